What follows belongs to an exercise in optimizing a design on an open flow for small area, a short achievable clock period and few clock cycles per item; a production flow would make more cautious choices. Where RTL was checked, it was by simulation tests only, not by an equivalence proof against the original. Order is by start time. A run may have started before the one above it ended, and the first run may already hold edits. Some runs may be left out. An edit can pass the tests and still lose a function that they never use. The RTL of runs 6 to 13 was laid out without a check of its function. Power figures rest on the tool's default switching activity, not on a simulated workload.

==> design/flow/design.v <==
module conv_loader (
    input  logic        clk,
    input  logic        reset,
    input  logic [7:0]  in_data,
    input  logic        v_r,
    input  logic [1:0]  kind_r,
    input  logic        start_r,
    input  logic [1:0]  ta_r,
    input  logic [1:0]  tb_r,
    input  logic        win_r,
    input  logic        win4_r,
    output logic [71:0] pix,
    output logic [71:0] wgt,
    output logic [7:0]  bias,
    output logic        wv,
    output logic        w4,
    output logic        ph2
);
    logic [7:0] d_r;
    logic [7:0] sr [0:27];
    logic [7:0] w  [0:15];
    always_ff @(posedge clk)
        d_r <= in_data;
    always_ff @(posedge clk) begin
        if (v_r && kind_r == 2'd2) begin
            sr[0] <= d_r;
            for (int i = 1; i < 28; i++)
                sr[i] <= sr[i-1];
        end
        if (v_r && kind_r == 2'd1)
            bias <= d_r;
        for (int t = 0; t < 16; t++) begin
            if (v_r && kind_r == 2'd0) begin
                if (4'(t) == {ta_r, tb_r})
                    w[t] <= d_r;
                else if (start_r)
                    w[t] <= '0;
            end
        end
    end
    always_ff @(posedge clk) begin
        if (reset) begin
            wv  <= 1'b0;
            ph2 <= 1'b0;
        end else begin
            wv  <= v_r && win_r;
            ph2 <= wv && w4;
        end
        w4 <= win4_r;
    end
    always_comb begin
        for (int m = 0; m < 9; m++) begin
            if (!ph2) begin
                pix[8*m +: 8] = sr[(m / 3) * 8 + (m % 3)];
                wgt[8*m +: 8] = w[(m / 3) * 4 + (m % 3)];
            end else if (m < 7) begin
                pix[8*m +: 8] = sr[(m < 3) ? m * 8 + 3 : 24 + m - 3];
                wgt[8*m +: 8] = w[(m < 3) ? m * 4 + 3 : 12 + m - 3];
            end else begin
                pix[8*m +: 8] = sr[(m / 3) * 8 + (m % 3)];
                wgt[8*m +: 8] = '0;
            end
        end
    end
endmodule
module conv_sequencer #(
    parameter int DEPTH = 5
) (
    input  logic       clk,
    input  logic       reset,
    input  logic       in_valid,
    input  logic [3:0] in_user,
    input  logic       pop,
    output logic       in_ready,
    output logic       v_r,
    output logic [1:0] kind_r,
    output logic       start_r,
    output logic [1:0] ta_r,
    output logic [1:0] tb_r,
    output logic       win_r,
    output logic       win4_r
);
    localparam logic [1:0] PH_W = 2'd0;
    localparam logic [1:0] PH_B = 2'd1;
    localparam logic [1:0] PH_P = 2'd2;
    logic [1:0] ph;
    logic [2:0] k;
    logic [1:0] wa, wb;
    logic [2:0] x, y;
    logic [2:0] cred;
    logic       take, st;
    logic [2:0] kk;
    logic [1:0] km1, ta, tb, kind;
    logic       win, win4;
    logic [2:0] cred_next;
    always_comb begin
        take = in_valid && in_ready;
        st   = in_user[3];
        kk   = st ? in_user[2:0] : k;
        km1  = kk[1:0] - 2'd1;
        ta   = st ? km1 : wa;
        tb   = st ? km1 : wb;
        kind = st ? PH_W : ph;
        win  = (kind == PH_P) && (x >= {1'b0, km1}) && (y >= {1'b0, km1});
        win4 = win && kk[2];
        cred_next = cred + {2'b00, take && win} - {2'b00, pop};
    end
    always_ff @(posedge clk) begin
        if (reset) begin
            ph       <= PH_W;
            k        <= 3'd1;
            wa       <= '0;
            wb       <= '0;
            x        <= '0;
            y        <= '0;
            cred     <= '0;
            in_ready <= 1'b1;
            v_r      <= 1'b0;
        end else begin
            cred     <= cred_next;
            in_ready <= !(take && win4) && (cred_next < 3'(DEPTH));
            v_r      <= take;
            if (take) begin
                case (kind)
                    PH_W: begin
                        k <= kk;
                        if (ta == 2'd0 && tb == 2'd0) begin
                            ph <= PH_B;
                        end else if (tb == 2'd0) begin
                            ph <= PH_W;
                            wa <= ta - 2'd1;
                            wb <= km1;
                        end else begin
                            ph <= PH_W;
                            wa <= ta;
                            wb <= tb - 2'd1;
                        end
                    end
                    PH_B: begin
                        ph <= PH_P;
                        x  <= '0;
                        y  <= '0;
                    end
                    default: begin
                        x <= x + 3'd1;
                        if (x == 3'd7) begin
                            y <= y + 3'd1;
                            if (y == 3'd7)
                                ph <= PH_W;
                        end
                    end
                endcase
            end
        end
    end
    always_ff @(posedge clk) begin
        kind_r  <= kind;
        start_r <= st;
        ta_r    <= ta;
        tb_r    <= tb;
        win_r   <= win;
        win4_r  <= win4;
    end
endmodule
module conv_mac (
    input  logic        clk,
    input  logic [71:0] pix,
    input  logic [71:0] wgt,
    input  logic [20:0] extra,
    output logic [20:0] sum
);
    wire ac10;
    wire ac100;
    wire ac1000;
    wire ac1002;
    wire ac1004;
    wire ac1006;
    wire ac1008;
    wire ac1010;
    wire ac1012;
    wire ac1014;
    wire ac1016;
    wire ac1018;
    wire ac102;
    wire ac1020;
    wire ac1022;
    wire ac1024;
    wire ac1026;
    wire ac1028;
    wire ac1030;
    wire ac1032;
    wire ac1034;
    wire ac1036;
    wire ac1038;
    wire ac104;
    wire ac1040;
    wire ac1042;
    wire ac1044;
    wire ac1046;
    wire ac1048;
    wire ac1050;
    wire ac1052;
    wire ac1054;
    wire ac1056;
    wire ac1058;
    wire ac106;
    wire ac108;
    wire ac110;
    wire ac112;
    wire ac114;
    wire ac116;
    wire ac118;
    wire ac12;
    wire ac120;
    wire ac122;
    wire ac124;
    wire ac126;
    wire ac128;
    wire ac130;
    wire ac132;
    wire ac134;
    wire ac136;
    wire ac138;
    wire ac14;
    wire ac140;
    wire ac142;
    wire ac144;
    wire ac146;
    wire ac148;
    wire ac150;
    wire ac152;
    wire ac154;
    wire ac156;
    wire ac158;
    wire ac16;
    wire ac160;
    wire ac162;
    wire ac164;
    wire ac166;
    wire ac168;
    wire ac170;
    wire ac172;
    wire ac174;
    wire ac176;
    wire ac178;
    wire ac18;
    wire ac180;
    wire ac182;
    wire ac184;
    wire ac186;
    wire ac188;
    wire ac190;
    wire ac192;
    wire ac194;
    wire ac196;
    wire ac198;
    wire ac2;
    wire ac20;
    wire ac200;
    wire ac202;
    wire ac204;
    wire ac206;
    wire ac208;
    wire ac210;
    wire ac212;
    wire ac214;
    wire ac216;
    wire ac218;
    wire ac22;
    wire ac220;
    wire ac222;
    wire ac224;
    wire ac226;
    wire ac228;
    wire ac230;
    wire ac232;
    wire ac234;
    wire ac236;
    wire ac238;
    wire ac24;
    wire ac240;
    wire ac242;
    wire ac244;
    wire ac246;
    wire ac248;
    wire ac250;
    wire ac252;
    wire ac254;
    wire ac256;
    wire ac258;
    wire ac26;
    wire ac260;
    wire ac262;
    wire ac264;
    wire ac266;
    wire ac268;
    wire ac270;
    wire ac272;
    wire ac274;
    wire ac276;
    wire ac278;
    wire ac28;
    wire ac280;
    wire ac282;
    wire ac284;
    wire ac286;
    wire ac288;
    wire ac290;
    wire ac292;
    wire ac294;
    wire ac296;
    wire ac298;
    wire ac30;
    wire ac300;
    wire ac302;
    wire ac304;
    wire ac306;
    wire ac308;
    wire ac310;
    wire ac312;
    wire ac314;
    wire ac316;
    wire ac318;
    wire ac32;
    wire ac320;
    wire ac322;
    wire ac324;
    wire ac326;
    wire ac328;
    wire ac330;
    wire ac332;
    wire ac334;
    wire ac336;
    wire ac338;
    wire ac34;
    wire ac340;
    wire ac342;
    wire ac344;
    wire ac346;
    wire ac348;
    wire ac350;
    wire ac352;
    wire ac354;
    wire ac356;
    wire ac358;
    wire ac36;
    wire ac360;
    wire ac362;
    wire ac364;
    wire ac366;
    wire ac368;
    wire ac370;
    wire ac372;
    wire ac374;
    wire ac376;
    wire ac378;
    wire ac38;
    wire ac380;
    wire ac382;
    wire ac384;
    wire ac386;
    wire ac388;
    wire ac390;
    wire ac392;
    wire ac394;
    wire ac396;
    wire ac398;
    wire ac4;
    wire ac40;
    wire ac400;
    wire ac402;
    wire ac404;
    wire ac406;
    wire ac408;
    wire ac410;
    wire ac412;
    wire ac414;
    wire ac416;
    wire ac418;
    wire ac42;
    wire ac420;
    wire ac422;
    wire ac424;
    wire ac426;
    wire ac428;
    wire ac430;
    wire ac432;
    wire ac434;
    wire ac436;
    wire ac438;
    wire ac44;
    wire ac440;
    wire ac442;
    wire ac444;
    wire ac446;
    wire ac448;
    wire ac450;
    wire ac452;
    wire ac454;
    wire ac456;
    wire ac458;
    wire ac46;
    wire ac460;
    wire ac462;
    wire ac464;
    wire ac466;
    wire ac468;
    wire ac470;
    wire ac472;
    wire ac474;
    wire ac476;
    wire ac478;
    wire ac48;
    wire ac480;
    wire ac482;
    wire ac484;
    wire ac486;
    wire ac488;
    wire ac490;
    wire ac492;
    wire ac494;
    wire ac496;
    wire ac498;
    wire ac50;
    wire ac500;
    wire ac502;
    wire ac504;
    wire ac506;
    wire ac508;
    wire ac510;
    wire ac512;
    wire ac514;
    wire ac516;
    wire ac518;
    wire ac52;
    wire ac520;
    wire ac522;
    wire ac524;
    wire ac526;
    wire ac528;
    wire ac530;
    wire ac532;
    wire ac534;
    wire ac536;
    wire ac538;
    wire ac54;
    wire ac540;
    wire ac542;
    wire ac544;
    wire ac546;
    wire ac548;
    wire ac550;
    wire ac552;
    wire ac554;
    wire ac556;
    wire ac558;
    wire ac56;
    wire ac560;
    wire ac562;
    wire ac564;
    wire ac566;
    wire ac568;
    wire ac570;
    wire ac572;
    wire ac574;
    wire ac576;
    wire ac578;
    wire ac58;
    wire ac580;
    wire ac582;
    wire ac584;
    wire ac586;
    wire ac588;
    wire ac590;
    wire ac592;
    wire ac594;
    wire ac596;
    wire ac598;
    wire ac6;
    wire ac60;
    wire ac600;
    wire ac602;
    wire ac604;
    wire ac606;
    wire ac608;
    wire ac610;
    wire ac612;
    wire ac614;
    wire ac616;
    wire ac618;
    wire ac62;
    wire ac620;
    wire ac622;
    wire ac624;
    wire ac626;
    wire ac628;
    wire ac630;
    wire ac632;
    wire ac634;
    wire ac636;
    wire ac638;
    wire ac64;
    wire ac640;
    wire ac642;
    wire ac644;
    wire ac646;
    wire ac648;
    wire ac650;
    wire ac652;
    wire ac654;
    wire ac656;
    wire ac658;
    wire ac66;
    wire ac660;
    wire ac662;
    wire ac664;
    wire ac666;
    wire ac668;
    wire ac670;
    wire ac672;
    wire ac674;
    wire ac676;
    wire ac678;
    wire ac68;
    wire ac680;
    wire ac682;
    wire ac684;
    wire ac686;
    wire ac688;
    wire ac690;
    wire ac692;
    wire ac694;
    wire ac696;
    wire ac698;
    wire ac70;
    wire ac700;
    wire ac702;
    wire ac704;
    wire ac706;
    wire ac708;
    wire ac710;
    wire ac712;
    wire ac714;
    wire ac716;
    wire ac718;
    wire ac72;
    wire ac720;
    wire ac722;
    wire ac724;
    wire ac726;
    wire ac728;
    wire ac730;
    wire ac732;
    wire ac734;
    wire ac736;
    wire ac738;
    wire ac74;
    wire ac740;
    wire ac742;
    wire ac744;
    wire ac746;
    wire ac748;
    wire ac750;
    wire ac752;
    wire ac754;
    wire ac756;
    wire ac758;
    wire ac76;
    wire ac760;
    wire ac762;
    wire ac764;
    wire ac766;
    wire ac768;
    wire ac770;
    wire ac772;
    wire ac774;
    wire ac776;
    wire ac778;
    wire ac78;
    wire ac780;
    wire ac782;
    wire ac784;
    wire ac786;
    wire ac788;
    wire ac790;
    wire ac792;
    wire ac794;
    wire ac796;
    wire ac798;
    wire ac8;
    wire ac80;
    wire ac800;
    wire ac802;
    wire ac804;
    wire ac806;
    wire ac808;
    wire ac810;
    wire ac812;
    wire ac814;
    wire ac816;
    wire ac818;
    wire ac82;
    wire ac820;
    wire ac822;
    wire ac824;
    wire ac826;
    wire ac828;
    wire ac830;
    wire ac832;
    wire ac834;
    wire ac836;
    wire ac838;
    wire ac84;
    wire ac840;
    wire ac842;
    wire ac844;
    wire ac846;
    wire ac848;
    wire ac850;
    wire ac852;
    wire ac854;
    wire ac856;
    wire ac858;
    wire ac86;
    wire ac860;
    wire ac862;
    wire ac864;
    wire ac866;
    wire ac868;
    wire ac870;
    wire ac872;
    wire ac874;
    wire ac876;
    wire ac878;
    wire ac88;
    wire ac880;
    wire ac882;
    wire ac884;
    wire ac886;
    wire ac888;
    wire ac890;
    wire ac892;
    wire ac894;
    wire ac896;
    wire ac898;
    wire ac90;
    wire ac900;
    wire ac902;
    wire ac904;
    wire ac906;
    wire ac908;
    wire ac910;
    wire ac912;
    wire ac914;
    wire ac916;
    wire ac918;
    wire ac92;
    wire ac920;
    wire ac922;
    wire ac924;
    wire ac926;
    wire ac928;
    wire ac930;
    wire ac932;
    wire ac934;
    wire ac936;
    wire ac938;
    wire ac94;
    wire ac940;
    wire ac942;
    wire ac944;
    wire ac946;
    wire ac948;
    wire ac950;
    wire ac952;
    wire ac954;
    wire ac956;
    wire ac958;
    wire ac96;
    wire ac960;
    wire ac962;
    wire ac964;
    wire ac966;
    wire ac968;
    wire ac970;
    wire ac972;
    wire ac974;
    wire ac976;
    wire ac978;
    wire ac98;
    wire ac980;
    wire ac982;
    wire ac984;
    wire ac986;
    wire ac988;
    wire ac990;
    wire ac992;
    wire ac994;
    wire ac996;
    wire ac998;
    wire as1;
    wire as1001;
    wire as1003;
    wire as1005;
    wire as1007;
    wire as1009;
    wire as101;
    wire as1011;
    wire as1013;
    wire as1015;
    wire as1017;
    wire as1019;
    wire as1021;
    wire as1023;
    wire as1025;
    wire as1027;
    wire as1029;
    wire as103;
    wire as1031;
    wire as1033;
    wire as1035;
    wire as1037;
    wire as1039;
    wire as1041;
    wire as1043;
    wire as1045;
    wire as1047;
    wire as1049;
    wire as105;
    wire as1051;
    wire as1053;
    wire as1055;
    wire as1057;
    wire as107;
    wire as109;
    wire as11;
    wire as111;
    wire as113;
    wire as115;
    wire as117;
    wire as119;
    wire as121;
    wire as123;
    wire as125;
    wire as127;
    wire as129;
    wire as13;
    wire as131;
    wire as133;
    wire as135;
    wire as137;
    wire as139;
    wire as141;
    wire as143;
    wire as145;
    wire as147;
    wire as149;
    wire as15;
    wire as151;
    wire as153;
    wire as155;
    wire as157;
    wire as159;
    wire as161;
    wire as163;
    wire as165;
    wire as167;
    wire as169;
    wire as17;
    wire as171;
    wire as173;
    wire as175;
    wire as177;
    wire as179;
    wire as181;
    wire as183;
    wire as185;
    wire as187;
    wire as189;
    wire as19;
    wire as191;
    wire as193;
    wire as195;
    wire as197;
    wire as199;
    wire as201;
    wire as203;
    wire as205;
    wire as207;
    wire as209;
    wire as21;
    wire as211;
    wire as213;
    wire as215;
    wire as217;
    wire as219;
    wire as221;
    wire as223;
    wire as225;
    wire as227;
    wire as229;
    wire as23;
    wire as231;
    wire as233;
    wire as235;
    wire as237;
    wire as239;
    wire as241;
    wire as243;
    wire as245;
    wire as247;
    wire as249;
    wire as25;
    wire as251;
    wire as253;
    wire as255;
    wire as257;
    wire as259;
    wire as261;
    wire as263;
    wire as265;
    wire as267;
    wire as269;
    wire as27;
    wire as271;
    wire as273;
    wire as275;
    wire as277;
    wire as279;
    wire as281;
    wire as283;
    wire as285;
    wire as287;
    wire as289;
    wire as29;
    wire as291;
    wire as293;
    wire as295;
    wire as297;
    wire as299;
    wire as3;
    wire as301;
    wire as303;
    wire as305;
    wire as307;
    wire as309;
    wire as31;
    wire as311;
    wire as313;
    wire as315;
    wire as317;
    wire as319;
    wire as321;
    wire as323;
    wire as325;
    wire as327;
    wire as329;
    wire as33;
    wire as331;
    wire as333;
    wire as335;
    wire as337;
    wire as339;
    wire as341;
    wire as343;
    wire as345;
    wire as347;
    wire as349;
    wire as35;
    wire as351;
    wire as353;
    wire as355;
    wire as357;
    wire as359;
    wire as361;
    wire as363;
    wire as365;
    wire as367;
    wire as369;
    wire as37;
    wire as371;
    wire as373;
    wire as375;
    wire as377;
    wire as379;
    wire as381;
    wire as383;
    wire as385;
    wire as387;
    wire as389;
    wire as39;
    wire as391;
    wire as393;
    wire as395;
    wire as397;
    wire as399;
    wire as401;
    wire as403;
    wire as405;
    wire as407;
    wire as409;
    wire as41;
    wire as411;
    wire as413;
    wire as415;
    wire as417;
    wire as419;
    wire as421;
    wire as423;
    wire as425;
    wire as427;
    wire as429;
    wire as43;
    wire as431;
    wire as433;
    wire as435;
    wire as437;
    wire as439;
    wire as441;
    wire as443;
    wire as445;
    wire as447;
    wire as449;
    wire as45;
    wire as451;
    wire as453;
    wire as455;
    wire as457;
    wire as459;
    wire as461;
    wire as463;
    wire as465;
    wire as467;
    wire as469;
    wire as47;
    wire as471;
    wire as473;
    wire as475;
    wire as477;
    wire as479;
    wire as481;
    wire as483;
    wire as485;
    wire as487;
    wire as489;
    wire as49;
    wire as491;
    wire as493;
    wire as495;
    wire as497;
    wire as499;
    wire as5;
    wire as501;
    wire as503;
    wire as505;
    wire as507;
    wire as509;
    wire as51;
    wire as511;
    wire as513;
    wire as515;
    wire as517;
    wire as519;
    wire as521;
    wire as523;
    wire as525;
    wire as527;
    wire as529;
    wire as53;
    wire as531;
    wire as533;
    wire as535;
    wire as537;
    wire as539;
    wire as541;
    wire as543;
    wire as545;
    wire as547;
    wire as549;
    wire as55;
    wire as551;
    wire as553;
    wire as555;
    wire as557;
    wire as559;
    wire as561;
    wire as563;
    wire as565;
    wire as567;
    wire as569;
    wire as57;
    wire as571;
    wire as573;
    wire as575;
    wire as577;
    wire as579;
    wire as581;
    wire as583;
    wire as585;
    wire as587;
    wire as589;
    wire as59;
    wire as591;
    wire as593;
    wire as595;
    wire as597;
    wire as599;
    wire as601;
    wire as603;
    wire as605;
    wire as607;
    wire as609;
    wire as61;
    wire as611;
    wire as613;
    wire as615;
    wire as617;
    wire as619;
    wire as621;
    wire as623;
    wire as625;
    wire as627;
    wire as629;
    wire as63;
    wire as631;
    wire as633;
    wire as635;
    wire as637;
    wire as639;
    wire as641;
    wire as643;
    wire as645;
    wire as647;
    wire as649;
    wire as65;
    wire as651;
    wire as653;
    wire as655;
    wire as657;
    wire as659;
    wire as661;
    wire as663;
    wire as665;
    wire as667;
    wire as669;
    wire as67;
    wire as671;
    wire as673;
    wire as675;
    wire as677;
    wire as679;
    wire as681;
    wire as683;
    wire as685;
    wire as687;
    wire as689;
    wire as69;
    wire as691;
    wire as693;
    wire as695;
    wire as697;
    wire as699;
    wire as7;
    wire as701;
    wire as703;
    wire as705;
    wire as707;
    wire as709;
    wire as71;
    wire as711;
    wire as713;
    wire as715;
    wire as717;
    wire as719;
    wire as721;
    wire as723;
    wire as725;
    wire as727;
    wire as729;
    wire as73;
    wire as731;
    wire as733;
    wire as735;
    wire as737;
    wire as739;
    wire as741;
    wire as743;
    wire as745;
    wire as747;
    wire as749;
    wire as75;
    wire as751;
    wire as753;
    wire as755;
    wire as757;
    wire as759;
    wire as761;
    wire as763;
    wire as765;
    wire as767;
    wire as769;
    wire as77;
    wire as771;
    wire as773;
    wire as775;
    wire as777;
    wire as779;
    wire as781;
    wire as783;
    wire as785;
    wire as787;
    wire as789;
    wire as79;
    wire as791;
    wire as793;
    wire as795;
    wire as797;
    wire as799;
    wire as801;
    wire as803;
    wire as805;
    wire as807;
    wire as809;
    wire as81;
    wire as811;
    wire as813;
    wire as815;
    wire as817;
    wire as819;
    wire as821;
    wire as823;
    wire as825;
    wire as827;
    wire as829;
    wire as83;
    wire as831;
    wire as833;
    wire as835;
    wire as837;
    wire as839;
    wire as841;
    wire as843;
    wire as845;
    wire as847;
    wire as849;
    wire as85;
    wire as851;
    wire as853;
    wire as855;
    wire as857;
    wire as859;
    wire as861;
    wire as863;
    wire as865;
    wire as867;
    wire as869;
    wire as87;
    wire as871;
    wire as873;
    wire as875;
    wire as877;
    wire as879;
    wire as881;
    wire as883;
    wire as885;
    wire as887;
    wire as889;
    wire as89;
    wire as891;
    wire as893;
    wire as895;
    wire as897;
    wire as899;
    wire as9;
    wire as901;
    wire as903;
    wire as905;
    wire as907;
    wire as909;
    wire as91;
    wire as911;
    wire as913;
    wire as915;
    wire as917;
    wire as919;
    wire as921;
    wire as923;
    wire as925;
    wire as927;
    wire as929;
    wire as93;
    wire as931;
    wire as933;
    wire as935;
    wire as937;
    wire as939;
    wire as941;
    wire as943;
    wire as945;
    wire as947;
    wire as949;
    wire as95;
    wire as951;
    wire as953;
    wire as955;
    wire as957;
    wire as959;
    wire as961;
    wire as963;
    wire as965;
    wire as967;
    wire as969;
    wire as97;
    wire as971;
    wire as973;
    wire as975;
    wire as977;
    wire as979;
    wire as981;
    wire as983;
    wire as985;
    wire as987;
    wire as989;
    wire as99;
    wire as991;
    wire as993;
    wire as995;
    wire as997;
    wire as999;
    wire bc1060;
    wire bc1062;
    wire bc1064;
    wire bc1066;
    wire bc1068;
    wire bc1070;
    wire bc1072;
    wire bc1074;
    wire bc1076;
    wire bc1078;
    wire bc1080;
    wire bc1082;
    wire bc1084;
    wire bc1086;
    wire bc1088;
    wire bc1090;
    wire bc1092;
    wire bc1094;
    wire bc1096;
    wire bc1098;
    wire bc1100;
    wire bc1102;
    wire bc1104;
    wire bc1106;
    wire bc1108;
    wire bc1110;
    wire bc1112;
    wire bc1114;
    wire bc1116;
    wire bc1118;
    wire bc1120;
    wire bc1122;
    wire bc1124;
    wire bc1126;
    wire bc1128;
    wire bc1130;
    wire bc1132;
    wire bc1134;
    wire bc1136;
    wire bc1138;
    wire bc1140;
    wire bc1142;
    wire bc1144;
    wire bc1146;
    wire bc1148;
    wire bc1150;
    wire bc1152;
    wire bc1154;
    wire bc1156;
    wire bc1158;
    wire bc1160;
    wire bc1162;
    wire bc1164;
    wire bc1166;
    wire bc1168;
    wire bc1170;
    wire bc1172;
    wire bs1059;
    wire bs1061;
    wire bs1063;
    wire bs1065;
    wire bs1067;
    wire bs1069;
    wire bs1071;
    wire bs1073;
    wire bs1075;
    wire bs1077;
    wire bs1079;
    wire bs1081;
    wire bs1083;
    wire bs1085;
    wire bs1087;
    wire bs1089;
    wire bs1091;
    wire bs1093;
    wire bs1095;
    wire bs1097;
    wire bs1099;
    wire bs1101;
    wire bs1103;
    wire bs1105;
    wire bs1107;
    wire bs1109;
    wire bs1111;
    wire bs1113;
    wire bs1115;
    wire bs1117;
    wire bs1119;
    wire bs1121;
    wire bs1123;
    wire bs1125;
    wire bs1127;
    wire bs1129;
    wire bs1131;
    wire bs1133;
    wire bs1135;
    wire bs1137;
    wire bs1139;
    wire bs1141;
    wire bs1143;
    wire bs1145;
    wire bs1147;
    wire bs1149;
    wire bs1151;
    wire bs1153;
    wire bs1155;
    wire bs1157;
    wire bs1159;
    wire bs1161;
    wire bs1163;
    wire bs1165;
    wire bs1167;
    wire bs1169;
    wire bs1171;
    wire pp0_0_0 = (pix[0] & wgt[0]);
    wire pp0_0_1 = (pix[0] & wgt[1]);
    wire pp0_0_2 = (pix[0] & wgt[2]);
    wire pp0_0_3 = (pix[0] & wgt[3]);
    wire pp0_0_4 = (pix[0] & wgt[4]);
    wire pp0_0_5 = (pix[0] & wgt[5]);
    wire pp0_0_6 = (pix[0] & wgt[6]);
    wire pp0_0_7 = ~(pix[0] & wgt[7]);
    wire pp0_1_0 = (pix[1] & wgt[0]);
    wire pp0_1_1 = (pix[1] & wgt[1]);
    wire pp0_1_2 = (pix[1] & wgt[2]);
    wire pp0_1_3 = (pix[1] & wgt[3]);
    wire pp0_1_4 = (pix[1] & wgt[4]);
    wire pp0_1_5 = (pix[1] & wgt[5]);
    wire pp0_1_6 = (pix[1] & wgt[6]);
    wire pp0_1_7 = ~(pix[1] & wgt[7]);
    wire pp0_2_0 = (pix[2] & wgt[0]);
    wire pp0_2_1 = (pix[2] & wgt[1]);
    wire pp0_2_2 = (pix[2] & wgt[2]);
    wire pp0_2_3 = (pix[2] & wgt[3]);
    wire pp0_2_4 = (pix[2] & wgt[4]);
    wire pp0_2_5 = (pix[2] & wgt[5]);
    wire pp0_2_6 = (pix[2] & wgt[6]);
    wire pp0_2_7 = ~(pix[2] & wgt[7]);
    wire pp0_3_0 = (pix[3] & wgt[0]);
    wire pp0_3_1 = (pix[3] & wgt[1]);
    wire pp0_3_2 = (pix[3] & wgt[2]);
    wire pp0_3_3 = (pix[3] & wgt[3]);
    wire pp0_3_4 = (pix[3] & wgt[4]);
    wire pp0_3_5 = (pix[3] & wgt[5]);
    wire pp0_3_6 = (pix[3] & wgt[6]);
    wire pp0_3_7 = ~(pix[3] & wgt[7]);
    wire pp0_4_0 = (pix[4] & wgt[0]);
    wire pp0_4_1 = (pix[4] & wgt[1]);
    wire pp0_4_2 = (pix[4] & wgt[2]);
    wire pp0_4_3 = (pix[4] & wgt[3]);
    wire pp0_4_4 = (pix[4] & wgt[4]);
    wire pp0_4_5 = (pix[4] & wgt[5]);
    wire pp0_4_6 = (pix[4] & wgt[6]);
    wire pp0_4_7 = ~(pix[4] & wgt[7]);
    wire pp0_5_0 = (pix[5] & wgt[0]);
    wire pp0_5_1 = (pix[5] & wgt[1]);
    wire pp0_5_2 = (pix[5] & wgt[2]);
    wire pp0_5_3 = (pix[5] & wgt[3]);
    wire pp0_5_4 = (pix[5] & wgt[4]);
    wire pp0_5_5 = (pix[5] & wgt[5]);
    wire pp0_5_6 = (pix[5] & wgt[6]);
    wire pp0_5_7 = ~(pix[5] & wgt[7]);
    wire pp0_6_0 = (pix[6] & wgt[0]);
    wire pp0_6_1 = (pix[6] & wgt[1]);
    wire pp0_6_2 = (pix[6] & wgt[2]);
    wire pp0_6_3 = (pix[6] & wgt[3]);
    wire pp0_6_4 = (pix[6] & wgt[4]);
    wire pp0_6_5 = (pix[6] & wgt[5]);
    wire pp0_6_6 = (pix[6] & wgt[6]);
    wire pp0_6_7 = ~(pix[6] & wgt[7]);
    wire pp0_7_0 = ~(pix[7] & wgt[0]);
    wire pp0_7_1 = ~(pix[7] & wgt[1]);
    wire pp0_7_2 = ~(pix[7] & wgt[2]);
    wire pp0_7_3 = ~(pix[7] & wgt[3]);
    wire pp0_7_4 = ~(pix[7] & wgt[4]);
    wire pp0_7_5 = ~(pix[7] & wgt[5]);
    wire pp0_7_6 = ~(pix[7] & wgt[6]);
    wire pp0_7_7 = (pix[7] & wgt[7]);
    wire pp1_0_0 = (pix[8] & wgt[8]);
    wire pp1_0_1 = (pix[8] & wgt[9]);
    wire pp1_0_2 = (pix[8] & wgt[10]);
    wire pp1_0_3 = (pix[8] & wgt[11]);
    wire pp1_0_4 = (pix[8] & wgt[12]);
    wire pp1_0_5 = (pix[8] & wgt[13]);
    wire pp1_0_6 = (pix[8] & wgt[14]);
    wire pp1_0_7 = ~(pix[8] & wgt[15]);
    wire pp1_1_0 = (pix[9] & wgt[8]);
    wire pp1_1_1 = (pix[9] & wgt[9]);
    wire pp1_1_2 = (pix[9] & wgt[10]);
    wire pp1_1_3 = (pix[9] & wgt[11]);
    wire pp1_1_4 = (pix[9] & wgt[12]);
    wire pp1_1_5 = (pix[9] & wgt[13]);
    wire pp1_1_6 = (pix[9] & wgt[14]);
    wire pp1_1_7 = ~(pix[9] & wgt[15]);
    wire pp1_2_0 = (pix[10] & wgt[8]);
    wire pp1_2_1 = (pix[10] & wgt[9]);
    wire pp1_2_2 = (pix[10] & wgt[10]);
    wire pp1_2_3 = (pix[10] & wgt[11]);
    wire pp1_2_4 = (pix[10] & wgt[12]);
    wire pp1_2_5 = (pix[10] & wgt[13]);
    wire pp1_2_6 = (pix[10] & wgt[14]);
    wire pp1_2_7 = ~(pix[10] & wgt[15]);
    wire pp1_3_0 = (pix[11] & wgt[8]);
    wire pp1_3_1 = (pix[11] & wgt[9]);
    wire pp1_3_2 = (pix[11] & wgt[10]);
    wire pp1_3_3 = (pix[11] & wgt[11]);
    wire pp1_3_4 = (pix[11] & wgt[12]);
    wire pp1_3_5 = (pix[11] & wgt[13]);
    wire pp1_3_6 = (pix[11] & wgt[14]);
    wire pp1_3_7 = ~(pix[11] & wgt[15]);
    wire pp1_4_0 = (pix[12] & wgt[8]);
    wire pp1_4_1 = (pix[12] & wgt[9]);
    wire pp1_4_2 = (pix[12] & wgt[10]);
    wire pp1_4_3 = (pix[12] & wgt[11]);
    wire pp1_4_4 = (pix[12] & wgt[12]);
    wire pp1_4_5 = (pix[12] & wgt[13]);
    wire pp1_4_6 = (pix[12] & wgt[14]);
    wire pp1_4_7 = ~(pix[12] & wgt[15]);
    wire pp1_5_0 = (pix[13] & wgt[8]);
    wire pp1_5_1 = (pix[13] & wgt[9]);
    wire pp1_5_2 = (pix[13] & wgt[10]);
    wire pp1_5_3 = (pix[13] & wgt[11]);
    wire pp1_5_4 = (pix[13] & wgt[12]);
    wire pp1_5_5 = (pix[13] & wgt[13]);
    wire pp1_5_6 = (pix[13] & wgt[14]);
    wire pp1_5_7 = ~(pix[13] & wgt[15]);
    wire pp1_6_0 = (pix[14] & wgt[8]);
    wire pp1_6_1 = (pix[14] & wgt[9]);
    wire pp1_6_2 = (pix[14] & wgt[10]);
    wire pp1_6_3 = (pix[14] & wgt[11]);
    wire pp1_6_4 = (pix[14] & wgt[12]);
    wire pp1_6_5 = (pix[14] & wgt[13]);
    wire pp1_6_6 = (pix[14] & wgt[14]);
    wire pp1_6_7 = ~(pix[14] & wgt[15]);
    wire pp1_7_0 = ~(pix[15] & wgt[8]);
    wire pp1_7_1 = ~(pix[15] & wgt[9]);
    wire pp1_7_2 = ~(pix[15] & wgt[10]);
    wire pp1_7_3 = ~(pix[15] & wgt[11]);
    wire pp1_7_4 = ~(pix[15] & wgt[12]);
    wire pp1_7_5 = ~(pix[15] & wgt[13]);
    wire pp1_7_6 = ~(pix[15] & wgt[14]);
    wire pp1_7_7 = (pix[15] & wgt[15]);
    wire pp2_0_0 = (pix[16] & wgt[16]);
    wire pp2_0_1 = (pix[16] & wgt[17]);
    wire pp2_0_2 = (pix[16] & wgt[18]);
    wire pp2_0_3 = (pix[16] & wgt[19]);
    wire pp2_0_4 = (pix[16] & wgt[20]);
    wire pp2_0_5 = (pix[16] & wgt[21]);
    wire pp2_0_6 = (pix[16] & wgt[22]);
    wire pp2_0_7 = ~(pix[16] & wgt[23]);
    wire pp2_1_0 = (pix[17] & wgt[16]);
    wire pp2_1_1 = (pix[17] & wgt[17]);
    wire pp2_1_2 = (pix[17] & wgt[18]);
    wire pp2_1_3 = (pix[17] & wgt[19]);
    wire pp2_1_4 = (pix[17] & wgt[20]);
    wire pp2_1_5 = (pix[17] & wgt[21]);
    wire pp2_1_6 = (pix[17] & wgt[22]);
    wire pp2_1_7 = ~(pix[17] & wgt[23]);
    wire pp2_2_0 = (pix[18] & wgt[16]);
    wire pp2_2_1 = (pix[18] & wgt[17]);
    wire pp2_2_2 = (pix[18] & wgt[18]);
    wire pp2_2_3 = (pix[18] & wgt[19]);
    wire pp2_2_4 = (pix[18] & wgt[20]);
    wire pp2_2_5 = (pix[18] & wgt[21]);
    wire pp2_2_6 = (pix[18] & wgt[22]);
    wire pp2_2_7 = ~(pix[18] & wgt[23]);
    wire pp2_3_0 = (pix[19] & wgt[16]);
    wire pp2_3_1 = (pix[19] & wgt[17]);
    wire pp2_3_2 = (pix[19] & wgt[18]);
    wire pp2_3_3 = (pix[19] & wgt[19]);
    wire pp2_3_4 = (pix[19] & wgt[20]);
    wire pp2_3_5 = (pix[19] & wgt[21]);
    wire pp2_3_6 = (pix[19] & wgt[22]);
    wire pp2_3_7 = ~(pix[19] & wgt[23]);
    wire pp2_4_0 = (pix[20] & wgt[16]);
    wire pp2_4_1 = (pix[20] & wgt[17]);
    wire pp2_4_2 = (pix[20] & wgt[18]);
    wire pp2_4_3 = (pix[20] & wgt[19]);
    wire pp2_4_4 = (pix[20] & wgt[20]);
    wire pp2_4_5 = (pix[20] & wgt[21]);
    wire pp2_4_6 = (pix[20] & wgt[22]);
    wire pp2_4_7 = ~(pix[20] & wgt[23]);
    wire pp2_5_0 = (pix[21] & wgt[16]);
    wire pp2_5_1 = (pix[21] & wgt[17]);
    wire pp2_5_2 = (pix[21] & wgt[18]);
    wire pp2_5_3 = (pix[21] & wgt[19]);
    wire pp2_5_4 = (pix[21] & wgt[20]);
    wire pp2_5_5 = (pix[21] & wgt[21]);
    wire pp2_5_6 = (pix[21] & wgt[22]);
    wire pp2_5_7 = ~(pix[21] & wgt[23]);
    wire pp2_6_0 = (pix[22] & wgt[16]);
    wire pp2_6_1 = (pix[22] & wgt[17]);
    wire pp2_6_2 = (pix[22] & wgt[18]);
    wire pp2_6_3 = (pix[22] & wgt[19]);
    wire pp2_6_4 = (pix[22] & wgt[20]);
    wire pp2_6_5 = (pix[22] & wgt[21]);
    wire pp2_6_6 = (pix[22] & wgt[22]);
    wire pp2_6_7 = ~(pix[22] & wgt[23]);
    wire pp2_7_0 = ~(pix[23] & wgt[16]);
    wire pp2_7_1 = ~(pix[23] & wgt[17]);
    wire pp2_7_2 = ~(pix[23] & wgt[18]);
    wire pp2_7_3 = ~(pix[23] & wgt[19]);
    wire pp2_7_4 = ~(pix[23] & wgt[20]);
    wire pp2_7_5 = ~(pix[23] & wgt[21]);
    wire pp2_7_6 = ~(pix[23] & wgt[22]);
    wire pp2_7_7 = (pix[23] & wgt[23]);
    wire pp3_0_0 = (pix[24] & wgt[24]);
    wire pp3_0_1 = (pix[24] & wgt[25]);
    wire pp3_0_2 = (pix[24] & wgt[26]);
    wire pp3_0_3 = (pix[24] & wgt[27]);
    wire pp3_0_4 = (pix[24] & wgt[28]);
    wire pp3_0_5 = (pix[24] & wgt[29]);
    wire pp3_0_6 = (pix[24] & wgt[30]);
    wire pp3_0_7 = ~(pix[24] & wgt[31]);
    wire pp3_1_0 = (pix[25] & wgt[24]);
    wire pp3_1_1 = (pix[25] & wgt[25]);
    wire pp3_1_2 = (pix[25] & wgt[26]);
    wire pp3_1_3 = (pix[25] & wgt[27]);
    wire pp3_1_4 = (pix[25] & wgt[28]);
    wire pp3_1_5 = (pix[25] & wgt[29]);
    wire pp3_1_6 = (pix[25] & wgt[30]);
    wire pp3_1_7 = ~(pix[25] & wgt[31]);
    wire pp3_2_0 = (pix[26] & wgt[24]);
    wire pp3_2_1 = (pix[26] & wgt[25]);
    wire pp3_2_2 = (pix[26] & wgt[26]);
    wire pp3_2_3 = (pix[26] & wgt[27]);
    wire pp3_2_4 = (pix[26] & wgt[28]);
    wire pp3_2_5 = (pix[26] & wgt[29]);
    wire pp3_2_6 = (pix[26] & wgt[30]);
    wire pp3_2_7 = ~(pix[26] & wgt[31]);
    wire pp3_3_0 = (pix[27] & wgt[24]);
    wire pp3_3_1 = (pix[27] & wgt[25]);
    wire pp3_3_2 = (pix[27] & wgt[26]);
    wire pp3_3_3 = (pix[27] & wgt[27]);
    wire pp3_3_4 = (pix[27] & wgt[28]);
    wire pp3_3_5 = (pix[27] & wgt[29]);
    wire pp3_3_6 = (pix[27] & wgt[30]);
    wire pp3_3_7 = ~(pix[27] & wgt[31]);
    wire pp3_4_0 = (pix[28] & wgt[24]);
    wire pp3_4_1 = (pix[28] & wgt[25]);
    wire pp3_4_2 = (pix[28] & wgt[26]);
    wire pp3_4_3 = (pix[28] & wgt[27]);
    wire pp3_4_4 = (pix[28] & wgt[28]);
    wire pp3_4_5 = (pix[28] & wgt[29]);
    wire pp3_4_6 = (pix[28] & wgt[30]);
    wire pp3_4_7 = ~(pix[28] & wgt[31]);
    wire pp3_5_0 = (pix[29] & wgt[24]);
    wire pp3_5_1 = (pix[29] & wgt[25]);
    wire pp3_5_2 = (pix[29] & wgt[26]);
    wire pp3_5_3 = (pix[29] & wgt[27]);
    wire pp3_5_4 = (pix[29] & wgt[28]);
    wire pp3_5_5 = (pix[29] & wgt[29]);
    wire pp3_5_6 = (pix[29] & wgt[30]);
    wire pp3_5_7 = ~(pix[29] & wgt[31]);
    wire pp3_6_0 = (pix[30] & wgt[24]);
    wire pp3_6_1 = (pix[30] & wgt[25]);
    wire pp3_6_2 = (pix[30] & wgt[26]);
    wire pp3_6_3 = (pix[30] & wgt[27]);
    wire pp3_6_4 = (pix[30] & wgt[28]);
    wire pp3_6_5 = (pix[30] & wgt[29]);
    wire pp3_6_6 = (pix[30] & wgt[30]);
    wire pp3_6_7 = ~(pix[30] & wgt[31]);
    wire pp3_7_0 = ~(pix[31] & wgt[24]);
    wire pp3_7_1 = ~(pix[31] & wgt[25]);
    wire pp3_7_2 = ~(pix[31] & wgt[26]);
    wire pp3_7_3 = ~(pix[31] & wgt[27]);
    wire pp3_7_4 = ~(pix[31] & wgt[28]);
    wire pp3_7_5 = ~(pix[31] & wgt[29]);
    wire pp3_7_6 = ~(pix[31] & wgt[30]);
    wire pp3_7_7 = (pix[31] & wgt[31]);
    wire pp4_0_0 = (pix[32] & wgt[32]);
    wire pp4_0_1 = (pix[32] & wgt[33]);
    wire pp4_0_2 = (pix[32] & wgt[34]);
    wire pp4_0_3 = (pix[32] & wgt[35]);
    wire pp4_0_4 = (pix[32] & wgt[36]);
    wire pp4_0_5 = (pix[32] & wgt[37]);
    wire pp4_0_6 = (pix[32] & wgt[38]);
    wire pp4_0_7 = ~(pix[32] & wgt[39]);
    wire pp4_1_0 = (pix[33] & wgt[32]);
    wire pp4_1_1 = (pix[33] & wgt[33]);
    wire pp4_1_2 = (pix[33] & wgt[34]);
    wire pp4_1_3 = (pix[33] & wgt[35]);
    wire pp4_1_4 = (pix[33] & wgt[36]);
    wire pp4_1_5 = (pix[33] & wgt[37]);
    wire pp4_1_6 = (pix[33] & wgt[38]);
    wire pp4_1_7 = ~(pix[33] & wgt[39]);
    wire pp4_2_0 = (pix[34] & wgt[32]);
    wire pp4_2_1 = (pix[34] & wgt[33]);
    wire pp4_2_2 = (pix[34] & wgt[34]);
    wire pp4_2_3 = (pix[34] & wgt[35]);
    wire pp4_2_4 = (pix[34] & wgt[36]);
    wire pp4_2_5 = (pix[34] & wgt[37]);
    wire pp4_2_6 = (pix[34] & wgt[38]);
    wire pp4_2_7 = ~(pix[34] & wgt[39]);
    wire pp4_3_0 = (pix[35] & wgt[32]);
    wire pp4_3_1 = (pix[35] & wgt[33]);
    wire pp4_3_2 = (pix[35] & wgt[34]);
    wire pp4_3_3 = (pix[35] & wgt[35]);
    wire pp4_3_4 = (pix[35] & wgt[36]);
    wire pp4_3_5 = (pix[35] & wgt[37]);
    wire pp4_3_6 = (pix[35] & wgt[38]);
    wire pp4_3_7 = ~(pix[35] & wgt[39]);
    wire pp4_4_0 = (pix[36] & wgt[32]);
    wire pp4_4_1 = (pix[36] & wgt[33]);
    wire pp4_4_2 = (pix[36] & wgt[34]);
    wire pp4_4_3 = (pix[36] & wgt[35]);
    wire pp4_4_4 = (pix[36] & wgt[36]);
    wire pp4_4_5 = (pix[36] & wgt[37]);
    wire pp4_4_6 = (pix[36] & wgt[38]);
    wire pp4_4_7 = ~(pix[36] & wgt[39]);
    wire pp4_5_0 = (pix[37] & wgt[32]);
    wire pp4_5_1 = (pix[37] & wgt[33]);
    wire pp4_5_2 = (pix[37] & wgt[34]);
    wire pp4_5_3 = (pix[37] & wgt[35]);
    wire pp4_5_4 = (pix[37] & wgt[36]);
    wire pp4_5_5 = (pix[37] & wgt[37]);
    wire pp4_5_6 = (pix[37] & wgt[38]);
    wire pp4_5_7 = ~(pix[37] & wgt[39]);
    wire pp4_6_0 = (pix[38] & wgt[32]);
    wire pp4_6_1 = (pix[38] & wgt[33]);
    wire pp4_6_2 = (pix[38] & wgt[34]);
    wire pp4_6_3 = (pix[38] & wgt[35]);
    wire pp4_6_4 = (pix[38] & wgt[36]);
    wire pp4_6_5 = (pix[38] & wgt[37]);
    wire pp4_6_6 = (pix[38] & wgt[38]);
    wire pp4_6_7 = ~(pix[38] & wgt[39]);
    wire pp4_7_0 = ~(pix[39] & wgt[32]);
    wire pp4_7_1 = ~(pix[39] & wgt[33]);
    wire pp4_7_2 = ~(pix[39] & wgt[34]);
    wire pp4_7_3 = ~(pix[39] & wgt[35]);
    wire pp4_7_4 = ~(pix[39] & wgt[36]);
    wire pp4_7_5 = ~(pix[39] & wgt[37]);
    wire pp4_7_6 = ~(pix[39] & wgt[38]);
    wire pp4_7_7 = (pix[39] & wgt[39]);
    wire pp5_0_0 = (pix[40] & wgt[40]);
    wire pp5_0_1 = (pix[40] & wgt[41]);
    wire pp5_0_2 = (pix[40] & wgt[42]);
    wire pp5_0_3 = (pix[40] & wgt[43]);
    wire pp5_0_4 = (pix[40] & wgt[44]);
    wire pp5_0_5 = (pix[40] & wgt[45]);
    wire pp5_0_6 = (pix[40] & wgt[46]);
    wire pp5_0_7 = ~(pix[40] & wgt[47]);
    wire pp5_1_0 = (pix[41] & wgt[40]);
    wire pp5_1_1 = (pix[41] & wgt[41]);
    wire pp5_1_2 = (pix[41] & wgt[42]);
    wire pp5_1_3 = (pix[41] & wgt[43]);
    wire pp5_1_4 = (pix[41] & wgt[44]);
    wire pp5_1_5 = (pix[41] & wgt[45]);
    wire pp5_1_6 = (pix[41] & wgt[46]);
    wire pp5_1_7 = ~(pix[41] & wgt[47]);
    wire pp5_2_0 = (pix[42] & wgt[40]);
    wire pp5_2_1 = (pix[42] & wgt[41]);
    wire pp5_2_2 = (pix[42] & wgt[42]);
    wire pp5_2_3 = (pix[42] & wgt[43]);
    wire pp5_2_4 = (pix[42] & wgt[44]);
    wire pp5_2_5 = (pix[42] & wgt[45]);
    wire pp5_2_6 = (pix[42] & wgt[46]);
    wire pp5_2_7 = ~(pix[42] & wgt[47]);
    wire pp5_3_0 = (pix[43] & wgt[40]);
    wire pp5_3_1 = (pix[43] & wgt[41]);
    wire pp5_3_2 = (pix[43] & wgt[42]);
    wire pp5_3_3 = (pix[43] & wgt[43]);
    wire pp5_3_4 = (pix[43] & wgt[44]);
    wire pp5_3_5 = (pix[43] & wgt[45]);
    wire pp5_3_6 = (pix[43] & wgt[46]);
    wire pp5_3_7 = ~(pix[43] & wgt[47]);
    wire pp5_4_0 = (pix[44] & wgt[40]);
    wire pp5_4_1 = (pix[44] & wgt[41]);
    wire pp5_4_2 = (pix[44] & wgt[42]);
    wire pp5_4_3 = (pix[44] & wgt[43]);
    wire pp5_4_4 = (pix[44] & wgt[44]);
    wire pp5_4_5 = (pix[44] & wgt[45]);
    wire pp5_4_6 = (pix[44] & wgt[46]);
    wire pp5_4_7 = ~(pix[44] & wgt[47]);
    wire pp5_5_0 = (pix[45] & wgt[40]);
    wire pp5_5_1 = (pix[45] & wgt[41]);
    wire pp5_5_2 = (pix[45] & wgt[42]);
    wire pp5_5_3 = (pix[45] & wgt[43]);
    wire pp5_5_4 = (pix[45] & wgt[44]);
    wire pp5_5_5 = (pix[45] & wgt[45]);
    wire pp5_5_6 = (pix[45] & wgt[46]);
    wire pp5_5_7 = ~(pix[45] & wgt[47]);
    wire pp5_6_0 = (pix[46] & wgt[40]);
    wire pp5_6_1 = (pix[46] & wgt[41]);
    wire pp5_6_2 = (pix[46] & wgt[42]);
    wire pp5_6_3 = (pix[46] & wgt[43]);
    wire pp5_6_4 = (pix[46] & wgt[44]);
    wire pp5_6_5 = (pix[46] & wgt[45]);
    wire pp5_6_6 = (pix[46] & wgt[46]);
    wire pp5_6_7 = ~(pix[46] & wgt[47]);
    wire pp5_7_0 = ~(pix[47] & wgt[40]);
    wire pp5_7_1 = ~(pix[47] & wgt[41]);
    wire pp5_7_2 = ~(pix[47] & wgt[42]);
    wire pp5_7_3 = ~(pix[47] & wgt[43]);
    wire pp5_7_4 = ~(pix[47] & wgt[44]);
    wire pp5_7_5 = ~(pix[47] & wgt[45]);
    wire pp5_7_6 = ~(pix[47] & wgt[46]);
    wire pp5_7_7 = (pix[47] & wgt[47]);
    wire pp6_0_0 = (pix[48] & wgt[48]);
    wire pp6_0_1 = (pix[48] & wgt[49]);
    wire pp6_0_2 = (pix[48] & wgt[50]);
    wire pp6_0_3 = (pix[48] & wgt[51]);
    wire pp6_0_4 = (pix[48] & wgt[52]);
    wire pp6_0_5 = (pix[48] & wgt[53]);
    wire pp6_0_6 = (pix[48] & wgt[54]);
    wire pp6_0_7 = ~(pix[48] & wgt[55]);
    wire pp6_1_0 = (pix[49] & wgt[48]);
    wire pp6_1_1 = (pix[49] & wgt[49]);
    wire pp6_1_2 = (pix[49] & wgt[50]);
    wire pp6_1_3 = (pix[49] & wgt[51]);
    wire pp6_1_4 = (pix[49] & wgt[52]);
    wire pp6_1_5 = (pix[49] & wgt[53]);
    wire pp6_1_6 = (pix[49] & wgt[54]);
    wire pp6_1_7 = ~(pix[49] & wgt[55]);
    wire pp6_2_0 = (pix[50] & wgt[48]);
    wire pp6_2_1 = (pix[50] & wgt[49]);
    wire pp6_2_2 = (pix[50] & wgt[50]);
    wire pp6_2_3 = (pix[50] & wgt[51]);
    wire pp6_2_4 = (pix[50] & wgt[52]);
    wire pp6_2_5 = (pix[50] & wgt[53]);
    wire pp6_2_6 = (pix[50] & wgt[54]);
    wire pp6_2_7 = ~(pix[50] & wgt[55]);
    wire pp6_3_0 = (pix[51] & wgt[48]);
    wire pp6_3_1 = (pix[51] & wgt[49]);
    wire pp6_3_2 = (pix[51] & wgt[50]);
    wire pp6_3_3 = (pix[51] & wgt[51]);
    wire pp6_3_4 = (pix[51] & wgt[52]);
    wire pp6_3_5 = (pix[51] & wgt[53]);
    wire pp6_3_6 = (pix[51] & wgt[54]);
    wire pp6_3_7 = ~(pix[51] & wgt[55]);
    wire pp6_4_0 = (pix[52] & wgt[48]);
    wire pp6_4_1 = (pix[52] & wgt[49]);
    wire pp6_4_2 = (pix[52] & wgt[50]);
    wire pp6_4_3 = (pix[52] & wgt[51]);
    wire pp6_4_4 = (pix[52] & wgt[52]);
    wire pp6_4_5 = (pix[52] & wgt[53]);
    wire pp6_4_6 = (pix[52] & wgt[54]);
    wire pp6_4_7 = ~(pix[52] & wgt[55]);
    wire pp6_5_0 = (pix[53] & wgt[48]);
    wire pp6_5_1 = (pix[53] & wgt[49]);
    wire pp6_5_2 = (pix[53] & wgt[50]);
    wire pp6_5_3 = (pix[53] & wgt[51]);
    wire pp6_5_4 = (pix[53] & wgt[52]);
    wire pp6_5_5 = (pix[53] & wgt[53]);
    wire pp6_5_6 = (pix[53] & wgt[54]);
    wire pp6_5_7 = ~(pix[53] & wgt[55]);
    wire pp6_6_0 = (pix[54] & wgt[48]);
    wire pp6_6_1 = (pix[54] & wgt[49]);
    wire pp6_6_2 = (pix[54] & wgt[50]);
    wire pp6_6_3 = (pix[54] & wgt[51]);
    wire pp6_6_4 = (pix[54] & wgt[52]);
    wire pp6_6_5 = (pix[54] & wgt[53]);
    wire pp6_6_6 = (pix[54] & wgt[54]);
    wire pp6_6_7 = ~(pix[54] & wgt[55]);
    wire pp6_7_0 = ~(pix[55] & wgt[48]);
    wire pp6_7_1 = ~(pix[55] & wgt[49]);
    wire pp6_7_2 = ~(pix[55] & wgt[50]);
    wire pp6_7_3 = ~(pix[55] & wgt[51]);
    wire pp6_7_4 = ~(pix[55] & wgt[52]);
    wire pp6_7_5 = ~(pix[55] & wgt[53]);
    wire pp6_7_6 = ~(pix[55] & wgt[54]);
    wire pp6_7_7 = (pix[55] & wgt[55]);
    wire pp7_0_0 = (pix[56] & wgt[56]);
    wire pp7_0_1 = (pix[56] & wgt[57]);
    wire pp7_0_2 = (pix[56] & wgt[58]);
    wire pp7_0_3 = (pix[56] & wgt[59]);
    wire pp7_0_4 = (pix[56] & wgt[60]);
    wire pp7_0_5 = (pix[56] & wgt[61]);
    wire pp7_0_6 = (pix[56] & wgt[62]);
    wire pp7_0_7 = ~(pix[56] & wgt[63]);
    wire pp7_1_0 = (pix[57] & wgt[56]);
    wire pp7_1_1 = (pix[57] & wgt[57]);
    wire pp7_1_2 = (pix[57] & wgt[58]);
    wire pp7_1_3 = (pix[57] & wgt[59]);
    wire pp7_1_4 = (pix[57] & wgt[60]);
    wire pp7_1_5 = (pix[57] & wgt[61]);
    wire pp7_1_6 = (pix[57] & wgt[62]);
    wire pp7_1_7 = ~(pix[57] & wgt[63]);
    wire pp7_2_0 = (pix[58] & wgt[56]);
    wire pp7_2_1 = (pix[58] & wgt[57]);
    wire pp7_2_2 = (pix[58] & wgt[58]);
    wire pp7_2_3 = (pix[58] & wgt[59]);
    wire pp7_2_4 = (pix[58] & wgt[60]);
    wire pp7_2_5 = (pix[58] & wgt[61]);
    wire pp7_2_6 = (pix[58] & wgt[62]);
    wire pp7_2_7 = ~(pix[58] & wgt[63]);
    wire pp7_3_0 = (pix[59] & wgt[56]);
    wire pp7_3_1 = (pix[59] & wgt[57]);
    wire pp7_3_2 = (pix[59] & wgt[58]);
    wire pp7_3_3 = (pix[59] & wgt[59]);
    wire pp7_3_4 = (pix[59] & wgt[60]);
    wire pp7_3_5 = (pix[59] & wgt[61]);
    wire pp7_3_6 = (pix[59] & wgt[62]);
    wire pp7_3_7 = ~(pix[59] & wgt[63]);
    wire pp7_4_0 = (pix[60] & wgt[56]);
    wire pp7_4_1 = (pix[60] & wgt[57]);
    wire pp7_4_2 = (pix[60] & wgt[58]);
    wire pp7_4_3 = (pix[60] & wgt[59]);
    wire pp7_4_4 = (pix[60] & wgt[60]);
    wire pp7_4_5 = (pix[60] & wgt[61]);
    wire pp7_4_6 = (pix[60] & wgt[62]);
    wire pp7_4_7 = ~(pix[60] & wgt[63]);
    wire pp7_5_0 = (pix[61] & wgt[56]);
    wire pp7_5_1 = (pix[61] & wgt[57]);
    wire pp7_5_2 = (pix[61] & wgt[58]);
    wire pp7_5_3 = (pix[61] & wgt[59]);
    wire pp7_5_4 = (pix[61] & wgt[60]);
    wire pp7_5_5 = (pix[61] & wgt[61]);
    wire pp7_5_6 = (pix[61] & wgt[62]);
    wire pp7_5_7 = ~(pix[61] & wgt[63]);
    wire pp7_6_0 = (pix[62] & wgt[56]);
    wire pp7_6_1 = (pix[62] & wgt[57]);
    wire pp7_6_2 = (pix[62] & wgt[58]);
    wire pp7_6_3 = (pix[62] & wgt[59]);
    wire pp7_6_4 = (pix[62] & wgt[60]);
    wire pp7_6_5 = (pix[62] & wgt[61]);
    wire pp7_6_6 = (pix[62] & wgt[62]);
    wire pp7_6_7 = ~(pix[62] & wgt[63]);
    wire pp7_7_0 = ~(pix[63] & wgt[56]);
    wire pp7_7_1 = ~(pix[63] & wgt[57]);
    wire pp7_7_2 = ~(pix[63] & wgt[58]);
    wire pp7_7_3 = ~(pix[63] & wgt[59]);
    wire pp7_7_4 = ~(pix[63] & wgt[60]);
    wire pp7_7_5 = ~(pix[63] & wgt[61]);
    wire pp7_7_6 = ~(pix[63] & wgt[62]);
    wire pp7_7_7 = (pix[63] & wgt[63]);
    wire pp8_0_0 = (pix[64] & wgt[64]);
    wire pp8_0_1 = (pix[64] & wgt[65]);
    wire pp8_0_2 = (pix[64] & wgt[66]);
    wire pp8_0_3 = (pix[64] & wgt[67]);
    wire pp8_0_4 = (pix[64] & wgt[68]);
    wire pp8_0_5 = (pix[64] & wgt[69]);
    wire pp8_0_6 = (pix[64] & wgt[70]);
    wire pp8_0_7 = ~(pix[64] & wgt[71]);
    wire pp8_1_0 = (pix[65] & wgt[64]);
    wire pp8_1_1 = (pix[65] & wgt[65]);
    wire pp8_1_2 = (pix[65] & wgt[66]);
    wire pp8_1_3 = (pix[65] & wgt[67]);
    wire pp8_1_4 = (pix[65] & wgt[68]);
    wire pp8_1_5 = (pix[65] & wgt[69]);
    wire pp8_1_6 = (pix[65] & wgt[70]);
    wire pp8_1_7 = ~(pix[65] & wgt[71]);
    wire pp8_2_0 = (pix[66] & wgt[64]);
    wire pp8_2_1 = (pix[66] & wgt[65]);
    wire pp8_2_2 = (pix[66] & wgt[66]);
    wire pp8_2_3 = (pix[66] & wgt[67]);
    wire pp8_2_4 = (pix[66] & wgt[68]);
    wire pp8_2_5 = (pix[66] & wgt[69]);
    wire pp8_2_6 = (pix[66] & wgt[70]);
    wire pp8_2_7 = ~(pix[66] & wgt[71]);
    wire pp8_3_0 = (pix[67] & wgt[64]);
    wire pp8_3_1 = (pix[67] & wgt[65]);
    wire pp8_3_2 = (pix[67] & wgt[66]);
    wire pp8_3_3 = (pix[67] & wgt[67]);
    wire pp8_3_4 = (pix[67] & wgt[68]);
    wire pp8_3_5 = (pix[67] & wgt[69]);
    wire pp8_3_6 = (pix[67] & wgt[70]);
    wire pp8_3_7 = ~(pix[67] & wgt[71]);
    wire pp8_4_0 = (pix[68] & wgt[64]);
    wire pp8_4_1 = (pix[68] & wgt[65]);
    wire pp8_4_2 = (pix[68] & wgt[66]);
    wire pp8_4_3 = (pix[68] & wgt[67]);
    wire pp8_4_4 = (pix[68] & wgt[68]);
    wire pp8_4_5 = (pix[68] & wgt[69]);
    wire pp8_4_6 = (pix[68] & wgt[70]);
    wire pp8_4_7 = ~(pix[68] & wgt[71]);
    wire pp8_5_0 = (pix[69] & wgt[64]);
    wire pp8_5_1 = (pix[69] & wgt[65]);
    wire pp8_5_2 = (pix[69] & wgt[66]);
    wire pp8_5_3 = (pix[69] & wgt[67]);
    wire pp8_5_4 = (pix[69] & wgt[68]);
    wire pp8_5_5 = (pix[69] & wgt[69]);
    wire pp8_5_6 = (pix[69] & wgt[70]);
    wire pp8_5_7 = ~(pix[69] & wgt[71]);
    wire pp8_6_0 = (pix[70] & wgt[64]);
    wire pp8_6_1 = (pix[70] & wgt[65]);
    wire pp8_6_2 = (pix[70] & wgt[66]);
    wire pp8_6_3 = (pix[70] & wgt[67]);
    wire pp8_6_4 = (pix[70] & wgt[68]);
    wire pp8_6_5 = (pix[70] & wgt[69]);
    wire pp8_6_6 = (pix[70] & wgt[70]);
    wire pp8_6_7 = ~(pix[70] & wgt[71]);
    wire pp8_7_0 = ~(pix[71] & wgt[64]);
    wire pp8_7_1 = ~(pix[71] & wgt[65]);
    wire pp8_7_2 = ~(pix[71] & wgt[66]);
    wire pp8_7_3 = ~(pix[71] & wgt[67]);
    wire pp8_7_4 = ~(pix[71] & wgt[68]);
    wire pp8_7_5 = ~(pix[71] & wgt[69]);
    wire pp8_7_6 = ~(pix[71] & wgt[70]);
    wire pp8_7_7 = (pix[71] & wgt[71]);
    assign as1 = pp0_0_7 ^ pp0_1_6 ^ pp0_2_5;
    assign ac2 = (pp0_0_7 & pp0_1_6) | (pp0_0_7 & pp0_2_5) | (pp0_1_6 & pp0_2_5);
    assign as3 = pp0_3_4 ^ pp0_4_3 ^ pp0_5_2;
    assign ac4 = (pp0_3_4 & pp0_4_3) | (pp0_3_4 & pp0_5_2) | (pp0_4_3 & pp0_5_2);
    assign as5 = pp0_6_1 ^ pp0_7_0 ^ pp1_0_7;
    assign ac6 = (pp0_6_1 & pp0_7_0) | (pp0_6_1 & pp1_0_7) | (pp0_7_0 & pp1_0_7);
    assign as7 = pp1_1_6 ^ pp1_2_5 ^ pp1_3_4;
    assign ac8 = (pp1_1_6 & pp1_2_5) | (pp1_1_6 & pp1_3_4) | (pp1_2_5 & pp1_3_4);
    assign as9 = pp1_4_3 ^ pp1_5_2;
    assign ac10 = pp1_4_3 & pp1_5_2;
    assign as11 = pp0_1_7 ^ pp0_2_6 ^ pp0_3_5;
    assign ac12 = (pp0_1_7 & pp0_2_6) | (pp0_1_7 & pp0_3_5) | (pp0_2_6 & pp0_3_5);
    assign as13 = pp0_4_4 ^ pp0_5_3 ^ pp0_6_2;
    assign ac14 = (pp0_4_4 & pp0_5_3) | (pp0_4_4 & pp0_6_2) | (pp0_5_3 & pp0_6_2);
    assign as15 = pp0_7_1 ^ pp1_1_7 ^ pp1_2_6;
    assign ac16 = (pp0_7_1 & pp1_1_7) | (pp0_7_1 & pp1_2_6) | (pp1_1_7 & pp1_2_6);
    assign as17 = pp0_0_4 ^ pp0_1_3 ^ pp0_2_2;
    assign ac18 = (pp0_0_4 & pp0_1_3) | (pp0_0_4 & pp0_2_2) | (pp0_1_3 & pp0_2_2);
    assign as19 = pp0_3_1 ^ pp0_4_0;
    assign ac20 = pp0_3_1 & pp0_4_0;
    assign as21 = pp0_0_5 ^ pp0_1_4 ^ pp0_2_3;
    assign ac22 = (pp0_0_5 & pp0_1_4) | (pp0_0_5 & pp0_2_3) | (pp0_1_4 & pp0_2_3);
    assign as23 = pp0_3_2 ^ pp0_4_1 ^ pp0_5_0;
    assign ac24 = (pp0_3_2 & pp0_4_1) | (pp0_3_2 & pp0_5_0) | (pp0_4_1 & pp0_5_0);
    assign as25 = pp1_0_5 ^ pp1_1_4 ^ pp1_2_3;
    assign ac26 = (pp1_0_5 & pp1_1_4) | (pp1_0_5 & pp1_2_3) | (pp1_1_4 & pp1_2_3);
    assign as27 = pp1_3_2 ^ pp1_4_1 ^ pp1_5_0;
    assign ac28 = (pp1_3_2 & pp1_4_1) | (pp1_3_2 & pp1_5_0) | (pp1_4_1 & pp1_5_0);
    assign as29 = pp2_0_5 ^ pp2_1_4 ^ pp2_2_3;
    assign ac30 = (pp2_0_5 & pp2_1_4) | (pp2_0_5 & pp2_2_3) | (pp2_1_4 & pp2_2_3);
    assign as31 = pp2_3_2 ^ pp2_4_1 ^ pp2_5_0;
    assign ac32 = (pp2_3_2 & pp2_4_1) | (pp2_3_2 & pp2_5_0) | (pp2_4_1 & pp2_5_0);
    assign as33 = pp3_0_5 ^ pp3_1_4 ^ pp3_2_3;
    assign ac34 = (pp3_0_5 & pp3_1_4) | (pp3_0_5 & pp3_2_3) | (pp3_1_4 & pp3_2_3);
    assign as35 = pp0_0_6 ^ pp0_1_5 ^ pp0_2_4;
    assign ac36 = (pp0_0_6 & pp0_1_5) | (pp0_0_6 & pp0_2_4) | (pp0_1_5 & pp0_2_4);
    assign as37 = pp0_3_3 ^ pp0_4_2 ^ pp0_5_1;
    assign ac38 = (pp0_3_3 & pp0_4_2) | (pp0_3_3 & pp0_5_1) | (pp0_4_2 & pp0_5_1);
    assign as39 = pp0_6_0 ^ pp1_0_6 ^ pp1_1_5;
    assign ac40 = (pp0_6_0 & pp1_0_6) | (pp0_6_0 & pp1_1_5) | (pp1_0_6 & pp1_1_5);
    assign as41 = pp1_2_4 ^ pp1_3_3 ^ pp1_4_2;
    assign ac42 = (pp1_2_4 & pp1_3_3) | (pp1_2_4 & pp1_4_2) | (pp1_3_3 & pp1_4_2);
    assign as43 = pp1_5_1 ^ pp1_6_0 ^ pp2_0_6;
    assign ac44 = (pp1_5_1 & pp1_6_0) | (pp1_5_1 & pp2_0_6) | (pp1_6_0 & pp2_0_6);
    assign as45 = pp2_1_5 ^ pp2_2_4 ^ pp2_3_3;
    assign ac46 = (pp2_1_5 & pp2_2_4) | (pp2_1_5 & pp2_3_3) | (pp2_2_4 & pp2_3_3);
    assign as47 = pp2_4_2 ^ pp2_5_1 ^ pp2_6_0;
    assign ac48 = (pp2_4_2 & pp2_5_1) | (pp2_4_2 & pp2_6_0) | (pp2_5_1 & pp2_6_0);
    assign as49 = pp3_0_6 ^ pp3_1_5 ^ pp3_2_4;
    assign ac50 = (pp3_0_6 & pp3_1_5) | (pp3_0_6 & pp3_2_4) | (pp3_1_5 & pp3_2_4);
    assign as51 = pp3_3_3 ^ pp3_4_2 ^ pp3_5_1;
    assign ac52 = (pp3_3_3 & pp3_4_2) | (pp3_3_3 & pp3_5_1) | (pp3_4_2 & pp3_5_1);
    assign as53 = pp3_6_0 ^ pp4_0_6 ^ pp4_1_5;
    assign ac54 = (pp3_6_0 & pp4_0_6) | (pp3_6_0 & pp4_1_5) | (pp4_0_6 & pp4_1_5);
    assign as55 = pp4_2_4 ^ pp4_3_3 ^ pp4_4_2;
    assign ac56 = (pp4_2_4 & pp4_3_3) | (pp4_2_4 & pp4_4_2) | (pp4_3_3 & pp4_4_2);
    assign as57 = pp4_5_1 ^ pp4_6_0 ^ pp5_0_6;
    assign ac58 = (pp4_5_1 & pp4_6_0) | (pp4_5_1 & pp5_0_6) | (pp4_6_0 & pp5_0_6);
    assign as59 = pp5_1_5 ^ pp5_2_4 ^ pp5_3_3;
    assign ac60 = (pp5_1_5 & pp5_2_4) | (pp5_1_5 & pp5_3_3) | (pp5_2_4 & pp5_3_3);
    assign as61 = pp5_4_2 ^ pp5_5_1 ^ pp5_6_0;
    assign ac62 = (pp5_4_2 & pp5_5_1) | (pp5_4_2 & pp5_6_0) | (pp5_5_1 & pp5_6_0);
    assign as63 = pp1_6_1 ^ pp1_7_0 ^ pp2_0_7;
    assign ac64 = (pp1_6_1 & pp1_7_0) | (pp1_6_1 & pp2_0_7) | (pp1_7_0 & pp2_0_7);
    assign as65 = pp2_1_6 ^ pp2_2_5 ^ pp2_3_4;
    assign ac66 = (pp2_1_6 & pp2_2_5) | (pp2_1_6 & pp2_3_4) | (pp2_2_5 & pp2_3_4);
    assign as67 = pp2_4_3 ^ pp2_5_2 ^ pp2_6_1;
    assign ac68 = (pp2_4_3 & pp2_5_2) | (pp2_4_3 & pp2_6_1) | (pp2_5_2 & pp2_6_1);
    assign as69 = pp2_7_0 ^ pp3_0_7 ^ pp3_1_6;
    assign ac70 = (pp2_7_0 & pp3_0_7) | (pp2_7_0 & pp3_1_6) | (pp3_0_7 & pp3_1_6);
    assign as71 = pp3_2_5 ^ pp3_3_4 ^ pp3_4_3;
    assign ac72 = (pp3_2_5 & pp3_3_4) | (pp3_2_5 & pp3_4_3) | (pp3_3_4 & pp3_4_3);
    assign as73 = pp3_5_2 ^ pp3_6_1 ^ pp3_7_0;
    assign ac74 = (pp3_5_2 & pp3_6_1) | (pp3_5_2 & pp3_7_0) | (pp3_6_1 & pp3_7_0);
    assign as75 = pp4_0_7 ^ pp4_1_6 ^ pp4_2_5;
    assign ac76 = (pp4_0_7 & pp4_1_6) | (pp4_0_7 & pp4_2_5) | (pp4_1_6 & pp4_2_5);
    assign as77 = pp4_3_4 ^ pp4_4_3 ^ pp4_5_2;
    assign ac78 = (pp4_3_4 & pp4_4_3) | (pp4_3_4 & pp4_5_2) | (pp4_4_3 & pp4_5_2);
    assign as79 = pp4_6_1 ^ pp4_7_0 ^ pp5_0_7;
    assign ac80 = (pp4_6_1 & pp4_7_0) | (pp4_6_1 & pp5_0_7) | (pp4_7_0 & pp5_0_7);
    assign as81 = pp5_1_6 ^ pp5_2_5 ^ pp5_3_4;
    assign ac82 = (pp5_1_6 & pp5_2_5) | (pp5_1_6 & pp5_3_4) | (pp5_2_5 & pp5_3_4);
    assign as83 = pp5_4_3 ^ pp5_5_2 ^ pp5_6_1;
    assign ac84 = (pp5_4_3 & pp5_5_2) | (pp5_4_3 & pp5_6_1) | (pp5_5_2 & pp5_6_1);
    assign as85 = pp5_7_0 ^ pp6_0_7 ^ pp6_1_6;
    assign ac86 = (pp5_7_0 & pp6_0_7) | (pp5_7_0 & pp6_1_6) | (pp6_0_7 & pp6_1_6);
    assign as87 = pp6_2_5 ^ pp6_3_4 ^ pp6_4_3;
    assign ac88 = (pp6_2_5 & pp6_3_4) | (pp6_2_5 & pp6_4_3) | (pp6_3_4 & pp6_4_3);
    assign as89 = pp6_5_2 ^ pp6_6_1 ^ pp6_7_0;
    assign ac90 = (pp6_5_2 & pp6_6_1) | (pp6_5_2 & pp6_7_0) | (pp6_6_1 & pp6_7_0);
    assign as91 = pp7_0_7 ^ pp7_1_6 ^ pp7_2_5;
    assign ac92 = (pp7_0_7 & pp7_1_6) | (pp7_0_7 & pp7_2_5) | (pp7_1_6 & pp7_2_5);
    assign as93 = pp7_3_4 ^ pp7_4_3 ^ pp7_5_2;
    assign ac94 = (pp7_3_4 & pp7_4_3) | (pp7_3_4 & pp7_5_2) | (pp7_4_3 & pp7_5_2);
    assign as95 = pp7_6_1 ^ pp7_7_0 ^ pp8_0_7;
    assign ac96 = (pp7_6_1 & pp7_7_0) | (pp7_6_1 & pp8_0_7) | (pp7_7_0 & pp8_0_7);
    assign as97 = pp8_1_6 ^ pp8_2_5;
    assign ac98 = pp8_1_6 & pp8_2_5;
    assign as99 = pp1_3_5 ^ pp1_4_4 ^ pp1_5_3;
    assign ac100 = (pp1_3_5 & pp1_4_4) | (pp1_3_5 & pp1_5_3) | (pp1_4_4 & pp1_5_3);
    assign as101 = pp1_6_2 ^ pp1_7_1 ^ pp2_1_7;
    assign ac102 = (pp1_6_2 & pp1_7_1) | (pp1_6_2 & pp2_1_7) | (pp1_7_1 & pp2_1_7);
    assign as103 = pp2_2_6 ^ pp2_3_5 ^ pp2_4_4;
    assign ac104 = (pp2_2_6 & pp2_3_5) | (pp2_2_6 & pp2_4_4) | (pp2_3_5 & pp2_4_4);
    assign as105 = pp2_5_3 ^ pp2_6_2 ^ pp2_7_1;
    assign ac106 = (pp2_5_3 & pp2_6_2) | (pp2_5_3 & pp2_7_1) | (pp2_6_2 & pp2_7_1);
    assign as107 = pp3_1_7 ^ pp3_2_6 ^ pp3_3_5;
    assign ac108 = (pp3_1_7 & pp3_2_6) | (pp3_1_7 & pp3_3_5) | (pp3_2_6 & pp3_3_5);
    assign as109 = pp3_4_4 ^ pp3_5_3 ^ pp3_6_2;
    assign ac110 = (pp3_4_4 & pp3_5_3) | (pp3_4_4 & pp3_6_2) | (pp3_5_3 & pp3_6_2);
    assign as111 = pp3_7_1 ^ pp4_1_7 ^ pp4_2_6;
    assign ac112 = (pp3_7_1 & pp4_1_7) | (pp3_7_1 & pp4_2_6) | (pp4_1_7 & pp4_2_6);
    assign as113 = pp4_3_5 ^ pp4_4_4 ^ pp4_5_3;
    assign ac114 = (pp4_3_5 & pp4_4_4) | (pp4_3_5 & pp4_5_3) | (pp4_4_4 & pp4_5_3);
    assign as115 = pp4_6_2 ^ pp4_7_1 ^ pp5_1_7;
    assign ac116 = (pp4_6_2 & pp4_7_1) | (pp4_6_2 & pp5_1_7) | (pp4_7_1 & pp5_1_7);
    assign as117 = pp5_2_6 ^ pp5_3_5 ^ pp5_4_4;
    assign ac118 = (pp5_2_6 & pp5_3_5) | (pp5_2_6 & pp5_4_4) | (pp5_3_5 & pp5_4_4);
    assign as119 = pp5_5_3 ^ pp5_6_2 ^ pp5_7_1;
    assign ac120 = (pp5_5_3 & pp5_6_2) | (pp5_5_3 & pp5_7_1) | (pp5_6_2 & pp5_7_1);
    assign as121 = pp6_1_7 ^ pp6_2_6 ^ pp6_3_5;
    assign ac122 = (pp6_1_7 & pp6_2_6) | (pp6_1_7 & pp6_3_5) | (pp6_2_6 & pp6_3_5);
    assign as123 = pp6_4_4 ^ pp6_5_3 ^ pp6_6_2;
    assign ac124 = (pp6_4_4 & pp6_5_3) | (pp6_4_4 & pp6_6_2) | (pp6_5_3 & pp6_6_2);
    assign as125 = pp6_7_1 ^ pp7_1_7 ^ pp7_2_6;
    assign ac126 = (pp6_7_1 & pp7_1_7) | (pp6_7_1 & pp7_2_6) | (pp7_1_7 & pp7_2_6);
    assign as127 = pp7_3_5 ^ pp7_4_4 ^ pp7_5_3;
    assign ac128 = (pp7_3_5 & pp7_4_4) | (pp7_3_5 & pp7_5_3) | (pp7_4_4 & pp7_5_3);
    assign as129 = pp7_6_2 ^ pp7_7_1 ^ pp8_1_7;
    assign ac130 = (pp7_6_2 & pp7_7_1) | (pp7_6_2 & pp8_1_7) | (pp7_7_1 & pp8_1_7);
    assign as131 = pp8_2_6 ^ pp8_3_5 ^ pp8_4_4;
    assign ac132 = (pp8_2_6 & pp8_3_5) | (pp8_2_6 & pp8_4_4) | (pp8_3_5 & pp8_4_4);
    assign as133 = pp8_5_3 ^ pp8_6_2 ^ pp8_7_1;
    assign ac134 = (pp8_5_3 & pp8_6_2) | (pp8_5_3 & pp8_7_1) | (pp8_6_2 & pp8_7_1);
    assign as135 = 1'b1 ^ as11 ^ as13;
    assign ac136 = (1'b1 & as11) | (1'b1 & as13) | (as11 & as13);
    assign as137 = as15 ^ ac2;
    assign ac138 = as15 & ac2;
    assign as139 = pp0_2_7 ^ pp0_3_6 ^ pp0_4_5;
    assign ac140 = (pp0_2_7 & pp0_3_6) | (pp0_2_7 & pp0_4_5) | (pp0_3_6 & pp0_4_5);
    assign as141 = pp0_5_4 ^ pp0_6_3 ^ pp0_7_2;
    assign ac142 = (pp0_5_4 & pp0_6_3) | (pp0_5_4 & pp0_7_2) | (pp0_6_3 & pp0_7_2);
    assign as143 = pp1_2_7 ^ pp1_3_6 ^ pp1_4_5;
    assign ac144 = (pp1_2_7 & pp1_3_6) | (pp1_2_7 & pp1_4_5) | (pp1_3_6 & pp1_4_5);
    assign as145 = pp1_5_4 ^ pp1_6_3 ^ pp1_7_2;
    assign ac146 = (pp1_5_4 & pp1_6_3) | (pp1_5_4 & pp1_7_2) | (pp1_6_3 & pp1_7_2);
    assign as147 = pp2_2_7 ^ pp2_3_6 ^ pp2_4_5;
    assign ac148 = (pp2_2_7 & pp2_3_6) | (pp2_2_7 & pp2_4_5) | (pp2_3_6 & pp2_4_5);
    assign as149 = pp2_5_4 ^ pp2_6_3 ^ pp2_7_2;
    assign ac150 = (pp2_5_4 & pp2_6_3) | (pp2_5_4 & pp2_7_2) | (pp2_6_3 & pp2_7_2);
    assign as151 = pp3_2_7 ^ pp3_3_6 ^ pp3_4_5;
    assign ac152 = (pp3_2_7 & pp3_3_6) | (pp3_2_7 & pp3_4_5) | (pp3_3_6 & pp3_4_5);
    assign as153 = pp3_5_4 ^ pp3_6_3 ^ pp3_7_2;
    assign ac154 = (pp3_5_4 & pp3_6_3) | (pp3_5_4 & pp3_7_2) | (pp3_6_3 & pp3_7_2);
    assign as155 = pp4_2_7 ^ pp4_3_6 ^ pp4_4_5;
    assign ac156 = (pp4_2_7 & pp4_3_6) | (pp4_2_7 & pp4_4_5) | (pp4_3_6 & pp4_4_5);
    assign as157 = pp4_5_4 ^ pp4_6_3 ^ pp4_7_2;
    assign ac158 = (pp4_5_4 & pp4_6_3) | (pp4_5_4 & pp4_7_2) | (pp4_6_3 & pp4_7_2);
    assign as159 = pp5_2_7 ^ pp5_3_6 ^ pp5_4_5;
    assign ac160 = (pp5_2_7 & pp5_3_6) | (pp5_2_7 & pp5_4_5) | (pp5_3_6 & pp5_4_5);
    assign as161 = pp5_5_4 ^ pp5_6_3 ^ pp5_7_2;
    assign ac162 = (pp5_5_4 & pp5_6_3) | (pp5_5_4 & pp5_7_2) | (pp5_6_3 & pp5_7_2);
    assign as163 = pp6_2_7 ^ pp6_3_6 ^ pp6_4_5;
    assign ac164 = (pp6_2_7 & pp6_3_6) | (pp6_2_7 & pp6_4_5) | (pp6_3_6 & pp6_4_5);
    assign as165 = pp6_5_4 ^ pp6_6_3 ^ pp6_7_2;
    assign ac166 = (pp6_5_4 & pp6_6_3) | (pp6_5_4 & pp6_7_2) | (pp6_6_3 & pp6_7_2);
    assign as167 = pp7_2_7 ^ pp7_3_6 ^ pp7_4_5;
    assign ac168 = (pp7_2_7 & pp7_3_6) | (pp7_2_7 & pp7_4_5) | (pp7_3_6 & pp7_4_5);
    assign as169 = pp7_5_4 ^ pp7_6_3 ^ pp7_7_2;
    assign ac170 = (pp7_5_4 & pp7_6_3) | (pp7_5_4 & pp7_7_2) | (pp7_6_3 & pp7_7_2);
    assign as171 = pp8_2_7 ^ pp8_3_6 ^ pp8_4_5;
    assign ac172 = (pp8_2_7 & pp8_3_6) | (pp8_2_7 & pp8_4_5) | (pp8_3_6 & pp8_4_5);
    assign as173 = pp8_5_4 ^ pp8_6_3;
    assign ac174 = pp8_5_4 & pp8_6_3;
    assign as175 = pp0_3_7 ^ pp0_4_6 ^ pp0_5_5;
    assign ac176 = (pp0_3_7 & pp0_4_6) | (pp0_3_7 & pp0_5_5) | (pp0_4_6 & pp0_5_5);
    assign as177 = pp0_6_4 ^ pp0_7_3 ^ pp1_3_7;
    assign ac178 = (pp0_6_4 & pp0_7_3) | (pp0_6_4 & pp1_3_7) | (pp0_7_3 & pp1_3_7);
    assign as179 = pp1_4_6 ^ pp1_5_5 ^ pp1_6_4;
    assign ac180 = (pp1_4_6 & pp1_5_5) | (pp1_4_6 & pp1_6_4) | (pp1_5_5 & pp1_6_4);
    assign as181 = pp1_7_3 ^ pp2_3_7 ^ pp2_4_6;
    assign ac182 = (pp1_7_3 & pp2_3_7) | (pp1_7_3 & pp2_4_6) | (pp2_3_7 & pp2_4_6);
    assign as183 = pp2_5_5 ^ pp2_6_4 ^ pp2_7_3;
    assign ac184 = (pp2_5_5 & pp2_6_4) | (pp2_5_5 & pp2_7_3) | (pp2_6_4 & pp2_7_3);
    assign as185 = pp3_3_7 ^ pp3_4_6 ^ pp3_5_5;
    assign ac186 = (pp3_3_7 & pp3_4_6) | (pp3_3_7 & pp3_5_5) | (pp3_4_6 & pp3_5_5);
    assign as187 = pp3_6_4 ^ pp3_7_3 ^ pp4_3_7;
    assign ac188 = (pp3_6_4 & pp3_7_3) | (pp3_6_4 & pp4_3_7) | (pp3_7_3 & pp4_3_7);
    assign as189 = pp4_4_6 ^ pp4_5_5 ^ pp4_6_4;
    assign ac190 = (pp4_4_6 & pp4_5_5) | (pp4_4_6 & pp4_6_4) | (pp4_5_5 & pp4_6_4);
    assign as191 = pp4_7_3 ^ pp5_3_7 ^ pp5_4_6;
    assign ac192 = (pp4_7_3 & pp5_3_7) | (pp4_7_3 & pp5_4_6) | (pp5_3_7 & pp5_4_6);
    assign as193 = pp5_5_5 ^ pp5_6_4 ^ pp5_7_3;
    assign ac194 = (pp5_5_5 & pp5_6_4) | (pp5_5_5 & pp5_7_3) | (pp5_6_4 & pp5_7_3);
    assign as195 = pp6_3_7 ^ pp6_4_6;
    assign ac196 = pp6_3_7 & pp6_4_6;
    assign as197 = pp0_4_7 ^ pp0_5_6 ^ pp0_6_5;
    assign ac198 = (pp0_4_7 & pp0_5_6) | (pp0_4_7 & pp0_6_5) | (pp0_5_6 & pp0_6_5);
    assign as199 = pp0_7_4 ^ pp1_4_7 ^ pp1_5_6;
    assign ac200 = (pp0_7_4 & pp1_4_7) | (pp0_7_4 & pp1_5_6) | (pp1_4_7 & pp1_5_6);
    assign as201 = pp1_6_5 ^ pp1_7_4 ^ pp2_4_7;
    assign ac202 = (pp1_6_5 & pp1_7_4) | (pp1_6_5 & pp2_4_7) | (pp1_7_4 & pp2_4_7);
    assign as203 = pp0_0_3 ^ pp0_1_2 ^ pp0_2_1;
    assign ac204 = (pp0_0_3 & pp0_1_2) | (pp0_0_3 & pp0_2_1) | (pp0_1_2 & pp0_2_1);
    assign as205 = pp0_3_0 ^ pp1_0_3 ^ pp1_1_2;
    assign ac206 = (pp0_3_0 & pp1_0_3) | (pp0_3_0 & pp1_1_2) | (pp1_0_3 & pp1_1_2);
    assign as207 = pp1_2_1 ^ pp1_3_0 ^ pp2_0_3;
    assign ac208 = (pp1_2_1 & pp1_3_0) | (pp1_2_1 & pp2_0_3) | (pp1_3_0 & pp2_0_3);
    assign as209 = pp2_1_2 ^ pp2_2_1 ^ pp2_3_0;
    assign ac210 = (pp2_1_2 & pp2_2_1) | (pp2_1_2 & pp2_3_0) | (pp2_2_1 & pp2_3_0);
    assign as211 = pp1_0_4 ^ pp1_1_3 ^ pp1_2_2;
    assign ac212 = (pp1_0_4 & pp1_1_3) | (pp1_0_4 & pp1_2_2) | (pp1_1_3 & pp1_2_2);
    assign as213 = pp1_3_1 ^ pp1_4_0 ^ pp2_0_4;
    assign ac214 = (pp1_3_1 & pp1_4_0) | (pp1_3_1 & pp2_0_4) | (pp1_4_0 & pp2_0_4);
    assign as215 = pp2_1_3 ^ pp2_2_2 ^ pp2_3_1;
    assign ac216 = (pp2_1_3 & pp2_2_2) | (pp2_1_3 & pp2_3_1) | (pp2_2_2 & pp2_3_1);
    assign as217 = pp2_4_0 ^ pp3_0_4 ^ pp3_1_3;
    assign ac218 = (pp2_4_0 & pp3_0_4) | (pp2_4_0 & pp3_1_3) | (pp3_0_4 & pp3_1_3);
    assign as219 = pp3_2_2 ^ pp3_3_1 ^ pp3_4_0;
    assign ac220 = (pp3_2_2 & pp3_3_1) | (pp3_2_2 & pp3_4_0) | (pp3_3_1 & pp3_4_0);
    assign as221 = pp4_0_4 ^ pp4_1_3 ^ pp4_2_2;
    assign ac222 = (pp4_0_4 & pp4_1_3) | (pp4_0_4 & pp4_2_2) | (pp4_1_3 & pp4_2_2);
    assign as223 = pp4_3_1 ^ pp4_4_0 ^ pp5_0_4;
    assign ac224 = (pp4_3_1 & pp4_4_0) | (pp4_3_1 & pp5_0_4) | (pp4_4_0 & pp5_0_4);
    assign as225 = pp5_1_3 ^ pp5_2_2 ^ pp5_3_1;
    assign ac226 = (pp5_1_3 & pp5_2_2) | (pp5_1_3 & pp5_3_1) | (pp5_2_2 & pp5_3_1);
    assign as227 = pp5_4_0 ^ pp6_0_4 ^ pp6_1_3;
    assign ac228 = (pp5_4_0 & pp6_0_4) | (pp5_4_0 & pp6_1_3) | (pp6_0_4 & pp6_1_3);
    assign as229 = pp3_3_2 ^ pp3_4_1 ^ pp3_5_0;
    assign ac230 = (pp3_3_2 & pp3_4_1) | (pp3_3_2 & pp3_5_0) | (pp3_4_1 & pp3_5_0);
    assign as231 = pp4_0_5 ^ pp4_1_4 ^ pp4_2_3;
    assign ac232 = (pp4_0_5 & pp4_1_4) | (pp4_0_5 & pp4_2_3) | (pp4_1_4 & pp4_2_3);
    assign as233 = pp4_3_2 ^ pp4_4_1 ^ pp4_5_0;
    assign ac234 = (pp4_3_2 & pp4_4_1) | (pp4_3_2 & pp4_5_0) | (pp4_4_1 & pp4_5_0);
    assign as235 = pp5_0_5 ^ pp5_1_4 ^ pp5_2_3;
    assign ac236 = (pp5_0_5 & pp5_1_4) | (pp5_0_5 & pp5_2_3) | (pp5_1_4 & pp5_2_3);
    assign as237 = pp5_3_2 ^ pp5_4_1 ^ pp5_5_0;
    assign ac238 = (pp5_3_2 & pp5_4_1) | (pp5_3_2 & pp5_5_0) | (pp5_4_1 & pp5_5_0);
    assign as239 = pp6_0_5 ^ pp6_1_4 ^ pp6_2_3;
    assign ac240 = (pp6_0_5 & pp6_1_4) | (pp6_0_5 & pp6_2_3) | (pp6_1_4 & pp6_2_3);
    assign as241 = pp6_3_2 ^ pp6_4_1 ^ pp6_5_0;
    assign ac242 = (pp6_3_2 & pp6_4_1) | (pp6_3_2 & pp6_5_0) | (pp6_4_1 & pp6_5_0);
    assign as243 = pp7_0_5 ^ pp7_1_4 ^ pp7_2_3;
    assign ac244 = (pp7_0_5 & pp7_1_4) | (pp7_0_5 & pp7_2_3) | (pp7_1_4 & pp7_2_3);
    assign as245 = pp7_3_2 ^ pp7_4_1 ^ pp7_5_0;
    assign ac246 = (pp7_3_2 & pp7_4_1) | (pp7_3_2 & pp7_5_0) | (pp7_4_1 & pp7_5_0);
    assign as247 = pp8_0_5 ^ pp8_1_4 ^ pp8_2_3;
    assign ac248 = (pp8_0_5 & pp8_1_4) | (pp8_0_5 & pp8_2_3) | (pp8_1_4 & pp8_2_3);
    assign as249 = pp8_3_2 ^ pp8_4_1 ^ pp8_5_0;
    assign ac250 = (pp8_3_2 & pp8_4_1) | (pp8_3_2 & pp8_5_0) | (pp8_4_1 & pp8_5_0);
    assign as251 = as21 ^ as23;
    assign ac252 = as21 & as23;
    assign as253 = pp6_0_6 ^ pp6_1_5 ^ pp6_2_4;
    assign ac254 = (pp6_0_6 & pp6_1_5) | (pp6_0_6 & pp6_2_4) | (pp6_1_5 & pp6_2_4);
    assign as255 = pp6_3_3 ^ pp6_4_2 ^ pp6_5_1;
    assign ac256 = (pp6_3_3 & pp6_4_2) | (pp6_3_3 & pp6_5_1) | (pp6_4_2 & pp6_5_1);
    assign as257 = pp6_6_0 ^ pp7_0_6 ^ pp7_1_5;
    assign ac258 = (pp6_6_0 & pp7_0_6) | (pp6_6_0 & pp7_1_5) | (pp7_0_6 & pp7_1_5);
    assign as259 = pp7_2_4 ^ pp7_3_3 ^ pp7_4_2;
    assign ac260 = (pp7_2_4 & pp7_3_3) | (pp7_2_4 & pp7_4_2) | (pp7_3_3 & pp7_4_2);
    assign as261 = pp7_5_1 ^ pp7_6_0 ^ pp8_0_6;
    assign ac262 = (pp7_5_1 & pp7_6_0) | (pp7_5_1 & pp8_0_6) | (pp7_6_0 & pp8_0_6);
    assign as263 = pp8_1_5 ^ pp8_2_4 ^ pp8_3_3;
    assign ac264 = (pp8_1_5 & pp8_2_4) | (pp8_1_5 & pp8_3_3) | (pp8_2_4 & pp8_3_3);
    assign as265 = pp8_4_2 ^ pp8_5_1 ^ pp8_6_0;
    assign ac266 = (pp8_4_2 & pp8_5_1) | (pp8_4_2 & pp8_6_0) | (pp8_5_1 & pp8_6_0);
    assign as267 = as35 ^ as37 ^ as39;
    assign ac268 = (as35 & as37) | (as35 & as39) | (as37 & as39);
    assign as269 = as41 ^ as43 ^ as45;
    assign ac270 = (as41 & as43) | (as41 & as45) | (as43 & as45);
    assign as271 = as47 ^ as49 ^ as51;
    assign ac272 = (as47 & as49) | (as47 & as51) | (as49 & as51);
    assign as273 = as53 ^ as55 ^ as57;
    assign ac274 = (as53 & as55) | (as53 & as57) | (as55 & as57);
    assign as275 = as59 ^ as61 ^ ac22;
    assign ac276 = (as59 & as61) | (as59 & ac22) | (as61 & ac22);
    assign as277 = ac24 ^ ac26 ^ ac28;
    assign ac278 = (ac24 & ac26) | (ac24 & ac28) | (ac26 & ac28);
    assign as279 = pp8_3_4 ^ pp8_4_3 ^ pp8_5_2;
    assign ac280 = (pp8_3_4 & pp8_4_3) | (pp8_3_4 & pp8_5_2) | (pp8_4_3 & pp8_5_2);
    assign as281 = pp8_6_1 ^ pp8_7_0 ^ as1;
    assign ac282 = (pp8_6_1 & pp8_7_0) | (pp8_6_1 & as1) | (pp8_7_0 & as1);
    assign as283 = as3 ^ as5 ^ as7;
    assign ac284 = (as3 & as5) | (as3 & as7) | (as5 & as7);
    assign as285 = as9 ^ as63 ^ as65;
    assign ac286 = (as9 & as63) | (as9 & as65) | (as63 & as65);
    assign as287 = as67 ^ as69 ^ as71;
    assign ac288 = (as67 & as69) | (as67 & as71) | (as69 & as71);
    assign as289 = as73 ^ as75 ^ as77;
    assign ac290 = (as73 & as75) | (as73 & as77) | (as75 & as77);
    assign as291 = as79 ^ as81 ^ as83;
    assign ac292 = (as79 & as81) | (as79 & as83) | (as81 & as83);
    assign as293 = as85 ^ as87 ^ as89;
    assign ac294 = (as85 & as87) | (as85 & as89) | (as87 & as89);
    assign as295 = as91 ^ as93 ^ as95;
    assign ac296 = (as91 & as93) | (as91 & as95) | (as93 & as95);
    assign as297 = as97 ^ ac36 ^ ac38;
    assign ac298 = (as97 & ac36) | (as97 & ac38) | (ac36 & ac38);
    assign as299 = ac40 ^ ac42 ^ ac44;
    assign ac300 = (ac40 & ac42) | (ac40 & ac44) | (ac42 & ac44);
    assign as301 = ac46 ^ ac48 ^ ac50;
    assign ac302 = (ac46 & ac48) | (ac46 & ac50) | (ac48 & ac50);
    assign as303 = ac52 ^ ac54 ^ ac56;
    assign ac304 = (ac52 & ac54) | (ac52 & ac56) | (ac54 & ac56);
    assign as305 = ac58 ^ ac60;
    assign ac306 = ac58 & ac60;
    assign as307 = ac4 ^ ac6 ^ ac8;
    assign ac308 = (ac4 & ac6) | (ac4 & ac8) | (ac6 & ac8);
    assign as309 = ac10 ^ as99 ^ as101;
    assign ac310 = (ac10 & as99) | (ac10 & as101) | (as99 & as101);
    assign as311 = as103 ^ as105 ^ as107;
    assign ac312 = (as103 & as105) | (as103 & as107) | (as105 & as107);
    assign as313 = as109 ^ as111 ^ as113;
    assign ac314 = (as109 & as111) | (as109 & as113) | (as111 & as113);
    assign as315 = as115 ^ as117 ^ as119;
    assign ac316 = (as115 & as117) | (as115 & as119) | (as117 & as119);
    assign as317 = as121 ^ as123 ^ as125;
    assign ac318 = (as121 & as123) | (as121 & as125) | (as123 & as125);
    assign as319 = as127 ^ as129 ^ as131;
    assign ac320 = (as127 & as129) | (as127 & as131) | (as129 & as131);
    assign as321 = as133 ^ as135 ^ as137;
    assign ac322 = (as133 & as135) | (as133 & as137) | (as135 & as137);
    assign as323 = ac64 ^ ac66 ^ ac68;
    assign ac324 = (ac64 & ac66) | (ac64 & ac68) | (ac66 & ac68);
    assign as325 = ac70 ^ ac72 ^ ac74;
    assign ac326 = (ac70 & ac72) | (ac70 & ac74) | (ac72 & ac74);
    assign as327 = ac76 ^ ac78 ^ ac80;
    assign ac328 = (ac76 & ac78) | (ac76 & ac80) | (ac78 & ac80);
    assign as329 = ac82 ^ ac84 ^ ac86;
    assign ac330 = (ac82 & ac84) | (ac82 & ac86) | (ac84 & ac86);
    assign as331 = ac88 ^ ac90 ^ ac92;
    assign ac332 = (ac88 & ac90) | (ac88 & ac92) | (ac90 & ac92);
    assign as333 = ac94 ^ ac96 ^ ac98;
    assign ac334 = (ac94 & ac96) | (ac94 & ac98) | (ac96 & ac98);
    assign as335 = pp8_7_2 ^ ac12 ^ ac14;
    assign ac336 = (pp8_7_2 & ac12) | (pp8_7_2 & ac14) | (ac12 & ac14);
    assign as337 = ac16 ^ as139 ^ as141;
    assign ac338 = (ac16 & as139) | (ac16 & as141) | (as139 & as141);
    assign as339 = as143 ^ as145 ^ as147;
    assign ac340 = (as143 & as145) | (as143 & as147) | (as145 & as147);
    assign as341 = as149 ^ as151 ^ as153;
    assign ac342 = (as149 & as151) | (as149 & as153) | (as151 & as153);
    assign as343 = as155 ^ as157 ^ as159;
    assign ac344 = (as155 & as157) | (as155 & as159) | (as157 & as159);
    assign as345 = as161 ^ as163 ^ as165;
    assign ac346 = (as161 & as163) | (as161 & as165) | (as163 & as165);
    assign as347 = as167 ^ as169 ^ as171;
    assign ac348 = (as167 & as169) | (as167 & as171) | (as169 & as171);
    assign as349 = as173 ^ ac100 ^ ac102;
    assign ac350 = (as173 & ac100) | (as173 & ac102) | (ac100 & ac102);
    assign as351 = ac104 ^ ac106 ^ ac108;
    assign ac352 = (ac104 & ac106) | (ac104 & ac108) | (ac106 & ac108);
    assign as353 = ac110 ^ ac112 ^ ac114;
    assign ac354 = (ac110 & ac112) | (ac110 & ac114) | (ac112 & ac114);
    assign as355 = ac116 ^ ac118 ^ ac120;
    assign ac356 = (ac116 & ac118) | (ac116 & ac120) | (ac118 & ac120);
    assign as357 = ac122 ^ ac124 ^ ac126;
    assign ac358 = (ac122 & ac124) | (ac122 & ac126) | (ac124 & ac126);
    assign as359 = ac128 ^ ac130 ^ ac132;
    assign ac360 = (ac128 & ac130) | (ac128 & ac132) | (ac130 & ac132);
    assign as361 = ac134 ^ ac136 ^ ac138;
    assign ac362 = (ac134 & ac136) | (ac134 & ac138) | (ac136 & ac138);
    assign as363 = pp6_5_5 ^ pp6_6_4 ^ pp6_7_3;
    assign ac364 = (pp6_5_5 & pp6_6_4) | (pp6_5_5 & pp6_7_3) | (pp6_6_4 & pp6_7_3);
    assign as365 = pp7_3_7 ^ pp7_4_6 ^ pp7_5_5;
    assign ac366 = (pp7_3_7 & pp7_4_6) | (pp7_3_7 & pp7_5_5) | (pp7_4_6 & pp7_5_5);
    assign as367 = pp7_6_4 ^ pp7_7_3 ^ pp8_3_7;
    assign ac368 = (pp7_6_4 & pp7_7_3) | (pp7_6_4 & pp8_3_7) | (pp7_7_3 & pp8_3_7);
    assign as369 = pp8_4_6 ^ pp8_5_5 ^ pp8_6_4;
    assign ac370 = (pp8_4_6 & pp8_5_5) | (pp8_4_6 & pp8_6_4) | (pp8_5_5 & pp8_6_4);
    assign as371 = pp8_7_3 ^ as175 ^ as177;
    assign ac372 = (pp8_7_3 & as175) | (pp8_7_3 & as177) | (as175 & as177);
    assign as373 = as179 ^ as181 ^ as183;
    assign ac374 = (as179 & as181) | (as179 & as183) | (as181 & as183);
    assign as375 = as185 ^ as187 ^ as189;
    assign ac376 = (as185 & as187) | (as185 & as189) | (as187 & as189);
    assign as377 = as191 ^ as193 ^ as195;
    assign ac378 = (as191 & as193) | (as191 & as195) | (as193 & as195);
    assign as379 = ac140 ^ ac142 ^ ac144;
    assign ac380 = (ac140 & ac142) | (ac140 & ac144) | (ac142 & ac144);
    assign as381 = ac146 ^ ac148 ^ ac150;
    assign ac382 = (ac146 & ac148) | (ac146 & ac150) | (ac148 & ac150);
    assign as383 = ac152 ^ ac154 ^ ac156;
    assign ac384 = (ac152 & ac154) | (ac152 & ac156) | (ac154 & ac156);
    assign as385 = ac158 ^ ac160 ^ ac162;
    assign ac386 = (ac158 & ac160) | (ac158 & ac162) | (ac160 & ac162);
    assign as387 = ac164 ^ ac166 ^ ac168;
    assign ac388 = (ac164 & ac166) | (ac164 & ac168) | (ac166 & ac168);
    assign as389 = ac170 ^ ac172 ^ ac174;
    assign ac390 = (ac170 & ac172) | (ac170 & ac174) | (ac172 & ac174);
    assign as391 = pp2_5_6 ^ pp2_6_5 ^ pp2_7_4;
    assign ac392 = (pp2_5_6 & pp2_6_5) | (pp2_5_6 & pp2_7_4) | (pp2_6_5 & pp2_7_4);
    assign as393 = pp3_4_7 ^ pp3_5_6 ^ pp3_6_5;
    assign ac394 = (pp3_4_7 & pp3_5_6) | (pp3_4_7 & pp3_6_5) | (pp3_5_6 & pp3_6_5);
    assign as395 = pp3_7_4 ^ pp4_4_7 ^ pp4_5_6;
    assign ac396 = (pp3_7_4 & pp4_4_7) | (pp3_7_4 & pp4_5_6) | (pp4_4_7 & pp4_5_6);
    assign as397 = pp4_6_5 ^ pp4_7_4 ^ pp5_4_7;
    assign ac398 = (pp4_6_5 & pp4_7_4) | (pp4_6_5 & pp5_4_7) | (pp4_7_4 & pp5_4_7);
    assign as399 = pp5_5_6 ^ pp5_6_5 ^ pp5_7_4;
    assign ac400 = (pp5_5_6 & pp5_6_5) | (pp5_5_6 & pp5_7_4) | (pp5_6_5 & pp5_7_4);
    assign as401 = pp6_4_7 ^ pp6_5_6 ^ pp6_6_5;
    assign ac402 = (pp6_4_7 & pp6_5_6) | (pp6_4_7 & pp6_6_5) | (pp6_5_6 & pp6_6_5);
    assign as403 = pp6_7_4 ^ pp7_4_7 ^ pp7_5_6;
    assign ac404 = (pp6_7_4 & pp7_4_7) | (pp6_7_4 & pp7_5_6) | (pp7_4_7 & pp7_5_6);
    assign as405 = pp7_6_5 ^ pp7_7_4 ^ pp8_4_7;
    assign ac406 = (pp7_6_5 & pp7_7_4) | (pp7_6_5 & pp8_4_7) | (pp7_7_4 & pp8_4_7);
    assign as407 = pp8_5_6 ^ pp8_6_5 ^ pp8_7_4;
    assign ac408 = (pp8_5_6 & pp8_6_5) | (pp8_5_6 & pp8_7_4) | (pp8_6_5 & pp8_7_4);
    assign as409 = 1'b1 ^ as197 ^ as199;
    assign ac410 = (1'b1 & as197) | (1'b1 & as199) | (as197 & as199);
    assign as411 = as201 ^ ac176 ^ ac178;
    assign ac412 = (as201 & ac176) | (as201 & ac178) | (ac176 & ac178);
    assign as413 = ac180 ^ ac182 ^ ac184;
    assign ac414 = (ac180 & ac182) | (ac180 & ac184) | (ac182 & ac184);
    assign as415 = ac186 ^ ac188 ^ ac190;
    assign ac416 = (ac186 & ac188) | (ac186 & ac190) | (ac188 & ac190);
    assign as417 = ac192 ^ ac194 ^ ac196;
    assign ac418 = (ac192 & ac194) | (ac192 & ac196) | (ac194 & ac196);
    assign as419 = pp0_5_7 ^ pp0_6_6 ^ pp0_7_5;
    assign ac420 = (pp0_5_7 & pp0_6_6) | (pp0_5_7 & pp0_7_5) | (pp0_6_6 & pp0_7_5);
    assign as421 = pp1_5_7 ^ pp1_6_6 ^ pp1_7_5;
    assign ac422 = (pp1_5_7 & pp1_6_6) | (pp1_5_7 & pp1_7_5) | (pp1_6_6 & pp1_7_5);
    assign as423 = pp2_5_7 ^ pp2_6_6 ^ pp2_7_5;
    assign ac424 = (pp2_5_7 & pp2_6_6) | (pp2_5_7 & pp2_7_5) | (pp2_6_6 & pp2_7_5);
    assign as425 = pp3_5_7 ^ pp3_6_6 ^ pp3_7_5;
    assign ac426 = (pp3_5_7 & pp3_6_6) | (pp3_5_7 & pp3_7_5) | (pp3_6_6 & pp3_7_5);
    assign as427 = pp4_5_7 ^ pp4_6_6 ^ pp4_7_5;
    assign ac428 = (pp4_5_7 & pp4_6_6) | (pp4_5_7 & pp4_7_5) | (pp4_6_6 & pp4_7_5);
    assign as429 = pp5_5_7 ^ pp5_6_6 ^ pp5_7_5;
    assign ac430 = (pp5_5_7 & pp5_6_6) | (pp5_5_7 & pp5_7_5) | (pp5_6_6 & pp5_7_5);
    assign as431 = pp6_5_7 ^ pp6_6_6 ^ pp6_7_5;
    assign ac432 = (pp6_5_7 & pp6_6_6) | (pp6_5_7 & pp6_7_5) | (pp6_6_6 & pp6_7_5);
    assign as433 = pp7_5_7 ^ pp7_6_6 ^ pp7_7_5;
    assign ac434 = (pp7_5_7 & pp7_6_6) | (pp7_5_7 & pp7_7_5) | (pp7_6_6 & pp7_7_5);
    assign as435 = pp0_0_2 ^ pp0_1_1 ^ pp0_2_0;
    assign ac436 = (pp0_0_2 & pp0_1_1) | (pp0_0_2 & pp0_2_0) | (pp0_1_1 & pp0_2_0);
    assign as437 = pp1_0_2 ^ pp1_1_1 ^ pp1_2_0;
    assign ac438 = (pp1_0_2 & pp1_1_1) | (pp1_0_2 & pp1_2_0) | (pp1_1_1 & pp1_2_0);
    assign as439 = pp2_0_2 ^ pp2_1_1 ^ pp2_2_0;
    assign ac440 = (pp2_0_2 & pp2_1_1) | (pp2_0_2 & pp2_2_0) | (pp2_1_1 & pp2_2_0);
    assign as441 = pp3_0_2 ^ pp3_1_1 ^ pp3_2_0;
    assign ac442 = (pp3_0_2 & pp3_1_1) | (pp3_0_2 & pp3_2_0) | (pp3_1_1 & pp3_2_0);
    assign as443 = pp3_0_3 ^ pp3_1_2 ^ pp3_2_1;
    assign ac444 = (pp3_0_3 & pp3_1_2) | (pp3_0_3 & pp3_2_1) | (pp3_1_2 & pp3_2_1);
    assign as445 = pp3_3_0 ^ pp4_0_3 ^ pp4_1_2;
    assign ac446 = (pp3_3_0 & pp4_0_3) | (pp3_3_0 & pp4_1_2) | (pp4_0_3 & pp4_1_2);
    assign as447 = pp4_2_1 ^ pp4_3_0 ^ pp5_0_3;
    assign ac448 = (pp4_2_1 & pp4_3_0) | (pp4_2_1 & pp5_0_3) | (pp4_3_0 & pp5_0_3);
    assign as449 = pp5_1_2 ^ pp5_2_1 ^ pp5_3_0;
    assign ac450 = (pp5_1_2 & pp5_2_1) | (pp5_1_2 & pp5_3_0) | (pp5_2_1 & pp5_3_0);
    assign as451 = pp6_0_3 ^ pp6_1_2 ^ pp6_2_1;
    assign ac452 = (pp6_0_3 & pp6_1_2) | (pp6_0_3 & pp6_2_1) | (pp6_1_2 & pp6_2_1);
    assign as453 = pp6_3_0 ^ pp7_0_3 ^ pp7_1_2;
    assign ac454 = (pp6_3_0 & pp7_0_3) | (pp6_3_0 & pp7_1_2) | (pp7_0_3 & pp7_1_2);
    assign as455 = pp7_2_1 ^ pp7_3_0;
    assign ac456 = pp7_2_1 & pp7_3_0;
    assign as457 = pp6_2_2 ^ pp6_3_1 ^ pp6_4_0;
    assign ac458 = (pp6_2_2 & pp6_3_1) | (pp6_2_2 & pp6_4_0) | (pp6_3_1 & pp6_4_0);
    assign as459 = pp7_0_4 ^ pp7_1_3 ^ pp7_2_2;
    assign ac460 = (pp7_0_4 & pp7_1_3) | (pp7_0_4 & pp7_2_2) | (pp7_1_3 & pp7_2_2);
    assign as461 = pp7_3_1 ^ pp7_4_0 ^ pp8_0_4;
    assign ac462 = (pp7_3_1 & pp7_4_0) | (pp7_3_1 & pp8_0_4) | (pp7_4_0 & pp8_0_4);
    assign as463 = pp8_1_3 ^ pp8_2_2 ^ pp8_3_1;
    assign ac464 = (pp8_1_3 & pp8_2_2) | (pp8_1_3 & pp8_3_1) | (pp8_2_2 & pp8_3_1);
    assign as465 = pp8_4_0 ^ as17 ^ as19;
    assign ac466 = (pp8_4_0 & as17) | (pp8_4_0 & as19) | (as17 & as19);
    assign as467 = as211 ^ as213 ^ as215;
    assign ac468 = (as211 & as213) | (as211 & as215) | (as213 & as215);
    assign as469 = as217 ^ as219 ^ as221;
    assign ac470 = (as217 & as219) | (as217 & as221) | (as219 & as221);
    assign as471 = as223 ^ as225 ^ as227;
    assign ac472 = (as223 & as225) | (as223 & as227) | (as225 & as227);
    assign as473 = as25 ^ as27 ^ as29;
    assign ac474 = (as25 & as27) | (as25 & as29) | (as27 & as29);
    assign as475 = as31 ^ as33 ^ ac18;
    assign ac476 = (as31 & as33) | (as31 & ac18) | (as33 & ac18);
    assign as477 = ac20 ^ as229 ^ as231;
    assign ac478 = (ac20 & as229) | (ac20 & as231) | (as229 & as231);
    assign as479 = as233 ^ as235 ^ as237;
    assign ac480 = (as233 & as235) | (as233 & as237) | (as235 & as237);
    assign as481 = as239 ^ as241 ^ as243;
    assign ac482 = (as239 & as241) | (as239 & as243) | (as241 & as243);
    assign as483 = as245 ^ as247 ^ as249;
    assign ac484 = (as245 & as247) | (as245 & as249) | (as247 & as249);
    assign as485 = as251 ^ ac212 ^ ac214;
    assign ac486 = (as251 & ac212) | (as251 & ac214) | (ac212 & ac214);
    assign as487 = ac216 ^ ac218 ^ ac220;
    assign ac488 = (ac216 & ac218) | (ac216 & ac220) | (ac218 & ac220);
    assign as489 = ac222 ^ ac224;
    assign ac490 = ac222 & ac224;
    assign as491 = ac30 ^ ac32 ^ ac34;
    assign ac492 = (ac30 & ac32) | (ac30 & ac34) | (ac32 & ac34);
    assign as493 = as253 ^ as255 ^ as257;
    assign ac494 = (as253 & as255) | (as253 & as257) | (as255 & as257);
    assign as495 = as259 ^ as261 ^ as263;
    assign ac496 = (as259 & as261) | (as259 & as263) | (as261 & as263);
    assign as497 = as265 ^ as267 ^ as269;
    assign ac498 = (as265 & as267) | (as265 & as269) | (as267 & as269);
    assign as499 = as271 ^ as273 ^ as275;
    assign ac500 = (as271 & as273) | (as271 & as275) | (as273 & as275);
    assign as501 = as277 ^ ac230 ^ ac232;
    assign ac502 = (as277 & ac230) | (as277 & ac232) | (ac230 & ac232);
    assign as503 = ac234 ^ ac236 ^ ac238;
    assign ac504 = (ac234 & ac236) | (ac234 & ac238) | (ac236 & ac238);
    assign as505 = ac240 ^ ac242 ^ ac244;
    assign ac506 = (ac240 & ac242) | (ac240 & ac244) | (ac242 & ac244);
    assign as507 = ac246 ^ ac248 ^ ac250;
    assign ac508 = (ac246 & ac248) | (ac246 & ac250) | (ac248 & ac250);
    assign as509 = ac62 ^ as279 ^ as281;
    assign ac510 = (ac62 & as279) | (ac62 & as281) | (as279 & as281);
    assign as511 = as283 ^ as285 ^ as287;
    assign ac512 = (as283 & as285) | (as283 & as287) | (as285 & as287);
    assign as513 = as289 ^ as291 ^ as293;
    assign ac514 = (as289 & as291) | (as289 & as293) | (as291 & as293);
    assign as515 = as295 ^ as297 ^ as299;
    assign ac516 = (as295 & as297) | (as295 & as299) | (as297 & as299);
    assign as517 = as301 ^ as303 ^ as305;
    assign ac518 = (as301 & as303) | (as301 & as305) | (as303 & as305);
    assign as519 = ac254 ^ ac256 ^ ac258;
    assign ac520 = (ac254 & ac256) | (ac254 & ac258) | (ac256 & ac258);
    assign as521 = ac260 ^ ac262 ^ ac264;
    assign ac522 = (ac260 & ac262) | (ac260 & ac264) | (ac262 & ac264);
    assign as523 = ac266 ^ ac268 ^ ac270;
    assign ac524 = (ac266 & ac268) | (ac266 & ac270) | (ac268 & ac270);
    assign as525 = ac272 ^ ac274 ^ ac276;
    assign ac526 = (ac272 & ac274) | (ac272 & ac276) | (ac274 & ac276);
    assign as527 = as307 ^ as309 ^ as311;
    assign ac528 = (as307 & as309) | (as307 & as311) | (as309 & as311);
    assign as529 = as313 ^ as315 ^ as317;
    assign ac530 = (as313 & as315) | (as313 & as317) | (as315 & as317);
    assign as531 = as319 ^ as321 ^ as323;
    assign ac532 = (as319 & as321) | (as319 & as323) | (as321 & as323);
    assign as533 = as325 ^ as327 ^ as329;
    assign ac534 = (as325 & as327) | (as325 & as329) | (as327 & as329);
    assign as535 = as331 ^ as333 ^ ac280;
    assign ac536 = (as331 & as333) | (as331 & ac280) | (as333 & ac280);
    assign as537 = ac282 ^ ac284 ^ ac286;
    assign ac538 = (ac282 & ac284) | (ac282 & ac286) | (ac284 & ac286);
    assign as539 = ac288 ^ ac290 ^ ac292;
    assign ac540 = (ac288 & ac290) | (ac288 & ac292) | (ac290 & ac292);
    assign as541 = ac294 ^ ac296 ^ ac298;
    assign ac542 = (ac294 & ac296) | (ac294 & ac298) | (ac296 & ac298);
    assign as543 = ac300 ^ ac302 ^ ac304;
    assign ac544 = (ac300 & ac302) | (ac300 & ac304) | (ac302 & ac304);
    assign as545 = as335 ^ as337 ^ as339;
    assign ac546 = (as335 & as337) | (as335 & as339) | (as337 & as339);
    assign as547 = as341 ^ as343 ^ as345;
    assign ac548 = (as341 & as343) | (as341 & as345) | (as343 & as345);
    assign as549 = as347 ^ as349 ^ as351;
    assign ac550 = (as347 & as349) | (as347 & as351) | (as349 & as351);
    assign as551 = as353 ^ as355 ^ as357;
    assign ac552 = (as353 & as355) | (as353 & as357) | (as355 & as357);
    assign as553 = as359 ^ as361 ^ ac308;
    assign ac554 = (as359 & as361) | (as359 & ac308) | (as361 & ac308);
    assign as555 = ac310 ^ ac312 ^ ac314;
    assign ac556 = (ac310 & ac312) | (ac310 & ac314) | (ac312 & ac314);
    assign as557 = ac316 ^ ac318 ^ ac320;
    assign ac558 = (ac316 & ac318) | (ac316 & ac320) | (ac318 & ac320);
    assign as559 = ac322 ^ ac324 ^ ac326;
    assign ac560 = (ac322 & ac324) | (ac322 & ac326) | (ac324 & ac326);
    assign as561 = ac328 ^ ac330 ^ ac332;
    assign ac562 = (ac328 & ac330) | (ac328 & ac332) | (ac330 & ac332);
    assign as563 = as363 ^ as365 ^ as367;
    assign ac564 = (as363 & as365) | (as363 & as367) | (as365 & as367);
    assign as565 = as369 ^ as371 ^ as373;
    assign ac566 = (as369 & as371) | (as369 & as373) | (as371 & as373);
    assign as567 = as375 ^ as377 ^ as379;
    assign ac568 = (as375 & as377) | (as375 & as379) | (as377 & as379);
    assign as569 = as381 ^ as383 ^ as385;
    assign ac570 = (as381 & as383) | (as381 & as385) | (as383 & as385);
    assign as571 = as387 ^ as389 ^ ac336;
    assign ac572 = (as387 & as389) | (as387 & ac336) | (as389 & ac336);
    assign as573 = ac338 ^ ac340 ^ ac342;
    assign ac574 = (ac338 & ac340) | (ac338 & ac342) | (ac340 & ac342);
    assign as575 = ac344 ^ ac346 ^ ac348;
    assign ac576 = (ac344 & ac346) | (ac344 & ac348) | (ac346 & ac348);
    assign as577 = ac350 ^ ac352 ^ ac354;
    assign ac578 = (ac350 & ac352) | (ac350 & ac354) | (ac352 & ac354);
    assign as579 = ac356 ^ ac358 ^ ac360;
    assign ac580 = (ac356 & ac358) | (ac356 & ac360) | (ac358 & ac360);
    assign as581 = as391 ^ as393 ^ as395;
    assign ac582 = (as391 & as393) | (as391 & as395) | (as393 & as395);
    assign as583 = as397 ^ as399 ^ as401;
    assign ac584 = (as397 & as399) | (as397 & as401) | (as399 & as401);
    assign as585 = as403 ^ as405 ^ as407;
    assign ac586 = (as403 & as405) | (as403 & as407) | (as405 & as407);
    assign as587 = as409 ^ as411 ^ as413;
    assign ac588 = (as409 & as411) | (as409 & as413) | (as411 & as413);
    assign as589 = as415 ^ as417 ^ ac364;
    assign ac590 = (as415 & as417) | (as415 & ac364) | (as417 & ac364);
    assign as591 = ac366 ^ ac368 ^ ac370;
    assign ac592 = (ac366 & ac368) | (ac366 & ac370) | (ac368 & ac370);
    assign as593 = ac372 ^ ac374 ^ ac376;
    assign ac594 = (ac372 & ac374) | (ac372 & ac376) | (ac374 & ac376);
    assign as595 = ac378 ^ ac380 ^ ac382;
    assign ac596 = (ac378 & ac380) | (ac378 & ac382) | (ac380 & ac382);
    assign as597 = ac384 ^ ac386 ^ ac388;
    assign ac598 = (ac384 & ac386) | (ac384 & ac388) | (ac386 & ac388);
    assign as599 = pp8_5_7 ^ pp8_6_6 ^ pp8_7_5;
    assign ac600 = (pp8_5_7 & pp8_6_6) | (pp8_5_7 & pp8_7_5) | (pp8_6_6 & pp8_7_5);
    assign as601 = ac198 ^ ac200 ^ ac202;
    assign ac602 = (ac198 & ac200) | (ac198 & ac202) | (ac200 & ac202);
    assign as603 = as419 ^ as421 ^ as423;
    assign ac604 = (as419 & as421) | (as419 & as423) | (as421 & as423);
    assign as605 = as425 ^ as427 ^ as429;
    assign ac606 = (as425 & as427) | (as425 & as429) | (as427 & as429);
    assign as607 = as431 ^ as433 ^ ac392;
    assign ac608 = (as431 & as433) | (as431 & ac392) | (as433 & ac392);
    assign as609 = ac394 ^ ac396 ^ ac398;
    assign ac610 = (ac394 & ac396) | (ac394 & ac398) | (ac396 & ac398);
    assign as611 = ac400 ^ ac402 ^ ac404;
    assign ac612 = (ac400 & ac402) | (ac400 & ac404) | (ac402 & ac404);
    assign as613 = ac406 ^ ac408 ^ ac410;
    assign ac614 = (ac406 & ac408) | (ac406 & ac410) | (ac408 & ac410);
    assign as615 = ac412 ^ ac414 ^ ac416;
    assign ac616 = (ac412 & ac414) | (ac412 & ac416) | (ac414 & ac416);
    assign as617 = pp0_6_7 ^ pp0_7_6 ^ pp1_6_7;
    assign ac618 = (pp0_6_7 & pp0_7_6) | (pp0_6_7 & pp1_6_7) | (pp0_7_6 & pp1_6_7);
    assign as619 = pp1_7_6 ^ pp2_6_7 ^ pp2_7_6;
    assign ac620 = (pp1_7_6 & pp2_6_7) | (pp1_7_6 & pp2_7_6) | (pp2_6_7 & pp2_7_6);
    assign as621 = pp3_6_7 ^ pp3_7_6 ^ pp4_6_7;
    assign ac622 = (pp3_6_7 & pp3_7_6) | (pp3_6_7 & pp4_6_7) | (pp3_7_6 & pp4_6_7);
    assign as623 = pp4_7_6 ^ pp5_6_7 ^ pp5_7_6;
    assign ac624 = (pp4_7_6 & pp5_6_7) | (pp4_7_6 & pp5_7_6) | (pp5_6_7 & pp5_7_6);
    assign as625 = pp6_6_7 ^ pp6_7_6 ^ pp7_6_7;
    assign ac626 = (pp6_6_7 & pp6_7_6) | (pp6_6_7 & pp7_6_7) | (pp6_7_6 & pp7_6_7);
    assign as627 = pp7_7_6 ^ pp8_6_7 ^ pp8_7_6;
    assign ac628 = (pp7_7_6 & pp8_6_7) | (pp7_7_6 & pp8_7_6) | (pp8_6_7 & pp8_7_6);
    assign as629 = ac420 ^ ac422 ^ ac424;
    assign ac630 = (ac420 & ac422) | (ac420 & ac424) | (ac422 & ac424);
    assign as631 = ac426 ^ ac428 ^ ac430;
    assign ac632 = (ac426 & ac428) | (ac426 & ac430) | (ac428 & ac430);
    assign as633 = pp0_0_1 ^ pp0_1_0 ^ pp1_0_1;
    assign ac634 = (pp0_0_1 & pp0_1_0) | (pp0_0_1 & pp1_0_1) | (pp0_1_0 & pp1_0_1);
    assign as635 = pp1_1_0 ^ pp2_0_1 ^ pp2_1_0;
    assign ac636 = (pp1_1_0 & pp2_0_1) | (pp1_1_0 & pp2_1_0) | (pp2_0_1 & pp2_1_0);
    assign as637 = pp3_0_1 ^ pp3_1_0;
    assign ac638 = pp3_0_1 & pp3_1_0;
    assign as639 = pp4_0_2 ^ pp4_1_1 ^ pp4_2_0;
    assign ac640 = (pp4_0_2 & pp4_1_1) | (pp4_0_2 & pp4_2_0) | (pp4_1_1 & pp4_2_0);
    assign as641 = pp5_0_2 ^ pp5_1_1 ^ pp5_2_0;
    assign ac642 = (pp5_0_2 & pp5_1_1) | (pp5_0_2 & pp5_2_0) | (pp5_1_1 & pp5_2_0);
    assign as643 = pp6_0_2 ^ pp6_1_1 ^ pp6_2_0;
    assign ac644 = (pp6_0_2 & pp6_1_1) | (pp6_0_2 & pp6_2_0) | (pp6_1_1 & pp6_2_0);
    assign as645 = pp7_0_2 ^ pp7_1_1 ^ pp7_2_0;
    assign ac646 = (pp7_0_2 & pp7_1_1) | (pp7_0_2 & pp7_2_0) | (pp7_1_1 & pp7_2_0);
    assign as647 = pp8_0_2 ^ pp8_1_1;
    assign ac648 = pp8_0_2 & pp8_1_1;
    assign as649 = pp8_0_3 ^ pp8_1_2 ^ pp8_2_1;
    assign ac650 = (pp8_0_3 & pp8_1_2) | (pp8_0_3 & pp8_2_1) | (pp8_1_2 & pp8_2_1);
    assign as651 = pp8_3_0 ^ as203 ^ as205;
    assign ac652 = (pp8_3_0 & as203) | (pp8_3_0 & as205) | (as203 & as205);
    assign as653 = as207 ^ as209 ^ as443;
    assign ac654 = (as207 & as209) | (as207 & as443) | (as209 & as443);
    assign as655 = as445 ^ as447 ^ as449;
    assign ac656 = (as445 & as447) | (as445 & as449) | (as447 & as449);
    assign as657 = as451 ^ as453 ^ as455;
    assign ac658 = (as451 & as453) | (as451 & as455) | (as453 & as455);
    assign as659 = ac436 ^ ac438;
    assign ac660 = ac436 & ac438;
    assign as661 = ac204 ^ ac206 ^ ac208;
    assign ac662 = (ac204 & ac206) | (ac204 & ac208) | (ac206 & ac208);
    assign as663 = ac210 ^ as457 ^ as459;
    assign ac664 = (ac210 & as457) | (ac210 & as459) | (as457 & as459);
    assign as665 = as461 ^ as463 ^ as465;
    assign ac666 = (as461 & as463) | (as461 & as465) | (as463 & as465);
    assign as667 = as467 ^ as469 ^ as471;
    assign ac668 = (as467 & as469) | (as467 & as471) | (as469 & as471);
    assign as669 = ac444 ^ ac446 ^ ac448;
    assign ac670 = (ac444 & ac446) | (ac444 & ac448) | (ac446 & ac448);
    assign as671 = ac450 ^ ac452 ^ ac454;
    assign ac672 = (ac450 & ac452) | (ac450 & ac454) | (ac452 & ac454);
    assign as673 = ac226 ^ ac228 ^ as473;
    assign ac674 = (ac226 & ac228) | (ac226 & as473) | (ac228 & as473);
    assign as675 = as475 ^ as477 ^ as479;
    assign ac676 = (as475 & as477) | (as475 & as479) | (as477 & as479);
    assign as677 = as481 ^ as483 ^ as485;
    assign ac678 = (as481 & as483) | (as481 & as485) | (as483 & as485);
    assign as679 = as487 ^ as489 ^ ac458;
    assign ac680 = (as487 & as489) | (as487 & ac458) | (as489 & ac458);
    assign as681 = ac460 ^ ac462 ^ ac464;
    assign ac682 = (ac460 & ac462) | (ac460 & ac464) | (ac462 & ac464);
    assign as683 = ac466 ^ ac468 ^ ac470;
    assign ac684 = (ac466 & ac468) | (ac466 & ac470) | (ac468 & ac470);
    assign as685 = ac252 ^ as491 ^ as493;
    assign ac686 = (ac252 & as491) | (ac252 & as493) | (as491 & as493);
    assign as687 = as495 ^ as497 ^ as499;
    assign ac688 = (as495 & as497) | (as495 & as499) | (as497 & as499);
    assign as689 = as501 ^ as503 ^ as505;
    assign ac690 = (as501 & as503) | (as501 & as505) | (as503 & as505);
    assign as691 = as507 ^ ac474 ^ ac476;
    assign ac692 = (as507 & ac474) | (as507 & ac476) | (ac474 & ac476);
    assign as693 = ac478 ^ ac480 ^ ac482;
    assign ac694 = (ac478 & ac480) | (ac478 & ac482) | (ac480 & ac482);
    assign as695 = ac484 ^ ac486 ^ ac488;
    assign ac696 = (ac484 & ac486) | (ac484 & ac488) | (ac486 & ac488);
    assign as697 = ac278 ^ as509 ^ as511;
    assign ac698 = (ac278 & as509) | (ac278 & as511) | (as509 & as511);
    assign as699 = as513 ^ as515 ^ as517;
    assign ac700 = (as513 & as515) | (as513 & as517) | (as515 & as517);
    assign as701 = as519 ^ as521 ^ as523;
    assign ac702 = (as519 & as521) | (as519 & as523) | (as521 & as523);
    assign as703 = as525 ^ ac492 ^ ac494;
    assign ac704 = (as525 & ac492) | (as525 & ac494) | (ac492 & ac494);
    assign as705 = ac496 ^ ac498 ^ ac500;
    assign ac706 = (ac496 & ac498) | (ac496 & ac500) | (ac498 & ac500);
    assign as707 = ac502 ^ ac504 ^ ac506;
    assign ac708 = (ac502 & ac504) | (ac502 & ac506) | (ac504 & ac506);
    assign as709 = ac306 ^ as527 ^ as529;
    assign ac710 = (ac306 & as527) | (ac306 & as529) | (as527 & as529);
    assign as711 = as531 ^ as533 ^ as535;
    assign ac712 = (as531 & as533) | (as531 & as535) | (as533 & as535);
    assign as713 = as537 ^ as539 ^ as541;
    assign ac714 = (as537 & as539) | (as537 & as541) | (as539 & as541);
    assign as715 = as543 ^ ac510 ^ ac512;
    assign ac716 = (as543 & ac510) | (as543 & ac512) | (ac510 & ac512);
    assign as717 = ac514 ^ ac516 ^ ac518;
    assign ac718 = (ac514 & ac516) | (ac514 & ac518) | (ac516 & ac518);
    assign as719 = ac520 ^ ac522 ^ ac524;
    assign ac720 = (ac520 & ac522) | (ac520 & ac524) | (ac522 & ac524);
    assign as721 = ac334 ^ as545 ^ as547;
    assign ac722 = (ac334 & as545) | (ac334 & as547) | (as545 & as547);
    assign as723 = as549 ^ as551 ^ as553;
    assign ac724 = (as549 & as551) | (as549 & as553) | (as551 & as553);
    assign as725 = as555 ^ as557 ^ as559;
    assign ac726 = (as555 & as557) | (as555 & as559) | (as557 & as559);
    assign as727 = as561 ^ ac528 ^ ac530;
    assign ac728 = (as561 & ac528) | (as561 & ac530) | (ac528 & ac530);
    assign as729 = ac532 ^ ac534 ^ ac536;
    assign ac730 = (ac532 & ac534) | (ac532 & ac536) | (ac534 & ac536);
    assign as731 = ac538 ^ ac540 ^ ac542;
    assign ac732 = (ac538 & ac540) | (ac538 & ac542) | (ac540 & ac542);
    assign as733 = ac362 ^ as563 ^ as565;
    assign ac734 = (ac362 & as563) | (ac362 & as565) | (as563 & as565);
    assign as735 = as567 ^ as569 ^ as571;
    assign ac736 = (as567 & as569) | (as567 & as571) | (as569 & as571);
    assign as737 = as573 ^ as575 ^ as577;
    assign ac738 = (as573 & as575) | (as573 & as577) | (as575 & as577);
    assign as739 = as579 ^ ac546 ^ ac548;
    assign ac740 = (as579 & ac546) | (as579 & ac548) | (ac546 & ac548);
    assign as741 = ac550 ^ ac552 ^ ac554;
    assign ac742 = (ac550 & ac552) | (ac550 & ac554) | (ac552 & ac554);
    assign as743 = ac556 ^ ac558 ^ ac560;
    assign ac744 = (ac556 & ac558) | (ac556 & ac560) | (ac558 & ac560);
    assign as745 = ac390 ^ as581 ^ as583;
    assign ac746 = (ac390 & as581) | (ac390 & as583) | (as581 & as583);
    assign as747 = as585 ^ as587 ^ as589;
    assign ac748 = (as585 & as587) | (as585 & as589) | (as587 & as589);
    assign as749 = as591 ^ as593 ^ as595;
    assign ac750 = (as591 & as593) | (as591 & as595) | (as593 & as595);
    assign as751 = as597 ^ ac564 ^ ac566;
    assign ac752 = (as597 & ac564) | (as597 & ac566) | (ac564 & ac566);
    assign as753 = ac568 ^ ac570 ^ ac572;
    assign ac754 = (ac568 & ac570) | (ac568 & ac572) | (ac570 & ac572);
    assign as755 = ac574 ^ ac576 ^ ac578;
    assign ac756 = (ac574 & ac576) | (ac574 & ac578) | (ac576 & ac578);
    assign as757 = ac418 ^ as599 ^ as601;
    assign ac758 = (ac418 & as599) | (ac418 & as601) | (as599 & as601);
    assign as759 = as603 ^ as605 ^ as607;
    assign ac760 = (as603 & as605) | (as603 & as607) | (as605 & as607);
    assign as761 = as609 ^ as611 ^ as613;
    assign ac762 = (as609 & as611) | (as609 & as613) | (as611 & as613);
    assign as763 = as615 ^ ac582 ^ ac584;
    assign ac764 = (as615 & ac582) | (as615 & ac584) | (ac582 & ac584);
    assign as765 = ac586 ^ ac588 ^ ac590;
    assign ac766 = (ac586 & ac588) | (ac586 & ac590) | (ac588 & ac590);
    assign as767 = ac592 ^ ac594 ^ ac596;
    assign ac768 = (ac592 & ac594) | (ac592 & ac596) | (ac594 & ac596);
    assign as769 = ac432 ^ ac434 ^ as617;
    assign ac770 = (ac432 & ac434) | (ac432 & as617) | (ac434 & as617);
    assign as771 = as619 ^ as621 ^ as623;
    assign ac772 = (as619 & as621) | (as619 & as623) | (as621 & as623);
    assign as773 = as625 ^ as627 ^ as629;
    assign ac774 = (as625 & as627) | (as625 & as629) | (as627 & as629);
    assign as775 = as631 ^ ac600 ^ ac602;
    assign ac776 = (as631 & ac600) | (as631 & ac602) | (ac600 & ac602);
    assign as777 = ac604 ^ ac606 ^ ac608;
    assign ac778 = (ac604 & ac606) | (ac604 & ac608) | (ac606 & ac608);
    assign as779 = ac610 ^ ac612 ^ ac614;
    assign ac780 = (ac610 & ac612) | (ac610 & ac614) | (ac612 & ac614);
    assign as781 = pp0_7_7 ^ pp1_7_7 ^ pp2_7_7;
    assign ac782 = (pp0_7_7 & pp1_7_7) | (pp0_7_7 & pp2_7_7) | (pp1_7_7 & pp2_7_7);
    assign as783 = pp3_7_7 ^ pp4_7_7 ^ pp5_7_7;
    assign ac784 = (pp3_7_7 & pp4_7_7) | (pp3_7_7 & pp5_7_7) | (pp4_7_7 & pp5_7_7);
    assign as785 = pp6_7_7 ^ pp7_7_7 ^ pp8_7_7;
    assign ac786 = (pp6_7_7 & pp7_7_7) | (pp6_7_7 & pp8_7_7) | (pp7_7_7 & pp8_7_7);
    assign as787 = ac618 ^ ac620 ^ ac622;
    assign ac788 = (ac618 & ac620) | (ac618 & ac622) | (ac620 & ac622);
    assign as789 = ac624 ^ ac626 ^ ac628;
    assign ac790 = (ac624 & ac626) | (ac624 & ac628) | (ac626 & ac628);
    assign as791 = pp4_0_1 ^ pp4_1_0 ^ pp5_0_1;
    assign ac792 = (pp4_0_1 & pp4_1_0) | (pp4_0_1 & pp5_0_1) | (pp4_1_0 & pp5_0_1);
    assign as793 = pp5_1_0 ^ pp6_0_1 ^ pp6_1_0;
    assign ac794 = (pp5_1_0 & pp6_0_1) | (pp5_1_0 & pp6_1_0) | (pp6_0_1 & pp6_1_0);
    assign as795 = pp8_2_0 ^ as435 ^ as437;
    assign ac796 = (pp8_2_0 & as435) | (pp8_2_0 & as437) | (as435 & as437);
    assign as797 = as439 ^ as441 ^ as639;
    assign ac798 = (as439 & as441) | (as439 & as639) | (as441 & as639);
    assign as799 = as641 ^ as643 ^ as645;
    assign ac800 = (as641 & as643) | (as641 & as645) | (as643 & as645);
    assign as801 = ac440 ^ ac442 ^ as649;
    assign ac802 = (ac440 & ac442) | (ac440 & as649) | (ac442 & as649);
    assign as803 = as651 ^ as653 ^ as655;
    assign ac804 = (as651 & as653) | (as651 & as655) | (as653 & as655);
    assign as805 = as657 ^ as659 ^ ac640;
    assign ac806 = (as657 & as659) | (as657 & ac640) | (as659 & ac640);
    assign as807 = ac642 ^ ac644;
    assign ac808 = ac642 & ac644;
    assign as809 = ac456 ^ as661 ^ as663;
    assign ac810 = (ac456 & as661) | (ac456 & as663) | (as661 & as663);
    assign as811 = as665 ^ as667 ^ as669;
    assign ac812 = (as665 & as667) | (as665 & as669) | (as667 & as669);
    assign as813 = as671 ^ ac650 ^ ac652;
    assign ac814 = (as671 & ac650) | (as671 & ac652) | (ac650 & ac652);
    assign as815 = ac654 ^ ac656 ^ ac658;
    assign ac816 = (ac654 & ac656) | (ac654 & ac658) | (ac656 & ac658);
    assign as817 = ac472 ^ as673 ^ as675;
    assign ac818 = (ac472 & as673) | (ac472 & as675) | (as673 & as675);
    assign as819 = as677 ^ as679 ^ as681;
    assign ac820 = (as677 & as679) | (as677 & as681) | (as679 & as681);
    assign as821 = as683 ^ ac662 ^ ac664;
    assign ac822 = (as683 & ac662) | (as683 & ac664) | (ac662 & ac664);
    assign as823 = ac666 ^ ac668 ^ ac670;
    assign ac824 = (ac666 & ac668) | (ac666 & ac670) | (ac668 & ac670);
    assign as825 = ac490 ^ as685 ^ as687;
    assign ac826 = (ac490 & as685) | (ac490 & as687) | (as685 & as687);
    assign as827 = as689 ^ as691 ^ as693;
    assign ac828 = (as689 & as691) | (as689 & as693) | (as691 & as693);
    assign as829 = as695 ^ ac674 ^ ac676;
    assign ac830 = (as695 & ac674) | (as695 & ac676) | (ac674 & ac676);
    assign as831 = ac678 ^ ac680 ^ ac682;
    assign ac832 = (ac678 & ac680) | (ac678 & ac682) | (ac680 & ac682);
    assign as833 = ac508 ^ as697 ^ as699;
    assign ac834 = (ac508 & as697) | (ac508 & as699) | (as697 & as699);
    assign as835 = as701 ^ as703 ^ as705;
    assign ac836 = (as701 & as703) | (as701 & as705) | (as703 & as705);
    assign as837 = as707 ^ ac686 ^ ac688;
    assign ac838 = (as707 & ac686) | (as707 & ac688) | (ac686 & ac688);
    assign as839 = ac690 ^ ac692 ^ ac694;
    assign ac840 = (ac690 & ac692) | (ac690 & ac694) | (ac692 & ac694);
    assign as841 = ac526 ^ as709 ^ as711;
    assign ac842 = (ac526 & as709) | (ac526 & as711) | (as709 & as711);
    assign as843 = as713 ^ as715 ^ as717;
    assign ac844 = (as713 & as715) | (as713 & as717) | (as715 & as717);
    assign as845 = as719 ^ ac698 ^ ac700;
    assign ac846 = (as719 & ac698) | (as719 & ac700) | (ac698 & ac700);
    assign as847 = ac702 ^ ac704 ^ ac706;
    assign ac848 = (ac702 & ac704) | (ac702 & ac706) | (ac704 & ac706);
    assign as849 = ac544 ^ as721 ^ as723;
    assign ac850 = (ac544 & as721) | (ac544 & as723) | (as721 & as723);
    assign as851 = as725 ^ as727 ^ as729;
    assign ac852 = (as725 & as727) | (as725 & as729) | (as727 & as729);
    assign as853 = as731 ^ ac710 ^ ac712;
    assign ac854 = (as731 & ac710) | (as731 & ac712) | (ac710 & ac712);
    assign as855 = ac714 ^ ac716 ^ ac718;
    assign ac856 = (ac714 & ac716) | (ac714 & ac718) | (ac716 & ac718);
    assign as857 = ac562 ^ as733 ^ as735;
    assign ac858 = (ac562 & as733) | (ac562 & as735) | (as733 & as735);
    assign as859 = as737 ^ as739 ^ as741;
    assign ac860 = (as737 & as739) | (as737 & as741) | (as739 & as741);
    assign as861 = as743 ^ ac722 ^ ac724;
    assign ac862 = (as743 & ac722) | (as743 & ac724) | (ac722 & ac724);
    assign as863 = ac726 ^ ac728 ^ ac730;
    assign ac864 = (ac726 & ac728) | (ac726 & ac730) | (ac728 & ac730);
    assign as865 = ac580 ^ as745 ^ as747;
    assign ac866 = (ac580 & as745) | (ac580 & as747) | (as745 & as747);
    assign as867 = as749 ^ as751 ^ as753;
    assign ac868 = (as749 & as751) | (as749 & as753) | (as751 & as753);
    assign as869 = as755 ^ ac734 ^ ac736;
    assign ac870 = (as755 & ac734) | (as755 & ac736) | (ac734 & ac736);
    assign as871 = ac738 ^ ac740 ^ ac742;
    assign ac872 = (ac738 & ac740) | (ac738 & ac742) | (ac740 & ac742);
    assign as873 = ac598 ^ as757 ^ as759;
    assign ac874 = (ac598 & as757) | (ac598 & as759) | (as757 & as759);
    assign as875 = as761 ^ as763 ^ as765;
    assign ac876 = (as761 & as763) | (as761 & as765) | (as763 & as765);
    assign as877 = as767 ^ ac746 ^ ac748;
    assign ac878 = (as767 & ac746) | (as767 & ac748) | (ac746 & ac748);
    assign as879 = ac750 ^ ac752 ^ ac754;
    assign ac880 = (ac750 & ac752) | (ac750 & ac754) | (ac752 & ac754);
    assign as881 = ac616 ^ as769 ^ as771;
    assign ac882 = (ac616 & as769) | (ac616 & as771) | (as769 & as771);
    assign as883 = as773 ^ as775 ^ as777;
    assign ac884 = (as773 & as775) | (as773 & as777) | (as775 & as777);
    assign as885 = as779 ^ ac758 ^ ac760;
    assign ac886 = (as779 & ac758) | (as779 & ac760) | (ac758 & ac760);
    assign as887 = ac762 ^ ac764 ^ ac766;
    assign ac888 = (ac762 & ac764) | (ac762 & ac766) | (ac764 & ac766);
    assign as889 = ac630 ^ ac632 ^ as781;
    assign ac890 = (ac630 & ac632) | (ac630 & as781) | (ac632 & as781);
    assign as891 = as783 ^ as785 ^ as787;
    assign ac892 = (as783 & as785) | (as783 & as787) | (as785 & as787);
    assign as893 = as789 ^ ac770 ^ ac772;
    assign ac894 = (as789 & ac770) | (as789 & ac772) | (ac770 & ac772);
    assign as895 = ac774 ^ ac776 ^ ac778;
    assign ac896 = (ac774 & ac776) | (ac774 & ac778) | (ac776 & ac778);
    assign as897 = 1'b1 ^ ac782;
    assign ac898 = 1'b1 & ac782;
    assign as899 = pp0_0_0 ^ pp1_0_0 ^ pp2_0_0;
    assign ac900 = (pp0_0_0 & pp1_0_0) | (pp0_0_0 & pp2_0_0) | (pp1_0_0 & pp2_0_0);
    assign as901 = pp3_0_0 ^ pp4_0_0;
    assign ac902 = pp3_0_0 & pp4_0_0;
    assign as903 = pp7_0_1 ^ pp7_1_0 ^ pp8_0_1;
    assign ac904 = (pp7_0_1 & pp7_1_0) | (pp7_0_1 & pp8_0_1) | (pp7_1_0 & pp8_0_1);
    assign as905 = pp8_1_0 ^ as633 ^ as635;
    assign ac906 = (pp8_1_0 & as633) | (pp8_1_0 & as635) | (as633 & as635);
    assign as907 = as637 ^ as791;
    assign ac908 = as637 & as791;
    assign as909 = as647 ^ ac634 ^ ac636;
    assign ac910 = (as647 & ac634) | (as647 & ac636) | (ac634 & ac636);
    assign as911 = ac638 ^ as795 ^ as797;
    assign ac912 = (ac638 & as795) | (ac638 & as797) | (as795 & as797);
    assign as913 = as799 ^ ac792 ^ ac794;
    assign ac914 = (as799 & ac792) | (as799 & ac794) | (ac792 & ac794);
    assign as915 = ac646 ^ ac648 ^ as801;
    assign ac916 = (ac646 & ac648) | (ac646 & as801) | (ac648 & as801);
    assign as917 = as803 ^ as805 ^ as807;
    assign ac918 = (as803 & as805) | (as803 & as807) | (as805 & as807);
    assign as919 = ac796 ^ ac798 ^ ac800;
    assign ac920 = (ac796 & ac798) | (ac796 & ac800) | (ac798 & ac800);
    assign as921 = ac660 ^ as809 ^ as811;
    assign ac922 = (ac660 & as809) | (ac660 & as811) | (as809 & as811);
    assign as923 = as813 ^ as815 ^ ac802;
    assign ac924 = (as813 & as815) | (as813 & ac802) | (as815 & ac802);
    assign as925 = ac804 ^ ac806 ^ ac808;
    assign ac926 = (ac804 & ac806) | (ac804 & ac808) | (ac806 & ac808);
    assign as927 = ac672 ^ as817 ^ as819;
    assign ac928 = (ac672 & as817) | (ac672 & as819) | (as817 & as819);
    assign as929 = as821 ^ as823 ^ ac810;
    assign ac930 = (as821 & as823) | (as821 & ac810) | (as823 & ac810);
    assign as931 = ac812 ^ ac814 ^ ac816;
    assign ac932 = (ac812 & ac814) | (ac812 & ac816) | (ac814 & ac816);
    assign as933 = ac684 ^ as825 ^ as827;
    assign ac934 = (ac684 & as825) | (ac684 & as827) | (as825 & as827);
    assign as935 = as829 ^ as831 ^ ac818;
    assign ac936 = (as829 & as831) | (as829 & ac818) | (as831 & ac818);
    assign as937 = ac820 ^ ac822 ^ ac824;
    assign ac938 = (ac820 & ac822) | (ac820 & ac824) | (ac822 & ac824);
    assign as939 = ac696 ^ as833 ^ as835;
    assign ac940 = (ac696 & as833) | (ac696 & as835) | (as833 & as835);
    assign as941 = as837 ^ as839 ^ ac826;
    assign ac942 = (as837 & as839) | (as837 & ac826) | (as839 & ac826);
    assign as943 = ac828 ^ ac830 ^ ac832;
    assign ac944 = (ac828 & ac830) | (ac828 & ac832) | (ac830 & ac832);
    assign as945 = ac708 ^ as841 ^ as843;
    assign ac946 = (ac708 & as841) | (ac708 & as843) | (as841 & as843);
    assign as947 = as845 ^ as847 ^ ac834;
    assign ac948 = (as845 & as847) | (as845 & ac834) | (as847 & ac834);
    assign as949 = ac836 ^ ac838 ^ ac840;
    assign ac950 = (ac836 & ac838) | (ac836 & ac840) | (ac838 & ac840);
    assign as951 = ac720 ^ as849 ^ as851;
    assign ac952 = (ac720 & as849) | (ac720 & as851) | (as849 & as851);
    assign as953 = as853 ^ as855 ^ ac842;
    assign ac954 = (as853 & as855) | (as853 & ac842) | (as855 & ac842);
    assign as955 = ac844 ^ ac846 ^ ac848;
    assign ac956 = (ac844 & ac846) | (ac844 & ac848) | (ac846 & ac848);
    assign as957 = ac732 ^ as857 ^ as859;
    assign ac958 = (ac732 & as857) | (ac732 & as859) | (as857 & as859);
    assign as959 = as861 ^ as863 ^ ac850;
    assign ac960 = (as861 & as863) | (as861 & ac850) | (as863 & ac850);
    assign as961 = ac852 ^ ac854 ^ ac856;
    assign ac962 = (ac852 & ac854) | (ac852 & ac856) | (ac854 & ac856);
    assign as963 = ac744 ^ as865 ^ as867;
    assign ac964 = (ac744 & as865) | (ac744 & as867) | (as865 & as867);
    assign as965 = as869 ^ as871 ^ ac858;
    assign ac966 = (as869 & as871) | (as869 & ac858) | (as871 & ac858);
    assign as967 = ac860 ^ ac862 ^ ac864;
    assign ac968 = (ac860 & ac862) | (ac860 & ac864) | (ac862 & ac864);
    assign as969 = ac756 ^ as873 ^ as875;
    assign ac970 = (ac756 & as873) | (ac756 & as875) | (as873 & as875);
    assign as971 = as877 ^ as879 ^ ac866;
    assign ac972 = (as877 & as879) | (as877 & ac866) | (as879 & ac866);
    assign as973 = ac868 ^ ac870 ^ ac872;
    assign ac974 = (ac868 & ac870) | (ac868 & ac872) | (ac870 & ac872);
    assign as975 = ac768 ^ as881 ^ as883;
    assign ac976 = (ac768 & as881) | (ac768 & as883) | (as881 & as883);
    assign as977 = as885 ^ as887 ^ ac874;
    assign ac978 = (as885 & as887) | (as885 & ac874) | (as887 & ac874);
    assign as979 = ac876 ^ ac878 ^ ac880;
    assign ac980 = (ac876 & ac878) | (ac876 & ac880) | (ac878 & ac880);
    assign as981 = ac780 ^ as889 ^ as891;
    assign ac982 = (ac780 & as889) | (ac780 & as891) | (as889 & as891);
    assign as983 = as893 ^ as895 ^ ac882;
    assign ac984 = (as893 & as895) | (as893 & ac882) | (as895 & ac882);
    assign as985 = ac884 ^ ac886 ^ ac888;
    assign ac986 = (ac884 & ac886) | (ac884 & ac888) | (ac886 & ac888);
    assign as987 = ac784 ^ ac786 ^ ac788;
    assign ac988 = (ac784 & ac786) | (ac784 & ac788) | (ac786 & ac788);
    assign as989 = ac790 ^ as897 ^ ac890;
    assign ac990 = (ac790 & as897) | (ac790 & ac890) | (as897 & ac890);
    assign as991 = ac892 ^ ac894 ^ ac896;
    assign ac992 = (ac892 & ac894) | (ac892 & ac896) | (ac894 & ac896);
    assign as993 = pp5_0_0 ^ pp6_0_0 ^ pp7_0_0;
    assign ac994 = (pp5_0_0 & pp6_0_0) | (pp5_0_0 & pp7_0_0) | (pp6_0_0 & pp7_0_0);
    assign as995 = as793 ^ as903 ^ as905;
    assign ac996 = (as793 & as903) | (as793 & as905) | (as903 & as905);
    assign as997 = as907 ^ ac900;
    assign ac998 = as907 & ac900;
    assign as999 = as909 ^ as911 ^ as913;
    assign ac1000 = (as909 & as911) | (as909 & as913) | (as911 & as913);
    assign as1001 = ac904 ^ ac906 ^ ac908;
    assign ac1002 = (ac904 & ac906) | (ac904 & ac908) | (ac906 & ac908);
    assign as1003 = as915 ^ as917 ^ as919;
    assign ac1004 = (as915 & as917) | (as915 & as919) | (as917 & as919);
    assign as1005 = ac910 ^ ac912 ^ ac914;
    assign ac1006 = (ac910 & ac912) | (ac910 & ac914) | (ac912 & ac914);
    assign as1007 = as921 ^ as923 ^ as925;
    assign ac1008 = (as921 & as923) | (as921 & as925) | (as923 & as925);
    assign as1009 = ac916 ^ ac918 ^ ac920;
    assign ac1010 = (ac916 & ac918) | (ac916 & ac920) | (ac918 & ac920);
    assign as1011 = as927 ^ as929 ^ as931;
    assign ac1012 = (as927 & as929) | (as927 & as931) | (as929 & as931);
    assign as1013 = ac922 ^ ac924 ^ ac926;
    assign ac1014 = (ac922 & ac924) | (ac922 & ac926) | (ac924 & ac926);
    assign as1015 = as933 ^ as935 ^ as937;
    assign ac1016 = (as933 & as935) | (as933 & as937) | (as935 & as937);
    assign as1017 = ac928 ^ ac930 ^ ac932;
    assign ac1018 = (ac928 & ac930) | (ac928 & ac932) | (ac930 & ac932);
    assign as1019 = as939 ^ as941 ^ as943;
    assign ac1020 = (as939 & as941) | (as939 & as943) | (as941 & as943);
    assign as1021 = ac934 ^ ac936 ^ ac938;
    assign ac1022 = (ac934 & ac936) | (ac934 & ac938) | (ac936 & ac938);
    assign as1023 = as945 ^ as947 ^ as949;
    assign ac1024 = (as945 & as947) | (as945 & as949) | (as947 & as949);
    assign as1025 = ac940 ^ ac942 ^ ac944;
    assign ac1026 = (ac940 & ac942) | (ac940 & ac944) | (ac942 & ac944);
    assign as1027 = as951 ^ as953 ^ as955;
    assign ac1028 = (as951 & as953) | (as951 & as955) | (as953 & as955);
    assign as1029 = ac946 ^ ac948 ^ ac950;
    assign ac1030 = (ac946 & ac948) | (ac946 & ac950) | (ac948 & ac950);
    assign as1031 = as957 ^ as959 ^ as961;
    assign ac1032 = (as957 & as959) | (as957 & as961) | (as959 & as961);
    assign as1033 = ac952 ^ ac954 ^ ac956;
    assign ac1034 = (ac952 & ac954) | (ac952 & ac956) | (ac954 & ac956);
    assign as1035 = as963 ^ as965 ^ as967;
    assign ac1036 = (as963 & as965) | (as963 & as967) | (as965 & as967);
    assign as1037 = ac958 ^ ac960 ^ ac962;
    assign ac1038 = (ac958 & ac960) | (ac958 & ac962) | (ac960 & ac962);
    assign as1039 = as969 ^ as971 ^ as973;
    assign ac1040 = (as969 & as971) | (as969 & as973) | (as971 & as973);
    assign as1041 = ac964 ^ ac966 ^ ac968;
    assign ac1042 = (ac964 & ac966) | (ac964 & ac968) | (ac966 & ac968);
    assign as1043 = as975 ^ as977 ^ as979;
    assign ac1044 = (as975 & as977) | (as975 & as979) | (as977 & as979);
    assign as1045 = ac970 ^ ac972 ^ ac974;
    assign ac1046 = (ac970 & ac972) | (ac970 & ac974) | (ac972 & ac974);
    assign as1047 = as981 ^ as983 ^ as985;
    assign ac1048 = (as981 & as983) | (as981 & as985) | (as983 & as985);
    assign as1049 = ac976 ^ ac978 ^ ac980;
    assign ac1050 = (ac976 & ac978) | (ac976 & ac980) | (ac978 & ac980);
    assign as1051 = as987 ^ as989 ^ as991;
    assign ac1052 = (as987 & as989) | (as987 & as991) | (as989 & as991);
    assign as1053 = ac982 ^ ac984 ^ ac986;
    assign ac1054 = (ac982 & ac984) | (ac982 & ac986) | (ac984 & ac986);
    assign as1055 = 1'b1 ^ ac898 ^ ac988;
    assign ac1056 = (1'b1 & ac898) | (1'b1 & ac988) | (ac898 & ac988);
    assign as1057 = ac990 ^ ac992;
    assign ac1058 = ac990 & ac992;
    logic r_0_0;
    logic r_0_1;
    logic r_0_2;
    logic r_0_3;
    logic r_1_0;
    logic r_1_1;
    logic r_1_2;
    logic r_1_3;
    logic r_2_0;
    logic r_2_1;
    logic r_2_2;
    logic r_2_3;
    logic r_3_0;
    logic r_3_1;
    logic r_3_2;
    logic r_3_3;
    logic r_4_0;
    logic r_4_1;
    logic r_4_2;
    logic r_4_3;
    logic r_5_0;
    logic r_5_1;
    logic r_5_2;
    logic r_5_3;
    logic r_6_0;
    logic r_6_1;
    logic r_6_2;
    logic r_6_3;
    logic r_7_0;
    logic r_7_1;
    logic r_7_2;
    logic r_7_3;
    logic r_8_0;
    logic r_8_1;
    logic r_8_2;
    logic r_8_3;
    logic r_9_0;
    logic r_9_1;
    logic r_9_2;
    logic r_9_3;
    logic r_10_0;
    logic r_10_1;
    logic r_10_2;
    logic r_10_3;
    logic r_11_0;
    logic r_11_1;
    logic r_11_2;
    logic r_11_3;
    logic r_12_0;
    logic r_12_1;
    logic r_12_2;
    logic r_12_3;
    logic r_13_0;
    logic r_13_1;
    logic r_13_2;
    logic r_13_3;
    logic r_14_0;
    logic r_14_1;
    logic r_14_2;
    logic r_14_3;
    logic r_15_0;
    logic r_15_1;
    logic r_15_2;
    logic r_15_3;
    logic r_16_0;
    logic r_16_1;
    logic r_16_2;
    logic r_16_3;
    logic r_17_1;
    logic r_17_2;
    always_ff @(posedge clk) begin
        r_0_0 <= pp8_0_0;
        r_0_1 <= as899;
        r_0_2 <= as901;
        r_0_3 <= as993;
        r_1_0 <= ac902;
        r_1_1 <= as995;
        r_1_2 <= as997;
        r_1_3 <= ac994;
        r_2_0 <= as999;
        r_2_1 <= as1001;
        r_2_2 <= ac996;
        r_2_3 <= ac998;
        r_3_0 <= as1003;
        r_3_1 <= as1005;
        r_3_2 <= ac1000;
        r_3_3 <= ac1002;
        r_4_0 <= as1007;
        r_4_1 <= as1009;
        r_4_2 <= ac1004;
        r_4_3 <= ac1006;
        r_5_0 <= as1011;
        r_5_1 <= as1013;
        r_5_2 <= ac1008;
        r_5_3 <= ac1010;
        r_6_0 <= as1015;
        r_6_1 <= as1017;
        r_6_2 <= ac1012;
        r_6_3 <= ac1014;
        r_7_0 <= as1019;
        r_7_1 <= as1021;
        r_7_2 <= ac1016;
        r_7_3 <= ac1018;
        r_8_0 <= as1023;
        r_8_1 <= as1025;
        r_8_2 <= ac1020;
        r_8_3 <= ac1022;
        r_9_0 <= as1027;
        r_9_1 <= as1029;
        r_9_2 <= ac1024;
        r_9_3 <= ac1026;
        r_10_0 <= as1031;
        r_10_1 <= as1033;
        r_10_2 <= ac1028;
        r_10_3 <= ac1030;
        r_11_0 <= as1035;
        r_11_1 <= as1037;
        r_11_2 <= ac1032;
        r_11_3 <= ac1034;
        r_12_0 <= as1039;
        r_12_1 <= as1041;
        r_12_2 <= ac1036;
        r_12_3 <= ac1038;
        r_13_0 <= as1043;
        r_13_1 <= as1045;
        r_13_2 <= ac1040;
        r_13_3 <= ac1042;
        r_14_0 <= as1047;
        r_14_1 <= as1049;
        r_14_2 <= ac1044;
        r_14_3 <= ac1046;
        r_15_0 <= as1051;
        r_15_1 <= as1053;
        r_15_2 <= ac1048;
        r_15_3 <= ac1050;
        r_16_0 <= as1055;
        r_16_1 <= as1057;
        r_16_2 <= ac1052;
        r_16_3 <= ac1054;
        r_17_1 <= ac1056;
        r_17_2 <= ac1058;
    end
    assign bs1059 = r_0_0 ^ r_0_1;
    assign bc1060 = r_0_0 & r_0_1;
    assign bs1061 = r_1_0 ^ r_1_1 ^ r_1_2;
    assign bc1062 = (r_1_0 & r_1_1) | (r_1_0 & r_1_2) | (r_1_1 & r_1_2);
    assign bs1063 = r_2_0 ^ r_2_1 ^ r_2_2;
    assign bc1064 = (r_2_0 & r_2_1) | (r_2_0 & r_2_2) | (r_2_1 & r_2_2);
    assign bs1065 = r_3_0 ^ r_3_1 ^ r_3_2;
    assign bc1066 = (r_3_0 & r_3_1) | (r_3_0 & r_3_2) | (r_3_1 & r_3_2);
    assign bs1067 = r_4_0 ^ r_4_1 ^ r_4_2;
    assign bc1068 = (r_4_0 & r_4_1) | (r_4_0 & r_4_2) | (r_4_1 & r_4_2);
    assign bs1069 = r_5_0 ^ r_5_1 ^ r_5_2;
    assign bc1070 = (r_5_0 & r_5_1) | (r_5_0 & r_5_2) | (r_5_1 & r_5_2);
    assign bs1071 = r_6_0 ^ r_6_1 ^ r_6_2;
    assign bc1072 = (r_6_0 & r_6_1) | (r_6_0 & r_6_2) | (r_6_1 & r_6_2);
    assign bs1073 = r_7_0 ^ r_7_1 ^ r_7_2;
    assign bc1074 = (r_7_0 & r_7_1) | (r_7_0 & r_7_2) | (r_7_1 & r_7_2);
    assign bs1075 = r_8_0 ^ r_8_1 ^ r_8_2;
    assign bc1076 = (r_8_0 & r_8_1) | (r_8_0 & r_8_2) | (r_8_1 & r_8_2);
    assign bs1077 = r_9_0 ^ r_9_1 ^ r_9_2;
    assign bc1078 = (r_9_0 & r_9_1) | (r_9_0 & r_9_2) | (r_9_1 & r_9_2);
    assign bs1079 = r_10_0 ^ r_10_1 ^ r_10_2;
    assign bc1080 = (r_10_0 & r_10_1) | (r_10_0 & r_10_2) | (r_10_1 & r_10_2);
    assign bs1081 = r_11_0 ^ r_11_1 ^ r_11_2;
    assign bc1082 = (r_11_0 & r_11_1) | (r_11_0 & r_11_2) | (r_11_1 & r_11_2);
    assign bs1083 = r_12_0 ^ r_12_1 ^ r_12_2;
    assign bc1084 = (r_12_0 & r_12_1) | (r_12_0 & r_12_2) | (r_12_1 & r_12_2);
    assign bs1085 = r_13_0 ^ r_13_1 ^ r_13_2;
    assign bc1086 = (r_13_0 & r_13_1) | (r_13_0 & r_13_2) | (r_13_1 & r_13_2);
    assign bs1087 = r_14_0 ^ r_14_1 ^ r_14_2;
    assign bc1088 = (r_14_0 & r_14_1) | (r_14_0 & r_14_2) | (r_14_1 & r_14_2);
    assign bs1089 = r_15_0 ^ r_15_1 ^ r_15_2;
    assign bc1090 = (r_15_0 & r_15_1) | (r_15_0 & r_15_2) | (r_15_1 & r_15_2);
    assign bs1091 = r_16_0 ^ r_16_1 ^ r_16_2;
    assign bc1092 = (r_16_0 & r_16_1) | (r_16_0 & r_16_2) | (r_16_1 & r_16_2);
    assign bs1093 = 1'b1 ^ r_17_1;
    assign bc1094 = 1'b1 & r_17_1;
    assign bs1095 = r_0_2 ^ r_0_3;
    assign bc1096 = r_0_2 & r_0_3;
    assign bs1097 = r_1_3 ^ extra[1] ^ bs1061;
    assign bc1098 = (r_1_3 & extra[1]) | (r_1_3 & bs1061) | (extra[1] & bs1061);
    assign bs1099 = r_2_3 ^ extra[2] ^ bs1063;
    assign bc1100 = (r_2_3 & extra[2]) | (r_2_3 & bs1063) | (extra[2] & bs1063);
    assign bs1101 = r_3_3 ^ extra[3] ^ bs1065;
    assign bc1102 = (r_3_3 & extra[3]) | (r_3_3 & bs1065) | (extra[3] & bs1065);
    assign bs1103 = r_4_3 ^ extra[4] ^ bs1067;
    assign bc1104 = (r_4_3 & extra[4]) | (r_4_3 & bs1067) | (extra[4] & bs1067);
    assign bs1105 = r_5_3 ^ extra[5] ^ bs1069;
    assign bc1106 = (r_5_3 & extra[5]) | (r_5_3 & bs1069) | (extra[5] & bs1069);
    assign bs1107 = r_6_3 ^ extra[6] ^ bs1071;
    assign bc1108 = (r_6_3 & extra[6]) | (r_6_3 & bs1071) | (extra[6] & bs1071);
    assign bs1109 = r_7_3 ^ extra[7] ^ bs1073;
    assign bc1110 = (r_7_3 & extra[7]) | (r_7_3 & bs1073) | (extra[7] & bs1073);
    assign bs1111 = r_8_3 ^ extra[8] ^ bs1075;
    assign bc1112 = (r_8_3 & extra[8]) | (r_8_3 & bs1075) | (extra[8] & bs1075);
    assign bs1113 = r_9_3 ^ extra[9] ^ bs1077;
    assign bc1114 = (r_9_3 & extra[9]) | (r_9_3 & bs1077) | (extra[9] & bs1077);
    assign bs1115 = r_10_3 ^ extra[10] ^ bs1079;
    assign bc1116 = (r_10_3 & extra[10]) | (r_10_3 & bs1079) | (extra[10] & bs1079);
    assign bs1117 = r_11_3 ^ extra[11] ^ bs1081;
    assign bc1118 = (r_11_3 & extra[11]) | (r_11_3 & bs1081) | (extra[11] & bs1081);
    assign bs1119 = r_12_3 ^ extra[12] ^ bs1083;
    assign bc1120 = (r_12_3 & extra[12]) | (r_12_3 & bs1083) | (extra[12] & bs1083);
    assign bs1121 = r_13_3 ^ extra[13] ^ bs1085;
    assign bc1122 = (r_13_3 & extra[13]) | (r_13_3 & bs1085) | (extra[13] & bs1085);
    assign bs1123 = r_14_3 ^ extra[14] ^ bs1087;
    assign bc1124 = (r_14_3 & extra[14]) | (r_14_3 & bs1087) | (extra[14] & bs1087);
    assign bs1125 = r_15_3 ^ extra[15] ^ bs1089;
    assign bc1126 = (r_15_3 & extra[15]) | (r_15_3 & bs1089) | (extra[15] & bs1089);
    assign bs1127 = r_16_3 ^ extra[16] ^ bs1091;
    assign bc1128 = (r_16_3 & extra[16]) | (r_16_3 & bs1091) | (extra[16] & bs1091);
    assign bs1129 = r_17_2 ^ extra[17] ^ bs1093;
    assign bc1130 = (r_17_2 & extra[17]) | (r_17_2 & bs1093) | (extra[17] & bs1093);
    assign bs1131 = extra[0] ^ bs1059;
    assign bc1132 = extra[0] & bs1059;
    assign bs1133 = bc1060 ^ bs1097 ^ bc1096;
    assign bc1134 = (bc1060 & bs1097) | (bc1060 & bc1096) | (bs1097 & bc1096);
    assign bs1135 = bc1062 ^ bs1099 ^ bc1098;
    assign bc1136 = (bc1062 & bs1099) | (bc1062 & bc1098) | (bs1099 & bc1098);
    assign bs1137 = bc1064 ^ bs1101 ^ bc1100;
    assign bc1138 = (bc1064 & bs1101) | (bc1064 & bc1100) | (bs1101 & bc1100);
    assign bs1139 = bc1066 ^ bs1103 ^ bc1102;
    assign bc1140 = (bc1066 & bs1103) | (bc1066 & bc1102) | (bs1103 & bc1102);
    assign bs1141 = bc1068 ^ bs1105 ^ bc1104;
    assign bc1142 = (bc1068 & bs1105) | (bc1068 & bc1104) | (bs1105 & bc1104);
    assign bs1143 = bc1070 ^ bs1107 ^ bc1106;
    assign bc1144 = (bc1070 & bs1107) | (bc1070 & bc1106) | (bs1107 & bc1106);
    assign bs1145 = bc1072 ^ bs1109 ^ bc1108;
    assign bc1146 = (bc1072 & bs1109) | (bc1072 & bc1108) | (bs1109 & bc1108);
    assign bs1147 = bc1074 ^ bs1111 ^ bc1110;
    assign bc1148 = (bc1074 & bs1111) | (bc1074 & bc1110) | (bs1111 & bc1110);
    assign bs1149 = bc1076 ^ bs1113 ^ bc1112;
    assign bc1150 = (bc1076 & bs1113) | (bc1076 & bc1112) | (bs1113 & bc1112);
    assign bs1151 = bc1078 ^ bs1115 ^ bc1114;
    assign bc1152 = (bc1078 & bs1115) | (bc1078 & bc1114) | (bs1115 & bc1114);
    assign bs1153 = bc1080 ^ bs1117 ^ bc1116;
    assign bc1154 = (bc1080 & bs1117) | (bc1080 & bc1116) | (bs1117 & bc1116);
    assign bs1155 = bc1082 ^ bs1119 ^ bc1118;
    assign bc1156 = (bc1082 & bs1119) | (bc1082 & bc1118) | (bs1119 & bc1118);
    assign bs1157 = bc1084 ^ bs1121 ^ bc1120;
    assign bc1158 = (bc1084 & bs1121) | (bc1084 & bc1120) | (bs1121 & bc1120);
    assign bs1159 = bc1086 ^ bs1123 ^ bc1122;
    assign bc1160 = (bc1086 & bs1123) | (bc1086 & bc1122) | (bs1123 & bc1122);
    assign bs1161 = bc1088 ^ bs1125 ^ bc1124;
    assign bc1162 = (bc1088 & bs1125) | (bc1088 & bc1124) | (bs1125 & bc1124);
    assign bs1163 = bc1090 ^ bs1127 ^ bc1126;
    assign bc1164 = (bc1090 & bs1127) | (bc1090 & bc1126) | (bs1127 & bc1126);
    assign bs1165 = bc1092 ^ bs1129 ^ bc1128;
    assign bc1166 = (bc1092 & bs1129) | (bc1092 & bc1128) | (bs1129 & bc1128);
    assign bs1167 = extra[18] ^ bc1094 ^ bc1130;
    assign bc1168 = (extra[18] & bc1094) | (extra[18] & bc1130) | (bc1094 & bc1130);
    assign bs1169 = 1'b1 ^ extra[19];
    assign bc1170 = 1'b1 & extra[19];
    assign bs1171 = 1'b1 ^ extra[20];
    assign bc1172 = 1'b1 & extra[20];
    wire [20:0] ra = {bs1171, bs1169, bs1167, bs1165, bs1163, bs1161, bs1159, bs1157, bs1155, bs1153, bs1151, bs1149, bs1147, bs1145, bs1143, bs1141, bs1139, bs1137, bs1135, bs1133, bs1095};
    wire [20:0] rb = {bc1170, bc1168, bc1166, bc1164, bc1162, bc1160, bc1158, bc1156, bc1154, bc1152, bc1150, bc1148, bc1146, bc1144, bc1142, bc1140, bc1138, bc1136, bc1134, bc1132, bs1131};
    assign sum = ra + rb;
endmodule
module result_fifo #(
    parameter int DEPTH = 5
) (
    input  logic        clk,
    input  logic        reset,
    input  logic [20:0] wr_data,
    input  logic        wr_valid,
    output logic [20:0] rd_data,
    output logic        rd_valid,
    input  logic        rd_ready
);
    localparam int TD = DEPTH - 1;
    localparam int PW = $clog2(TD);
    logic [20:0]     mem [0:TD-1];
    logic [PW-1:0]   wr_ptr, rd_ptr;
    logic [PW:0]     cnt;
    logic            pop, head_free, from_tail, to_tail;
    always_comb begin
        pop       = rd_valid && rd_ready;
        head_free = !rd_valid || pop;
        from_tail = head_free && (cnt != '0);
        to_tail   = wr_valid && !(head_free && cnt == '0);
    end
    always_ff @(posedge clk) begin
        if (reset) begin
            rd_valid <= 1'b0;
            wr_ptr   <= '0;
            rd_ptr   <= '0;
            cnt      <= '0;
        end else begin
            if (head_free)
                rd_valid <= (cnt != '0) || wr_valid;
            if (to_tail)
                wr_ptr <= (wr_ptr == PW'(TD - 1)) ? '0 : wr_ptr + 1'b1;
            if (from_tail)
                rd_ptr <= (rd_ptr == PW'(TD - 1)) ? '0 : rd_ptr + 1'b1;
            cnt <= cnt + (PW+1)'(to_tail) - (PW+1)'(from_tail);
        end
    end
    always_ff @(posedge clk) begin
        if (to_tail)
            mem[wr_ptr] <= wr_data;
        if (head_free)
            rd_data <= (cnt != '0) ? mem[rd_ptr] : wr_data;
    end
endmodule
module conv_top (
    input  logic        clk,
    input  logic        reset,
    input  logic [7:0]  in_data,
    input  logic [3:0]  in_user,
    input  logic        in_valid,
    output logic        in_ready,
    output logic [20:0] out_data,
    output logic        out_valid,
    input  logic        out_ready
);
    localparam int DEPTH = 5;
    logic        v_r, start_r, win_r, win4_r;
    logic [1:0]  kind_r, ta_r, tb_r;
    logic [71:0] pix, wgt;
    logic [7:0]  bias;
    logic        wv, w4, ph2;
    logic        t_done1, t_part, t_done2;
    logic [20:0] acc, extra, sum;
    conv_sequencer #(.DEPTH(DEPTH)) u_conv_sequencer (
        .clk      (clk),
        .reset    (reset),
        .in_valid (in_valid),
        .in_user  (in_user),
        .pop      (out_valid && out_ready),
        .in_ready (in_ready),
        .v_r      (v_r),
        .kind_r   (kind_r),
        .start_r  (start_r),
        .ta_r     (ta_r),
        .tb_r     (tb_r),
        .win_r    (win_r),
        .win4_r   (win4_r)
    );
    conv_loader u_conv_loader (
        .clk     (clk),
        .reset   (reset),
        .in_data (in_data),
        .v_r     (v_r),
        .kind_r  (kind_r),
        .start_r (start_r),
        .ta_r    (ta_r),
        .tb_r    (tb_r),
        .win_r   (win_r),
        .win4_r  (win4_r),
        .pix     (pix),
        .wgt     (wgt),
        .bias    (bias),
        .wv      (wv),
        .w4      (w4),
        .ph2     (ph2)
    );
    always_ff @(posedge clk) begin
        if (reset) begin
            t_done1 <= 1'b0;
            t_part  <= 1'b0;
            t_done2 <= 1'b0;
        end else begin
            t_done1 <= wv && !w4;
            t_part  <= wv && w4;
            t_done2 <= ph2;
        end
    end
    assign extra = t_done2 ? acc : {{13{bias[7]}}, bias};
    conv_mac u_conv_mac (
        .clk   (clk),
        .pix   (pix),
        .wgt   (wgt),
        .extra (extra),
        .sum   (sum)
    );
    always_ff @(posedge clk)
        if (t_part)
            acc <= sum;
    result_fifo #(.DEPTH(DEPTH)) u_result_fifo (
        .clk      (clk),
        .reset    (reset),
        .wr_data  (sum),
        .wr_valid (t_done1 || t_done2),
        .rd_data  (out_data),
        .rd_valid (out_valid),
        .rd_ready (out_ready)
    );
endmodule
==> design/flow/run.sh <==
#!/bin/bash
# synth_recipe.tcl (not shown) runs the flow's synth.tcl, then flattens the netlist and writes it again
# the make line also repeats each setting of config.mk as NAME=value (left out here)
make -C /OpenROAD-flow-scripts/flow DESIGN_CONFIG=/design/flow/config.mk WORK_HOME=/design/flow/orfs CLKGATE_MAP_FILE= SYNTH_SCRIPT=/design/flow/synth_recipe.tcl finish
==> design/flow/config.mk <==
export PLATFORM = sky130hd
export DESIGN_NAME = conv_top
export DESIGN_NICKNAME = conv_top
export VERILOG_FILES = /design/flow/design.v
export SDC_FILE = /design/flow/constraint.sdc
export NUM_CORES = 4
export LEC_CHECK = 0
export CAP_MARGIN = 20
export CORE_MARGIN = 2
export CORE_UTILIZATION = 40
export SLEW_MARGIN = 20
==> design/flow/constraint.sdc <==
create_clock -name core_clock -period 9.0 [get_ports {clk}]
set_input_delay 1.8000 -clock core_clock [delete_from_list [all_inputs] [get_ports {clk}]]
set_output_delay 1.8000 -clock core_clock [all_outputs]
set_load 0.01 [all_outputs]
==> results of run 1 <==
-- layout make-up --
type | instances | area, µm² | share of cell area (%)
Timing Repair Buffer | 102 | 873 | 1.99
Clock buffer | 87 | 1890 | 4.30
Inverter | 573 | 2150 | 4.90
Tap cell | 1287 | 1610 | 3.67
Multi-Input combinational cell | 1903 | 20000 | 45.6
Clock inverter | 36 | 333 | 0.758
Sequential cell | 608 | 17000 | 38.8
-- synthesized netlist by cell type (2+ instances only) --
cell	count	area, µm²
a211o_1	3	26.3
buf_2	23	115
dfxtp_1	122	2440
nor4_1	2	12.5
inv_2	2	7.51
or2_2	43	269
inv_1	571	2140
o211ai_1	3	22.5
fa_1	561	11200
nor3b_1	3	22.5
clkbuf_1	25	93.8
and2_1	218	1360
mux2_2	72	811
ha_1	62	776
nand2_1	214	803
nand2b_1	39	244
a21o_1	9	67.6
mux2i_1	122	1220
o21a_1	19	143
nor3_1	14	70.1
a31oi_1	3	18.8
mux4_2	21	473
nand3_1	15	75.1
nand4_1	2	12.5
a21boi_1	2	15.0
nor2b_1	28	175
xor2_1	9	78.8
or3_1	5	31.3
and3b_1	3	26.3
edfxtp_1	486	14600
and3_1	3	18.8
xnor2_1	10	87.6
nor2_1	314	1180
a21oi_1	49	245
buf_1	3	11.3
o21ai_1	4	20.0
o21bai_1	5	37.5
o21ai_0	10	50.1
and4_1	5	43.8
o211ai_2	2	25.0
o31ai_1	5	37.5
a211oi_1	3	22.5
buf_4	5	37.5
-- per-stage QoR --
| step | instances | total power, µW |
|---|---|---|
| finish | 4596 | 17800 |
| global route | 4596 | 19400 |
| CTS | 4596 | 17900 |
| detailed placement | 4473 | 15100 |
| global placement | 4473 | 15000 |
| floorplan | 3141 | 12100 |
-- flip-flops by register name, indices dropped and copies added (netlist names), 2 cells and up, named ones only --
name,cells
u_conv_sequencer.k,3
u_conv_sequencer.cred,3
u_conv_loader.sr,224
acc,21
u_result_fifo.wr_ptr,2
u_conv_sequencer.y,3
u_conv_loader.d_r,8
u_conv_sequencer.ph,2
u_result_fifo.rd_data,21
u_result_fifo.cnt,3
u_conv_sequencer.tb_r,2
u_conv_loader.w,128
u_conv_loader.bias,8
u_conv_sequencer.x,3
u_result_fifo.mem,84
u_conv_sequencer.wb,2
u_conv_sequencer.kind_r,2
u_conv_sequencer.ta_r,2
u_conv_sequencer.wa,2
u_result_fifo.rd_ptr,2
-- how the worst min path moves through the flow --
stage | end | cells past startpoint | start | slack, ps
finish | u_conv_loader.w4 | 0 | u_conv_sequencer.win4_r | 330
detailed placement | u_conv_loader.w4 | 0 | u_conv_sequencer.win4_r | 320
global placement | u_conv_loader.w4 | 0 | u_conv_sequencer.win4_r | 310
floorplan | u_conv_loader.w4 | 0 | u_conv_sequencer.win4_r | 310
CTS | u_conv_loader.w4 | 0 | u_conv_sequencer.win4_r | 330
global route | u_conv_loader.w4 | 0 | u_conv_sequencer.win4_r | 340
-- critical path, stage by stage, from the launching register on --
cell,delay [ps]
dfxtp_4,760
buf_12,580
mux2i_1,1070
or2_2,270
fa_1,420
ha_1,320
fa_1,420
fa_1,570
fa_1,450
fa_1,550
inv_1,50
fa_1,470
fa_1,500
-- cell usage in the layout, fill, tap and decap left out, types with 12 or more instances in the layout --
cell type        Yosys  routed
clkbuf_1            25      13
nand2_1            214     214
ha_1                62      62
buf_4                5      63
mux2i_1            122     117
clkdlybuf4s50_1      0      38
or2_2               43      43
mux2_2              72      72
and2_1             218     218
o21a_1              19      19
a21oi_1             49      49
nand2b_1            39      39
clkbuf_16            0      73
nand3_1             15      15
nor2_1             314     314
clkinv_2             0      14
mux4_2              21      21
nor2b_1             28      28
dfxtp_1            122     120
inv_1              571     571
edfxtp_1           486     486
fa_1               561     561
nor3_1              14      12
-- routing by layer --
layer / up-vias / part of all wire (%) / global-route usage [%]
li1: 10173 / - / -
met1: 12205 / 40 / 29.3
met2: 1030 / 46 / 35.4
met3: 213 / 8.2 / 4.09
met4: 0 / 5.3 / 11.2
met5: - / 0 / 0
-- cells by family (layout without fill, tap and decap cells) --
group / Yosys count / in the layout
mux: 217 / 217
buf+inv: 630 / 798
fa+ha+maj: 623 / 623
compound gates: 133 / 133
flops: 608 / 608
simple gates: 910 / 910
xor+xnor: 20 / 20
-- power breakdown --
group	internal [µW]	leakage (µW)	switching, µW	total [µW]
clock network	1610	0.00109	1160	2770
registers	4730	0.00548	165	4890
logic	3760	0.0111	6400	10200
==> impl_metrics.csv, run 1 <==
group,metric,value,unit
worst_setup_path,rrSetupSlack,2350,ps
power,p_leak,0.0177,µW
cts,cts_sinks,608,
layout,nNetsFinal,3896,
cts,clockBufferDepth,3,
floorplan,fp.dieArea,101000,µm²
route,dr.pass1.iters,6,
floorplan,core_region_area,98100,µm²
synthesis,synthXorXnorAreaFrac,0.463,%
timing,slew_headroom,14.4,%
cts,cts_hold_buf,0,
timing,tightestPinTransition,1250,ps
placement,dp_slack,2410,ps
synthesis,syn_area_per_cell,12.6,µm²
worst_setup_path,reg2reg_to,"u_conv_mac.r_9_0",
layout,drive_gt1_share,9.88,%
timing,worst_clock_skew,36.0,ps
layout,final_cell_area,43900,µm²
synthesis,ys_seq_elements,608,
floorplan,die_x,318,µm
worst_setup_path,start_kind,"flop",
route,drt_wl_total,110000,µm
floorplan,fp.dieH,318,µm
layout,n_antenna_cell,0,
synthesis,yosysWarnings,7,
global_route,grt_pass1_vias,25036,
synthesis,ys_types,65,
cts,clk_latency,640,ps
synthesis,synth_edf_count,486,
timing,fmax,150,MHz
placement,gp_congestion,1.03,
layout,fillers,9042,
synthesis,async_reset_ff_share,0,%
global_route,antenna_found_initial,4,
timing,final.min_clock_period,6650,ps
worst_setup_path,crit_arrival,7150,ps
route,drc,0,
power,powerDensity,406,nW/µm²
synthesis,syn-num-nets,3780,
route,drt_iter0_drc,2197,
outcome,status,"no timing/DRC/antenna violations",
synthesis,netlist_area,39400,µm²
cts,clkTransAtPathRegs,60,ps
worst_setup_path,r2r-start,"u_conv_loader.ph2",
cts,cts.repair.resized,0,
worst_setup_path,startpoint,"u_conv_loader.ph2",
worst_setup_path,end_kind,"flop",
placement,placed_area,41700,µm²
cts,cts_tree,"built",
timing,min_period_over_period,73.9,%
global_route,grt_util_all_layers,22.2,%
placement,io_buffers,38,
timing,slew_violations,0,
timing,rsz0062_at_grt,"no",
floorplan,ios,39,
cts,cts_setup_buffers,0,
timing,final_hold_viol_count,0,
floorplan,initial_core_util,40.2,%
worst_setup_path,critPathRequiredTime,9500,ps
synthesis,yosys.area_share.simple,11.1,%
global_route,grt_max_degree,109,
timing,setup_viol,0,
synthesis,synth_compound_area_share,2.28,%
layout,synthToLayoutAreaGrowth,11.4,%
worst_setup_path,crit_type,"flop to flop",
cts,cts-root-buf,"clkbuf_16",
worst_hold_path,hold_path_class,"flop to flop",
synthesis,synth_ff_type,"edfxtp_1",
synthesis,synth_comb_area_leader,"adder cells",
layout,fin_util,44.8,%
route,via_per_inst,5.14,
flow_run,max_cap_violations,0,
floorplan,rows,115,
timing,setup_tns,0,ps
synthesis,synth_fa_ha_area_share,30.4,%
global_route,grt_pass1_wl,162000,µm
route,postRouteAntennaNets,0,
timing,setup_ws,2350,ps
route,dr_total_vias,23621,
synthesis,synth_mux_area_share,6.44,%
global_route,grt_overflow,0,
worst_setup_path,r2r_cells,12,
cts,cts-buffers-inserted,69,
power,vdd_drop_max,0.640,mV
synthesis,syn_inst,3141,
route,avgRoutedWirePerCell,23.9,µm
placement,place_hpwl,87500,µm
synthesis,yosysSeqAreaShare,43.2,%
worst_setup_path,path_max_fanout,108,
timing,hold_slack,329,ps
worst_setup_path,cp-endpoint,"u_conv_mac.r_9_0",
cts,htree_num_levels,3,
Testbench counts, summed over its fixed seeds: cycles 10,425, frames 128.
==> run 2, diff against run 1 <==
--- a/design/flow/config.mk
+++ b/design/flow/config.mk
@@ -6,6 +6,8 @@
 export NUM_CORES = 4
 export LEC_CHECK = 0
+export ABC_CLOCK_PERIOD_IN_PS = 3500
 export CAP_MARGIN = 20
 export CORE_MARGIN = 2
 export CORE_UTILIZATION = 40
+export SETUP_SLACK_MARGIN = 5
 export SLEW_MARGIN = 20
==> impl_metrics.csv, run 2 <==
group,metric,value,unit
power,vdd_drop_max,0.868,mV
cts,clk_latency,650,ps
worst_setup_path,crit_arrival,5840,ps
placement,place_hpwl,86800,µm
timing,tightestPinTransition,1130,ps
timing,min_period_over_period,59.1,%
synthesis,synth_edf_count,486,
floorplan,initial_core_util,40.2,%
synthesis,synth_top_area_share,37.0,%
worst_hold_path,min-delay-start,"u_conv_sequencer.win4_r",
placement,io_buffers,38,
synthesis,synthMostInstantiatedCell,"inv_1",
worst_setup_path,end_kind,"flop",
timing,slew_violations,0,
route,drc,0,
floorplan,rows,115,
placement,gp_congestion,0.971,
global_route,grt_max_degree,78,
timing,final.min_clock_period,5320,ps
flow_run,max_cap_violations,0,
synthesis,netlist_area,39400,µm²
route,avgRoutedWirePerCell,24.3,µm
layout,final_cell_mix,"inv_1, fa_1, edfxtp_1, nor2_1, and2_1",
worst_setup_path,crit_type,"flop to flop",
worst_setup_path,reg2reg_to,"u_conv_mac.r_8_0",
timing,setup_viol,0,
layout,fin_util,48.8,%
synthesis,syn_area_per_cell,12.6,µm²
cts,cts_sinks,608,
timing,fmax,188,MHz
cts,cts-buffers-inserted,70,
global_route,grt_util_all_layers,23.3,%
timing,rsz0062_at_grt,"yes",
global_route,grt_pass1_vias,26117,
route,dr.pass1.iters,5,
layout,final_common_cell,"inv_1",
power,powerDensity,426,nW/µm²
worst_setup_path,r2r-start,"u_conv_loader.ph2",
worst_setup_path,path_max_fanout,10,
global_route,antenna_found_initial,4,
worst_hold_path,whs_endpoint,"u_conv_loader.w4",
synthesis,synth_ff_type,"edfxtp_1",
synthesis,synth.largest_area_cell,"edfxtp_1",
layout,drive_gt1_share,21.7,%
timing,hold_slack,328,ps
route,drt_iter0_drc,2416,
floorplan,fp.dieH,318,µm
cts,clkTransAtPathRegs,60,ps
power,p_leak,0.0191,µW
placement,dp_slack,2730,ps
layout,n_antenna_cell,0,
worst_hold_path,min_path_cells,0,
layout,synthToLayoutAreaGrowth,21.3,%
synthesis,ys_types,65,
timing,setup_ws,3680,ps
route,dr_total_vias,24704,
worst_setup_path,rrSetupSlack,3680,ps
worst_hold_path,hold_path_class,"flop to flop",
floorplan,fp.dieArea,101000,µm²
cts,htree_num_levels,3,
timing,worst_clock_skew,30.2,ps
synthesis,async_reset_ff_share,0,%
synthesis,yosysSeqAreaShare,43.2,%
layout,nNetsFinal,4052,
synthesis,syn_inst,3141,
layout,top_regs,"u_conv_loader.sr: 224 flops, u_conv_loader.w: 128 flops, u_result_fifo.mem: 84 flops",
synthesis,yosysWarnings,7,
synthesis,syn-num-nets,3780,
route,postRouteAntennaNets,0,
route,drt_wl_total,116000,µm
timing,final_hold_viol_count,0,
cts,clockBufferDepth,3,
layout,largest_register_ffs,224,
worst_setup_path,critPathRequiredTime,9520,ps
worst_setup_path,r2r_cells,14,
worst_setup_path,start_kind,"flop",
synthesis,synth_area_leaders,"edfxtp_1, fa_1, dfxtp_1",
global_route,grt_overflow,0,
cts,cts-root-buf,"clkbuf_16",
floorplan,ios,39,
timing,slew_headroom,24.3,%
route,via_per_inst,5.20,
outcome,status,"no timing/DRC/antenna violations",
cts,cts_hold_buf,0,
global_route,grt_pass1_wl,170000,µm
synthesis,ys_seq_elements,608,
layout,top_register,"u_conv_loader.sr",
synthesis,synth.top_cells.by_count,"inv_1, fa_1, edfxtp_1",
timing,setup_tns,0,ps
floorplan,die_x,318,µm
floorplan,core_region_area,98100,µm²
cts,cts_tree,"built",
run 2: cell counts after synthesis:
Identical to the previous run, type by type.
run 2: how the worst max path moves through the flow:
stage / cells after the start / endpoint / start
3_5_place_dp: 14 / u_conv_mac.r_7_0 / u_conv_loader.ph2
3_3_place_gp: 14 / u_conv_mac.r_7_0 / u_conv_loader.ph2
5_1_grt: 15 / u_conv_mac.r_10_0 / u_conv_loader.ph2
6_report: 14 / u_conv_mac.r_8_0 / u_conv_loader.ph2
2_1_floorplan: 17 / u_conv_mac.r_8_0 / u_conv_loader.ph2
4_1_cts: 17 / u_conv_mac.r_9_0 / u_conv_loader.ph2
run 2: stage by stage:
stage               area [µm²]  instances  total power (µW)
CTS                      46900       4707             18700
finish                   47900       4754             20400
global route             47900       4754             22000
global placement         42000       4462             15100
floorplan                40000       3141             12100
detailed placement       42000       4462             15200
run 2: cell families after synthesis:
logic type | count (synthesis) | share of synthesized area (%)
buf+inv | 630 | 6.13
mux | 217 | 6.44
compound gates | 133 | 2.28
fa+ha+maj | 623 | 30.4
flops | 608 | 43.2
xor+xnor | 20 | 0.463
simple gates | 910 | 11.1
run 2: power by group:
part / switching, µW / leakage (µW) / internal (µW) / total, µW
combinational: 7400 / 0.0125 / 5280 / 12700
sequential: 188 / 0.00548 / 4720 / 4910
clock: 1170 / 0.00109 / 1630 / 2800
total: 8760 / 0.0191 / 11600 / 20400
run 2: timing repair:
action | CTS | global route
setup buffers | 103 | 43
cloned | 16 | 4
pin swaps | 52 | 50
gates resized for setup | 260 | 146
setup endpoints to repair | 140 | 117
run 2: worst max-delay path, stage by stage (launching register included):
cell	delay (ps)
dfxtp_4	430
buf_12	200
buf_4	140
mux2i_2	650
nor2_1	140
fa_1	540
fa_1	460
fa_1	500
inv_1	50
fa_2	520
inv_2	50
fa_2	540
inv_2	40
fa_2	520
fa_2	420
run 2: layout make-up:
cell class,count,area (µm²)
Clock buffer,92,1960
Clock inverter,34,280
Fill cell,8633,50300
Inverter,573,2150
Multi-Input combinational cell,1904,21800
Sequential cell,608,17000
Tap cell,1287,1610
Timing Repair Buffer,256,3000
run 2: metal layers:
metal  track usage (%)  routed length, µm
met1              30.8              45400
met2              35.7              52000
met3              5.65              11200
met4              12.1               6930
met5                 0                 14
## Run 3: large edit since run 2, in outline
design/flow/design.v: 3367 -> 4139 lines; modules unchanged: 1
  conv_loader: edited, 65 -> 63 lines
  conv_sequencer: edited, 99 -> 88 lines
  conv_mac: edited, 3073 -> 3848 lines, shown in part
  conv_top: edited, 84 -> 94 lines
==> module conv_loader as of run 3 <==
module conv_loader (
    input  logic        clk,
    input  logic        reset,
    input  logic [7:0]  in_data,
    input  logic        take_w,
    input  logic        take_b,
    input  logic        take_p,
    input  logic        start,
    input  logic [1:0]  ta,
    input  logic [1:0]  tb,
    input  logic        win,
    input  logic        win4,
    output logic [71:0] pix,
    output logic [71:0] wgt,
    output logic [7:0]  bias,
    output logic        wv,
    output logic        w4,
    output logic        ph2
);
    logic [7:0] sr [0:27];
    logic [7:0] w  [0:15];
    always_ff @(posedge clk) begin
        if (take_p) begin
            sr[0] <= in_data;
            for (int i = 1; i < 28; i++)
                sr[i] <= sr[i-1];
        end
        if (take_b)
            bias <= in_data;
        for (int t = 0; t < 16; t++) begin
            if (take_w) begin
                if (4'(t) == {ta, tb})
                    w[t] <= in_data;
                else if (start)
                    w[t] <= '0;
            end
        end
    end
    always_ff @(posedge clk) begin
        if (reset) begin
            wv  <= 1'b0;
            ph2 <= 1'b0;
        end else begin
            wv  <= win;
            ph2 <= wv && w4;
        end
        w4 <= win4;
    end
    always_comb begin
        for (int m = 0; m < 9; m++) begin
            if (!ph2) begin
                pix[8*m +: 8] = sr[(m / 3) * 8 + (m % 3)];
                wgt[8*m +: 8] = w[(m / 3) * 4 + (m % 3)];
            end else if (m < 7) begin
                pix[8*m +: 8] = sr[(m < 3) ? m * 8 + 3 : 24 + m - 3];
                wgt[8*m +: 8] = w[(m < 3) ? m * 4 + 3 : 12 + m - 3];
            end else begin
                pix[8*m +: 8] = sr[(m / 3) * 8 + (m % 3)];
                wgt[8*m +: 8] = '0;
            end
        end
    end
endmodule
==> module conv_sequencer as of run 3 <==
module conv_sequencer #(
    parameter int DEPTH = 5
) (
    input  logic       clk,
    input  logic       reset,
    input  logic       in_valid,
    input  logic [3:0] in_user,
    input  logic       pop,
    output logic       in_ready,
    output logic       take_w,
    output logic       take_b,
    output logic       take_p,
    output logic       start,
    output logic [1:0] ta,
    output logic [1:0] tb,
    output logic       win,
    output logic       win4
);
    localparam logic [1:0] PH_W = 2'd0;
    localparam logic [1:0] PH_B = 2'd1;
    localparam logic [1:0] PH_P = 2'd2;
    logic [1:0] ph;
    logic [2:0] k;
    logic [1:0] wa, wb;
    logic [2:0] x, y;
    logic [2:0] cred;
    logic       take;
    logic [2:0] kk;
    logic [1:0] km1, kind;
    logic [2:0] cred_next;
    always_comb begin
        take   = in_valid && in_ready;
        start  = in_user[3];
        kk     = start ? in_user[2:0] : k;
        km1    = kk[1:0] - 2'd1;
        ta     = start ? km1 : wa;
        tb     = start ? km1 : wb;
        kind   = start ? PH_W : ph;
        take_w = take && kind == PH_W;
        take_b = take && kind == PH_B;
        take_p = take && kind == PH_P;
        win    = take_p && (x >= {1'b0, km1}) && (y >= {1'b0, km1});
        win4   = win && kk[2];
        cred_next = cred + {2'b00, win} - {2'b00, pop};
    end
    always_ff @(posedge clk) begin
        if (reset) begin
            ph       <= PH_W;
            k        <= 3'd1;
            wa       <= '0;
            wb       <= '0;
            x        <= '0;
            y        <= '0;
            cred     <= '0;
            in_ready <= 1'b1;
        end else begin
            cred     <= cred_next;
            in_ready <= !win4 && (cred_next < 3'(DEPTH));
            if (take_w) begin
                k <= kk;
                if (ta == 2'd0 && tb == 2'd0) begin
                    ph <= PH_B;
                end else if (tb == 2'd0) begin
                    ph <= PH_W;
                    wa <= ta - 2'd1;
                    wb <= km1;
                end else begin
                    ph <= PH_W;
                    wa <= ta;
                    wb <= tb - 2'd1;
                end
            end
            if (take_b) begin
                ph <= PH_P;
                x  <= '0;
                y  <= '0;
            end
            if (take_p) begin
                x <= x + 3'd1;
                if (x == 3'd7) begin
                    y <= y + 3'd1;
                    if (y == 3'd7)
                        ph <= PH_W;
                end
            end
        end
    end
endmodule
==> module conv_mac as of run 3, first 107 of 3848 lines <==
module conv_mac (
    input  logic        clk,
    input  logic [71:0] pix,
    input  logic [71:0] wgt,
    input  logic [7:0]  bias,
    input  logic        pass2,
    input  logic [20:0] extra,
    output logic [20:0] sum
);
    logic pp1;
    logic pp2;
    logic pp3;
    logic pp4;
    logic pp5;
    logic pp6;
    logic pp7;
    logic pp8;
    logic pp9;
    logic pp10;
    logic pp11;
    logic pp12;
    logic pp13;
    logic pp14;
    logic pp15;
    logic pp16;
    logic pp17;
    logic pp18;
    logic pp19;
    logic pp20;
    logic pp21;
    logic pp22;
    logic pp23;
    logic pp24;
    logic pp25;
    logic pp26;
    logic pp27;
    logic pp28;
    logic pp29;
    logic pp30;
    logic pp31;
    logic pp32;
    logic pp33;
    logic pp34;
    logic pp35;
    logic pp36;
    logic pp37;
    logic pp38;
    logic pp39;
    logic pp40;
    logic pp41;
    logic pp42;
    logic pp43;
    logic pp44;
    logic pp45;
    logic pp46;
    logic pp47;
    logic pp48;
    logic pp49;
    logic pp50;
    logic pp51;
    logic pp52;
    logic pp53;
    logic pp54;
    logic pp55;
    logic pp56;
    logic pp57;
    logic pp58;
    logic pp59;
    logic pp60;
    logic pp61;
    logic pp62;
    logic pp63;
    logic pp64;
    logic pp65;
    logic pp66;
    logic pp67;
    logic pp68;
    logic pp69;
    logic pp70;
    logic pp71;
    logic pp72;
    logic pp73;
    logic pp74;
    logic pp75;
    logic pp76;
    logic pp77;
    logic pp78;
    logic pp79;
    logic pp80;
    logic pp81;
    logic pp82;
    logic pp83;
    logic pp84;
    logic pp85;
    logic pp86;
    logic pp87;
    logic pp88;
    logic pp89;
    logic pp90;
    logic pp91;
    logic pp92;
    logic pp93;
    logic pp94;
    logic pp95;
    logic pp96;
    logic pp97;
    logic pp98;
==> module conv_top as of run 3 <==
module conv_top (
    input  logic        clk,
    input  logic        reset,
    input  logic [7:0]  in_data,
    input  logic [3:0]  in_user,
    input  logic        in_valid,
    output logic        in_ready,
    output logic [20:0] out_data,
    output logic        out_valid,
    input  logic        out_ready
);
    localparam int DEPTH = 5;
    logic        take_w, take_b, take_p, start, win, win4;
    logic [1:0]  ta, tb;
    logic [71:0] pix, wgt;
    logic [7:0]  bias;
    logic        wv, w4, ph2;
    logic        d1, p1, q1, d2, p2, q2;
    logic [20:0] acc, extra, sum;
    conv_sequencer #(.DEPTH(DEPTH)) u_conv_sequencer (
        .clk      (clk),
        .reset    (reset),
        .in_valid (in_valid),
        .in_user  (in_user),
        .pop      (out_valid && out_ready),
        .in_ready (in_ready),
        .take_w   (take_w),
        .take_b   (take_b),
        .take_p   (take_p),
        .start    (start),
        .ta       (ta),
        .tb       (tb),
        .win      (win),
        .win4     (win4)
    );
    conv_loader u_conv_loader (
        .clk     (clk),
        .reset   (reset),
        .in_data (in_data),
        .take_w  (take_w),
        .take_b  (take_b),
        .take_p  (take_p),
        .start   (start),
        .ta      (ta),
        .tb      (tb),
        .win     (win),
        .win4    (win4),
        .pix     (pix),
        .wgt     (wgt),
        .bias    (bias),
        .wv      (wv),
        .w4      (w4),
        .ph2     (ph2)
    );
    always_ff @(posedge clk) begin
        if (reset) begin
            d1 <= 1'b0;
            p1 <= 1'b0;
            q1 <= 1'b0;
            d2 <= 1'b0;
            p2 <= 1'b0;
            q2 <= 1'b0;
        end else begin
            d1 <= wv && !w4;
            p1 <= wv && w4;
            q1 <= ph2;
            d2 <= d1;
            p2 <= p1;
            q2 <= q1;
        end
    end
    assign extra = acc & {21{q2}};
    conv_mac u_conv_mac (
        .clk   (clk),
        .pix   (pix),
        .wgt   (wgt),
        .bias  (bias),
        .pass2 (ph2),
        .extra (extra),
        .sum   (sum)
    );
    always_ff @(posedge clk)
        if (p2)
            acc <= sum;
    result_fifo #(.DEPTH(DEPTH)) u_result_fifo (
        .clk      (clk),
        .reset    (reset),
        .wr_data  (sum),
        .wr_valid (d2 || q2),
        .rd_data  (out_data),
        .rd_valid (out_valid),
        .rd_ready (out_ready)
    );
endmodule
--- a/design/flow/config.mk
+++ b/design/flow/config.mk
@@ -6,8 +6,8 @@
 export NUM_CORES = 4
 export LEC_CHECK = 0
-export ABC_CLOCK_PERIOD_IN_PS = 3500
+export ABC_CLOCK_PERIOD_IN_PS = 3000
 export CAP_MARGIN = 20
 export CORE_MARGIN = 2
-export CORE_UTILIZATION = 40
+export CORE_UTILIZATION = 60
 export SETUP_SLACK_MARGIN = 5
 export SLEW_MARGIN = 20
==> impl_metrics.csv, run 3 <==
group,metric,value,unit
placement,placed_area,42600,µm²
cts,clk_latency,640,ps
worst_setup_path,path_max_fanout,173,
route,drt_iter0_drc,2568,
route,drc,0,
synthesis,synth.top_cells.by_count,"inv_1, fa_1, edfxtp_1",
power,vdd_drop_max,0.358,mV
placement,gp_congestion,1.03,
worst_setup_path,r2r-start,"u_conv_loader.ph2",
power,p_leak,0.0190,µW
cts,clkTransAtPathRegs,60,ps
power,swShare,37.5,%
placement,place_hpwl,94400,µm
cts,cts_tree,"built",
layout,synthToLayoutAreaGrowth,11.6,%
layout,final_common_cell,"inv_1",
timing,rsz0062_at_grt,"yes",
power,clkPwrFrac,23.0,%
floorplan,core_region_area,68200,µm²
worst_setup_path,reg2reg_to,"u_conv_mac.r1_10_10",
worst_setup_path,critPathRequiredTime,9240,ps
route,dr.pass1.iters,6,
layout,largest_register_ffs,224,
layout,top_regs,"u_conv_loader.sr: 224 flops, u_conv_loader.w: 128 flops, u_result_fifo.mem: 84 flops",
global_route,grt_util_all_layers,34.6,%
flow_run,max_cap_violations,0,
worst_setup_path,r2r_cells,11,
floorplan,fp.dieArea,70800,µm²
worst_hold_path,whs_endpoint,"u_conv_mac.r2_1_0",
synthesis,synth_top_area_share,35.4,%
timing,fmax,248,MHz
outcome,status,"no timing/DRC/antenna violations",
route,dr_total_vias,25019,
synthesis,yosysSeqAreaShare,45.0,%
route,avgRoutedWirePerCell,27.8,µm
global_route,grt_pass1_wl,173000,µm
timing,slew_violations,0,
cts,htree_num_levels,3,
worst_hold_path,min_path_cells,0,
route,drt_wl_total,120000,µm
global_route,antenna_found_initial,4,
global_route,grt_max_degree,174,
timing,tightestPinTransition,1120,ps
worst_setup_path,start_kind,"primary input",
worst_setup_path,crit_type,"primary input to flop",
timing,setup_tns,0,ps
synthesis,synth.largest_area_cell,"edfxtp_1",
route,postRouteAntennaNets,0,
worst_hold_path,hold_path_class,"flop to flop",
synthesis,synth_ff_type,"edfxtp_1",
cts,cts-root-buf,"clkbuf_16",
power,p_sw,5070,µW
cts,cts-buffers-inserted,75,
floorplan,fp.dieH,266,µm
layout,n_antenna_cell,0,
synthesis,synth_edf_count,486,
layout,nNetsFinal,4012,
cts,cts_sinks,683,
worst_setup_path,rrSetupSlack,5030,ps
cts,cts_hold_buf,0,
cts,clockBufferDepth,3,
power,seqPwrFrac,33.1,%
floorplan,initial_core_util,60.4,%
power,p_int,8460,µW
layout,final_cell_mix,"inv_1, fa_1, edfxtp_1, nand2_1, nor2_1",
worst_setup_path,startpoint,"in_valid",
power,powerDensity,294,nW/µm²
timing,final_hold_viol_count,0,
timing,final.min_clock_period,4030,ps
floorplan,die_x,266,µm
timing,setup_viol,0,
route,via_per_inst,5.80,
timing,slew_headroom,24.9,%
worst_setup_path,crit_arrival,4280,ps
global_route,grt_overflow,0,
synthesis,ys_seq_elements,683,
timing,min_period_over_period,44.8,%
synthesis,yosysWarnings,7,
synthesis,syn_inst,3290,
synthesis,syn-num-nets,3933,
worst_setup_path,end_kind,"flop",
synthesis,syn_area_per_cell,12.5,µm²
layout,drive_gt1_share,12.4,%
synthesis,netlist_area,41200,µm²
floorplan,ios,39,
synthesis,synthMostInstantiatedCell,"inv_1",
layout,final_cell_area,46000,µm²
placement,io_buffers,38,
synthesis,async_reset_ff_share,0,%
timing,worst_clock_skew,26.7,ps
global_route,grt_pass1_vias,26223,
layout,top_register,"u_conv_loader.sr",
floorplan,rows,96,
synthesis,ys_types,59,
worst_hold_path,min-delay-start,"u_conv_mac.r1_1_0",
synthesis,synth_area_leaders,"edfxtp_1, fa_1, dfxtp_1",
power,p_comb_share,43.9,%
-- run 3: changes by cell type after synthesis, moves of 9 or more --
cell / delta
inv_1: +51
nor2b_1: +13
and3_1: +62
nor3_1: -9
nand2_1: +145
clkbuf_1: +18
mux2_2: +37
o21a_1: -15
and2_1: -51
nand2b_1: -26
mux2i_1: -23
or2_2: -35
nor2_1: -73
dfxtp_1: +75
-- run 3: power groups by stage --
stage / logic (µW) / registers, µW / clock network [µW]
4_1_cts: 5990 / 4480 / 3160
3_5_place_dp: 5860 / 4540 / 0
5_1_grt: 6740 / 4500 / 3270
3_3_place_gp: 5670 / 4530 / 0
6_report: 5940 / 4470 / 3120
2_1_floorplan: 3850 / 4510 / 0
-- run 3: routing by layer --
layer  GRT usage, %  vias up  routed length (µm)
met4           13.8        4                5790
li1               -    10501                   -
met2           54.7     1200               55800
met1           46.7    13000               47200
met3           8.24      314               11100
met5              0        -                  17
-- run 3: repair_timing --
action | CTS | global route
gates cloned | 4 | 2
pin swaps | 4 | 4
gates resized for setup | 107 | 35
setup buffers | 13 | 1
setup endpoints to repair | 490 | 273
-- run 3: final cells by class --
class                   instances  area (µm²)
fillers                      4989       22300
clock buffers                 100        2070
inverters                     622        2330
repair buffers                 80         911
multi-input cells            1907       20600
well taps                     882        1100
clock inverters                39         423
flip-flops and latches        683       18500
-- run 3: cell families after synthesis --
kind of cell	synth area share, %
AND/OR/NAND/NOR	10.4
buffers and inverters	6.50
flip-flops	45.0
adder cells (fa/ha/maj)	29.4
multiplexers	6.53
AO/OA/AOI/OAI	1.62
XOR/XNOR	0.553
-- run 3: critical path, cell delays in order --
cell	delay [ps]
clkdlybuf4s50_1	460
nand2_1	120
nor4b_4	260
buf_4	730
buf_16	590
-- run 3: per-stage QoR --
step                power [µW]  std cells  setup WS (ps)  utilization, %  hold WS, ps
floorplan                 8360       3290          -2510               -          310
global placement         10200       4153           3450            62.4          319
detailed placement       10400       4154           3340            62.4          312
CTS                      13600       4310           4990            67.1          325
global route             14500       4313           4830            67.4          346
finish                   13500       4313           4970            67.4          326
-- run 3: worst max path at each step --
| stage | end | slack, ps | depth (start not counted) |
|---|---|---|---|
| after floorplan | u_conv_sequencer.in_ready | -2510 | 12 |
| final | u_conv_loader.sr[20][6] | 4970 | 5 |
| after global routing | u_conv_sequencer.in_ready | 4830 | 17 |
| after detailed placement | u_conv_loader.w[10][2] | 3340 | 10 |
| after CTS | u_conv_mac.r1_13_6 | 4990 | 9 |
| after global placement | u_conv_sequencer.in_ready | 3450 | 18 |
Testbench counts for the RTL of run 3, summed over its fixed seeds: cycles 10,425, frames 128.
==> run 4, diff against run 3 <==
--- a/design/flow/config.mk
+++ b/design/flow/config.mk
@@ -9,5 +9,5 @@
 export CAP_MARGIN = 20
 export CORE_MARGIN = 2
-export CORE_UTILIZATION = 60
+export CORE_UTILIZATION = 40
 export SETUP_SLACK_MARGIN = 5
 export SLEW_MARGIN = 20
==> impl_metrics.csv, run 4 <==
group,metric,value,unit
worst_setup_path,r2r_cells,10,
synthesis,syn_inst,3290,
route,drc,0,
route,dr.pass1.iters,6,
layout,final_common_cell,"inv_1",
power,powerDensity,286,nW/µm²
timing,setup_tns,0,ps
worst_setup_path,reg2reg_to,"u_conv_mac.r1_6_8",
worst_setup_path,cpPeakStageDelay,730,ps
global_route,grt_pass1_wl,164000,µm
route,dr_total_vias,24198,
synthesis,synth_ff_type,"edfxtp_1",
synthesis,synth_area_leaders,"edfxtp_1, fa_1, dfxtp_1",
synthesis,yosysWarnings,7,
global_route,grt_util_met1,28.3,%
global_route,grt_util_all_layers,21.3,%
placement,place_hpwl,86700,µm
flow_run,max_cap_violations,0,
worst_setup_path,cp-endpoint,"u_conv_mac.r1_6_8",
global_route,met3_usage,3.73,%
worst_setup_path,end_kind,"flop",
cts,cts_sinks,683,
worst_hold_path,hold_path_class,"flop to flop",
global_route,grt_max_degree,83,
route,drt_iter0_drc,2108,
worst_setup_path,rrSetupSlack,4960,ps
floorplan,die_x,325,µm
timing,rsz0062_at_grt,"yes",
timing,final.min_clock_period,4040,ps
cts,clkTransAtPathRegs,60,ps
synthesis,synth_top_area_share,35.4,%
placement,io_buffers,38,
synthesis,synth.top_cells.by_count,"inv_1, fa_1, edfxtp_1",
synthesis,ys_types,59,
worst_setup_path,startpoint,"u_conv_loader.ph2",
worst_setup_path,cp_slowest_cell,"mux2i_1",
synthesis,syn-num-nets,3933,
global_route,grt_overflow,0,
layout,top_regs,"u_conv_loader.sr: 224 flops, u_conv_loader.w: 128 flops, u_result_fifo.mem: 84 flops",
timing,worst_clock_skew,37.3,ps
worst_setup_path,path_max_fanout,7,
floorplan,core_region_area,102000,µm²
synthesis,yosysSeqAreaShare,45.0,%
worst_hold_path,min-delay-start,"u_conv_mac.r1_3_4",
timing,hold_slack,325,ps
synthesis,synthMostInstantiatedCell,"inv_1",
floorplan,ios,39,
worst_setup_path,critPathTopFamily,"adder cells",
global_route,antenna_found_initial,2,
route,via_per_inst,5.04,
cts,htree_num_levels,3,
outcome,status,"no timing/DRC/antenna violations",
floorplan,fp.dieArea,106000,µm²
synthesis,syn_area_per_cell,12.5,µm²
route,drt_wl_total,112000,µm
floorplan,fp.dieH,325,µm
worst_setup_path,start_kind,"flop",
timing,slew_headroom,19.5,%
global_route,grt_busiest_layer,"met2",
timing,tightestPinTransition,1200,ps
timing,fmax,248,MHz
timing,setup_viol,0,
floorplan,rows,117,
layout,drive_gt1_share,12.2,%
power,vdd_drop_max,0.252,mV
worst_setup_path,cp_common_cell,"fa_1",
floorplan,initial_core_util,40.4,%
layout,final_cell_mix,"inv_1, fa_1, edfxtp_1, nand2_1, nor2_1",
route,postRouteAntennaNets,0,
layout,synthToLayoutAreaGrowth,12.9,%
worst_setup_path,crit_type,"flop to flop",
cts,cts_hold_buf,0,
worst_setup_path,worstSetupPathDepth,10,
cts,clockBufferDepth,3,
worst_setup_path,cp_num_buf_inv,4,
synthesis,netlist_area,41200,µm²
layout,final_cell_area,46500,µm²
global_route,grt_pass1_vias,25210,
synthesis,synth.largest_area_cell,"edfxtp_1",
power,p_leak,0.0189,µW
synthesis,ys_seq_elements,683,
cts,clk_latency,670,ps
cts,cts_tree,"built",
timing,slew_violations,0,
layout,top_register,"u_conv_loader.sr",
cts,cts-buffers-inserted,76,
worst_setup_path,crit_chain,"buf_12 -> buf_4 -> mux2i_1 -> nor2_1 -> fa_1 -> inv_1 -> fa_1 -> inv_1 -> fa_2 -> fa_1",
timing,min_period_over_period,44.9,%
synthesis,async_reset_ff_share,0,%
layout,largest_register_ffs,224,
placement,gp_congestion,1.00,
layout,nNetsFinal,4014,
global_route,grtUsageMet2,34.9,%
synthesis,synth_edf_count,486,
placement,placed_area,43200,µm²
cts,cts-root-buf,"clkbuf_16",
worst_setup_path,critPathRequiredTime,9520,ps
worst_setup_path,crit_arrival,4550,ps
timing,final_hold_viol_count,0,
worst_setup_path,r2r-start,"u_conv_loader.ph2",
route,avgRoutedWirePerCell,23.4,µm
## run 4: cell count changes in the layout (fill, tap and decap cells not counted), moves of 3 or more
cell / change
and2_1: +3
clkbuf_8: -4
inv_6: -4
mux2_4: -3
clkbuf_16: +3
mux2i_4: -9
nor2b_1: +3
and2_2: -3
nor2b_2: -3
mux2i_2: +6
mux2i_1: +3
mux2_2: +3
## run 4: worst min path at each step
stage / slack, ps / depth (start not counted) / to
detailed placement: 320 / 0 / u_conv_mac.r2_0_0
CTS: 330 / 0 / u_conv_mac.r2_3_1
floorplan: 310 / 0 / u_conv_mac.r2_0_0
finish: 330 / 0 / u_conv_mac.r2_3_1
global route: 330 / 0 / u_conv_mac.r2_0_0
global placement: 320 / 0 / u_conv_mac.r2_3_1
## run 4: routing by layer
metal / wire (µm) / vias to the layer above
li1: - / 10503
met1: 46800 / 12418
met2: 52500 / 1014
met3: 7860 / 263
met4: 4900 / 0
met5: 0 / -
## run 4: logic make-up (layout without fill, tap and decap cells)
logic type	count (synthesis)	count (layout)	share of synthesized area, %
and+or+nand+nor	921	921	10.4
buffers and inverters	700	840	6.50
DFF	683	683	45.0
adders and majority gates	627	627	29.4
muxes	229	229	6.53
AOI/OAI and AO/OA	104	104	1.62
xor gates and xnor gates	26	26	0.553
other	0	2	0
## run 4: final cells by class
type | instances | area, µm²
Clock inverter | 43 | 499
Inverter | 622 | 2330
Timing Repair Buffer | 81 | 935
Clock buffer | 94 | 1990
Fill cell | 9241 | 55400
Multi-Input combinational cell | 1907 | 20500
Sequential cell | 683 | 18500
Antenna cell | 2 | 5.00
Tap cell | 1368 | 1710
## run 4: power breakdown
part / switching (µW) / internal (µW) / total, µW
Combinational: 3460 / 2250 / 5710
Clock: 1320 / 1800 / 3120
Sequential: 146 / 4320 / 4460
Total: 4920 / 8370 / 13300
## run 4: per-stage QoR
step           power (µW)  util [%]  setup slack [ps]  std cells
6_report            13300      45.6              4960       4800
5_1_grt             14500      45.6              4870       4798
4_1_cts             13400      45.3              4980       4790
3_5_place_dp        10200      42.4              3410       4636
3_3_place_gp        10000      42.4              3550       4636
2_1_floorplan        8360         -             -2510       3290
## run 4: what timing repair did
| action | 4_1_cts | 5_1_grt |
|---|---|---|
| setup buffers | 13 | 3 |
| setup endpoints to repair | 427 | 113 |
| pin swaps | 2 | 0 |
| cloned | 4 | 5 |
| resized for setup | 71 | 50 |
==> run 5, diff against run 4 <==
--- a/design/flow/config.mk
+++ b/design/flow/config.mk
@@ -10,4 +10,5 @@
 export CORE_MARGIN = 2
 export CORE_UTILIZATION = 40
+export CTS_BUF_LIST = sky130_fd_sc_hd__clkbuf_4
 export SETUP_SLACK_MARGIN = 5
 export SLEW_MARGIN = 20
==> impl_metrics.csv, run 5 <==
group,metric,value,unit
synthesis,synth_edf_count,486,
global_route,grt_overflow,0,
synthesis,yosysSeqAreaShare,45.0,%
synthesis,ys_types,59,
layout,top_regs,"u_conv_loader.sr: 224 flops, u_conv_loader.w: 128 flops, u_result_fifo.mem: 84 flops",
floorplan,core_region_area,102000,µm²
power,p_comb_share,43.8,%
floorplan,initial_core_util,40.4,%
layout,drive_gt1_share,16.0,%
route,dr_total_vias,24578,
timing,slew_violations,0,
worst_setup_path,cpPeakStageDelay,630,ps
timing,fmax,248,MHz
power,power,12900,µW
layout,final_cell_mix,"inv_1, fa_1, edfxtp_1, nand2_1, clkbuf_4",
worst_setup_path,crit_chain,"buf_12 -> buf_16 -> mux2i_1 -> nor2_1 -> fa_1 -> inv_1 -> fa_1 -> inv_1 -> fa_1 -> fa_1",
flow_run,max_cap_violations,0,
cts,clockBufferDepth,3,
timing,rsz0062_at_grt,"yes",
synthesis,syn_area_per_cell,12.5,µm²
placement,dp_slack,3410,ps
timing,final_hold_viol_count,0,
cts,cts_sinks,683,
synthesis,yosysWarnings,7,
power,p_leak,0.0191,µW
synthesis,syn_inst,3290,
placement,place_hpwl,86700,µm
power,vdd_drop_max,0.291,mV
synthesis,synthMostInstantiatedCell,"inv_1",
timing,tightestPinTransition,1130,ps
cts,clkTransAtPathRegs,60,ps
layout,final_common_cell,"inv_1",
route,avgRoutedWirePerCell,22.2,µm
synthesis,synth.largest_area_cell,"edfxtp_1",
cts,cts_hold_buf,0,
cts,cts-root-buf,"clkbuf_4",
worst_setup_path,crit_arrival,4960,ps
cts,cts-buffers-inserted,181,
worst_setup_path,end_kind,"flop",
synthesis,syn-num-nets,3933,
power,powerDensity,280,nW/µm²
power,swShare,38.2,%
power,seqPwrFrac,34.4,%
synthesis,async_reset_ff_share,0,%
floorplan,die_x,325,µm
power,clkPwrFrac,21.7,%
placement,io_buffers,38,
worst_setup_path,cp_common_cell,"fa_1",
floorplan,fp.dieArea,106000,µm²
global_route,antenna_found_initial,5,
timing,hold_slack,327,ps
layout,fillers,9454,
timing,setup_viol,0,
cts,cts_tree,"built",
floorplan,ios,39,
layout,top_register,"u_conv_loader.sr",
timing,setup_ws,4970,ps
worst_setup_path,cp_slowest_cell,"mux2i_1",
timing,min_period_over_period,44.8,%
worst_hold_path,hold_path_class,"flop to flop",
layout,nNetsFinal,4107,
power,p_int,8000,µW
power,p_sw,4940,µW
worst_setup_path,critPathRequiredTime,9930,ps
worst_setup_path,path_max_fanout,32,
global_route,grt_pass1_vias,25919,
timing,final.min_clock_period,4030,ps
timing,slew_headroom,24.6,%
route,drt_wl_total,111000,µm
layout,largest_register_ffs,224,
route,dr.pass1.iters,8,
global_route,grt_max_degree,151,
global_route,grt_pass1_wl,164000,µm
placement,gp_congestion,1.00,
outcome,status,"no timing/DRC/antenna violations",
synthesis,synth_top_area_share,35.4,%
layout,synthToLayoutAreaGrowth,12.2,%
floorplan,fp.dieH,325,µm
cts,htree_num_levels,4,
synthesis,netlist_area,41200,µm²
global_route,grt_util_all_layers,21.2,%
worst_setup_path,crit_type,"flop to flop",
route,drt_iter0_drc,1933,
route,postRouteAntennaNets,0,
cts,clk_latency,1160,ps
worst_setup_path,start_kind,"flop",
synthesis,synth_area_leaders,"edfxtp_1, fa_1, dfxtp_1",
timing,worst_clock_skew,116,ps
synthesis,ys_seq_elements,683,
synthesis,synth.top_cells.by_count,"inv_1, fa_1, edfxtp_1",
placement,placed_area,43200,µm²
floorplan,rows,117,
synthesis,synth_ff_type,"edfxtp_1",
route,via_per_inst,4.92,
route,drc,0,
layout,final_cell_area,46200,µm²
run 5: cell counts after synthesis:
No cell type changed its count.
run 5: routing by layer:
layer / share of wire, % / routed length, µm / vias to the layer above / global-route usage (%)
li1: - / - / 10828 / -
met1: 42 / 46300 / 12497 / 27.6
met2: 46 / 51200 / 998 / 34.0
met3: 7.6 / 8370 / 253 / 4.93
met4: 4.3 / 4730 / 2 / 9.25
met5: 0.012 / 13 / - / 0
run 5: final timing paths:
check | start | end | slack [ps] | depth (start not counted)
worst max-delay path | u_conv_loader.ph2 | u_conv_mac.r1_6_8 | 4970 | 10
worst min-delay path | u_conv_mac.r1_3_4 | u_conv_mac.r2_3_1 | 330 | 0
worst max register to register | u_conv_loader.ph2 | u_conv_mac.r1_6_8 | 4970 | 10
worst min register to register | u_conv_mac.r1_3_4 | u_conv_mac.r2_3_1 | 330 | 0
run 5: metrics by stage:
stage	utilization, %	std cells	TNS [ps]
finish	45.4	4991	0
global route	45.4	4990	0
CTS	45.1	4981	0
detailed placement	42.4	4636	0
global placement	42.4	4636	0
floorplan	-	3290	-158520
run 5: worst max-delay path: cells and delay by family (launching register included):
family        cells  cell delay, ps
buf+inv           4             530
mux               1             630
flops             1             420
fa+ha+maj         4            2070
simple gates      1             190
run 5: cell families after synthesis:
family	count (synthesis)	share of synthesized area (%)
AO/OA/AOI/OAI	104	1.62
XOR/XNOR	26	0.553
adder cells (fa/ha/maj)	627	29.4
buffers and inverters	700	6.50
flip-flops	683	45.0
multiplexers	229	6.53
AND/OR/NAND/NOR	921	10.4
run 5: power by group through the flow:
| stage | registers, µW | logic, µW | clock network [µW] |
|---|---|---|---|
| global placement | 4520 | 5500 | 0 |
| finish | 4460 | 5680 | 2810 |
| floorplan | 4510 | 3850 | 0 |
| global route | 4500 | 6610 | 3080 |
| detailed placement | 4530 | 5670 | 0 |
| CTS | 4460 | 5710 | 2900 |
run 5: cell type report:
cell class / instances / area [µm²] / share of cell area (%)
Sequential cell: 683 / 18500 / 40.1
Tap cell: 1368 / 1710 / 3.70
Timing Repair Buffer: 69 / 762 / 1.65
Clock inverter: 61 / 378 / 0.818
Clock buffer: 274 / 2060 / 4.45
Inverter: 622 / 2330 / 5.05
Multi-Input combinational cell: 1907 / 20400 / 44.2
Antenna cell: 7 / 17.5 / 0.0379
run 5: timing repair:
item,4_1_cts,5_1_grt
setup endpoints to repair,210,119
gates resized for setup,56,39
setup buffers,9,0
cloned,1,3
==> run 6, diff against run 5 <==
--- a/design/flow/design.v
+++ b/design/flow/design.v
@@ -9,12 +9,8 @@
     input  logic [1:0]  ta,
     input  logic [1:0]  tb,
-    input  logic        win,
-    input  logic        win4,
+    input  logic        pass2,
     output logic [71:0] pix,
     output logic [71:0] wgt,
-    output logic [7:0]  bias,
-    output logic        wv,
-    output logic        w4,
-    output logic        ph2
+    output logic [7:0]  bias
 );
     logic [7:0] sr [0:27];
@@ -38,24 +34,17 @@
     end
     always_ff @(posedge clk) begin
-        if (reset) begin
-            wv  <= 1'b0;
-            ph2 <= 1'b0;
-        end else begin
-            wv  <= win;
-            ph2 <= wv && w4;
-        end
-        w4 <= win4;
-    end
-    always_comb begin
         for (int m = 0; m < 9; m++) begin
-            if (!ph2) begin
-                pix[8*m +: 8] = sr[(m / 3) * 8 + (m % 3)];
-                wgt[8*m +: 8] = w[(m / 3) * 4 + (m % 3)];
+            if (!pass2) begin
+                if (m == 0)
+                    pix[7:0] <= in_data;
+                else
+                    pix[8*m +: 8] <= sr[(m / 3) * 8 + (m % 3) - 1];
+                wgt[8*m +: 8] <= w[(m / 3) * 4 + (m % 3)];
             end else if (m < 7) begin
-                pix[8*m +: 8] = sr[(m < 3) ? m * 8 + 3 : 24 + m - 3];
-                wgt[8*m +: 8] = w[(m < 3) ? m * 4 + 3 : 12 + m - 3];
+                pix[8*m +: 8] <= sr[(m < 3) ? m * 8 + 3 : 24 + m - 3];
+                wgt[8*m +: 8] <= w[(m < 3) ? m * 4 + 3 : 12 + m - 3];
             end else begin
-                pix[8*m +: 8] = sr[(m / 3) * 8 + (m % 3)];
-                wgt[8*m +: 8] = '0;
+                pix[8*m +: 8] <= '0;
+                wgt[8*m +: 8] <= w[(m / 3) * 4 + (m % 3)];
             end
         end
@@ -63,5 +52,5 @@
 endmodule
 module conv_sequencer #(
-    parameter int DEPTH = 5
+    parameter int DEPTH = 6
 ) (
     input  logic       clk,
@@ -84,25 +73,23 @@
     localparam logic [1:0] PH_P = 2'd2;
     logic [1:0] ph;
-    logic [2:0] k;
+    logic [1:0] km1;       
     logic [1:0] wa, wb;
     logic [2:0] x, y;
+    logic       xok, yok;  
     logic [2:0] cred;
     logic       take;
-    logic [2:0] kk;
-    logic [1:0] km1, kind;
+    logic [1:0] skm1;
     logic [2:0] cred_next;
     always_comb begin
         take   = in_valid && in_ready;
         start  = in_user[3];
-        kk     = start ? in_user[2:0] : k;
-        km1    = kk[1:0] - 2'd1;
-        ta     = start ? km1 : wa;
-        tb     = start ? km1 : wb;
-        kind   = start ? PH_W : ph;
-        take_w = take && kind == PH_W;
-        take_b = take && kind == PH_B;
-        take_p = take && kind == PH_P;
-        win    = take_p && (x >= {1'b0, km1}) && (y >= {1'b0, km1});
-        win4   = win && kk[2];
+        skm1   = in_user[1:0] - 2'd1;
+        ta     = start ? skm1 : wa;
+        tb     = start ? skm1 : wb;
+        take_w = take && ph == PH_W;
+        take_b = take && ph == PH_B;
+        take_p = take && ph == PH_P;
+        win    = take_p && xok && yok;
+        win4   = win && km1 == 2'd3;
         cred_next = cred + {2'b00, win} - {2'b00, pop};
     end
@@ -110,9 +97,11 @@
         if (reset) begin
             ph       <= PH_W;
-            k        <= 3'd1;
+            km1      <= '0;
             wa       <= '0;
             wb       <= '0;
             x        <= '0;
             y        <= '0;
+            xok      <= 1'b0;
+            yok      <= 1'b0;
             cred     <= '0;
             in_ready <= 1'b1;
@@ -121,13 +110,12 @@
             in_ready <= !win4 && (cred_next < 3'(DEPTH));
             if (take_w) begin
-                k <= kk;
+                if (start)
+                    km1 <= skm1;
                 if (ta == 2'd0 && tb == 2'd0) begin
                     ph <= PH_B;
                 end else if (tb == 2'd0) begin
-                    ph <= PH_W;
                     wa <= ta - 2'd1;
-                    wb <= km1;
+                    wb <= start ? skm1 : km1;
                 end else begin
-                    ph <= PH_W;
                     wa <= ta;
                     wb <= tb - 2'd1;
@@ -135,12 +123,16 @@
             end
             if (take_b) begin
-                ph <= PH_P;
-                x  <= '0;
-                y  <= '0;
+                ph  <= PH_P;
+                x   <= '0;
+                y   <= '0;
+                xok <= km1 == 2'd0;
+                yok <= km1 == 2'd0;
             end
             if (take_p) begin
-                x <= x + 3'd1;
+                x   <= x + 3'd1;
+                xok <= (x == 3'd7) ? km1 == 2'd0 : xok || (x + 3'd1 == {1'b0, km1});
                 if (x == 3'd7) begin
-                    y <= y + 3'd1;
+                    y   <= y + 3'd1;
+                    yok <= yok || (y + 3'd1 == {1'b0, km1});
                     if (y == 3'd7)
                         ph <= PH_W;
@@ -1729,6 +1721,6 @@
     logic m0_s1569;
     logic m0_c1570;
-    logic m1_s1571;
-    logic m1_c1572;
+    logic m0_s1571;
+    logic m0_c1572;
     logic m1_s1573;
     logic m1_c1574;
@@ -1779,6 +1771,6 @@
     logic m1_s1619;
     logic m1_c1620;
-    logic m2_s1621;
-    logic m2_c1622;
+    logic m1_s1621;
+    logic m1_c1622;
     logic m2_s1623;
     logic m2_c1624;
@@ -1811,8 +1803,8 @@
     logic m2_s1651;
     logic m2_c1652;
-    logic m3_s1653;
-    logic m3_c1654;
-    logic m3_s1655;
-    logic m3_c1656;
+    logic m2_s1653;
+    logic m2_c1654;
+    logic m2_s1655;
+    logic m2_c1656;
     logic m3_s1657;
     logic m3_c1658;
@@ -1829,12 +1821,12 @@
     logic m3_s1669;
     logic m3_c1670;
-    logic m4_s1671;
-    logic m4_c1672;
-    logic m4_s1673;
-    logic m4_c1674;
-    logic m4_s1675;
-    logic m4_c1676;
-    logic m4_s1677;
-    logic m4_c1678;
+    logic m3_s1671;
+    logic m3_c1672;
+    logic m3_s1673;
+    logic m3_c1674;
+    logic m3_s1675;
+    logic m3_c1676;
+    logic m3_s1677;
+    logic m3_c1678;
     logic m4_s1679;
     logic m4_c1680;
@@ -1845,10 +1837,10 @@
     logic m4_s1685;
     logic m4_c1686;
-    logic fs1687;
-    logic fc1688;
-    logic fs1689;
-    logic fc1690;
-    logic fs1691;
-    logic fc1692;
+    logic m4_s1687;
+    logic m4_c1688;
+    logic m4_s1689;
+    logic m4_c1690;
+    logic m4_s1691;
+    logic m4_c1692;
     logic fs1693;
     logic fc1694;
@@ -1905,12 +1897,4 @@
     logic fs1745;
     logic fc1746;
-    logic fs1747;
-    logic fc1748;
-    logic fs1749;
-    logic fc1750;
-    logic fs1751;
-    logic fc1752;
-    logic fs1753;
-    logic fc1754;
     logic r1_0_0;
     logic r1_0_1;
@@ -2052,6 +2036,6 @@
     logic r2_7_0;
     logic r2_7_1;
-    logic r2_7_2;
     logic r2_8_0;
+    logic r2_8_1;
     logic r2_9_0;
     logic r2_9_1;
@@ -2060,4 +2044,5 @@
     logic r2_11_0;
     logic r2_11_1;
+    logic r2_11_2;
     logic r2_12_0;
     logic r2_12_1;
@@ -2069,9 +2054,12 @@
     logic r2_15_0;
     logic r2_15_1;
+    logic r2_15_2;
     logic r2_16_0;
     logic r2_16_1;
-    logic r2_16_2;
     logic r2_17_0;
     logic r2_17_1;
+    logic r2_18_0;
+    logic r2_19_0;
+    logic r2_20_0;
     assign pp1 = (pix[0] & wgt[0]);
     assign pp2 = (pix[0] & wgt[1]);
@@ -3756,138 +3744,144 @@
     assign m0_s1551 = r1_11_6 ^ r1_11_7 ^ r1_11_8;
     assign m0_c1552 = (r1_11_6 & r1_11_7) | (r1_11_6 & r1_11_8) | (r1_11_7 & r1_11_8);
-    assign m0_s1553 = r1_12_0 ^ r1_12_1 ^ r1_12_2;
-    assign m0_c1554 = (r1_12_0 & r1_12_1) | (r1_12_0 & r1_12_2) | (r1_12_1 & r1_12_2);
-    assign m0_s1555 = r1_12_3 ^ r1_12_4 ^ r1_12_5;
-    assign m0_c1556 = (r1_12_3 & r1_12_4) | (r1_12_3 & r1_12_5) | (r1_12_4 & r1_12_5);
-    assign m0_s1557 = r1_12_6 ^ r1_12_7 ^ r1_12_8;
-    assign m0_c1558 = (r1_12_6 & r1_12_7) | (r1_12_6 & r1_12_8) | (r1_12_7 & r1_12_8);
-    assign m0_s1559 = r1_13_0 ^ r1_13_1 ^ r1_13_2;
-    assign m0_c1560 = (r1_13_0 & r1_13_1) | (r1_13_0 & r1_13_2) | (r1_13_1 & r1_13_2);
-    assign m0_s1561 = r1_13_3 ^ r1_13_4 ^ r1_13_5;
-    assign m0_c1562 = (r1_13_3 & r1_13_4) | (r1_13_3 & r1_13_5) | (r1_13_4 & r1_13_5);
-    assign m0_s1563 = r1_14_0 ^ r1_14_1 ^ r1_14_2;
-    assign m0_c1564 = (r1_14_0 & r1_14_1) | (r1_14_0 & r1_14_2) | (r1_14_1 & r1_14_2);
-    assign m0_s1565 = r1_14_3 ^ r1_14_4 ^ r1_14_5;
-    assign m0_c1566 = (r1_14_3 & r1_14_4) | (r1_14_3 & r1_14_5) | (r1_14_4 & r1_14_5);
-    assign m0_s1567 = r1_15_0 ^ r1_15_1 ^ r1_15_2;
-    assign m0_c1568 = (r1_15_0 & r1_15_1) | (r1_15_0 & r1_15_2) | (r1_15_1 & r1_15_2);
-    assign m0_s1569 = r1_16_0 ^ r1_16_1 ^ r1_16_2;
-    assign m0_c1570 = (r1_16_0 & r1_16_1) | (r1_16_0 & r1_16_2) | (r1_16_1 & r1_16_2);
-    assign m1_s1571 = m0_c1498 ^ m0_s1499 ^ r1_3_3;
-    assign m1_c1572 = (m0_c1498 & m0_s1499) | (m0_c1498 & r1_3_3) | (m0_s1499 & r1_3_3);
-    assign m1_s1573 = m0_c1500 ^ m0_s1501 ^ m0_s1503;
-    assign m1_c1574 = (m0_c1500 & m0_s1501) | (m0_c1500 & m0_s1503) | (m0_s1501 & m0_s1503);
-    assign m1_s1575 = m0_c1502 ^ m0_c1504 ^ m0_s1505;
-    assign m1_c1576 = (m0_c1502 & m0_c1504) | (m0_c1502 & m0_s1505) | (m0_c1504 & m0_s1505);
-    assign m1_s1577 = m0_c1506 ^ m0_c1508 ^ m0_s1509;
-    assign m1_c1578 = (m0_c1506 & m0_c1508) | (m0_c1506 & m0_s1509) | (m0_c1508 & m0_s1509);
-    assign m1_s1579 = m0_s1511 ^ m0_s1513 ^ r1_6_9;
-    assign m1_c1580 = (m0_s1511 & m0_s1513) | (m0_s1511 & r1_6_9) | (m0_s1513 & r1_6_9);
-    assign m1_s1581 = m0_c1510 ^ m0_c1512 ^ m0_c1514;
-    assign m1_c1582 = (m0_c1510 & m0_c1512) | (m0_c1510 & m0_c1514) | (m0_c1512 & m0_c1514);
-    assign m1_s1583 = m0_s1515 ^ m0_s1517 ^ m0_s1519;
-    assign m1_c1584 = (m0_s1515 & m0_s1517) | (m0_s1515 & m0_s1519) | (m0_s1517 & m0_s1519);
-    assign m1_s1585 = m0_c1516 ^ m0_c1518 ^ m0_c1520;
-    assign m1_c1586 = (m0_c1516 & m0_c1518) | (m0_c1516 & m0_c1520) | (m0_c1518 & m0_c1520);
-    assign m1_s1587 = m0_c1522 ^ m0_s1523 ^ m0_s1525;
-    assign m1_c1588 = (m0_c1522 & m0_s1523) | (m0_c1522 & m0_s1525) | (m0_s1523 & m0_s1525);
-    assign m1_s1589 = m0_s1527 ^ m0_s1529 ^ r1_8_12;
-    assign m1_c1590 = (m0_s1527 & m0_s1529) | (m0_s1527 & r1_8_12) | (m0_s1529 & r1_8_12);
-    assign m1_s1591 = m0_c1524 ^ m0_c1526 ^ m0_c1528;
-    assign m1_c1592 = (m0_c1524 & m0_c1526) | (m0_c1524 & m0_c1528) | (m0_c1526 & m0_c1528);
-    assign m1_s1593 = m0_c1530 ^ m0_s1531 ^ m0_s1533;
-    assign m1_c1594 = (m0_c1530 & m0_s1531) | (m0_c1530 & m0_s1533) | (m0_s1531 & m0_s1533);
-    assign m1_s1595 = m0_s1535 ^ m0_s1537 ^ r1_9_12;
-    assign m1_c1596 = (m0_s1535 & m0_s1537) | (m0_s1535 & r1_9_12) | (m0_s1537 & r1_9_12);
-    assign m1_s1597 = m0_c1532 ^ m0_c1534 ^ m0_c1536;
-    assign m1_c1598 = (m0_c1532 & m0_c1534) | (m0_c1532 & m0_c1536) | (m0_c1534 & m0_c1536);
-    assign m1_s1599 = m0_c1538 ^ m0_s1539 ^ m0_s1541;
-    assign m1_c1600 = (m0_c1538 & m0_s1539) | (m0_c1538 & m0_s1541) | (m0_s1539 & m0_s1541);
-    assign m1_s1601 = m0_s1543 ^ m0_s1545 ^ r1_10_12;
-    assign m1_c1602 = (m0_s1543 & m0_s1545) | (m0_s1543 & r1_10_12) | (m0_s1545 & r1_10_12);
-    assign m1_s1603 = m0_c1540 ^ m0_c1542 ^ m0_c1544;
-    assign m1_c1604 = (m0_c1540 & m0_c1542) | (m0_c1540 & m0_c1544) | (m0_c1542 & m0_c1544);
-    assign m1_s1605 = m0_c1546 ^ m0_s1547 ^ m0_s1549;
-    assign m1_c1606 = (m0_c1546 & m0_s1547) | (m0_c1546 & m0_s1549) | (m0_s1547 & m0_s1549);
-    assign m1_s1607 = m0_s1551 ^ r1_11_9 ^ r1_11_10;
-    assign m1_c1608 = (m0_s1551 & r1_11_9) | (m0_s1551 & r1_11_10) | (r1_11_9 & r1_11_10);
+    assign m0_s1553 = r1_11_9 ^ r1_11_10 ^ 1'b1;
+    assign m0_c1554 = (r1_11_9 & r1_11_10) | (r1_11_9 & 1'b1) | (r1_11_10 & 1'b1);
+    assign m0_s1555 = r1_12_0 ^ r1_12_1 ^ r1_12_2;
+    assign m0_c1556 = (r1_12_0 & r1_12_1) | (r1_12_0 & r1_12_2) | (r1_12_1 & r1_12_2);
+    assign m0_s1557 = r1_12_3 ^ r1_12_4 ^ r1_12_5;
+    assign m0_c1558 = (r1_12_3 & r1_12_4) | (r1_12_3 & r1_12_5) | (r1_12_4 & r1_12_5);
+    assign m0_s1559 = r1_12_6 ^ r1_12_7 ^ r1_12_8;
+    assign m0_c1560 = (r1_12_6 & r1_12_7) | (r1_12_6 & r1_12_8) | (r1_12_7 & r1_12_8);
+    assign m0_s1561 = r1_13_0 ^ r1_13_1 ^ r1_13_2;
+    assign m0_c1562 = (r1_13_0 & r1_13_1) | (r1_13_0 & r1_13_2) | (r1_13_1 & r1_13_2);
+    assign m0_s1563 = r1_13_3 ^ r1_13_4 ^ r1_13_5;
+    assign m0_c1564 = (r1_13_3 & r1_13_4) | (r1_13_3 & r1_13_5) | (r1_13_4 & r1_13_5);
+    assign m0_s1565 = r1_14_0 ^ r1_14_1 ^ r1_14_2;
+    assign m0_c1566 = (r1_14_0 & r1_14_1) | (r1_14_0 & r1_14_2) | (r1_14_1 & r1_14_2);
+    assign m0_s1567 = r1_14_3 ^ r1_14_4 ^ r1_14_5;
+    assign m0_c1568 = (r1_14_3 & r1_14_4) | (r1_14_3 & r1_14_5) | (r1_14_4 & r1_14_5);
+    assign m0_s1569 = r1_15_0 ^ r1_15_1 ^ r1_15_2;
+    assign m0_c1570 = (r1_15_0 & r1_15_1) | (r1_15_0 & r1_15_2) | (r1_15_1 & r1_15_2);
+    assign m0_s1571 = r1_16_0 ^ r1_16_1 ^ r1_16_2;
+    assign m0_c1572 = (r1_16_0 & r1_16_1) | (r1_16_0 & r1_16_2) | (r1_16_1 & r1_16_2);
+    assign m1_s1573 = m0_c1498 ^ m0_s1499 ^ r1_3_3;
+    assign m1_c1574 = (m0_c1498 & m0_s1499) | (m0_c1498 & r1_3_3) | (m0_s1499 & r1_3_3);
+    assign m1_s1575 = m0_c1500 ^ m0_s1501 ^ m0_s1503;
+    assign m1_c1576 = (m0_c1500 & m0_s1501) | (m0_c1500 & m0_s1503) | (m0_s1501 & m0_s1503);
+    assign m1_s1577 = m0_c1502 ^ m0_c1504 ^ m0_s1505;
+    assign m1_c1578 = (m0_c1502 & m0_c1504) | (m0_c1502 & m0_s1505) | (m0_c1504 & m0_s1505);
+    assign m1_s1579 = m0_c1506 ^ m0_c1508 ^ m0_s1509;
+    assign m1_c1580 = (m0_c1506 & m0_c1508) | (m0_c1506 & m0_s1509) | (m0_c1508 & m0_s1509);
+    assign m1_s1581 = m0_s1511 ^ m0_s1513 ^ r1_6_9;
+    assign m1_c1582 = (m0_s1511 & m0_s1513) | (m0_s1511 & r1_6_9) | (m0_s1513 & r1_6_9);
+    assign m1_s1583 = m0_c1510 ^ m0_c1512 ^ m0_c1514;
+    assign m1_c1584 = (m0_c1510 & m0_c1512) | (m0_c1510 & m0_c1514) | (m0_c1512 & m0_c1514);
+    assign m1_s1585 = m0_s1515 ^ m0_s1517 ^ m0_s1519;
+    assign m1_c1586 = (m0_s1515 & m0_s1517) | (m0_s1515 & m0_s1519) | (m0_s1517 & m0_s1519);
+    assign m1_s1587 = m0_c1516 ^ m0_c1518 ^ m0_c1520;
+    assign m1_c1588 = (m0_c1516 & m0_c1518) | (m0_c1516 & m0_c1520) | (m0_c1518 & m0_c1520);
+    assign m1_s1589 = m0_c1522 ^ m0_s1523 ^ m0_s1525;
+    assign m1_c1590 = (m0_c1522 & m0_s1523) | (m0_c1522 & m0_s1525) | (m0_s1523 & m0_s1525);
+    assign m1_s1591 = m0_s1527 ^ m0_s1529 ^ r1_8_12;
+    assign m1_c1592 = (m0_s1527 & m0_s1529) | (m0_s1527 & r1_8_12) | (m0_s1529 & r1_8_12);
+    assign m1_s1593 = m0_c1524 ^ m0_c1526 ^ m0_c1528;
+    assign m1_c1594 = (m0_c1524 & m0_c1526) | (m0_c1524 & m0_c1528) | (m0_c1526 & m0_c1528);
+    assign m1_s1595 = m0_c1530 ^ m0_s1531 ^ m0_s1533;
+    assign m1_c1596 = (m0_c1530 & m0_s1531) | (m0_c1530 & m0_s1533) | (m0_s1531 & m0_s1533);
+    assign m1_s1597 = m0_s1535 ^ m0_s1537 ^ r1_9_12;
+    assign m1_c1598 = (m0_s1535 & m0_s1537) | (m0_s1535 & r1_9_12) | (m0_s1537 & r1_9_12);
+    assign m1_s1599 = m0_c1532 ^ m0_c1534 ^ m0_c1536;
+    assign m1_c1600 = (m0_c1532 & m0_c1534) | (m0_c1532 & m0_c1536) | (m0_c1534 & m0_c1536);
+    assign m1_s1601 = m0_c1538 ^ m0_s1539 ^ m0_s1541;
+    assign m1_c1602 = (m0_c1538 & m0_s1539) | (m0_c1538 & m0_s1541) | (m0_s1539 & m0_s1541);
+    assign m1_s1603 = m0_s1543 ^ m0_s1545 ^ r1_10_12;
+    assign m1_c1604 = (m0_s1543 & m0_s1545) | (m0_s1543 & r1_10_12) | (m0_s1545 & r1_10_12);
+    assign m1_s1605 = m0_c1540 ^ m0_c1542 ^ m0_c1544;
+    assign m1_c1606 = (m0_c1540 & m0_c1542) | (m0_c1540 & m0_c1544) | (m0_c1542 & m0_c1544);
+    assign m1_s1607 = m0_c1546 ^ m0_s1547 ^ m0_s1549;
+    assign m1_c1608 = (m0_c1546 & m0_s1547) | (m0_c1546 & m0_s1549) | (m0_s1547 & m0_s1549);
     assign m1_s1609 = m0_c1548 ^ m0_c1550 ^ m0_c1552;
     assign m1_c1610 = (m0_c1548 & m0_c1550) | (m0_c1548 & m0_c1552) | (m0_c1550 & m0_c1552);
-    assign m1_s1611 = m0_s1553 ^ m0_s1555 ^ m0_s1557;
-    assign m1_c1612 = (m0_s1553 & m0_s1555) | (m0_s1553 & m0_s1557) | (m0_s1555 & m0_s1557);
-    assign m1_s1613 = m0_c1554 ^ m0_c1556 ^ m0_c1558;
-    assign m1_c1614 = (m0_c1554 & m0_c1556) | (m0_c1554 & m0_c1558) | (m0_c1556 & m0_c1558);
-    assign m1_s1615 = m0_s1559 ^ m0_s1561 ^ r1_13_6;
-    assign m1_c1616 = (m0_s1559 & m0_s1561) | (m0_s1559 & r1_13_6) | (m0_s1561 & r1_13_6);
-    assign m1_s1617 = m0_c1560 ^ m0_c1562 ^ m0_s1563;
-    assign m1_c1618 = (m0_c1560 & m0_c1562) | (m0_c1560 & m0_s1563) | (m0_c1562 & m0_s1563);
-    assign m1_s1619 = m0_c1564 ^ m0_c1566 ^ m0_s1567;
-    assign m1_c1620 = (m0_c1564 & m0_c1566) | (m0_c1564 & m0_s1567) | (m0_c1566 & m0_s1567);
-    assign m2_s1621 = m1_c1572 ^ m1_s1573 ^ r1_4_6;
-    assign m2_c1622 = (m1_c1572 & m1_s1573) | (m1_c1572 & r1_4_6) | (m1_s1573 & r1_4_6);
-    assign m2_s1623 = m1_c1574 ^ m1_s1575 ^ m0_s1507;
-    assign m2_c1624 = (m1_c1574 & m1_s1575) | (m1_c1574 & m0_s1507) | (m1_s1575 & m0_s1507);
-    assign m2_s1625 = m1_c1576 ^ m1_s1577 ^ m1_s1579;
-    assign m2_c1626 = (m1_c1576 & m1_s1577) | (m1_c1576 & m1_s1579) | (m1_s1577 & m1_s1579);
-    assign m2_s1627 = m1_c1578 ^ m1_c1580 ^ m1_s1581;
-    assign m2_c1628 = (m1_c1578 & m1_c1580) | (m1_c1578 & m1_s1581) | (m1_c1580 & m1_s1581);
-    assign m2_s1629 = m1_c1582 ^ m1_c1584 ^ m1_s1585;
-    assign m2_c1630 = (m1_c1582 & m1_c1584) | (m1_c1582 & m1_s1585) | (m1_c1584 & m1_s1585);
-    assign m2_s1631 = m1_c1586 ^ m1_c1588 ^ m1_c1590;
-    assign m2_c1632 = (m1_c1586 & m1_c1588) | (m1_c1586 & m1_c1590) | (m1_c1588 & m1_c1590);
-    assign m2_s1633 = m1_s1591 ^ m1_s1593 ^ m1_s1595;
-    assign m2_c1634 = (m1_s1591 & m1_s1593) | (m1_s1591 & m1_s1595) | (m1_s1593 & m1_s1595);
-    assign m2_s1635 = m1_c1592 ^ m1_c1594 ^ m1_c1596;
-    assign m2_c1636 = (m1_c1592 & m1_c1594) | (m1_c1592 & m1_c1596) | (m1_c1594 & m1_c1596);
-    assign m2_s1637 = m1_s1597 ^ m1_s1599 ^ m1_s1601;
-    assign m2_c1638 = (m1_s1597 & m1_s1599) | (m1_s1597 & m1_s1601) | (m1_s1599 & m1_s1601);
-    assign m2_s1639 = m1_c1598 ^ m1_c1600 ^ m1_c1602;
-    assign m2_c1640 = (m1_c1598 & m1_c1600) | (m1_c1598 & m1_c1602) | (m1_c1600 & m1_c1602);
-    assign m2_s1641 = m1_s1603 ^ m1_s1605 ^ m1_s1607;
-    assign m2_c1642 = (m1_s1603 & m1_s1605) | (m1_s1603 & m1_s1607) | (m1_s1605 & m1_s1607);
-    assign m2_s1643 = m1_c1604 ^ m1_c1606 ^ m1_c1608;
-    assign m2_c1644 = (m1_c1604 & m1_c1606) | (m1_c1604 & m1_c1608) | (m1_c1606 & m1_c1608);
-    assign m2_s1645 = m1_c1610 ^ m1_c1612 ^ m1_s1613;
-    assign m2_c1646 = (m1_c1610 & m1_c1612) | (m1_c1610 & m1_s1613) | (m1_c1612 & m1_s1613);
-    assign m2_s1647 = m1_c1614 ^ m1_c1616 ^ m1_s1617;
-    assign m2_c1648 = (m1_c1614 & m1_c1616) | (m1_c1614 & m1_s1617) | (m1_c1616 & m1_s1617);
-    assign m2_s1649 = m1_c1618 ^ m1_s1619 ^ r1_15_3;
-    assign m2_c1650 = (m1_c1618 & m1_s1619) | (m1_c1618 & r1_15_3) | (m1_s1619 & r1_15_3);
-    assign m2_s1651 = m1_c1620 ^ m0_c1568 ^ m0_s1569;
-    assign m2_c1652 = (m1_c1620 & m0_c1568) | (m1_c1620 & m0_s1569) | (m0_c1568 & m0_s1569);
-    assign m3_s1653 = m2_c1622 ^ m2_s1623 ^ r1_5_6;
-    assign m3_c1654 = (m2_c1622 & m2_s1623) | (m2_c1622 & r1_5_6) | (m2_s1623 & r1_5_6);
-    assign m3_s1655 = m2_c1626 ^ m2_s1627 ^ m1_s1583;
-    assign m3_c1656 = (m2_c1626 & m2_s1627) | (m2_c1626 & m1_s1583) | (m2_s1627 & m1_s1583);
-    assign m3_s1657 = m2_c1628 ^ m2_s1629 ^ m1_s1587;
-    assign m3_c1658 = (m2_c1628 & m2_s1629) | (m2_c1628 & m1_s1587) | (m2_s1629 & m1_s1587);
-    assign m3_s1659 = m2_c1630 ^ m2_s1631 ^ m2_s1633;
-    assign m3_c1660 = (m2_c1630 & m2_s1631) | (m2_c1630 & m2_s1633) | (m2_s1631 & m2_s1633);
-    assign m3_s1661 = m2_c1632 ^ m2_c1634 ^ m2_s1635;
-    assign m3_c1662 = (m2_c1632 & m2_c1634) | (m2_c1632 & m2_s1635) | (m2_c1634 & m2_s1635);
-    assign m3_s1663 = m2_c1636 ^ m2_c1638 ^ m2_s1639;
-    assign m3_c1664 = (m2_c1636 & m2_c1638) | (m2_c1636 & m2_s1639) | (m2_c1638 & m2_s1639);
-    assign m3_s1665 = m2_c1640 ^ m2_c1642 ^ m2_s1643;
-    assign m3_c1666 = (m2_c1640 & m2_c1642) | (m2_c1640 & m2_s1643) | (m2_c1642 & m2_s1643);
-    assign m3_s1667 = m2_c1644 ^ m2_s1645 ^ m1_s1615;
-    assign m3_c1668 = (m2_c1644 & m2_s1645) | (m2_c1644 & m1_s1615) | (m2_s1645 & m1_s1615);
-    assign m3_s1669 = m2_c1646 ^ m2_s1647 ^ m0_s1565;
-    assign m3_c1670 = (m2_c1646 & m2_s1647) | (m2_c1646 & m0_s1565) | (m2_s1647 & m0_s1565);
-    assign m4_s1671 = m3_c1654 ^ m2_c1624 ^ m2_s1625;
-    assign m4_c1672 = (m3_c1654 & m2_c1624) | (m3_c1654 & m2_s1625) | (m2_c1624 & m2_s1625);
-    assign m4_s1673 = m3_c1656 ^ m3_s1657 ^ m1_s1589;
-    assign m4_c1674 = (m3_c1656 & m3_s1657) | (m3_c1656 & m1_s1589) | (m3_s1657 & m1_s1589);
-    assign m4_s1675 = m3_c1658 ^ m3_s1659 ^ r1_9_13;
-    assign m4_c1676 = (m3_c1658 & m3_s1659) | (m3_c1658 & r1_9_13) | (m3_s1659 & r1_9_13);
-    assign m4_s1677 = m3_c1660 ^ m3_s1661 ^ m2_s1637;
-    assign m4_c1678 = (m3_c1660 & m3_s1661) | (m3_c1660 & m2_s1637) | (m3_s1661 & m2_s1637);
-    assign m4_s1679 = m3_c1662 ^ m3_s1663 ^ m2_s1641;
-    assign m4_c1680 = (m3_c1662 & m3_s1663) | (m3_c1662 & m2_s1641) | (m3_s1663 & m2_s1641);
-    assign m4_s1681 = m3_c1664 ^ m3_s1665 ^ m1_s1609;
-    assign m4_c1682 = (m3_c1664 & m3_s1665) | (m3_c1664 & m1_s1609) | (m3_s1665 & m1_s1609);
-    assign m4_s1683 = m3_c1668 ^ m3_s1669 ^ r1_14_6;
-    assign m4_c1684 = (m3_c1668 & m3_s1669) | (m3_c1668 & r1_14_6) | (m3_s1669 & r1_14_6);
-    assign m4_s1685 = m3_c1670 ^ m2_c1648 ^ m2_s1649;
-    assign m4_c1686 = (m3_c1670 & m2_c1648) | (m3_c1670 & m2_s1649) | (m2_c1648 & m2_s1649);
+    assign m1_s1611 = m0_c1554 ^ m0_s1555 ^ m0_s1557;
+    assign m1_c1612 = (m0_c1554 & m0_s1555) | (m0_c1554 & m0_s1557) | (m0_s1555 & m0_s1557);
+    assign m1_s1613 = m0_c1556 ^ m0_c1558 ^ m0_c1560;
+    assign m1_c1614 = (m0_c1556 & m0_c1558) | (m0_c1556 & m0_c1560) | (m0_c1558 & m0_c1560);
+    assign m1_s1615 = m0_s1561 ^ m0_s1563 ^ r1_13_6;
+    assign m1_c1616 = (m0_s1561 & m0_s1563) | (m0_s1561 & r1_13_6) | (m0_s1563 & r1_13_6);
+    assign m1_s1617 = m0_c1562 ^ m0_c1564 ^ m0_s1565;
+    assign m1_c1618 = (m0_c1562 & m0_c1564) | (m0_c1562 & m0_s1565) | (m0_c1564 & m0_s1565);
+    assign m1_s1619 = m0_c1566 ^ m0_c1568 ^ m0_s1569;
+    assign m1_c1620 = (m0_c1566 & m0_c1568) | (m0_c1566 & m0_s1569) | (m0_c1568 & m0_s1569);
+    assign m1_s1621 = m0_c1570 ^ m0_s1571 ^ 1'b1;
+    assign m1_c1622 = (m0_c1570 & m0_s1571) | (m0_c1570 & 1'b1) | (m0_s1571 & 1'b1);
+    assign m2_s1623 = m1_c1574 ^ m1_s1575 ^ r1_4_6;
+    assign m2_c1624 = (m1_c1574 & m1_s1575) | (m1_c1574 & r1_4_6) | (m1_s1575 & r1_4_6);
+    assign m2_s1625 = m1_c1576 ^ m1_s1577 ^ m0_s1507;
+    assign m2_c1626 = (m1_c1576 & m1_s1577) | (m1_c1576 & m0_s1507) | (m1_s1577 & m0_s1507);
+    assign m2_s1627 = m1_c1578 ^ m1_s1579 ^ m1_s1581;
+    assign m2_c1628 = (m1_c1578 & m1_s1579) | (m1_c1578 & m1_s1581) | (m1_s1579 & m1_s1581);
+    assign m2_s1629 = m1_c1580 ^ m1_c1582 ^ m1_s1583;
+    assign m2_c1630 = (m1_c1580 & m1_c1582) | (m1_c1580 & m1_s1583) | (m1_c1582 & m1_s1583);
+    assign m2_s1631 = m1_s1585 ^ m0_s1521 ^ 1'b1;
+    assign m2_c1632 = (m1_s1585 & m0_s1521) | (m1_s1585 & 1'b1) | (m0_s1521 & 1'b1);
+    assign m2_s1633 = m1_c1584 ^ m1_c1586 ^ m1_s1587;
+    assign m2_c1634 = (m1_c1584 & m1_c1586) | (m1_c1584 & m1_s1587) | (m1_c1586 & m1_s1587);
+    assign m2_s1635 = m1_c1588 ^ m1_c1590 ^ m1_c1592;
+    assign m2_c1636 = (m1_c1588 & m1_c1590) | (m1_c1588 & m1_c1592) | (m1_c1590 & m1_c1592);
+    assign m2_s1637 = m1_s1593 ^ m1_s1595 ^ m1_s1597;
+    assign m2_c1638 = (m1_s1593 & m1_s1595) | (m1_s1593 & m1_s1597) | (m1_s1595 & m1_s1597);
+    assign m2_s1639 = m1_c1594 ^ m1_c1596 ^ m1_c1598;
+    assign m2_c1640 = (m1_c1594 & m1_c1596) | (m1_c1594 & m1_c1598) | (m1_c1596 & m1_c1598);
+    assign m2_s1641 = m1_s1599 ^ m1_s1601 ^ m1_s1603;
+    assign m2_c1642 = (m1_s1599 & m1_s1601) | (m1_s1599 & m1_s1603) | (m1_s1601 & m1_s1603);
+    assign m2_s1643 = m1_c1600 ^ m1_c1602 ^ m1_c1604;
+    assign m2_c1644 = (m1_c1600 & m1_c1602) | (m1_c1600 & m1_c1604) | (m1_c1602 & m1_c1604);
+    assign m2_s1645 = m1_s1605 ^ m1_s1607 ^ m0_s1551;
+    assign m2_c1646 = (m1_s1605 & m1_s1607) | (m1_s1605 & m0_s1551) | (m1_s1607 & m0_s1551);
+    assign m2_s1647 = m1_c1606 ^ m1_c1608 ^ m1_s1609;
+    assign m2_c1648 = (m1_c1606 & m1_c1608) | (m1_c1606 & m1_s1609) | (m1_c1608 & m1_s1609);
+    assign m2_s1649 = m1_c1610 ^ m1_c1612 ^ m1_s1613;
+    assign m2_c1650 = (m1_c1610 & m1_c1612) | (m1_c1610 & m1_s1613) | (m1_c1612 & m1_s1613);
+    assign m2_s1651 = m1_c1614 ^ m1_c1616 ^ m1_s1617;
+    assign m2_c1652 = (m1_c1614 & m1_c1616) | (m1_c1614 & m1_s1617) | (m1_c1616 & m1_s1617);
+    assign m2_s1653 = m1_c1618 ^ m1_s1619 ^ r1_15_3;
+    assign m2_c1654 = (m1_c1618 & m1_s1619) | (m1_c1618 & r1_15_3) | (m1_s1619 & r1_15_3);
+    assign m2_s1655 = m1_c1622 ^ m0_c1572 ^ 1'b1;
+    assign m2_c1656 = (m1_c1622 & m0_c1572) | (m1_c1622 & 1'b1) | (m0_c1572 & 1'b1);
+    assign m3_s1657 = m2_c1624 ^ m2_s1625 ^ r1_5_6;
+    assign m3_c1658 = (m2_c1624 & m2_s1625) | (m2_c1624 & r1_5_6) | (m2_s1625 & r1_5_6);
+    assign m3_s1659 = m2_c1628 ^ m2_s1629 ^ m2_s1631;
+    assign m3_c1660 = (m2_c1628 & m2_s1629) | (m2_c1628 & m2_s1631) | (m2_s1629 & m2_s1631);
+    assign m3_s1661 = m2_c1630 ^ m2_c1632 ^ m2_s1633;
+    assign m3_c1662 = (m2_c1630 & m2_c1632) | (m2_c1630 & m2_s1633) | (m2_c1632 & m2_s1633);
+    assign m3_s1663 = m2_c1634 ^ m2_s1635 ^ m2_s1637;
+    assign m3_c1664 = (m2_c1634 & m2_s1635) | (m2_c1634 & m2_s1637) | (m2_s1635 & m2_s1637);
+    assign m3_s1665 = m2_c1636 ^ m2_c1638 ^ m2_s1639;
+    assign m3_c1666 = (m2_c1636 & m2_c1638) | (m2_c1636 & m2_s1639) | (m2_c1638 & m2_s1639);
+    assign m3_s1667 = m2_c1640 ^ m2_c1642 ^ m2_s1643;
+    assign m3_c1668 = (m2_c1640 & m2_c1642) | (m2_c1640 & m2_s1643) | (m2_c1642 & m2_s1643);
+    assign m3_s1669 = m2_c1644 ^ m2_c1646 ^ m2_s1647;
+    assign m3_c1670 = (m2_c1644 & m2_c1646) | (m2_c1644 & m2_s1647) | (m2_c1646 & m2_s1647);
+    assign m3_s1671 = m2_c1648 ^ m2_s1649 ^ m1_s1615;
+    assign m3_c1672 = (m2_c1648 & m2_s1649) | (m2_c1648 & m1_s1615) | (m2_s1649 & m1_s1615);
+    assign m3_s1673 = m2_c1650 ^ m2_s1651 ^ m0_s1567;
+    assign m3_c1674 = (m2_c1650 & m2_s1651) | (m2_c1650 & m0_s1567) | (m2_s1651 & m0_s1567);
+    assign m3_s1675 = m2_c1652 ^ m2_s1653 ^ 1'b1;
+    assign m3_c1676 = (m2_c1652 & m2_s1653) | (m2_c1652 & 1'b1) | (m2_s1653 & 1'b1);
+    assign m3_s1677 = m2_c1654 ^ m1_c1620 ^ m1_s1621;
+    assign m3_c1678 = (m2_c1654 & m1_c1620) | (m2_c1654 & m1_s1621) | (m1_c1620 & m1_s1621);
+    assign m4_s1679 = m3_c1658 ^ m2_c1626 ^ m2_s1627;
+    assign m4_c1680 = (m3_c1658 & m2_c1626) | (m3_c1658 & m2_s1627) | (m2_c1626 & m2_s1627);
+    assign m4_s1681 = m3_c1660 ^ m3_s1661 ^ m1_s1589;
+    assign m4_c1682 = (m3_c1660 & m3_s1661) | (m3_c1660 & m1_s1589) | (m3_s1661 & m1_s1589);
+    assign m4_s1683 = m3_c1662 ^ m3_s1663 ^ r1_9_13;
+    assign m4_c1684 = (m3_c1662 & m3_s1663) | (m3_c1662 & r1_9_13) | (m3_s1663 & r1_9_13);
+    assign m4_s1685 = m3_c1664 ^ m3_s1665 ^ m2_s1641;
+    assign m4_c1686 = (m3_c1664 & m3_s1665) | (m3_c1664 & m2_s1641) | (m3_s1665 & m2_s1641);
+    assign m4_s1687 = m3_c1666 ^ m3_s1667 ^ m2_s1645;
+    assign m4_c1688 = (m3_c1666 & m3_s1667) | (m3_c1666 & m2_s1645) | (m3_s1667 & m2_s1645);
+    assign m4_s1689 = m3_c1668 ^ m3_s1669 ^ m1_s1611;
+    assign m4_c1690 = (m3_c1668 & m3_s1669) | (m3_c1668 & m1_s1611) | (m3_s1669 & m1_s1611);
+    assign m4_s1691 = m3_c1672 ^ m3_s1673 ^ r1_14_6;
+    assign m4_c1692 = (m3_c1672 & m3_s1673) | (m3_c1672 & r1_14_6) | (m3_s1673 & r1_14_6);
     always_ff @(posedge clk) begin
         r2_0_0 <= r1_0_0;
@@ -3895,105 +3889,95 @@
         r2_1_0 <= r1_1_0;
         r2_2_0 <= m0_s1497;
-        r2_3_0 <= m1_s1571;
+        r2_3_0 <= m1_s1573;
         r2_3_1 <= r1_3_4;
-        r2_4_0 <= m2_s1621;
-        r2_5_0 <= m3_s1653;
-        r2_6_0 <= m4_s1671;
-        r2_7_0 <= m4_c1672;
-        r2_7_1 <= m3_s1655;
-        r2_7_2 <= m0_s1521;
-        r2_8_0 <= m4_s1673;
-        r2_9_0 <= m4_c1674;
-        r2_9_1 <= m4_s1675;
-        r2_10_0 <= m4_c1676;
-        r2_10_1 <= m4_s1677;
-        r2_11_0 <= m4_c1678;
-        r2_11_1 <= m4_s1679;
-        r2_12_0 <= m4_c1680;
-        r2_12_1 <= m4_s1681;
-        r2_12_2 <= m1_s1611;
-        r2_13_0 <= m4_c1682;
-        r2_13_1 <= m3_c1666;
-        r2_13_2 <= m3_s1667;
-        r2_14_0 <= m4_s1683;
-        r2_15_0 <= m4_c1684;
-        r2_15_1 <= m4_s1685;
-        r2_16_0 <= m4_c1686;
-        r2_16_1 <= m2_c1650;
-        r2_16_2 <= m2_s1651;
-        r2_17_0 <= m2_c1652;
-        r2_17_1 <= m0_c1570;
+        r2_4_0 <= m2_s1623;
+        r2_5_0 <= m3_s1657;
+        r2_6_0 <= m4_s1679;
+        r2_7_0 <= m4_c1680;
+        r2_7_1 <= m3_s1659;
+        r2_8_0 <= m4_s1681;
+        r2_8_1 <= m1_s1591;
+        r2_9_0 <= m4_c1682;
+        r2_9_1 <= m4_s1683;
+        r2_10_0 <= m4_c1684;
+        r2_10_1 <= m4_s1685;
+        r2_11_0 <= m4_c1686;
+        r2_11_1 <= m4_s1687;
+        r2_11_2 <= m0_s1553;
+        r2_12_0 <= m4_c1688;
+        r2_12_1 <= m4_s1689;
+        r2_12_2 <= m0_s1559;
+        r2_13_0 <= m4_c1690;
+        r2_13_1 <= m3_c1670;
+        r2_13_2 <= m3_s1671;
+        r2_14_0 <= m4_s1691;
+        r2_15_0 <= m4_c1692;
+        r2_15_1 <= m3_c1674;
+        r2_15_2 <= m3_s1675;
+        r2_16_0 <= m3_c1676;
+        r2_16_1 <= m3_s1677;
+        r2_17_0 <= m3_c1678;
+        r2_17_1 <= m2_s1655;
+        r2_18_0 <= m2_c1656;
+        r2_19_0 <= 1'b1;
+        r2_20_0 <= 1'b1;
     end
-    assign fs1687 = r2_7_0 ^ r2_7_1;
-    assign fc1688 = r2_7_0 & r2_7_1;
-    assign fs1689 = r2_16_0 ^ r2_16_1;
-    assign fc1690 = r2_16_0 & r2_16_1;
-    assign fs1691 = r2_17_0 ^ r2_17_1;
-    assign fc1692 = r2_17_0 & r2_17_1;
-    assign fs1693 = r2_7_2 ^ extra[7];
-    assign fc1694 = r2_7_2 & extra[7];
-    assign fs1695 = r2_8_0 ^ extra[8];
-    assign fc1696 = r2_8_0 & extra[8];
-    assign fs1697 = r2_9_0 ^ r2_9_1;
-    assign fc1698 = r2_9_0 & r2_9_1;
-    assign fs1699 = r2_10_0 ^ r2_10_1;
-    assign fc1700 = r2_10_0 & r2_10_1;
-    assign fs1701 = r2_11_0 ^ r2_11_1 ^ extra[11];
-    assign fc1702 = (r2_11_0 & r2_11_1) | (r2_11_0 & extra[11]) | (r2_11_1 & extra[11]);
-    assign fs1703 = r2_12_0 ^ r2_12_1 ^ r2_12_2;
-    assign fc1704 = (r2_12_0 & r2_12_1) | (r2_12_0 & r2_12_2) | (r2_12_1 & r2_12_2);
-    assign fs1705 = r2_13_0 ^ r2_13_1 ^ r2_13_2;
-    assign fc1706 = (r2_13_0 & r2_13_1) | (r2_13_0 & r2_13_2) | (r2_13_1 & r2_13_2);
-    assign fs1707 = r2_15_0 ^ r2_15_1;
-    assign fc1708 = r2_15_0 & r2_15_1;
-    assign fs1709 = r2_16_2 ^ extra[16] ^ 1'b1;
-    assign fc1710 = (r2_16_2 & extra[16]) | (r2_16_2 & 1'b1) | (extra[16] & 1'b1);
-    assign fs1711 = extra[17] ^ 1'b1 ^ fs1691;
-    assign fc1712 = (extra[17] & 1'b1) | (extra[17] & fs1691) | (1'b1 & fs1691);
-    assign fs1713 = r2_0_0 ^ r2_0_1;
-    assign fc1714 = r2_0_0 & r2_0_1;
-    assign fs1715 = r2_1_0 ^ extra[1];
-    assign fc1716 = r2_1_0 & extra[1];
-    assign fs1717 = r2_2_0 ^ extra[2];
-    assign fc1718 = r2_2_0 & extra[2];
-    assign fs1719 = r2_3_0 ^ r2_3_1 ^ extra[3];
-    assign fc1720 = (r2_3_0 & r2_3_1) | (r2_3_0 & extra[3]) | (r2_3_1 & extra[3]);
-    assign fs1721 = r2_4_0 ^ extra[4];
-    assign fc1722 = r2_4_0 & extra[4];
-    assign fs1723 = r2_5_0 ^ extra[5];
-    assign fc1724 = r2_5_0 & extra[5];
-    assign fs1725 = r2_6_0 ^ extra[6];
-    assign fc1726 = r2_6_0 & extra[6];
-    assign fs1727 = 1'b1 ^ fs1687 ^ fs1693;
-    assign fc1728 = (1'b1 & fs1687) | (1'b1 & fs1693) | (fs1687 & fs1693);
-    assign fs1729 = fc1688 ^ fs1695 ^ fc1694;
-    assign fc1730 = (fc1688 & fs1695) | (fc1688 & fc1694) | (fs1695 & fc1694);
-    assign fs1731 = extra[9] ^ fs1697 ^ fc1696;
-    assign fc1732 = (extra[9] & fs1697) | (extra[9] & fc1696) | (fs1697 & fc1696);
-    assign fs1733 = extra[10] ^ fs1699 ^ fc1698;
-    assign fc1734 = (extra[10] & fs1699) | (extra[10] & fc1698) | (fs1699 & fc1698);
-    assign fs1735 = 1'b1 ^ fs1701 ^ fc1700;
-    assign fc1736 = (1'b1 & fs1701) | (1'b1 & fc1700) | (fs1701 & fc1700);
-    assign fs1737 = extra[12] ^ fs1703 ^ fc1702;
-    assign fc1738 = (extra[12] & fs1703) | (extra[12] & fc1702) | (fs1703 & fc1702);
-    assign fs1739 = extra[13] ^ fs1705 ^ fc1704;
-    assign fc1740 = (extra[13] & fs1705) | (extra[13] & fc1704) | (fs1705 & fc1704);
-    assign fs1741 = r2_14_0 ^ extra[14] ^ fc1706;
-    assign fc1742 = (r2_14_0 & extra[14]) | (r2_14_0 & fc1706) | (extra[14] & fc1706);
-    assign fs1743 = extra[15] ^ 1'b1 ^ fs1707;
-    assign fc1744 = (extra[15] & 1'b1) | (extra[15] & fs1707) | (1'b1 & fs1707);
-    assign fs1745 = fs1689 ^ fs1709 ^ fc1708;
-    assign fc1746 = (fs1689 & fs1709) | (fs1689 & fc1708) | (fs1709 & fc1708);
-    assign fs1747 = fc1690 ^ fs1711 ^ fc1710;
-    assign fc1748 = (fc1690 & fs1711) | (fc1690 & fc1710) | (fs1711 & fc1710);
-    assign fs1749 = extra[18] ^ fc1692 ^ fc1712;
-    assign fc1750 = (extra[18] & fc1692) | (extra[18] & fc1712) | (fc1692 & fc1712);
-    assign fs1751 = extra[19] ^ 1'b1;
-    assign fc1752 = extra[19] & 1'b1;
-    assign fs1753 = extra[20] ^ 1'b1;
-    assign fc1754 = extra[20] & 1'b1;
+    assign fs1693 = r2_11_0 ^ r2_11_1;
+    assign fc1694 = r2_11_0 & r2_11_1;
+    assign fs1695 = r2_12_0 ^ r2_12_1 ^ r2_12_2;
+    assign fc1696 = (r2_12_0 & r2_12_1) | (r2_12_0 & r2_12_2) | (r2_12_1 & r2_12_2);
+    assign fs1697 = r2_13_0 ^ r2_13_1 ^ r2_13_2;
+    assign fc1698 = (r2_13_0 & r2_13_1) | (r2_13_0 & r2_13_2) | (r2_13_1 & r2_13_2);
+    assign fs1699 = r2_15_0 ^ r2_15_1;
+    assign fc1700 = r2_15_0 & r2_15_1;
+    assign fs1701 = r2_16_0 ^ r2_16_1;
+    assign fc1702 = r2_16_0 & r2_16_1;
+    assign fs1703 = r2_17_0 ^ r2_17_1;
+    assign fc1704 = r2_17_0 & r2_17_1;
+    assign fs1705 = r2_0_0 ^ r2_0_1;
+    assign fc1706 = r2_0_0 & r2_0_1;
+    assign fs1707 = r2_1_0 ^ extra[1];
+    assign fc1708 = r2_1_0 & extra[1];
+    assign fs1709 = r2_2_0 ^ extra[2];
+    assign fc1710 = r2_2_0 & extra[2];
+    assign fs1711 = r2_3_0 ^ r2_3_1 ^ extra[3];
+    assign fc1712 = (r2_3_0 & r2_3_1) | (r2_3_0 & extra[3]) | (r2_3_1 & extra[3]);
+    assign fs1713 = r2_4_0 ^ extra[4];
+    assign fc1714 = r2_4_0 & extra[4];
+    assign fs1715 = r2_5_0 ^ extra[5];
+    assign fc1716 = r2_5_0 & extra[5];
+    assign fs1717 = r2_6_0 ^ extra[6];
+    assign fc1718 = r2_6_0 & extra[6];
+    assign fs1719 = r2_7_0 ^ r2_7_1 ^ extra[7];
+    assign fc1720 = (r2_7_0 & r2_7_1) | (r2_7_0 & extra[7]) | (r2_7_1 & extra[7]);
+    assign fs1721 = r2_8_0 ^ r2_8_1 ^ extra[8];
+    assign fc1722 = (r2_8_0 & r2_8_1) | (r2_8_0 & extra[8]) | (r2_8_1 & extra[8]);
+    assign fs1723 = r2_9_0 ^ r2_9_1 ^ extra[9];
+    assign fc1724 = (r2_9_0 & r2_9_1) | (r2_9_0 & extra[9]) | (r2_9_1 & extra[9]);
+    assign fs1725 = r2_10_0 ^ r2_10_1 ^ extra[10];
+    assign fc1726 = (r2_10_0 & r2_10_1) | (r2_10_0 & extra[10]) | (r2_10_1 & extra[10]);
+    assign fs1727 = r2_11_2 ^ extra[11] ^ fs1693;
+    assign fc1728 = (r2_11_2 & extra[11]) | (r2_11_2 & fs1693) | (extra[11] & fs1693);
+    assign fs1729 = extra[12] ^ fs1695 ^ fc1694;
+    assign fc1730 = (extra[12] & fs1695) | (extra[12] & fc1694) | (fs1695 & fc1694);
+    assign fs1731 = extra[13] ^ fs1697 ^ fc1696;
+    assign fc1732 = (extra[13] & fs1697) | (extra[13] & fc1696) | (fs1697 & fc1696);
+    assign fs1733 = r2_14_0 ^ extra[14] ^ fc1698;
+    assign fc1734 = (r2_14_0 & extra[14]) | (r2_14_0 & fc1698) | (extra[14] & fc1698);
+    assign fs1735 = r2_15_2 ^ extra[15] ^ fs1699;
+    assign fc1736 = (r2_15_2 & extra[15]) | (r2_15_2 & fs1699) | (extra[15] & fs1699);
+    assign fs1737 = extra[16] ^ fs1701 ^ fc1700;
+    assign fc1738 = (extra[16] & fs1701) | (extra[16] & fc1700) | (fs1701 & fc1700);
+    assign fs1739 = extra[17] ^ fs1703 ^ fc1702;
+    assign fc1740 = (extra[17] & fs1703) | (extra[17] & fc1702) | (fs1703 & fc1702);
+    assign fs1741 = r2_18_0 ^ extra[18] ^ fc1704;
+    assign fc1742 = (r2_18_0 & extra[18]) | (r2_18_0 & fc1704) | (extra[18] & fc1704);
+    assign fs1743 = r2_19_0 ^ extra[19];
+    assign fc1744 = r2_19_0 & extra[19];
+    assign fs1745 = r2_20_0 ^ extra[20];
+    assign fc1746 = r2_20_0 & extra[20];
     logic [20:0] ra, rb;
-    assign ra = {fs1753, fs1751, fs1749, fs1747, fs1745, fs1743, fs1741, fs1739, fs1737, fs1735, fs1733, fs1731, fs1729, fs1727, fs1725, fs1723, fs1721, fs1719, fs1717, fs1715, extra[0]};
-    assign rb = {fc1752, fc1750, fc1748, fc1746, fc1744, fc1742, fc1740, fc1738, fc1736, fc1734, fc1732, fc1730, fc1728, fc1726, fc1724, fc1722, fc1720, fc1718, fc1716, fc1714, fs1713};
+    assign ra = {fs1745, fs1743, fs1741, fs1739, fs1737, fs1735, fs1733, fs1731, fs1729, fs1727, fs1725, fs1723, fs1721, fs1719, fs1717, fs1715, fs1713, fs1711, fs1709, fs1707, extra[0]};
+    assign rb = {fc1744, fc1742, fc1740, fc1738, fc1736, fc1734, fc1732, fc1730, fc1728, fc1726, fc1724, fc1722, fc1720, fc1718, fc1716, fc1714, fc1712, fc1710, fc1708, fc1706, fs1705};
     assign sum = ra + rb;
 endmodule
@@ -4060,6 +4044,5 @@
     logic [71:0] pix, wgt;
     logic [7:0]  bias;
-    logic        wv, w4, ph2;
-    logic        d1, p1, q1, d2, p2, q2;
+    logic        d0, p0, q0, d1, p1, q1, d2, p2, q2;
     logic [20:0] acc, extra, sum;
     conv_sequencer #(.DEPTH(DEPTH)) u_conv_sequencer (
@@ -4089,15 +4072,14 @@
         .ta      (ta),
         .tb      (tb),
-        .win     (win),
-        .win4    (win4),
+        .pass2   (p0),
         .pix     (pix),
         .wgt     (wgt),
-        .bias    (bias),
-        .wv      (wv),
-        .w4      (w4),
-        .ph2     (ph2)
+        .bias    (bias)
     );
     always_ff @(posedge clk) begin
         if (reset) begin
+            d0 <= 1'b0;
+            p0 <= 1'b0;
+            q0 <= 1'b0;
             d1 <= 1'b0;
             p1 <= 1'b0;
@@ -4107,7 +4089,10 @@
             q2 <= 1'b0;
         end else begin
-            d1 <= wv && !w4;
-            p1 <= wv && w4;
-            q1 <= ph2;
+            d0 <= win && !win4;
+            p0 <= win4;
+            q0 <= p0;
+            d1 <= d0;
+            p1 <= p0;
+            q1 <= q0;
             d2 <= d1;
             p2 <= p1;
@@ -4121,5 +4106,5 @@
         .wgt   (wgt),
         .bias  (bias),
-        .pass2 (ph2),
+        .pass2 (q0),
         .extra (extra),
         .sum   (sum)
--- a/design/flow/config.mk
+++ b/design/flow/config.mk
@@ -10,5 +10,4 @@
 export CORE_MARGIN = 2
 export CORE_UTILIZATION = 40
-export CTS_BUF_LIST = sky130_fd_sc_hd__clkbuf_4
 export SETUP_SLACK_MARGIN = 5
 export SLEW_MARGIN = 20
==> impl_metrics.csv, run 6 <==
group,metric,value,unit
outcome,status,"no timing/DRC/antenna violations",
route,via_per_inst,4.82,
layout,final_cell_mix,"inv_1, fa_1, edfxtp_1, nand2_1, dfxtp_1",
cts,clkTransAtPathRegs,60,ps
cts,cts_tree,"built",
synthesis,yosysWarnings,7,
timing,slew_violations,0,
worst_setup_path,start_kind,"primary input",
synthesis,synth_area_leaders,"edfxtp_1, fa_1, dfxtp_1",
layout,top_regs,"u_conv_loader.sr: 224 flops, u_conv_loader.w: 128 flops, u_result_fifo.mem: 84 flops",
cts,clk_latency,670,ps
placement,io_buffers,37,
route,drt_wl_total,101000,µm
timing,tightestPinTransition,1090,ps
synthesis,synth.largest_area_cell,"edfxtp_1",
synthesis,synth_ff_type,"edfxtp_1",
timing,min_period_over_period,43.6,%
global_route,grt_pass1_vias,25170,
route,avgRoutedWirePerCell,20.6,µm
global_route,antenna_found_initial,1,
synthesis,async_reset_ff_share,0,%
worst_setup_path,cp-endpoint,"u_conv_loader.w[14][7]",
floorplan,ios,39,
synthesis,syn_area_per_cell,13.1,µm²
timing,hold_slack,328,ps
cts,cts-root-buf,"clkbuf_16",
cts,cts-buffers-inserted,86,
worst_setup_path,r2r_cells,10,
timing,worst_clock_skew,22.8,ps
cts,cts_sinks,830,
worst_hold_path,min-delay-start,"u_conv_mac.r1_0_0",
power,vdd_drop_max,0.318,mV
floorplan,core_region_area,108000,µm²
layout,top_register,"u_conv_loader.sr",
floorplan,initial_core_util,40.2,%
synthesis,syn_inst,3339,
worst_setup_path,rrSetupSlack,5430,ps
global_route,grt_overflow,0,
floorplan,rows,121,
synthesis,ys_types,51,
floorplan,fp.dieArea,112000,µm²
worst_setup_path,crit_arrival,4240,ps
synthesis,synth.top_cells.by_count,"inv_1, fa_1, edfxtp_1",
synthesis,yosysSeqAreaShare,49.3,%
synthesis,netlist_area,43600,µm²
worst_setup_path,path_max_fanout,28,
route,drc,0,
worst_setup_path,r2r-start,"q2",
global_route,grt_pass1_wl,154000,µm
worst_hold_path,hold_path_class,"flop to flop",
worst_setup_path,critPathRequiredTime,9310,ps
synthesis,ys_seq_elements,830,
synthesis,synth_top_area_share,33.5,%
synthesis,syn-num-nets,3974,
placement,place_hpwl,78700,µm
worst_setup_path,startpoint,"in_user[3]",
synthesis,synth_edf_count,486,
worst_setup_path,end_kind,"flop",
route,dr.pass1.iters,5,
global_route,grt_max_degree,85,
timing,final_hold_viol_count,0,
route,drt_iter0_drc,1558,
cts,clockBufferDepth,3,
layout,final_common_cell,"inv_1",
floorplan,fp.dieH,334,µm
placement,gp_congestion,0.912,
worst_setup_path,crit_type,"primary input to flop",
flow_run,max_cap_violations,0,
worst_setup_path,reg2reg_to,"u_result_fifo.mem[1][15]",
route,dr_total_vias,23658,
layout,drive_gt1_share,9.37,%
synthesis,synthMostInstantiatedCell,"inv_1",
timing,fmax,255,MHz
timing,rsz0062_at_grt,"yes",
floorplan,die_x,334,µm
power,p_leak,0.0201,µW
cts,htree_num_levels,3,
route,postRouteAntennaNets,0,
layout,largest_register_ffs,224,
timing,setup_tns,0,ps
global_route,grt_util_all_layers,18.6,%
timing,setup_viol,0,
timing,slew_headroom,27.1,%
layout,nNetsFinal,4051,
timing,final.min_clock_period,3930,ps
power,powerDensity,311,nW/µm²
layout,synthToLayoutAreaGrowth,11.6,%
==> run 6: metal layers <==
metal | up-vias | track usage, % | share of wire (%)
li1 | 10655 | - | -
met5 | - | 0 | 0
met4 | 0 | 5.21 | 2.5
met3 | 171 | 4.12 | 6.5
met2 | 637 | 29.8 | 46
met1 | 12195 | 25.5 | 45
==> run 6: power breakdown <==
part           total, µW  internal, µW  leakage, µW  switching [µW]
sequential          5280          5030      0.00736             252
clock               3590          2110      0.00142            1480
combinational       6270          2550       0.0113            3730
==> run 6: repair_timing <==
item / 4_1_cts / 5_1_grt
endpoints found under the setup margin: 101 / 91
cloned: 1 / 0
setup buffers: 3 / 0
resized for setup: 7 / 6
hold buffers: 0 / 0
==> run 6: worst min-delay path by stage <==
| stage | end | cells past startpoint |
|---|---|---|
| floorplan | u_conv_mac.r2_0_0 | 0 |
| global placement | u_conv_mac.r2_3_1 | 0 |
| detailed placement | u_conv_mac.r2_0_0 | 0 |
| CTS | u_conv_mac.r2_0_0 | 0 |
| global route | u_conv_mac.r2_0_1 | 0 |
| finish | u_conv_mac.r2_0_0 | 0 |
==> run 6: area by class of cell <==
type	instances	area [µm²]
Clock inverter	37	407
Sequential cell	830	21500
Tap cell	1414	1770
Multi-Input combinational cell	1846	19700
Fill cell	9866	59800
Timing Repair Buffer	63	564
Clock buffer	124	2490
Timing Repair inverter	1	5.00
Inverter	588	2210
Antenna cell	1	2.50
==> run 6: cell families (layout without fill, tap and decap cells) <==
logic type	count (synthesis)	count (layout)	share of synthesized area (%)
adder cells (fa/ha/maj)	619	619	27.5
multiplexers	147	147	4.31
XOR/XNOR	26	26	0.522
AO/OA/AOI/OAI	104	104	1.50
buffers and inverters	663	813	5.72
AND/OR/NAND/NOR	950	950	11.1
flip-flops	830	830	49.3
other	0	1	0
==> run 6: worst max-delay path, stage by stage <==
cell             delay (ps)
clkdlybuf4s50_1         460
buf_4                   360
nor2_1                   70
a21oi_1                 330
ha_1                    210
buf_4                   240
nor2b_2                 330
nor2_1                   90
nor2_2                  330
==> run 6: metrics by stage <==
| step | utilization (%) | total power, µW | setup WS (ps) | cell area, µm² | cells |
|---|---|---|---|---|---|
| floorplan | - | 9670 | 2580 | 43600 | 3339 |
| CTS | 44.8 | 15400 | 5000 | 48600 | 4903 |
| global placement | 42.1 | 11600 | 3860 | 45700 | 4738 |
| finish | 44.9 | 15100 | 5070 | 48600 | 4904 |
| global route | 44.9 | 16600 | 4920 | 48600 | 4903 |
| detailed placement | 42.1 | 11700 | 3860 | 45700 | 4738 |
==> run 7, diff against run 6 <==
--- a/design/flow/design.v
+++ b/design/flow/design.v
@@ -3,10 +3,8 @@
     input  logic        reset,
     input  logic [7:0]  in_data,
-    input  logic        take_w,
+    input  logic [15:0] w_en,
+    input  logic        w_clr,
     input  logic        take_b,
     input  logic        take_p,
-    input  logic        start,
-    input  logic [1:0]  ta,
-    input  logic [1:0]  tb,
     input  logic        pass2,
     output logic [71:0] pix,
@@ -25,10 +23,8 @@
             bias <= in_data;
         for (int t = 0; t < 16; t++) begin
-            if (take_w) begin
-                if (4'(t) == {ta, tb})
-                    w[t] <= in_data;
-                else if (start)
-                    w[t] <= '0;
-            end
+            if (w_en[t])
+                w[t] <= in_data;
+            else if (w_clr)
+                w[t] <= '0;
         end
     end
@@ -52,45 +48,65 @@
 endmodule
 module conv_sequencer #(
-    parameter int DEPTH = 6
+    parameter int DEPTH = 5
 ) (
-    input  logic       clk,
-    input  logic       reset,
-    input  logic       in_valid,
-    input  logic [3:0] in_user,
-    input  logic       pop,
-    output logic       in_ready,
-    output logic       take_w,
-    output logic       take_b,
-    output logic       take_p,
-    output logic       start,
-    output logic [1:0] ta,
-    output logic [1:0] tb,
-    output logic       win,
-    output logic       win4
+    input  logic        clk,
+    input  logic        reset,
+    input  logic        in_valid,
+    input  logic [3:0]  in_user,
+    input  logic        pop,
+    output logic        in_ready,
+    output logic [15:0] w_en,
+    output logic        w_clr,
+    output logic        take_b,
+    output logic        take_p,
+    output logic        win,
+    output logic        win4
 );
     localparam logic [1:0] PH_W = 2'd0;
     localparam logic [1:0] PH_B = 2'd1;
     localparam logic [1:0] PH_P = 2'd2;
-    logic [1:0] ph;
-    logic [1:0] km1;       
-    logic [1:0] wa, wb;
-    logic [2:0] x, y;
-    logic       xok, yok;  
-    logic [2:0] cred;
-    logic       take;
-    logic [1:0] skm1;
-    logic [2:0] cred_next;
+    logic [1:0]  ph;
+    logic        rdy_w, rdy_b, rdy_p;
+    logic [1:0]  km1;       
+    logic        k4;        
+    logic [1:0]  wa, wb;    
+    logic [15:0] hot;       
+    logic [2:0]  x, y;
+    logic        xok, yok;  
+    logic [2:0]  cred;
+    logic        take_w, start, last_w;
+    logic [1:0]  skm1, ca, cb, kk1, na, nb;
+    logic [1:0]  ph_next;
+    logic        rdy_next;
+    logic [2:0]  cred_next;
     always_comb begin
-        take   = in_valid && in_ready;
+        take_w = in_valid && rdy_w;
+        take_b = in_valid && rdy_b;
+        take_p = in_valid && rdy_p;
         start  = in_user[3];
         skm1   = in_user[1:0] - 2'd1;
-        ta     = start ? skm1 : wa;
-        tb     = start ? skm1 : wb;
-        take_w = take && ph == PH_W;
-        take_b = take && ph == PH_B;
-        take_p = take && ph == PH_P;
+        for (int t = 0; t < 16; t++)
+            w_en[t] = take_w && (start ? (4'(t) == {skm1, skm1}) : hot[t]);
+        w_clr  = take_w && start;
+        ca     = start ? skm1 : wa;
+        cb     = start ? skm1 : wb;
+        kk1    = start ? skm1 : km1;
+        last_w = (ca == 2'd0) && (cb == 2'd0);
+        na     = (cb == 2'd0) ? ca - 2'd1 : ca;
+        nb     = (cb == 2'd0) ? kk1 : cb - 2'd1;
         win    = take_p && xok && yok;
-        win4   = win && km1 == 2'd3;
+        win4   = win && k4;
+        ph_next = ph;
+        if (take_w && last_w)
+            ph_next = PH_B;
+        if (take_b)
+            ph_next = PH_P;
+        if (take_p && x == 3'd7 && y == 3'd7)
+            ph_next = PH_W;
         cred_next = cred + {2'b00, win} - {2'b00, pop};
+        if (in_valid && rdy_p && xok && yok)
+            rdy_next = !k4 && ((pop ? cred : cred + 3'd1) < 3'(DEPTH));
+        else
+            rdy_next = (pop ? cred - 3'd1 : cred) < 3'(DEPTH);
     end
     always_ff @(posedge clk) begin
@@ -98,6 +114,8 @@
             ph       <= PH_W;
             km1      <= '0;
+            k4       <= 1'b0;
             wa       <= '0;
             wb       <= '0;
+            hot      <= '0;
             x        <= '0;
             y        <= '0;
@@ -106,22 +124,25 @@
             cred     <= '0;
             in_ready <= 1'b1;
+            rdy_w    <= 1'b1;
+            rdy_b    <= 1'b0;
+            rdy_p    <= 1'b0;
         end else begin
+            ph       <= ph_next;
             cred     <= cred_next;
-            in_ready <= !win4 && (cred_next < 3'(DEPTH));
+            in_ready <= rdy_next;
+            rdy_w    <= rdy_next && ph_next == PH_W;
+            rdy_b    <= rdy_next && ph_next == PH_B;
+            rdy_p    <= rdy_next && ph_next == PH_P;
             if (take_w) begin
-                if (start)
+                if (start) begin
                     km1 <= skm1;
-                if (ta == 2'd0 && tb == 2'd0) begin
-                    ph <= PH_B;
-                end else if (tb == 2'd0) begin
-                    wa <= ta - 2'd1;
-                    wb <= start ? skm1 : km1;
-                end else begin
-                    wa <= ta;
-                    wb <= tb - 2'd1;
+                    k4  <= skm1 == 2'd3;
                 end
+                wa <= na;
+                wb <= nb;
+                for (int t = 0; t < 16; t++)
+                    hot[t] <= 4'(t) == {na, nb};
             end
             if (take_b) begin
-                ph  <= PH_P;
                 x   <= '0;
                 y   <= '0;
@@ -135,6 +156,4 @@
                     y   <= y + 3'd1;
                     yok <= yok || (y + 3'd1 == {1'b0, km1});
-                    if (y == 3'd7)
-                        ph <= PH_W;
                 end
             end
@@ -4040,10 +4059,10 @@
 );
     localparam int DEPTH = 5;
-    logic        take_w, take_b, take_p, start, win, win4;
-    logic [1:0]  ta, tb;
+    logic [15:0] w_en;
+    logic        w_clr, take_b, take_p, win, win4;
     logic [71:0] pix, wgt;
     logic [7:0]  bias;
     logic        d0, p0, q0, d1, p1, q1, d2, p2, q2;
-    logic [20:0] acc, extra, sum;
+    logic [20:0] extra, sum;
     conv_sequencer #(.DEPTH(DEPTH)) u_conv_sequencer (
         .clk      (clk),
@@ -4053,10 +4072,8 @@
         .pop      (out_valid && out_ready),
         .in_ready (in_ready),
-        .take_w   (take_w),
+        .w_en     (w_en),
+        .w_clr    (w_clr),
         .take_b   (take_b),
         .take_p   (take_p),
-        .start    (start),
-        .ta       (ta),
-        .tb       (tb),
         .win      (win),
         .win4     (win4)
@@ -4066,10 +4083,8 @@
         .reset   (reset),
         .in_data (in_data),
-        .take_w  (take_w),
+        .w_en    (w_en),
+        .w_clr   (w_clr),
         .take_b  (take_b),
         .take_p  (take_p),
-        .start   (start),
-        .ta      (ta),
-        .tb      (tb),
         .pass2   (p0),
         .pix     (pix),
@@ -4100,5 +4115,4 @@
         end
     end
-    assign extra = acc & {21{q2}};
     conv_mac u_conv_mac (
         .clk   (clk),
@@ -4111,6 +4125,5 @@
     );
     always_ff @(posedge clk)
-        if (p2)
-            acc <= sum;
+        extra <= sum & {21{p2}};
     result_fifo #(.DEPTH(DEPTH)) u_result_fifo (
         .clk      (clk),
==> impl_metrics.csv, run 7 <==
group,metric,value,unit
global_route,grt_util_all_layers,18.2,%
outcome,status,"no timing/DRC/antenna violations",
floorplan,initial_core_util,40.4,%
floorplan,core_region_area,109000,µm²
power,p_sw,5850,µW
placement,gp_congestion,0.912,
cts,cts-root-buf,"clkbuf_16",
power,vdd_drop_max,0.302,mV
route,via_per_inst,4.79,
global_route,met3_usage,3.29,%
cts,clockBufferDepth,3,
timing,hold_slack,331,ps
worst_setup_path,r2r-start,"u_conv_mac.r2_12_2",
synthesis,ys_types,58,
global_route,grtUsageMet2,29.0,%
synthesis,netlist_area,44100,µm²
route,dr.pass1.iters,5,
worst_setup_path,cpPeakStageDelay,730,ps
timing,setup_viol,0,
cts,cts_tree,"built",
power,swShare,36.9,%
layout,top_regs,"u_conv_loader.sr: 224 flops, u_conv_loader.w: 128 flops, u_result_fifo.mem: 84 flops",
worst_setup_path,worstSetupPathDepth,1,
timing,fmax,260,MHz
timing,tightestPinTransition,1130,ps
worst_setup_path,startpoint,"u_result_fifo.rd_valid",
worst_setup_path,rrSetupSlack,5310,ps
timing,final_hold_viol_count,0,
cts,htree_num_levels,3,
synthesis,syn_inst,3400,
layout,largest_register_ffs,224,
cts,cts-buffers-inserted,89,
power,p_comb_share,42.7,%
synthesis,async_reset_ff_share,0,%
synthesis,synthMostInstantiatedCell,"inv_1",
layout,fin_util,45.1,%
cts,cts_setup_buffers,0,
layout,final_cell_mix,"inv_1, fa_1, edfxtp_1, dfxtp_1, nand2_1",
route,avgRoutedWirePerCell,20.0,µm
timing,setup_tns,0,ps
synthesis,ys_seq_elements,850,
worst_setup_path,path_max_fanout,4,
worst_setup_path,r2r_cells,11,
global_route,grt_pass1_wl,153000,µm
placement,place_hpwl,78600,µm
power,p_int,9990,µW
route,drt_wl_total,100000,µm
worst_setup_path,critPathRequiredTime,7200,ps
route,postRouteAntennaNets,0,
cts,cts_sinks,850,
power,clkPwrFrac,23.2,%
power,p_leak,0.0204,µW
power,powerDensity,322,nW/µm²
timing,slew_violations,0,
synthesis,syn_area_per_cell,13.0,µm²
cts,clk_latency,670,ps
synthesis,synth_ff_type,"edfxtp_1",
worst_setup_path,reg2reg_to,"u_result_fifo.mem[1][19]",
cts,clkTransAtPathRegs,60,ps
placement,placed_area,46200,µm²
synthesis,synth_top_area_share,31.7,%
floorplan,fp.dieArea,113000,µm²
synthesis,synth.top_cells.by_count,"inv_1, fa_1, edfxtp_1",
synthesis,yosysSeqAreaShare,49.1,%
worst_setup_path,crit_arrival,2040,ps
layout,regArea,21700,µm²
global_route,grt_pass1_vias,25378,
flow_run,max_cap_violations,0,
power,power,15800,µW
timing,worst_clock_skew,31.8,ps
global_route,grt_busiest_layer,"met2",
layout,final_common_cell,"inv_1",
global_route,grt_max_degree,85,
worst_setup_path,cp_slowest_cell,"dfxtp_1",
layout,multi_input_area,20000,µm²
worst_hold_path,hold_path_class,"flop to flop",
worst_setup_path,start_kind,"flop",
timing,rsz0062_at_grt,"no",
synthesis,synth_edf_count,465,
synthesis,synth_area_leaders,"edfxtp_1, fa_1, dfxtp_1",
layout,nNetsFinal,4114,
layout,fillers,9875,
synthesis,yosysWarnings,7,
worst_setup_path,crit_type,"flop to output port",
floorplan,rows,121,
route,dr_total_vias,24073,
floorplan,fp.dieH,336,µm
layout,final_cell_area,49200,µm²
placement,io_buffers,37,
layout,synthToLayoutAreaGrowth,11.5,%
timing,min_period_over_period,42.7,%
power,seqPwrFrac,34.1,%
timing,slew_headroom,24.7,%
layout,top_register,"u_conv_loader.sr",
synthesis,synth.largest_area_cell,"edfxtp_1",
worst_setup_path,end_kind,"output port",
route,drt_iter0_drc,1717,
worst_setup_path,critPathTopFamily,"flip-flops",
floorplan,die_x,336,µm
global_route,grt_overflow,0,
layout,drive_gt1_share,8.90,%
worst_setup_path,cp-endpoint,"out_valid",
timing,final.min_clock_period,3840,ps
floorplan,ios,39,
worst_setup_path,cp_num_buf_inv,1,
worst_setup_path,crit_chain,"clkdlybuf4s50_1",
synthesis,syn-num-nets,4038,
global_route,antenna_found_initial,2,
route,drc,0,
global_route,grt_util_met1,25.6,%
run 7: changes by cell type after synthesis, moves of 5 or more:
| cell | change |
|---|---|
| nor3_1 | +5 |
| nor2b_1 | -6 |
| a21o_1 | +10 |
| nor2_1 | +32 |
| edfxtp_1 | -21 |
| nand2_1 | -20 |
| inv_1 | +14 |
| dfxtp_1 | +41 |
| a31oi_1 | +5 |
| a21oi_1 | -15 |
| clkbuf_1 | -9 |
| and2_1 | +5 |
| a22oi_1 | +14 |
| nand3_1 | -12 |
run 7: per-stage QoR:
step | worst slack (ps) | std cells
after floorplan | 5010 | 3400
after global placement | 4220 | 4860
after detailed placement | 4210 | 4860
after CTS | 5100 | 5024
after global routing | 5060 | 5025
final | 5160 | 5027
run 7: timing repair:
action | CTS | global route
cloned | 0 | 1
pin swaps | 0 | 1
resized for setup | 2 | 5
setup endpoints to repair | 93 | 58
hold buffers | 0 | 0
run 7: logic make-up after synthesis:
family,synth area share [%]
XOR/XNOR,0.516
adder cells (fa/ha/maj),27.3
flip-flops,49.1
AO/OA/AOI/OAI,1.82
AND/OR/NAND/NOR,11.1
buffers and inverters,5.70
multiplexers,4.41
run 7: per-layer routing:
| layer | part of all wire [%] | vias up |
|---|---|---|
| met2 | 46 | 688 |
| met5 | 0 | - |
| met4 | 2.8 | 0 |
| li1 | - | 10877 |
| met3 | 6.2 | 215 |
| met1 | 45 | 12293 |
run 7: how the worst min path moves through the flow:
stage,from,to,cells past startpoint
final,u_conv_mac.r1_1_0,u_conv_mac.r2_1_0,0
after global routing,u_conv_mac.r1_1_0,u_conv_mac.r2_1_0,0
after CTS,u_conv_mac.r1_3_4,u_conv_mac.r2_3_1,0
after floorplan,u_conv_mac.r1_0_0,u_conv_mac.r2_0_0,0
after global placement,u_conv_mac.r1_3_4,u_conv_mac.r2_3_1,0
after detailed placement,u_conv_mac.r1_3_4,u_conv_mac.r2_3_1,0
run 7: final cells by class:
| cell class | count | area share, % |
|---|---|---|
| sequential | 850 | 44.1 |
| multi-input combinational | 1882 | 40.6 |
| clock buffer | 104 | 4.79 |
| inverter | 602 | 4.60 |
| tap | 1476 | 3.76 |
| clock inverter | 60 | 1.21 |
| timing repair buffer | 51 | 0.985 |
| antenna | 2 | 0.0102 |
run 7: power groups by stage:
stage	clock network, µW	logic (µW)	registers [µW]
global route	3920	7980	5450
finish	3680	6760	5400
CTS	3780	6940	5410
floorplan	0	4770	5380
global placement	0	6800	5480
detailed placement	0	6930	5490
==> run 8, diff against run 7 <==
==> design/flow/flow/run.sh (new file) <==
#!/bin/bash
# The standard layout, with timing repair aimed at a 3 ns path instead of 4 ns
# (the clock period and constraints stay the design's).
set -euo pipefail
export SETUP_SLACK_MARGIN=6
bash standard.sh > standard.log 2>&1
==> design/flow/standard.sh (new file) <==
#!/bin/bash
# synth_recipe.tcl (not shown) runs the flow's synth.tcl, then flattens the netlist and writes it again
# the make line also repeats each setting of config.mk as NAME=value (left out here)
make -C /OpenROAD-flow-scripts/flow DESIGN_CONFIG=/design/flow/config.mk WORK_HOME=/design/flow/orfs CLKGATE_MAP_FILE= SYNTH_SCRIPT=/design/flow/synth_recipe.tcl "${@:-finish}"
--- a/design/flow/config.mk
+++ b/design/flow/config.mk
@@ -10,4 +10,3 @@
 export CORE_MARGIN = 2
 export CORE_UTILIZATION = 40
-export SETUP_SLACK_MARGIN = 5
 export SLEW_MARGIN = 20
removed: design/flow/run.sh
==> impl_metrics.csv, run 8 <==
group,metric,value,unit
worst_hold_path,hold_path_class,"flop to flop",
floorplan,die_x,336,µm
layout,regArea,22000,µm²
synthesis,synth_area_leaders,"edfxtp_1, fa_1, dfxtp_1",
floorplan,fp.dieArea,113000,µm²
worst_setup_path,crit_type,"flop to flop",
timing,slew_violations,0,
floorplan,ios,39,
worst_setup_path,start_kind,"flop",
synthesis,synth.largest_area_cell,"edfxtp_1",
worst_setup_path,crit_arrival,3520,ps
worst_setup_path,end_kind,"flop",
cts,clkTransAtPathRegs,60,ps
synthesis,syn-num-nets,4038,
layout,top_register,"u_conv_loader.sr",
timing,final.min_clock_period,3120,ps
layout,largest_register_ffs,224,
global_route,grt_max_degree,89,
timing,setup_tns,0,ps
global_route,antenna_found_initial,4,
layout,multi_input_area,20800,µm²
route,drt_wl_total,103000,µm
layout,final_common_cell,"inv_1",
synthesis,synth_ff_type,"edfxtp_1",
timing,fmax,320,MHz
cts,cts_tree,"built",
synthesis,syn_area_per_cell,13.0,µm²
synthesis,ys_seq_elements,850,
floorplan,fp.dieH,336,µm
worst_setup_path,path_max_fanout,3,
worst_setup_path,critPathRequiredTime,9400,ps
floorplan,initial_core_util,40.4,%
layout,top_regs,"u_conv_loader.sr: 224 flops, u_conv_loader.w: 128 flops, u_result_fifo.mem: 84 flops",
flow_run,max_cap_violations,0,
power,p_leak,0.0208,µW
power,swShare,37.4,%
power,p_comb_share,47.0,%
global_route,grt_util_all_layers,18.7,%
outcome,status,"no timing/DRC/antenna violations",
synthesis,yosysWarnings,7,
route,drt_iter0_drc,1817,
layout,final_cell_mix,"inv_1, fa_1, edfxtp_1, nand2_1, and2_1",
placement,gp_congestion,0.927,
cts,cts_hold_buf,0,
synthesis,synth.top_cells.by_count,"inv_1, fa_1, edfxtp_1",
cts,cts-buffers-inserted,89,
cts,clk_latency,680,ps
placement,io_buffers,37,
synthesis,synth_edf_count,465,
route,avgRoutedWirePerCell,20.3,µm
timing,setup_viol,0,
timing,hold_slack,328,ps
synthesis,async_reset_ff_share,0,%
timing,final_hold_viol_count,0,
route,drc,0,
timing,worst_clock_skew,40.0,ps
power,powerDensity,340,nW/µm²
layout,fillers,9783,
cts,clockBufferDepth,3,
placement,place_hpwl,79100,µm
layout,drive_gt1_share,18.5,%
layout,synthToLayoutAreaGrowth,14.7,%
layout,nNetsFinal,4145,
power,vdd_drop_max,0.293,mV
power,p_sw,6430,µW
synthesis,yosysSeqAreaShare,49.1,%
synthesis,synthMostInstantiatedCell,"inv_1",
timing,tightestPinTransition,1120,ps
route,dr.pass1.iters,6,
floorplan,rows,121,
synthesis,syn_inst,3400,
power,seqPwrFrac,31.4,%
cts,htree_num_levels,3,
synthesis,ys_types,58,
global_route,grt_overflow,0,
synthesis,netlist_area,44100,µm²
timing,min_period_over_period,34.7,%
route,via_per_inst,4.79,
cts,cts-root-buf,"clkbuf_16",
timing,slew_headroom,25.2,%
power,clkPwrFrac,21.6,%
timing,rsz0062_at_grt,"yes",
cts,cts_sinks,850,
global_route,grt_pass1_wl,156000,µm
floorplan,core_region_area,109000,µm²
global_route,grt_pass1_vias,25893,
synthesis,synth_top_area_share,31.7,%
route,postRouteAntennaNets,0,
route,dr_total_vias,24271,
power,p_int,10800,µW
## run 8: cell count changes in the layout (fill, tap and decap cells not counted), moves of 23 or more
| cell | previous run | this run |
|---|---|---|
| dfxtp_4 | 1 | 57 |
| fa_1 | 567 | 544 |
| inv_1 | 602 | 576 |
| clkdlybuf4s50_1 | 35 | 8 |
| buf_2 | 1 | 26 |
| dfxtp_2 | 0 | 87 |
| inv_2 | 0 | 23 |
| dfxtp_1 | 384 | 241 |
| fa_2 | 0 | 23 |
## run 8: repair_timing
item                                    4_1_cts  5_1_grt
setup buffers                                16       14
resized for setup                           289      184
pin swaps                                    29       50
endpoints found under the setup margin      591      212
cloned                                        4        0
## run 8: worst max-delay path: stages, from the launching register on
cell	delay, ps
dfxtp_2	320
inv_2	30
fa_2	560
fa_1	420
inv_2	80
ha_4	200
a21o_1	170
a221o_1	350
a31o_4	270
a31oi_4	150
and3_4	240
o31ai_2	80
## run 8: through the flow
stage / total power [µW] / utilization (%) / std cells / setup WS (ps) / cell area (µm²)
6_report: 17200 / 46.4 / 5062 / 5880 / 50600
5_1_grt: 18800 / 46.3 / 5060 / 5750 / 50600
4_1_cts: 16900 / 45.8 / 5046 / 5860 / 50000
3_5_place_dp: 12600 / 42.6 / 4858 / 4010 / 46500
3_3_place_gp: 12400 / 42.6 / 4858 / 4020 / 46500
2_1_floorplan: 10300 / - / 3400 / 5070 / 44500
## run 8: cell families after synthesis
| family | after synthesis | share of synthesized area (%) |
|---|---|---|
| buffers and inverters | 669 | 5.70 |
| flip-flops | 850 | 49.1 |
| multiplexers | 153 | 4.41 |
| AND/OR/NAND/NOR | 961 | 11.1 |
| adder cells (fa/ha/maj) | 622 | 27.3 |
| XOR/XNOR | 26 | 0.516 |
| AO/OA/AOI/OAI | 119 | 1.82 |
## run 8: path summary, 6_finish.rpt
kind / startpoint / end / cells after the start / slack [ps]
worst max-delay path: u_conv_mac.r2_13_0 / u_result_fifo.rd_data[20] / 11 / 5880
worst min register to register: u_conv_mac.r1_1_0 / u_conv_mac.r2_1_0 / 0 / 330
worst min-delay path: u_conv_mac.r1_1_0 / u_conv_mac.r2_1_0 / 0 / 330
worst max register to register: u_conv_mac.r2_13_0 / u_result_fifo.rd_data[20] / 11 / 5880
## run 8: routing by layer
metal	share of wire [%]	up-vias	global-route usage (%)	routed length, µm
met2	46	673	29.8	47200
met5	0.013	-	0	13
met1	44	12476	25.1	44900
met3	7.4	182	4.67	7580
li1	-	10938	-	-
met4	2.7	2	5.97	2800
## run 8: cell type report
class / instances / area share [%]
sequential: 850 / 43.5
tap: 1476 / 3.65
antenna: 2 / 0.00989
inverter: 602 / 4.51
clock buffer: 126 / 5.02
timing repair buffer: 80 / 1.31
multi-input combinational: 1884 / 41.1
clock inverter: 42 / 0.905
## run 8: power by group through the flow
stage                     registers, µW  logic (µW)  clock network, µW
final                              5390        8090               3710
after global routing               5440        9360               3960
after CTS                          5400        7660               3810
after detailed placement           5480        7110                  0
after global placement             5470        6920                  0
after floorplan                    5380        4880                  0
==> run 9, diff against run 8 <==
--- a/design/flow/design.v
+++ b/design/flow/design.v
@@ -8,4 +8,5 @@
     input  logic        take_p,
     input  logic        pass2,
+    input  logic        swap,
     output logic [71:0] pix,
     output logic [71:0] wgt,
@@ -14,4 +15,13 @@
     logic [7:0] sr [0:27];
     logic [7:0] w  [0:15];
+    function automatic int pair(input int t);
+        pair = (t == 0) ? 3 : (t == 3) ? 0 :
+               (t == 1) ? 7 : (t == 7) ? 1 :
+               (t == 2) ? 11 : (t == 11) ? 2 :
+               (t == 4) ? 12 : (t == 12) ? 4 :
+               (t == 5) ? 13 : (t == 13) ? 5 :
+               (t == 6) ? 14 : (t == 14) ? 6 :
+               (t == 8) ? 15 : (t == 15) ? 8 : t;
+    endfunction
     always_ff @(posedge clk) begin
         if (take_p) begin
@@ -27,4 +37,6 @@
             else if (w_clr)
                 w[t] <= '0;
+            else if (swap && pair(t) != t)
+                w[t] <= w[pair(t)];
         end
     end
@@ -36,14 +48,14 @@
                 else
                     pix[8*m +: 8] <= sr[(m / 3) * 8 + (m % 3) - 1];
-                wgt[8*m +: 8] <= w[(m / 3) * 4 + (m % 3)];
             end else if (m < 7) begin
                 pix[8*m +: 8] <= sr[(m < 3) ? m * 8 + 3 : 24 + m - 3];
-                wgt[8*m +: 8] <= w[(m < 3) ? m * 4 + 3 : 12 + m - 3];
             end else begin
                 pix[8*m +: 8] <= '0;
-                wgt[8*m +: 8] <= w[(m / 3) * 4 + (m % 3)];
             end
         end
     end
+    always_comb
+        for (int m = 0; m < 9; m++)
+            wgt[8*m +: 8] = w[(m / 3) * 4 + (m % 3)];
 endmodule
 module conv_sequencer #(
@@ -4088,4 +4100,5 @@
         .take_p  (take_p),
         .pass2   (p0),
+        .swap    (p0 || q0),
         .pix     (pix),
         .wgt     (wgt),
==> design/flow/run.sh (new file) <==
#!/bin/bash
# synth_recipe.tcl (not shown) runs the flow's synth.tcl, then flattens the netlist and writes it again
# the make line also repeats each setting of config.mk as NAME=value (left out here)
make -C /OpenROAD-flow-scripts/flow DESIGN_CONFIG=/design/flow/config.mk WORK_HOME=/design/flow/orfs CLKGATE_MAP_FILE= SYNTH_SCRIPT=/design/flow/synth_recipe.tcl finish
--- a/design/flow/config.mk
+++ b/design/flow/config.mk
@@ -10,3 +10,4 @@
 export CORE_MARGIN = 2
 export CORE_UTILIZATION = 40
+export SETUP_SLACK_MARGIN = 5
 export SLEW_MARGIN = 20
removed: design/flow/flow/run.sh
removed: design/flow/standard.sh
==> impl_metrics.csv, run 9 <==
group,metric,value,unit
outcome,status,"no timing/DRC/antenna violations",
floorplan,fp.dieArea,111000,µm²
synthesis,synth_ff_type,"edfxtp_1",
cts,cts_sinks,778,
synthesis,synth_area_leaders,"edfxtp_1, fa_1, dfxtp_1",
cts,cts_hold_buf,0,
route,drt_wl_total,104000,µm
layout,largest_register_ffs,224,
route,via_per_inst,4.98,
synthesis,synthXorXnorAreaFrac,0.485,%
timing,slew_violations,0,
synthesis,yosysSeqAreaShare,46.7,%
worst_setup_path,crit_arrival,4180,ps
route,avgRoutedWirePerCell,20.6,µm
layout,drive_gt1_share,6.90,%
route,postRouteAntennaNets,0,
synthesis,synth_compound_area_share,2.63,%
worst_hold_path,hold_path_class,"flop to flop",
power,seqPwrFrac,31.7,%
cts,clk_latency,640,ps
global_route,antenna_found_initial,2,
floorplan,ios,39,
synthesis,synth_top_area_share,32.2,%
power,p_leak,0.0199,µW
synthesis,synthMostInstantiatedCell,"inv_1",
synthesis,synth_edf_count,465,
synthesis,synth.top_cells.by_count,"inv_1, fa_1, nand2_1",
power,p_int,9920,µW
route,drc,0,
cts,cts_tree,"built",
worst_setup_path,critPathRequiredTime,9260,ps
cts,cts-buffers-inserted,82,
synthesis,synth.largest_area_cell,"edfxtp_1",
route,drt_iter0_drc,2105,
global_route,grt_overflow,0,
worst_setup_path,path_max_fanout,168,
synthesis,synth_comb_area_leader,"adder cells",
route,dr_total_vias,25227,
floorplan,initial_core_util,40.4,%
synthesis,syn-num-nets,4223,
placement,io_buffers,37,
cts,clkTransAtPathRegs,60,ps
floorplan,fp.dieH,333,µm
placement,dp_slack,4370,ps
timing,final.min_clock_period,3920,ps
layout,synthToLayoutAreaGrowth,10.6,%
layout,n_antenna_cell,0,
synthesis,synth_mux_area_share,3.06,%
worst_setup_path,end_kind,"flop",
power,vdd_drop_max,0.272,mV
worst_setup_path,r2r_cells,11,
synthesis,synth_fa_ha_area_share,27.8,%
worst_setup_path,crit_type,"primary input to flop",
worst_setup_path,crit_chain,"clkdlybuf4s50_1 -> and2_4 -> buf_4 -> buf_16",
cts,cts-root-buf,"clkbuf_16",
power,powerDensity,340,nW/µm²
placement,place_hpwl,79800,µm
cts,clockBufferDepth,3,
worst_setup_path,cp_slowest_cell,"buf_4",
power,p_sw,6340,µW
synthesis,netlist_area,43300,µm²
timing,setup_tns,0,ps
synthesis,yosys.area_share.simple,12.9,%
floorplan,core_region_area,107000,µm²
global_route,grt_max_degree,169,
power,clkPwrFrac,21.2,%
timing,tightestPinTransition,1090,ps
placement,gp_congestion,0.922,
synthesis,syn_inst,3585,
worst_setup_path,cpPeakStageDelay,620,ps
timing,setup_viol,0,
synthesis,ys_types,64,
timing,final_hold_viol_count,0,
layout,top_register,"u_conv_loader.sr",
floorplan,rows,120,
power,swShare,39.0,%
timing,slew_headroom,27.1,%
global_route,grt_pass1_wl,160000,µm
global_route,grt_util_all_layers,19.1,%
flow_run,max_cap_violations,0,
timing,setup_ws,5080,ps
timing,fmax,255,MHz
layout,nNetsFinal,4236,
synthesis,syn_area_per_cell,12.1,µm²
floorplan,die_x,333,µm
cts,htree_num_levels,3,
timing,worst_clock_skew,20.7,ps
layout,final_common_cell,"inv_1",
route,dr.pass1.iters,5,
timing,min_period_over_period,43.6,%
synthesis,async_reset_ff_share,0,%
power,p_comb_share,47.1,%
synthesis,ys_seq_elements,778,
worst_hold_path,min_path_cells,0,
worst_setup_path,start_kind,"primary input",
global_route,grt_pass1_vias,26177,
timing,rsz0062_at_grt,"no",
layout,final_cell_mix,"inv_1, fa_1, nand2_1, edfxtp_1, and2_1",
synthesis,yosysWarnings,7,
layout,top_regs,"u_conv_loader.sr: 224 flops, u_conv_loader.w: 128 flops, u_result_fifo.mem: 84 flops",
-- run 9: cells by family after synthesis --
kind of cell               count (synthesis)
and+or+nand+nor                         1170
DFF                                      778
buffers and inverters                    732
adders and majority gates                622
AOI/OAI and AO/OA                        161
muxes                                     98
xor gates and xnor gates                  24
-- run 9: path summary, 6_finish.rpt --
path	to	from	slack [ps]
setup reg to reg	u_result_fifo.rd_data[17]	u_conv_mac.r2_13_2	5330
setup / recovery	u_conv_loader.sr[11][6]	in_valid	5080
hold / removal	u_conv_mac.r2_0_0	u_conv_mac.r1_0_0	330
hold reg to reg	u_conv_mac.r2_0_0	u_conv_mac.r1_0_0	330
-- run 9: final cells by class --
class | instances | area (µm²)
flip-flops and latches | 778 | 20200
fillers | 9824 | 59300
inverters | 605 | 2270
clock buffers | 105 | 2220
clock inverters | 48 | 542
well taps | 1403 | 1760
multi-input cells | 2075 | 20300
repair buffers | 56 | 515
-- run 9: critical path: cells and delay by family --
kind | cells | cell delay [ps]
buffers and inverters | 3 | 1710
AND/OR/NAND/NOR | 1 | 240
-- run 9: power by group through the flow --
| stage | Sequential [µW] | Combinational [µW] | Clock (µW) |
|---|---|---|---|
| floorplan | 5090 | 5350 | 0 |
| global placement | 5220 | 7570 | 0 |
| detailed placement | 5230 | 7730 | 0 |
| CTS | 5160 | 7760 | 3550 |
| global route | 5200 | 8950 | 3680 |
| finish | 5150 | 7660 | 3450 |
-- run 9: metrics by stage --
step / power (µW) / hold slack (ps) / cells / area (µm²) / utilization (%)
floorplan: 10400 / 310 / 3585 / 43300 / -
global placement: 12800 / 313 / 4917 / 45100 / 42.1
detailed placement: 13000 / 312 / 4917 / 45100 / 42.1
CTS: 16500 / 326 / 5070 / 47900 / 44.6
global route: 17800 / 337 / 5070 / 47900 / 44.7
finish: 16300 / 325 / 5070 / 47900 / 44.7
-- run 9: metal layers --
layer	GRT usage, %	wire length (µm)	vias up	share of wire [%]
li1	-	-	11265	-
met1	26.4	45200	12886	43
met2	29.0	45800	872	44
met3	5.47	9640	204	9.2
met4	6.43	3580	0	3.4
met5	0	0	-	0
-- run 9: what timing repair did --
action,CTS,global route
resized for setup,0,4
endpoints found under the setup margin,0,117
setup buffers,0,0
==> run 10, diff against run 9 <==
==> design/flow/flow/run.sh (new file) <==
#!/bin/bash
# The standard layout with two changes: Yosys's synth runs without its
# quick ABC pass (-noabc), so the full adders it extracts keep their polarity
# and need fewer inverters (ORFS's own ABC mapping still runs afterwards), and
# timing repair aims at a 3 ns path instead of 4 ns. The clock period and
# constraints stay the design's.
set -euo pipefail
W=$(pwd)
sed 's/yosys synth -nofsm -noshare /yosys synth -nofsm -noshare -noabc /' synth_recipe.tcl > "$W/noabc_synth.tcl"
sed "s#SYNTH_SCRIPT=[^ ]*#SYNTH_SCRIPT=$W/noabc_synth.tcl#" standard.sh > "$W/noabc_standard.sh"
grep -q "SYNTH_SCRIPT=$W/noabc_synth.tcl" "$W/noabc_standard.sh"
export SETUP_SLACK_MARGIN=6
bash "$W/noabc_standard.sh" > standard.log 2>&1
==> design/flow/standard.sh (new file) <==
#!/bin/bash
# synth_recipe.tcl (not shown) runs the flow's synth.tcl, then flattens the netlist and writes it again
# the make line also repeats each setting of config.mk as NAME=value (left out here)
make -C /OpenROAD-flow-scripts/flow DESIGN_CONFIG=/design/flow/config.mk WORK_HOME=/design/flow/orfs CLKGATE_MAP_FILE= SYNTH_SCRIPT=/design/flow/synth_recipe.tcl "${@:-finish}"
--- a/design/flow/config.mk
+++ b/design/flow/config.mk
@@ -10,4 +10,3 @@
 export CORE_MARGIN = 2
 export CORE_UTILIZATION = 40
-export SETUP_SLACK_MARGIN = 5
 export SLEW_MARGIN = 20
removed: design/flow/run.sh
==> impl_metrics.csv, run 10 <==
group,metric,value,unit
outcome,status,"no timing/DRC/antenna violations",
worst_setup_path,cp_num_buf_inv,1,
cts,cts-buffers-inserted,84,
synthesis,syn_inst,3083,
route,drt_iter0_drc,2258,
synthesis,synth_comb_area_leader,"adder cells",
route,drc,0,
timing,slew_headroom,30.3,%
synthesis,yosysSeqAreaShare,47.7,%
timing,tightestPinTransition,1050,ps
layout,drive_gt1_share,22.3,%
worst_setup_path,critPathTopFamily,"adder cells",
layout,top_regs,"u_conv_loader.sr: 224 flops, u_conv_loader.w: 128 flops, u_result_fifo.mem: 84 flops",
floorplan,initial_core_util,40.3,%
flow_run,max_cap_violations,0,
layout,top_register,"u_conv_loader.sr",
route,via_per_inst,5.12,
cts,cts-root-buf,"clkbuf_16",
timing,worst_clock_skew,25.5,ps
cts,clk_latency,660,ps
global_route,grt_pass1_vias,25059,
cts,cts_sinks,778,
route,dr.pass1.iters,6,
timing,rsz0062_at_grt,"yes",
placement,gp_congestion,0.935,
synthesis,synthXorXnorAreaFrac,0.655,%
worst_setup_path,end_kind,"flop",
timing,final_hold_viol_count,0,
synthesis,yosysWarnings,7,
worst_setup_path,cpPeakStageDelay,570,ps
worst_setup_path,crit_chain,"buf_6 -> and2_1 -> fa_2 -> fa_2 -> fa_1 -> fa_2",
placement,place_inst,4434,
global_route,grt_max_degree,81,
worst_setup_path,critPathRequiredTime,9530,ps
floorplan,ios,39,
worst_setup_path,start_kind,"flop",
worst_setup_path,crit_type,"flop to flop",
power,vdd_drop_max,0.304,mV
route,dr_total_vias,24367,
floorplan,fp.dieH,330,µm
route,postRouteAntennaNets,0,
worst_setup_path,rrSetupSlack,5860,ps
synthesis,synth_fa_ha_area_share,28.5,%
route,avgRoutedWirePerCell,23.3,µm
global_route,grt_pass1_wl,164000,µm
synthesis,ys_types,71,
timing,setup_viol,0,
synthesis,syn_area_per_cell,13.8,µm²
worst_setup_path,path_max_fanout,7,
synthesis,synthMostInstantiatedCell,"fa_1",
floorplan,rows,119,
synthesis,ys_seq_elements,778,
synthesis,synth_compound_area_share,3.93,%
layout,final_cells,4755,
layout,nNetsFinal,3931,
global_route,grt_util_all_layers,20.7,%
worst_hold_path,hold_path_class,"flop to flop",
timing,fmax,319,MHz
timing,hold_slack,326,ps
synthesis,yosys.area_share.simple,11.8,%
timing,setup_tns,0,ps
timing,slew_violations,0,
power,powerDensity,321,nW/µm²
synthesis,synth.top_cells.by_count,"fa_1, and2_1, edfxtp_1",
global_route,antenna_found_initial,8,
floorplan,fp.dieArea,109000,µm²
cts,cts_tree,"built",
cts,cts_hold_buf,0,
placement,place_hpwl,82200,µm
synthesis,synth_area_leaders,"edfxtp_1, fa_1, dfxtp_1",
synthesis,synth.largest_area_cell,"edfxtp_1",
timing,final.min_clock_period,3140,ps
layout,fillers,9090,
synthesis,synth_mux_area_share,4.63,%
timing,setup_ws,5860,ps
layout,final_cell_mix,"edfxtp_1, and2_1, fa_1, dfxtp_1, nand2_1",
floorplan,core_region_area,105000,µm²
layout,synthToLayoutAreaGrowth,17.5,%
route,drt_wl_total,111000,µm
synthesis,synth_ff_type,"edfxtp_1",
floorplan,die_x,330,µm
global_route,grt_overflow,0,
worst_setup_path,cp_common_cell,"fa_2",
worst_setup_path,crit_arrival,3670,ps
synthesis,synth_top_area_share,32.9,%
timing,min_period_over_period,34.8,%
synthesis,netlist_area,42400,µm²
layout,largest_register_ffs,224,
worst_setup_path,cp_slowest_cell,"fa_2",
synthesis,synth_edf_count,465,
placement,dp_slack,4140,ps
placement,io_buffers,37,
power,p_leak,0.0192,µW
synthesis,async_reset_ff_share,0,%
cts,clkTransAtPathRegs,60,ps
layout,final_common_cell,"edfxtp_1",
cts,clockBufferDepth,3,
cts,htree_num_levels,3,
synthesis,syn-num-nets,3723,
run 10: changes by cell type after synthesis, moves of 24 or more:
| cell | before | now |
|---|---|---|
| inv_1 | 605 | 211 |
| nand2_1 | 566 | 258 |
| and2_1 | 326 | 495 |
| nand3_1 | 104 | 13 |
| o21ai_0 | 19 | 98 |
| mux2i_1 | 13 | 73 |
| clkbuf_1 | 98 | 74 |
run 10: per-stage QoR:
stage	power [µW]	cell area [µm²]	util [%]
after floorplan	9400	42900	-
final	16000	49800	47.3
after CTS	15700	49200	46.7
after global routing	17200	49800	47.3
after detailed placement	11500	44700	42.4
after global placement	11400	44700	42.4
run 10: repair_timing:
item	in CTS	in global routing
pin swaps	104	123
setup buffers	133	26
gates resized for setup	265	157
hold endpoints to repair	0	0
endpoints found under the setup margin	754	161
gates cloned	2	1
run 10: area by class of cell:
cell class / instances / area, µm² / area share (%)
flip-flops and latches: 778 / 20300 / 40.6
diodes: 2 / 5.00 / 0.0100
multi-input cells: 1999 / 22200 / 44.6
repair buffers: 215 / 1830 / 3.67
well taps: 1391 / 1740 / 3.49
repair inverters: 1 / 8.76 / 0.0176
clock buffers: 123 / 2510 / 5.05
inverters: 212 / 818 / 1.64
clock inverters: 34 / 457 / 0.917
run 10: kinds of logic (layout without fill, tap and decap cells):
group           count (synthesis)  in the layout
compound gates                250            250
xor+xnor                       30             30
fa+ha+maj                     624            624
buf+inv                       307            585
flops                         778            778
mux                           161            161
other cells                     0              2
simple gates                  933            934
run 10: report_power, final:
group          leakage [µW]  internal (µW)  total, µW  switching (µW)
registers           0.00688           4690       4940             245
clock network       0.00146           2210       3660            1440
logic                0.0108           3380       7400            4020
run 10: layer usage:
layer / track usage, % / up-vias / wire length (µm)
li1: - / 10671 / -
met1: 29.6 / 12649 / 49000
met2: 31.8 / 859 / 50100
met3: 4.25 / 186 / 8320
met4: 6.15 / 2 / 3570
met5: 0 / - / 13
run 10: final timing paths:
check | startpoint | end | cells past startpoint
setup / recovery | u_conv_loader.w[0][0] | u_conv_mac.r1_1_0 | 6
hold / removal | u_conv_mac.r1_3_4 | u_conv_mac.r2_3_1 | 0
setup reg to reg | u_conv_loader.w[0][0] | u_conv_mac.r1_1_0 | 6
hold reg to reg | u_conv_mac.r1_3_4 | u_conv_mac.r2_3_1 | 0
==> run 11, diff against run 10 <==
==> design/flow/flow/run.sh (replaced) <==
#!/bin/bash
# The standard layout, with timing repair aimed at a 3 ns path instead of 4 ns
# (the clock period and constraints stay the design's).
set -euo pipefail
export SETUP_SLACK_MARGIN=6
bash standard.sh > standard.log 2>&1
==> impl_metrics.csv, run 11 <==
group,metric,value,unit
route,dr.pass1.iters,5,
route,postRouteAntennaNets,0,
layout,fillers,9584,
worst_setup_path,cp_common_cell,"fa_2",
global_route,grt_overflow,0,
route,dr_total_vias,26078,
worst_setup_path,start_kind,"flop",
layout,final_cell_area,51100,µm²
cts,clockBufferDepth,3,
worst_setup_path,cpPeakStageDelay,570,ps
timing,setup_tns,0,ps
cts,clk_latency,650,ps
cts,htree_num_levels,3,
synthesis,syn_inst,3585,
synthesis,yosysSeqAreaShare,46.7,%
global_route,antenna_found_initial,3,
synthesis,ys_seq_elements,778,
layout,synthToLayoutAreaGrowth,18.1,%
cts,cts_sinks,778,
worst_setup_path,cp_num_buf_inv,2,
timing,slew_violations,0,
layout,fin_util,47.7,%
worst_setup_path,crit_chain,"and2_4 -> fa_2 -> inv_2 -> fa_2 -> fa_1 -> inv_2 -> fa_2",
global_route,grt_util_all_layers,19.7,%
placement,place_inst,4916,
worst_setup_path,crit_arrival,3730,ps
outcome,status,"no timing/DRC/antenna violations",
worst_setup_path,crit_type,"flop to flop",
placement,io_buffers,37,
layout,top_register,"u_conv_loader.sr",
synthesis,synth.largest_area_cell,"edfxtp_1",
global_route,grt_max_degree,91,
floorplan,rows,120,
power,powerDensity,348,nW/µm²
timing,fmax,316,MHz
synthesis,yosysWarnings,7,
floorplan,initial_core_util,40.4,%
route,drc,0,
route,avgRoutedWirePerCell,20.6,µm
power,p_sw,6880,µW
cts,cts-buffers-inserted,83,
synthesis,synth.top_cells.by_count,"inv_1, fa_1, nand2_1",
timing,rsz0062_at_grt,"yes",
power,p_leak,0.0211,µW
timing,final_hold_viol_count,0,
synthesis,synth_ff_type,"edfxtp_1",
route,drt_wl_total,109000,µm
power,p_comb_share,51.0,%
layout,drive_gt1_share,22.5,%
layout,largest_register_ffs,224,
power,swShare,38.7,%
synthesis,async_reset_ff_share,0,%
synthesis,netlist_area,43300,µm²
placement,place_hpwl,80300,µm
placement,gp_congestion,0.889,
floorplan,fp.dieArea,111000,µm²
worst_setup_path,path_max_fanout,8,
layout,final_cell_mix,"inv_1, nand2_1, edfxtp_1, fa_1, and2_1",
timing,tightestPinTransition,1040,ps
layout,top_regs,"u_conv_loader.sr: 224 flops, u_conv_loader.w: 128 flops, u_result_fifo.mem: 84 flops",
timing,worst_clock_skew,27.1,ps
power,power,17800,µW
global_route,grt_pass1_wl,164000,µm
placement,placed_area,45400,µm²
cts,cts-root-buf,"clkbuf_16",
route,via_per_inst,4.94,
synthesis,ys_types,64,
power,seqPwrFrac,28.5,%
timing,min_period_over_period,35.2,%
synthesis,syn-num-nets,4223,
synthesis,synth_top_area_share,32.2,%
worst_setup_path,rrSetupSlack,5830,ps
timing,slew_headroom,30.6,%
worst_setup_path,critPathTopFamily,"adder cells",
power,clkPwrFrac,20.4,%
worst_hold_path,hold_path_class,"flop to flop",
layout,nNetsFinal,4436,
synthesis,synthMostInstantiatedCell,"inv_1",
timing,setup_viol,0,
flow_run,max_cap_violations,0,
worst_setup_path,cp_slowest_cell,"fa_1",
floorplan,core_region_area,107000,µm²
synthesis,synth_area_leaders,"edfxtp_1, fa_1, dfxtp_1",
floorplan,die_x,333,µm
layout,final_cells,5274,
power,p_int,10900,µW
power,vdd_drop_max,0.345,mV
floorplan,fp.dieH,333,µm
layout,final_common_cell,"inv_1",
route,drt_iter0_drc,2045,
cts,clkTransAtPathRegs,60,ps
worst_setup_path,end_kind,"flop",
worst_setup_path,critPathRequiredTime,9570,ps
cts,cts_tree,"built",
timing,final.min_clock_period,3170,ps
floorplan,ios,39,
global_route,grt_pass1_vias,26735,
synthesis,synth_edf_count,465,
synthesis,syn_area_per_cell,12.1,µm²
==> run 11: cell types whose count changed after synthesis, sizes merged, moves of 21 or more <==
cell,previous run,this run
inv,212,605
and2,497,326
mux2i,73,14
o21ai,110,29
clkbuf,77,98
nand3,13,104
nand2,259,566
==> run 11: per-layer routing <==
metal | vias to the layer above | wire, µm | global-route usage [%]
met5 | - | 0 | 0
li1 | 11667 | - | -
met4 | 0 | 3290 | 6.37
met3 | 186 | 9680 | 5.34
met1 | 13289 | 46300 | 26.9
met2 | 936 | 49300 | 30.6
==> run 11: kinds of logic (layout without fill, tap and decap cells) <==
logic type	Yosys count	count (layout)	synth area share (%)
adders and majority gates	622	622	27.8
AOI/OAI and AO/OA	161	161	2.63
xor gates and xnor gates	24	24	0.485
muxes	98	98	3.06
DFF	778	778	46.7
other	0	4	0
buffers and inverters	732	1012	6.41
and+or+nand+nor	1170	1172	12.9
==> run 11: cell type report <==
type,instances,area [µm²],share of cell area (%)
sequential,778,20300,39.7
timing repair buffer,253,2340,4.58
clock inverter,48,567,1.11
tap,1403,1760,3.43
antenna,4,10.0,0.0196
multi-input combinational,2077,21500,42.0
inverter,605,2290,4.48
clock buffer,106,2360,4.62
==> run 11: power groups by stage <==
stage          registers (µW)  logic [µW]  clock network [µW]
2_1_floorplan            5090        5450                   0
3_3_place_gp             5210        7700                   0
3_5_place_dp             5220        7840                   0
4_1_cts                  5070        8670                3710
5_1_grt                  5120       10400                3840
6_report                 5070        9070                3630
==> run 11: metrics by stage <==
stage          setup slack (ps)  hold WS, ps
4_1_cts                    5890          334
5_1_grt                    5780          341
3_3_place_gp               4210          315
6_report                   5830          330
3_5_place_dp               4150          319
2_1_floorplan              5200          310
==> run 11: final timing paths <==
kind | from | endpoint | cells past startpoint
setup / recovery | u_conv_loader.w[0][1] | u_conv_mac.r1_5_6 | 7
hold / removal | u_conv_mac.r1_0_1 | u_conv_mac.r2_0_1 | 0
setup reg to reg | u_conv_loader.w[0][1] | u_conv_mac.r1_5_6 | 7
hold reg to reg | u_conv_mac.r1_0_1 | u_conv_mac.r2_0_1 | 0
==> run 11: what timing repair did <==
action                                  4_1_cts  5_1_grt
gates resized for setup                     337      212
endpoints found under the setup margin      687      347
setup buffers                               163       32
hold buffers                                  0        0
pin swaps                                   117      125
gates cloned                                  4        1
==> run 12, diff against run 11 <==
--- a/design/flow/design.v
+++ b/design/flow/design.v
@@ -2091,6 +2091,4 @@
     logic r2_17_1;
     logic r2_18_0;
-    logic r2_19_0;
-    logic r2_20_0;
     assign pp1 = (pix[0] & wgt[0]);
     assign pp2 = (pix[0] & wgt[1]);
@@ -3951,6 +3949,4 @@
         r2_17_1 <= m2_s1655;
         r2_18_0 <= m2_c1656;
-        r2_19_0 <= 1'b1;
-        r2_20_0 <= 1'b1;
     end
     assign fs1693 = r2_11_0 ^ r2_11_1;
@@ -4004,8 +4000,8 @@
     assign fs1741 = r2_18_0 ^ extra[18] ^ fc1704;
     assign fc1742 = (r2_18_0 & extra[18]) | (r2_18_0 & fc1704) | (extra[18] & fc1704);
-    assign fs1743 = r2_19_0 ^ extra[19];
-    assign fc1744 = r2_19_0 & extra[19];
-    assign fs1745 = r2_20_0 ^ extra[20];
-    assign fc1746 = r2_20_0 & extra[20];
+    assign fs1743 = 1'b1 ^ extra[19];
+    assign fc1744 = 1'b1 & extra[19];
+    assign fs1745 = 1'b1 ^ extra[20];
+    assign fc1746 = 1'b1 & extra[20];
     logic [20:0] ra, rb;
     assign ra = {fs1745, fs1743, fs1741, fs1739, fs1737, fs1735, fs1733, fs1731, fs1729, fs1727, fs1725, fs1723, fs1721, fs1719, fs1717, fs1715, fs1713, fs1711, fs1709, fs1707, extra[0]};
@@ -4026,5 +4022,5 @@
     localparam int TD = DEPTH - 1;
     localparam int PW = $clog2(TD);
-    logic [20:0]     mem [0:TD-1];
+    logic [21*TD-1:0] mem;
     logic [PW-1:0]   wr_ptr, rd_ptr;
     logic [PW:0]     cnt;
@@ -4054,7 +4050,7 @@
     always_ff @(posedge clk) begin
         if (to_tail)
-            mem[wr_ptr] <= wr_data;
+            mem[21*wr_ptr +: 21] <= wr_data;
         if (head_free)
-            rd_data <= (cnt != '0) ? mem[rd_ptr] : wr_data;
+            rd_data <= (cnt != '0) ? mem[21*rd_ptr +: 21] : wr_data;
     end
 endmodule
@@ -4075,5 +4071,5 @@
     logic [71:0] pix, wgt;
     logic [7:0]  bias;
-    logic        d0, p0, q0, d1, p1, q1, d2, p2, q2;
+    logic        d0, d1, d2, p0, p1, p2, p3;
     logic [20:0] extra, sum;
     conv_sequencer #(.DEPTH(DEPTH)) u_conv_sequencer (
@@ -4100,5 +4096,5 @@
         .take_p  (take_p),
         .pass2   (p0),
-        .swap    (p0 || q0),
+        .swap    (p0 || p1),
         .pix     (pix),
         .wgt     (wgt),
@@ -4108,22 +4104,18 @@
         if (reset) begin
             d0 <= 1'b0;
-            p0 <= 1'b0;
-            q0 <= 1'b0;
             d1 <= 1'b0;
-            p1 <= 1'b0;
-            q1 <= 1'b0;
             d2 <= 1'b0;
+            p0 <= 1'b0;
+            p1 <= 1'b0;
             p2 <= 1'b0;
-            q2 <= 1'b0;
+            p3 <= 1'b0;
         end else begin
             d0 <= win && !win4;
-            p0 <= win4;
-            q0 <= p0;
             d1 <= d0;
-            p1 <= p0;
-            q1 <= q0;
             d2 <= d1;
+            p0 <= win4;
+            p1 <= p0;
             p2 <= p1;
-            q2 <= q1;
+            p3 <= p2;
         end
     end
@@ -4133,5 +4125,5 @@
         .wgt   (wgt),
         .bias  (bias),
-        .pass2 (q0),
+        .pass2 (p1),
         .extra (extra),
         .sum   (sum)
@@ -4143,5 +4135,5 @@
         .reset    (reset),
         .wr_data  (sum),
-        .wr_valid (d2 || q2),
+        .wr_valid (d2 || p3),
         .rd_data  (out_data),
         .rd_valid (out_valid),
==> design/flow/flow/run.sh (replaced) <==
#!/bin/bash
# The standard layout with two changes: Yosys's synth runs without its
# quick ABC pass (-noabc), so the full adders it extracts keep their polarity
# and need fewer inverters (ORFS's own ABC mapping still runs afterwards), and
# timing repair aims at a 2 ns path instead of 4 ns. The clock period and
# constraints stay the design's.
set -euo pipefail
W=$(pwd)
sed 's/yosys synth -nofsm -noshare /yosys synth -nofsm -noshare -noabc /' synth_recipe.tcl > "$W/noabc_synth.tcl"
sed "s#SYNTH_SCRIPT=[^ ]*#SYNTH_SCRIPT=$W/noabc_synth.tcl#" standard.sh > "$W/noabc_standard.sh"
grep -q "SYNTH_SCRIPT=$W/noabc_synth.tcl" "$W/noabc_standard.sh"
export SETUP_SLACK_MARGIN=7
bash "$W/noabc_standard.sh" > standard.log 2>&1
==> impl_metrics.csv, run 12 <==
group,metric,value,unit
route,drt_iter0_drc,2814,
timing,final_hold_viol_count,0,
synthesis,synth.largest_area_cell,"edfxtp_1",
route,avgRoutedWirePerCell,26.2,µm
cts,cts-root-buf,"clkbuf_16",
worst_setup_path,start_kind,"flop",
timing,setup_viol,0,
route,met1_length,57200,µm
worst_setup_path,path_max_fanout,7,
synthesis,synth_top_area_share,31.9,%
worst_setup_path,cpPeakStageDelay,640,ps
timing,worst_clock_skew,73.9,ps
worst_hold_path,min_path_cells,0,
route,drc,0,
route,dr_total_vias,29021,
global_route,grt_max_degree,56,
route,via_per_inst,5.43,
flow_run,max_cap_violations,0,
placement,place_hpwl,86900,µm
synthesis,yosysWarnings,7,
timing,tightestPinTransition,1170,ps
cts,cts_sinks,776,
layout,final_common_cell,"edfxtp_1",
timing,slew_violations,0,
power,clkPwrFrac,19.3,%
timing,min_period_over_period,34.9,%
worst_setup_path,cp_slowest_cell,"fa_2",
cts,clockBufferDepth,3,
cts,cts_tree,"built",
worst_setup_path,r2r_cells,7,
worst_setup_path,end_kind,"flop",
route,postRouteAntennaNets,0,
synthesis,synth_edf_count,465,
route,top_layer,"met5",
power,p_sw,7830,µW
placement,gp_congestion,0.898,
synthesis,yosysSeqAreaShare,46.1,%
power,p_comb_share,56.2,%
outcome,status,"no timing/DRC/antenna violations",
timing,rsz0062_at_grt,"yes",
worst_setup_path,crit_chain,"buf_12 -> buf_12 -> and2_4 -> fa_2 -> fa_2 -> fa_2 -> fa_2",
worst_setup_path,crit_type,"flop to flop",
route,wl_met2,65400,µm
timing,slew_headroom,21.7,%
route,wl_met3,11600,µm
layout,top_regs,"u_conv_loader.sr: 224 flops, u_conv_loader.w: 128 flops, u_result_fifo.mem: 84 flops",
floorplan,ios,39,
worst_setup_path,cp_common_cell,"fa_2",
global_route,grt_overflow,0,
cts,htree_num_levels,3,
layout,largest_register_ffs,224,
floorplan,rows,121,
timing,hold_slack,333,ps
floorplan,die_x,335,µm
timing,final.min_clock_period,3140,ps
layout,regArea,20300,µm²
floorplan,fp.dieH,335,µm
layout,final_cell_area,59400,µm²
power,p_int,12300,µW
worst_setup_path,crit_arrival,3740,ps
cts,cts_hold_buf,0,
placement,placed_area,47400,µm²
floorplan,initial_core_util,40.3,%
synthesis,ys_seq_elements,776,
synthesis,syn-num-nets,4007,
layout,fillers,8539,
layout,multi_input_area,26000,µm²
cts,cts-buffers-inserted,87,
power,swShare,38.9,%
layout,nNetsFinal,4494,
timing,fmax,318,MHz
power,seqPwrFrac,24.5,%
layout,synthToLayoutAreaGrowth,35.7,%
cts,clkTransAtPathRegs,60,ps
synthesis,syn_area_per_cell,13.0,µm²
synthesis,synthMostInstantiatedCell,"fa_1",
placement,dp_slack,3590,ps
route,dr.pass1.iters,7,
floorplan,fp.dieArea,112000,µm²
placement,io_buffers,37,
synthesis,synth_ff_type,"edfxtp_1",
synthesis,ys_types,65,
cts,clk_latency,720,ps
synthesis,synth_area_leaders,"edfxtp_1, fa_1, dfxtp_1",
worst_hold_path,hold_path_class,"flop to flop",
layout,final_cell_mix,"edfxtp_1, fa_2, and2_1, inv_1, dfxtp_1",
synthesis,syn_inst,3364,
layout,drive_gt1_share,45.9,%
global_route,grt_pass1_vias,29975,
power,p_leak,0.0228,µW
global_route,grt_util_all_layers,24.7,%
synthesis,synth.top_cells.by_count,"fa_1, and2_1, edfxtp_1",
synthesis,async_reset_ff_share,0,%
floorplan,core_region_area,109000,µm²
timing,setup_tns,0,ps
power,powerDensity,339,nW/µm²
global_route,grt_pass1_wl,201000,µm
global_route,antenna_found_initial,6,
route,drt_wl_total,140000,µm
worst_setup_path,critPathRequiredTime,9600,ps
synthesis,netlist_area,43800,µm²
timing,setup_ws,5860,ps
layout,fin_util,54.7,%
layout,top_register,"u_conv_loader.sr",
power,vdd_drop_max,0.370,mV
run 12: changes by cell type after synthesis, sizes merged, moves of 24 or more:
cell and delta:
mux2i +100, clkbuf +24, a22oi +24, inv -310, o21ai +122, and2 +148
o22ai +60, nand3 -93, nand2 -303
run 12: routing by layer:
| metal | track usage (%) | up-vias |
|---|---|---|
| met4 | 9.59 | 4 |
| met3 | 5.19 | 283 |
| li1 | - | 12286 |
| met1 | 33.1 | 15154 |
| met5 | 0 | - |
| met2 | 39.3 | 1294 |
run 12: cells by family (layout without fill, tap and decap cells):
family,Yosys count,after routing,share of synthesized area [%]
multiplexers,192,192,5.15
AND/OR/NAND/NOR,935,958,11.4
flip-flops,776,776,46.1
other,0,2,0
adder cells (fa/ha/maj),627,627,27.6
buffers and inverters,434,973,3.74
XOR/XNOR,27,27,0.557
AO/OA/AOI/OAI,373,373,5.43
run 12: power groups by stage:
stage	Clock (µW)	Combinational [µW]	Sequential, µW
after global routing	4090	12400	4980
after CTS	3930	10400	4930
final	3880	11300	4930
after floorplan	0	5920	4900
after detailed placement	0	8660	5070
after global placement	0	8550	5060
run 12: final timing paths:
path | startpoint | slack, ps | endpoint
worst min-delay path | u_conv_mac.r1_0_1 | 330 | u_conv_mac.r2_0_1
worst min register to register | u_conv_mac.r1_0_1 | 330 | u_conv_mac.r2_0_1
worst max register to register | u_conv_loader.w[1][2] | 5860 | u_conv_mac.r1_3_2
worst max-delay path | u_conv_loader.w[1][2] | 5860 | u_conv_mac.r1_3_2
run 12: final cells by class:
type | count | share of cell area, %
sequential | 776 | 34.2
clock buffer | 111 | 4.00
antenna | 2 | 0.00842
multi-input combinational | 2177 | 43.8
timing repair buffer | 507 | 11.6
tap | 1414 | 2.98
clock inverter | 53 | 1.28
timing repair inverter | 6 | 0.196
inverter | 296 | 1.96
run 12: worst max-delay path: cells and delay by family (launching register included):
kind                     cells  cell delay [ps]
adder cells (fa/ha/maj)      4             2150
flip-flops                   1              420
buffers and inverters        2              290
AND/OR/NAND/NOR              1              150
run 12: what timing repair did:
action,CTS,global route
gates cloned,74,10
pin swaps,229,219
setup buffers,308,92
gates resized for setup,783,291
setup endpoints to repair,952,908
run 12: per-stage QoR:
stage,power (µW),cells
after floorplan,10800,3364
after global placement,13600,4692
after detailed placement,13700,4692
after CTS,19300,5238
after global routing,21400,5341
final,20100,5342
==> run 13, diff against run 12 <==
==> design/flow/flow/run.sh (replaced) <==
#!/bin/bash
# The standard layout with two changes: Yosys's synth runs without its
# quick ABC pass (-noabc), so the full adders it extracts keep their polarity
# and need fewer inverters (ORFS's own ABC mapping still runs afterwards), and
# timing repair aims at a 3 ns path instead of 4 ns. The clock period and
# constraints stay the design's.
set -euo pipefail
W=$(pwd)
sed 's/yosys synth -nofsm -noshare /yosys synth -nofsm -noshare -noabc /' synth_recipe.tcl > "$W/noabc_synth.tcl"
sed "s#SYNTH_SCRIPT=[^ ]*#SYNTH_SCRIPT=$W/noabc_synth.tcl#" standard.sh > "$W/noabc_standard.sh"
grep -q "SYNTH_SCRIPT=$W/noabc_synth.tcl" "$W/noabc_standard.sh"
export SETUP_SLACK_MARGIN=6
bash "$W/noabc_standard.sh" > standard.log 2>&1
==> impl_metrics.csv, run 13 <==
group,metric,value,unit
outcome,status,"no timing/DRC/antenna violations",
worst_setup_path,end_kind,"flop",
synthesis,ys_types,65,
timing,final_hold_viol_count,0,
layout,top_register,"u_conv_loader.sr",
cts,clk_latency,660,ps
timing,tightestPinTransition,1110,ps
floorplan,initial_core_util,40.3,%
placement,gp_congestion,0.922,
timing,slew_headroom,25.9,%
worst_setup_path,startpoint,"u_conv_loader.w[2][7]",
worst_setup_path,rrSetupSlack,5870,ps
power,vdd_drop_max,0.348,mV
cts,cts-root-buf,"clkbuf_16",
layout,top_regs,"u_conv_loader.sr: 224 flops, u_conv_loader.w: 128 flops, u_result_fifo.mem: 84 flops",
synthesis,netlist_area,43800,µm²
floorplan,fp.dieH,335,µm
synthesis,synth_mux_area_share,5.15,%
layout,synthToLayoutAreaGrowth,17.2,%
route,postRouteAntennaNets,0,
route,drt_wl_total,117000,µm
synthesis,yosysSeqAreaShare,46.1,%
timing,fmax,320,MHz
worst_setup_path,crit_type,"flop to flop",
timing,final.min_clock_period,3130,ps
global_route,grt_pass1_vias,27519,
route,drt_iter0_drc,2239,
synthesis,synth_fa_ha_area_share,27.6,%
global_route,grt_util_all_layers,21.2,%
floorplan,fp.dieArea,112000,µm²
placement,place_hpwl,85000,µm
power,p_leak,0.0200,µW
route,dr.pass1.iters,5,
synthesis,synth_edf_count,465,
cts,cts_tree,"built",
timing,setup_ws,5870,ps
placement,dp_slack,4090,ps
route,drc,0,
global_route,grt_overflow,0,
layout,final_common_cell,"fa_1",
floorplan,ios,39,
cts,cts_hold_buf,0,
synthesis,async_reset_ff_share,0,%
cts,cts_sinks,776,
worst_setup_path,path_max_fanout,8,
synthesis,yosysWarnings,7,
global_route,antenna_found_initial,4,
worst_setup_path,r2r_cells,7,
synthesis,synth_ff_type,"edfxtp_1",
synthesis,syn-num-nets,4007,
global_route,grt_max_degree,90,
worst_setup_path,r2r-start,"u_conv_loader.w[2][7]",
layout,drive_gt1_share,20.5,%
layout,n_antenna_cell,0,
worst_setup_path,critPathRequiredTime,9590,ps
flow_run,max_cap_violations,0,
worst_hold_path,min_path_cells,0,
cts,clkTransAtPathRegs,60,ps
synthesis,ys_seq_elements,776,
synthesis,synth.largest_area_cell,"edfxtp_1",
worst_setup_path,start_kind,"flop",
layout,fillers,9567,
synthesis,syn_inst,3364,
synthesis,yosys.area_share.simple,11.4,%
worst_setup_path,reg2reg_to,"u_conv_mac.r1_9_11",
cts,cts-buffers-inserted,86,
cts,htree_num_levels,3,
synthesis,synth_comb_area_leader,"adder cells",
timing,min_period_over_period,34.7,%
floorplan,core_region_area,109000,µm²
timing,setup_tns,0,ps
worst_setup_path,crit_arrival,3720,ps
placement,io_buffers,37,
worst_hold_path,whs_endpoint,"u_conv_mac.r2_1_0",
timing,setup_viol,0,
timing,hold_slack,325,ps
synthesis,synth.top_cells.by_count,"fa_1, and2_1, edfxtp_1",
synthesis,syn_area_per_cell,13.0,µm²
timing,slew_violations,0,
route,dr_total_vias,26272,
layout,final_cell_mix,"fa_1, edfxtp_1, and2_1, dfxtp_1, inv_1",
synthesis,synth_top_area_share,31.9,%
layout,fin_util,47.2,%
worst_hold_path,hold_path_class,"flop to flop",
floorplan,die_x,335,µm
synthesis,synth_compound_area_share,5.43,%
timing,rsz0062_at_grt,"yes",
floorplan,rows,121,
worst_hold_path,min-delay-start,"u_conv_mac.r1_1_0",
route,via_per_inst,5.23,
cts,clockBufferDepth,3,
layout,nNetsFinal,4179,
layout,largest_register_ffs,224,
synthesis,synth_area_leaders,"edfxtp_1, fa_1, dfxtp_1",
route,avgRoutedWirePerCell,23.3,µm
global_route,grt_pass1_wl,175000,µm
synthesis,synthMostInstantiatedCell,"fa_1",
synthesis,synthXorXnorAreaFrac,0.557,%
power,powerDensity,342,nW/µm²
timing,worst_clock_skew,25.2,ps
run 13: cell counts after synthesis:
No cell type changed its count.
run 13: worst max-delay path, cell delays in order (launching register included):
cell and delay [ps]:
edfxtp_1 550, buf_4 210, and2_4 130, fa_1 490, inv_2 40, fa_2 600
fa_1 470, fa_2 580
run 13: report_power, final:
part           leakage, µW  internal [µW]  switching [µW]
logic               0.0118           4120            5020
clock network      0.00144           2080            1480
registers          0.00672           4570             309
total               0.0200          10800            6810
run 13: through the flow:
stage          area (µm²)  total power (µW)  std cells
3_3_place_gp        45900             12800       4695
4_1_cts             50700             17200       5006
6_report            51300             17600       5023
2_1_floorplan       44200             10200       3364
3_5_place_dp        45900             12900       4695
5_1_grt             51300             18900       5023
run 13: worst max-delay path by stage:
| stage | cells past startpoint | slack, ps | to |
|---|---|---|---|
| 2_1_floorplan | 7 | 4670 | u_result_fifo.cnt[1] |
| 3_3_place_gp | 5 | 4150 | u_conv_loader.w[7][1] |
| 3_5_place_dp | 5 | 4090 | u_conv_loader.w[7][1] |
| 4_1_cts | 7 | 5840 | u_conv_mac.r1_7_10 |
| 5_1_grt | 10 | 5830 | u_result_fifo.mem[61] |
| 6_report | 7 | 5870 | u_conv_mac.r1_9_11 |
run 13: layer usage:
layer	vias to the layer above	global-route usage [%]	share of wire, %
li1	11572	-	-
met4	0	7.69	3.7
met2	862	33.0	46
met5	-	0	0
met3	181	5.82	8.1
met1	13657	28.4	42
run 13: cells by family (layout without fill, tap and decap cells):
group,count (synthesis),count (layout)
multiplexers,192,192
buffers and inverters,434,677
AO/OA/AOI/OAI,373,373
AND/OR/NAND/NOR,935,937
XOR/XNOR,27,27
flip-flops,776,776
adder cells (fa/ha/maj),627,627
run 13: area by class of cell:
type	count	area [µm²]	area share [%]
repair buffers	220	2060	4.02
inverters	296	1140	2.22
well taps	1414	1770	3.45
clock inverters	39	289	0.563
multi-input cells	2156	23200	45.3
flip-flops and latches	776	20200	39.4
clock buffers	122	2600	5.07
run 13: repair_timing:
action,in CTS,in global routing
pin swaps,104,106
cloned,3,0
setup buffers,147,16
setup endpoints to repair,741,189
resized for setup,297,138
==> run 14, diff against run 13 <==
--- a/design/flow/design.v
+++ b/design/flow/design.v
@@ -4022,5 +4022,6 @@
     localparam int TD = DEPTH - 1;
     localparam int PW = $clog2(TD);
-    logic [21*TD-1:0] mem;
+    logic [20:0]     mem [0:TD-1];
+    logic [20:0]     tail;
     logic [PW-1:0]   wr_ptr, rd_ptr;
     logic [PW:0]     cnt;
@@ -4048,9 +4049,16 @@
         end
     end
+    always_comb begin
+        tail = mem[0];
+        for (int e = 1; e < TD; e++)
+            if (rd_ptr == PW'(e))
+                tail = mem[e];
+    end
     always_ff @(posedge clk) begin
-        if (to_tail)
-            mem[21*wr_ptr +: 21] <= wr_data;
+        for (int e = 0; e < TD; e++)
+            if (to_tail && wr_ptr == PW'(e))
+                mem[e] <= wr_data;
         if (head_free)
-            rd_data <= (cnt != '0) ? mem[21*rd_ptr +: 21] : wr_data;
+            rd_data <= (cnt != '0) ? tail : wr_data;
     end
 endmodule
==> impl_metrics.csv, run 14 <==
group,metric,value,unit
outcome,status,"no timing/DRC/antenna violations",
route,drt_wl_total,110000,µm
layout,top_register,"u_conv_loader.sr",
worst_hold_path,hold_path_class,"flop to flop",
route,drc,0,
layout,multi_input_area,22400,µm²
worst_setup_path,crit_arrival,3690,ps
synthesis,syn_inst,3216,
layout,drive_gt1_share,17.6,%
worst_setup_path,cp_num_buf_inv,1,
synthesis,syn_area_per_cell,13.3,µm²
synthesis,yosys.area_share.simple,12.3,%
worst_setup_path,cpPeakStageDelay,620,ps
worst_setup_path,start_kind,"flop",
worst_setup_path,crit_chain,"and2_4 -> fa_1 -> inv_2 -> fa_2 -> fa_2 -> fa_2",
synthesis,ys_seq_elements,776,
cts,clk_latency,650,ps
global_route,grt_overflow,0,
timing,final.min_clock_period,3110,ps
timing,rsz0062_at_grt,"yes",
worst_setup_path,critPathRequiredTime,9580,ps
placement,gp_congestion,0.917,
synthesis,synth_edf_count,465,
worst_setup_path,cp_slowest_cell,"fa_2",
cts,clkTransAtPathRegs,60,ps
power,vdd_drop_max,0.288,mV
synthesis,netlist_area,42800,µm²
synthesis,async_reset_ff_share,0,%
placement,io_buffers,37,
route,avgRoutedWirePerCell,22.8,µm
timing,min_period_over_period,34.6,%
floorplan,ios,39,
floorplan,rows,119,
synthesis,synth_compound_area_share,4.73,%
floorplan,die_x,331,µm
cts,clockBufferDepth,3,
synthesis,yosysSeqAreaShare,47.2,%
floorplan,fp.dieH,331,µm
synthesis,synth_fa_ha_area_share,28.3,%
placement,place_hpwl,81300,µm
timing,slew_headroom,30.7,%
worst_setup_path,cp_common_cell,"fa_2",
route,postRouteAntennaNets,0,
synthesis,synth_mux_area_share,3.89,%
floorplan,core_region_area,106000,µm²
layout,final_cell_mix,"fa_1, edfxtp_1, and2_1, dfxtp_1, nand2_1",
synthesis,synth.top_cells.by_count,"fa_1, and2_1, edfxtp_1",
synthesis,synth.largest_area_cell,"edfxtp_1",
timing,hold_slack,322,ps
power,powerDensity,337,nW/µm²
worst_setup_path,crit_type,"flop to flop",
global_route,grt_pass1_wl,164000,µm
floorplan,initial_core_util,40.4,%
route,drt_iter0_drc,2086,
synthesis,synth_top_area_share,32.7,%
global_route,grt_max_degree,67,
route,dr_total_vias,24847,
flow_run,max_cap_violations,0,
synthesis,ys_types,73,
cts,htree_num_levels,3,
power,p_leak,0.0191,µW
power,power,16700,µW
layout,fillers,9332,
layout,largest_register_ffs,224,
synthesis,yosysWarnings,8,
synthesis,syn-num-nets,3858,
layout,top_regs,"u_conv_loader.sr: 224 flops, u_conv_loader.w: 128 flops, u_result_fifo.mem: 84 flops",
synthesis,synth_comb_area_leader,"adder cells",
cts,cts_sinks,776,
worst_setup_path,end_kind,"flop",
route,dr.pass1.iters,5,
global_route,grt_pass1_vias,25675,
synthesis,synthMostInstantiatedCell,"fa_1",
synthesis,synthXorXnorAreaFrac,0.650,%
worst_setup_path,critPathTopFamily,"adder cells",
global_route,antenna_found_initial,3,
floorplan,fp.dieArea,110000,µm²
worst_setup_path,path_max_fanout,8,
route,via_per_inst,5.15,
timing,setup_viol,0,
cts,cts_hold_buf,0,
synthesis,synth_area_leaders,"edfxtp_1, fa_1, dfxtp_1",
cts,cts-root-buf,"clkbuf_16",
cts,cts_tree,"built",
synthesis,synth_ff_type,"edfxtp_1",
timing,tightestPinTransition,1040,ps
layout,final_common_cell,"fa_1",
layout,synthToLayoutAreaGrowth,16.1,%
layout,regArea,20200,µm²
cts,cts-buffers-inserted,81,
layout,nNetsFinal,4010,
timing,fmax,321,MHz
timing,slew_violations,0,
timing,final_hold_viol_count,0,
timing,setup_tns,0,ps
global_route,grt_util_all_layers,20.4,%
layout,fin_util,47.0,%
timing,worst_clock_skew,27.8,ps
run 14: changes by cell type in the layout (fill, tap and decap cells not counted), sizes merged, moves of 12 or more:
cell	before	now
a21o	22	9
a21oi	22	54
and2	474	491
buf	210	158
inv	301	215
mux2i	114	102
mux4	21	0
nor2	86	105
o22ai	61	0
o32ai	16	0
run 14: layout make-up:
cell class,count,area share (%)
clock buffers,108,4.56
flip-flops and latches,776,40.7
multi-input cells,2125,45.1
inverters,212,1.64
repair inverters,1,0.0176
diodes,3,0.0151
clock inverters,41,0.890
repair buffers,171,3.53
well taps,1391,3.51
run 14: final timing paths:
check | start | endpoint | slack, ps | depth (start not counted)
max | u_conv_loader.w[2][2] | u_conv_mac.r1_9_11 | 5890 | 6
min reg2reg | u_conv_mac.r1_1_0 | u_conv_mac.r2_1_0 | 320 | 0
min | u_conv_mac.r1_1_0 | u_conv_mac.r2_1_0 | 320 | 0
max reg2reg | u_conv_loader.w[2][2] | u_conv_mac.r1_9_11 | 5890 | 6
run 14: power breakdown:
part	leakage [µW]	switching (µW)	internal, µW
sequential	0.00686	293	4780
combinational	0.0109	4590	3660
clock	0.00133	1390	2030
run 14: metrics by stage:
stage,std cells,worst slack (ps),cell area [µm²]
6_report,4828,5890,49600
5_1_grt,4825,5820,49600
4_1_cts,4804,5910,49000
3_5_place_dp,4557,3850,44900
3_3_place_gp,4557,3880,44900
2_1_floorplan,3216,5560,43200
run 14: kinds of logic after synthesis:
| family | after synthesis |
|---|---|
| DFF | 776 |
| muxes | 159 |
| buffers and inverters | 315 |
| adders and majority gates | 626 |
| AOI/OAI and AO/OA | 320 |
| and+or+nand+nor | 990 |
| xor gates and xnor gates | 30 |
run 14: what timing repair did:
| item | in CTS | in global routing |
|---|---|---|
| cloned | 4 | 1 |
| resized for setup | 215 | 146 |
| setup buffers | 94 | 20 |
| endpoints found under the setup margin | 656 | 143 |
| pin swaps | 45 | 110 |
run 14: routing by layer:
metal  up-vias  GRT usage, %  share of wire, %
met2       839          31.9                46
met3       162          4.22               7.9
met5         -             0                 0
met1     12876          28.8                43
li1      10970             -                 -
met4         0          6.36               2.7
Testbench counts for the RTL of run 14, summed over its fixed seeds: cycles 10,425, frames 128.
==> run 15, diff against run 14 <==
--- a/design/flow/config.mk
+++ b/design/flow/config.mk
@@ -10,3 +10,5 @@
 export CORE_MARGIN = 2
 export CORE_UTILIZATION = 40
+export CTS_CLUSTER_DIAMETER = 120
+export CTS_CLUSTER_SIZE = 20
 export SLEW_MARGIN = 20
==> impl_metrics.csv, run 15 <==
group,metric,value,unit
synthesis,netlist_area,42800,µm²
worst_setup_path,critPathRequiredTime,9490,ps
layout,final_common_cell,"fa_1",
synthesis,ys_types,73,
global_route,grt_pass1_vias,25258,
global_route,grt_overflow,0,
synthesis,yosysWarnings,8,
synthesis,yosysSeqAreaShare,47.2,%
synthesis,synth_ff_type,"edfxtp_1",
global_route,grt_pass1_wl,162000,µm
power,vdd_drop_max,0.302,mV
worst_setup_path,crit_type,"flop to flop",
synthesis,synth.top_cells.by_count,"fa_1, and2_1, edfxtp_1",
worst_setup_path,critPathTopFamily,"adder cells",
worst_setup_path,cpPeakStageDelay,630,ps
worst_setup_path,crit_arrival,3620,ps
worst_setup_path,cp_num_buf_inv,2,
worst_setup_path,cp_slowest_cell,"edfxtp_1",
worst_setup_path,cp_common_cell,"fa_2",
layout,n_antenna_cell,0,
timing,slew_violations,0,
worst_setup_path,end_kind,"flop",
timing,final.min_clock_period,3130,ps
worst_setup_path,path_max_fanout,8,
route,drt_wl_total,109000,µm
timing,min_period_over_period,34.8,%
cts,clk_latency,650,ps
floorplan,initial_core_util,40.4,%
floorplan,core_region_area,106000,µm²
floorplan,die_x,331,µm
synthesis,synth_comb_area_leader,"adder cells",
layout,nNetsFinal,3974,
synthesis,syn-num-nets,3858,
synthesis,synth_fa_ha_area_share,28.3,%
worst_setup_path,rrSetupSlack,5870,ps
timing,slew_headroom,30.7,%
synthesis,syn_inst,3216,
global_route,grt_max_degree,67,
flow_run,max_cap_violations,0,
timing,setup_tns,0,ps
worst_setup_path,r2r-start,"u_conv_loader.w[2][2]",
layout,top_regs,"u_conv_loader.sr: 224 flops, u_conv_loader.w: 128 flops, u_result_fifo.mem: 84 flops",
route,postRouteAntennaNets,0,
cts,htree_num_levels,2,
layout,top_register,"u_conv_loader.sr",
worst_hold_path,min-delay-start,"u_conv_mac.r1_1_0",
power,powerDensity,321,nW/µm²
layout,drive_gt1_share,15.9,%
timing,worst_clock_skew,41.4,ps
timing,setup_viol,0,
route,dr.pass1.iters,6,
route,avgRoutedWirePerCell,22.9,µm
synthesis,synthXorXnorAreaFrac,0.650,%
synthesis,synth.largest_area_cell,"edfxtp_1",
placement,gp_congestion,0.917,
floorplan,ios,39,
synthesis,synth_top_area_share,32.7,%
timing,tightestPinTransition,1040,ps
global_route,grt_util_all_layers,20.1,%
route,dr_total_vias,24448,
worst_setup_path,startpoint,"u_conv_loader.w[2][2]",
synthesis,synth_area_leaders,"edfxtp_1, fa_1, dfxtp_1",
cts,cts_sinks,776,
timing,hold_slack,330,ps
synthesis,synth_compound_area_share,4.73,%
cts,cts-root-buf,"clkbuf_16",
route,drt_iter0_drc,2093,
route,drc,0,
synthesis,syn_area_per_cell,13.3,µm²
timing,fmax,319,MHz
worst_hold_path,hold_path_class,"flop to flop",
synthesis,synth_edf_count,465,
cts,cts-buffers-inserted,45,
placement,io_buffers,37,
synthesis,synth_mux_area_share,3.89,%
timing,final_hold_viol_count,0,
route,via_per_inst,5.14,
synthesis,async_reset_ff_share,0,%
floorplan,rows,119,
synthesis,synthMostInstantiatedCell,"fa_1",
global_route,antenna_found_initial,7,
floorplan,fp.dieArea,110000,µm²
timing,rsz0062_at_grt,"yes",
cts,cts_tree,"built",
worst_setup_path,start_kind,"flop",
synthesis,ys_seq_elements,776,
cts,clkTransAtPathRegs,90,ps
worst_setup_path,crit_chain,"buf_6 -> nand2_2 -> fa_1 -> inv_2 -> fa_2 -> fa_2 -> fa_2",
floorplan,fp.dieH,331,µm
layout,largest_register_ffs,224,
outcome,status,"no timing/DRC/antenna violations",
placement,place_hpwl,81300,µm
synthesis,yosys.area_share.simple,12.3,%
layout,final_cell_mix,"fa_1, edfxtp_1, and2_1, dfxtp_1, nand2_1",
cts,clockBufferDepth,3,
power,p_leak,0.0184,µW
layout,synthToLayoutAreaGrowth,13.0,%
run 15: cell counts after synthesis:
No cell type changed its count.
run 15: area by class of cell:
type | instances | area [µm²]
fill | 9457 | 57400
multi-input combinational | 2125 | 22400
sequential | 776 | 20200
timing repair buffer | 171 | 1790
tap | 1391 | 1740
clock buffer | 77 | 1250
inverter | 212 | 812
clock inverter | 6 | 73.8
timing repair inverter | 1 | 8.76
run 15: kinds of logic (layout without fill, tap and decap cells):
| group | Yosys count | in the layout |
|---|---|---|
| compound gates | 320 | 320 |
| xor+xnor | 30 | 30 |
| fa+ha+maj | 626 | 626 |
| buf+inv | 315 | 467 |
| flops | 776 | 776 |
| mux | 159 | 159 |
| simple gates | 990 | 990 |
run 15: path summary, 6_finish.rpt:
path	end	cells past startpoint
min	u_conv_mac.r2_1_0	0
max reg2reg	u_conv_mac.r1_8_11	7
max	u_conv_mac.r1_8_11	7
min reg2reg	u_conv_mac.r2_1_0	0
run 15: where the power goes:
part | internal, µW | total (µW) | switching [µW]
clock | 961 | 2140 | 1180
combinational | 3700 | 8340 | 4630
sequential | 4770 | 5060 | 291
total | 9440 | 15500 | 6100
run 15: repair_timing:
action / 4_1_cts / 5_1_grt
gates resized for setup: 225 / 148
gates cloned: 3 / 3
setup buffers: 95 / 18
setup endpoints to repair: 655 / 167
hold buffers: 0 / 0
pin swaps: 59 / 94
run 15: metrics by stage:
step	power [µW]	cells	setup WS (ps)	area, µm²	utilization [%]
3_5_place_dp	12700	4557	3850	44900	42.5
2_1_floorplan	10400	3216	5560	43200	-
4_1_cts	15200	4738	5900	47600	45.1
6_report	15500	4759	5870	48300	45.7
3_3_place_gp	12600	4557	3880	44900	42.5
5_1_grt	16800	4759	5860	48300	45.7
run 15: metal layers:
| metal | global-route usage (%) | routed length [µm] |
|---|---|---|
| met1 | 28.6 | 48100 |
| met2 | 31.5 | 49800 |
| met3 | 3.85 | 7990 |
| met4 | 5.54 | 3080 |
| met5 | 0 | 42 |
==> run 16, diff against run 15 <==
==> design/flow/flow/run.sh (replaced) <==
#!/bin/bash
# The standard layout with two changes: Yosys's synth runs without its
# quick ABC pass (-noabc), so the full adders it extracts keep their polarity
# and need fewer inverters (ORFS's own ABC mapping still runs afterwards), and
# timing repair aims at a 3.5 ns path instead of 4 ns. The clock period and
# constraints stay the design's.
set -euo pipefail
W=$(pwd)
sed 's/yosys synth -nofsm -noshare /yosys synth -nofsm -noshare -noabc /' synth_recipe.tcl > "$W/noabc_synth.tcl"
sed "s#SYNTH_SCRIPT=[^ ]*#SYNTH_SCRIPT=$W/noabc_synth.tcl#" standard.sh > "$W/noabc_standard.sh"
grep -q "SYNTH_SCRIPT=$W/noabc_synth.tcl" "$W/noabc_standard.sh"
export SETUP_SLACK_MARGIN=5.5
bash "$W/noabc_standard.sh" > standard.log 2>&1
==> impl_metrics.csv, run 16 <==
group,metric,value,unit
outcome,status,"no timing/DRC/antenna violations",
timing,fmax,288,MHz
timing,final.min_clock_period,3470,ps
cts,clkTransAtPathRegs,80,ps
route,drt_iter0_drc,2083,
layout,top_register,"u_conv_loader.sr",
placement,place_hpwl,81000,µm
cts,cts-buffers-inserted,44,
worst_setup_path,critPathRequiredTime,9450,ps
route,drt_wl_total,105000,µm
synthesis,yosysSeqAreaShare,47.2,%
route,postRouteAntennaNets,0,
worst_setup_path,end_kind,"flop",
power,p_leak,0.0176,µW
synthesis,netlist_area,42800,µm²
power,powerDensity,318,nW/µm²
worst_hold_path,whs_endpoint,"u_conv_mac.r2_1_0",
cts,cts_hold_buf,0,
layout,fillers,9675,
synthesis,ys_types,73,
global_route,antenna_found_initial,1,
route,wl_met3,7550,µm
timing,tightestPinTransition,994,ps
cts,cts_tree,"built",
synthesis,async_reset_ff_share,0,%
layout,final_cell_area,46100,µm²
layout,largest_register_ffs,224,
power,vdd_drop_max,0.333,mV
placement,io_buffers,37,
timing,hold_slack,331,ps
global_route,grt_pass1_vias,24613,
worst_hold_path,min-delay-start,"u_conv_mac.r1_1_0",
synthesis,synth.largest_area_cell,"edfxtp_1",
timing,worst_clock_skew,37.2,ps
global_route,grt_max_degree,149,
worst_setup_path,rrSetupSlack,5600,ps
layout,drive_gt1_share,5.80,%
placement,gp_congestion,0.936,
layout,final_cell_mix,"fa_1, and2_1, edfxtp_1, dfxtp_1, nand2_1",
floorplan,die_x,331,µm
layout,multi_input_area,21500,µm²
timing,min_period_over_period,38.6,%
timing,slew_headroom,33.5,%
layout,final_common_cell,"fa_1",
worst_setup_path,reg2reg_to,"u_conv_mac.r1_9_11",
worst_setup_path,crit_arrival,3930,ps
synthesis,synth_area_leaders,"edfxtp_1, fa_1, dfxtp_1",
synthesis,synth.top_cells.by_count,"fa_1, and2_1, edfxtp_1",
synthesis,ys_seq_elements,776,
global_route,grt_overflow,0,
cts,htree_num_levels,2,
synthesis,synth_top_area_share,32.7,%
layout,top_regs,"u_conv_loader.sr: 224 flops, u_conv_loader.w: 128 flops, u_result_fifo.mem: 84 flops",
synthesis,synth_edf_count,465,
floorplan,ios,39,
synthesis,syn_inst,3216,
route,drc,0,
synthesis,syn-num-nets,3858,
timing,setup_viol,0,
worst_setup_path,r2r_cells,6,
worst_hold_path,min_path_cells,0,
global_route,grt_pass1_wl,158000,µm
placement,placed_area,44600,µm²
global_route,grt_util_all_layers,19.5,%
route,top_layer,"met4",
synthesis,yosysWarnings,8,
floorplan,initial_core_util,40.4,%
worst_setup_path,path_max_fanout,10,
timing,slew_violations,0,
route,dr_total_vias,24044,
route,dr.pass1.iters,5,
cts,cts-root-buf,"clkbuf_16",
layout,synthToLayoutAreaGrowth,7.77,%
timing,final_hold_viol_count,0,
route,wl_met2,46800,µm
floorplan,rows,119,
layout,regArea,20200,µm²
worst_setup_path,crit_type,"primary input to flop",
floorplan,fp.dieArea,110000,µm²
route,via_per_inst,5.17,
synthesis,synthMostInstantiatedCell,"fa_1",
worst_hold_path,hold_path_class,"flop to flop",
layout,nNetsFinal,3863,
cts,clk_latency,630,ps
placement,dp_slack,4210,ps
worst_setup_path,r2r-start,"u_conv_loader.w[1][7]",
floorplan,core_region_area,106000,µm²
cts,cts_sinks,776,
synthesis,synth_ff_type,"edfxtp_1",
cts,clockBufferDepth,3,
synthesis,syn_area_per_cell,13.3,µm²
route,met1_length,47200,µm
timing,setup_tns,0,ps
floorplan,fp.dieH,331,µm
flow_run,max_cap_violations,0,
worst_setup_path,start_kind,"primary input",
route,avgRoutedWirePerCell,22.6,µm
timing,rsz0062_at_grt,"no",
timing,setup_ws,5530,ps
run 16: cell count changes in the layout (fill, tap and decap cells not counted), sizes merged:
cell | previous run | this run
clkbuf | 82 | 81
clkinv | 4 | 1
clkdlybuf4s15 | 1 | 0
buf | 157 | 26
clkdlybuf4s50 | 6 | 31
diode | 0 | 1
inv | 215 | 214
dlymetal6s2s | 0 | 1
bufbuf | 2 | 0
dlygate4sd2 | 0 | 1
run 16: worst max-delay path by stage:
stage	from	endpoint	slack, ps	cells past startpoint
CTS	out_ready	u_result_fifo.cnt[2]	5510	11
floorplan	in_valid	u_conv_loader.w[3][0]	5460	5
detailed placement	in_valid	u_conv_loader.sr[18][7]	4210	4
finish	in_data[1]	u_conv_loader.w[5][1]	5530	4
global route	in_user[3]	u_conv_sequencer.hot[8]	5480	8
global placement	in_valid	u_conv_loader.sr[18][7]	4240	4
run 16: area by class of cell:
| cell class | instances | area share, % |
|---|---|---|
| antenna | 1 | 0.00543 |
| clock buffer | 78 | 2.71 |
| clock inverter | 3 | 0.0978 |
| inverter | 212 | 1.76 |
| multi-input combinational | 2125 | 46.6 |
| sequential | 776 | 43.8 |
| tap | 1391 | 3.78 |
| timing repair buffer | 62 | 1.24 |
run 16: per-stage QoR:
stage | util [%] | total power [µW] | instances
floorplan | - | 10300 | 3216
global placement | 42.2 | 12500 | 4561
detailed placement | 42.2 | 12700 | 4562
CTS | 43.5 | 14800 | 4646
global route | 43.6 | 16000 | 4647
finish | 43.6 | 14700 | 4648
run 16: kinds of logic (layout without fill, tap and decap cells):
group	count (synthesis)	count (layout)	share of synthesized area, %
and+or+nand+nor	990	990	12.3
DFF	776	776	47.2
adders and majority gates	626	626	28.3
AOI/OAI and AO/OA	320	320	4.73
buffers and inverters	315	355	2.89
muxes	159	159	3.89
xor gates and xnor gates	30	30	0.650
other	0	1	0
run 16: power breakdown:
| group | switching, µW | leakage, µW | total [µW] | internal [µW] |
|---|---|---|---|---|
| registers | 380 | 0.00686 | 5150 | 4770 |
| logic | 4230 | 0.0102 | 7400 | 3160 |
| clock network | 1150 | 0.000615 | 2110 | 957 |
| total | 5770 | 0.0176 | 14700 | 8890 |
run 16: routing by layer:
metal | vias up | GRT usage [%]
met5 | - | 0
met4 | 0 | 5.64
met3 | 157 | 3.40
met2 | 787 | 29.7
met1 | 12486 | 28.6
li1 | 10614 | -
run 16: critical path, stage by stage:
cell and delay [ps]:
clkdlybuf4s50_1 1010, and3_1 750, mux2i_1 160, o21ai_0 190
run 16: what timing repair did:
item                                   4_1_cts  5_1_grt
endpoints found under the hold margin        0        0
setup endpoints to repair                  258       41
setup buffers                                3        1
resized for setup                           19       22
pin swaps                                    1        1
==> run 17, diff against run 16 <==
==> design/flow/flow/run.sh (replaced) <==
#!/bin/bash
# The standard layout with two changes: Yosys's synth runs without its
# quick ABC pass (-noabc), so the full adders it extracts keep their polarity
# and need fewer inverters (ORFS's own ABC mapping still runs afterwards), and
# timing repair aims at a 3 ns path instead of 4 ns. The clock period and
# constraints stay the design's.
set -euo pipefail
W=$(pwd)
sed 's/yosys synth -nofsm -noshare /yosys synth -nofsm -noshare -noabc /' synth_recipe.tcl > "$W/noabc_synth.tcl"
sed "s#SYNTH_SCRIPT=[^ ]*#SYNTH_SCRIPT=$W/noabc_synth.tcl#" standard.sh > "$W/noabc_standard.sh"
grep -q "SYNTH_SCRIPT=$W/noabc_synth.tcl" "$W/noabc_standard.sh"
export SETUP_SLACK_MARGIN=6
bash "$W/noabc_standard.sh" > standard.log 2>&1
--- a/design/flow/config.mk
+++ b/design/flow/config.mk
@@ -9,5 +9,5 @@
 export CAP_MARGIN = 20
 export CORE_MARGIN = 2
-export CORE_UTILIZATION = 40
+export CORE_UTILIZATION = 55
 export CTS_CLUSTER_DIAMETER = 120
 export CTS_CLUSTER_SIZE = 20
==> impl_metrics.csv, run 17 <==
group,metric,value,unit
layout,final_cell_area,48700,µm²
route,dr.pass1.iters,6,
floorplan,fp.dieH,283,µm
timing,slew_headroom,27.8,%
timing,fmax,317,MHz
placement,io_buffers,37,
floorplan,core_region_area,77200,µm²
global_route,grt_util_all_layers,30.4,%
timing,slew_violations,0,
timing,rsz0062_at_grt,"yes",
power,swShare,39.6,%
synthesis,synth.largest_area_cell,"edfxtp_1",
global_route,grt_overflow,0,
timing,setup_tns,0,ps
floorplan,die_x,283,µm
synthesis,yosysWarnings,8,
route,drt_wl_total,121000,µm
layout,synthToLayoutAreaGrowth,13.9,%
worst_setup_path,path_max_fanout,4,
cts,cts-buffers-inserted,46,
floorplan,ios,39,
worst_setup_path,crit_arrival,3510,ps
synthesis,syn_area_per_cell,13.3,µm²
timing,worst_clock_skew,42.7,ps
route,drt_iter0_drc,2223,
synthesis,netlist_area,42800,µm²
global_route,antenna_found_initial,6,
worst_setup_path,critPathRequiredTime,9360,ps
route,via_per_inst,5.74,
global_route,grt_max_degree,87,
layout,nNetsFinal,4031,
synthesis,synth_ff_type,"edfxtp_1",
cts,cts_tree,"built",
route,postRouteAntennaNets,0,
synthesis,syn_inst,3216,
cts,cts_sinks,776,
cts,clk_latency,630,ps
synthesis,synth_edf_count,465,
layout,top_register,"u_conv_loader.sr",
timing,min_period_over_period,35.1,%
flow_run,max_cap_violations,0,
layout,top_regs,"u_conv_loader.sr: 224 flops, u_conv_loader.w: 128 flops, u_result_fifo.mem: 84 flops",
cts,cts_hold_buf,0,
floorplan,rows,102,
worst_hold_path,hold_path_class,"flop to flop",
timing,final_hold_viol_count,0,
power,p_comb_share,54.7,%
outcome,status,"no timing/DRC/antenna violations",
layout,final_cell_mix,"fa_1, edfxtp_1, and2_1, dfxtp_1, nand2_1",
worst_setup_path,end_kind,"flop",
power,clkPwrFrac,13.8,%
cts,htree_num_levels,2,
timing,tightestPinTransition,1080,ps
route,avgRoutedWirePerCell,27.0,µm
power,p_leak,0.0188,µW
timing,setup_viol,0,
layout,largest_register_ffs,224,
floorplan,fp.dieArea,80000,µm²
timing,final.min_clock_period,3160,ps
cts,clkTransAtPathRegs,80,ps
synthesis,yosysSeqAreaShare,47.2,%
synthesis,async_reset_ff_share,0,%
global_route,grt_pass1_vias,26833,
global_route,grt_pass1_wl,174000,µm
synthesis,synthMostInstantiatedCell,"fa_1",
synthesis,synth_top_area_share,32.7,%
synthesis,ys_types,73,
power,p_int,9720,µW
power,vdd_drop_max,0.319,mV
worst_setup_path,cpPeakStageDelay,560,ps
placement,place_hpwl,89400,µm
route,dr_total_vias,25655,
synthesis,ys_seq_elements,776,
cts,cts-root-buf,"clkbuf_16",
power,seqPwrFrac,31.5,%
layout,drive_gt1_share,18.7,%
synthesis,synth.top_cells.by_count,"fa_1, and2_1, edfxtp_1",
placement,placed_area,44500,µm²
synthesis,syn-num-nets,3858,
floorplan,initial_core_util,55.4,%
power,p_sw,6370,µW
synthesis,synth_area_leaders,"edfxtp_1, fa_1, dfxtp_1",
power,powerDensity,330,nW/µm²
layout,final_common_cell,"fa_1",
cts,clockBufferDepth,3,
worst_setup_path,crit_type,"flop to flop",
worst_setup_path,cp_common_cell,"fa_1",
worst_setup_path,start_kind,"flop",
worst_setup_path,crit_chain,"fa_1 -> fa_1 -> ha_4 -> a21oi_4 -> o211ai_2 -> a221oi_2 -> mux2i_1 -> a211oi_4 -> buf_12 -> o21a_1",
route,drc,0,
placement,gp_congestion,0.993,
worst_setup_path,cp_slowest_cell,"fa_1",
==> run 17: repair_timing <==
item / CTS / global route
setup endpoints to repair: 784 / 150
pin swaps: 82 / 109
gates resized for setup: 257 / 168
setup buffers: 144 / 24
endpoints found under the hold margin: 0 / 0
gates cloned: 2 / 4
==> run 17: metal layers <==
metal | track usage [%] | vias up | routed length (µm) | part of all wire (%)
met5 | 0 | - | 26 | 0.022
met4 | 11.7 | 4 | 5780 | 4.8
met3 | 6.41 | 295 | 9690 | 8.0
met2 | 47.7 | 1108 | 54900 | 46
met1 | 42.1 | 13274 | 50300 | 42
li1 | - | 10974 | - | -
==> run 17: path summary, 6_finish.rpt <==
kind / from / endpoint / slack (ps) / cells past startpoint
worst min register to register: u_conv_mac.r1_1_0 / u_conv_mac.r2_1_0 / 330 / 0
worst max register to register: u_conv_mac.r2_13_0 / u_result_fifo.rd_data[20] / 5840 / 10
worst min-delay path: u_conv_mac.r1_1_0 / u_conv_mac.r2_1_0 / 330 / 0
worst max-delay path: u_conv_mac.r2_13_0 / u_result_fifo.rd_data[20] / 5840 / 10
==> run 17: critical path: cells and delay by family, from the launching register on <==
family	cells	cell delay (ps)
AOI/OAI and AO/OA	5	820
adders and majority gates	3	1270
buffers and inverters	1	150
DFF	1	330
muxes	1	330
==> run 17: cell type report <==
class	instances	area [µm²]
tap	1040	1300
sequential	776	20300
antenna	6	15.0
clock buffer	80	1340
fill	5908	28500
multi-input combinational	2125	22500
clock inverter	5	80.1
timing repair inverter	2	17.5
inverter	212	818
timing repair buffer	226	2390
==> run 17: kinds of logic after synthesis <==
family / after synthesis / synth area share [%]
muxes: 159 / 3.89
xor gates and xnor gates: 30 / 0.650
and+or+nand+nor: 990 / 12.3
DFF: 776 / 47.2
adders and majority gates: 626 / 28.3
AOI/OAI and AO/OA: 320 / 4.73
buffers and inverters: 315 / 2.89
==> run 17: through the flow <==
step | power (µW) | hold slack, ps | cells | utilization, % | setup WS, ps
CTS | 15900 | 333 | 4438 | 62.1 | 5860
finish | 16100 | 333 | 4472 | 63.0 | 5840
global placement | 12800 | 318 | 4207 | 57.6 | 4290
global route | 17300 | 340 | 4466 | 63.0 | 5770
floorplan | 10400 | 310 | 3216 | - | 5560
detailed placement | 13000 | 313 | 4207 | 57.6 | 4260
==> run 17: power by group through the flow <==
stage	Sequential [µW]	Clock, µW	Combinational [µW]
5_1_grt	5120	2400	9800
3_5_place_dp	5270	0	7730
4_1_cts	5060	2280	8520
3_3_place_gp	5250	0	7510
2_1_floorplan	5100	0	5300
6_report	5060	2230	8800
==> run 18, diff against run 17 <==
--- a/design/flow/design.v
+++ b/design/flow/design.v
@@ -83,5 +83,4 @@
     logic        k4;        
     logic [1:0]  wa, wb;    
-    logic [15:0] hot;       
     logic [2:0]  x, y;
     logic        xok, yok;  
@@ -99,5 +98,5 @@
         skm1   = in_user[1:0] - 2'd1;
         for (int t = 0; t < 16; t++)
-            w_en[t] = take_w && (start ? (4'(t) == {skm1, skm1}) : hot[t]);
+            w_en[t] = take_w && (start ? (4'(t) == {skm1, skm1}) : (4'(t) == {wa, wb}));
         w_clr  = take_w && start;
         ca     = start ? skm1 : wa;
@@ -129,5 +128,4 @@
             wa       <= '0;
             wb       <= '0;
-            hot      <= '0;
             x        <= '0;
             y        <= '0;
@@ -153,6 +151,4 @@
                 wa <= na;
                 wb <= nb;
-                for (int t = 0; t < 16; t++)
-                    hot[t] <= 4'(t) == {na, nb};
             end
             if (take_b) begin
--- a/design/flow/config.mk
+++ b/design/flow/config.mk
@@ -6,8 +6,8 @@
 export NUM_CORES = 4
 export LEC_CHECK = 0
-export ABC_CLOCK_PERIOD_IN_PS = 3000
+export ABC_AREA = 1
 export CAP_MARGIN = 20
 export CORE_MARGIN = 2
-export CORE_UTILIZATION = 55
+export CORE_UTILIZATION = 40
 export CTS_CLUSTER_DIAMETER = 120
 export CTS_CLUSTER_SIZE = 20
==> impl_metrics.csv, run 18 <==
group,metric,value,unit
outcome,status,"no timing/DRC/antenna violations",
placement,gp_congestion,0.960,
timing,setup_tns,0,ps
route,drt_wl_total,111000,µm
cts,cts_tree,"built",
worst_setup_path,rrSetupSlack,5910,ps
floorplan,core_region_area,105000,µm²
floorplan,fp.dieH,330,µm
cts,clkTransAtPathRegs,80,ps
floorplan,rows,119,
floorplan,fp.dieArea,109000,µm²
timing,final.min_clock_period,3090,ps
worst_setup_path,cpPeakStageDelay,670,ps
flow_run,max_cap_violations,0,
synthesis,netlist_area,42600,µm²
route,drc,0,
timing,hold_slack,333,ps
worst_setup_path,start_kind,"flop",
power,vdd_drop_max,0.323,mV
synthesis,synth.largest_area_cell,"edfxtp_1",
worst_setup_path,reg2reg_to,"u_conv_mac.r1_7_10",
worst_setup_path,end_kind,"flop",
route,via_per_inst,4.89,
floorplan,initial_core_util,40.4,%
cts,htree_num_levels,2,
layout,largest_register_ffs,224,
layout,final_common_cell,"nand2_1",
power,powerDensity,322,nW/µm²
worst_setup_path,r2r_cells,7,
floorplan,die_x,330,µm
synthesis,syn_inst,3962,
worst_setup_path,crit_type,"flop to flop",
synthesis,syn_area_per_cell,10.8,µm²
synthesis,yosysWarnings,8,
worst_hold_path,hold_path_class,"flop to flop",
synthesis,synth_edf_count,465,
timing,worst_clock_skew,27.4,ps
global_route,grt_util_all_layers,20.7,%
worst_setup_path,critPathRequiredTime,9500,ps
route,drt_iter0_drc,2418,
cts,cts_sinks,760,
layout,top_register,"u_conv_loader.sr",
layout,drive_gt1_share,11.9,%
synthesis,synth.top_cells.by_count,"nand2_1, inv_1, fa_1",
worst_setup_path,cp_slowest_cell,"fa_2",
synthesis,async_reset_ff_share,0,%
synthesis,ys_types,43,
worst_setup_path,cp_common_cell,"fa_2",
global_route,grt_overflow,0,
timing,rsz0062_at_grt,"yes",
global_route,antenna_found_initial,5,
layout,top_regs,"u_conv_loader.sr: 224 flops, u_conv_loader.w: 128 flops, u_result_fifo.mem: 84 flops",
route,postRouteAntennaNets,0,
synthesis,yosysSeqAreaShare,46.6,%
global_route,grt_pass1_wl,167000,µm
global_route,grt_pass1_vias,27092,
layout,final_cell_mix,"nand2_1, inv_1, fa_1, edfxtp_1, dfxtp_1",
timing,slew_violations,0,
worst_setup_path,path_max_fanout,4,
synthesis,synthMostInstantiatedCell,"nand2_1",
worst_setup_path,crit_chain,"buf_4 -> nand2_1 -> inv_1 -> fa_1 -> fa_2 -> fa_2 -> fa_2",
worst_setup_path,cp-endpoint,"u_conv_mac.r1_7_10",
worst_setup_path,crit_arrival,3590,ps
timing,fmax,324,MHz
cts,clk_latency,620,ps
route,dr.pass1.iters,16,
layout,nNetsFinal,4642,
synthesis,syn-num-nets,4604,
timing,slew_headroom,38.7,%
worst_setup_path,r2r-start,"u_conv_loader.w[1][6]",
timing,tightestPinTransition,919,ps
cts,cts_hold_buf,0,
placement,io_buffers,37,
cts,cts-root-buf,"clkbuf_16",
placement,place_hpwl,85000,µm
global_route,grt_max_degree,81,
worst_setup_path,startpoint,"u_conv_loader.w[1][6]",
synthesis,ys_seq_elements,760,
cts,cts-buffers-inserted,44,
timing,setup_viol,0,
synthesis,synth_top_area_share,32.8,%
cts,clockBufferDepth,3,
timing,min_period_over_period,34.3,%
timing,final_hold_viol_count,0,
power,p_leak,0.0224,µW
layout,synthToLayoutAreaGrowth,11.6,%
route,avgRoutedWirePerCell,20.4,µm
synthesis,synth_ff_type,"edfxtp_1",
synthesis,synth_area_leaders,"edfxtp_1, fa_1, dfxtp_1",
floorplan,ios,39,
route,dr_total_vias,26533,
run 18: cell types whose count changed after synthesis, sizes merged, moves of 12 or more:
cell,previous run,this run
and2,491,3
dfxtp,311,295
nand3,12,160
buf,23,39
nor2b,33,0
clkbuf,80,180
inv,212,800
mux2,57,0
nand2,274,958
o21a,12,0
a22oi,33,2
nor2,105,141
and3,21,3
mux2i,102,4
run 18: worst min-delay path by stage:
stage                       from           endpoint  slack [ps]  cells past startpoint
6_report       u_conv_mac.r1_0_1  u_conv_mac.r2_0_1         330                      0
5_1_grt        u_conv_mac.r1_0_1  u_conv_mac.r2_0_1         340                      0
4_1_cts        u_conv_mac.r1_0_1  u_conv_mac.r2_0_1         340                      0
3_5_place_dp   u_conv_mac.r1_0_1  u_conv_mac.r2_0_1         310                      0
3_3_place_gp   u_conv_mac.r1_0_0  u_conv_mac.r2_0_0         310                      0
2_1_floorplan  u_conv_mac.r1_0_0  u_conv_mac.r2_0_0         310                      0
run 18: final cells by class:
| class | count | area (µm²) |
|---|---|---|
| clock buffers | 74 | 1260 |
| well taps | 1391 | 1740 |
| diodes | 1 | 2.50 |
| repair inverters | 3 | 18.8 |
| fillers | 9715 | 57900 |
| repair buffers | 207 | 2070 |
| inverters | 804 | 3100 |
| flip-flops and latches | 760 | 19900 |
| multi-input cells | 2180 | 19400 |
| clock inverters | 4 | 42.5 |
run 18: power by group:
part           switching [µW]  total, µW  leakage, µW  internal (µW)
combinational            4750       8200       0.0151           3450
clock                    1120       2090     0.000622            963
sequential                296       5020      0.00674           4720
run 18: worst max-delay path, delay by kind of cell (launching register included):
| family | cells | cell delay, ps |
|---|---|---|
| fa+ha+maj | 4 | 2170 |
| flops | 1 | 490 |
| buf+inv | 2 | 260 |
| simple gates | 1 | 60 |
run 18: layer usage:
layer | part of all wire [%] | track usage (%)
met2 | 46 | 33.1
met5 | 0.012 | 0
met1 | 43 | 29.1
met4 | 3.0 | 5.80
met3 | 8.5 | 3.70
run 18: per-stage QoR:
stage | area [µm²] | total power [µW] | worst slack [ps] | utilization [%] | instances
after floorplan | 43000 | 10300 | 3290 | - | 3962
after global placement | 44200 | 12800 | 4200 | 42.0 | 5184
after detailed placement | 44200 | 13000 | 4200 | 42.0 | 5184
after CTS | 47200 | 15300 | 5940 | 44.7 | 5402
after global routing | 47500 | 16800 | 5880 | 45.1 | 5423
final | 47600 | 15300 | 5910 | 45.1 | 5424
run 18: kinds of logic after synthesis:
family	synth area share (%)
and+or+nand+nor	12.0
buffers and inverters	9.17
DFF	46.6
adders and majority gates	28.4
AOI/OAI and AO/OA	3.32
xor gates and xnor gates	0.350
muxes	0.0940
run 18: what timing repair did:
item	4_1_cts	5_1_grt
pin swaps	26	94
setup endpoints to repair	678	297
gates resized for setup	196	106
cloned	4	2
setup buffers	136	19
Testbench counts for the RTL of run 18, summed over its fixed seeds: cycles 10,425, frames 128.
==> run 19, diff against run 18 <==
--- a/design/flow/config.mk
+++ b/design/flow/config.mk
@@ -6,5 +6,5 @@
 export NUM_CORES = 4
 export LEC_CHECK = 0
-export ABC_AREA = 1
+export ABC_CLOCK_PERIOD_IN_PS = 3000
 export CAP_MARGIN = 20
 export CORE_MARGIN = 2
==> impl_metrics.csv, run 19 <==
group,metric,value,unit
worst_setup_path,reg2reg_to,"u_conv_mac.r1_9_11",
floorplan,initial_core_util,40.4,%
synthesis,synth.top_cells.by_count,"fa_1, and2_1, edfxtp_1",
placement,gp_congestion,0.909,
power,vdd_drop_max,0.264,mV
worst_setup_path,crit_chain,"buf_12 -> and2_4 -> fa_1 -> inv_2 -> fa_2 -> fa_2 -> fa_2",
synthesis,yosysWarnings,8,
synthesis,synth_mux_area_share,1.97,%
floorplan,rows,117,
layout,multi_input_area,21200,µm²
timing,min_period_over_period,34.5,%
synthesis,yosys.area_share.simple,12.8,%
synthesis,synth_top_area_share,33.9,%
layout,fillers,9103,
power,clkPwrFrac,14.0,%
cts,cts_hold_buf,0,
worst_setup_path,crit_type,"flop to flop",
power,powerDensity,325,nW/µm²
cts,cts-buffers-inserted,45,
floorplan,core_region_area,102000,µm²
global_route,met3_usage,2.99,%
power,p_sw,5890,µW
synthesis,synthMostInstantiatedCell,"fa_1",
synthesis,syn_inst,3076,
power,p_comb_share,53.2,%
route,via_per_inst,5.13,
layout,drive_gt1_share,17.7,%
layout,final_common_cell,"fa_1",
worst_setup_path,path_max_fanout,8,
power,p_int,9340,µW
synthesis,synth_compound_area_share,4.30,%
global_route,grt_overflow,0,
synthesis,synth.largest_area_cell,"edfxtp_1",
layout,synthToLayoutAreaGrowth,13.9,%
power,seqPwrFrac,32.8,%
worst_hold_path,whs_endpoint,"u_conv_mac.r2_1_0",
timing,rsz0062_at_grt,"yes",
global_route,grt_max_degree,92,
timing,final.min_clock_period,3100,ps
route,avgRoutedWirePerCell,22.5,µm
synthesis,syn-num-nets,3718,
cts,cts_sinks,760,
worst_hold_path,min_path_cells,0,
route,drc,0,
route,drt_iter0_drc,2059,
floorplan,fp.dieArea,106000,µm²
layout,top_regs,"u_conv_loader.sr: 224 flops, u_conv_loader.w: 128 flops, u_result_fifo.mem: 84 flops",
floorplan,ios,39,
route,dr_total_vias,23878,
global_route,antenna_found_initial,7,
synthesis,ys_types,66,
worst_setup_path,end_kind,"flop",
layout,top_register,"u_conv_loader.sr",
timing,setup_viol,0,
worst_setup_path,cpPeakStageDelay,650,ps
worst_setup_path,critPathRequiredTime,9560,ps
synthesis,synth_area_leaders,"edfxtp_1, fa_1, dfxtp_1",
cts,cts_tree,"built",
synthesis,yosysSeqAreaShare,48.2,%
layout,regArea,19900,µm²
power,p_leak,0.0182,µW
layout,largest_register_ffs,224,
synthesis,netlist_area,41200,µm²
worst_hold_path,hold_path_class,"flop to flop",
synthesis,synth_edf_count,465,
timing,fmax,322,MHz
global_route,grt_busiest_layer,"met2",
layout,final_cell_mix,"fa_1, edfxtp_1, and2_1, dfxtp_1, nand2_1",
route,drt_wl_total,105000,µm
worst_setup_path,cp_slowest_cell,"fa_2",
placement,io_buffers,37,
power,swShare,38.7,%
timing,worst_clock_skew,35.8,ps
cts,cts-root-buf,"clkbuf_16",
floorplan,fp.dieH,325,µm
worst_setup_path,start_kind,"flop",
worst_setup_path,crit_arrival,3660,ps
global_route,grt_util_met1,28.3,%
timing,slew_violations,0,
route,postRouteAntennaNets,0,
cts,htree_num_levels,2,
timing,tightestPinTransition,909,ps
cts,clockBufferDepth,3,
timing,final_hold_viol_count,0,
synthesis,syn_area_per_cell,13.4,µm²
synthesis,synth_comb_area_leader,"adder cells",
timing,slew_headroom,39.4,%
route,dr.pass1.iters,7,
global_route,grt_util_all_layers,20.0,%
worst_setup_path,r2r_cells,7,
synthesis,async_reset_ff_share,0,%
synthesis,synth_ff_type,"edfxtp_1",
global_route,grtUsageMet2,32.1,%
worst_setup_path,rrSetupSlack,5900,ps
cts,clkTransAtPathRegs,90,ps
floorplan,die_x,325,µm
flow_run,max_cap_violations,0,
worst_setup_path,r2r-start,"u_conv_loader.w[1][2]",
synthesis,ys_seq_elements,760,
synthesis,synthXorXnorAreaFrac,0.637,%
timing,hold_slack,331,ps
placement,place_hpwl,79600,µm
timing,setup_tns,0,ps
layout,nNetsFinal,3888,
global_route,grt_pass1_vias,25206,
worst_setup_path,cp_common_cell,"fa_2",
global_route,grt_pass1_wl,159000,µm
outcome,status,"no timing/DRC/antenna violations",
worst_hold_path,min-delay-start,"u_conv_mac.r1_1_0",
cts,clk_latency,630,ps
synthesis,synth_fa_ha_area_share,29.3,%
## run 19: cell types whose count changed after synthesis, moves of 48 or more
cell      before  now
inv_1        800  215
nand2_1      954  269
nand3_1      158   61
and2_1         3  493
clkbuf_1     180   67
nor2_1       136   76
mux2_2         0   48
## run 19: power by group through the flow
stage	sequential (µW)	clock [µW]	combinational, µW
6_report	4990	2130	8110
5_1_grt	5050	2320	9260
4_1_cts	5000	2210	7930
3_5_place_dp	5190	0	7380
3_3_place_gp	5170	0	7220
2_1_floorplan	5040	0	5060
## run 19: how the worst max path moves through the flow
stage / from / end / slack (ps) / cells past startpoint
2_1_floorplan: in_valid / u_conv_sequencer.cred[1] / 5560 / 8
3_3_place_gp: in_valid / u_conv_loader.w[8][6] / 4350 / 5
3_5_place_dp: in_valid / u_conv_loader.w[8][6] / 4310 / 5
4_1_cts: u_conv_loader.w[1][2] / u_conv_mac.r1_5_6 / 5950 / 6
5_1_grt: u_conv_mac.r2_12_2 / u_result_fifo.rd_data[19] / 5860 / 9
6_report: u_conv_loader.w[1][2] / u_conv_mac.r1_9_11 / 5900 / 7
## run 19: cell families (layout without fill, tap and decap cells)
family / after synthesis / in the layout
AO/OA/AOI/OAI: 293 / 293
XOR/XNOR: 30 / 30
adder cells (fa/ha/maj): 626 / 626
buffers and inverters: 303 / 508
flip-flops: 760 / 760
multiplexers: 75 / 75
other: 0 / 2
AND/OR/NAND/NOR: 989 / 989
## run 19: layout make-up
| type | instances | share of cell area [%] |
|---|---|---|
| Clock buffer | 76 | 2.74 |
| Inverter | 216 | 1.78 |
| Clock inverter | 6 | 0.125 |
| Sequential cell | 760 | 42.4 |
| Multi-Input combinational cell | 2013 | 45.2 |
| Antenna cell | 2 | 0.0107 |
| Tap cell | 1368 | 3.65 |
| Timing Repair Buffer | 210 | 4.09 |
## run 19: routing by layer
metal	wire (µm)	share of wire, %
met5	13	0.012
met3	7520	7.2
met2	48300	46
met4	3390	3.2
met1	45700	44
## run 19: per-stage QoR
step	total power [µW]	setup WS, ps	instances	utilization, %	cell area (µm²)
2_1_floorplan	10100	5560	3076	-	41700
3_3_place_gp	12400	4350	4406	42.6	43500
3_5_place_dp	12600	4310	4406	42.6	43500
4_1_cts	15100	5950	4630	45.4	46300
5_1_grt	16600	5860	4649	46.0	46900
6_report	15200	5900	4651	46.0	46900
## run 19: what timing repair did
item	4_1_cts	5_1_grt
resized for setup	212	176
setup endpoints to repair	687	151
pin swaps	69	136
gates cloned	1	1
hold endpoints to repair	0	0
setup buffers	141	18
## run 19: worst max-delay path: cells and delay by family, from the launching register on
kind	cells	cell delay, ps
and+or+nand+nor	1	150
DFF	1	440
buffers and inverters	2	210
adders and majority gates	4	2200
==> run 20, diff against run 19 <==
--- a/design/flow/config.mk
+++ b/design/flow/config.mk
@@ -13,2 +13,3 @@
 export CTS_CLUSTER_SIZE = 20
 export SLEW_MARGIN = 20
+export TNS_END_PERCENT = 20
==> impl_metrics.csv, run 20 <==
group,metric,value,unit
layout,final_cell_mix,"fa_1, and2_1, edfxtp_1, dfxtp_1, nand2_1",
synthesis,ys_seq_elements,760,
cts,cts_tree,"built",
timing,setup_viol,0,
synthesis,synthMostInstantiatedCell,"fa_1",
synthesis,synth_edf_count,465,
global_route,grt_util_all_layers,19.7,%
cts,clkTransAtPathRegs,80,ps
floorplan,die_x,325,µm
layout,top_register,"u_conv_loader.sr",
power,p_int,9240,µW
route,drc,0,
worst_setup_path,r2r-start,"u_conv_loader.w[2][0]",
power,p_sw,5850,µW
route,dr.pass1.iters,5,
synthesis,synth.largest_area_cell,"edfxtp_1",
synthesis,async_reset_ff_share,0,%
synthesis,synth_comb_area_leader,"adder cells",
timing,setup_ws,5810,ps
cts,htree_num_levels,2,
cts,clockBufferDepth,3,
synthesis,synth.top_cells.by_count,"fa_1, and2_1, edfxtp_1",
timing,min_period_over_period,35.5,%
worst_setup_path,crit_arrival,3660,ps
synthesis,synthXorXnorAreaFrac,0.637,%
power,p_leak,0.0179,µW
timing,hold_slack,328,ps
worst_hold_path,whs_endpoint,"u_conv_mac.r2_3_1",
cts,cts-root-buf,"clkbuf_16",
floorplan,initial_core_util,40.4,%
synthesis,synth_fa_ha_area_share,29.3,%
power,p_comb_share,52.7,%
global_route,grt_overflow,0,
route,avgRoutedWirePerCell,22.6,µm
placement,io_buffers,37,
worst_setup_path,critPathRequiredTime,9460,ps
synthesis,synth_compound_area_share,4.30,%
worst_setup_path,reg2reg_to,"u_conv_mac.r1_7_10",
outcome,status,"no timing/DRC/antenna violations",
synthesis,syn_inst,3076,
synthesis,synth_mux_area_share,1.97,%
synthesis,yosysSeqAreaShare,48.2,%
layout,nNetsFinal,3842,
route,postRouteAntennaNets,0,
worst_setup_path,start_kind,"flop",
cts,cts_hold_buf,0,
worst_hold_path,min_path_cells,0,
layout,largest_register_ffs,224,
cts,clk_latency,630,ps
synthesis,ys_types,66,
synthesis,synth_area_leaders,"edfxtp_1, fa_1, dfxtp_1",
synthesis,syn-num-nets,3718,
floorplan,fp.dieArea,106000,µm²
power,power,15100,µW
layout,drive_gt1_share,11.2,%
worst_setup_path,rrSetupSlack,5810,ps
power,powerDensity,327,nW/µm²
floorplan,ios,39,
power,swShare,38.8,%
worst_setup_path,end_kind,"flop",
placement,place_hpwl,78400,µm
timing,rsz0062_at_grt,"yes",
timing,setup_tns,0,ps
timing,final.min_clock_period,3190,ps
timing,fmax,313,MHz
worst_setup_path,crit_type,"flop to flop",
placement,dp_slack,3750,ps
synthesis,netlist_area,41200,µm²
floorplan,core_region_area,102000,µm²
timing,slew_headroom,40.4,%
route,drt_iter0_drc,1913,
timing,final_hold_viol_count,0,
route,via_per_inst,5.11,
synthesis,synth_top_area_share,33.9,%
cts,cts-buffers-inserted,45,
layout,top_regs,"u_conv_loader.sr: 224 flops, u_conv_loader.w: 128 flops, u_result_fifo.mem: 84 flops",
synthesis,yosys.area_share.simple,12.8,%
power,seqPwrFrac,33.1,%
synthesis,yosysWarnings,8,
worst_hold_path,min-delay-start,"u_conv_mac.r1_3_4",
layout,final_common_cell,"fa_1",
placement,gp_congestion,0.911,
power,vdd_drop_max,0.302,mV
route,drt_wl_total,104000,µm
synthesis,syn_area_per_cell,13.4,µm²
global_route,antenna_found_initial,4,
global_route,grt_pass1_wl,156000,µm
power,clkPwrFrac,14.2,%
floorplan,fp.dieH,325,µm
floorplan,rows,117,
worst_hold_path,hold_path_class,"flop to flop",
global_route,grt_max_degree,151,
layout,synthToLayoutAreaGrowth,12.1,%
global_route,grt_pass1_vias,24525,
synthesis,synth_ff_type,"edfxtp_1",
worst_setup_path,r2r_cells,6,
timing,worst_clock_skew,51.2,ps
flow_run,max_cap_violations,0,
route,dr_total_vias,23527,
timing,slew_violations,0,
layout,fin_util,45.3,%
worst_setup_path,path_max_fanout,8,
timing,tightestPinTransition,893,ps
cts,cts_sinks,760,
==> run 20: critical path, stage by stage, from the launching register on <==
cell and delay, ps:
edfxtp_1 560, and2_4 230, fa_1 540, inv_1 60, fa_1 510, fa_2 670
fa_1 460
==> run 20: metal layers <==
layer | global-route usage [%] | vias to the layer above | share of wire (%)
li1 | - | 10349 | -
met1 | 27.5 | 12113 | 43
met2 | 30.8 | 869 | 45
met3 | 4.09 | 194 | 8.0
met4 | 6.32 | 2 | 3.3
met5 | 0 | - | 0.013
==> run 20: area by class of cell <==
| class | instances | area, µm² |
|---|---|---|
| fillers | 9159 | 55800 |
| multi-input cells | 2014 | 20800 |
| flip-flops and latches | 760 | 19900 |
| well taps | 1368 | 1710 |
| repair buffers | 163 | 1620 |
| clock buffers | 78 | 1290 |
| inverters | 216 | 841 |
| clock inverters | 4 | 61.3 |
| diodes | 2 | 5.00 |
==> run 20: power by group through the flow <==
stage	logic (µW)	clock network [µW]	registers, µW
finish	7960	2140	5000
global route	9130	2330	5060
CTS	7610	2210	5030
detailed placement	7310	0	5180
global placement	7170	0	5170
floorplan	4990	0	5040
==> run 20: logic make-up after synthesis <==
kind of cell | after synthesis
flops | 760
simple gates | 989
compound gates | 293
mux | 75
xor+xnor | 30
buf+inv | 303
fa+ha+maj | 626
==> run 20: stage by stage <==
step / cells / cell area (µm²)
5_1_grt: 4603 / 46200
4_1_cts: 4569 / 45600
3_5_place_dp: 4408 / 43200
6_report: 4605 / 46200
3_3_place_gp: 4408 / 43200
2_1_floorplan: 3076 / 41300
==> run 20: worst max-delay path by stage <==
| stage | start | to | slack [ps] | depth (start not counted) |
|---|---|---|---|---|
| 6_report | u_conv_loader.w[2][0] | u_conv_mac.r1_7_10 | 5810 | 6 |
| 5_1_grt | u_conv_mac.r2_13_2 | u_result_fifo.rd_data[17] | 5760 | 11 |
| 4_1_cts | u_result_fifo.rd_data[0] | out_data[0] | 5870 | 1 |
| 3_5_place_dp | in_valid | u_conv_loader.w[8][1] | 3750 | 5 |
| 3_3_place_gp | in_valid | u_conv_loader.w[8][0] | 3790 | 5 |
| 2_1_floorplan | in_valid | u_conv_sequencer.cred[1] | 5560 | 8 |
==> run 20: timing repair <==
| action | 4_1_cts | 5_1_grt |
|---|---|---|
| pin swaps | 16 | 37 |
| gates resized for setup | 120 | 77 |
| cloned | 0 | 2 |
| setup buffers | 79 | 32 |
| endpoints found under the setup margin | 676 | 538 |
==> run 21, diff against run 20 <==
--- a/design/flow/flow/run.sh
+++ b/design/flow/flow/run.sh
@@ -10,4 +10,4 @@
 sed "s#SYNTH_SCRIPT=[^ ]*#SYNTH_SCRIPT=$W/noabc_synth.tcl#" standard.sh > "$W/noabc_standard.sh"
 grep -q "SYNTH_SCRIPT=$W/noabc_synth.tcl" "$W/noabc_standard.sh"
-export SETUP_SLACK_MARGIN=6
+export SETUP_SLACK_MARGIN=5.9
 bash "$W/noabc_standard.sh" > standard.log 2>&1
--- a/design/flow/config.mk
+++ b/design/flow/config.mk
@@ -13,3 +13,2 @@
 export CTS_CLUSTER_SIZE = 20
 export SLEW_MARGIN = 20
-export TNS_END_PERCENT = 20
==> impl_metrics.csv, run 21 <==
group,metric,value,unit
timing,fmax,322,MHz
cts,htree_num_levels,2,
layout,largest_register_ffs,224,
synthesis,synth_edf_count,465,
synthesis,synth_top_area_share,33.9,%
synthesis,async_reset_ff_share,0,%
synthesis,synth.largest_area_cell,"edfxtp_1",
timing,setup_viol,0,
worst_setup_path,path_max_fanout,6,
timing,rsz0062_at_grt,"yes",
worst_setup_path,crit_type,"flop to flop",
worst_setup_path,crit_arrival,3580,ps
floorplan,ios,39,
synthesis,synth_comb_area_leader,"adder cells",
placement,gp_congestion,0.907,
cts,clk_latency,630,ps
synthesis,netlist_area,41200,µm²
synthesis,synth_area_leaders,"edfxtp_1, fa_1, dfxtp_1",
synthesis,synthMostInstantiatedCell,"fa_1",
synthesis,yosys.area_share.simple,12.8,%
route,dr.pass1.iters,5,
route,drc,0,
layout,final_common_cell,"fa_1",
layout,top_register,"u_conv_loader.sr",
synthesis,syn_inst,3076,
flow_run,max_cap_violations,0,
worst_setup_path,cpPeakStageDelay,560,ps
cts,cts_hold_buf,0,
placement,place_hpwl,78800,µm
global_route,grt_util_all_layers,19.9,%
cts,cts-root-buf,"clkbuf_16",
power,powerDensity,324,nW/µm²
floorplan,fp.dieH,325,µm
global_route,grt_overflow,0,
cts,clockBufferDepth,3,
global_route,grt_pass1_vias,24618,
synthesis,synth_ff_type,"edfxtp_1",
timing,slew_violations,0,
worst_setup_path,start_kind,"flop",
worst_setup_path,end_kind,"flop",
cts,clkTransAtPathRegs,80,ps
synthesis,yosysWarnings,8,
route,avgRoutedWirePerCell,22.6,µm
global_route,grt_max_degree,92,
power,vdd_drop_max,0.329,mV
worst_hold_path,min_path_cells,0,
worst_hold_path,hold_path_class,"flop to flop",
worst_setup_path,worstSetupPathDepth,6,
synthesis,yosysSeqAreaShare,48.2,%
worst_setup_path,cp_slowest_cell,"fa_1",
timing,setup_tns,0,ps
worst_setup_path,crit_chain,"buf_2 -> and2_1 -> fa_1 -> fa_1 -> fa_1 -> fa_1",
outcome,status,"no timing/DRC/antenna violations",
floorplan,fp.dieArea,106000,µm²
synthesis,synth.top_cells.by_count,"fa_1, and2_1, edfxtp_1",
layout,final_cells,4592,
cts,cts_sinks,760,
synthesis,synth_mux_area_share,1.97,%
synthesis,synthXorXnorAreaFrac,0.637,%
synthesis,syn-num-nets,3718,
timing,min_period_over_period,34.5,%
synthesis,syn_area_per_cell,13.4,µm²
placement,io_buffers,37,
synthesis,ys_types,66,
route,via_per_inst,5.13,
synthesis,synth_compound_area_share,4.30,%
worst_setup_path,cp_common_cell,"fa_1",
cts,cts_tree,"built",
worst_setup_path,critPathTopFamily,"adder cells",
timing,final_hold_viol_count,0,
global_route,antenna_found_initial,3,
timing,final.min_clock_period,3110,ps
layout,final_cell_mix,"fa_1, and2_1, edfxtp_1, dfxtp_1, nand2_1",
layout,synthToLayoutAreaGrowth,11.3,%
floorplan,rows,117,
route,postRouteAntennaNets,0,
placement,place_inst,4406,
layout,nNetsFinal,3831,
layout,top_regs,"u_conv_loader.sr: 224 flops, u_conv_loader.w: 128 flops, u_result_fifo.mem: 84 flops",
floorplan,initial_core_util,40.4,%
floorplan,die_x,325,µm
synthesis,ys_seq_elements,760,
power,p_leak,0.0178,µW
global_route,grt_pass1_wl,157000,µm
route,drt_wl_total,104000,µm
timing,tightestPinTransition,1090,ps
worst_setup_path,r2r_cells,6,
route,dr_total_vias,23534,
worst_setup_path,critPathRequiredTime,9470,ps
layout,drive_gt1_share,11.5,%
floorplan,core_region_area,102000,µm²
timing,worst_clock_skew,32.0,ps
cts,cts-buffers-inserted,44,
synthesis,synth_fa_ha_area_share,29.3,%
timing,slew_headroom,27.4,%
layout,fillers,9213,
route,drt_iter0_drc,2097,
worst_setup_path,cp_num_buf_inv,1,
==> run 21: worst paths after layout <==
kind                       endpoint                   from  slack [ps]
hold / removal    u_conv_mac.r2_3_1      u_conv_mac.r1_3_4         330
setup reg to reg  u_conv_mac.r1_4_4  u_conv_loader.w[5][3]        5890
hold reg to reg   u_conv_mac.r2_3_1      u_conv_mac.r1_3_4         330
setup / recovery  u_conv_mac.r1_4_4  u_conv_loader.w[5][3]        5890
==> run 21: what timing repair did <==
item,in CTS,in global routing
gates cloned,1,0
pin swaps,11,42
gates resized for setup,121,69
setup buffers,72,32
endpoints found under the setup margin,553,103
==> run 21: power breakdown <==
group / switching [µW] / total (µW) / leakage [µW] / internal (µW)
registers: 284 / 5000 / 0.00674 / 4710
clock network: 1130 / 2130 / 0.000635 / 998
logic: 4360 / 7730 / 0.0104 / 3360
==> run 21: stage by stage <==
step           cell area (µm²)  power (µW)  setup slack [ps]  utilization (%)  hold WS [ps]
6_report                 45900       14900              5890             44.9           329
2_1_floorplan            41500       10000              5560                -           310
3_3_place_gp             43300       12400              3660             42.4           312
3_5_place_dp             43300       12500              3680             42.4           313
5_1_grt                  45900       16300              5860             44.9           349
4_1_cts                  45500       14900              5870             44.6           332
==> run 21: cells by family after synthesis <==
kind of cell,count (synthesis)
muxes,75
DFF,760
xor gates and xnor gates,30
and+or+nand+nor,989
AOI/OAI and AO/OA,293
buffers and inverters,303
adders and majority gates,626
==> run 21: worst reg2reg max path: cells and delay by family (launching register included) <==
| family | cells | cell delay, ps |
|---|---|---|
| buffers and inverters | 1 | 280 |
| DFF | 1 | 550 |
| adders and majority gates | 4 | 1960 |
| and+or+nand+nor | 1 | 170 |
==> run 21: cell type report <==
class	instances	area, µm²	share of cell area [%]
Tap cell	1368	1710	3.73
Multi-Input combinational cell	2013	20700	45.2
Antenna cell	1	2.50	0.00546
Sequential cell	760	19900	43.4
Timing Repair inverter	1	8.76	0.0191
Clock inverter	3	62.6	0.136
Inverter	216	831	1.81
Clock buffer	77	1270	2.77
Timing Repair Buffer	153	1350	2.94
==> run 21: routing by layer <==
layer / track usage, % / wire length (µm)
met4: 4.93 / 2410
met2: 31.4 / 47300
met1: 28.2 / 45200
met3: 3.96 / 8660
met5: 0 / 19
==> run 22, diff against run 21 <==
--- a/design/flow/flow/run.sh
+++ b/design/flow/flow/run.sh
@@ -10,4 +10,4 @@
 sed "s#SYNTH_SCRIPT=[^ ]*#SYNTH_SCRIPT=$W/noabc_synth.tcl#" standard.sh > "$W/noabc_standard.sh"
 grep -q "SYNTH_SCRIPT=$W/noabc_synth.tcl" "$W/noabc_standard.sh"
-export SETUP_SLACK_MARGIN=5.9
+export SETUP_SLACK_MARGIN=5.8
 bash "$W/noabc_standard.sh" > standard.log 2>&1
==> impl_metrics.csv, run 22 <==
group,metric,value,unit
cts,cts-buffers-inserted,44,
global_route,grt_util_all_layers,19.6,%
timing,setup_viol,0,
timing,slew_headroom,36.7,%
route,drc,0,
timing,slew_violations,0,
timing,worst_clock_skew,30.9,ps
timing,final_hold_viol_count,0,
synthesis,synth.top_cells.by_count,"fa_1, and2_1, edfxtp_1",
synthesis,ys_seq_elements,760,
synthesis,synth_top_area_share,33.9,%
worst_setup_path,crit_type,"flop to flop",
synthesis,syn_area_per_cell,13.4,µm²
power,powerDensity,324,nW/µm²
worst_setup_path,critPathRequiredTime,9490,ps
worst_setup_path,path_max_fanout,6,
floorplan,fp.dieH,325,µm
synthesis,synth_edf_count,465,
flow_run,max_cap_violations,0,
synthesis,yosysSeqAreaShare,48.2,%
route,via_per_inst,5.14,
cts,clk_latency,620,ps
layout,final_cell_mix,"fa_1, and2_1, edfxtp_1, dfxtp_1, nand2_1",
placement,placed_area,43200,µm²
timing,min_period_over_period,35.6,%
worst_setup_path,r2r-start,"u_conv_loader.w[0][0]",
global_route,grt_overflow,0,
synthesis,synth_ff_type,"edfxtp_1",
worst_hold_path,whs_endpoint,"u_conv_mac.r2_1_0",
synthesis,async_reset_ff_share,0,%
global_route,grt_pass1_vias,24381,
route,dr_total_vias,23334,
power,p_leak,0.0175,µW
worst_hold_path,min_path_cells,0,
placement,place_hpwl,79100,µm
power,vdd_drop_max,0.276,mV
worst_setup_path,cpPeakStageDelay,560,ps
layout,drive_gt1_share,8.51,%
route,avgRoutedWirePerCell,22.7,µm
worst_setup_path,cp_slowest_cell,"fa_1",
worst_setup_path,cp_common_cell,"fa_1",
route,drt_iter0_drc,1978,
floorplan,ios,39,
timing,setup_ws,5800,ps
synthesis,syn-num-nets,3718,
synthesis,syn_inst,3076,
cts,clkTransAtPathRegs,90,ps
global_route,grt_pass1_wl,155000,µm
worst_setup_path,reg2reg_to,"u_conv_mac.r1_2_1",
timing,fmax,312,MHz
timing,rsz0062_at_grt,"yes",
layout,final_common_cell,"fa_1",
placement,io_buffers,37,
timing,hold_slack,328,ps
worst_setup_path,crit_arrival,3690,ps
synthesis,synth_area_leaders,"edfxtp_1, fa_1, dfxtp_1",
global_route,antenna_found_initial,4,
worst_hold_path,min-delay-start,"u_conv_mac.r1_1_0",
placement,dp_slack,3690,ps
worst_setup_path,r2r_cells,6,
worst_setup_path,end_kind,"flop",
floorplan,initial_core_util,40.4,%
layout,final_cell_area,45300,µm²
worst_setup_path,cp_num_buf_inv,1,
timing,tightestPinTransition,950,ps
synthesis,netlist_area,41200,µm²
placement,gp_congestion,0.908,
cts,cts-root-buf,"clkbuf_16",
worst_setup_path,start_kind,"flop",
route,drt_wl_total,103000,µm
synthesis,yosysWarnings,8,
worst_hold_path,hold_path_class,"flop to flop",
layout,largest_register_ffs,224,
global_route,grt_max_degree,154,
worst_setup_path,crit_chain,"buf_2 -> and2_1 -> fa_1 -> fa_1 -> fa_1 -> fa_1",
outcome,status,"no timing/DRC/antenna violations",
cts,cts_tree,"built",
synthesis,synth.largest_area_cell,"edfxtp_1",
layout,top_regs,"u_conv_loader.sr: 224 flops, u_conv_loader.w: 128 flops, u_result_fifo.mem: 84 flops",
floorplan,die_x,325,µm
layout,fin_util,44.4,%
floorplan,fp.dieArea,106000,µm²
timing,setup_tns,0,ps
layout,synthToLayoutAreaGrowth,9.90,%
timing,final.min_clock_period,3200,ps
synthesis,ys_types,66,
synthesis,synthMostInstantiatedCell,"fa_1",
layout,top_register,"u_conv_loader.sr",
worst_setup_path,rrSetupSlack,5800,ps
floorplan,core_region_area,102000,µm²
worst_setup_path,critPathTopFamily,"adder cells",
cts,htree_num_levels,2,
layout,nNetsFinal,3781,
cts,cts_sinks,760,
route,dr.pass1.iters,5,
floorplan,rows,117,
cts,clockBufferDepth,3,
route,postRouteAntennaNets,0,
==> run 22: how the worst max path moves through the flow <==
stage | from | end | slack, ps | depth (start not counted)
floorplan | in_valid | u_conv_sequencer.cred[1] | 5560 | 8
global placement | in_valid | u_conv_loader.w[8][0] | 3700 | 5
detailed placement | in_valid | u_conv_loader.w[8][1] | 3690 | 5
CTS | in_user[3] | u_conv_loader.w[0][0] | 5740 | 5
global route | in_valid | u_conv_sequencer.rdy_b | 5800 | 8
finish | u_conv_loader.w[0][0] | u_conv_mac.r1_2_1 | 5800 | 6
==> run 22: metal layers <==
metal	share of wire, %	vias to the layer above	GRT usage, %	wire, µm
li1	-	10225	-	-
met1	44	12154	27.6	45300
met2	46	790	31.1	47400
met3	7.6	165	3.78	7870
met4	2.3	0	5.07	2410
met5	0	-	0	0
==> run 22: power by group <==
part / internal [µW] / total, µW / switching, µW
combinational: 3280 / 7550 / 4270
sequential: 4710 / 5040 / 322
clock: 966 / 2100 / 1130
total: 8960 / 14700 / 5730
==> run 22: per-stage QoR <==
stage | instances | total power (µW)
floorplan | 3076 | 10000
finish | 4542 | 14700
CTS | 4509 | 14800
global route | 4541 | 16100
global placement | 4405 | 12400
detailed placement | 4405 | 12600
==> run 22: cells by family after synthesis <==
| group | synth area share (%) |
|---|---|
| compound gates | 4.30 |
| fa+ha+maj | 29.3 |
| simple gates | 12.8 |
| flops | 48.2 |
| mux | 1.97 |
| xor+xnor | 0.637 |
| buf+inv | 2.80 |
==> run 22: timing repair <==
action	4_1_cts	5_1_grt
setup buffers	24	31
endpoints found under the setup margin	445	308
hold buffers	0	0
pin swaps	8	10
gates cloned	0	1
resized for setup	72	37
==> run 22: cell type report <==
class	count	area (µm²)
Antenna cell	1	2.50
Inverter	216	837
Fill cell	9239	56700
Clock inverter	5	43.8
Timing Repair Buffer	103	951
Sequential cell	760	19900
Timing Repair inverter	1	11.3
Multi-Input combinational cell	2013	20600
Clock buffer	75	1260
Tap cell	1368	1710
==> run 23, diff against run 22 <==
==> design/flow/flow/run.sh (replaced) <==
#!/bin/bash
# The standard layout with two changes: Yosys's synth runs without its
# quick ABC pass (-noabc), so the full adders it extracts keep their polarity
# and need fewer inverters (ORFS's own ABC mapping still runs afterwards), and
# timing repair aims at a 3.1 ns path instead of 4 ns. The clock period and
# constraints stay the design's.
set -euo pipefail
W=$(pwd)
sed 's/yosys synth -nofsm -noshare /yosys synth -nofsm -noshare -noabc /' synth_recipe.tcl > "$W/noabc_synth.tcl"
sed "s#SYNTH_SCRIPT=[^ ]*#SYNTH_SCRIPT=$W/noabc_synth.tcl#" standard.sh > "$W/noabc_standard.sh"
grep -q "SYNTH_SCRIPT=$W/noabc_synth.tcl" "$W/noabc_standard.sh"
export SETUP_SLACK_MARGIN=5.9
bash "$W/noabc_standard.sh" > standard.log 2>&1
==> impl_metrics.csv, run 23 <==
group,metric,value,unit
synthesis,ys_seq_elements,760,
placement,gp_congestion,0.907,
placement,place_inst,4406,
timing,min_period_over_period,34.5,%
worst_setup_path,path_max_fanout,6,
synthesis,synth_area_leaders,"edfxtp_1, fa_1, dfxtp_1",
floorplan,core_region_area,102000,µm²
layout,nNetsFinal,3831,
placement,place_hpwl,78800,µm
synthesis,syn_area_per_cell,13.4,µm²
cts,cts_hold_buf,0,
global_route,grt_pass1_vias,24618,
placement,io_buffers,37,
power,p_leak,0.0178,µW
timing,hold_slack,329,ps
layout,top_register,"u_conv_loader.sr",
power,p_sw,5780,µW
route,via_per_inst,5.13,
layout,final_cells,4592,
worst_hold_path,hold_path_class,"flop to flop",
route,postRouteAntennaNets,0,
synthesis,syn-num-nets,3718,
layout,top_regs,"u_conv_loader.sr: 224 flops, u_conv_loader.w: 128 flops, u_result_fifo.mem: 84 flops",
cts,clkTransAtPathRegs,80,ps
floorplan,rows,117,
worst_setup_path,crit_type,"flop to flop",
timing,final.min_clock_period,3110,ps
cts,clk_latency,630,ps
power,swShare,38.9,%
timing,setup_viol,0,
timing,setup_tns,0,ps
route,dr.pass1.iters,5,
worst_setup_path,crit_arrival,3580,ps
synthesis,syn_inst,3076,
synthesis,synth.largest_area_cell,"edfxtp_1",
route,drc,0,
cts,cts-buffers-inserted,44,
placement,dp_slack,3680,ps
global_route,grt_pass1_wl,157000,µm
synthesis,netlist_area,41200,µm²
floorplan,fp.dieH,325,µm
timing,slew_headroom,27.4,%
route,dr_total_vias,23534,
global_route,antenna_found_initial,3,
timing,slew_violations,0,
global_route,grt_max_degree,92,
route,drt_iter0_drc,2097,
layout,final_cell_mix,"fa_1, and2_1, edfxtp_1, dfxtp_1, nand2_1",
worst_setup_path,critPathRequiredTime,9470,ps
layout,final_common_cell,"fa_1",
layout,multi_input_area,20700,µm²
power,vdd_drop_max,0.329,mV
layout,synthToLayoutAreaGrowth,11.3,%
route,drt_wl_total,104000,µm
power,p_comb_share,52.0,%
layout,largest_register_ffs,224,
global_route,grt_util_all_layers,19.9,%
synthesis,async_reset_ff_share,0,%
worst_setup_path,start_kind,"flop",
floorplan,fp.dieArea,106000,µm²
cts,htree_num_levels,2,
worst_setup_path,end_kind,"flop",
route,avgRoutedWirePerCell,22.6,µm
synthesis,yosysSeqAreaShare,48.2,%
floorplan,die_x,325,µm
power,seqPwrFrac,33.6,%
synthesis,yosysWarnings,8,
synthesis,synth_ff_type,"edfxtp_1",
layout,regArea,19900,µm²
power,clkPwrFrac,14.3,%
layout,drive_gt1_share,11.5,%
power,powerDensity,324,nW/µm²
cts,clockBufferDepth,3,
global_route,grt_overflow,0,
synthesis,synth_edf_count,465,
flow_run,max_cap_violations,0,
timing,worst_clock_skew,32.0,ps
outcome,status,"no timing/DRC/antenna violations",
cts,cts_tree,"built",
floorplan,ios,39,
power,p_int,9080,µW
synthesis,synthMostInstantiatedCell,"fa_1",
timing,setup_ws,5890,ps
timing,rsz0062_at_grt,"yes",
cts,cts-root-buf,"clkbuf_16",
synthesis,ys_types,66,
timing,tightestPinTransition,1090,ps
cts,cts_sinks,760,
layout,fillers,9213,
synthesis,synth_top_area_share,33.9,%
synthesis,synth.top_cells.by_count,"fa_1, and2_1, edfxtp_1",
timing,final_hold_viol_count,0,
timing,fmax,322,MHz
floorplan,initial_core_util,40.4,%
-- run 23: cell counts after synthesis --
Identical to the previous run, type by type.
-- run 23: logic make-up after synthesis --
kind of cell             count (synthesis)  synth area share (%)
AND/OR/NAND/NOR                        989                  12.8
flip-flops                             760                  48.2
adder cells (fa/ha/maj)                626                  29.3
buffers and inverters                  303                  2.80
AO/OA/AOI/OAI                          293                  4.30
multiplexers                            75                  1.97
XOR/XNOR                                30                 0.637
-- run 23: layout make-up --
type | count | area share (%)
Timing Repair inverter | 1 | 0.0191
Sequential cell | 760 | 43.4
Inverter | 216 | 1.81
Timing Repair Buffer | 153 | 2.94
Tap cell | 1368 | 3.73
Clock inverter | 3 | 0.136
Clock buffer | 77 | 2.77
Multi-Input combinational cell | 2013 | 45.2
Antenna cell | 1 | 0.00546
-- run 23: worst max-delay path, cell delays in order (launching register included) --
cell	delay [ps]
edfxtp_1	550
buf_2	280
and2_1	170
fa_1	430
fa_1	520
fa_1	560
fa_1	450
-- run 23: path summary, 6_finish.rpt --
kind                                             from                end  slack [ps]  cells after the start
worst min register to register      u_conv_mac.r1_3_4  u_conv_mac.r2_3_1         330                      0
worst max register to register  u_conv_loader.w[5][3]  u_conv_mac.r1_4_4        5890                      6
worst min-delay path                u_conv_mac.r1_3_4  u_conv_mac.r2_3_1         330                      0
worst max-delay path            u_conv_loader.w[5][3]  u_conv_mac.r1_4_4        5890                      6
-- run 23: repair_timing --
item / in CTS / in global routing
resized for setup: 121 / 69
setup buffers: 72 / 32
setup endpoints to repair: 553 / 103
cloned: 1 / 0
pin swaps: 11 / 42
-- run 23: per-layer routing --
layer | global-route usage [%] | routed length, µm | part of all wire, % | vias to the layer above
li1 | - | - | - | 10321
met1 | 28.2 | 45200 | 44 | 12175
met2 | 31.4 | 47300 | 46 | 854
met3 | 3.96 | 8660 | 8.4 | 182
met4 | 4.93 | 2410 | 2.3 | 2
met5 | 0 | 19 | 0.018 | -
-- run 23: power by group through the flow --
stage / registers [µW] / clock network, µW / logic (µW)
after global routing: 5060 / 2320 / 8900
after global placement: 5170 / 0 / 7220
after detailed placement: 5180 / 0 / 7340
after CTS: 5030 / 2210 / 7620
final: 5000 / 2130 / 7730
after floorplan: 5040 / 0 / 5010
-- run 23: through the flow --
| step | power, µW | util (%) | area [µm²] |
|---|---|---|---|
| final | 14900 | 44.9 | 45900 |
| after global routing | 16300 | 44.9 | 45900 |
| after CTS | 14900 | 44.6 | 45500 |
| after detailed placement | 12500 | 42.4 | 43300 |
| after global placement | 12400 | 42.4 | 43300 |
| after floorplan | 10000 | - | 41500 |
==> run 24, diff against run 23 <==
--- a/design/flow/config.mk
+++ b/design/flow/config.mk
@@ -6,5 +6,4 @@
 export NUM_CORES = 4
 export LEC_CHECK = 0
-export ABC_CLOCK_PERIOD_IN_PS = 3000
 export CAP_MARGIN = 20
 export CORE_MARGIN = 2
==> impl_metrics.csv, run 24 <==
group,metric,value,unit
outcome,status,"no timing/DRC/antenna violations",
synthesis,synthXorXnorAreaFrac,0.637,%
synthesis,synth.top_cells.by_count,"fa_1, and2_1, edfxtp_1",
cts,clkTransAtPathRegs,80,ps
route,postRouteAntennaNets,0,
global_route,grt_busiest_layer,"met2",
floorplan,fp.dieArea,106000,µm²
power,power,14900,µW
synthesis,synth_comb_area_leader,"adder cells",
route,drt_wl_total,104000,µm
layout,multi_input_area,20700,µm²
floorplan,ios,39,
timing,rsz0062_at_grt,"yes",
synthesis,synth_fa_ha_area_share,29.3,%
cts,cts-root-buf,"clkbuf_16",
power,vdd_drop_max,0.329,mV
synthesis,syn_area_per_cell,13.4,µm²
flow_run,max_cap_violations,0,
timing,final_hold_viol_count,0,
synthesis,synth_ff_type,"edfxtp_1",
cts,clockBufferDepth,3,
synthesis,syn_inst,3076,
synthesis,ys_types,66,
route,drt_iter0_drc,2097,
global_route,grt_util_met1,28.2,%
worst_setup_path,critPathRequiredTime,9470,ps
global_route,grt_overflow,0,
layout,nNetsFinal,3831,
layout,largest_register_ffs,224,
synthesis,synthMostInstantiatedCell,"fa_1",
worst_setup_path,crit_type,"flop to flop",
timing,final.min_clock_period,3110,ps
synthesis,ys_seq_elements,760,
layout,synthToLayoutAreaGrowth,11.3,%
timing,setup_tns,0,ps
placement,dp_slack,3680,ps
route,via_per_inst,5.13,
timing,worst_clock_skew,32.0,ps
power,powerDensity,324,nW/µm²
timing,tightestPinTransition,1090,ps
timing,min_period_over_period,34.5,%
worst_setup_path,crit_chain,"buf_2 -> and2_1 -> fa_1 -> fa_1 -> fa_1 -> fa_1",
layout,final_cell_mix,"fa_1, and2_1, edfxtp_1, dfxtp_1, nand2_1",
synthesis,yosysSeqAreaShare,48.2,%
global_route,grtUsageMet2,31.4,%
synthesis,async_reset_ff_share,0,%
layout,drive_gt1_share,11.5,%
timing,setup_ws,5890,ps
global_route,grt_pass1_wl,157000,µm
synthesis,synth_area_leaders,"edfxtp_1, fa_1, dfxtp_1",
global_route,grt_max_degree,92,
global_route,antenna_found_initial,3,
synthesis,synth_compound_area_share,4.30,%
floorplan,core_region_area,102000,µm²
synthesis,syn-num-nets,3718,
synthesis,yosysWarnings,8,
placement,place_hpwl,78800,µm
placement,gp_congestion,0.907,
route,dr.pass1.iters,5,
worst_setup_path,cp_slowest_cell,"fa_1",
cts,cts_hold_buf,0,
worst_setup_path,end_kind,"flop",
placement,io_buffers,37,
global_route,met3_usage,3.96,%
cts,cts-buffers-inserted,44,
timing,setup_viol,0,
route,avgRoutedWirePerCell,22.6,µm
cts,htree_num_levels,2,
synthesis,synth_mux_area_share,1.97,%
synthesis,synth_edf_count,465,
layout,regArea,19900,µm²
worst_setup_path,cpPeakStageDelay,560,ps
floorplan,fp.dieH,325,µm
cts,cts_tree,"built",
synthesis,netlist_area,41200,µm²
layout,top_register,"u_conv_loader.sr",
floorplan,die_x,325,µm
worst_setup_path,cp_common_cell,"fa_1",
timing,slew_violations,0,
route,dr_total_vias,23534,
route,drc,0,
layout,final_common_cell,"fa_1",
worst_hold_path,hold_path_class,"flop to flop",
global_route,grt_util_all_layers,19.9,%
synthesis,synth_top_area_share,33.9,%
cts,clk_latency,630,ps
layout,top_regs,"u_conv_loader.sr: 224 flops, u_conv_loader.w: 128 flops, u_result_fifo.mem: 84 flops",
synthesis,synth.largest_area_cell,"edfxtp_1",
layout,fillers,9213,
floorplan,rows,117,
worst_setup_path,crit_arrival,3580,ps
worst_setup_path,start_kind,"flop",
cts,cts_sinks,760,
floorplan,initial_core_util,40.4,%
timing,fmax,322,MHz
worst_setup_path,path_max_fanout,6,
synthesis,yosys.area_share.simple,12.8,%
power,p_leak,0.0178,µW
timing,slew_headroom,27.4,%
global_route,grt_pass1_vias,24618,
[run 24: cell counts in the layout (fill, tap and decap cells not counted)]
Identical to the previous run, type by type.
[run 24: what timing repair did]
item / in CTS / in global routing
pin swaps: 11 / 42
setup buffers: 72 / 32
setup endpoints to repair: 553 / 103
gates cloned: 1 / 0
gates resized for setup: 121 / 69
[run 24: final timing paths]
| check | cells past startpoint | from | to | slack, ps |
|---|---|---|---|---|
| setup / recovery | 6 | u_conv_loader.w[5][3] | u_conv_mac.r1_4_4 | 5890 |
| hold / removal | 0 | u_conv_mac.r1_3_4 | u_conv_mac.r2_3_1 | 330 |
| setup reg to reg | 6 | u_conv_loader.w[5][3] | u_conv_mac.r1_4_4 | 5890 |
| hold reg to reg | 0 | u_conv_mac.r1_3_4 | u_conv_mac.r2_3_1 | 330 |
[run 24: cell families after synthesis]
| family | after synthesis |
|---|---|
| AO/OA/AOI/OAI | 293 |
| adder cells (fa/ha/maj) | 626 |
| multiplexers | 75 |
| flip-flops | 760 |
| buffers and inverters | 303 |
| XOR/XNOR | 30 |
| AND/OR/NAND/NOR | 989 |
[run 24: critical path: cells and delay by family (launching register included)]
kind | cells | cell delay, ps
flip-flops | 1 | 550
AND/OR/NAND/NOR | 1 | 170
buffers and inverters | 1 | 280
adder cells (fa/ha/maj) | 4 | 1960
[run 24: power breakdown]
group | switching [µW] | total (µW) | internal (µW) | leakage (µW)
clock network | 1130 | 2130 | 998 | 0.000635
logic | 4360 | 7730 | 3360 | 0.0104
registers | 284 | 5000 | 4710 | 0.00674
[run 24: cell type report]
cell class                 instances  share of cell area, %
timing repair inverter             1                 0.0191
timing repair buffer             153                   2.94
clock inverter                     3                  0.136
antenna                            1                0.00546
sequential                       760                   43.4
multi-input combinational       2013                   45.2
inverter                         216                   1.81
tap                             1368                   3.73
clock buffer                      77                   2.77
[run 24: per-stage QoR]
stage / util [%] / instances / instance area (µm²) / hold slack [ps]
floorplan: - / 3076 / 41500 / 310
global placement: 42.4 / 4406 / 43300 / 312
detailed placement: 42.4 / 4406 / 43300 / 313
CTS: 44.6 / 4559 / 45500 / 332
global route: 44.9 / 4591 / 45900 / 349
finish: 44.9 / 4592 / 45900 / 329
[run 24: layer usage]
metal | wire [µm] | share of wire, %
met1 | 45200 | 44
met2 | 47300 | 46
met5 | 19 | 0.018
met4 | 2410 | 2.3
met3 | 8660 | 8.4
==> run 25, diff against run 24 <==
--- a/design/flow/config.mk
+++ b/design/flow/config.mk
@@ -6,4 +6,5 @@
 export NUM_CORES = 4
 export LEC_CHECK = 0
+export ABC_CLOCK_PERIOD_IN_PS = 3000
 export CAP_MARGIN = 20
 export CORE_MARGIN = 2
@@ -11,3 +12,4 @@
 export CTS_CLUSTER_DIAMETER = 120
 export CTS_CLUSTER_SIZE = 20
+export PLACE_DENSITY = 0.75
 export SLEW_MARGIN = 20
==> impl_metrics.csv, run 25 <==
group,metric,value,unit
outcome,status,"no timing/DRC/antenna violations",
layout,final_common_cell,"fa_1",
timing,min_period_over_period,35.1,%
global_route,grt_util_all_layers,19.1,%
timing,worst_clock_skew,30.9,ps
synthesis,yosysSeqAreaShare,48.2,%
synthesis,synth_edf_count,465,
floorplan,ios,39,
worst_setup_path,startpoint,"u_conv_loader.w[2][2]",
worst_setup_path,r2r-start,"u_conv_loader.w[2][2]",
route,dr_total_vias,24088,
layout,final_cell_area,46100,µm²
worst_setup_path,cp_common_cell,"fa_1",
synthesis,synthMostInstantiatedCell,"fa_1",
placement,gp_congestion,0.965,
worst_hold_path,hold_path_class,"flop to flop",
route,postRouteAntennaNets,0,
placement,io_buffers,37,
route,via_per_inst,5.23,
global_route,grt_pass1_vias,25106,
worst_setup_path,crit_arrival,3670,ps
timing,rsz0062_at_grt,"yes",
cts,cts_sinks,760,
synthesis,synth.largest_area_cell,"edfxtp_1",
cts,clkTransAtPathRegs,90,ps
synthesis,syn_area_per_cell,13.4,µm²
floorplan,rows,117,
worst_setup_path,crit_type,"flop to flop",
global_route,antenna_found_initial,4,
timing,fmax,317,MHz
worst_setup_path,rrSetupSlack,5840,ps
placement,place_hpwl,75400,µm
synthesis,syn-num-nets,3718,
synthesis,syn_inst,3076,
floorplan,die_x,325,µm
flow_run,max_cap_violations,0,
worst_setup_path,path_max_fanout,3,
timing,final.min_clock_period,3160,ps
synthesis,synth_area_leaders,"edfxtp_1, fa_1, dfxtp_1",
layout,nNetsFinal,3843,
floorplan,core_region_area,102000,µm²
worst_setup_path,end_kind,"flop",
power,powerDensity,328,nW/µm²
worst_setup_path,cpPeakStageDelay,640,ps
floorplan,fp.dieArea,106000,µm²
global_route,grt_max_degree,92,
global_route,grt_overflow,0,
placement,placed_area,43300,µm²
floorplan,fp.dieH,325,µm
cts,htree_num_levels,2,
layout,final_cells,4602,
layout,n_antenna_cell,0,
synthesis,ys_seq_elements,760,
power,power,15100,µW
worst_setup_path,critPathRequiredTime,9510,ps
timing,final_hold_viol_count,0,
timing,slew_headroom,37.6,%
worst_hold_path,min-delay-start,"u_conv_mac.r1_0_1",
synthesis,synth_ff_type,"edfxtp_1",
worst_setup_path,crit_chain,"buf_6 -> and2_4 -> fa_1 -> inv_1 -> fa_2 -> fa_1 -> fa_1",
timing,setup_viol,0,
worst_setup_path,r2r_cells,7,
route,avgRoutedWirePerCell,22.0,µm
cts,clockBufferDepth,3,
route,drt_iter0_drc,2336,
layout,largest_register_ffs,224,
synthesis,async_reset_ff_share,0,%
global_route,grt_pass1_wl,153000,µm
layout,top_regs,"u_conv_loader.sr: 224 flops, u_conv_loader.w: 128 flops, u_result_fifo.mem: 84 flops",
timing,slew_violations,0,
cts,clk_latency,610,ps
synthesis,yosysWarnings,8,
cts,cts-buffers-inserted,44,
synthesis,synth_top_area_share,33.9,%
layout,top_register,"u_conv_loader.sr",
worst_setup_path,reg2reg_to,"u_conv_mac.r1_9_11",
synthesis,ys_types,66,
worst_setup_path,cp_slowest_cell,"fa_1",
route,drt_wl_total,101000,µm
power,p_leak,0.0179,µW
layout,synthToLayoutAreaGrowth,11.8,%
timing,tightestPinTransition,937,ps
cts,cts_tree,"built",
cts,cts-root-buf,"clkbuf_16",
route,dr.pass1.iters,6,
worst_setup_path,cp-endpoint,"u_conv_mac.r1_9_11",
worst_setup_path,start_kind,"flop",
route,drc,0,
layout,final_cell_mix,"fa_1, and2_1, edfxtp_1, dfxtp_1, nand2_1",
synthesis,synth.top_cells.by_count,"fa_1, and2_1, edfxtp_1",
placement,place_inst,4407,
power,vdd_drop_max,0.345,mV
synthesis,netlist_area,41200,µm²
timing,setup_tns,0,ps
floorplan,initial_core_util,40.4,%
layout,drive_gt1_share,12.2,%
==> run 25: metrics by stage <==
stage / worst slack (ps) / hold slack (ps) / utilization, %
3_5_place_dp: 3690 / 314 / 42.4
5_1_grt: 5800 / 342 / 45.2
6_report: 5840 / 333 / 45.2
3_3_place_gp: 3810 / 317 / 42.4
4_1_cts: 5860 / 335 / 44.5
2_1_floorplan: 5560 / 310 / -
==> run 25: final cells by class <==
type	instances	area (µm²)
inverters	216	841
well taps	1368	1710
multi-input cells	2013	20800
fillers	8870	55900
clock buffers	76	1270
repair buffers	165	1530
clock inverters	3	41.3
repair inverters	1	8.76
flip-flops and latches	760	19900
==> run 25: logic make-up (layout without fill, tap and decap cells) <==
logic type	count (synthesis)	after routing	synth area share, %
AO/OA/AOI/OAI	293	293	4.30
XOR/XNOR	30	30	0.637
adder cells (fa/ha/maj)	626	626	29.3
buffers and inverters	303	461	2.80
flip-flops	760	760	48.2
multiplexers	75	75	1.97
AND/OR/NAND/NOR	989	989	12.8
==> run 25: worst min-delay path by stage <==
stage	endpoint	cells after the start	slack (ps)
global route	u_conv_mac.r2_3_1	0	340
finish	u_conv_mac.r2_0_1	0	330
floorplan	u_conv_mac.r2_0_0	0	310
global placement	u_conv_mac.r2_1_0	0	320
CTS	u_conv_mac.r2_0_1	0	340
detailed placement	u_conv_mac.r2_0_1	0	310
==> run 25: power breakdown <==
| group | internal [µW] | leakage, µW | total, µW | switching (µW) |
|---|---|---|---|---|
| clock network | 975 | 0.000626 | 2090 | 1120 |
| logic | 3520 | 0.0105 | 8020 | 4490 |
| registers | 4720 | 0.00674 | 5020 | 301 |
| total | 9210 | 0.0179 | 15100 | 5910 |
==> run 25: routing by layer <==
layer / global-route usage (%) / vias up / routed length [µm]
met4: 7.19 / 2 / 4320
met5: 0 / - / 15
met3: 5.06 / 258 / 10500
met2: 30.5 / 1146 / 46900
met1: 24.9 / 12352 / 39700
li1: - / 10330 / -
==> run 25: critical path, delay by kind of cell, from the launching register on <==
family                   cells  cell delay, ps
AND/OR/NAND/NOR              1             160
flip-flops                   1             430
buffers and inverters        2             220
adder cells (fa/ha/maj)      4            2250
==> run 25: what timing repair did <==
item                       4_1_cts  5_1_grt
setup buffers                   65       50
setup endpoints to repair      526      239
hold buffers                     0        0
hold endpoints to repair         0        0
pin swaps                       14       62
cloned                           1        0
gates resized for setup        100      105
==> run 26, diff against run 25 <==
==> design/flow/flow/run.sh (replaced) <==
#!/bin/bash
# The standard layout with two changes: Yosys's synth runs without its
# quick ABC pass (-noabc), so the full adders it extracts keep their polarity
# and need fewer inverters (ORFS's own ABC mapping still runs afterwards), and
# timing repair aims at a 3.05 ns path instead of 4 ns. The clock period and
# constraints stay the design's.
set -euo pipefail
W=$(pwd)
sed 's/yosys synth -nofsm -noshare /yosys synth -nofsm -noshare -noabc /' synth_recipe.tcl > "$W/noabc_synth.tcl"
sed "s#SYNTH_SCRIPT=[^ ]*#SYNTH_SCRIPT=$W/noabc_synth.tcl#" standard.sh > "$W/noabc_standard.sh"
grep -q "SYNTH_SCRIPT=$W/noabc_synth.tcl" "$W/noabc_standard.sh"
export SETUP_SLACK_MARGIN=5.95
bash "$W/noabc_standard.sh" > standard.log 2>&1
--- a/design/flow/config.mk
+++ b/design/flow/config.mk
@@ -12,4 +12,3 @@
 export CTS_CLUSTER_DIAMETER = 120
 export CTS_CLUSTER_SIZE = 20
-export PLACE_DENSITY = 0.75
 export SLEW_MARGIN = 20
==> impl_metrics.csv, run 26 <==
group,metric,value,unit
synthesis,yosysSeqAreaShare,48.2,%
power,vdd_drop_max,0.318,mV
floorplan,ios,39,
floorplan,initial_core_util,40.4,%
worst_hold_path,min-delay-start,"u_conv_mac.r1_0_0",
timing,slew_violations,0,
outcome,status,"no timing/DRC/antenna violations",
route,dr.pass1.iters,5,
layout,top_regs,"u_conv_loader.sr: 224 flops, u_conv_loader.w: 128 flops, u_result_fifo.mem: 84 flops",
placement,dp_slack,4100,ps
timing,setup_ws,5810,ps
synthesis,ys_types,66,
worst_setup_path,crit_arrival,3720,ps
timing,setup_viol,0,
synthesis,synth.largest_area_cell,"edfxtp_1",
cts,clk_latency,630,ps
layout,largest_register_ffs,224,
synthesis,syn-num-nets,3718,
cts,cts_hold_buf,0,
cts,clkTransAtPathRegs,80,ps
timing,setup_tns,0,ps
placement,gp_congestion,0.911,
worst_setup_path,crit_type,"flop to flop",
layout,nNetsFinal,3856,
synthesis,netlist_area,41200,µm²
synthesis,syn_area_per_cell,13.4,µm²
layout,final_common_cell,"fa_1",
worst_setup_path,path_max_fanout,4,
worst_setup_path,r2r-start,"u_conv_loader.w[1][2]",
global_route,grt_util_all_layers,19.8,%
timing,min_period_over_period,35.4,%
timing,tightestPinTransition,929,ps
floorplan,fp.dieH,325,µm
power,p_leak,0.0180,µW
timing,final_hold_viol_count,0,
synthesis,yosysWarnings,8,
route,postRouteAntennaNets,0,
worst_hold_path,hold_path_class,"flop to flop",
route,drt_wl_total,105000,µm
cts,clockBufferDepth,3,
synthesis,syn_inst,3076,
synthesis,async_reset_ff_share,0,%
cts,cts-root-buf,"clkbuf_16",
layout,n_antenna_cell,0,
worst_setup_path,startpoint,"u_conv_loader.w[1][2]",
timing,slew_headroom,38.0,%
floorplan,fp.dieArea,106000,µm²
synthesis,ys_seq_elements,760,
timing,fmax,314,MHz
floorplan,die_x,325,µm
power,powerDensity,324,nW/µm²
synthesis,synth_area_leaders,"edfxtp_1, fa_1, dfxtp_1",
layout,synthToLayoutAreaGrowth,12.6,%
timing,final.min_clock_period,3190,ps
synthesis,synthMostInstantiatedCell,"fa_1",
global_route,grt_max_degree,151,
worst_setup_path,critPathRequiredTime,9540,ps
synthesis,synth_top_area_share,33.9,%
synthesis,synth.top_cells.by_count,"fa_1, and2_1, edfxtp_1",
cts,cts-buffers-inserted,45,
cts,cts_tree,"built",
timing,rsz0062_at_grt,"yes",
flow_run,max_cap_violations,0,
worst_setup_path,end_kind,"flop",
global_route,antenna_found_initial,4,
timing,worst_clock_skew,36.4,ps
synthesis,synth_ff_type,"edfxtp_1",
route,dr_total_vias,23679,
layout,top_register,"u_conv_loader.sr",
layout,drive_gt1_share,15.2,%
global_route,grt_pass1_wl,157000,µm
floorplan,rows,117,
synthesis,synth_edf_count,465,
cts,htree_num_levels,2,
layout,final_cell_mix,"fa_1, edfxtp_1, and2_1, dfxtp_1, nand2_1",
placement,place_hpwl,78500,µm
cts,cts_sinks,760,
route,via_per_inst,5.13,
placement,io_buffers,37,
power,power,15000,µW
floorplan,core_region_area,102000,µm²
worst_setup_path,start_kind,"flop",
route,drc,0,
global_route,grt_pass1_vias,24545,
route,avgRoutedWirePerCell,22.7,µm
route,drt_iter0_drc,2046,
global_route,grt_overflow,0,
==> run 26: area by class of cell <==
cell class,count,area [µm²]
fillers,9182,55600
flip-flops and latches,760,19900
multi-input cells,2013,20900
repair inverters,1,11.3
clock buffers,76,1260
repair buffers,177,1720
inverters,216,837
well taps,1368,1710
clock inverters,5,61.3
==> run 26: final timing paths <==
check                            end  slack, ps  cells past startpoint
setup / recovery  u_conv_mac.r1_9_11       5810                      8
hold / removal     u_conv_mac.r2_0_0        330                      0
setup reg to reg  u_conv_mac.r1_9_11       5810                      8
hold reg to reg    u_conv_mac.r2_0_0        330                      0
==> run 26: worst max-delay path, stage by stage (launching register included) <==
cell and delay [ps]:
edfxtp_1 440, buf_6 150, buf_12 130, and2_4 150, fa_1 480, inv_2 40, fa_2 610, fa_1 460
fa_2 630
==> run 26: report_power, final <==
group          total (µW)  internal, µW  leakage [µW]  switching (µW)
sequential           4990          4710       0.00674             277
clock                2120           976      0.000629            1140
combinational        7940          3500        0.0106            4430
total               15000          9190        0.0180            5850
==> run 26: cells by family (layout without fill, tap and decap cells) <==
group           after synthesis  count (layout)  synth area share (%)
compound gates              293             293                  4.30
xor+xnor                     30              30                 0.637
fa+ha+maj                   626             626                  29.3
buf+inv                     303             475                  2.80
flops                       760             760                  48.2
mux                          75              75                  1.97
simple gates                989             989                  12.8
==> run 26: metal layers <==
layer	share of wire [%]	vias to the layer above	routed length, µm	global-route usage (%)
met3	7.5	174	7890	3.68
li1	-	10371	-	-
met2	46	837	48400	31.4
met1	43	12297	45500	27.8
met5	0	-	0	0
met4	2.8	0	2890	5.59
==> run 26: timing repair <==
action | CTS | global route
resized for setup | 169 | 150
setup buffers | 103 | 23
endpoints found under the setup margin | 649 | 380
endpoints found under the hold margin | 0 | 0
pin swaps | 36 | 97
cloned | 0 | 4
==> run 26: metrics by stage <==
| step | instances | util (%) | hold slack [ps] | cell area, µm² |
|---|---|---|---|---|
| floorplan | 3076 | - | 310 | 41500 |
| global placement | 4405 | 42.4 | 315 | 43300 |
| detailed placement | 4405 | 42.4 | 312 | 43300 |
| CTS | 4589 | 45.0 | 331 | 45900 |
| global route | 4616 | 45.5 | 335 | 46400 |
| finish | 4616 | 45.5 | 330 | 46400 |
==> run 27, diff against run 26 <==
==> design/flow/flow/run.sh (replaced) <==
#!/bin/bash
# The standard layout with two changes: Yosys's synth runs without its
# quick ABC pass (-noabc), so the full adders it extracts keep their polarity
# and need fewer inverters (ORFS's own ABC mapping still runs afterwards), and
# timing repair aims at a 3.1 ns path instead of 4 ns. The clock period and
# constraints stay the design's.
set -euo pipefail
W=$(pwd)
sed 's/yosys synth -nofsm -noshare /yosys synth -nofsm -noshare -noabc /' synth_recipe.tcl > "$W/noabc_synth.tcl"
sed "s#SYNTH_SCRIPT=[^ ]*#SYNTH_SCRIPT=$W/noabc_synth.tcl#" standard.sh > "$W/noabc_standard.sh"
grep -q "SYNTH_SCRIPT=$W/noabc_synth.tcl" "$W/noabc_standard.sh"
export SETUP_SLACK_MARGIN=5.9
bash "$W/noabc_standard.sh" > standard.log 2>&1
--- a/design/flow/config.mk
+++ b/design/flow/config.mk
@@ -11,4 +11,4 @@
 export CORE_UTILIZATION = 40
 export CTS_CLUSTER_DIAMETER = 120
-export CTS_CLUSTER_SIZE = 20
+export CTS_CLUSTER_SIZE = 22
 export SLEW_MARGIN = 20
==> impl_metrics.csv, run 27 <==
group,metric,value,unit
power,p_comb_share,52.2,%
worst_setup_path,start_kind,"flop",
cts,cts_tree,"built",
route,drt_iter0_drc,2203,
timing,setup_viol,0,
outcome,status,"no timing/DRC/antenna violations",
route,dr.pass1.iters,5,
power,swShare,39.0,%
cts,cts-buffers-inserted,42,
global_route,grt_max_degree,92,
cts,cts_hold_buf,0,
cts,cts_sinks,760,
timing,worst_clock_skew,33.6,ps
placement,io_buffers,37,
synthesis,ys_types,66,
timing,setup_tns,0,ps
floorplan,die_x,325,µm
floorplan,fp.dieArea,106000,µm²
synthesis,yosys.area_share.simple,12.8,%
floorplan,core_region_area,102000,µm²
global_route,grt_pass1_vias,24627,
synthesis,synthXorXnorAreaFrac,0.637,%
floorplan,ios,39,
synthesis,yosysWarnings,8,
timing,hold_slack,332,ps
worst_setup_path,end_kind,"flop",
synthesis,ys_seq_elements,760,
worst_hold_path,hold_path_class,"flop to flop",
synthesis,synth_mux_area_share,1.97,%
layout,drive_gt1_share,11.2,%
power,p_sw,5760,µW
route,drc,0,
synthesis,synth_area_leaders,"edfxtp_1, fa_1, dfxtp_1",
synthesis,async_reset_ff_share,0,%
cts,clk_latency,610,ps
timing,min_period_over_period,34.7,%
global_route,grt_overflow,0,
timing,tightestPinTransition,1110,ps
route,drt_wl_total,103000,µm
cts,cts-root-buf,"clkbuf_16",
synthesis,synth_edf_count,465,
power,p_leak,0.0177,µW
synthesis,synth_top_area_share,33.9,%
worst_setup_path,critPathRequiredTime,9480,ps
layout,synthToLayoutAreaGrowth,11.1,%
synthesis,yosysSeqAreaShare,48.2,%
floorplan,initial_core_util,40.4,%
power,vdd_drop_max,0.301,mV
timing,slew_violations,0,
layout,top_regs,"u_conv_loader.sr: 224 flops, u_conv_loader.w: 128 flops, u_result_fifo.mem: 84 flops",
worst_setup_path,crit_type,"flop to flop",
timing,rsz0062_at_grt,"yes",
power,seqPwrFrac,33.9,%
synthesis,netlist_area,41200,µm²
global_route,antenna_found_initial,2,
global_route,grt_pass1_wl,157000,µm
route,avgRoutedWirePerCell,22.5,µm
power,p_int,8990,µW
timing,slew_headroom,26.3,%
synthesis,synthMostInstantiatedCell,"fa_1",
cts,clkTransAtPathRegs,80,ps
timing,fmax,320,MHz
route,via_per_inst,5.12,
timing,final_hold_viol_count,0,
flow_run,max_cap_violations,0,
placement,place_hpwl,78800,µm
worst_setup_path,path_max_fanout,8,
route,postRouteAntennaNets,0,
layout,nNetsFinal,3824,
cts,clockBufferDepth,3,
synthesis,syn-num-nets,3718,
floorplan,fp.dieH,325,µm
synthesis,syn_area_per_cell,13.4,µm²
layout,final_common_cell,"fa_1",
placement,gp_congestion,0.907,
timing,final.min_clock_period,3120,ps
worst_setup_path,crit_arrival,3600,ps
synthesis,synth.largest_area_cell,"edfxtp_1",
power,powerDensity,322,nW/µm²
synthesis,synth_comb_area_leader,"adder cells",
synthesis,synth_compound_area_share,4.30,%
worst_setup_path,rrSetupSlack,5880,ps
global_route,grt_util_all_layers,19.8,%
layout,top_register,"u_conv_loader.sr",
synthesis,synth.top_cells.by_count,"fa_1, and2_1, edfxtp_1",
synthesis,synth_ff_type,"edfxtp_1",
synthesis,syn_inst,3076,
floorplan,rows,117,
power,clkPwrFrac,13.9,%
cts,htree_num_levels,2,
layout,final_cell_mix,"fa_1, and2_1, edfxtp_1, dfxtp_1, nand2_1",
route,dr_total_vias,23440,
layout,largest_register_ffs,224,
synthesis,synth_fa_ha_area_share,29.3,%
==> run 27: cell count changes in the layout (fill, tap and decap cells not counted), moves of 17 or more <==
cell | before | now
fa_1 | 505 | 539
fa_2 | 62 | 28
buf_6 | 23 | 6
and2_4 | 29 | 6
clkdlybuf4s15_1 | 0 | 20
buf_2 | 21 | 2
and2_1 | 459 | 482
==> run 27: logic make-up (layout without fill, tap and decap cells) <==
kind of cell,after synthesis,in the layout
xor+xnor,30,30
flops,760,760
mux,75,75
simple gates,989,989
buf+inv,303,440
other cells,0,1
compound gates,293,293
fa+ha+maj,626,626
==> run 27: worst paths after layout <==
check / from / endpoint / cells past startpoint
max: u_conv_loader.pix[34] / u_conv_mac.r1_7_10 / 5
min: u_conv_mac.r1_3_4 / u_conv_mac.r2_3_1 / 0
max reg2reg: u_conv_loader.pix[34] / u_conv_mac.r1_7_10 / 5
min reg2reg: u_conv_mac.r1_3_4 / u_conv_mac.r2_3_1 / 0
==> run 27: per-stage QoR <==
step	setup WS, ps	utilization, %	total power, µW	cells	cell area (µm²)
3_5_place_dp	3680	42.4	12500	4406	43300
3_3_place_gp	3660	42.4	12400	4406	43300
4_1_cts	5880	44.5	14800	4557	45400
2_1_floorplan	5560	-	10000	3076	41500
6_report	5880	44.9	14700	4582	45800
5_1_grt	5850	44.9	16200	4581	45800
==> run 27: repair_timing <==
action | 4_1_cts | 5_1_grt
setup buffers | 75 | 24
pin swaps | 11 | 35
cloned | 1 | 0
setup endpoints to repair | 553 | 150
resized for setup | 113 | 70
==> run 27: layout make-up <==
type / instances / area [µm²]
clock buffer: 69 / 1170
antenna: 1 / 2.50
fill: 9199 / 56300
timing repair buffer: 148 / 1350
timing repair inverter: 1 / 8.76
multi-input combinational: 2013 / 20700
inverter: 216 / 831
clock inverter: 6 / 71.3
sequential: 760 / 19900
tap: 1368 / 1710
==> run 27: metal layers <==
| layer | up-vias | wire, µm | track usage (%) | share of wire (%) |
|---|---|---|---|---|
| li1 | 10302 | - | - | - |
| met1 | 12102 | 44800 | 28.0 | 44 |
| met2 | 854 | 47000 | 31.2 | 46 |
| met3 | 182 | 8510 | 4.18 | 8.3 |
| met4 | 0 | 2580 | 5.15 | 2.5 |
| met5 | - | 0 | 0 | 0 |
==> run 27: critical path: stages, from the launching register on <==
cell and delay [ps]:
dfxtp_1 660, and2_1 230, fa_1 460, fa_1 520
fa_2 650, fa_1 450
==> run 27: power by group through the flow <==
| stage | combinational, µW | clock [µW] | sequential, µW |
|---|---|---|---|
| 2_1_floorplan | 5010 | 0 | 5040 |
| 3_3_place_gp | 7220 | 0 | 5170 |
| 3_5_place_dp | 7340 | 0 | 5180 |
| 4_1_cts | 7630 | 2110 | 5030 |
| 5_1_grt | 8890 | 2230 | 5060 |
| 6_report | 7710 | 2050 | 5000 |

re-timing with driven ports:
The flow's constraints put no driver on any port. The routed layouts listed below were extracted and timed again, unchanged, in two steps. Step 1 sets driving cells, clkbuf_16 on the clock port and buf_2 on the other inputs (assumed; they add their load-dependent delay and slew). Step 2 times the ports against the registers' clock, not the clock port: input delays grow and output delays shrink by t, the midpoint of the rising clock arrivals with the driver on. Slacks: ideal / step 1 / step 2; pairs: ideal / step 1.
| run | t, ns | setup WS [ns] | worst hold slack (ns) | clock arrival spread, ns |
|---|---|---|---|---|
| run 1 | 0.688 | 2.350 / 2.350 / 2.350 | 0.329 / 0.329 / 0.329 | 0.037 / 0.037 |
| run 2 | 0.700 | 3.681 / 3.681 / 3.681 | 0.328 / 0.328 / 0.328 | 0.035 / 0.035 |
| run 3 | 0.694 | 4.966 / 5.009 / 4.316 | 0.326 / 0.326 / 0.326 | 0.029 / 0.029 |
| run 4 | 0.720 | 4.963 / 4.963 / 4.324 | 0.325 / 0.325 / 0.325 | 0.039 / 0.039 |
| run 5 | 1.163 | 4.967 / 4.967 / 4.091 | 0.327 / 0.327 / 0.327 | 0.122 / 0.122 |
| run 6 | 0.730 | 5.072 / 5.117 / 4.387 | 0.328 / 0.328 / 0.328 | 0.027 / 0.027 |
| run 7 | 0.716 | 5.156 / 5.090 / 4.610 | 0.331 / 0.331 / 0.331 | 0.034 / 0.033 |
| run 8 | 0.724 | 5.877 / 5.877 / 5.340 | 0.328 / 0.328 / 0.328 | 0.044 / 0.043 |
| run 9 | 0.700 | 5.077 / 5.117 / 4.417 | 0.325 / 0.325 / 0.325 | 0.022 / 0.023 |
| run 10 | 0.722 | 5.864 / 5.864 / 5.343 | 0.326 / 0.326 / 0.326 | 0.027 / 0.028 |
| run 11 | 0.698 | 5.832 / 5.832 / 5.392 | 0.330 / 0.330 / 0.330 | 0.028 / 0.028 |
| run 12 | 0.758 | 5.860 / 5.860 / 5.395 | 0.333 / 0.333 / 0.333 | 0.078 / 0.078 |
| run 13 | 0.717 | 5.873 / 5.873 / 5.385 | 0.325 / 0.325 / 0.325 | 0.027 / 0.026 |
| run 14 | 0.707 | 5.889 / 5.889 / 5.365 | 0.322 / 0.322 / 0.322 | 0.034 / 0.034 |
| run 15 | 0.698 | 5.868 / 5.868 / 5.389 | 0.330 / 0.330 / 0.330 | 0.041 / 0.041 |
| run 16 | 0.684 | 5.526 / 5.558 / 4.892 | 0.331 / 0.331 / 0.331 | 0.038 / 0.038 |
| run 17 | 0.678 | 5.844 / 5.844 / 5.390 | 0.333 / 0.333 / 0.333 | 0.048 / 0.048 |
| run 18 | 0.674 | 5.911 / 5.911 / 5.369 | 0.333 / 0.333 / 0.333 | 0.032 / 0.032 |
| run 19 | 0.679 | 5.899 / 5.899 / 5.450 | 0.331 / 0.331 / 0.331 | 0.037 / 0.037 |
| run 20 | 0.659 | 5.807 / 5.807 / 5.356 | 0.328 / 0.328 / 0.328 | 0.066 / 0.065 |
| run 21 | 0.681 | 5.892 / 5.892 / 5.305 | 0.329 / 0.329 / 0.329 | 0.036 / 0.036 |
| run 22 | 0.673 | 5.799 / 5.799 / 5.220 | 0.328 / 0.328 / 0.328 | 0.034 / 0.033 |
| run 23 | 0.681 | 5.892 / 5.892 / 5.305 | 0.329 / 0.329 / 0.329 | 0.036 / 0.036 |
| run 24 | 0.681 | 5.892 / 5.892 / 5.305 | 0.329 / 0.329 / 0.329 | 0.036 / 0.036 |
| run 25 | 0.664 | 5.843 / 5.843 / 5.297 | 0.333 / 0.333 / 0.333 | 0.033 / 0.034 |
| run 26 | 0.677 | 5.813 / 5.813 / 5.308 | 0.330 / 0.330 / 0.330 | 0.050 / 0.051 |
| run 27 | 0.667 | 5.879 / 5.879 / 5.309 | 0.332 / 0.332 / 0.332 | 0.037 / 0.036 |
After both steps setup and hold are still met in every run listed. The setup slack of run 5, which loses most, moves by 0.000 ns with the drivers and by -0.876 ns with both steps.
